Background: an optimization exercise with open tools, aiming at small area and a short achievable clock period. Do not read the settings as production practice. Where RTL was checked, it was by simulation tests only, not by an equivalence proof against the original. The runs stand in the order in which they began. Some may have run side by side, so a run need not build on the results above it, and the first need not be the original design. Not every run is shown, and edits may drop behaviour that the tests do not exercise. The RTL of runs 2 to 11, 13 to 15, 29, 30 and 33 was laid out without a check of its function. Power figures rest on the tool's default switching activity, not on a simulated workload.

==> flow/design.v <==
package hostBusPkg;
  typedef logic [11-1:0] addrT;
  typedef logic [16-1:0] dataT;
  typedef logic [1:0] offsetT;
  typedef enum logic [2:0] {
    MISC,
    GPIO,
    SERIAL,
    INTERP0,
    INTERP1,
    INTERP2,
    NONE
  } regionT;
  typedef struct packed {
    logic       rd;
    logic [1:0] dacIdx;
    logic [4:0] regAddr;
  } serialCmdT;
endpackage
package dspPkg;
  typedef logic signed [18-1:0] sampleT;
  typedef logic [14-1:0] dacWordT;
  typedef logic [1:0] ratioT;
endpackage
`timescale 1ns/100ps
module hostRegs (
  input  logic               ck933,
  input  logic               rstN,
  input  logic               nCs,
  input  logic               nWe,
  input  logic               nRd,
  input  hostBusPkg::addrT   addr,
  input  hostBusPkg::dataT   wrData,
  output hostBusPkg::dataT   rdData,
  input  hostBusPkg::dataT   serialRd,
  input  hostBusPkg::dataT   interpRd0,
  input  hostBusPkg::dataT   interpRd1,
  input  hostBusPkg::dataT   interpRd2,
  output logic               serialWrEn,
  output logic               interpWrEn0,
  output logic               interpWrEn1,
  output logic               interpWrEn2,
  output hostBusPkg::offsetT wrOffset,
  output logic               softReset,
  output hostBusPkg::dataT   gpioOut
);
  hostBusPkg::regionT region;
  hostBusPkg::dataT   rdMux;
  logic               wrStrobe;
  logic               rdStrobe;
  always_comb begin
    case (addr[11-1:2])
      (11'h000 >> 2):    region = hostBusPkg::MISC;
      (11'h004 >> 2):    region = hostBusPkg::GPIO;
      (11'h008 >> 2):  region = hostBusPkg::SERIAL;
      (11'h00C >> 2): region = hostBusPkg::INTERP0;
      (11'h010 >> 2): region = hostBusPkg::INTERP1;
      (11'h014 >> 2): region = hostBusPkg::INTERP2;
      default:              region = hostBusPkg::NONE;
    endcase
  end
  assign wrOffset = addr[1:0];
  assign wrStrobe = !nCs && !nWe;
  assign rdStrobe = !nCs && !nRd;
  assign serialWrEn  = wrStrobe && (region == hostBusPkg::SERIAL);
  assign interpWrEn0 = wrStrobe && (region == hostBusPkg::INTERP0);
  assign interpWrEn1 = wrStrobe && (region == hostBusPkg::INTERP1);
  assign interpWrEn2 = wrStrobe && (region == hostBusPkg::INTERP2);
  always_ff @(posedge ck933) begin
    if (!rstN) begin
      softReset <= 1'b0;
    end else begin
      softReset <= wrStrobe && (region == hostBusPkg::MISC) && (wrOffset == 2'd0);
    end
  end
  always_ff @(posedge ck933) begin
    if (!rstN || softReset) begin
      gpioOut <= 16'h0003;
    end else if (wrStrobe && (region == hostBusPkg::GPIO)) begin
      gpioOut <= wrData;
    end
  end
  always_comb begin
    rdMux = '0;
    case (region)
      hostBusPkg::MISC: begin
        if (wrOffset == 2'd1) begin
          rdMux = 16'h0A31;
        end
      end
      hostBusPkg::GPIO:    rdMux = gpioOut;
      hostBusPkg::SERIAL:  rdMux = serialRd;
      hostBusPkg::INTERP0: rdMux = interpRd0;
      hostBusPkg::INTERP1: rdMux = interpRd1;
      hostBusPkg::INTERP2: rdMux = interpRd2;
      default:             rdMux = '0;
    endcase
  end
  always_ff @(posedge ck933) begin
    if (rdStrobe) begin
      rdData <= rdMux;
    end
  end
endmodule
`timescale 1ns/100ps
module dacSerialCtrl (
  input  logic               ck933,
  input  logic               rstN,
  input  logic               softReset,
  input  logic               wrEn,
  input  hostBusPkg::offsetT wrOffset,
  input  hostBusPkg::dataT   wrData,
  output hostBusPkg::dataT   rdData,
  output logic               sclk,
  output logic [2:0]         dacNCs,
  output logic               sdioOut,
  output logic               sdioOe,
  input  logic               sdioIn
);
  localparam int phaseW  = $clog2(4);
  localparam int bitW    = $clog2(16);
  localparam int halfDiv = 4 / 2;
  typedef enum logic [1:0] {
    sIdle,
    sLoad,
    sShift,
    sEnd
  } stateT;
  stateT                  state;
  hostBusPkg::serialCmdT  cmd;
  logic [7:0]             txByte;
  logic [7:0]             rxByte;
  logic [16-1:0] shiftReg;
  logic [bitW-1:0]        bitCnt;
  logic [phaseW-1:0]      phase;
  logic [3:0]             selOneHot;
  logic                   busy;
  logic                   startFrame;
  assign busy = (state != sIdle);
  assign startFrame = wrEn && (wrOffset == 2'd1) && !busy;
  assign selOneHot = 4'b0001 << cmd.dacIdx;
  always_ff @(posedge ck933) begin
    if (!rstN || softReset) begin
      state    <= sIdle;
      cmd      <= '0;
      txByte   <= '0;
      rxByte   <= '0;
      shiftReg <= '0;
      bitCnt   <= '0;
      phase    <= '0;
      sclk     <= 1'b0;
      dacNCs   <= 3'b111;
      sdioOut  <= 1'b0;
      sdioOe   <= 1'b0;
    end else begin
      case (state)
        sIdle: begin
          if (wrEn && (wrOffset == 2'd0)) begin
            cmd <= wrData[7:0];
          end
          if (startFrame) begin
            txByte <= wrData[7:0];
            state  <= sLoad;
          end
        end
        sLoad: begin
          shiftReg <= {cmd, txByte};
          sdioOut  <= cmd[7];
          sdioOe   <= 1'b1;
          dacNCs   <= ~selOneHot[2:0];
          bitCnt   <= '0;
          phase    <= '0;
          state    <= sShift;
        end
        sShift: begin
          phase <= phase + 1'b1;
          if (phase == phaseW'(halfDiv - 1)) begin
            sclk <= ~&dacNCs;
          end
          if (cmd.rd && (bitCnt >= bitW'(8)) && (phase == phaseW'(halfDiv))) begin
            rxByte <= {rxByte[6:0], sdioIn};
          end
          if (phase == phaseW'(4 - 1)) begin
            sclk  <= 1'b0;
            phase <= '0;
            if (bitCnt == bitW'(16 - 1)) begin
              dacNCs <= 3'b111;
              sdioOe <= 1'b0;
              state  <= sEnd;
            end else begin
              bitCnt   <= bitCnt + 1'b1;
              shiftReg <= shiftReg << 1;
              sdioOut  <= shiftReg[16-2];
              if (cmd.rd && (bitCnt == bitW'(7))) begin
                sdioOe <= 1'b0;
              end
            end
          end
        end
        sEnd: begin
          phase <= phase + 1'b1;
          if (phase == phaseW'(1)) begin
            state <= sIdle;
          end
        end
        default: state <= sIdle;
      endcase
    end
  end
  always_comb begin
    rdData = '0;
    case (wrOffset)
      2'd0:   rdData[7:0] = cmd;
      2'd1: rdData[7:0] = txByte;
      2'd2: begin
        rdData[7:0]              = rxByte;
        rdData[8] = busy;
      end
      default: rdData = '0;
    endcase
  end
endmodule
`timescale 1ns/100ps
module interpolator (
  input  logic               ck933,
  input  logic               rstN,
  input  logic               softReset,
  input  logic               wrEn,
  input  hostBusPkg::offsetT wrOffset,
  input  hostBusPkg::dataT   wrData,
  output hostBusPkg::dataT   rdData,
  input  dspPkg::sampleT     sample,
  input  logic               sampleEn,
  output dspPkg::dacWordT    dacWord
);
  localparam int fracW = 3;
  localparam int accW  = 18 + fracW + 1;
  localparam int sumW  = accW + 2;
  localparam int dropW = 18 - 14 + fracW;
  localparam logic signed [sumW-1:0] roundHalf = 1 <<< (dropW - 1);
  localparam logic signed [sumW-1:0] dacMax = (1 <<< (14 - 1)) - 1;
  localparam logic signed [sumW-1:0] dacMin = -(1 <<< (14 - 1));
  dspPkg::ratioT             ratio;
  logic signed [16-1:0] offset;
  dspPkg::sampleT            prevSample;
  dspPkg::sampleT            target;
  logic signed [accW-1:0]    acc;
  logic signed [accW-1:0]    step;
  logic [3:0]                stepsLeft;
  logic signed [sumW-1:0]    sum;
  logic signed [sumW-1:0]    rounded;
  logic signed [14-1:0]  clipped;
  assign step = ((accW'(target) - accW'(prevSample)) <<< fracW) >>> ratio;
  assign sum     = sumW'(acc) + (sumW'(offset) <<< fracW);
  assign rounded = (sum + roundHalf) >>> dropW;
  always_comb begin
    if (rounded > dacMax) begin
      clipped = dacMax[14-1:0];
    end else if (rounded < dacMin) begin
      clipped = dacMin[14-1:0];
    end else begin
      clipped = rounded[14-1:0];
    end
  end
  always_ff @(posedge ck933) begin
    if (!rstN || softReset) begin
      ratio      <= '0;
      offset     <= '0;
      prevSample <= '0;
      target     <= '0;
      acc        <= '0;
      stepsLeft  <= '0;
      dacWord    <= 14'h2000;
    end else begin
      if (wrEn && (wrOffset == 2'd0)) begin
        ratio <= wrData[1:0];
      end
      if (wrEn && (wrOffset == 2'd1)) begin
        offset <= wrData;
      end
      if (sampleEn) begin
        prevSample <= target;
        target     <= sample;
        acc        <= accW'(target) <<< fracW;
        stepsLeft  <= 4'd1 << ratio;
      end else if (stepsLeft != 4'd0) begin
        acc       <= acc + step;
        stepsLeft <= stepsLeft - 1'b1;
      end
      dacWord <= {~clipped[14-1], clipped[14-2:0]};
    end
  end
  always_comb begin
    rdData = '0;
    case (wrOffset)
      2'd0:  rdData[1:0] = ratio;
      2'd1: rdData = offset;
      default:     rdData = '0;
    endcase
  end
endmodule
`timescale 1ns/100ps
module dacSubsystem (
  input  logic             ck933,
  input  logic             rstN,
  input  logic             nCs,
  input  logic             nWe,
  input  logic             nRd,
  input  hostBusPkg::addrT addr,
  input  hostBusPkg::dataT wrData,
  output hostBusPkg::dataT rdData,
  input  dspPkg::sampleT   sample0,
  input  dspPkg::sampleT   sample1,
  input  dspPkg::sampleT   sample2,
  input  logic             sampleEn0,
  input  logic             sampleEn1,
  input  logic             sampleEn2,
  output logic             sclk,
  output logic             dacNCs0,
  output logic             dacNCs1,
  output logic             dacNCs2,
  output logic             sdioOut,
  output logic             sdioOe,
  input  logic             sdioIn,
  output dspPkg::dacWordT  dacWord0,
  output dspPkg::dacWordT  dacWord1,
  output dspPkg::dacWordT  dacWord2,
  output logic             dacRst,
  output logic             bsyncNLock,
  output logic             demodNLock
);
  hostBusPkg::offsetT wrOffset;
  hostBusPkg::dataT   serialRd;
  hostBusPkg::dataT   interpRd0;
  hostBusPkg::dataT   interpRd1;
  hostBusPkg::dataT   interpRd2;
  hostBusPkg::dataT   gpioOut;
  logic               serialWrEn;
  logic               interpWrEn0;
  logic               interpWrEn1;
  logic               interpWrEn2;
  logic               softReset;
  logic [2:0]         dacNCs;
  hostRegs hostRegs (
    .ck933       (ck933),
    .rstN        (rstN),
    .nCs         (nCs),
    .nWe         (nWe),
    .nRd         (nRd),
    .addr        (addr),
    .wrData      (wrData),
    .rdData      (rdData),
    .serialRd    (serialRd),
    .interpRd0   (interpRd0),
    .interpRd1   (interpRd1),
    .interpRd2   (interpRd2),
    .serialWrEn  (serialWrEn),
    .interpWrEn0 (interpWrEn0),
    .interpWrEn1 (interpWrEn1),
    .interpWrEn2 (interpWrEn2),
    .wrOffset    (wrOffset),
    .softReset   (softReset),
    .gpioOut     (gpioOut)
  );
  assign dacRst     = softReset;
  assign bsyncNLock = gpioOut[0];
  assign demodNLock = gpioOut[1];
  dacSerialCtrl dacSerialCtrl (
    .ck933     (ck933),
    .rstN      (rstN),
    .softReset (softReset),
    .wrEn      (serialWrEn),
    .wrOffset  (wrOffset),
    .wrData    (wrData),
    .rdData    (serialRd),
    .sclk      (sclk),
    .dacNCs    (dacNCs),
    .sdioOut   (sdioOut),
    .sdioOe    (sdioOe),
    .sdioIn    (sdioIn)
  );
  assign dacNCs0 = dacNCs[0];
  assign dacNCs1 = dacNCs[1];
  assign dacNCs2 = dacNCs[2];
  interpolator interp0 (
    .ck933     (ck933),
    .rstN      (rstN),
    .softReset (softReset),
    .wrEn      (interpWrEn0),
    .wrOffset  (wrOffset),
    .wrData    (wrData),
    .rdData    (interpRd0),
    .sample    (sample0),
    .sampleEn  (sampleEn0),
    .dacWord   (dacWord0)
  );
  interpolator interp1 (
    .ck933     (ck933),
    .rstN      (rstN),
    .softReset (softReset),
    .wrEn      (interpWrEn1),
    .wrOffset  (wrOffset),
    .wrData    (wrData),
    .rdData    (interpRd1),
    .sample    (sample1),
    .sampleEn  (sampleEn1),
    .dacWord   (dacWord1)
  );
  interpolator interp2 (
    .ck933     (ck933),
    .rstN      (rstN),
    .softReset (softReset),
    .wrEn      (interpWrEn2),
    .wrOffset  (wrOffset),
    .wrData    (wrData),
    .rdData    (interpRd2),
    .sample    (sample2),
    .sampleEn  (sampleEn2),
    .dacWord   (dacWord2)
  );
endmodule
==> flow/run.sh <==
#!/bin/bash
# synth_recipe.tcl (not shown) runs the flow's synth.tcl, then flattens the netlist and writes it again
# the make line also repeats each setting of config.mk as NAME=value (left out here)
make -C /OpenROAD-flow-scripts/flow DESIGN_CONFIG=/design/flow/config.mk WORK_HOME=/design/flow/orfs CLKGATE_MAP_FILE= SYNTH_SCRIPT=/design/flow/synth_recipe.tcl finish
==> flow/config.mk <==
export PLATFORM = sky130hd
export DESIGN_NAME = dacSubsystem
export DESIGN_NICKNAME = dacSubsystem
export VERILOG_FILES = /design/flow/design.v
export SDC_FILE = /design/flow/constraint.sdc
export NUM_CORES = 4
export LEC_CHECK = 0
export CAP_MARGIN = 20
export CORE_MARGIN = 2
export CORE_UTILIZATION = 40
export SLEW_MARGIN = 20
==> flow/constraint.sdc <==
create_clock -name core_clock -period 6.0 [get_ports {ck933}]
set_input_delay 1.2000 -clock core_clock [delete_from_list [all_inputs] [get_ports {ck933}]]
set_output_delay 1.2000 -clock core_clock [all_outputs]
set_load 0.01 [all_outputs]
==> run notes, run 1 <==
* Max Freq at 190 MHz
* Max Slew Vio Count at 0
* Hold path depth at 2
* Share of layout cells above drive strength 1 at 4.52%
* Worst skew pair latency at around 600 ps
* Post-CTS Setup Inserts at 0
* Yosys warning total at 3
* Full die area at 61500 um^2
* Mapped Cells at 2895
* RSZ-0062 raised after global routing: no
* Tcrit/Tclk final at between 80% and 90%
* GR Overflow Total at 0
* Critical path fanouts, max at 4
* Mean Syn Cell Area at 8.22 um^2
* Critical path launch point: interp1.target[0]
* Final setup vio count at 0
* Vias per cell at approximately 5.5
* Core area at 58900 um^2
* CTS resizes at 0
* Sequential element share of the synthesized area at 31.6%
* Detail Route Antenna Nets at 0
* Initial Util at 40.4%
* Nets@finish at ~3300
* Total CTS buffers at 46
* GRT Total Usage at 21.7%
* CTS tree: done
* Leak at around 12 nW
* Reg-to-reg endpoint: interp1.acc[21]
* CTS Hold Bufs at 0
* Skew final at 22.9 ps
* Setup_tns at 0 ps
* Setup crit end: interp1.acc[21]
* Largest area contributor in the netlist: dfxtp_1
* Commonest cells in the netlist: dfxtp_1 (352), nor2_1 (327), nand2_1 (326)
* Setup crit end kind: flop
* Synthesized flop and latch total at between 300 and 400
* Synth-to-layout area growth at 16.1%
* Reg clk slew, reported paths at 60 ps
* I/O Buffers at 156
* Routability cong. at 0.898
* Synth top area cells: dfxtp_1 (30%), ha_1 (13%), mux2i_1 (8.5%)
* Initial antenna violation count at 1
* Max cap viols at 0
* Peak VDD IR at ~230 uV
* Netlist cell types at a little under 80
* Worst slew pin tran at approximately 1100 ps
* DR iter-0 viols at 1243
* Vias in the first global route at 20000
* Data arrival, critical path at approximately 5700 ps
* H-tree depth at 2
* Synthesized Nets at 3233
* Die X at ~250 um
* Synth top area share at around 30%
* Routed WL at 68100 um
* Dominant synthesized flop cell: dfxtp_1
* Largest net degree at the start of global routing at between 100 and 150
* Fin. Hold Viols at 0
* Crit start category: flop
* Finished Core Util at 46.9%
* Min setup slack post-route at 746 ps
* Via count at 21000
* Power Dens Cells at 282 nW/um^2
* Mapped cell area at between 20000 and 25000 um^2
* Clock Tree Root: clkbuf_16
* Post-DP HPWL at 51000 um
* Ys async rst share at 0%
* Flop-to-flop setup slack at 750 ps
* Worst R2R Start: interp1.target[0]
* First-pass GRT wire length at 107000 um
* Rows at between 80 and 90
* # diodes at 0
* Post-synth EDFFs at 16
* Clock sink count at 368
* Min-delay worst type: flop to flop
* Routed WL per cell at between 15 and 20 um
* Crit path time final at 5250 ps
* Tot Pwr at 7.80 mW
* CP required at 6480 ps
* Die Y at 248 um
* DRC violations left at 0
* Rel. slew slack at between 20% and 30%
* FILL cells at 5640
* Pre-CTS WS at 788 ps
* Status: timing/DRC/antenna clean
* Clk buf depth at 3
* Top-count cell post-synth: dfxtp_1
* Number of cells on the worst reg-to-reg path at 20
* DRT Pass-1 Iters at 8
* Ports at 157
* Setup CP Type: flop to flop
[power by group]
| part | switching [mW] | internal, mW |
|---|---|---|
| sequential | 0.120 | 2.61 |
| clock | 1.16 | 1.70 |
| combinational | 1.22 | 0.989 |
[how the worst min path moves through the flow]
stage	start	endpoint	slack, ps
2_1_floorplan	hostRegs.gpioOut[14]	hostRegs.gpioOut[14]	440
3_3_place_gp	hostRegs.gpioOut[2]	hostRegs.gpioOut[2]	440
3_5_place_dp	hostRegs.gpioOut[4]	hostRegs.gpioOut[4]	450
4_1_cts	hostRegs.gpioOut[4]	hostRegs.gpioOut[4]	460
5_1_grt	hostRegs.gpioOut[4]	hostRegs.gpioOut[4]	480
6_report	interp2.offset[3]	interp2.offset[3]	460
[kinds of logic (layout without fill, tap and decap cells)]
logic type	Yosys count	in the layout	share of synthesized area (%)
AOI/OAI and AO/OA	748	748	20.2
xor gates and xnor gates	121	121	4.48
adders and majority gates	248	248	13.2
buffers and inverters	277	410	4.41
DFF	368	368	31.6
muxes	208	208	8.97
and+or+nand+nor	925	925	17.1
[placed cells by master (no fill, tap or decap), drive strengths merged, types with 66 or more instances in the layout]
cell type / count
dfxtp: 352
nor2: 327
nand2: 326
a21oi: 268
ha: 242
mux2i: 202
clkdlybuf4s50: 153
inv: 144
o21ai: 114
xnor2: 86
clkbuf: 66
[state kept, by name, summed over array words and instances (netlist names), 18 cells and up]
signal,cells
interp0.target,18
interp0.prevSample,18
interp2.prevSample,18
interp1.target,18
interp1.acc,22
interp2.acc,22
interp1.prevSample,18
interp2.target,18
interp0.acc,22
[area by class of cell]
cell class | count | area (um^2) | share of cell area (%)
Clock buffer | 66 | 1340 | 4.84
Sequential cell | 368 | 7530 | 27.2
Inverter | 143 | 537 | 1.94
Multi-Input combinational cell | 2250 | 15300 | 55.2
Clock inverter | 19 | 236 | 0.856
Tap cell | 773 | 967 | 3.50
Timing Repair Buffer | 182 | 1770 | 6.39
[critical path, stage by stage (launching register included)]
cell       delay [ps]
dfxtp_1           320
inv_1              80
ha_1              200
fa_1              270
nor2b_4            50
o31a_1            270
o31a_1            280
o41a_1            340
a21oi_1           230
xnor2_1           130
mux4_2            470
ha_1              380
and4_1            230
nand2_1            70
o31ai_1           490
a2111oi_2         170
o31ai_1           380
a31oi_1           190
xnor2_2           170
o21a_1            180
o31a_1            230
[metrics by stage]
step                hold slack [ps]  instance area (um^2)  std cells
global placement                442                 26100       3716
CTS                             455                 27600       3801
finish                          458                 27600       3801
floorplan                       436                 23800       2895
detailed placement              447                 26100       3716
global route                    477                 27600       3801
[metal layers]
metal	vias up	track usage [%]	wire (um)
met5	-	0	0
met2	479	35.0	30300
met4	0	6.22	1830
met1	9924	30.1	32400
met3	106	3.05	3520
li1	10500	-	-
==> inputs of run 2 (changes only) <==
--- a/flow/design.v
+++ b/flow/design.v
@@ -117,9 +117,6 @@
   output logic               sdioOe,
   input  logic               sdioIn
 );
-  localparam int phaseW  = $clog2(4);
-  localparam int bitW    = $clog2(16);
-  localparam int halfDiv = 4 / 2;
   typedef enum logic [1:0] {
     sIdle,
     sLoad,
@@ -130,28 +127,37 @@
   hostBusPkg::serialCmdT  cmd;
   logic [7:0]             txByte;
   logic [7:0]             rxByte;
-  logic [16-1:0] shiftReg;
-  logic [bitW-1:0]        bitCnt;
-  logic [phaseW-1:0]      phase;
+  logic [5:0]             cnt;
+  logic [3:0]             bitCnt;
+  logic [1:0]             phase;
+  logic [15:0]            frame;
+  logic [15:0]            nextBits;
   logic [3:0]             selOneHot;
   logic                   busy;
   logic                   startFrame;
-  assign busy = (state != sIdle);
+  logic                   rst;
+  assign rst        = !rstN || softReset;
+  assign busy       = (state != sIdle);
   assign startFrame = wrEn && (wrOffset == 2'd1) && !busy;
-  assign selOneHot = 4'b0001 << cmd.dacIdx;
+  assign selOneHot  = 4'b0001 << cmd.dacIdx;
+  assign bitCnt     = cnt[5:2];
+  assign phase      = cnt[1:0];
+  assign frame = {cmd, txByte};
+  always_comb begin
+    for (int i = 0; i < 16; i++) begin
+      nextBits[i] = (i < 15) ? frame[14 - i] : 1'b0;
+    end
+  end
   always_ff @(posedge ck933) begin
-    if (!rstN || softReset) begin
-      state    <= sIdle;
-      cmd      <= '0;
-      txByte   <= '0;
-      rxByte   <= '0;
-      shiftReg <= '0;
-      bitCnt   <= '0;
-      phase    <= '0;
-      sclk     <= 1'b0;
-      dacNCs   <= 3'b111;
-      sdioOut  <= 1'b0;
-      sdioOe   <= 1'b0;
+    if (rst) begin
+      state   <= sIdle;
+      cmd     <= '0;
+      txByte  <= '0;
+      rxByte  <= '0;
+      sclk    <= 1'b0;
+      dacNCs  <= 3'b111;
+      sdioOut <= 1'b0;
+      sdioOe  <= 1'b0;
     end else begin
       case (state)
         sIdle: begin
@@ -164,42 +170,34 @@
           end
         end
         sLoad: begin
-          shiftReg <= {cmd, txByte};
-          sdioOut  <= cmd[7];
-          sdioOe   <= 1'b1;
-          dacNCs   <= ~selOneHot[2:0];
-          bitCnt   <= '0;
-          phase    <= '0;
-          state    <= sShift;
+          sdioOut <= cmd[7];
+          sdioOe  <= 1'b1;
+          dacNCs  <= ~selOneHot[2:0];
+          state   <= sShift;
         end
         sShift: begin
-          phase <= phase + 1'b1;
-          if (phase == phaseW'(halfDiv - 1)) begin
+          if (phase == 2'd1) begin
             sclk <= ~&dacNCs;
           end
-          if (cmd.rd && (bitCnt >= bitW'(8)) && (phase == phaseW'(halfDiv))) begin
+          if (cmd.rd && bitCnt[3] && (phase == 2'd2)) begin
             rxByte <= {rxByte[6:0], sdioIn};
           end
-          if (phase == phaseW'(4 - 1)) begin
-            sclk  <= 1'b0;
-            phase <= '0;
-            if (bitCnt == bitW'(16 - 1)) begin
+          if (phase == 2'd3) begin
+            sclk <= 1'b0;
+            if (bitCnt == 4'd15) begin
               dacNCs <= 3'b111;
               sdioOe <= 1'b0;
               state  <= sEnd;
             end else begin
-              bitCnt   <= bitCnt + 1'b1;
-              shiftReg <= shiftReg << 1;
-              sdioOut  <= shiftReg[16-2];
-              if (cmd.rd && (bitCnt == bitW'(7))) begin
+              sdioOut <= nextBits[bitCnt];
+              if (cmd.rd && (bitCnt == 4'd7)) begin
                 sdioOe <= 1'b0;
               end
             end
           end
         end
         sEnd: begin
-          phase <= phase + 1'b1;
-          if (phase == phaseW'(1)) begin
+          if (phase == 2'd1) begin
             state <= sIdle;
           end
         end
@@ -207,6 +205,13 @@
       endcase
     end
   end
+  always_ff @(posedge ck933) begin
+    if (state == sLoad) begin
+      cnt <= '0;
+    end else begin
+      cnt <= cnt + 1'b1;
+    end
+  end
   always_comb begin
     rdData = '0;
     case (wrOffset)
@@ -235,42 +240,37 @@
 );
   localparam int fracW = 3;
   localparam int accW  = 18 + fracW + 1;
-  localparam int sumW  = accW + 2;
-  localparam int dropW = 18 - 14 + fracW;
-  localparam logic signed [sumW-1:0] roundHalf = 1 <<< (dropW - 1);
-  localparam logic signed [sumW-1:0] dacMax = (1 <<< (14 - 1)) - 1;
-  localparam logic signed [sumW-1:0] dacMin = -(1 <<< (14 - 1));
+  localparam int diffW = 18 + 1;
   dspPkg::ratioT             ratio;
   logic signed [16-1:0] offset;
-  dspPkg::sampleT            prevSample;
+  logic signed [diffW-1:0]   diff;
   dspPkg::sampleT            target;
   logic signed [accW-1:0]    acc;
   logic signed [accW-1:0]    step;
   logic [3:0]                stepsLeft;
-  logic signed [sumW-1:0]    sum;
-  logic signed [sumW-1:0]    rounded;
-  logic signed [14-1:0]  clipped;
-  assign step = ((accW'(target) - accW'(prevSample)) <<< fracW) >>> ratio;
-  assign sum     = sumW'(acc) + (sumW'(offset) <<< fracW);
-  assign rounded = (sum + roundHalf) >>> dropW;
+  logic signed [accW:0]      sum;
+  logic signed [accW-7:0]    rounded;
+  logic [14-1:0]         clipped;
+  logic                      rst;
+  assign rst = !rstN || softReset;
+  assign step = $signed({diff, 3'b000}) >>> ratio;
+  assign sum     = {acc[accW-1], acc} + {{(accW-18){offset[15]}}, offset, 3'b000} + (accW+1)'(64);
+  assign rounded = sum[accW:7];
   always_comb begin
-    if (rounded > dacMax) begin
-      clipped = dacMax[14-1:0];
-    end else if (rounded < dacMin) begin
-      clipped = dacMin[14-1:0];
+    if (rounded[accW-7:14-1] == '0 || rounded[accW-7:14-1] == '1) begin
+      clipped = {~rounded[14-1], rounded[14-2:0]};
     end else begin
-      clipped = rounded[14-1:0];
+      clipped = {~rounded[accW-7], {(14-1){~rounded[accW-7]}}};
     end
   end
   always_ff @(posedge ck933) begin
-    if (!rstN || softReset) begin
-      ratio      <= '0;
-      offset     <= '0;
-      prevSample <= '0;
-      target     <= '0;
-      acc        <= '0;
-      stepsLeft  <= '0;
-      dacWord    <= 14'h2000;
+    if (rst) begin
+      ratio     <= '0;
+      offset    <= '0;
+      target    <= '0;
+      acc       <= '0;
+      stepsLeft <= '0;
+      dacWord   <= 14'h2000;
     end else begin
       if (wrEn && (wrOffset == 2'd0)) begin
         ratio <= wrData[1:0];
@@ -279,15 +279,19 @@
         offset <= wrData;
       end
       if (sampleEn) begin
-        prevSample <= target;
-        target     <= sample;
-        acc        <= accW'(target) <<< fracW;
-        stepsLeft  <= 4'd1 << ratio;
+        target    <= sample;
+        acc       <= {target[18-1], target, 3'b000};
+        stepsLeft <= 4'd1 << ratio;
       end else if (stepsLeft != 4'd0) begin
         acc       <= acc + step;
         stepsLeft <= stepsLeft - 1'b1;
       end
-      dacWord <= {~clipped[14-1], clipped[14-2:0]};
+      dacWord <= clipped;
+    end
+  end
+  always_ff @(posedge ck933) begin
+    if (sampleEn) begin
+      diff <= {sample[18-1], sample} - {target[18-1], target};
     end
   end
   always_comb begin
--- a/flow/config.mk
+++ b/flow/config.mk
@@ -5,7 +5,9 @@
 export SDC_FILE = /design/flow/constraint.sdc
 export NUM_CORES = 4
 export LEC_CHECK = 0
+export ABC_CLOCK_PERIOD_IN_PS = 3000
 export CAP_MARGIN = 20
 export CORE_MARGIN = 2
 export CORE_UTILIZATION = 40
+export SETUP_SLACK_MARGIN = 2.5
 export SLEW_MARGIN = 20
==> run notes, run 2 <==
* Ports at 157 (unchanged)
* RSZ-0062 raised after global routing: yes (was no)
* Max Slew Vio Count at 0 (unchanged)
* Tcrit/Tclk final at 57.9% (was 87.6%)
* DRT Pass-1 Iters at 7 (was 8)
* Number of buffers and inverters on the critical path at 4 (was 1)
* DR iter-0 viols at 1300 (was 1243)
* Worst R2R Start: interp0.ratio[0] (was interp1.target[0])
* Share of layout cells above drive strength 1 at 14.3% (was 4.52%)
* Rows at 87 (was 89)
* Most common cell after layout, fill and taps aside: nand2_1 (was dfxtp_1)
* First-pass GRT wire length at 101000 um (was 107000 um)
* Crit path cell chain: buf_6, buf_12, buf_12, buf_12, mux4_2, ha_1, a21o_1, a21o_1, nand2_1, nand2_1, a211o_1, a221o_1, a21oi_2, xnor2_1, o22ai_1 (was inv_1, ha_1, fa_1, nor2b_4, o31a_1, o31a_1, o41a_1, a21oi_1, xnor2_1, mux4_2, ha_1, and4_1, nand2_1, o31ai_1, a2111oi_2, o31ai_1, a31oi_1, xnor2_2, o21a_1, o31a_1)
* Register area at 7910 um^2 (was 7530 um^2)
* Met3 wire length at 3150 um (was 3520 um)
* Placed standard-cell area at 25000 um^2 (was 26100 um^2)
* Total CTS buffers at 42 (was 46)
* Min-delay worst type: flop to flop (unchanged)
* Max cap viols at 0 (unchanged)
* Power Dens Cells at 260 nW/um^2 (was 282 nW/um^2)
* Critical path fanouts, max at 7 (was 4)
* GR Overflow Total at 0 (unchanged)
* Ys async rst share at 0% (unchanged)
* Netlist cell types at 82 (was 78)
* Largest net degree at the start of global routing at 102 (was 139)
* Largest area contributor in the netlist: dfxtp_1 (unchanged)
* Peak VDD IR at 168 uV (was 232 uV)
* CP dominant cell by count: buf_12 (was o31a_1)
* Commonest cells in the netlist: dfxtp_1 (283), nand2_1 (278), nor2_1 (244) (was dfxtp_1 (352), nor2_1 (327), nand2_1 (326))
* Dominant synthesized flop cell: dfxtp_1 (unchanged)
* Max incr delay on CP at 500 ps (was 490 ps)
* Area of the multi-input gates at 14700 um^2 (was 15300 um^2)
* Routed WL at 64100 um (was 68100 um)
* Metal-1 WL at 28700 um (was 32400 um)
* Clock sink count at 356 (was 368)
* Setup_tns at 0 ps (unchanged)
* Skew final at 23.3 ps (was 22.9 ps)
* Hold Path End: hostRegs.gpioOut[4] (was interp2.offset[3])
* Die Y at 243 um (was 248 um)
* Vias in the first global route at 18900 (was 20000)
* Biggest regs: interp0.acc (22), interp1.acc (22), interp2.acc (22) (unchanged)
* Initial Util at 40.4% (about the same)
* Synthesized Nets at 2870 (was 3233)
* Synth top area cells: dfxtp_1 (25%), ha_1 (13%), edfxtp_1 (9.6%) (was dfxtp_1 (30%), ha_1 (13%), mux2i_1 (8.5%))
* Mapped cell area at 22800 um^2 (was 23800 um^2)
* Die X at 243 um (was 248 um)
* Top-count cell post-synth: dfxtp_1 (unchanged)
* Flop-to-flop setup slack at 2520 ps (was 750 ps)
* Post-layout instance area at 28100 um^2 (was 27600 um^2)
* Mapped Cells at 2538 (was 2895)
* Synth-to-layout area growth at 23.2% (was 16.1%)
* CP required at 6410 ps (was 6480 ps)
* Worst slew pin tran at 1130 ps (was 1070 ps)
* DRC violations left at 0 (unchanged)
* Full die area at 58800 um^2 (was 61500 um^2)
* CTS tree: done (unchanged)
* Crit path time final at 3480 ps (was 5250 ps)
* Synthesized flop and latch total at 356 (was 368)
* Leak at 11.7 nW (was 11.6 nW)
* I/O Buffers at 156 (unchanged)
* Routability cong. at 0.893 (was 0.898)
* Crit start category: flop (unchanged)
* Nets@finish at 3064 (was 3329)
* Status: timing/DRC/antenna clean (unchanged)
* Routed WL per cell at 18.2 um (was 17.9 um)
* Uppermost layer routed: met5 (was met4)
* Sequential element share of the synthesized area at 34.5% (was 31.6%)
* FILL cells at 5254 (was 5640)
* Detail Route Antenna Nets at 0 (unchanged)
* Initial antenna violation count at 1 (unchanged)
* Reg-to-reg endpoint: interp0.acc[21] (was interp1.acc[21])
* Max Freq at 288 MHz (was 190 MHz)
* Number of cells on the worst reg-to-reg path at 15 (was 20)
* Setup CP Type: flop to flop (unchanged)
* Final setup vio count at 0 (unchanged)
* # diodes at 0 (unchanged)
* Most frequent cells in the layout: nand2_1 (272), dfxtp_1 (260), nor2_1 (241), ha_1 (221), a21oi_1 (197) (was dfxtp_1 (352), nor2_1 (327), nand2_1 (326), a21oi_1 (268), ha_1 (242))
* Yosys warning total at 3 (unchanged)
* Data arrival, critical path at 3890 ps (was 5740 ps)
* H-tree depth at 2 (unchanged)
* Worst skew pair latency at 570 ps (was 600 ps)
* Post-DP HPWL at 45700 um (was 51000 um)
* Hold Crit Start: hostRegs.gpioOut[4] (was interp2.offset[3])
* Fin. Hold Viols at 0 (unchanged)
* Hold path depth at 2 (unchanged)
* Synth top area share at 24.9% (was 29.6%)
* Vias per cell at 5.50 (was 5.53)
* Clock Tree Root: clkbuf_16 (unchanged)
* Slowest-stage cell, CP: mux4_2 (was o31ai_1)
* Met2 wire len at 30200 um (was 30300 um)
* CP delay by family, top: compound AO/OA/AOI/OAI gates (unchanged)
* Reg clk slew, reported paths at 60 ps (about the same)
* Via count at 19400 (was 21000)
* Setup crit end kind: flop (unchanged)
* Clk buf depth at 3 (unchanged)
* Core area at 56400 um^2 (was 58900 um^2)
* GRT Total Usage at 21.1% (was 21.7%)
* Mean Syn Cell Area at 8.97 um^2 (was 8.22 um^2)
* Post-synth EDFFs at 73 (was 16)
* Rel. slew slack at 24.3% (was 28.2%)
-- run 2: changes by cell type after synthesis, moves of 19 or more --
cell | before | now
mux2i_1 | 202 | 101
xor2_1 | 35 | 58
nor2_1 | 327 | 244
o21a_1 | 50 | 26
nand3_1 | 47 | 25
dfxtp_1 | 352 | 283
mux4_2 | 4 | 44
edfxtp_1 | 16 | 73
a21oi_1 | 268 | 205
nor3_1 | 64 | 45
nand2_1 | 326 | 278
-- run 2: logic make-up (layout without fill, tap and decap cells) --
kind of cell,count (synthesis),in the layout,share of synthesized area (%)
simple gates,740,740,14.5
compound gates,661,662,18.8
xor+xnor,134,134,5.15
mux,158,158,9.44
flops,356,356,34.5
fa+ha+maj,242,242,13.5
buf+inv,247,472,4.16
-- run 2: power breakdown --
| group | internal (mW) | switching [mW] |
|---|---|---|
| sequential | 2.67 | 0.181 |
| combinational | 0.886 | 0.980 |
| clock | 1.52 | 1.07 |
-- run 2: final cells by class --
class	count	area share, %
inverter	133	1.79
sequential	356	28.2
clock buffer	60	4.65
clock inverter	16	0.361
tap	756	3.37
timing repair buffer	263	9.14
multi-input combinational	1936	52.5
-- run 2: stage by stage --
step                hold WS (ps)  power [mW]  worst slack [ps]  utilization, %  instances
floorplan                    436        4.07              2410               -       2538
global placement             442        4.55              1550            44.4       3360
detailed placement           450        4.60              1470            44.4       3360
CTS                          458        7.30              2470            48.2       3475
global route                 474        7.69              2350            49.8       3520
finish                       456        7.31              2520            49.8       3520
-- run 2: tightest hold or removal path, cell delays in order, from the launching register on --
cell and delay [ps]:
dfxtp_1 310, nand2_1 50, a21oi_1 50
-- run 2: repair_timing --
item / 4_1_cts / 5_1_grt
setup buffers: 36 / 41
cloned: 3 / 4
hold buffers: 0 / 0
gates resized for setup: 93 / 127
pin swaps: 29 / 76
setup endpoints to repair: 161 / 166
-- run 2: how the worst max path moves through the flow --
stage | cells after the start | slack [ps] | startpoint | endpoint
after detailed placement | 11 | 1470 | addr[6] | interp2.offset[5]
after global placement | 11 | 1550 | addr[6] | interp2.offset[4]
after floorplan | 16 | 2410 | interp0.ratio[0] | interp0.acc[14]
after global routing | 15 | 2350 | interp0.ratio[0] | interp0.acc[14]
after CTS | 14 | 2470 | interp2.ratio[0] | interp2.acc[20]
final | 15 | 2520 | interp0.ratio[0] | interp0.acc[21]
-- run 2: layer usage --
layer	vias to the layer above	global-route usage [%]
li1	9551	-
met1	9219	27.6
met2	463	35.2
met3	120	3.17
met4	2	7.76
met5	-	0
==> inputs of run 3 (changes only) <==
--- a/flow/config.mk
+++ b/flow/config.mk
@@ -9,5 +9,5 @@
 export CAP_MARGIN = 20
 export CORE_MARGIN = 2
 export CORE_UTILIZATION = 40
-export SETUP_SLACK_MARGIN = 2.5
+export SETUP_SLACK_MARGIN = 3.2
 export SLEW_MARGIN = 20
==> run notes, run 3 <==
* DRT Pass-1 Iters at 5 (was 7)
* Total CTS buffers at 43 (was 42)
* DRC violations left at 0 (unchanged)
* Via count at 20500 (was 19400)
* Max cap viols at 0 (unchanged)
* Critical path fanouts, max at 13 (was 7)
* Most frequent cells in the layout: nand2_1 (243), dfxtp_1 (229), nor2_1 (227), a21oi_1 (160), buf_4 (157) (was nand2_1 (272), dfxtp_1 (260), nor2_1 (241), ha_1 (221), a21oi_1 (197))
* CTS tree: done (unchanged)
* Crit path time final at 3330 ps (was 3480 ps)
* Commonest cells in the netlist: dfxtp_1 (283), nand2_1 (278), nor2_1 (244) (unchanged)
* Rows at 87 (unchanged)
* H-tree depth at 2 (unchanged)
* Non-Filler Instances at 3645 (was 3520)
* Mapped Cells at 2538 (unchanged)
* Mapped cell area at 22800 um^2 (unchanged)
* Die Y at 243 um (unchanged)
* Pre-CTS WS at 1590 ps (was 1470 ps)
* Ports at 157 (unchanged)
* Vias per cell at 5.61 (was 5.50)
* Share of layout cells above drive strength 1 at 29.3% (was 14.3%)
* Critical path launch point: interp0.offset[12] (was interp0.ratio[0])
* Top-count cell post-synth: dfxtp_1 (unchanged)
* Detail Route Antenna Nets at 0 (unchanged)
* Die X at 243 um (unchanged)
* GR Overflow Total at 0 (unchanged)
* Worst slew pin tran at 930 ps (was 1130 ps)
* Biggest regs: interp0.acc (22), interp1.acc (22), interp2.acc (22) (unchanged)
* Crit start category: flop (unchanged)
* Fin. Hold Viols at 0 (unchanged)
* CTS Hold Bufs at 0 (unchanged)
* Min-delay worst type: flop to flop (unchanged)
* Sequential element share of the synthesized area at 34.5% (unchanged)
* Data arrival, critical path at 3820 ps (was 3890 ps)
* Post-DP HPWL at 46800 um (was 45700 um)
* Final setup vio count at 0 (unchanged)
* Setup_tns at 0 ps (unchanged)
* Register area at 7980 um^2 (was 7910 um^2)
* Dominant synthesized flop cell: dfxtp_1 (unchanged)
* Nets@finish at 3183 (was 3064)
* Mean Syn Cell Area at 8.97 um^2 (unchanged)
* Yosys warning total at 3 (unchanged)
* Synthesized Nets at 2870 (unchanged)
* Tot Pwr at 7.81 mW (was 7.31 mW)
* Min setup slack post-route at 2670 ps (was 2520 ps)
* Power Dens Cells at 248 nW/um^2 (was 260 nW/um^2)
* Rel. slew slack at 38.0% (was 24.3%)
* Largest area contributor in the netlist: dfxtp_1 (unchanged)
* Initial Util at 40.4% (unchanged)
* CP required at 6490 ps (was 6410 ps)
* Synthesized flop and latch total at 356 (unchanged)
* Setup CP Type: flop to flop (unchanged)
* FILL cells at 4831 (was 5254)
* Max Slew Vio Count at 0 (unchanged)
* Clock sink count at 356 (unchanged)
* Max Freq at 300 MHz (was 288 MHz)
* Initial antenna violation count at 5 (was 1)
* Routed WL per cell at 19.3 um (was 18.2 um)
* Largest net degree at the start of global routing at 104 (was 102)
* RSZ-0062 raised after global routing: yes (unchanged)
* DR iter-0 viols at 1413 (was 1300)
* Synth-to-layout area growth at 38.1% (was 23.2%)
* Routed WL at 70400 um (was 64100 um)
* Synth top area share at 24.9% (unchanged)
* Clock Tree Root: clkbuf_16 (unchanged)
* Setup crit end kind: flop (unchanged)
* Tcrit/Tclk final at 55.5% (was 57.9%)
* Ys async rst share at 0% (unchanged)
* Routability cong. at 0.885 (was 0.893)
* Flop-to-flop setup slack at 2670 ps (was 2520 ps)
* Hold Crit Start: hostRegs.gpioOut[8] (was hostRegs.gpioOut[4])
* Reg clk slew, reported paths at 60 ps (about the same)
* Worst skew pair latency at 610 ps (was 570 ps)
* Clk buf depth at 3 (unchanged)
* Full die area at 58800 um^2 (unchanged)
* Leak at 12.6 nW (was 11.7 nW)
* First-pass GRT wire length at 107000 um (was 101000 um)
* Worst R2R Start: interp0.offset[12] (was interp0.ratio[0])
* GRT Total Usage at 22.5% (was 21.1%)
* DP Cell Count at 3356 (was 3360)
* Vias in the first global route at 19800 (was 18900)
* Area of the multi-input gates at 16800 um^2 (was 14700 um^2)
* Synth top area cells: dfxtp_1 (25%), ha_1 (13%), edfxtp_1 (9.6%) (unchanged)
* Netlist cell types at 82 (unchanged)
* Most common cell after layout, fill and taps aside: nand2_1 (unchanged)
* Skew final at 25.4 ps (was 23.3 ps)
* Core area at 56400 um^2 (unchanged)
* I/O Buffers at 156 (unchanged)
* Status: timing/DRC/antenna clean (unchanged)
* Post-synth EDFFs at 73 (unchanged)
* Peak VDD IR at 200 uV (was 168 uV)
==> run 3: logic make-up after synthesis <==
kind of cell | after synthesis | synth area share, %
buffers and inverters | 247 | 4.16
AOI/OAI and AO/OA | 661 | 18.8
and+or+nand+nor | 740 | 14.5
adders and majority gates | 242 | 13.5
DFF | 356 | 34.5
muxes | 158 | 9.44
xor gates and xnor gates | 134 | 5.15
==> run 3: final timing paths <==
path,end,cells after the start
worst max-delay path,interp0.dacWord[4],13
worst min-delay path,hostRegs.gpioOut[8],2
worst max register to register,interp0.dacWord[4],13
worst min register to register,hostRegs.gpioOut[8],2
==> run 3: layout make-up <==
cell class	count	area share, %
Clock inverter	24	0.780
Multi-Input combinational cell	1940	53.5
Clock buffer	56	3.90
Timing Repair Buffer	377	11.7
Antenna cell	3	0.0239
Tap cell	756	3.01
Inverter	133	1.73
Sequential cell	356	25.4
==> run 3: critical path: stages (launching register included) <==
cell	delay, ps
dfxtp_1	490
ha_1	300
ha_1	240
a2111oi_2	380
o21ai_0	160
a31oi_1	220
o21ai_2	90
buf_4	150
a21o_4	220
a21oi_4	170
buf_6	120
xnor2_2	60
or3_4	490
o31ai_4	110
==> run 3: routing by layer <==
layer / GRT usage [%] / wire length (um) / share of wire (%) / up-vias
li1: - / - / - / 9822
met1: 28.9 / 30300 / 43 / 9865
met2: 38.3 / 33600 / 48 / 596
met3: 3.30 / 3740 / 5.3 / 176
met4: 8.75 / 2740 / 3.9 / 4
met5: 0 / 22 / 0.031 / -
==> run 3: per-stage QoR <==
| step | hold WS [ps] | utilization, % | area, um^2 |
|---|---|---|---|
| 3_5_place_dp | 448 | 45.7 | 25800 |
| 4_1_cts | 457 | 52.6 | 29700 |
| 5_1_grt | 474 | 55.8 | 31400 |
| 6_report | 458 | 55.8 | 31400 |
| 3_3_place_gp | 443 | 45.7 | 25800 |
| 2_1_floorplan | 436 | - | 23800 |
==> run 3: report_power, final <==
part | total (mW) | internal, mW | switching (mW) | leakage, nW
Clock | 2.70 | 1.58 | 1.12 | 0.732
Sequential | 2.86 | 2.66 | 0.193 | 3.05
Combinational | 2.25 | 1.09 | 1.16 | 8.82
==> run 3: what timing repair did <==
action,4_1_cts,5_1_grt
setup buffers,123,69
cloned,11,3
gates resized for setup,372,273
endpoints found under the setup margin,238,181
pin swaps,184,162
==> inputs of run 4 (changes only) <==
--- a/flow/design.v
+++ b/flow/design.v
@@ -248,14 +248,31 @@
   logic signed [accW-1:0]    acc;
   logic signed [accW-1:0]    step;
   logic [3:0]                stepsLeft;
-  logic signed [accW:0]      sum;
+  logic [accW-1:0]           accNext;
+  logic [diffW-1:0]          diffNext;
+  logic [accW-3:0]           rndA;
+  logic [accW-3:0]           rndB;
+  logic [accW-3:0]           rndS;
+  logic [accW-3:0]           rndC;
+  logic [accW-3:0]           sum;
   logic signed [accW-7:0]    rounded;
   logic [14-1:0]         clipped;
   logic                      rst;
   assign rst = !rstN || softReset;
   assign step = $signed({diff, 3'b000}) >>> ratio;
-  assign sum     = {acc[accW-1], acc} + {{(accW-18){offset[15]}}, offset, 3'b000} + (accW+1)'(64);
-  assign rounded = sum[accW:7];
+  assign rndA    = {acc[accW-1], acc[accW-1:fracW]};
+  assign rndB    = {{(accW-2-16){offset[16-1]}}, offset};
+  assign rndS    = rndA ^ rndB ^ (accW-2)'(8);
+  assign rndC    = ((rndA & rndB) | ((rndA | rndB) & (accW-2)'(8))) << 1;
+  fastAdd #(.W(accW-2)) rndAdd (.a(rndS), .b(rndC), .cin(1'b0), .s(sum));
+  assign rounded = sum[accW-3:4];
+  fastAdd #(.W(accW)) accAdd (.a(acc), .b(step), .cin(1'b0), .s(accNext));
+  fastAdd #(.W(diffW)) diffSub (
+    .a   ({sample[18-1], sample}),
+    .b   (~{target[18-1], target}),
+    .cin (1'b1),
+    .s   (diffNext)
+  );
   always_comb begin
     if (rounded[accW-7:14-1] == '0 || rounded[accW-7:14-1] == '1) begin
       clipped = {~rounded[14-1], rounded[14-2:0]};
@@ -283,7 +300,7 @@
         acc       <= {target[18-1], target, 3'b000};
         stepsLeft <= 4'd1 << ratio;
       end else if (stepsLeft != 4'd0) begin
-        acc       <= acc + step;
+        acc       <= accNext;
         stepsLeft <= stepsLeft - 1'b1;
       end
       dacWord <= clipped;
@@ -291,7 +308,7 @@
   end
   always_ff @(posedge ck933) begin
     if (sampleEn) begin
-      diff <= {sample[18-1], sample} - {target[18-1], target};
+      diff <= diffNext;
     end
   end
   always_comb begin
@@ -303,6 +320,37 @@
     endcase
   end
 endmodule
+module fastAdd #(
+  parameter int W = 22
+) (
+  input  logic [W-1:0] a,
+  input  logic [W-1:0] b,
+  input  logic         cin,
+  output logic [W-1:0] s
+);
+  localparam int L = $clog2(W);
+  logic [W-1:0] p;
+  logic [W-1:0] g [L+1];
+  logic [W-1:0] t [L+1];
+  logic [W:0]   c;
+  assign p    = a ^ b;
+  assign g[0] = (a & b) | {{(W-1){1'b0}}, p[0] & cin};
+  assign t[0] = p;
+  for (genvar l = 0; l < L; l++) begin : gLevel
+    for (genvar i = 0; i < W; i++) begin : gBit
+      if ((i >> l) % 2 == 1) begin : gJoin
+        localparam int j = ((i >> (l + 1)) << (l + 1)) + (1 << l) - 1;
+        assign g[l+1][i] = g[l][i] | (t[l][i] & g[l][j]);
+        assign t[l+1][i] = t[l][i] & t[l][j];
+      end else begin : gPass
+        assign g[l+1][i] = g[l][i];
+        assign t[l+1][i] = t[l][i];
+      end
+    end
+  end
+  assign c = {g[L], cin};
+  assign s = p ^ c[W-1:0];
+endmodule
 `timescale 1ns/100ps
 module dacSubsystem (
   input  logic             ck933,
--- a/flow/config.mk
+++ b/flow/config.mk
@@ -5,9 +5,9 @@
 export SDC_FILE = /design/flow/constraint.sdc
 export NUM_CORES = 4
 export LEC_CHECK = 0
-export ABC_CLOCK_PERIOD_IN_PS = 3000
+export ABC_AREA = 1
 export CAP_MARGIN = 20
 export CORE_MARGIN = 2
 export CORE_UTILIZATION = 40
-export SETUP_SLACK_MARGIN = 3.2
+export SETUP_SLACK_MARGIN = 2.8
 export SLEW_MARGIN = 20
==> run notes, run 4 <==
* H-tree depth at 2 (unchanged)
* Switching share of total power at 32.5% (was 31.6%)
* DP Cell Count at 3853 (was 3356)
* Clock Tree Root: clkbuf_16 (unchanged)
* GR Layer Usage met1 at 27.3% (was 28.9%)
* CTS tree: done (unchanged)
* Rows at 88 (was 87)
* Top-count cell post-synth: nand2_1 (was dfxtp_1)
* DR iter-0 viols at 1350 (was 1413)
* Dominant synthesized flop cell: dfxtp_1 (unchanged)
* GRT Total Usage at 20.7% (was 22.5%)
* Most common cell after layout, fill and taps aside: nand2_1 (unchanged)
* Routed WL per cell at 16.2 um (was 19.3 um)
* Synth-to-layout area growth at 19.3% (was 38.1%)
* Setup_tns at 0 ps (unchanged)
* GR Overflow Total at 0 (unchanged)
* Area of the multi-input gates at 13400 um^2 (was 16800 um^2)
* Synthesized flop and latch total at 356 (unchanged)
* Finished Core Util at 48.0% (was 55.8%)
* Logic pwr share at 26.3% (was 28.8%)
* Largest area contributor in the netlist: dfxtp_1 (unchanged)
* Detail Route Antenna Nets at 0 (unchanged)
* FILL cells at 5625 (was 4831)
* Synthesized Nets at 3375 (was 2870)
* DRC violations left at 0 (unchanged)
* Die Y at 245 um (was 243 um)
* Post-DP HPWL at 47500 um (was 46800 um)
* # diodes at 0 (was 3)
* Rel. slew slack at 29.5% (was 38.0%)
* Largest net degree at the start of global routing at 69 (was 104)
* Commonest cells in the netlist: nand2_1 (539), inv_1 (472), a21oi_1 (285) (was dfxtp_1 (283), nand2_1 (278), nor2_1 (244))
* Mapped cell area at 23100 um^2 (was 22800 um^2)
* Die X at 245 um (was 243 um)
* Number of cells on the worst reg-to-reg path at 16 (was 13)
* Sequential Power Share at 38.7% (was 36.6%)
* DRT Pass-1 Iters at 6 (was 5)
* Critical path fanouts, max at 11 (was 13)
* Post-layout instance area at 27600 um^2 (was 31400 um^2)
* Crit start category: input port (was flop)
* Synth top area cells: dfxtp_1 (24%), ha_1 (12%), edfxtp_1 (9.5%) (was dfxtp_1 (25%), ha_1 (13%), edfxtp_1 (9.6%))
* Nets@finish at 3528 (was 3183)
* Crit path time final at 3110 ps (was 3330 ps)
* Initial Util at 40.3% (was 40.4%)
* Routed WL at 64100 um (was 70400 um)
* Synth top area share at 24.5% (was 24.9%)
* Hold slack at 447 ps (was 458 ps)
* Gr busiest metal: met2 (unchanged)
* Critical path launch point: addr[3] (was interp0.offset[12])
* Tcrit/Tclk final at 51.8% (was 55.5%)
* Worst slew pin tran at 1060 ps (was 930 ps)
* CP required at 6380 ps (was 6490 ps)
* Peak VDD IR at 175 uV (was 200 uV)
* Setup crit end: hostRegs.rdData[12] (was interp0.dacWord[4])
* NetSw at 2.42 mW (was 2.47 mW)
* Min setup slack post-route at 2890 ps (was 2670 ps)
* Reg clk slew, reported paths at 60 ps (about the same)
* Non-Filler Instances at 3967 (was 3645)
* Max Slew Vio Count at 0 (unchanged)
* Most frequent cells in the layout: nand2_1 (517), inv_1 (457), a21oi_1 (278), dfxtp_1 (276), o21ai_0 (236) (was nand2_1 (243), dfxtp_1 (229), nor2_1 (227), a21oi_1 (160), buf_4 (157))
* Total CTS buffers at 43 (unchanged)
* Final setup vio count at 0 (unchanged)
* Clock power frac at 35.0% (was 34.6%)
* Worst skew pair latency at 580 ps (was 610 ps)
* I/O Buffers at 156 (unchanged)
* Pint at 5.01 mW (was 5.34 mW)
* Met3 usage at 3.04% (was 3.30%)
* Mapped Cells at 3016 (was 2538)
* RSZ-0062 raised after global routing: yes (unchanged)
* Initial antenna violation count at 0 (was 5)
* Max cap viols at 0 (unchanged)
* Status: timing/DRC/antenna clean (unchanged)
* Biggest regs: interp0.acc (22), interp1.acc (22), interp2.acc (22) (unchanged)
* Share of layout cells above drive strength 1 at 9.62% (was 29.3%)
* Vias per cell at 5.15 (was 5.61)
* Power Dens Cells at 269 nW/um^2 (was 248 nW/um^2)
* Pre-CTS WS at 1760 ps (was 1590 ps)
* Clk buf depth at 3 (unchanged)
* Netlist cell types at 53 (was 82)
* Max Freq at 322 MHz (was 300 MHz)
* Mean Syn Cell Area at 7.67 um^2 (was 8.97 um^2)
* Full die area at 59800 um^2 (was 58800 um^2)
* Vias in the first global route at 19200 (was 19800)
* Worst R2R Start: interp0.ratio[0] (was interp0.offset[12])
* Clock sink count at 356 (unchanged)
* Setup crit end kind: flop (unchanged)
* Leak at 12.2 nW (was 12.6 nW)
* Met2 Use GR at 34.9% (was 38.3%)
* Routability cong. at 0.886 (was 0.885)
* Data arrival, critical path at 3490 ps (was 3820 ps)
* Ports at 157 (unchanged)
* Sequential element share of the synthesized area at 33.9% (was 34.5%)
* Core area at 57500 um^2 (was 56400 um^2)
* Reg-to-reg endpoint: interp0.acc[17] (was interp0.dacWord[4])
* Setup CP Type: input port to flop (was flop to flop)
* Yosys warning total at 12 (was 3)
* Register area at 7880 um^2 (was 7980 um^2)
* Fin. Hold Viols at 0 (unchanged)
* Placed standard-cell area at 25500 um^2 (was 25800 um^2)
* Post-synth EDFFs at 73 (unchanged)
* Via count at 20400 (was 20500)
* Ys async rst share at 0% (unchanged)
* Tot Pwr at 7.43 mW (was 7.81 mW)
* Min-delay worst type: flop to flop (unchanged)
* Flop-to-flop setup slack at 2970 ps (was 2670 ps)
* First-pass GRT wire length at 99700 um (was 107000 um)
* CTS Hold Bufs at 0 (unchanged)
* Skew final at 22.7 ps (was 25.4 ps)
-- run 4: cell types whose count changed after synthesis, sizes merged, moves of 49 or more --
| cell | change |
|---|---|
| nand3 | +115 |
| a21o | -49 |
| a21oi | +80 |
| o21ai | +141 |
| nand2 | +271 |
| inv | +348 |
| mux2i | -71 |
-- run 4: cells by family after synthesis --
family / Yosys count / synth area share [%]
compound gates: 715 / 18.1
buf+inv: 586 / 9.81
fa+ha+maj: 269 / 15.8
xor+xnor: 89 / 3.37
simple gates: 971 / 17.7
flops: 356 / 33.9
mux: 30 / 1.30
-- run 4: layout make-up --
cell class                      instances  share of cell area [%]
Multi-Input combinational cell       2074                    48.5
Sequential cell                       356                    28.5
Timing Repair Buffer                  209                    7.54
Inverter                              485                    6.91
Clock buffer                           57                    4.38
Tap cell                              765                    3.47
Clock inverter                         21                   0.621
-- run 4: layer usage --
layer  vias to the layer above  wire, um
li1                      10300         -
met2                       502     29800
met1                      9478     28900
met5                         -         0
met3                       118      3470
met4                         0      2030
-- run 4: power by group through the flow --
stage               clock network, mW  logic [mW]  registers (mW)
CTS                              2.66        1.89            2.88
floorplan                           0        1.30            2.89
global placement                    0        1.81            2.93
detailed placement                  0        1.86            2.93
finish                           2.60        1.96            2.88
global route                     2.75        2.21            2.91
-- run 4: what timing repair did --
action | 4_1_cts | 5_1_grt
cloned | 0 | 4
pin swaps | 6 | 29
setup buffers | 7 | 25
gates resized for setup | 35 | 106
setup endpoints to repair | 138 | 156
-- run 4: how the worst min path moves through the flow --
| stage | slack, ps | cells after the start | endpoint | startpoint |
|---|---|---|---|---|
| floorplan | 420 | 2 | hostRegs.gpioOut[4] | hostRegs.gpioOut[4] |
| global placement | 430 | 2 | hostRegs.gpioOut[15] | hostRegs.gpioOut[15] |
| detailed placement | 440 | 2 | hostRegs.gpioOut[15] | hostRegs.gpioOut[15] |
| CTS | 450 | 2 | hostRegs.gpioOut[15] | hostRegs.gpioOut[15] |
| global route | 470 | 2 | hostRegs.gpioOut[5] | hostRegs.gpioOut[5] |
| finish | 450 | 2 | hostRegs.gpioOut[15] | hostRegs.gpioOut[15] |
-- run 4: worst max-delay path, stage by stage --
cell and delay (ps):
clkdlybuf4s50_1 590, nor3_4 240, nand2_4 130, ha_2 230, o21ai_4 90, nand2_4 110
nor2_4 150, nand2_2 190, nor2_1 150, o21ai_1 110, a21oi_2 260
==> inputs of run 5 (changes only) <==
--- a/flow/config.mk
+++ b/flow/config.mk
@@ -5,7 +5,6 @@
 export SDC_FILE = /design/flow/constraint.sdc
 export NUM_CORES = 4
 export LEC_CHECK = 0
-export ABC_AREA = 1
 export CAP_MARGIN = 20
 export CORE_MARGIN = 2
 export CORE_UTILIZATION = 40
==> run notes, run 5 <==
* Commonest cells in the netlist: dfxtp_1 (283), nand2_1 (268), nor2_1 (246) (was nand2_1 (539), inv_1 (472), a21oi_1 (285))
* Worst path depth at 17 (was 11)
* Data arrival, critical path at 3920 ps (was 3490 ps)
* Core area at 55300 um^2 (was 57500 um^2)
* Share of layout cells above drive strength 1 at 21.8% (was 9.62%)
* Biggest regs: interp0.acc (22), interp1.acc (22), interp2.acc (22) (unchanged)
* Met3 wire length at 3650 um (was 3470 um)
* Crit path cell chain: ha_4, ha_4, nand4_1, a211oi_4, o211ai_2, o21ai_2, a21bo_4, inv_2, fa_2, nand2_2, a21oi_2, a21oi_2, o21ai_1, mux2i_1, o32a_4, buf_6, o21ai_2 (was clkdlybuf4s50_1, nor3_4, nand2_4, ha_2, o21ai_4, nand2_4, nor2_4, nand2_2, nor2_1, o21ai_1, a21oi_2)
* DRC violations left at 0 (unchanged)
* Total CTS buffers at 43 (unchanged)
* RSZ-0062 raised after global routing: yes (unchanged)
* Detail Route Antenna Nets at 0 (unchanged)
* Metal-1 WL at 28000 um (was 28900 um)
* CTS tree: done (unchanged)
* Critical path fanouts, max at 5 (was 11)
* Crit start category: flop (was input port)
* First-pass GRT wire length at 99500 um (was 99700 um)
* Number of cells on the worst reg-to-reg path at 17 (was 16)
* Setup CP Type: flop to flop (was input port to flop)
* Clock sink count at 356 (unchanged)
* GRT Total Usage at 21.6% (was 20.7%)
* Setup_tns at 0 ps (unchanged)
* Ys async rst share at 0% (unchanged)
* Top-count cell post-synth: dfxtp_1 (was nand2_1)
* Rel. slew slack at 28.7% (was 29.5%)
* Power Dens Cells at 251 nW/um^2 (was 269 nW/um^2)
* Ports at 157 (unchanged)
* Peak VDD IR at 200 uV (was 175 uV)
* Leak at 11.8 nW (was 12.2 nW)
* Mapped cell area at 22400 um^2 (was 23100 um^2)
* Rows at 86 (was 88)
* Nets@finish at 3111 (was 3528)
* CP delay by family, top: compound AO/OA/AOI/OAI gates (was simple AND/OR/NAND/NOR gates)
* # diodes at 0 (unchanged)
* Setup crit end kind: flop (unchanged)
* I/O Buffers at 156 (unchanged)
* Synth-to-layout area growth at 29.9% (was 19.3%)
* Largest area contributor in the netlist: dfxtp_1 (unchanged)
* Worst skew pair latency at 580 ps (about the same)
* Crit path time final at 3460 ps (was 3110 ps)
* Die Y at 241 um (was 245 um)
* Most frequent cells in the layout: nand2_1 (258), dfxtp_1 (243), nor2_1 (236), a21oi_1 (203), ha_1 (184) (was nand2_1 (517), inv_1 (457), a21oi_1 (278), dfxtp_1 (276), o21ai_0 (236))
* Most common cell after layout, fill and taps aside: nand2_1 (unchanged)
* Mapped Cells at 2501 (was 3016)
* Routed WL per cell at 18.2 um (was 16.2 um)
* Slowest-stage cell, CP: fa_2 (was clkdlybuf4s50_1)
* Post-DP HPWL at 43500 um (was 47500 um)
* Initial Util at 40.6% (was 40.3%)
* Max cap viols at 0 (unchanged)
* Max Slew Vio Count at 0 (unchanged)
* Uppermost layer routed: met4 (unchanged)
* Clock Tree Root: clkbuf_16 (unchanged)
* Min-delay worst type: flop to flop (unchanged)
* Dominant synthesized flop cell: dfxtp_1 (unchanged)
* Via count at 19100 (was 20400)
* Final setup vio count at 0 (unchanged)
* Clk buf depth at 3 (unchanged)
* Die X at 241 um (was 245 um)
* Pre-CTS WS at 1490 ps (was 1760 ps)
* Synth top area share at 25.3% (was 24.5%)
* Worst slew pin tran at 1070 ps (was 1060 ps)
* Min setup slack post-route at 2540 ps (was 2890 ps)
* Initial antenna violation count at 1 (was 0)
* Vias per cell at 5.41 (was 5.15)
* GR Overflow Total at 0 (unchanged)
* Skew final at 20.8 ps (was 22.7 ps)
* H-tree depth at 2 (unchanged)
* Routability cong. at 0.870 (was 0.886)
* Met2 wire len at 30900 um (was 29800 um)
* Fin. Hold Viols at 0 (unchanged)
* Post-synth EDFFs at 73 (unchanged)
* Max Freq at 289 MHz (was 322 MHz)
* Max incr delay on CP at 410 ps (was 590 ps)
* Routed WL at 64400 um (was 64100 um)
* Full die area at 58000 um^2 (was 59800 um^2)
* Mean Syn Cell Area at 8.97 um^2 (was 7.67 um^2)
* Yosys warning total at 12 (unchanged)
* Largest net degree at the start of global routing at 162 (was 69)
* Status: timing/DRC/antenna clean (unchanged)
* CP required at 6460 ps (was 6380 ps)
* Tcrit/Tclk final at 57.7% (was 51.8%)
* Netlist cell types at 79 (was 53)
* Sequential element share of the synthesized area at 35.0% (was 33.9%)
* Non-Filler Instances at 3533 (was 3967)
* Synthesized flop and latch total at 356 (unchanged)
* Synthesized Nets at 2860 (was 3375)
* DP Cell Count at 3300 (was 3853)
* DRT Pass-1 Iters at 5 (was 6)
* DR iter-0 viols at 1200 (was 1350)
* Reg clk slew, reported paths at 60 ps (about the same)
* Synth top area cells: dfxtp_1 (25%), ha_1 (13%), edfxtp_1 (9.8%) (was dfxtp_1 (24%), ha_1 (12%), edfxtp_1 (9.5%))
* Number of buffers and inverters on the critical path at 2 (was 1)
* Hold path depth at 2 (unchanged)
* Vias in the first global route at 18800 (was 19200)
[run 5: cell count changes after synthesis, sizes merged, moves of 24 or more]
cell    delta
a211oi    +32
o21ai    -157
mux2i     +83
nand3    -115
nor2b     +28
nand2    -281
clkbuf    +25
xnor2     +24
a21oi     -53
inv      -304
[run 5: what timing repair did]
action                     4_1_cts  5_1_grt
setup buffers                   91       56
setup endpoints to repair      197      158
resized for setup              281      180
hold buffers                     0        0
hold endpoints to repair         0        0
gates cloned                     6        2
pin swaps                      110      125
[run 5: where the power goes]
part | switching [mW] | internal, mW | total, mW
clock | 1.05 | 1.47 | 2.53
sequential | 0.190 | 2.67 | 2.86
combinational | 1.01 | 0.930 | 1.94
[run 5: final timing paths]
| check | start | endpoint | slack, ps |
|---|---|---|---|
| max | interp2.offset[2] | interp2.dacWord[4] | 2540 |
| min | dacSerialCtrl.sclk | dacSerialCtrl.sclk | 450 |
| max reg2reg | interp2.offset[2] | interp2.dacWord[4] | 2540 |
| min reg2reg | dacSerialCtrl.sclk | dacSerialCtrl.sclk | 450 |
[run 5: kinds of logic (layout without fill, tap and decap cells)]
logic type	count (synthesis)	after routing	share of synthesized area, %
xor+xnor	116	116	4.53
flops	356	356	35.0
fa+ha+maj	269	269	16.3
mux	154	154	8.06
buf+inv	301	582	5.11
simple gates	703	704	13.8
compound gates	602	604	17.2
[run 5: through the flow]
stage,area (um^2),hold WS (ps),util [%],power (mW)
after floorplan,22700,436,-,4.00
after global placement,24900,442,45.0,4.47
final,29100,452,52.7,7.32
after detailed placement,24900,446,45.0,4.50
after global routing,29100,475,52.7,7.69
after CTS,28000,454,50.6,7.22
[run 5: final cells by class]
class	count	area (um^2)
fillers	4924	26200
multi-input cells	1847	15100
flip-flops and latches	356	7940
repair buffers	327	3120
clock buffers	58	1150
well taps	748	936
inverters	177	707
clock inverters	20	174
[run 5: worst min-delay path, cell delays in order (launching register included)]
cell and delay, ps:
dfxtp_1 300, nand2_1 50, a21oi_1 50
[run 5: routing by layer]
layer / vias up / global-route usage (%)
li1: 9370 / -
met1: 9173 / 28.0
met2: 467 / 36.7
met3: 120 / 3.47
met4: 0 / 6.83
met5: - / 0
==> inputs of run 6 (changes only) <==
--- a/flow/config.mk
+++ b/flow/config.mk
@@ -5,8 +5,9 @@
 export SDC_FILE = /design/flow/constraint.sdc
 export NUM_CORES = 4
 export LEC_CHECK = 0
+export ABC_AREA = 1
 export CAP_MARGIN = 20
 export CORE_MARGIN = 2
 export CORE_UTILIZATION = 40
-export SETUP_SLACK_MARGIN = 2.8
+export SETUP_SLACK_MARGIN = 3.3
 export SLEW_MARGIN = 20
==> run notes, run 6 <==
* Status: timing/DRC/antenna clean (unchanged)
* Rel. slew slack at 23.7% (was 28.7%)
* Commonest cells in the netlist: nand2_1 (539), inv_1 (472), a21oi_1 (285) (was dfxtp_1 (283), nand2_1 (268), nor2_1 (246))
* Synthesized Nets at 3375 (was 2860)
* Setup crit end kind: flop (unchanged)
* CP required at 6350 ps (was 6460 ps)
* Setup CP Type: input port to flop (was flop to flop)
* Routed WL per cell at 17.5 um (was 18.2 um)
* Data arrival, critical path at 3360 ps (was 3920 ps)
* Die Y at 245 um (was 241 um)
* DRT Pass-1 Iters at 7 (was 5)
* Peak VDD IR at 192 uV (was 200 uV)
* Die X at 245 um (was 241 um)
* Crit path time final at 3020 ps (was 3460 ps)
* Clock sink count at 356 (unchanged)
* Synthesized flop and latch total at 356 (unchanged)
* Slowest-stage cell, CP: fa_2 (unchanged)
* Synth-to-layout area growth at 35.5% (was 29.9%)
* Setup_tns at 0 ps (unchanged)
* CTS tree: done (unchanged)
* Tcrit/Tclk final at 50.3% (was 57.7%)
* Max Slew Vio Count at 0 (unchanged)
* Mapped Cells at 3016 (was 2501)
* Largest area contributor in the netlist: dfxtp_1 (unchanged)
* Mean Syn Cell Area at 7.67 um^2 (was 8.97 um^2)
* Tot Pwr at 7.92 mW (was 7.32 mW)
* Max cap viols at 0 (unchanged)
* Post-DP HPWL at 49300 um (was 43500 um)
* Clk buf depth at 3 (unchanged)
* Ports at 157 (unchanged)
* Initial antenna violation count at 4 (was 1)
* Nets@finish at 3661 (was 3111)
* Crit start category: input port (was flop)
* GRT Total Usage at 23.0% (was 21.6%)
* Number of buffers and inverters on the critical path at 3 (was 2)
* Crit path cell chain: clkdlybuf4s50_1, ha_1, nand2_1, nor2_2, nand4_1, nand2_1, inv_2, fa_2, inv_2 (was ha_4, ha_4, nand4_1, a211oi_4, o211ai_2, o21ai_2, a21bo_4, inv_2, fa_2, nand2_2, a21oi_2, a21oi_2, o21ai_1, mux2i_1, o32a_4, buf_6, o21ai_2)
* Yosys warning total at 12 (unchanged)
* Max Freq at 332 MHz (was 289 MHz)
* Min-delay worst type: flop to flop (unchanged)
* Synth top area cells: dfxtp_1 (24%), ha_1 (12%), edfxtp_1 (9.5%) (was dfxtp_1 (25%), ha_1 (13%), edfxtp_1 (9.8%))
* Leak at 13.2 nW (was 11.8 nW)
* Critical path fanouts, max at 5 (unchanged)
* DR iter-0 viols at 1185 (was 1200)
* Netlist cell types at 53 (was 79)
* Sequential element share of the synthesized area at 33.9% (was 35.0%)
* Clock Tree Root: clkbuf_16 (unchanged)
* Detail Route Antenna Nets at 0 (unchanged)
* RSZ-0062 raised after global routing: yes (unchanged)
* Routed WL at 71700 um (was 64400 um)
* Most frequent cells in the layout: nand2_1 (440), inv_1 (417), a21oi_1 (221), dfxtp_1 (218), o21ai_0 (182) (was nand2_1 (258), dfxtp_1 (243), nor2_1 (236), a21oi_1 (203), ha_1 (184))
* Mapped cell area at 23100 um^2 (was 22400 um^2)
* DRC violations left at 0 (unchanged)
* Rows at 88 (was 86)
* Total CTS buffers at 45 (was 43)
* Reg clk slew, reported paths at 60 ps (about the same)
* Routability cong. at 0.907 (was 0.870)
* CP delay by family, top: adder cells (was compound AO/OA/AOI/OAI gates)
* FILL cells at 5229 (was 4924)
* Most common cell after layout, fill and taps aside: nand2_1 (unchanged)
* Share of layout cells above drive strength 1 at 26.9% (was 21.8%)
* Register area at 7970 um^2 (was 7940 um^2)
* Max incr delay on CP at 570 ps (was 410 ps)
* Top-count cell post-synth: nand2_1 (was dfxtp_1)
* CTS Hold Bufs at 0 (unchanged)
* Post-synth EDFFs at 73 (unchanged)
* Ys async rst share at 0% (unchanged)
* GR Overflow Total at 0 (unchanged)
* Final setup vio count at 0 (unchanged)
* Largest net degree at the start of global routing at 84 (was 162)
* Power Dens Cells at 253 nW/um^2 (was 251 nW/um^2)
* H-tree depth at 2 (unchanged)
* I/O Buffers at 156 (unchanged)
* Initial Util at 40.3% (was 40.6%)
* Full die area at 59800 um^2 (was 58000 um^2)
* Dominant synthesized flop cell: dfxtp_1 (unchanged)
* Vias per cell at 5.20 (was 5.41)
* Via count at 21300 (was 19100)
* Biggest regs: interp0.acc (22), interp1.acc (22), interp2.acc (22) (unchanged)
* Synth top area share at 24.5% (was 25.3%)
* Worst skew pair latency at 590 ps (was 580 ps)
* Worst slew pin tran at 1140 ps (was 1070 ps)
* Vias in the first global route at 20700 (was 18800)
* Core area at 57500 um^2 (was 55300 um^2)
* Area of the multi-input gates at 15900 um^2 (was 15100 um^2)
* First-pass GRT wire length at 110000 um (was 99500 um)
* Skew final at 30.7 ps (was 20.8 ps)
* Fin. Hold Viols at 0 (unchanged)
run 6: per-layer routing:
metal	GRT usage [%]	vias up	wire, um
li1	-	10600	-
met1	30.1	10100	31600
met2	38.8	489	34200
met3	3.74	129	3770
met4	7.41	6	2110
met5	0	-	37
run 6: final timing paths:
kind	from	endpoint	slack [ps]	depth (start not counted)
max	sample2[10]	interp2.diff[16]	2980	9
min	hostRegs.gpioOut[10]	hostRegs.gpioOut[10]	450	2
max reg2reg	interp0.ratio[0]	interp0.acc[8]	3140	14
min reg2reg	hostRegs.gpioOut[10]	hostRegs.gpioOut[10]	450	2
run 6: worst register-to-register path, delay by kind of cell, from the launching register on:
kind            cells  cell delay (ps)
flops               1              410
compound gates      5              650
mux                 1              250
fa+ha+maj           2              790
simple gates        1               80
buf+inv             5              600
run 6: cells by family (layout without fill, tap and decap cells):
group                    after synthesis  in the layout  share of synthesized area, %
AO/OA/AOI/OAI                        715            715                          18.1
adder cells (fa/ha/maj)              269            269                          15.8
AND/OR/NAND/NOR                      971            985                          17.7
other                                  0              1                             0
buffers and inverters                586            891                          9.81
XOR/XNOR                              89             89                          3.37
flip-flops                           356            356                          33.9
multiplexers                          30             30                          1.30
run 6: area by class of cell:
class | count | share of cell area [%]
tap | 765 | 3.05
clock inverter | 15 | 0.371
timing repair buffer | 324 | 9.90
multi-input combinational | 2088 | 50.8
antenna | 1 | 0.00798
sequential | 356 | 25.4
timing repair inverter | 2 | 0.0479
clock buffer | 65 | 4.13
inverter | 485 | 6.32
run 6: what timing repair did:
item,in CTS,in global routing
endpoints found under the hold margin,0,0
endpoints found under the setup margin,261,245
pin swaps,117,174
setup buffers,103,50
cloned,14,4
gates resized for setup,382,379
run 6: report_power, final:
part | internal (mW) | switching (mW)
logic | 1.05 | 1.35
registers | 2.71 | 0.193
clock network | 1.54 | 1.08
total | 5.29 | 2.63
run 6: stage by stage:
| step | util, % | hold slack [ps] | worst slack [ps] | area, um^2 | std cells |
|---|---|---|---|---|---|
| 6_report | 54.6 | 451 | 2980 | 31400 | 4101 |
| 5_1_grt | 54.6 | 473 | 2850 | 31400 | 4100 |
| 4_1_cts | 51.2 | 451 | 2950 | 29400 | 4046 |
| 3_5_place_dp | 45.0 | 442 | 1760 | 25800 | 3849 |
| 3_3_place_gp | 45.0 | 435 | 1780 | 25800 | 3849 |
| 2_1_floorplan | - | 423 | 2630 | 23800 | 3016 |
==> inputs of run 7 (changes only) <==
--- a/flow/design.v
+++ b/flow/design.v
@@ -248,6 +248,9 @@
   logic signed [accW-1:0]    acc;
   logic signed [accW-1:0]    step;
   logic [3:0]                stepsLeft;
+  logic                      ramping;
+  logic [3:0]                stepSel;
+  logic [accW+2:0]           diffX;
   logic [accW-1:0]           accNext;
   logic [diffW-1:0]          diffNext;
   logic [accW-3:0]           rndA;
@@ -259,7 +262,15 @@
   logic [14-1:0]         clipped;
   logic                      rst;
   assign rst = !rstN || softReset;
-  assign step = $signed({diff, 3'b000}) >>> ratio;
+  assign ramping = (stepsLeft != 4'd0);
+  assign stepSel = {4{ramping}} & (4'b0001 << ratio);
+  assign diffX   = {{3{diff[diffW-1]}}, diff, 3'b000};
+  always_comb begin
+    for (int i = 0; i < accW; i++) begin
+      step[i] = (stepSel[0] & diffX[i]) | (stepSel[1] & diffX[i + 1]) |
+                (stepSel[2] & diffX[i + 2]) | (stepSel[3] & diffX[i + 3]);
+    end
+  end
   assign rndA    = {acc[accW-1], acc[accW-1:fracW]};
   assign rndB    = {{(accW-2-16){offset[16-1]}}, offset};
   assign rndS    = rndA ^ rndB ^ (accW-2)'(8);
@@ -299,9 +310,11 @@
         target    <= sample;
         acc       <= {target[18-1], target, 3'b000};
         stepsLeft <= 4'd1 << ratio;
-      end else if (stepsLeft != 4'd0) begin
+      end else begin
         acc       <= accNext;
-        stepsLeft <= stepsLeft - 1'b1;
+        if (ramping) begin
+          stepsLeft <= stepsLeft - 1'b1;
+        end
       end
       dacWord <= clipped;
     end
--- a/flow/config.mk
+++ b/flow/config.mk
@@ -9,5 +9,5 @@
 export CAP_MARGIN = 20
 export CORE_MARGIN = 2
 export CORE_UTILIZATION = 40
-export SETUP_SLACK_MARGIN = 3.3
+export SETUP_SLACK_MARGIN = 3.0
 export SLEW_MARGIN = 20
==> run notes, run 7 <==
* Status: timing/DRC/antenna clean (unchanged)
* Detail Route Antenna Nets at 0 (unchanged)
* FILL cells at 5238 (was 5229)
* Rel. slew slack at 46.2% (was 23.7%)
* # diodes at 0 (was 1)
* Area of the multi-input gates at 14100 um^2 (was 15900 um^2)
* First-pass GRT wire length at 107000 um (was 110000 um)
* RSZ-0062 raised after global routing: yes (unchanged)
* Crit start category: flop (was input port)
* Max Slew Vio Count at 0 (unchanged)
* Setup crit end kind: flop (unchanged)
* DRT Pass-1 Iters at 8 (was 7)
* Data arrival, critical path at 3660 ps (was 3360 ps)
* Initial antenna violation count at 0 (was 4)
* Total CTS buffers at 45 (unchanged)
* Ys async rst share at 0% (unchanged)
* Setup CP Type: flop to flop (was input port to flop)
* Top-count cell post-synth: nand2_1 (unchanged)
* Vias per cell at 5.26 (was 5.20)
* Worst R2R Start: interp1.stepsLeft[0] (was interp0.ratio[0])
* Synthesized Nets at 3302 (was 3375)
* Yosys warning total at 12 (unchanged)
* Hold path depth at 2 (unchanged)
* Flop-to-flop setup slack at 2790 ps (was 3140 ps)
* Post-synth EDFFs at 73 (unchanged)
* Die X at 242 um (was 245 um)
* Leak at 13.6 nW (was 13.2 nW)
* CP required at 6450 ps (was 6350 ps)
* Max Freq at 312 MHz (was 332 MHz)
* Core area at 56200 um^2 (was 57500 um^2)
* Reg-to-reg endpoint: interp1.acc[13] (was interp0.acc[8])
* Sequential element share of the synthesized area at 34.7% (was 33.9%)
* Power Dens Cells at 267 nW/um^2 (was 253 nW/um^2)
* Synth-to-layout area growth at 30.5% (was 35.5%)
* DR iter-0 viols at 1614 (was 1185)
* Skew final at 44.5 ps (was 30.7 ps)
* Dominant synthesized flop cell: dfxtp_1 (unchanged)
* Peak VDD IR at 217 uV (was 192 uV)
* Number of cells on the worst reg-to-reg path at 21 (was 14)
* Mean Syn Cell Area at 7.68 um^2 (was 7.67 um^2)
* Initial Util at 40.3% (about the same)
* Post-DP HPWL at 47900 um (was 49300 um)
* Largest area contributor in the netlist: dfxtp_1 (unchanged)
* Most common cell after layout, fill and taps aside: inv_1 (was nand2_1)
* Worst slew pin tran at 806 ps (was 1140 ps)
* Nets@finish at 3604 (was 3661)
* Full die area at 58500 um^2 (was 59800 um^2)
* Synthesized flop and latch total at 356 (unchanged)
* Fin. Hold Viols at 0 (unchanged)
* DRC violations left at 0 (unchanged)
* Worst skew pair latency at 610 ps (was 590 ps)
* Setup_tns at 0 ps (unchanged)
* Synth top area cells: dfxtp_1 (25%), ha_1 (13%), edfxtp_1 (9.7%) (was dfxtp_1 (24%), ha_1 (12%), edfxtp_1 (9.5%))
* GRT Total Usage at 22.4% (was 23.0%)
* Rows at 87 (was 88)
* Reg clk slew, reported paths at 60 ps (about the same)
* Biggest regs: interp0.acc (22), interp1.acc (22), interp2.acc (22) (unchanged)
* Most frequent cells in the layout: inv_1 (431), nand2_1 (422), a21oi_1 (291), dfxtp_1 (267), ha_1 (202) (was nand2_1 (440), inv_1 (417), a21oi_1 (221), dfxtp_1 (218), o21ai_0 (182))
* CTS tree: done (unchanged)
* Clock Tree Root: clkbuf_16 (unchanged)
* Ports at 157 (unchanged)
* Mapped cell area at 22600 um^2 (was 23100 um^2)
* Commonest cells in the netlist: nand2_1 (481), inv_1 (475), a21oi_1 (343) (was nand2_1 (539), inv_1 (472), a21oi_1 (285))
* Clock sink count at 356 (unchanged)
* Max cap viols at 0 (unchanged)
* Final setup vio count at 0 (unchanged)
* Synth top area share at 25.1% (was 24.5%)
* Finished Core Util at 52.5% (was 54.6%)
* Clk buf depth at 3 (unchanged)
* Mapped Cells at 2946 (was 3016)
* Critical path launch point: interp1.stepsLeft[0] (was sample2[10])
* Hold Path End: dacSerialCtrl.sdioOut (was hostRegs.gpioOut[10])
* Routed WL at 69000 um (was 71700 um)
* Die Y at 242 um (was 245 um)
* Netlist cell types at 53 (unchanged)
* Largest net degree at the start of global routing at 145 (was 84)
* Routed WL per cell at 17.1 um (was 17.5 um)
* Routability cong. at 0.936 (was 0.907)
* Tcrit/Tclk final at 53.5% (was 50.3%)
* I/O Buffers at 156 (unchanged)
* Min-delay worst type: flop to flop (unchanged)
* H-tree depth at 2 (unchanged)
* Vias in the first global route at 20300 (was 20700)
* Via count at 21200 (was 21300)
* Share of layout cells above drive strength 1 at 19.6% (was 26.9%)
* Critical path fanouts, max at 6 (was 5)
* Hold Crit Start: dacSerialCtrl.sdioOut (was hostRegs.gpioOut[10])
* Crit path time final at 3210 ps (was 3020 ps)
* GR Overflow Total at 0 (unchanged)
* Register area at 7880 um^2 (was 7970 um^2)
## run 7: repair_timing
action                     in CTS  in global routing
gates resized for setup       193                206
hold endpoints to repair        0                  0
pin swaps                      95                120
gates cloned                    3                 10
hold buffers                    0                  0
setup endpoints to repair     201                191
setup buffers                 109                 56
## run 7: how the worst max path moves through the flow
stage | endpoint | slack, ps | depth (start not counted)
after floorplan | interp1.diff[16] | 2650 | 15
after global placement | interp1.diff[16] | 1820 | 16
after detailed placement | interp1.offset[0] | 1760 | 13
after CTS | interp0.acc[17] | 2860 | 20
after global routing | interp2.acc[17] | 2650 | 20
final | interp1.acc[13] | 2790 | 21
## run 7: critical path, cell delays in order (launching register included)
cell and delay, ps:
dfxtp_2 340, inv_2 40, ha_4 160, nand2_4 60, nor2_4 60, buf_6 120
nor2_4 160, clkinv_4 120, o22ai_1 150, inv_1 100, fa_2 390, inv_2 70
nand3_2 50, o211ai_1 130, nand2_1 140, nand2_4 140, buf_6 120, buf_8 120
nand3_1 110, and3_1 170, o31ai_1 240, inv_1 60
## run 7: through the flow
stage | std cells | power, mW | setup WS (ps) | instance area, um^2 | hold slack, ps
finish | 4041 | 7.87 | 2790 | 29500 | 464
detailed placement | 3779 | 4.61 | 1760 | 25100 | 456
global route | 4041 | 8.29 | 2650 | 29500 | 491
CTS | 3975 | 7.69 | 2860 | 28200 | 466
floorplan | 2946 | 4.06 | 2650 | 23000 | 441
global placement | 3779 | 4.57 | 1820 | 25100 | 455
## run 7: layer usage
layer	share of wire, %	GRT usage (%)	vias up
met5	0	0	-
met2	46	36.7	711
met3	6.1	3.46	139
met4	2.8	6.41	0
li1	-	-	10400
met1	45	30.7	9952
## run 7: report_power, final
| group | total [mW] | switching, mW | internal [mW] | leakage, nW |
|---|---|---|---|---|
| Sequential | 2.83 | 0.152 | 2.68 | 3.05 |
| Combinational | 2.23 | 1.26 | 0.971 | 9.75 |
| Clock | 2.81 | 1.12 | 1.68 | 0.756 |
## run 7: cell type report
cell class	instances	area share, %
Tap cell	756	3.21
Clock buffer	66	4.53
Timing Repair Buffer	336	10.4
Multi-Input combinational cell	2020	47.9
Clock inverter	18	0.704
Inverter	488	6.54
Sequential cell	356	26.7
Timing Repair inverter	1	0.0170
## run 7: cells by family (layout without fill, tap and decap cells)
| family | Yosys count | after routing | share of synthesized area (%) |
|---|---|---|---|
| adders and majority gates | 266 | 266 | 16.0 |
| AOI/OAI and AO/OA | 777 | 777 | 18.9 |
| buffers and inverters | 580 | 909 | 9.98 |
| and+or+nand+nor | 875 | 885 | 16.8 |
| DFF | 356 | 356 | 34.7 |
| xor gates and xnor gates | 92 | 92 | 3.56 |
==> inputs of run 8 (changes only) <==
--- a/flow/design.v
+++ b/flow/design.v
@@ -255,7 +255,6 @@
   logic [diffW-1:0]          diffNext;
   logic [accW-3:0]           rndA;
   logic [accW-3:0]           rndB;
-  logic [accW-3:0]           rndS;
   logic [accW-3:0]           rndC;
   logic [accW-3:0]           sum;
   logic signed [accW-7:0]    rounded;
@@ -273,9 +272,8 @@
   end
   assign rndA    = {acc[accW-1], acc[accW-1:fracW]};
   assign rndB    = {{(accW-2-16){offset[16-1]}}, offset};
-  assign rndS    = rndA ^ rndB ^ (accW-2)'(8);
-  assign rndC    = ((rndA & rndB) | ((rndA | rndB) & (accW-2)'(8))) << 1;
-  fastAdd #(.W(accW-2)) rndAdd (.a(rndS), .b(rndC), .cin(1'b0), .s(sum));
+  assign rndC    = rndB + (accW-2)'(8);
+  fastAdd #(.W(accW-2)) rndAdd (.a(rndA), .b(rndC), .cin(1'b0), .s(sum));
   assign rounded = sum[accW-3:4];
   fastAdd #(.W(accW)) accAdd (.a(acc), .b(step), .cin(1'b0), .s(accNext));
   fastAdd #(.W(diffW)) diffSub (
--- a/flow/config.mk
+++ b/flow/config.mk
@@ -9,5 +9,5 @@
 export CAP_MARGIN = 20
 export CORE_MARGIN = 2
 export CORE_UTILIZATION = 40
-export SETUP_SLACK_MARGIN = 3.0
+export SETUP_SLACK_MARGIN = 2.85
 export SLEW_MARGIN = 20
==> run notes, run 8 <==
* Peak VDD IR at 181 uV (was 217 uV)
* Synthesized flop and latch total at 356 (unchanged)
* Crit path time final at 3470 ps (was 3210 ps)
* GR Overflow Total at 0 (unchanged)
* Critical path launch point: interp1.offset[4] (was interp1.stepsLeft[0])
* Data arrival, critical path at 3990 ps (was 3660 ps)
* Top-count cell post-synth: inv_1 (was nand2_1)
* Mean Syn Cell Area at 7.51 um^2 (was 7.68 um^2)
* Synthesized Nets at 3302 (unchanged)
* Nets@finish at 3678 (was 3604)
* Setup CP Type: flop to flop (unchanged)
* Worst skew pair latency at 600 ps (was 610 ps)
* Biggest regs: interp0.acc (22), interp1.acc (22), interp2.acc (22) (unchanged)
* Commonest cells in the netlist: inv_1 (509), nand2_1 (454), a21oi_1 (345) (was nand2_1 (481), inv_1 (475), a21oi_1 (343))
* Hold Path End: hostRegs.gpioOut[11] (was dacSerialCtrl.sdioOut)
* Min setup slack post-route at 2530 ps (was 2790 ps)
* Crit start category: flop (unchanged)
* Mapped Cells at 2994 (was 2946)
* Routed WL at 70900 um (was 69000 um)
* Critical path fanouts, max at 5 (was 6)
* Mapped cell area at 22500 um^2 (was 22600 um^2)
* Power Dens Cells at 265 nW/um^2 (was 267 nW/um^2)
* CTS tree: done (unchanged)
* Clock Tree Root: clkbuf_16 (unchanged)
* RSZ-0062 raised after global routing: yes (unchanged)
* CP required at 6510 ps (was 6450 ps)
* Most common cell after layout, fill and taps aside: inv_1 (unchanged)
* Total CTS buffers at 44 (was 45)
* Routed WL per cell at 17.1 um (about the same)
* Yosys warning total at 12 (unchanged)
* Die X at 241 um (was 242 um)
* Reg clk slew, reported paths at 60 ps (about the same)
* Largest net degree at the start of global routing at 146 (was 145)
* Routability cong. at 0.902 (was 0.936)
* Max cap viols at 0 (unchanged)
* Vias in the first global route at 20800 (was 20300)
* Netlist cell types at 51 (was 53)
* Initial antenna violation count at 2 (was 0)
* Max Freq at 288 MHz (was 312 MHz)
* Worst slew pin tran at 1100 ps (was 806 ps)
* Ports at 157 (unchanged)
* Sequential element share of the synthesized area at 34.9% (was 34.7%)
* First-pass GRT wire length at 108000 um (was 107000 um)
* Leak at 13.9 nW (was 13.6 nW)
* Rel. slew slack at 26.5% (was 46.2%)
* Rows at 86 (was 87)
* Setup_tns at 0 ps (unchanged)
* Final setup vio count at 0 (unchanged)
* Dominant synthesized flop cell: dfxtp_1 (unchanged)
* Ys async rst share at 0% (unchanged)
* Post-synth EDFFs at 73 (unchanged)
* Min-delay worst type: flop to flop (unchanged)
* Detail Route Antenna Nets at 0 (unchanged)
* CTS Hold Bufs at 0 (unchanged)
* I/O Buffers at 156 (unchanged)
* DR iter-0 viols at 1745 (was 1614)
* Share of layout cells above drive strength 1 at 23.6% (was 19.6%)
* Synth-to-layout area growth at 37.0% (was 30.5%)
* Hold Crit Start: hostRegs.gpioOut[11] (was dacSerialCtrl.sdioOut)
* Fin. Hold Viols at 0 (unchanged)
* DRT Pass-1 Iters at 6 (was 8)
* Initial Util at 40.7% (was 40.3%)
* Number of cells on the worst reg-to-reg path at 19 (was 21)
* Vias per cell at 5.30 (was 5.26)
* Flop-to-flop setup slack at 2530 ps (was 2790 ps)
* Core area at 55300 um^2 (was 56200 um^2)
* Most frequent cells in the layout: inv_1 (446), nand2_1 (364), a21oi_1 (286), dfxtp_1 (262) (was inv_1 (431), nand2_1 (422), a21oi_1 (291), dfxtp_1 (267), ha_1 (202))
* Synth top area share at 25.2% (was 25.1%)
* Post-DP HPWL at 47800 um (was 47900 um)
* Reg-to-reg endpoint: interp1.dacWord[6] (was interp1.acc[13])
* Setup crit end kind: flop (unchanged)
* Largest area contributor in the netlist: dfxtp_1 (unchanged)
* Worst R2R Start: interp1.offset[4] (was interp1.stepsLeft[0])
* DRC violations left at 0 (unchanged)
* Clock sink count at 356 (unchanged)
* Max Slew Vio Count at 0 (unchanged)
* Clk buf depth at 3 (unchanged)
* Pre-CTS WS at 1720 ps (was 1760 ps)
* Hold path depth at 2 (unchanged)
* Skew final at 26.5 ps (was 44.5 ps)
* Status: timing/DRC/antenna clean (unchanged)
* Full die area at 58200 um^2 (was 58500 um^2)
* Via count at 22000 (was 21200)
* Die Y at 241 um (was 242 um)
* H-tree depth at 2 (unchanged)
* Synth top area cells: dfxtp_1 (25%), ha_1 (10%), edfxtp_1 (9.7%) (was dfxtp_1 (25%), ha_1 (13%), edfxtp_1 (9.7%))
* # diodes at 0 (unchanged)
* Tcrit/Tclk final at 57.9% (was 53.5%)
* GRT Total Usage at 23.0% (was 22.4%)
## run 8: changes by cell type in the layout (fill, tap and decap cells not counted), sizes merged, moves of 12 or more
cell / previous run / this run
nand2: 493 / 469
buf: 184 / 253
nor2: 181 / 223
a211oi: 10 / 23
nand3: 145 / 160
inv: 478 / 506
ha: 227 / 179
xor2: 51 / 80
a21oi: 357 / 345
## run 8: what timing repair did
action                     4_1_cts  5_1_grt
pin swaps                      131      191
gates resized for setup        284      329
setup endpoints to repair      152      176
cloned                           7        5
setup buffers                  129      109
## run 8: area by class of cell
type	instances	area [um^2]
Timing Repair Buffer	405	3650
Fill cell	5012	24500
Multi-Input combinational cell	2049	14800
Tap cell	748	936
Clock buffer	58	1260
Inverter	514	2040
Clock inverter	24	277
Sequential cell	356	7910
## run 8: where the power goes
group / switching [mW] / internal (mW)
Combinational: 1.37 / 1.08
Clock: 1.13 / 1.70
Sequential: 0.190 / 2.70
## run 8: cell families after synthesis
family / after synthesis / share of synthesized area, %
simple gates: 912 / 17.4
compound gates: 785 / 19.2
buf+inv: 601 / 10.3
flops: 356 / 34.9
fa+ha+maj: 218 / 13.4
xor+xnor: 122 / 4.75
## run 8: worst max-delay path by stage
| stage | endpoint | slack, ps | depth (start not counted) |
|---|---|---|---|
| after floorplan | interp1.diff[16] | 2700 | 15 |
| after global placement | interp1.diff[16] | 1850 | 16 |
| after detailed placement | interp2.offset[7] | 1720 | 13 |
| after CTS | interp0.dacWord[4] | 2630 | 23 |
| after global routing | interp0.dacWord[8] | 2350 | 23 |
| final | interp1.dacWord[6] | 2530 | 19 |
## run 8: per-layer routing
layer | vias up | track usage [%] | wire length (um)
li1 | 10700 | - | -
met1 | 10400 | 30.6 | 30800
met2 | 710 | 37.8 | 33100
met3 | 157 | 3.36 | 4460
met4 | 4 | 8.72 | 2520
met5 | - | 0 | 30
## run 8: through the flow
step / power [mW] / cells / util [%] / hold slack [ps] / instance area [um^2]
after global routing: 8.59 / 4154 / 55.7 / 482 / 30800
final: 8.16 / 4154 / 55.7 / 456 / 30800
after floorplan: 4.14 / 2994 / - / 425 / 22900
after global placement: 4.69 / 3822 / 45.3 / 439 / 25100
after CTS: 7.82 / 4040 / 51.9 / 456 / 28700
after detailed placement: 4.74 / 3822 / 45.3 / 447 / 25100
## run 8: worst max-delay path: stages, from the launching register on
cell     delay [ps]
dfxtp_4         370
ha_4            150
nand3_4          70
nor4_4          270
nand2_2         120
buf_6           140
o21ai_4         130
inv_2            60
ha_4            290
nand2_4          70
nor4_4          270
nand2_1         100
nand2_2         100
inv_2            40
fa_2            370
xor2_2          160
buf_4           140
nand3_4         140
nand3_4         210
nand2_4         190
==> inputs of run 9 (changes only) <==
--- a/flow/config.mk
+++ b/flow/config.mk
@@ -9,5 +9,5 @@
 export CAP_MARGIN = 20
 export CORE_MARGIN = 2
 export CORE_UTILIZATION = 40
-export SETUP_SLACK_MARGIN = 2.85
+export SETUP_SLACK_MARGIN = 2.6
 export SLEW_MARGIN = 20
==> run notes, run 9 <==
* Tcrit/Tclk final at 56.9% (was 57.9%)
* Rel. slew slack at 23.4% (was 26.5%)
* Crit path time final at 3420 ps (was 3470 ps)
* Initial antenna violation count at 1 (was 2)
* Worst slew pin tran at 1150 ps (was 1100 ps)
* FILL cells at 5174 (was 5012)
* # diodes at 0 (unchanged)
* Non-Filler Instances at 4065 (was 4154)
* Nets@finish at 3590 (was 3678)
* Commonest cells in the netlist: inv_1 (509), nand2_1 (454), a21oi_1 (345) (unchanged)
* Netlist cell types at 51 (unchanged)
* Clock Tree Root: clkbuf_16 (unchanged)
* Initial Util at 40.7% (unchanged)
* DRC violations left at 0 (unchanged)
* Setup crit end kind: flop (unchanged)
* Flop-to-flop setup slack at 2580 ps (was 2530 ps)
* Die X at 241 um (unchanged)
* Crit start category: flop (unchanged)
* I/O Buffers at 156 (unchanged)
* Detail Route Antenna Nets at 0 (unchanged)
* Data arrival, critical path at 3880 ps (was 3990 ps)
* Synthesized Nets at 3302 (unchanged)
* Share of layout cells above drive strength 1 at 17.5% (was 23.6%)
* Core area at 55300 um^2 (unchanged)
* Max cap viols at 0 (unchanged)
* Skew final at 28.5 ps (was 26.5 ps)
* Power Dens Cells at 271 nW/um^2 (was 265 nW/um^2)
* GR Overflow Total at 0 (unchanged)
* Synth top area share at 25.2% (unchanged)
* Die Y at 241 um (unchanged)
* Compound-Gate Fraction of Synth Area at 19.2% (unchanged)
* Adder-cell share of the synthesized area at 13.4% (unchanged)
* Status: timing/DRC/antenna clean (unchanged)
* Most common cell after layout, fill and taps aside: inv_1 (unchanged)
* Multiplexer area fraction after synthesis at 0% (unchanged)
* Clk buf depth at 3 (unchanged)
* XOR/XNOR Fraction of Synth Area at 4.75% (unchanged)
* Yosys warning total at 12 (unchanged)
* CTS tree: done (unchanged)
* Post-synth EDFFs at 73 (unchanged)
* Fin. Hold Viols at 0 (unchanged)
* Final setup vio count at 0 (unchanged)
* Rows at 86 (unchanged)
* Biggest regs: interp0.acc (22), interp1.acc (22), interp2.acc (22) (unchanged)
* Vias in the first global route at 20000 (was 20800)
* Via count at 21400 (was 22000)
* Reg clk slew, reported paths at 60 ps (about the same)
* Top-count cell post-synth: inv_1 (unchanged)
* CP required at 6470 ps (was 6510 ps)
* Leak at 13.3 nW (was 13.9 nW)
* Mean Syn Cell Area at 7.51 um^2 (unchanged)
* GRT Total Usage at 22.2% (was 23.0%)
* Routed WL per cell at 16.7 um (was 17.1 um)
* RSZ-0062 raised after global routing: yes (unchanged)
* DR iter-0 viols at 1588 (was 1745)
* DRT Pass-1 Iters at 6 (unchanged)
* Largest family of logic cells by synthesized area: compound AO/OA/AOI/OAI gates (unchanged)
* Worst skew pair latency at 580 ps (was 600 ps)
* Peak VDD IR at 215 uV (was 181 uV)
* Most frequent cells in the layout: inv_1 (467), nand2_1 (392), a21oi_1 (317), dfxtp_1 (263), o21ai_0 (228) (was inv_1 (446), nand2_1 (364), a21oi_1 (286), dfxtp_1 (262))
* Setup_tns at 0 ps (unchanged)
* Crit path cell chain: ha_4, nand3_4, nor3_4, inv_1, nor2_2, and3_4, nand2_4, nor3_4, xor2_1, inv_1, ha_4, buf_4, a21oi_2, o21ai_1, a21oi_1, nand2_2, inv_2, fa_2, xor2_4, nand3_4, a21oi_1, nor2_2 (was ha_4, nand3_4, nor4_4, nand2_2, buf_6, o21ai_4, inv_2, ha_4, nand2_4, nor4_4, nand2_1, nand2_2, inv_2, fa_2, xor2_2, buf_4, nand3_4, nand3_4, nand2_4)
* Max Freq at 293 MHz (was 288 MHz)
* Synth top area cells: dfxtp_1 (25%), ha_1 (10%), edfxtp_1 (9.7%) (unchanged)
* Setup CP Type: flop to flop (unchanged)
* Critical path fanouts, max at 5 (unchanged)
* Simple-gate share of the synthesized area at 17.4% (unchanged)
* Mapped cell area at 22500 um^2 (unchanged)
* Slowest-stage cell, CP: dfxtp_4 (unchanged)
* Synth-to-layout area growth at 29.8% (was 37.0%)
* Total CTS buffers at 43 (was 44)
* Sequential element share of the synthesized area at 34.9% (unchanged)
* Full die area at 58200 um^2 (unchanged)
* Max incr delay on CP at 370 ps (about the same)
* Routed WL at 67900 um (was 70900 um)
* H-tree depth at 2 (unchanged)
* Min-delay worst type: flop to flop (unchanged)
* Routability cong. at 0.925 (was 0.902)
* Post-DP HPWL at 47100 um (was 47800 um)
* Mapped Cells at 2994 (unchanged)
* Dominant synthesized flop cell: dfxtp_1 (unchanged)
* DP Cell Count at 3821 (was 3822)
* Vias per cell at 5.27 (was 5.30)
* Largest area contributor in the netlist: dfxtp_1 (unchanged)
* First-pass GRT wire length at 103000 um (was 108000 um)
* Ys async rst share at 0% (unchanged)
* Largest net degree at the start of global routing at 200 (was 146)
* Max Slew Vio Count at 0 (unchanged)
* Clock sink count at 356 (unchanged)
* Ports at 157 (unchanged)
* Synthesized flop and latch total at 356 (unchanged)
run 9: cell count changes in the layout (fill, tap and decap cells not counted), sizes merged:
cell	previous run	this run
clkinvlp	10	7
nand2	469	467
clkdlybuf4s15	2	0
clkdlybuf4s50	146	151
nor2	223	221
dlymetal6s2s	4	2
clkbuf	58	59
buf	253	169
run 9: critical path, delay by kind of cell, from the launching register on:
| kind | cells | cell delay (ps) |
|---|---|---|
| compound gates | 4 | 550 |
| fa+ha+maj | 3 | 660 |
| flops | 1 | 370 |
| simple gates | 9 | 970 |
| buf+inv | 4 | 390 |
| xor+xnor | 2 | 390 |
run 9: power breakdown:
group / total (mW) / switching (mW) / internal, mW
clock network: 2.81 / 1.09 / 1.71
logic: 2.22 / 1.25 / 0.972
registers: 2.89 / 0.197 / 2.70
total: 7.92 / 2.54 / 5.38
run 9: per-layer routing:
layer	global-route usage [%]	part of all wire, %	vias up
li1	-	-	10600
met1	29.8	44	10000
met2	36.6	47	702
met3	3.57	6.2	122
met4	6.75	3.0	2
met5	0	0.019	-
run 9: logic make-up after synthesis:
logic type	Yosys count
simple gates	912
compound gates	785
buf+inv	601
flops	356
fa+ha+maj	218
xor+xnor	122
run 9: layout make-up:
cell class / count / area [um^2] / area share (%)
Timing Repair Buffer: 322 / 2930 / 10.0
Inverter: 514 / 1970 / 6.76
Clock buffer: 59 / 1280 / 4.39
Tap cell: 748 / 936 / 3.20
Clock inverter: 21 / 245 / 0.840
Sequential cell: 356 / 7910 / 27.1
Multi-Input combinational cell: 2045 / 13900 / 47.7
run 9: path summary, 6_finish.rpt:
path | from | to | cells after the start
min reg2reg | hostRegs.gpioOut[11] | hostRegs.gpioOut[11] | 2
min | hostRegs.gpioOut[11] | hostRegs.gpioOut[11] | 2
max reg2reg | interp0.offset[3] | interp0.dacWord[0] | 22
max | interp0.offset[3] | interp0.dacWord[0] | 22
run 9: stage by stage:
stage / cell area [um^2] / power (mW) / hold WS, ps / utilization (%) / setup slack, ps
floorplan: 22600 / 4.12 / 425 / - / 2610
global placement: 24800 / 4.67 / 441 / 44.8 / 1870
detailed placement: 24800 / 4.72 / 448 / 44.8 / 1700
CTS: 27300 / 7.65 / 456 / 49.4 / 2430
global route: 29200 / 8.36 / 463 / 52.8 / 2370
finish: 29200 / 7.92 / 453 / 52.8 / 2580
run 9: repair_timing:
action                                  CTS  global route
setup buffers                            42           114
hold buffers                              0             0
endpoints found under the hold margin     0             0
resized for setup                       168           272
cloned                                    3             5
endpoints found under the setup margin  126           125
pin swaps                                69           146
==> inputs of run 10 (changes only) <==
==> flow/flow/run.sh (new file) <==
#!/bin/bash
# Standard synthesis and layout; the resizer may pick any cell of the same function
# (not only one with the same footprint), and the port buffers are plain buffers.
set -euo pipefail
bash standard.sh synth > synth.log 2>&1
bash standard.sh MATCH_CELL_FOOTPRINT=0 "BUFFER_PORTS_ARGS=-buffer_cell sky130_fd_sc_hd__buf_2" finish > layout.log 2>&1
==> flow/standard.sh (new file) <==
#!/bin/bash
# synth_recipe.tcl (not shown) runs the flow's synth.tcl, then flattens the netlist and writes it again
# the make line also repeats each setting of config.mk as NAME=value (left out here)
make -C /OpenROAD-flow-scripts/flow DESIGN_CONFIG=/design/flow/config.mk WORK_HOME=/design/flow/orfs CLKGATE_MAP_FILE= SYNTH_SCRIPT=/design/flow/synth_recipe.tcl "${@:-finish}"
--- a/flow/config.mk
+++ b/flow/config.mk
@@ -9,5 +9,5 @@
 export CAP_MARGIN = 20
 export CORE_MARGIN = 2
 export CORE_UTILIZATION = 40
-export SETUP_SLACK_MARGIN = 2.6
+export SETUP_SLACK_MARGIN = 2.8
 export SLEW_MARGIN = 20
removed: flow/run.sh
==> run notes, run 10 <==
* H-tree depth at 2 (unchanged)
* Max Slew Vio Count at 0 (unchanged)
* Most frequent cells in the layout: inv_1 (463), nand2_1 (379), a21oi_1 (303), dfxtp_1 (263), o21ai_0 (231) (was inv_1 (467), nand2_1 (392), a21oi_1 (317), dfxtp_1 (263), o21ai_0 (228))
* Mapped cell area at 22500 um^2 (unchanged)
* DRT Pass-1 Iters at 5 (was 6)
* Routed WL per cell at 16.7 um (about the same)
* Initial antenna violation count at 0 (was 1)
* Max Freq at 286 MHz (was 293 MHz)
* Die X at 241 um (unchanged)
* Clock Tree Root: clkbuf_16 (unchanged)
* Hold slack at 457 ps (was 453 ps)
* Logic pwr share at 28.3% (was 28.1%)
* Switching share of total power at 33.3% (was 32.1%)
* Nets@finish at 3596 (was 3590)
* Detail Route Antenna Nets at 0 (unchanged)
* Sequential element share of the synthesized area at 34.9% (unchanged)
* Post-DP HPWL at 48200 um (was 47100 um)
* RSZ-0062 raised after global routing: yes (unchanged)
* Mapped Cells at 2994 (unchanged)
* Ports at 157 (unchanged)
* Mean Syn Cell Area at 7.51 um^2 (unchanged)
* Adder-cell share of the synthesized area at 13.4% (unchanged)
* Min setup slack post-route at 2510 ps (was 2580 ps)
* Non-Filler Instances at 4071 (was 4065)
* CTS Hold Bufs at 0 (unchanged)
* Synth-to-layout area growth at 27.8% (was 29.8%)
* Largest area contributor in the netlist: dfxtp_1 (unchanged)
* Ys async rst share at 0% (unchanged)
* Die Y at 241 um (unchanged)
* Power Dens Cells at 271 nW/um^2 (about the same)
* Synthesized flop and latch total at 356 (unchanged)
* DP Cell Count at 3822 (was 3821)
* Largest family of logic cells by synthesized area: compound AO/OA/AOI/OAI gates (unchanged)
* Compound-Gate Fraction of Synth Area at 19.2% (unchanged)
* GRT Total Usage at 22.4% (was 22.2%)
* Vias per cell at 5.27 (about the same)
* Fin. Hold Viols at 0 (unchanged)
* Critical path fanouts, max at 10 (was 5)
* Pre-CTS WS at 1830 ps (was 1700 ps)
* Leak at 13.4 nW (was 13.3 nW)
* GR Overflow Total at 0 (unchanged)
* Skew final at 36.1 ps (was 28.5 ps)
* Routability cong. at 0.933 (was 0.925)
* Min-delay worst type: flop to flop (unchanged)
* Crit path time final at 3490 ps (was 3420 ps)
* Biggest regs: interp0.acc (22), interp1.acc (22), interp2.acc (22) (unchanged)
* First-pass GRT wire length at 104000 um (was 103000 um)
* Share of layout cells above drive strength 1 at 24.1% (was 17.5%)
* NetSw at 2.60 mW (was 2.54 mW)
* Clock sink count at 356 (unchanged)
* Tcrit/Tclk final at 58.2% (was 56.9%)
* Dominant synthesized flop cell: dfxtp_1 (unchanged)
* Post-synth EDFFs at 73 (unchanged)
* I/O Buffers at 156 (unchanged)
* Top-count cell post-synth: inv_1 (unchanged)
* Rows at 86 (unchanged)
* CP required at 6430 ps (was 6470 ps)
* Status: timing/DRC/antenna clean (unchanged)
* DR iter-0 viols at 1396 (was 1588)
* Total CTS buffers at 44 (was 43)
* Worst skew pair latency at 590 ps (was 580 ps)
* Data arrival, critical path at 3920 ps (was 3880 ps)
* Initial Util at 40.7% (unchanged)
* Commonest cells in the netlist: inv_1 (509), nand2_1 (454), a21oi_1 (345) (unchanged)
* Synth top area share at 25.2% (unchanged)
* Setup crit end kind: flop (unchanged)
* Most common cell after layout, fill and taps aside: inv_1 (unchanged)
* XOR/XNOR Fraction of Synth Area at 4.75% (unchanged)
* Multiplexer area fraction after synthesis at 0% (unchanged)
* Synth top area cells: dfxtp_1 (25%), ha_1 (10%), edfxtp_1 (9.7%) (unchanged)
* Clock power frac at 34.6% (was 35.4%)
* Vias in the first global route at 20200 (was 20000)
* Simple-gate share of the synthesized area at 17.4% (unchanged)
* CTS tree: done (unchanged)
* Full die area at 58200 um^2 (unchanged)
* Final setup vio count at 0 (unchanged)
* Via count at 21500 (was 21400)
* FILL cells at 5254 (was 5174)
* Tot Pwr at 7.79 mW (was 7.92 mW)
* Routed WL at 68000 um (was 67900 um)
* Rel. slew slack at 23.9% (was 23.4%)
* Clk buf depth at 3 (unchanged)
* Largest net degree at the start of global routing at 86 (was 200)
* Synthesized Nets at 3302 (unchanged)
* Setup_tns at 0 ps (unchanged)
* Setup CP Type: flop to flop (unchanged)
* Pint at 5.19 mW (was 5.38 mW)
* Worst slew pin tran at 1140 ps (was 1150 ps)
* Crit start category: flop (unchanged)
* Reg clk slew, reported paths at 60 ps (about the same)
* DRC violations left at 0 (unchanged)
* Netlist cell types at 51 (unchanged)
* Max cap viols at 0 (unchanged)
* Yosys warning total at 12 (unchanged)
* Peak VDD IR at 196 uV (was 215 uV)
* Sequential Power Share at 37.1% (was 36.5%)
* Core area at 55300 um^2 (unchanged)
* # diodes at 0 (unchanged)
-- run 10: kinds of logic (layout without fill, tap and decap cells) --
kind of cell	after synthesis	count (layout)
AO/OA/AOI/OAI	785	785
XOR/XNOR	122	122
buffers and inverters	601	925
adder cells (fa/ha/maj)	218	218
flip-flops	356	356
AND/OR/NAND/NOR	912	917
-- run 10: power groups by stage --
| stage | combinational, mW | sequential (mW) | clock (mW) |
|---|---|---|---|
| 3_3_place_gp | 1.67 | 2.93 | 0 |
| 6_report | 2.20 | 2.89 | 2.70 |
| 3_5_place_dp | 1.72 | 2.93 | 0 |
| 5_1_grt | 2.45 | 2.92 | 2.85 |
| 4_1_cts | 1.91 | 2.89 | 2.76 |
| 2_1_floorplan | 1.26 | 2.88 | 0 |
-- run 10: area by class of cell --
class	count	area, um^2	share of cell area, %
Tap cell	748	936	3.25
Multi-Input combinational cell	2042	14300	49.6
Sequential cell	356	7910	27.5
Timing Repair Buffer	330	2200	7.64
Clock buffer	55	1190	4.15
Inverter	514	2000	6.95
Clock inverter	26	263	0.914
-- run 10: worst paths after layout --
| path | from | end | slack [ps] | cells after the start |
|---|---|---|---|---|
| worst max register to register | interp1.offset[4] | interp1.dacWord[7] | 2510 | 18 |
| worst max-delay path | interp1.offset[4] | interp1.dacWord[7] | 2510 | 18 |
| worst min register to register | hostRegs.gpioOut[6] | hostRegs.gpioOut[6] | 460 | 2 |
| worst min-delay path | hostRegs.gpioOut[6] | hostRegs.gpioOut[6] | 460 | 2 |
-- run 10: critical path: stages, from the launching register on --
cell and delay [ps]:
dfxtp_4 370, buf_6 100, inv_4 40, nor3_4 190
nand3_2 130, nor3_4 190, nand2_2 110, xor2_2 170
ha_1 330, nand2_2 90, nor4_4 260, nand2_1 100
nand2_2 110, inv_2 50, fa_2 370, xor2_2 210
nand3_2 170, nand3_4 200, nand2_2 140
-- run 10: repair_timing --
item / in CTS / in global routing
cloned: 3 / 2
setup buffers: 91 / 72
gates resized for setup: 222 / 242
setup endpoints to repair: 108 / 111
pin swaps: 113 / 165
-- run 10: layer usage --
layer	vias to the layer above	global-route usage [%]	routed length (um)
met1	10200	29.4	30100
met5	-	0	0
met4	0	8.08	2190
met3	122	4.24	4160
met2	637	36.6	31500
li1	10500	-	-
-- run 10: metrics by stage --
step	cell area, um^2	util, %
detailed placement	24200	43.8
CTS	27300	49.3
global route	28800	52.0
floorplan	22800	-
global placement	24200	43.8
finish	28800	52.0
==> inputs of run 11 (changes only) <==
--- a/flow/design.v
+++ b/flow/design.v
@@ -248,32 +248,23 @@
   logic signed [accW-1:0]    acc;
   logic signed [accW-1:0]    step;
   logic [3:0]                stepsLeft;
-  logic                      ramping;
-  logic [3:0]                stepSel;
-  logic [accW+2:0]           diffX;
   logic [accW-1:0]           accNext;
   logic [diffW-1:0]          diffNext;
   logic [accW-3:0]           rndA;
   logic [accW-3:0]           rndB;
+  logic [accW-3:0]           rndS;
   logic [accW-3:0]           rndC;
   logic [accW-3:0]           sum;
   logic signed [accW-7:0]    rounded;
   logic [14-1:0]         clipped;
   logic                      rst;
   assign rst = !rstN || softReset;
-  assign ramping = (stepsLeft != 4'd0);
-  assign stepSel = {4{ramping}} & (4'b0001 << ratio);
-  assign diffX   = {{3{diff[diffW-1]}}, diff, 3'b000};
-  always_comb begin
-    for (int i = 0; i < accW; i++) begin
-      step[i] = (stepSel[0] & diffX[i]) | (stepSel[1] & diffX[i + 1]) |
-                (stepSel[2] & diffX[i + 2]) | (stepSel[3] & diffX[i + 3]);
-    end
-  end
+  assign step = $signed({diff, 3'b000}) >>> ratio;
   assign rndA    = {acc[accW-1], acc[accW-1:fracW]};
   assign rndB    = {{(accW-2-16){offset[16-1]}}, offset};
-  assign rndC    = rndB + (accW-2)'(8);
-  fastAdd #(.W(accW-2)) rndAdd (.a(rndA), .b(rndC), .cin(1'b0), .s(sum));
+  assign rndS    = rndA ^ rndB ^ (accW-2)'(8);
+  assign rndC    = ((rndA & rndB) | ((rndA | rndB) & (accW-2)'(8))) << 1;
+  fastAdd #(.W(accW-2)) rndAdd (.a(rndS), .b(rndC), .cin(1'b0), .s(sum));
   assign rounded = sum[accW-3:4];
   fastAdd #(.W(accW)) accAdd (.a(acc), .b(step), .cin(1'b0), .s(accNext));
   fastAdd #(.W(diffW)) diffSub (
@@ -308,11 +299,9 @@
         target    <= sample;
         acc       <= {target[18-1], target, 3'b000};
         stepsLeft <= 4'd1 << ratio;
-      end else begin
+      end else if (stepsLeft != 4'd0) begin
         acc       <= accNext;
-        if (ramping) begin
-          stepsLeft <= stepsLeft - 1'b1;
-        end
+        stepsLeft <= stepsLeft - 1'b1;
       end
       dacWord <= clipped;
     end
==> flow/run.sh (new file) <==
#!/bin/bash
# synth_recipe.tcl (not shown) runs the flow's synth.tcl, then flattens the netlist and writes it again
# the make line also repeats each setting of config.mk as NAME=value (left out here)
make -C /OpenROAD-flow-scripts/flow DESIGN_CONFIG=/design/flow/config.mk WORK_HOME=/design/flow/orfs CLKGATE_MAP_FILE= SYNTH_SCRIPT=/design/flow/synth_recipe.tcl finish
--- a/flow/config.mk
+++ b/flow/config.mk
@@ -11,3 +11,4 @@
 export CORE_UTILIZATION = 40
 export SETUP_SLACK_MARGIN = 2.8
 export SLEW_MARGIN = 20
+export TNS_END_PERCENT = 10
removed: flow/flow/run.sh
removed: flow/standard.sh
==> run notes, run 11 <==
* Initial Util at 40.3% (was 40.7%)
* RSZ-0062 raised after global routing: yes (unchanged)
* Largest area contributor in the netlist: dfxtp_1 (unchanged)
* Via count at 20300 (was 21500)
* Sequential element share of the synthesized area at 33.9% (was 34.9%)
* Tcrit/Tclk final at 53.5% (was 58.2%)
* Rows at 88 (was 86)
* Clock sink count at 356 (unchanged)
* Worst slew pin tran at 1010 ps (was 1140 ps)
* Full die area at 59800 um^2 (was 58200 um^2)
* DRC violations left at 0 (unchanged)
* Max cap viols at 0 (unchanged)
* Synthesized flop and latch total at 356 (unchanged)
* Reg clk slew, reported paths at 60 ps (about the same)
* Rel. slew slack at 32.3% (was 23.9%)
* Ys async rst share at 0% (unchanged)
* Peak VDD IR at 299 uV (was 196 uV)
* Largest net degree at the start of global routing at 130 (was 86)
* Mapped cell area at 23100 um^2 (was 22500 um^2)
* Vias per cell at 5.14 (was 5.27)
* Worst R2R Start: interp0.ratio[0] (was interp1.offset[4])
* Mean Syn Cell Area at 7.67 um^2 (was 7.51 um^2)
* Worst skew pair latency at 580 ps (was 590 ps)
* Power Dens Cells at 269 nW/um^2 (was 271 nW/um^2)
* Most frequent cells in the layout: nand2_1 (520), inv_1 (459), a21oi_1 (280), dfxtp_1 (280), o21ai_0 (242) (was inv_1 (463), nand2_1 (379), a21oi_1 (303), dfxtp_1 (263), o21ai_0 (231))
* Yosys warning total at 12 (unchanged)
* Core area at 57500 um^2 (was 55300 um^2)
* DR iter-0 viols at 1339 (was 1396)
* Top-count cell post-synth: nand2_1 (was inv_1)
* H-tree depth at 2 (unchanged)
* Detail Route Antenna Nets at 0 (unchanged)
* Max Slew Vio Count at 0 (unchanged)
* Die Y at 245 um (was 241 um)
* Routability cong. at 0.914 (was 0.933)
* Netlist cell types at 53 (was 51)
* Critical path launch point: addr[9] (was interp1.offset[4])
* Status: timing/DRC/antenna clean (unchanged)
* Skew final at 19.6 ps (was 36.1 ps)
* Synth top area cells: dfxtp_1 (24%), ha_1 (12%), edfxtp_1 (9.5%) (was dfxtp_1 (25%), ha_1 (10%), edfxtp_1 (9.7%))
* Data arrival, critical path at 3620 ps (was 3920 ps)
* Clk buf depth at 3 (unchanged)
* Total CTS buffers at 42 (was 44)
* Critical path fanouts, max at 9 (was 10)
* Leak at 12.1 nW (was 13.4 nW)
* Post-layout instance area at 27300 um^2 (was 28800 um^2)
* Hold slack at 450 ps (was 457 ps)
* Dominant synthesized flop cell: dfxtp_1 (unchanged)
* Synth top area share at 24.5% (was 25.2%)
* Max Freq at 312 MHz (was 286 MHz)
* Synthesized Nets at 3375 (was 3302)
* Nets@finish at 3513 (was 3596)
* Area of the multi-input gates at 13400 um^2 (was 14300 um^2)
* Mapped Cells at 3016 (was 2994)
* Most common cell after layout, fill and taps aside: nand2_1 (was inv_1)
* Fin. Hold Viols at 0 (unchanged)
* Ports at 157 (unchanged)
* Crit path time final at 3210 ps (was 3490 ps)
* Commonest cells in the netlist: nand2_1 (539), inv_1 (472), a21oi_1 (285) (was inv_1 (509), nand2_1 (454), a21oi_1 (345))
* Biggest regs: interp0.acc (22), interp1.acc (22), interp2.acc (22) (unchanged)
* Min-delay worst type: flop to flop (unchanged)
* Routed WL per cell at 16.2 um (was 16.7 um)
* Clock Tree Root: clkbuf_16 (unchanged)
* FILL cells at 5657 (was 5254)
* Setup CP Type: input port to flop (was flop to flop)
* Share of layout cells above drive strength 1 at 8.41% (was 24.1%)
* Routed WL at 64000 um (was 68000 um)
* Post-synth EDFFs at 73 (unchanged)
* Setup_tns at 0 ps (unchanged)
* DRT Pass-1 Iters at 7 (was 5)
* Placed standard-cell area at 25400 um^2 (was 24200 um^2)
* Die X at 245 um (was 241 um)
* I/O Buffers at 156 (unchanged)
* Post-DP HPWL at 48300 um (was 48200 um)
* Setup crit end kind: flop (unchanged)
* # diodes at 0 (unchanged)
* GR Overflow Total at 0 (unchanged)
* Tot Pwr at 7.34 mW (was 7.79 mW)
* Initial antenna violation count at 0 (unchanged)
* Hold Crit Start: hostRegs.gpioOut[15] (was hostRegs.gpioOut[6])
* Min setup slack post-route at 2790 ps (was 2510 ps)
* Vias in the first global route at 19900 (was 20200)
* Pre-CTS WS at 1720 ps (was 1830 ps)
* CTS tree: done (unchanged)
* Synth-to-layout area growth at 18.0% (was 27.8%)
* Crit start category: input port (was flop)
* Register area at 7870 um^2 (was 7910 um^2)
* CP required at 6410 ps (was 6430 ps)
* Final setup vio count at 0 (unchanged)
* GRT Total Usage at 21.1% (was 22.4%)
* First-pass GRT wire length at 101000 um (was 104000 um)
-- run 11: changes by cell type after synthesis, moves of 10 or more --
cell,delta
xor2_1,-32
o21ai_0,-14
a211oi_2,+42
nor3_1,-17
nand2_1,+85
nand3_1,-19
mux2i_1,+30
o22ai_1,-31
o21ai_1,+11
inv_1,-37
a21oi_1,-60
ha_1,+51
o221ai_1,+10
-- run 11: logic make-up after synthesis --
family          after synthesis  share of synthesized area, %
compound gates              715                          18.1
mux                          30                          1.30
buf+inv                     586                          9.81
flops                       356                          33.9
fa+ha+maj                   269                          15.8
simple gates                971                          17.7
xor+xnor                     89                          3.37
-- run 11: worst paths after layout --
path / to / slack (ps) / depth (start not counted)
max: hostRegs.rdData[3] / 2790 / 15
min: hostRegs.gpioOut[15] / 450 / 2
max reg2reg: interp0.acc[17] / 2930 / 16
min reg2reg: hostRegs.gpioOut[15] / 450 / 2
-- run 11: layer usage --
metal	routed length [um]	vias to the layer above	global-route usage, %
met4	2910	0	9.72
met5	0	-	0
met3	3410	148	3.72
met1	28300	9385	26.6
met2	29400	519	34.9
li1	-	10300	-
-- run 11: final cells by class --
type                    count  area share [%]
well taps                 765            3.51
inverters                 485            6.79
flip-flops and latches    356            28.8
repair buffers            193            6.96
clock buffers              55            4.33
clock inverters            22           0.582
multi-input cells        2076            49.0
-- run 11: repair_timing --
item                       CTS  global route
setup endpoints to repair  157           142
gates cloned                 0             2
hold buffers                 0             0
gates resized for setup     19            87
setup buffers                3            19
pin swaps                    3            27
-- run 11: power breakdown --
part | leakage (nW) | switching, mW | total (mW) | internal [mW]
combinational | 8.40 | 1.14 | 1.92 | 0.788
sequential | 3.03 | 0.171 | 2.87 | 2.70
clock | 0.668 | 1.07 | 2.54 | 1.47
-- run 11: critical path, stage by stage --
cell	delay (ps)
clkdlybuf4s50_1	410
nor2_2	150
nand3_4	130
nor2_4	210
nand2_4	130
ha_2	240
inv_1	60
nand2_1	80
nor2_4	130
nand2_2	100
a21oi_4	240
nand2_1	130
o21ai_0	130
nor2_1	90
a21oi_1	190
-- run 11: stage by stage --
step	util, %	instances
2_1_floorplan	-	3016
3_3_place_gp	44.2	3850
3_5_place_dp	44.3	3851
4_1_cts	46.8	3931
5_1_grt	47.5	3952
6_report	47.5	3952
==> inputs of run 12 (changes only) <==
--- a/flow/design.v
+++ b/flow/design.v
@@ -247,6 +247,7 @@
   dspPkg::sampleT            target;
   logic signed [accW-1:0]    acc;
   logic signed [accW-1:0]    step;
+  logic signed [accW-1:0]    diffSh;
   logic [3:0]                stepsLeft;
   logic [accW-1:0]           accNext;
   logic [diffW-1:0]          diffNext;
@@ -259,7 +260,8 @@
   logic [14-1:0]         clipped;
   logic                      rst;
   assign rst = !rstN || softReset;
-  assign step = $signed({diff, 3'b000}) >>> ratio;
+  assign diffSh = {diff, 3'b000};
+  assign step   = diffSh >>> ratio;
   assign rndA    = {acc[accW-1], acc[accW-1:fracW]};
   assign rndB    = {{(accW-2-16){offset[16-1]}}, offset};
   assign rndS    = rndA ^ rndB ^ (accW-2)'(8);
--- a/flow/config.mk
+++ b/flow/config.mk
@@ -11,4 +11,3 @@
 export CORE_UTILIZATION = 40
 export SETUP_SLACK_MARGIN = 2.8
 export SLEW_MARGIN = 20
-export TNS_END_PERCENT = 10
==> run notes, run 12 <==
* DP Cell Count at 3809 (was 3851)
* Top-count cell post-synth: nand2_1 (unchanged)
* Rows at 87 (was 88)
* Full die area at 59000 um^2 (was 59800 um^2)
* RSZ-0062 raised after global routing: yes (unchanged)
* Die X at 243 um (was 245 um)
* Slowest-stage cell, CP: clkdlybuf4s50_1 (unchanged)
* Clock power frac at 35.6% (was 34.6%)
* Reg clk slew, reported paths at 60 ps (about the same)
* GR Overflow Total at 0 (unchanged)
* Tot Pwr at 7.56 mW (was 7.34 mW)
* Vias in the first global route at 19500 (was 19900)
* Share of layout cells above drive strength 1 at 9.03% (was 8.41%)
* H-tree depth at 2 (unchanged)
* Biggest regs: interp0.acc (22), interp1.acc (22), interp2.acc (22) (unchanged)
* Setup_tns at 0 ps (unchanged)
* Max cap viols at 0 (unchanged)
* Hold slack at 448 ps (was 450 ps)
* Total CTS buffers at 44 (was 42)
* Synthesized Nets at 3341 (was 3375)
* CTS Hold Bufs at 0 (unchanged)
* Sequential Power Share at 38.1% (was 39.2%)
* NetSw at 2.43 mW (was 2.37 mW)
* Fin. Hold Viols at 0 (unchanged)
* Flop-to-flop setup slack at 2950 ps (was 2930 ps)
* GRT Total Usage at 21.6% (was 21.1%)
* Peak VDD IR at 215 uV (was 299 uV)
* Pre-CTS WS at 1660 ps (was 1720 ps)
* Min setup slack post-route at 2930 ps (was 2790 ps)
* Ys async rst share at 0% (unchanged)
* CTS tree: done (unchanged)
* Crit start category: input port (unchanged)
* I/O Buffers at 156 (unchanged)
* DRC violations left at 0 (unchanged)
* Synthesized flop and latch total at 356 (unchanged)
* Detail Route Antenna Nets at 0 (unchanged)
* Mapped Cells at 2982 (was 3016)
* Tcrit/Tclk final at 51.2% (was 53.5%)
* Routed WL at 66000 um (was 64000 um)
* Crit path time final at 3070 ps (was 3210 ps)
* Ports at 157 (unchanged)
* Hold Path End: hostRegs.gpioOut[10] (was hostRegs.gpioOut[15])
* Synth-to-layout area growth at 20.4% (was 18.0%)
* Power Dens Cells at 275 nW/um^2 (was 269 nW/um^2)
* Synth top area share at 24.8% (was 24.5%)
* Most frequent cells in the layout: nand2_1 (535), inv_1 (437), dfxtp_1 (277), a21oi_1 (269), o21ai_0 (235) (was nand2_1 (520), inv_1 (459), a21oi_1 (280), dfxtp_1 (280), o21ai_0 (242))
* Hold path depth at 2 (unchanged)
* Skew final at 24.8 ps (was 19.6 ps)
* Die Y at 243 um (was 245 um)
* DRT Pass-1 Iters at 5 (was 7)
* Status: timing/DRC/antenna clean (unchanged)
* Final setup vio count at 0 (unchanged)
* Worst slew pin tran at 1040 ps (was 1010 ps)
* Leak at 12.3 nW (was 12.1 nW)
* Mean Syn Cell Area at 7.65 um^2 (was 7.67 um^2)
* Via count at 20500 (was 20300)
* Most common cell after layout, fill and taps aside: nand2_1 (unchanged)
* Logic pwr share at 26.2% (about the same)
* Commonest cells in the netlist: nand2_1 (557), inv_1 (453), dfxtp_1 (283) (was nand2_1 (539), inv_1 (472), a21oi_1 (285))
* Reg-to-reg endpoint: interp1.dacWord[12] (was interp0.acc[17])
* Post-synth EDFFs at 73 (unchanged)
* Synth top area cells: dfxtp_1 (25%), ha_1 (13%), edfxtp_1 (9.6%) (was dfxtp_1 (24%), ha_1 (12%), edfxtp_1 (9.5%))
* Setup crit end kind: flop (unchanged)
* Number of cells on the worst reg-to-reg path at 17 (was 16)
* Clock sink count at 356 (unchanged)
* Rel. slew slack at 30.6% (was 32.3%)
* Clk buf depth at 3 (unchanged)
* Vias per cell at 5.18 (was 5.14)
* Clock Tree Root: clkbuf_16 (unchanged)
* Largest net degree at the start of global routing at 146 (was 130)
* Largest area contributor in the netlist: dfxtp_1 (unchanged)
* Routability cong. at 0.875 (was 0.914)
* Mapped cell area at 22800 um^2 (was 23100 um^2)
* Dominant synthesized flop cell: dfxtp_1 (unchanged)
* Hold Crit Start: hostRegs.gpioOut[10] (was hostRegs.gpioOut[15])
* Routed WL per cell at 16.7 um (was 16.2 um)
* Yosys warning total at 12 (unchanged)
* Sequential element share of the synthesized area at 34.4% (was 33.9%)
* Max Freq at 326 MHz (was 312 MHz)
* Crit path cell chain: clkdlybuf4s50_1, inv_1, nor2_1, buf_4, clkinvlp_4, nor2_4, nand2_2, nor2_4, buf_4, o21ai_1, a21oi_1 (was clkdlybuf4s50_1, nor2_2, nand3_4, nor2_4, nand2_4, ha_2, inv_1, nand2_1, nor2_4, nand2_2, a21oi_4, nand2_1, o21ai_0, nor2_1, a21oi_1)
* Data arrival, critical path at 3590 ps (was 3620 ps)
* Max incr delay on CP at 630 ps (was 410 ps)
* First-pass GRT wire length at 103000 um (was 101000 um)
* Initial Util at 40.5% (was 40.3%)
* CP required at 6520 ps (was 6410 ps)
* Critical path launch point: addr[0] (was addr[9])
* Worst skew pair latency at 580 ps (about the same)
* Worst R2R Start: interp1.offset[3] (was interp0.ratio[0])
* Max Slew Vio Count at 0 (unchanged)
* Initial antenna violation count at 1 (was 0)
* Nets@finish at 3513 (unchanged)
* Finished Core Util at 48.7% (was 47.5%)
* Netlist cell types at 55 (was 53)
* Pint at 5.14 mW (was 4.97 mW)
* Setup CP Type: input port to flop (unchanged)
* Min-delay worst type: flop to flop (unchanged)
* Core area at 56400 um^2 (was 57500 um^2)
* Critical path fanouts, max at 21 (was 9)
* Post-DP HPWL at 48600 um (was 48300 um)
* Placed standard-cell area at 25200 um^2 (was 25400 um^2)
* Switching share of total power at 32.1% (was 32.3%)
* DR iter-0 viols at 1333 (was 1339)
* Post-layout instance area at 27500 um^2 (was 27300 um^2)
* Non-Filler Instances at 3946 (was 3952)
## run 12: changes by cell type after synthesis, sizes merged, moves of 4 or more
| cell | delta |
|---|---|
| a31oi | +9 |
| a21oi | -7 |
| o221ai | -9 |
| nand2 | +19 |
| inv | -23 |
| o211ai | +4 |
| nand3 | -5 |
| o22ai | +6 |
| clkinv | +5 |
| nor2 | -39 |
## run 12: worst max path at each step
stage,to,depth (start not counted)
floorplan,interp2.diff[16],15
global placement,hostRegs.rdData[3],13
detailed placement,hostRegs.rdData[2],13
CTS,hostRegs.gpioOut[9],5
global route,interp1.dacWord[12],17
finish,dacSerialCtrl.txByte[7],11
## run 12: what timing repair did
item	CTS	global route
gates cloned	0	6
resized for setup	47	104
endpoints found under the setup margin	148	158
pin swaps	5	42
hold endpoints to repair	0	0
setup buffers	8	40
## run 12: power by group through the flow
stage                     Combinational (mW)  Sequential, mW  Clock (mW)
after floorplan                         1.28            2.89           0
after global placement                  1.82            2.92           0
after detailed placement                1.87            2.93           0
after CTS                               1.90            2.88        2.76
after global routing                    2.24            2.91        2.85
final                                   1.98            2.88        2.70
## run 12: area by class of cell
class / count / area (um^2)
inverter: 467 / 1830
timing repair buffer: 223 / 2170
sequential: 356 / 7880
fill: 5542 / 28900
tap: 756 / 946
multi-input combinational: 2062 / 13200
clock buffer: 64 / 1280
antenna: 1 / 2.50
clock inverter: 17 / 178
## run 12: logic make-up after synthesis
logic type	count (synthesis)	share of synthesized area, %
buf+inv	567	9.66
mux	30	1.32
simple gates	950	17.3
compound gates	721	17.8
fa+ha+maj	269	16.0
xor+xnor	89	3.41
flops	356	34.4
## run 12: worst max-delay path: cells and delay by family
kind,cells,cell delay (ps)
simple gates,4,780
compound gates,2,200
buf+inv,5,1400
## run 12: routing by layer
layer  track usage, %  wire [um]
met2             36.1      31000
met4             7.45       2050
met3             2.60       3160
met1             28.9      29800
met5                0          0
==> inputs of run 13 (changes only) <==
--- a/flow/design.v
+++ b/flow/design.v
@@ -247,8 +247,10 @@
   dspPkg::sampleT            target;
   logic signed [accW-1:0]    acc;
   logic signed [accW-1:0]    step;
-  logic signed [accW-1:0]    diffSh;
   logic [3:0]                stepsLeft;
+  logic                      ramping;
+  logic [3:0]                stepSel;
+  logic [accW+2:0]           diffX;
   logic [accW-1:0]           accNext;
   logic [diffW-1:0]          diffNext;
   logic [accW-3:0]           rndA;
@@ -260,8 +262,15 @@
   logic [14-1:0]         clipped;
   logic                      rst;
   assign rst = !rstN || softReset;
-  assign diffSh = {diff, 3'b000};
-  assign step   = diffSh >>> ratio;
+  assign ramping = (stepsLeft != 4'd0);
+  assign stepSel = {4{ramping}} & (4'b0001 << ratio);
+  assign diffX   = {{3{diff[diffW-1]}}, diff, 3'b000};
+  always_comb begin
+    for (int i = 0; i < accW; i++) begin
+      step[i] = (stepSel[0] & diffX[i]) | (stepSel[1] & diffX[i + 1]) |
+                (stepSel[2] & diffX[i + 2]) | (stepSel[3] & diffX[i + 3]);
+    end
+  end
   assign rndA    = {acc[accW-1], acc[accW-1:fracW]};
   assign rndB    = {{(accW-2-16){offset[16-1]}}, offset};
   assign rndS    = rndA ^ rndB ^ (accW-2)'(8);
@@ -301,9 +310,11 @@
         target    <= sample;
         acc       <= {target[18-1], target, 3'b000};
         stepsLeft <= 4'd1 << ratio;
-      end else if (stepsLeft != 4'd0) begin
+      end else begin
         acc       <= accNext;
-        stepsLeft <= stepsLeft - 1'b1;
+        if (ramping) begin
+          stepsLeft <= stepsLeft - 1'b1;
+        end
       end
       dacWord <= clipped;
     end
==> run notes, run 13 <==
* Share of layout cells above drive strength 1 at 16.9% (was 9.03%)
* Metal-1 WL at 32000 um (was 29800 um)
* Crit path time final at 3290 ps (was 3070 ps)
* Mapped cell area at 22600 um^2 (was 22800 um^2)
* Sequential element share of the synthesized area at 34.7% (was 34.4%)
* GRT Total Usage at 22.6% (was 21.6%)
* Synth-to-layout area growth at 28.2% (was 20.4%)
* Reg-to-reg endpoint: interp0.acc[17] (was interp1.dacWord[12])
* Biggest regs: interp0.acc (22), interp1.acc (22), interp2.acc (22) (unchanged)
* Setup crit end: interp0.acc[17] (was dacSerialCtrl.txByte[7])
* Clock Tree Root: clkbuf_16 (unchanged)
* Max cap viols at 0 (unchanged)
* Power Dens Cells at 267 nW/um^2 (was 275 nW/um^2)
* Reg clk slew, reported paths at 60 ps (about the same)
* Slowest-stage cell, CP: ha_1 (was clkdlybuf4s50_1)
* DRC violations left at 0 (unchanged)
* Met2 wire len at 32400 um (was 31000 um)
* Worst skew pair latency at 580 ps (about the same)
* Worst path depth at 19 (was 11)
* Rows at 87 (unchanged)
* H-tree depth at 2 (unchanged)
* Status: timing/DRC/antenna clean (unchanged)
* Flop-to-flop setup slack at 2710 ps (was 2950 ps)
* Peak VDD IR at 212 uV (was 215 uV)
* Ports at 157 (unchanged)
* Mapped Cells at 2946 (was 2982)
* Number of cells on the worst reg-to-reg path at 19 (was 17)
* Post-synth EDFFs at 73 (unchanged)
* CP required at 6480 ps (was 6520 ps)
* RSZ-0062 raised after global routing: yes (unchanged)
* Fin. Hold Viols at 0 (unchanged)
* Routability cong. at 0.916 (was 0.875)
* GR Overflow Total at 0 (unchanged)
* Largest area contributor in the netlist: dfxtp_1 (unchanged)
* Core area at 56200 um^2 (was 56400 um^2)
* Synthesized Nets at 3302 (was 3341)
* Non-Filler Instances at 4019 (was 3946)
* Initial Util at 40.3% (was 40.5%)
* Total CTS buffers at 44 (unchanged)
* Met3 wire length at 3430 um (was 3160 um)
* Routed WL at 69600 um (was 66000 um)
* Most frequent cells in the layout: inv_1 (436), nand2_1 (426), a21oi_1 (305), dfxtp_1 (275), ha_1 (218) (was nand2_1 (535), inv_1 (437), dfxtp_1 (277), a21oi_1 (269), o21ai_0 (235))
* Critical path launch point: interp0.stepsLeft[0] (was addr[0])
* Initial antenna violation count at 0 (was 1)
* # diodes at 0 (was 1)
* Commonest cells in the netlist: nand2_1 (481), inv_1 (475), a21oi_1 (343) (was nand2_1 (557), inv_1 (453), dfxtp_1 (283))
* Skew final at 19.0 ps (was 24.8 ps)
* Crit start category: flop (was input port)
* Leak at 13.4 nW (was 12.3 nW)
* Min setup slack post-route at 2710 ps (was 2930 ps)
* Min-delay worst type: flop to flop (unchanged)
* Via count at 21100 (was 20500)
* Finished Core Util at 51.6% (was 48.7%)
* CTS tree: done (unchanged)
* Synth top area share at 25.1% (was 24.8%)
* Final setup vio count at 0 (unchanged)
* First-pass GRT wire length at 107000 um (was 103000 um)
* Worst slew pin tran at 916 ps (was 1040 ps)
* Tot Pwr at 7.73 mW (was 7.56 mW)
* Max Freq at 304 MHz (was 326 MHz)
* I/O Buffers at 156 (unchanged)
* Synthesized flop and latch total at 356 (unchanged)
* Vias per cell at 5.24 (was 5.18)
* Critical path fanouts, max at 6 (was 21)
* Data arrival, critical path at 3770 ps (was 3590 ps)
* Number of buffers and inverters on the critical path at 5 (unchanged)
* Detail Route Antenna Nets at 0 (unchanged)
* Clk buf depth at 3 (unchanged)
* Setup_tns at 0 ps (unchanged)
* Largest net degree at the start of global routing at 194 (was 146)
* Crit path cell chain: inv_2, ha_4, nand2_4, nor2_4, clkinv_4, nand2_8, clkinvlp_4, a21oi_1, o21ai_0, ha_1, nand2_1, nor4_2, nand2_2, nand2_2, inv_2, fa_2, xnor2_1, o21ai_1, inv_1 (was clkdlybuf4s50_1, inv_1, nor2_1, buf_4, clkinvlp_4, nor2_4, nand2_2, nor2_4, buf_4, o21ai_1, a21oi_1)
* Die X at 242 um (was 243 um)
* CP delay by family, top: simple AND/OR/NAND/NOR gates (was buffers and inverters)
* Mean Syn Cell Area at 7.68 um^2 (was 7.65 um^2)
* Setup crit end kind: flop (unchanged)
* Max incr delay on CP at 360 ps (was 630 ps)
* Tcrit/Tclk final at 54.9% (was 51.2%)
* Vias in the first global route at 20000 (was 19500)
* Max Slew Vio Count at 0 (unchanged)
* Rel. slew slack at 38.9% (was 30.6%)
* Yosys warning total at 12 (unchanged)
* Most common cell after layout, fill and taps aside: inv_1 (was nand2_1)
* Top-count cell post-synth: nand2_1 (unchanged)
* Uppermost layer routed: met4 (unchanged)
* Netlist cell types at 53 (was 55)
* Clock sink count at 356 (unchanged)
* Routed WL per cell at 17.3 um (was 16.7 um)
* Post-DP HPWL at 49200 um (was 48600 um)
* Die Y at 242 um (was 243 um)
* Ys async rst share at 0% (unchanged)
* Worst R2R Start: interp0.stepsLeft[0] (was interp1.offset[3])
* Full die area at 58500 um^2 (was 59000 um^2)
* Pre-CTS WS at 1730 ps (was 1660 ps)
* Dominant synthesized flop cell: dfxtp_1 (unchanged)
* Setup CP Type: flop to flop (was input port to flop)
* DP Cell Count at 3778 (was 3809)
* Synth top area cells: dfxtp_1 (25%), ha_1 (13%), edfxtp_1 (9.7%) (was dfxtp_1 (25%), ha_1 (13%), edfxtp_1 (9.6%))
* DR iter-0 viols at 1496 (was 1333)
* DRT Pass-1 Iters at 8 (was 5)
* Nets@finish at 3584 (was 3513)
-- run 13: changes by cell type after synthesis, sizes merged, moves of 8 or more --
cell,delta
nand3,+8
a31oi,-26
mux2i,-30
a22oi,-10
a21o,+8
nor2,-16
o21ai,+8
nor3,+10
a221oi,+11
inv,+26
a21oi,+78
nand2,-79
o22ai,+29
a211oi,-46
-- run 13: worst min path at each step --
stage / slack (ps) / startpoint / cells past startpoint / endpoint
after floorplan: 440 / dacSerialCtrl.cnt[0] / 1 / dacSerialCtrl.cnt[0]
after global placement: 460 / interp1.target[11] / 2 / interp1.acc[14]
after detailed placement: 460 / dacSerialCtrl.sdioOut / 2 / dacSerialCtrl.sdioOut
after CTS: 470 / dacSerialCtrl.sdioOut / 2 / dacSerialCtrl.sdioOut
after global routing: 490 / dacSerialCtrl.sdioOut / 2 / dacSerialCtrl.sdioOut
final: 460 / dacSerialCtrl.sdioOut / 2 / dacSerialCtrl.sdioOut
-- run 13: timing repair --
action	4_1_cts	5_1_grt
pin swaps	48	135
setup buffers	75	80
hold buffers	0	0
setup endpoints to repair	194	126
gates cloned	3	2
resized for setup	132	218
-- run 13: power by group --
part           internal [mW]  switching (mW)  leakage, nW  total (mW)
Clock                   1.59            1.08        0.706        2.68
Sequential              2.68           0.151         3.04        2.83
Combinational          0.984            1.25         9.63        2.23
Total                   5.26            2.48         13.4        7.73
-- run 13: cells by family (layout without fill, tap and decap cells) --
logic type	count (synthesis)	count (layout)	synth area share [%]
DFF	356	356	34.7
and+or+nand+nor	875	880	16.8
AOI/OAI and AO/OA	777	777	18.9
xor gates and xnor gates	92	92	3.56
buffers and inverters	580	892	9.98
adders and majority gates	266	266	16.0
-- run 13: cell type report --
cell class | instances | area, um^2
clock inverters | 18 | 170
repair buffers | 323 | 3030
clock buffers | 63 | 1260
well taps | 756 | 946
multi-input cells | 2015 | 13800
flip-flops and latches | 356 | 7870
fillers | 5287 | 27200
inverters | 488 | 1930
-- run 13: tightest hold or removal path, stage by stage (launching register included) --
cell and delay, ps:
dfxtp_1 310, nand2_1 60, a21oi_1 50
-- run 13: per-stage QoR --
stage               instance area, um^2  hold slack (ps)
floorplan                         22900              441
global placement                  25000              456
detailed placement                25000              457
CTS                               27600              466
global route                      29000              488
finish                            29000              462
-- run 13: layer usage --
metal | vias to the layer above | track usage, %
met4 | 0 | 6.12
met2 | 593 | 37.1
met1 | 9957 | 31.2
met3 | 119 | 3.06
met5 | - | 0
li1 | 10400 | -
==> inputs of run 14 (changes only) <==
--- a/flow/design.v
+++ b/flow/design.v
@@ -245,7 +245,9 @@
   logic signed [16-1:0] offset;
   logic signed [diffW-1:0]   diff;
   dspPkg::sampleT            target;
-  logic signed [accW-1:0]    acc;
+  logic [accW-1:0]           accB;
+  logic                      accTop;
+  logic [diffW-1:0]          tgtP8;
   logic signed [accW-1:0]    step;
   logic [3:0]                stepsLeft;
   logic                      ramping;
@@ -255,8 +257,6 @@
   logic [diffW-1:0]          diffNext;
   logic [accW-3:0]           rndA;
   logic [accW-3:0]           rndB;
-  logic [accW-3:0]           rndS;
-  logic [accW-3:0]           rndC;
   logic [accW-3:0]           sum;
   logic signed [accW-7:0]    rounded;
   logic [14-1:0]         clipped;
@@ -271,13 +271,13 @@
                 (stepSel[2] & diffX[i + 2]) | (stepSel[3] & diffX[i + 3]);
     end
   end
-  assign rndA    = {acc[accW-1], acc[accW-1:fracW]};
+  assign accTop  = accB[accW-1] & |accB[accW-2:6];
+  assign rndA    = {accTop, accB[accW-1:fracW]};
   assign rndB    = {{(accW-2-16){offset[16-1]}}, offset};
-  assign rndS    = rndA ^ rndB ^ (accW-2)'(8);
-  assign rndC    = ((rndA & rndB) | ((rndA | rndB) & (accW-2)'(8))) << 1;
-  fastAdd #(.W(accW-2)) rndAdd (.a(rndS), .b(rndC), .cin(1'b0), .s(sum));
+  fastAdd #(.W(accW-2)) rndAdd (.a(rndA), .b(rndB), .cin(1'b0), .s(sum));
   assign rounded = sum[accW-3:4];
-  fastAdd #(.W(accW)) accAdd (.a(acc), .b(step), .cin(1'b0), .s(accNext));
+  fastAdd #(.W(accW)) accAdd (.a(accB), .b(step), .cin(1'b0), .s(accNext));
+  assign tgtP8 = {target[18-1], target} + diffW'(8);
   fastAdd #(.W(diffW)) diffSub (
     .a   ({sample[18-1], sample}),
     .b   (~{target[18-1], target}),
@@ -296,7 +296,7 @@
       ratio     <= '0;
       offset    <= '0;
       target    <= '0;
-      acc       <= '0;
+      accB      <= accW'(64);
       stepsLeft <= '0;
       dacWord   <= 14'h2000;
     end else begin
@@ -308,10 +308,10 @@
       end
       if (sampleEn) begin
         target    <= sample;
-        acc       <= {target[18-1], target, 3'b000};
+        accB      <= {tgtP8, 3'b000};
         stepsLeft <= 4'd1 << ratio;
       end else begin
-        acc       <= accNext;
+        accB      <= accNext;
         if (ramping) begin
           stepsLeft <= stepsLeft - 1'b1;
         end
==> run notes, run 14 <==
* H-tree depth at 2 (unchanged)
* Crit start category: flop (unchanged)
* Synth top area cells: dfxtp_1 (25%), ha_1 (10%), edfxtp_1 (9.9%) (was dfxtp_1 (25%), ha_1 (13%), edfxtp_1 (9.7%))
* Hold slack at 455 ps (was 462 ps)
* Vias in the first global route at 20500 (was 20000)
* Tcrit/Tclk final at 57.8% (was 54.9%)
* Worst skew pair latency at 590 ps (was 580 ps)
* Full die area at 57500 um^2 (was 58500 um^2)
* CP required at 6500 ps (was 6480 ps)
* Number of buffers and inverters on the critical path at 5 (unchanged)
* Die X at 240 um (was 242 um)
* Data arrival, critical path at 3970 ps (was 3770 ps)
* Top-count cell post-synth: nand2_1 (unchanged)
* Clk buf depth at 3 (unchanged)
* Fin. Hold Viols at 0 (unchanged)
* Mapped cell area at 22200 um^2 (was 22600 um^2)
* Routed WL at 70800 um (was 69600 um)
* Reg clk slew, reported paths at 60 ps (about the same)
* Leak at 12.3 nW (was 13.4 nW)
* Post-DP HPWL at 51800 um (was 49200 um)
* DRT Pass-1 Iters at 5 (was 8)
* Final setup vio count at 0 (unchanged)
* Commonest cells in the netlist: nand2_1 (577), inv_1 (429), a21oi_1 (288) (was nand2_1 (481), inv_1 (475), a21oi_1 (343))
* Max cap viols at 0 (unchanged)
* Die Y at 240 um (was 242 um)
* Dominant synthesized flop cell: dfxtp_1 (unchanged)
* Routed WL per cell at 17.7 um (was 17.3 um)
* Slowest-stage cell, CP: fa_2 (was ha_1)
* Max Slew Vio Count at 0 (unchanged)
* Routability cong. at 0.946 (was 0.916)
* Clock sink count at 356 (unchanged)
* Setup CP Type: flop to flop (unchanged)
* Post-synth EDFFs at 73 (unchanged)
* Nets@finish at 3537 (was 3584)
* Total CTS buffers at 43 (was 44)
* CP delay by family, top: simple AND/OR/NAND/NOR gates (unchanged)
* Most frequent cells in the layout: nand2_1 (537), inv_1 (389), dfxtp_1 (276), a21oi_1 (257), o21ai_0 (197) (was inv_1 (436), nand2_1 (426), a21oi_1 (305), dfxtp_1 (275), ha_1 (218))
* Clock Tree Root: clkbuf_16 (unchanged)
* CTS Hold Bufs at 0 (unchanged)
* Rows at 86 (was 87)
* Mean Syn Cell Area at 7.50 um^2 (was 7.68 um^2)
* GR Overflow Total at 0 (unchanged)
* Setup crit end kind: flop (unchanged)
* Synthesized flop and latch total at 356 (unchanged)
* Max incr delay on CP at 340 ps (was 360 ps)
* Synth top area share at 25.5% (was 25.1%)
* Rel. slew slack at 40.8% (was 38.9%)
* Skew final at 19.6 ps (was 19.0 ps)
* Power Dens Cells at 272 nW/um^2 (was 267 nW/um^2)
* Worst slew pin tran at 887 ps (was 916 ps)
* Core area at 55000 um^2 (was 56200 um^2)
* Most common cell after layout, fill and taps aside: nand2_1 (was inv_1)
* Vias per cell at 5.29 (was 5.24)
* Initial Util at 40.4% (was 40.3%)
* Yosys warning total at 12 (unchanged)
* Share of layout cells above drive strength 1 at 14.7% (was 16.9%)
* Critical path fanouts, max at 7 (was 6)
* I/O Buffers at 156 (unchanged)
* Peak VDD IR at 203 uV (was 212 uV)
* DR iter-0 viols at 1512 (was 1496)
* CTS tree: done (unchanged)
* Initial antenna violation count at 2 (was 0)
* Synth-to-layout area growth at 27.0% (was 28.2%)
* Largest area contributor in the netlist: dfxtp_1 (unchanged)
* Sequential element share of the synthesized area at 35.3% (was 34.7%)
* Max Freq at 288 MHz (was 304 MHz)
* Biggest regs: interp0.accB (22), interp1.accB (22), interp2.accB (22) (was interp0.acc (22), interp1.acc (22), interp2.acc (22))
* Netlist cell types at 48 (was 53)
* Mapped Cells at 2964 (was 2946)
* Detail Route Antenna Nets at 0 (unchanged)
* Crit path time final at 3470 ps (was 3290 ps)
* Crit path cell chain: inv_2, ha_4, nand2_4, nor2_4, clkinvlp_4, nand2_4, clkinvlp_4, buf_6, a221oi_2, nand2_1, ha_2, nand2_1, nor2_4, nand3_2, nand2_4, inv_2, fa_2, xnor2_2, nand2_1, a21oi_1 (was inv_2, ha_4, nand2_4, nor2_4, clkinv_4, nand2_8, clkinvlp_4, a21oi_1, o21ai_0, ha_1, nand2_1, nor4_2, nand2_2, nand2_2, inv_2, fa_2, xnor2_1, o21ai_1, inv_1)
* Min-delay worst type: flop to flop (unchanged)
* Setup_tns at 0 ps (unchanged)
* Synthesized Nets at 3272 (was 3302)
* # diodes at 0 (unchanged)
* GRT Total Usage at 24.0% (was 22.6%)
* RSZ-0062 raised after global routing: yes (unchanged)
* Via count at 21200 (was 21100)
* Ys async rst share at 0% (unchanged)
* DRC violations left at 0 (unchanged)
* Status: timing/DRC/antenna clean (unchanged)
* Ports at 157 (unchanged)
* Largest net degree at the start of global routing at 70 (was 194)
* First-pass GRT wire length at 109000 um (was 107000 um)
-- run 14: cell types whose count changed in the layout (fill, tap and decap cells not counted), sizes merged, moves of 7 or more --
cell      before  now
inv          477  434
nand3b         7   15
nor3          28   38
a21oi        357  288
o21ai        277  248
o22ai         50   75
clkinvlp       7   14
nand3        144  157
buf          170  137
nor2         179  221
ha           227  179
nand2        491  582
a211oi        10   25
-- run 14: final cells by class --
class	instances	area (um^2)
inverter	450	1810
tap	748	936
clock buffer	56	1230
timing repair inverter	1	7.51
fill	5206	26800
clock inverter	23	309
timing repair buffer	291	2700
sequential	356	7870
multi-input combinational	2086	13400
-- run 14: cell families (layout without fill, tap and decap cells) --
group | count (synthesis) | in the layout | synth area share [%]
adders and majority gates | 218 | 218 | 13.6
xor gates and xnor gates | 99 | 99 | 3.90
DFF | 356 | 356 | 35.3
and+or+nand+nor | 1045 | 1047 | 19.8
AOI/OAI and AO/OA | 722 | 722 | 18.4
buffers and inverters | 524 | 821 | 9.00
-- run 14: power breakdown --
| group | switching, mW | internal [mW] | total, mW |
|---|---|---|---|
| logic | 1.12 | 0.851 | 1.97 |
| registers | 0.190 | 2.66 | 2.85 |
| clock network | 1.10 | 1.75 | 2.85 |
-- run 14: worst paths after layout --
path                              end                  from  slack (ps)  cells after the start
hold reg to reg   hostRegs.gpioOut[4]   hostRegs.gpioOut[4]         450                      2
setup reg to reg     interp1.accB[17]  interp1.stepsLeft[1]        2530                     20
hold / removal    hostRegs.gpioOut[4]   hostRegs.gpioOut[4]         450                      2
setup / recovery     interp1.accB[17]  interp1.stepsLeft[1]        2530                     20
-- run 14: per-layer routing --
layer  vias to the layer above  GRT usage [%]  share of wire [%]
met5                         -              0              0.018
met4                         2           7.18                2.8
li1                      10500              -                  -
met1                     10000           31.2                 44
met2                       622           41.1                 48
met3                       133           3.33                5.5
-- run 14: worst register-to-register path: stages, from the launching register on --
cell and delay (ps):
dfxtp_2 330, inv_2 70, ha_4 150, nand2_4 60, nor2_4 180, clkinvlp_4 220
nand2_4 170, clkinvlp_4 190, buf_6 160, a221oi_2 240, nand2_1 140, ha_2 330
nand2_1 110, nor2_4 140, nand3_2 110, nand2_4 90, inv_2 40, fa_2 340
xnor2_2 130, nand2_1 60, a21oi_1 150
-- run 14: stage by stage --
step | util (%) | power, mW | instance area, um^2 | setup WS [ps] | std cells
finish | 51.3 | 7.68 | 28200 | 2530 | 4011
global route | 51.3 | 8.06 | 28200 | 2360 | 4011
CTS | 49.9 | 7.56 | 27400 | 2600 | 3970
detailed placement | 45.0 | 4.50 | 24700 | 1350 | 3808
global placement | 45.0 | 4.46 | 24700 | 1470 | 3808
floorplan | - | 3.94 | 22500 | 2600 | 2964
-- run 14: repair_timing --
item	4_1_cts	5_1_grt
gates cloned	1	2
endpoints found under the setup margin	174	205
resized for setup	160	159
setup buffers	82	39
pin swaps	77	112
==> inputs of run 15 (changes only) <==
==> flow/flow/run.sh (new file) <==
#!/bin/bash
# Standard synthesis and layout; the resizer may pick any cell of the same function
# (not only one with the same footprint), and the port buffers are plain buffers.
set -euo pipefail
bash standard.sh synth > synth.log 2>&1
bash standard.sh MATCH_CELL_FOOTPRINT=0 "BUFFER_PORTS_ARGS=-buffer_cell sky130_fd_sc_hd__buf_1" finish > layout.log 2>&1
==> flow/standard.sh (new file) <==
#!/bin/bash
# synth_recipe.tcl (not shown) runs the flow's synth.tcl, then flattens the netlist and writes it again
# the make line also repeats each setting of config.mk as NAME=value (left out here)
make -C /OpenROAD-flow-scripts/flow DESIGN_CONFIG=/design/flow/config.mk WORK_HOME=/design/flow/orfs CLKGATE_MAP_FILE= SYNTH_SCRIPT=/design/flow/synth_recipe.tcl "${@:-finish}"
removed: flow/run.sh
==> run notes, run 15 <==
* H-tree depth at 2 (unchanged)
* DRT Pass-1 Iters at 5 (unchanged)
* CP required at 6510 ps (was 6500 ps)
* Post-DP HPWL at 50500 um (was 51800 um)
* Max Slew Vio Count at 0 (unchanged)
* Rows at 86 (unchanged)
* Adder-cell share of the synthesized area at 13.6% (unchanged)
* Ys async rst share at 0% (unchanged)
* Power Dens Cells at 274 nW/um^2 (was 272 nW/um^2)
* Setup crit end kind: flop (unchanged)
* Area of the multi-input gates at 13500 um^2 (was 13400 um^2)
* Setup CP Type: flop to flop (unchanged)
* CTS Hold Bufs at 0 (unchanged)
* XOR/XNOR Fraction of Synth Area at 3.90% (unchanged)
* Initial antenna violation count at 1 (was 2)
* Synthesized Nets at 3272 (unchanged)
* Yosys warning total at 12 (unchanged)
* Netlist cell types at 48 (unchanged)
* Full die area at 57500 um^2 (unchanged)
* Status: timing/DRC/antenna clean (unchanged)
* Data arrival, critical path at 3870 ps (was 3970 ps)
* Max cap viols at 0 (unchanged)
* Crit path time final at 3360 ps (was 3470 ps)
* Largest area contributor in the netlist: dfxtp_1 (unchanged)
* Clock sink count at 356 (unchanged)
* Tcrit/Tclk final at 56.0% (was 57.8%)
* Detail Route Antenna Nets at 0 (unchanged)
* Worst skew pair latency at 590 ps (about the same)
* Die Y at 240 um (unchanged)
* Post-synth EDFFs at 73 (unchanged)
* Peak VDD IR at 178 uV (was 203 uV)
* Register area at 7870 um^2 (unchanged)
* Clk buf depth at 3 (unchanged)
* Routed WL at 69900 um (was 70800 um)
* Synth top area share at 25.5% (unchanged)
* Share of layout cells above drive strength 1 at 15.3% (was 14.7%)
* Fin. Hold Viols at 0 (unchanged)
* Simple-gate share of the synthesized area at 19.8% (unchanged)
* Initial Util at 40.4% (unchanged)
* Biggest regs: interp0.accB (22), interp1.accB (22), interp2.accB (22) (unchanged)
* Reg clk slew, reported paths at 60 ps (about the same)
* Mapped Cells at 2964 (unchanged)
* Total CTS buffers at 42 (was 43)
* Synth-to-layout area growth at 23.2% (was 27.0%)
* Via count at 21400 (was 21200)
* Nets@finish at 3549 (was 3537)
* Most common cell after layout, fill and taps aside: nand2_1 (unchanged)
* DRC violations left at 0 (unchanged)
* Largest family of logic cells by synthesized area: simple AND/OR/NAND/NOR gates (unchanged)
* Die X at 240 um (unchanged)
* Skew final at 33.2 ps (was 19.6 ps)
* Min-delay worst type: flop to flop (unchanged)
* Tot Pwr at 7.51 mW (was 7.68 mW)
* Routed WL per cell at 17.4 um (was 17.7 um)
* Final setup vio count at 0 (unchanged)
* CTS tree: done (unchanged)
* Non-Filler Instances at 4022 (was 4011)
* Multiplexer area fraction after synthesis at 0% (unchanged)
* Top-count cell post-synth: nand2_1 (unchanged)
* Sequential element share of the synthesized area at 35.3% (unchanged)
* DP Cell Count at 3804 (was 3808)
* Mapped cell area at 22200 um^2 (unchanged)
* Ports at 157 (unchanged)
* Routability cong. at 0.906 (was 0.946)
* I/O Buffers at 156 (unchanged)
* Max Freq at 298 MHz (was 288 MHz)
* Compound-Gate Fraction of Synth Area at 18.4% (unchanged)
* Vias per cell at 5.31 (was 5.29)
* Leak at 11.9 nW (was 12.3 nW)
* Clock Tree Root: clkbuf_16 (unchanged)
* RSZ-0062 raised after global routing: yes (unchanged)
* Rel. slew slack at 37.9% (was 40.8%)
* Setup_tns at 0 ps (unchanged)
* Largest net degree at the start of global routing at 87 (was 70)
* Most frequent cells in the layout: nand2_1 (533), inv_1 (392), dfxtp_1 (276), a21oi_1 (260), o21ai_0 (204) (was nand2_1 (537), inv_1 (389), dfxtp_1 (276), a21oi_1 (257), o21ai_0 (197))
* Crit start category: flop (unchanged)
* Mean Syn Cell Area at 7.50 um^2 (unchanged)
* Synthesized flop and latch total at 356 (unchanged)
* Synth top area cells: dfxtp_1 (25%), ha_1 (10%), edfxtp_1 (9.9%) (unchanged)
* Dominant synthesized flop cell: dfxtp_1 (unchanged)
* Commonest cells in the netlist: nand2_1 (577), inv_1 (429), a21oi_1 (288) (unchanged)
* GRT Total Usage at 23.3% (was 24.0%)
* GR Overflow Total at 0 (unchanged)
* Core area at 55000 um^2 (unchanged)
* DR iter-0 viols at 1648 (was 1512)
* Worst slew pin tran at 926 ps (was 887 ps)
* FILL cells at 5142 (was 5206)
* First-pass GRT wire length at 107000 um (was 109000 um)
* Vias in the first global route at 20300 (was 20500)
* Critical path fanouts, max at 7 (unchanged)
## run 15: layout make-up
| class | count | share of cell area, % |
|---|---|---|
| diodes | 1 | 0.00913 |
| flip-flops and latches | 356 | 28.7 |
| multi-input cells | 2085 | 49.2 |
| clock inverters | 15 | 0.758 |
| well taps | 748 | 3.42 |
| inverters | 450 | 6.49 |
| repair inverters | 2 | 0.0457 |
| clock buffers | 61 | 4.50 |
| repair buffers | 304 | 6.88 |
## run 15: per-stage QoR
step / cell area [um^2] / util [%] / hold slack (ps) / worst slack, ps
2_1_floorplan: 22400 / - / 425 / 2600
3_3_place_gp: 23700 / 43.1 / 453 / 1950
3_5_place_dp: 23700 / 43.1 / 453 / 1700
4_1_cts: 26200 / 47.6 / 464 / 2660
5_1_grt: 27400 / 49.8 / 480 / 2460
6_report: 27400 / 49.8 / 467 / 2640
## run 15: power by group
| group | internal (mW) | total (mW) | leakage (nW) | switching (mW) |
|---|---|---|---|---|
| Sequential | 2.66 | 2.85 | 3.03 | 0.185 |
| Clock | 1.64 | 2.70 | 0.704 | 1.06 |
| Combinational | 0.804 | 1.96 | 8.20 | 1.16 |
## run 15: worst paths after layout
| path | endpoint | depth (start not counted) | startpoint | slack [ps] |
|---|---|---|---|---|
| worst min-delay path | hostRegs.gpioOut[3] | 2 | hostRegs.gpioOut[3] | 470 |
| worst max-delay path | interp0.accB[8] | 23 | interp0.stepsLeft[0] | 2640 |
| worst max register to register | interp0.accB[8] | 23 | interp0.stepsLeft[0] | 2640 |
| worst min register to register | hostRegs.gpioOut[3] | 2 | hostRegs.gpioOut[3] | 470 |
## run 15: what timing repair did
item                       in CTS  in global routing
pin swaps                      62                114
cloned                          1                  3
setup buffers                  77                 60
setup endpoints to repair     110                105
resized for setup             128                191
## run 15: cells by family (layout without fill, tap and decap cells)
kind of cell,count (synthesis),after routing
other cells,0,1
simple gates,1045,1046
xor+xnor,99,99
fa+ha+maj,218,218
buf+inv,524,832
flops,356,356
compound gates,722,722
## run 15: worst max-delay path, cell delays in order, from the launching register on
cell and delay (ps):
dfxtp_2 330, inv_2 60, ha_4 140, nand2_4 50, nor2_4 160, clkinvlp_4 200, buf_4 190, nand2_4 100
buf_4 140, inv_1 70, nand2_1 60, nand4_1 150, buf_4 180, buf_6 110, buf_6 110, buf_6 110
buf_6 100, buf_6 110, buf_6 100, buf_6 100, buf_6 100, inv_4 40, fa_2 400, o22ai_1 150
## run 15: metal layers
metal / GRT usage, % / share of wire, % / wire length [um] / vias to the layer above
met5: 0 / 0 / 0 / -
met4: 7.46 / 3.4 / 2370 / 0
met3: 3.46 / 6.1 / 4250 / 149
met2: 38.9 / 47 / 32700 / 718
met1: 30.8 / 44 / 30600 / 10000
li1: - / - / - / 10500
==> inputs of run 16 (changes only) <==
--- a/flow/design.v
+++ b/flow/design.v
@@ -251,6 +251,8 @@
   logic signed [accW-1:0]    step;
   logic [3:0]                stepsLeft;
   logic                      ramping;
+  logic                      rampNext;
+  logic [1:0]                ratioNext;
   logic [3:0]                stepSel;
   logic [accW+2:0]           diffX;
   logic [accW-1:0]           accNext;
@@ -262,8 +264,9 @@
   logic [14-1:0]         clipped;
   logic                      rst;
   assign rst = !rstN || softReset;
-  assign ramping = (stepsLeft != 4'd0);
-  assign stepSel = {4{ramping}} & (4'b0001 << ratio);
+  assign ramping   = |stepSel;
+  assign ratioNext = (wrEn && (wrOffset == 2'd0)) ? wrData[1:0] : ratio;
+  assign rampNext  = sampleEn || (ramping && (stepsLeft != 4'd1));
   assign diffX   = {{3{diff[diffW-1]}}, diff, 3'b000};
   always_comb begin
     for (int i = 0; i < accW; i++) begin
@@ -298,11 +301,11 @@
       target    <= '0;
       accB      <= accW'(64);
       stepsLeft <= '0;
+      stepSel   <= '0;
       dacWord   <= 14'h2000;
     end else begin
-      if (wrEn && (wrOffset == 2'd0)) begin
-        ratio <= wrData[1:0];
-      end
+      ratio   <= ratioNext;
+      stepSel <= {4{rampNext}} & (4'b0001 << ratioNext);
       if (wrEn && (wrOffset == 2'd1)) begin
         offset <= wrData;
       end
==> flow/run.sh (new file) <==
#!/bin/bash
# synth_recipe.tcl (not shown) runs the flow's synth.tcl, then flattens the netlist and writes it again
# the make line also repeats each setting of config.mk as NAME=value (left out here)
make -C /OpenROAD-flow-scripts/flow DESIGN_CONFIG=/design/flow/config.mk WORK_HOME=/design/flow/orfs CLKGATE_MAP_FILE= SYNTH_SCRIPT=/design/flow/synth_recipe.tcl finish
removed: flow/flow/run.sh
removed: flow/standard.sh
==> run notes, run 16 <==
* Biggest regs: interp0.accB (22), interp1.accB (22), interp2.accB (22) (unchanged)
* Final setup vio count at 0 (unchanged)
* Synth top area share at 25.9% (was 25.5%)
* FILL cells at 5563 (was 5142)
* I/O Buffers at 156 (unchanged)
* Peak VDD IR at 189 uV (was 178 uV)
* Crit start category: input port (was flop)
* Sequential element share of the synthesized area at 35.6% (was 35.3%)
* Yosys warning total at 12 (unchanged)
* Fin. Hold Viols at 0 (unchanged)
* Worst R2R Start: interp0.stepSel[2] (was interp0.stepsLeft[0])
* First-pass GRT wire length at 106000 um (was 107000 um)
* Die Y at 243 um (was 240 um)
* CTS Hold Bufs at 0 (unchanged)
* Nets@finish at 3512 (was 3549)
* Setup crit end kind: flop (unchanged)
* Pre-CTS WS at 1830 ps (was 1700 ps)
* Worst slew pin tran at 971 ps (was 926 ps)
* Clk buf depth at 3 (unchanged)
* Tot Pwr at 7.16 mW (was 7.51 mW)
* Dominant synthesized flop cell: dfxtp_1 (unchanged)
* Mapped cell area at 22800 um^2 (was 22200 um^2)
* Rel. slew slack at 35.2% (was 37.9%)
* Ports at 157 (unchanged)
* CTS tree: done (unchanged)
* Rows at 87 (was 86)
* Post-synth EDFFs at 73 (unchanged)
* Max cap viols at 0 (unchanged)
* Total CTS buffers at 45 (was 42)
* Leak at 12.5 nW (was 11.9 nW)
* Largest area contributor in the netlist: dfxtp_1 (unchanged)
* Die X at 243 um (was 240 um)
* Number of cells on the worst reg-to-reg path at 15 (was 23)
* Data arrival, critical path at 3630 ps (was 3870 ps)
* GR Overflow Total at 0 (unchanged)
* Synthesized flop and latch total at 368 (was 356)
* Routed WL per cell at 16.8 um (was 17.4 um)
* Routability cong. at 0.932 (was 0.906)
* Flop-to-flop setup slack at 2940 ps (was 2640 ps)
* Hold Path End: dacSerialCtrl.sclk (was hostRegs.gpioOut[3])
* Routed WL at 66900 um (was 69900 um)
* Initial Util at 40.4% (about the same)
* Commonest cells in the netlist: nand2_1 (488), inv_1 (458), a21oi_1 (318) (was nand2_1 (577), inv_1 (429), a21oi_1 (288))
* Detail Route Antenna Nets at 0 (unchanged)
* Tcrit/Tclk final at 53.3% (was 56.0%)
* Min-delay worst type: flop to flop (unchanged)
* Crit path time final at 3200 ps (was 3360 ps)
* Full die area at 58800 um^2 (was 57500 um^2)
* Hold Crit Start: dacSerialCtrl.sclk (was hostRegs.gpioOut[3])
* Mean Syn Cell Area at 7.56 um^2 (was 7.50 um^2)
* GRT Total Usage at 22.2% (was 23.3%)
* Core area at 56400 um^2 (was 55000 um^2)
* Via count at 21100 (was 21400)
* Mapped Cells at 3010 (was 2964)
* Min setup slack post-route at 2800 ps (was 2640 ps)
* Ys async rst share at 0% (unchanged)
* Initial antenna violation count at 2 (was 1)
* DR iter-0 viols at 1326 (was 1648)
* Max Slew Vio Count at 0 (unchanged)
* Critical path fanouts, max at 6 (was 7)
* Top-count cell post-synth: nand2_1 (unchanged)
* Hold path depth at 2 (unchanged)
* Vias in the first global route at 20500 (was 20300)
* Reg-to-reg endpoint: interp0.accB[17] (was interp0.accB[8])
* Reg clk slew, reported paths at 70 ps (was 60 ps)
* Vias per cell at 5.27 (was 5.31)
* Setup_tns at 0 ps (unchanged)
* Power Dens Cells at 261 nW/um^2 (was 274 nW/um^2)
* Largest net degree at the start of global routing at 173 (was 87)
* Max Freq at 313 MHz (was 298 MHz)
* Synthesized Nets at 3321 (was 3272)
* Most common cell after layout, fill and taps aside: nand2_1 (unchanged)
* # diodes at 0 (was 1)
* DRT Pass-1 Iters at 6 (was 5)
* DRC violations left at 0 (unchanged)
* CP required at 6440 ps (was 6510 ps)
* Status: timing/DRC/antenna clean (unchanged)
* RSZ-0062 raised after global routing: yes (unchanged)
* Clock sink count at 368 (was 356)
* Synth top area cells: dfxtp_1 (26%), ha_1 (10%), edfxtp_1 (9.6%) (was dfxtp_1 (25%), ha_1 (10%), edfxtp_1 (9.9%))
* Most frequent cells in the layout: nand2_1 (470), inv_1 (438), a21oi_1 (316), dfxtp_1 (284), o21ai_0 (217) (was nand2_1 (533), inv_1 (392), dfxtp_1 (276), a21oi_1 (260), o21ai_0 (204))
* Clock Tree Root: clkbuf_16 (unchanged)
* Share of layout cells above drive strength 1 at 8.93% (was 15.3%)
* Skew final at 20.3 ps (was 33.2 ps)
* Synth-to-layout area growth at 20.5% (was 23.2%)
* Worst skew pair latency at 590 ps (about the same)
* Post-DP HPWL at 49600 um (was 50500 um)
* H-tree depth at 2 (unchanged)
* Netlist cell types at 51 (was 48)
* Setup CP Type: input port to flop (was flop to flop)
==> run 16: changes by cell type in the layout (fill, tap and decap cells not counted), sizes merged, moves of 12 or more <==
| cell | before | now |
|---|---|---|
| buf | 298 | 67 |
| inv | 435 | 462 |
| o21ai | 248 | 280 |
| clkdlybuf4s50 | 0 | 148 |
| nand3 | 157 | 188 |
| dfxtp | 283 | 295 |
| nand2 | 582 | 496 |
| a21oi | 288 | 326 |
| a211oi | 25 | 1 |
| o22ai | 75 | 109 |
==> run 16: stage by stage <==
stage | cell area (um^2) | hold slack, ps | util, % | cells
global placement | 25100 | 449 | 44.5 | 3848
CTS | 27100 | 472 | 48.1 | 3962
global route | 27400 | 478 | 48.7 | 3993
detailed placement | 25100 | 463 | 44.5 | 3848
finish | 27400 | 469 | 48.7 | 3993
floorplan | 22900 | 433 | - | 3010
==> run 16: repair_timing <==
item | in CTS | in global routing
resized for setup | 57 | 55
setup buffers | 27 | 29
gates cloned | 4 | 2
setup endpoints to repair | 128 | 119
pin swaps | 16 | 22
==> run 16: cell type report <==
type	count	area, um^2	area share, %
clock inverter	21	236	0.862
inverter	472	1850	6.73
sequential	368	8120	29.6
tap	756	946	3.45
timing repair buffer	223	2110	7.70
timing repair inverter	3	15.0	0.0547
clock buffer	62	1370	4.98
multi-input combinational	2088	12800	46.6
==> run 16: report_power, final <==
part | internal, mW | switching (mW) | total [mW]
registers | 2.73 | 0.156 | 2.89
logic | 0.555 | 0.806 | 1.36
clock network | 1.77 | 1.14 | 2.91
total | 5.06 | 2.10 | 7.16
==> run 16: how the worst max path moves through the flow <==
stage                            start             endpoint
detailed placement          sample1[0]     interp1.diff[16]
global placement            sample1[0]     interp1.diff[16]
CTS                 interp0.stepSel[1]     interp0.accB[17]
finish                         addr[7]  hostRegs.rdData[15]
floorplan                   sample2[0]     interp2.diff[16]
global route        interp0.stepSel[1]     interp0.accB[17]
==> run 16: worst max-delay path, cell delays in order <==
cell             delay [ps]
clkdlybuf4s50_1         410
nor2_2                  130
nand2_2                  90
nor2_4                  150
nand2_4                  90
nor2_4                  160
inv_4                    60
ha_4                    170
o21ai_4                  90
nand2_2                 120
nor2_4                  210
nand2_4                 120
buf_4                   150
o22ai_1                 180
a21oi_1                 160
nor2_1                  120
==> run 16: kinds of logic (layout without fill, tap and decap cells) <==
logic type	count (synthesis)	count (layout)	synth area share, %
compound gates	789	789	19.1
buf+inv	557	781	9.41
simple gates	974	977	18.6
fa+ha+maj	221	221	13.4
flops	368	368	35.6
xor+xnor	101	101	3.89
==> run 16: routing by layer <==
layer	vias up	routed length (um)	GRT usage, %	part of all wire [%]
li1	10500	-	-	-
met5	-	27	0	0.040
met1	9860	28600	27.3	43
met3	148	3140	3.32	4.7
met4	4	2350	8.35	3.5
met2	528	32700	39.2	49
==> inputs of run 17 (changes only) <==
==> flow/flow/run.sh (new file) <==
#!/bin/bash
# Standard synthesis and layout; the resizer may pick any cell of the same function
# (not only one with the same footprint), and the port buffers are plain buffers.
set -euo pipefail
bash standard.sh synth > synth.log 2>&1
bash standard.sh MATCH_CELL_FOOTPRINT=0 "BUFFER_PORTS_ARGS=-buffer_cell sky130_fd_sc_hd__buf_1" finish > layout.log 2>&1
==> flow/standard.sh (new file) <==
#!/bin/bash
# synth_recipe.tcl (not shown) runs the flow's synth.tcl, then flattens the netlist and writes it again
# the make line also repeats each setting of config.mk as NAME=value (left out here)
make -C /OpenROAD-flow-scripts/flow DESIGN_CONFIG=/design/flow/config.mk WORK_HOME=/design/flow/orfs CLKGATE_MAP_FILE= SYNTH_SCRIPT=/design/flow/synth_recipe.tcl "${@:-finish}"
removed: flow/run.sh
==> run notes, run 17 <==
* Status: timing/DRC/antenna clean (unchanged)
* Fin. Hold Viols at 0 (unchanged)
* XOR/XNOR Fraction of Synth Area at 3.89% (unchanged)
* H-tree depth at 2 (unchanged)
* Largest net degree at the start of global routing at 92 (was 173)
* Max cap viols at 0 (unchanged)
* Die Y at 243 um (unchanged)
* Initial antenna violation count at 2 (unchanged)
* Share of layout cells above drive strength 1 at 7.16% (was 8.93%)
* Hold path depth at 2 (unchanged)
* Synthesized flop and latch total at 368 (unchanged)
* Number of buffers and inverters on the critical path at 4 (was 3)
* Largest family of logic cells by synthesized area: compound AO/OA/AOI/OAI gates (unchanged)
* Crit start category: flop (was input port)
* Post-DP HPWL at 47200 um (was 49600 um)
* CP dominant cell by count: inv_1 (was nor2_4)
* Worst path depth at 15 (was 16)
* CTS Hold Bufs at 0 (unchanged)
* Reg clk slew, reported paths at 60 ps (was 70 ps)
* Tcrit/Tclk final at 51.0% (was 53.3%)
* Setup crit end kind: flop (unchanged)
* Finished Core Util at 46.2% (was 48.7%)
* Post-synth EDFFs at 73 (unchanged)
* Synth-to-layout area growth at 14.5% (was 20.5%)
* Synth top area share at 25.9% (unchanged)
* Crit path time final at 3060 ps (was 3200 ps)
* Clock Tree Root: clkbuf_16 (unchanged)
* Number of cells on the worst reg-to-reg path at 15 (unchanged)
* Setup crit end: interp0.accB[17] (was hostRegs.rdData[15])
* RSZ-0062 raised after global routing: yes (unchanged)
* Vias per cell at 5.11 (was 5.27)
* Total CTS buffers at 44 (was 45)
* Detail Route Antenna Nets at 0 (unchanged)
* Nets@finish at 3489 (was 3512)
* Compound-Gate Fraction of Synth Area at 19.1% (unchanged)
* Die X at 243 um (unchanged)
* Crit path cell chain: clkinvlp_4, o22ai_1, inv_1, fa_1, nor2_1, a211oi_2, o21ai_2, nand2_1, nand2_2, inv_1, fa_1, xnor2_1, o21ai_0, o21bai_1, inv_1 (was clkdlybuf4s50_1, nor2_2, nand2_2, nor2_4, nand2_4, nor2_4, inv_4, ha_4, o21ai_4, nand2_2, nor2_4, nand2_4, buf_4, o22ai_1, a21oi_1, nor2_1)
* Power Dens Cells at 264 nW/um^2 (was 261 nW/um^2)
* Multiplexer area fraction after synthesis at 0% (unchanged)
* Leak at 11.9 nW (was 12.5 nW)
* Routed WL at 63000 um (was 66900 um)
* Pre-CTS WS at 2250 ps (was 1830 ps)
* Most common cell after layout, fill and taps aside: nand2_1 (unchanged)
* Synthesized Nets at 3321 (unchanged)
* I/O Buffers at 156 (unchanged)
* DR iter-0 viols at 1195 (was 1326)
* Largest area contributor in the netlist: dfxtp_1 (unchanged)
* CTS tree: done (unchanged)
* Ports at 157 (unchanged)
* Flop-to-flop setup slack at 2940 ps (about the same)
* Top-count cell post-synth: nand2_1 (unchanged)
* Ys async rst share at 0% (unchanged)
* Biggest regs: interp0.accB (22), interp1.accB (22), interp2.accB (22) (unchanged)
* CP delay by family, top: adder cells (was simple AND/OR/NAND/NOR gates)
* Worst slew pin tran at 929 ps (was 971 ps)
* Full die area at 58800 um^2 (unchanged)
* Rows at 87 (unchanged)
* Min setup slack post-route at 2940 ps (was 2800 ps)
* Simple-gate share of the synthesized area at 18.6% (unchanged)
* Commonest cells in the netlist: nand2_1 (488), inv_1 (458), a21oi_1 (318) (unchanged)
* Vias in the first global route at 18600 (was 20500)
* Mean Syn Cell Area at 7.56 um^2 (unchanged)
* Worst skew pair latency at 570 ps (was 590 ps)
* Netlist cell types at 51 (unchanged)
* Setup_tns at 0 ps (unchanged)
* Adder-cell share of the synthesized area at 13.4% (unchanged)
* Skew final at 24.9 ps (was 20.3 ps)
* Rel. slew slack at 38.0% (was 35.2%)
* Hold slack at 467 ps (was 469 ps)
* Via count at 20300 (was 21100)
* DRT Pass-1 Iters at 7 (was 6)
* Min-delay worst type: flop to flop (unchanged)
* Max incr delay on CP at 470 ps (was 410 ps)
* Clock sink count at 368 (unchanged)
* Mapped cell area at 22800 um^2 (unchanged)
* Dominant synthesized flop cell: dfxtp_1 (unchanged)
* Reg-to-reg endpoint: interp0.accB[17] (unchanged)
* Routability cong. at 0.900 (was 0.932)
* Clk buf depth at 3 (unchanged)
* Max Freq at 326 MHz (was 313 MHz)
* Max Slew Vio Count at 0 (unchanged)
* Mapped Cells at 3010 (unchanged)
* Most frequent cells in the layout: nand2_1 (482), inv_1 (447), a21oi_1 (318), dfxtp_1 (285), o21ai_0 (224) (was nand2_1 (470), inv_1 (438), a21oi_1 (316), dfxtp_1 (284), o21ai_0 (217))
* Peak VDD IR at 174 uV (was 189 uV)
* Slowest-stage cell, CP: dfxtp_2 (was clkdlybuf4s50_1)
* Sequential element share of the synthesized area at 35.6% (unchanged)
* Synth top area cells: dfxtp_1 (26%), ha_1 (10%), edfxtp_1 (9.6%) (unchanged)
* Core area at 56400 um^2 (unchanged)
* CP required at 6450 ps (was 6440 ps)
* Final setup vio count at 0 (unchanged)
* Routed WL per cell at 15.9 um (was 16.8 um)
* Data arrival, critical path at 3520 ps (was 3630 ps)
* Critical path launch point: interp0.stepSel[2] (was addr[7])
* Yosys warning total at 12 (unchanged)
* Worst R2R Start: interp0.stepSel[2] (unchanged)
* GR Overflow Total at 0 (unchanged)
* First-pass GRT wire length at 98800 um (was 106000 um)
* Initial Util at 40.4% (unchanged)
* DRC violations left at 0 (unchanged)
* Critical path fanouts, max at 10 (was 6)
* Setup CP Type: flop to flop (was input port to flop)
* GRT Total Usage at 20.8% (was 22.2%)
* # diodes at 0 (unchanged)
[run 17: metrics by stage]
stage,cells,power [mW],cell area [um^2]
after global placement,3851,4.13,24100
after floorplan,3010,3.78,22800
final,3968,6.89,26100
after CTS,3941,6.95,25800
after detailed placement,3851,4.14,24100
after global routing,3968,7.26,26100
[run 17: cell families after synthesis]
| group | Yosys count |
|---|---|
| DFF | 368 |
| xor gates and xnor gates | 101 |
| adders and majority gates | 221 |
| buffers and inverters | 557 |
| AOI/OAI and AO/OA | 789 |
| and+or+nand+nor | 974 |
[run 17: report_power, final]
part / leakage, nW / switching, mW / internal [mW]
Combinational: 8.05 / 0.775 / 0.447
Clock: 0.743 / 1.09 / 1.69
Sequential: 3.13 / 0.155 / 2.73
[run 17: per-layer routing]
metal	track usage, %	part of all wire [%]	vias up
met5	0	0.032	-
met4	7.47	3.4	4
met3	3.00	4.8	129
met2	35.1	47	481
met1	27.1	45	9184
li1	-	-	10500
[run 17: how the worst min path moves through the flow]
stage / slack (ps) / endpoint / startpoint
2_1_floorplan: 430 / dacSerialCtrl.cnt[0] / dacSerialCtrl.cnt[0]
3_3_place_gp: 450 / dacSerialCtrl.cnt[0] / dacSerialCtrl.cnt[0]
3_5_place_dp: 460 / dacSerialCtrl.sclk / dacSerialCtrl.sclk
4_1_cts: 470 / dacSerialCtrl.sclk / dacSerialCtrl.sclk
5_1_grt: 490 / dacSerialCtrl.sdioOut / dacSerialCtrl.sdioOut
6_report: 470 / dacSerialCtrl.sdioOut / dacSerialCtrl.sdioOut
[run 17: timing repair]
| action | CTS | global route |
|---|---|---|
| gates resized for setup | 17 | 30 |
| gates cloned | 0 | 2 |
| setup endpoints to repair | 9 | 61 |
| pin swaps | 0 | 11 |
| setup buffers | 10 | 25 |
[run 17: tightest hold or removal path: cells and delay by family (launching register included)]
family | cells | cell delay [ps]
AOI/OAI and AO/OA | 1 | 50
and+or+nand+nor | 1 | 60
DFF | 1 | 310
[run 17: area by class of cell]
type                       instances  area [um^2]
tap                              756          946
clock buffer                      68         1400
inverter                         472         1820
timing repair buffer             205          995
multi-input combinational       2086        12700
clock inverter                    12          123
timing repair inverter             1         5.00
sequential                       368         8120
fill                            5762        30300
==> inputs of run 18 (changes only) <==
==> flow/flow/run.sh (replaced) <==
#!/bin/bash
# Standard synthesis without the full/half-adder cell mapping (registers are unchanged), then
# the standard layout; the resizer may pick any cell of the same function (not only one with
# the same footprint), and the port buffers are plain buffers.
set -euo pipefail
bash standard.sh ADDER_MAP_FILE= synth > synth.log 2>&1
bash standard.sh ADDER_MAP_FILE= MATCH_CELL_FOOTPRINT=0 "BUFFER_PORTS_ARGS=-buffer_cell sky130_fd_sc_hd__buf_1" finish > layout.log 2>&1
==> run notes, run 18 <==
* Status: timing/DRC/antenna clean (unchanged)
* Critical path launch point: nCs (was interp0.stepSel[2])
* Synth top area share at 25.4% (was 25.9%)
* Sequential element share of the synthesized area at 34.9% (was 35.6%)
* Setup crit end kind: flop (unchanged)
* Largest area contributor in the netlist: dfxtp_1 (unchanged)
* CTS tree: done (unchanged)
* Initial antenna violation count at 3 (was 2)
* Routed WL per cell at 14.5 um (was 15.9 um)
* Detail Route Antenna Nets at 0 (unchanged)
* Tcrit/Tclk final at 52.5% (was 51.0%)
* Max Slew Vio Count at 0 (unchanged)
* DRC violations left at 0 (unchanged)
* CTS Hold Bufs at 0 (unchanged)
* Min-delay worst type: flop to flop (unchanged)
* Peak VDD IR at 182 uV (was 174 uV)
* Core area at 57600 um^2 (was 56400 um^2)
* Full die area at 60000 um^2 (was 58800 um^2)
* Gr busiest metal: met2 (unchanged)
* Mapped Cells at 3667 (was 3010)
* Data arrival, critical path at 3620 ps (was 3520 ps)
* Die Y at 245 um (was 243 um)
* Worst R2R Start: interp2.stepSel[3] (was interp0.stepSel[2])
* I/O Buffers at 156 (unchanged)
* Max incr delay on CP at 610 ps (was 470 ps)
* Crit path cell chain: buf_1, nor2_1, clkinvlp_4, buf_4, nor2_1, inv_1, nor3_2, inv_1, a211oi_1 (was clkinvlp_4, o22ai_1, inv_1, fa_1, nor2_1, a211oi_2, o21ai_2, nand2_1, nand2_2, inv_1, fa_1, xnor2_1, o21ai_0, o21bai_1, inv_1)
* Worst slew pin tran at 954 ps (was 929 ps)
* Crit start category: input port (was flop)
* DRT Pass-1 Iters at 5 (was 7)
* Mapped cell area at 23200 um^2 (was 22800 um^2)
* Share of layout cells above drive strength 1 at 5.24% (was 7.16%)
* Max cap viols at 0 (unchanged)
* Setup CP Type: input port to flop (was flop to flop)
* Most frequent cells in the layout: nand2_1 (983), inv_1 (501), nor2_1 (468), a21oi_1 (335), dfxtp_1 (295) (was nand2_1 (482), inv_1 (447), a21oi_1 (318), dfxtp_1 (285), o21ai_0 (224))
* Vias per cell at 4.91 (was 5.11)
* Hold Crit Start: dacSerialCtrl.cnt[0] (was dacSerialCtrl.sdioOut)
* Leak at 11.9 nW (about the same)
* Ports at 157 (unchanged)
* Mean Syn Cell Area at 6.33 um^2 (was 7.56 um^2)
* Initial Util at 40.3% (was 40.4%)
* Nets@finish at 3868 (was 3489)
* CP required at 6460 ps (was 6450 ps)
* CP delay by family, top: buffers and inverters (was adder cells)
* First-pass GRT wire length at 105000 um (was 98800 um)
* RSZ-0062 raised after global routing: yes (unchanged)
* Hold slack at 439 ps (was 467 ps)
* Yosys warning total at 12 (unchanged)
* H-tree depth at 2 (unchanged)
* Dominant synthesized flop cell: dfxtp_1 (unchanged)
* Reg clk slew, reported paths at 50 ps (was 60 ps)
* GR Overflow Total at 0 (unchanged)
* Biggest regs: interp0.accB (22), interp1.accB (22), interp2.accB (22) (unchanged)
* Critical path fanouts, max at 12 (was 10)
* Routed WL at 66300 um (was 63000 um)
* Synth-to-layout area growth at 11.3% (was 14.5%)
* Met3 usage at 4.36% (was 3.00%)
* Power Dens Cells at 266 nW/um^2 (was 264 nW/um^2)
* Synthesized flop and latch total at 368 (unchanged)
* Worst skew pair latency at 590 ps (was 570 ps)
* Number of buffers and inverters on the critical path at 5 (was 4)
* Placed standard-cell area at 24300 um^2 (was 24100 um^2)
* Tot Pwr at 6.89 mW (about the same)
* Crit path time final at 3150 ps (was 3060 ps)
* Post-synth EDFFs at 73 (unchanged)
* Top-count cell post-synth: nand2_1 (unchanged)
* Vias in the first global route at 20100 (was 18600)
* Most common cell after layout, fill and taps aside: nand2_1 (unchanged)
* Routability cong. at 0.948 (was 0.900)
* Netlist cell types at 55 (was 51)
* Commonest cells in the netlist: nand2_1 (984), inv_1 (502), nor2_1 (469) (was nand2_1 (488), inv_1 (458), a21oi_1 (318))
* Clock Tree Root: clkbuf_16 (unchanged)
* Total CTS buffers at 44 (unchanged)
* Clock sink count at 368 (unchanged)
* Max Freq at 317 MHz (was 326 MHz)
* Synthesized Nets at 3757 (was 3321)
* Rel. slew slack at 36.4% (was 38.0%)
* Finished Core Util at 44.9% (was 46.2%)
* Final setup vio count at 0 (unchanged)
* DR iter-0 viols at 1602 (was 1195)
* Clk buf depth at 3 (unchanged)
* Setup_tns at 0 ps (unchanged)
* Rows at 88 (was 87)
* Die X at 245 um (was 243 um)
* Largest net degree at the start of global routing at 95 (was 92)
* Synth top area cells: dfxtp_1 (25%), nand2_1 (16%), edfxtp_1 (9.4%) (was dfxtp_1 (26%), ha_1 (10%), edfxtp_1 (9.6%))
* Via count at 22500 (was 20300)
* Post-layout instance area at 25800 um^2 (was 26100 um^2)
* GR Layer Usage met1 at 30.2% (was 27.1%)
* Skew final at 35.1 ps (was 24.9 ps)
* Met2 Use GR at 34.3% (was 35.1%)
* Fin. Hold Viols at 0 (unchanged)
* Ys async rst share at 0% (unchanged)
* Slowest-stage cell, CP: nor2_1 (was dfxtp_2)
* Post-DP HPWL at 50000 um (was 47200 um)
* GRT Total Usage at 21.8% (was 20.8%)
==> run 18: worst reg2reg max path, stage by stage (launching register included) <==
cell and delay [ps]:
dfxtp_1 830, nand2_1 150, inv_1 100, nand2_1 90, o21ai_1 240, nand3_1 110, nand2_1 160, nand2_1 110
nand2_2 160, nand2_1 100, nand2_2 150, nand2_1 90, nand3_1 80, nand3_1 80, a21oi_1 230
==> run 18: logic make-up after synthesis <==
| logic type | Yosys count | share of synthesized area (%) |
|---|---|---|
| simple gates | 1813 | 32.1 |
| compound gates | 737 | 17.5 |
| buf+inv | 627 | 10.9 |
| flops | 368 | 34.9 |
| xor+xnor | 122 | 4.60 |
==> run 18: where the power goes <==
group | leakage (nW) | internal, mW | switching, mW
sequential | 3.13 | 2.74 | 0.176
combinational | 8.00 | 0.393 | 0.792
clock | 0.742 | 1.68 | 1.11
total | 11.9 | 4.81 | 2.08
==> run 18: layer usage <==
layer,vias up,share of wire (%)
met5,-,0.051
met2,480,43
met1,9912,48
met3,98,6.5
met4,6,2.4
li1,12000,-
==> run 18: worst paths after layout <==
check	end	slack (ps)	depth (start not counted)
worst min-delay path	dacSerialCtrl.cnt[0]	440	1
worst max-delay path	dacSerialCtrl.cmd[6]	2850	9
worst min register to register	dacSerialCtrl.cnt[0]	440	1
worst max register to register	interp2.accB[17]	3200	14
==> run 18: area by class of cell <==
class | instances | area (um^2)
Fill cell | 6107 | 31700
Multi-Input combinational cell | 2672 | 12600
Sequential cell | 368 | 8100
Inverter | 522 | 1970
Clock buffer | 68 | 1380
Tap cell | 765 | 957
Timing Repair Buffer | 170 | 694
Clock inverter | 14 | 136
Antenna cell | 1 | 2.50
==> run 18: repair_timing <==
| item | 4_1_cts | 5_1_grt |
|---|---|---|
| resized for setup | 0 | 4 |
| setup buffers | 0 | 2 |
| setup endpoints to repair | 0 | 73 |
==> run 18: per-stage QoR <==
step	instances	setup WS [ps]
floorplan	3667	3220
global placement	4495	2280
detailed placement	4495	2220
CTS	4577	2840
global route	4579	2720
finish	4580	2850
==> inputs of run 19 (changes only) <==
--- a/flow/config.mk
+++ b/flow/config.mk
@@ -9,5 +9,5 @@
 export CAP_MARGIN = 20
 export CORE_MARGIN = 2
 export CORE_UTILIZATION = 40
-export SETUP_SLACK_MARGIN = 2.8
+export SETUP_SLACK_MARGIN = 3.3
 export SLEW_MARGIN = 20
==> run notes, run 19 <==
* Post-synth EDFFs at 73 (unchanged)
* Rel. slew slack at 45.2% (was 36.4%)
* Worst slew pin tran at 822 ps (was 954 ps)
* Dominant synthesized flop cell: dfxtp_1 (unchanged)
* Leak at 12.0 nW (was 11.9 nW)
* H-tree depth at 2 (unchanged)
* Clk buf depth at 3 (unchanged)
* Most common cell after layout, fill and taps aside: nand2_1 (unchanged)
* Via count at 22800 (was 22500)
* Crit path cell chain: buf_1, nor2_4, nand2_1, nor2_4, nand2_1, nor2_1, inv_1, o21ai_0, a31oi_1, o221ai_1 (was buf_1, nor2_1, clkinvlp_4, buf_4, nor2_1, inv_1, nor3_2, inv_1, a211oi_1)
* Die Y at 245 um (unchanged)
* Worst skew pair latency at 590 ps (about the same)
* Reg clk slew, reported paths at 60 ps (was 50 ps)
* Slowest-stage cell, CP: nor2_1 (unchanged)
* Crit start category: input port (unchanged)
* Vias per cell at 4.96 (was 4.91)
* Ys async rst share at 0% (unchanged)
* Critical path fanouts, max at 9 (was 12)
* I/O Buffers at 156 (unchanged)
* Setup CP Type: input port to flop (unchanged)
* Tcrit/Tclk final at 44.2% (was 52.5%)
* DRT Pass-1 Iters at 6 (was 5)
* First-pass GRT wire length at 107000 um (was 105000 um)
* Status: timing/DRC/antenna clean (unchanged)
* CTS tree: done (unchanged)
* Full die area at 60000 um^2 (unchanged)
* Most frequent cells in the layout: nand2_1 (981), inv_1 (492), nor2_1 (458), a21oi_1 (334), dfxtp_1 (283) (was nand2_1 (983), inv_1 (501), nor2_1 (468), a21oi_1 (335), dfxtp_1 (295))
* Netlist cell types at 55 (unchanged)
* Hold path depth at 1 (unchanged)
* Mapped cell area at 23200 um^2 (unchanged)
* Peak VDD IR at 200 uV (was 182 uV)
* Nets@finish at 3881 (was 3868)
* Biggest regs: interp0.accB (22), interp1.accB (22), interp2.accB (22) (unchanged)
* GRT Total Usage at 22.1% (was 21.8%)
* DP Cell Count at 4493 (was 4495)
* Commonest cells in the netlist: nand2_1 (984), inv_1 (502), nor2_1 (469) (unchanged)
* Ports at 157 (unchanged)
* Total CTS buffers at 45 (was 44)
* Core area at 57600 um^2 (unchanged)
* Fin. Hold Viols at 0 (unchanged)
* FILL cells at 6168 (was 6107)
* DR iter-0 viols at 1405 (was 1602)
* Synthesized Nets at 3757 (unchanged)
* Post-DP HPWL at 50000 um (about the same)
* Hold Path End: dacSerialCtrl.cnt[0] (unchanged)
* Final setup vio count at 0 (unchanged)
* Top-count cell post-synth: nand2_1 (unchanged)
* Routed WL per cell at 14.7 um (was 14.5 um)
* Routability cong. at 0.955 (was 0.948)
* Worst R2R Start: interp2.offset[15] (was interp2.stepSel[3])
* Max Freq at 377 MHz (was 317 MHz)
* Share of layout cells above drive strength 1 at 6.80% (was 5.24%)
* Initial antenna violation count at 8 (was 3)
* Sequential element share of the synthesized area at 34.9% (unchanged)
* Power Dens Cells at 265 nW/um^2 (was 266 nW/um^2)
* RSZ-0062 raised after global routing: yes (unchanged)
* Number of cells on the worst reg-to-reg path at 14 (unchanged)
* Synth-to-layout area growth at 12.6% (was 11.3%)
* Min-delay worst type: flop to flop (unchanged)
* Reg-to-reg endpoint: interp2.dacWord[0] (was interp2.accB[17])
* Synthesized flop and latch total at 368 (unchanged)
* Skew final at 31.5 ps (was 35.1 ps)
* Hold slack at 441 ps (was 439 ps)
* Die X at 245 um (unchanged)
* Clock Tree Root: clkbuf_16 (unchanged)
* Setup_tns at 0 ps (unchanged)
* Yosys warning total at 12 (unchanged)
* Vias in the first global route at 20400 (was 20100)
* Rows at 88 (unchanged)
* Mapped Cells at 3667 (unchanged)
* Setup crit end kind: flop (unchanged)
* Register area at 8120 um^2 (was 8100 um^2)
* Detail Route Antenna Nets at 0 (unchanged)
* Synth top area share at 25.4% (unchanged)
* CP required at 6410 ps (was 6460 ps)
* Initial Util at 40.3% (unchanged)
* CTS Hold Bufs at 0 (unchanged)
* Max Slew Vio Count at 0 (unchanged)
* Hold Crit Start: dacSerialCtrl.cnt[0] (unchanged)
* Mean Syn Cell Area at 6.33 um^2 (unchanged)
* DRC violations left at 0 (unchanged)
* Crit path time final at 2650 ps (was 3150 ps)
* Synth top area cells: dfxtp_1 (25%), nand2_1 (16%), edfxtp_1 (9.4%) (unchanged)
* GR Overflow Total at 0 (unchanged)
* Largest net degree at the start of global routing at 102 (was 95)
* Data arrival, critical path at 3060 ps (was 3620 ps)
* Max cap viols at 0 (unchanged)
* Non-Filler Instances at 4593 (was 4580)
* Area of the multi-input gates at 12700 um^2 (was 12600 um^2)
* Tot Pwr at 6.93 mW (was 6.89 mW)
* Routed WL at 67600 um (was 66300 um)
* Clock sink count at 368 (unchanged)
* Largest area contributor in the netlist: dfxtp_1 (unchanged)
* Flop-to-flop setup slack at 3520 ps (was 3200 ps)
* Max incr delay on CP at 590 ps (was 610 ps)
==> run 19: cell families after synthesis <==
group                     after synthesis  share of synthesized area [%]
xor gates and xnor gates              122                           4.60
and+or+nand+nor                      1813                           32.1
buffers and inverters                 627                           10.9
DFF                                   368                           34.9
AOI/OAI and AO/OA                     737                           17.5
==> run 19: worst max-delay path by stage <==
stage | startpoint | to | slack [ps] | cells past startpoint
6_report | addr[5] | hostRegs.rdData[11] | 3350 | 10
5_1_grt | addr[5] | interp1.stepSel[2] | 3280 | 16
4_1_cts | addr[5] | dacSerialCtrl.txByte[3] | 3300 | 11
3_5_place_dp | addr[5] | interp0.offset[4] | 2090 | 11
3_3_place_gp | addr[5] | interp0.offset[12] | 2170 | 11
2_1_floorplan | sample2[2] | interp2.diff[18] | 3290 | 14
==> run 19: power by group <==
group / internal (mW) / switching [mW]
registers: 2.74 / 0.180
logic: 0.403 / 0.805
clock network: 1.67 / 1.14
==> run 19: critical path, delay by kind of cell <==
| family | cells | cell delay (ps) |
|---|---|---|
| compound gates | 3 | 430 |
| buf+inv | 2 | 320 |
| simple gates | 5 | 1120 |
==> run 19: stage by stage <==
stage | setup slack, ps | utilization (%) | instance area, um^2
3_3_place_gp | 2170 | 42.2 | 24300
2_1_floorplan | 3290 | - | 23200
4_1_cts | 3300 | 45.0 | 25900
6_report | 3350 | 45.4 | 26100
3_5_place_dp | 2090 | 42.2 | 24300
5_1_grt | 3280 | 45.4 | 26100
==> run 19: what timing repair did <==
action,4_1_cts,5_1_grt
pin swaps,0,2
setup buffers,4,10
gates cloned,2,0
setup endpoints to repair,118,133
gates resized for setup,19,41
==> run 19: cell type report <==
| cell class | count | share of cell area (%) |
|---|---|---|
| timing repair inverter | 2 | 0.0574 |
| tap | 765 | 3.66 |
| clock buffer | 64 | 5.37 |
| inverter | 522 | 7.57 |
| sequential | 368 | 31.0 |
| antenna | 4 | 0.0383 |
| multi-input combinational | 2672 | 48.7 |
| clock inverter | 16 | 0.474 |
| timing repair buffer | 180 | 3.13 |
==> run 19: metal layers <==
layer | track usage, % | wire (um) | share of wire [%] | vias to the layer above
met1 | 30.8 | 32700 | 48 | 10100
met3 | 3.97 | 4060 | 6.0 | 117
li1 | - | - | - | 12000
met4 | 6.65 | 1630 | 2.4 | 10
met2 | 34.8 | 29100 | 43 | 512
met5 | 0 | 67 | 0.099 | -
==> inputs of run 20 (changes only) <==
--- a/flow/config.mk
+++ b/flow/config.mk
@@ -9,5 +9,5 @@
 export CAP_MARGIN = 20
 export CORE_MARGIN = 2
 export CORE_UTILIZATION = 40
-export SETUP_SLACK_MARGIN = 3.3
+export SETUP_SLACK_MARGIN = 3.7
 export SLEW_MARGIN = 20
==> run notes, run 20 <==
* Status: timing/DRC/antenna clean (unchanged)
* Largest family of logic cells by synthesized area: simple AND/OR/NAND/NOR gates (unchanged)
* Multiplexer area fraction after synthesis at 0% (unchanged)
* DR iter-0 viols at 1744 (was 1405)
* Logic pwr share at 18.9% (was 17.4%)
* Skew final at 21.6 ps (was 31.5 ps)
* Total CTS buffers at 45 (unchanged)
* Reg clk slew, reported paths at 60 ps (about the same)
* Synth top area cells: dfxtp_1 (25%), nand2_1 (16%), edfxtp_1 (9.4%) (unchanged)
* Yosys warning total at 12 (unchanged)
* Routability cong. at 0.957 (was 0.955)
* Hold Path End: dacSerialCtrl.cnt[0] (unchanged)
* Clk buf depth at 3 (unchanged)
* Most frequent cells in the layout: nand2_1 (935), inv_1 (468), nor2_1 (368), a21oi_1 (302), dfxtp_1 (238) (was nand2_1 (981), inv_1 (492), nor2_1 (458), a21oi_1 (334), dfxtp_1 (283))
* Compound-Gate Fraction of Synth Area at 17.5% (unchanged)
* Mean Syn Cell Area at 6.33 um^2 (unchanged)
* Setup_tns at 0 ps (unchanged)
* Commonest cells in the netlist: nand2_1 (984), inv_1 (502), nor2_1 (469) (unchanged)
* Routed WL per cell at 15.1 um (was 14.7 um)
* RSZ-0062 raised after global routing: yes (unchanged)
* Synth top area share at 25.4% (unchanged)
* Slowest-stage cell, CP: edfxtp_1 (was nor2_1)
* Crit path cell chain: buf_1 (was buf_1, nor2_4, nand2_1, nor2_4, nand2_1, nor2_1, inv_1, o21ai_0, a31oi_1, o221ai_1)
* Most common cell after layout, fill and taps aside: nand2_1 (unchanged)
* Synthesized flop and latch total at 368 (unchanged)
* CTS tree: done (unchanged)
* Synth-to-layout area growth at 22.6% (was 12.6%)
* Hold path depth at 1 (unchanged)
* Tcrit/Tclk final at 40.8% (was 44.2%)
* Routed WL at 70300 um (was 67600 um)
* Setup crit end kind: primary output (was flop)
* Ys async rst share at 0% (unchanged)
* Crit start category: flop (was input port)
* Adder-cell share of the synthesized area at 0% (unchanged)
* Number of cells on the worst reg-to-reg path at 13 (was 14)
* Setup CP Type: flop to primary output (was input port to flop)
* Nets@finish at 3954 (was 3881)
* XOR/XNOR Fraction of Synth Area at 4.60% (unchanged)
* Netlist cell types at 55 (unchanged)
* Power Dens Cells at 256 nW/um^2 (was 265 nW/um^2)
* Via count at 23500 (was 22800)
* Max Slew Vio Count at 0 (unchanged)
* Crit path time final at 2450 ps (was 2650 ps)
* Simple-gate share of the synthesized area at 32.1% (unchanged)
* Vias per cell at 5.03 (was 4.96)
* Post-layout instance area at 28500 um^2 (was 26100 um^2)
* Critical path fanouts, max at 1 (was 9)
* Vias in the first global route at 21000 (was 20400)
* CP required at 4800 ps (was 6410 ps)
* CP delay by family, top: flip-flops (was simple AND/OR/NAND/NOR gates)
* NetSw at 2.24 mW (was 2.12 mW)
* Full die area at 60000 um^2 (unchanged)
* Post-synth EDFFs at 73 (unchanged)
* Max cap viols at 0 (unchanged)
* GR Overflow Total at 0 (unchanged)
* I/O Buffers at 156 (unchanged)
* Rows at 88 (unchanged)
* Final setup vio count at 0 (unchanged)
* Worst R2R Start: interp1.offset[11] (was interp2.offset[15])
* Die X at 245 um (unchanged)
* Pint at 5.07 mW (was 4.81 mW)
* Register area at 8220 um^2 (was 8120 um^2)
* Clock power frac at 41.3% (was 40.5%)
* Top-count cell post-synth: nand2_1 (unchanged)
* FILL cells at 5853 (was 6168)
* Clock Tree Root: clkbuf_16 (unchanged)
* Reg-to-reg endpoint: interp1.dacWord[0] (was interp2.dacWord[0])
* Number of buffers and inverters on the critical path at 1 (was 2)
* Area of the multi-input gates at 14000 um^2 (was 12700 um^2)
* Synthesized Nets at 3757 (unchanged)
* DRC violations left at 0 (unchanged)
* Share of layout cells above drive strength 1 at 17.8% (was 6.80%)
* Min-delay worst type: flop to flop (unchanged)
* Placed standard-cell area at 24800 um^2 (was 24300 um^2)
* Rel. slew slack at 45.2% (about the same)
* Fin. Hold Viols at 0 (unchanged)
* Mapped cell area at 23200 um^2 (unchanged)
* Worst slew pin tran at 822 ps (about the same)
* Data arrival, critical path at 1250 ps (was 3060 ps)
* Worst skew pair latency at 600 ps (was 590 ps)
* Sequential Power Share at 39.9% (was 42.1%)
* Ports at 157 (unchanged)
* Peak VDD IR at 200 uV (about the same)
* Sequential element share of the synthesized area at 34.9% (unchanged)
* Max Freq at 409 MHz (was 377 MHz)
* Hold Crit Start: dacSerialCtrl.cnt[0] (unchanged)
* Largest net degree at the start of global routing at 152 (was 102)
* Critical path launch point: hostRegs.rdData[13] (was addr[5])
* Initial antenna violation count at 0 (was 8)
* Clock sink count at 368 (unchanged)
* Initial Util at 40.3% (unchanged)
* First-pass GRT wire length at 108000 um (was 107000 um)
* Dominant synthesized flop cell: dfxtp_1 (unchanged)
* Switching share of total power at 30.6% (about the same)
* Biggest regs: interp0.accB (22), interp1.accB (22), interp2.accB (22) (unchanged)
* Flop-to-flop setup slack at 3810 ps (was 3520 ps)
* DRT Pass-1 Iters at 6 (unchanged)
* Detail Route Antenna Nets at 0 (unchanged)
* H-tree depth at 2 (unchanged)
* Post-DP HPWL at 49400 um (was 50000 um)
* Mapped Cells at 3667 (unchanged)
* Core area at 57600 um^2 (unchanged)
* Max incr delay on CP at 480 ps (was 590 ps)
* GRT Total Usage at 22.2% (was 22.1%)
* Leak at 12.8 nW (was 12.0 nW)
* Largest area contributor in the netlist: dfxtp_1 (unchanged)
* Die Y at 245 um (unchanged)
run 20: changes by cell type in the layout (fill, tap and decap cells not counted), moves of 33 or more:
cell,delta
nand2_1,-46
clkbuf_2,+33
buf_1,-42
buf_4,+53
o21ai_2,+37
o21ai_0,-63
nor2_2,+58
nor2_1,-90
dfxtp_1,-45
run 20: repair_timing:
item	CTS	global route
pin swaps	30	100
resized for setup	120	333
setup buffers	22	55
hold endpoints to repair	0	0
hold buffers	0	0
endpoints found under the setup margin	214	258
gates cloned	4	7
run 20: cell families after synthesis:
group / after synthesis
xor gates and xnor gates: 122
DFF: 368
buffers and inverters: 627
AOI/OAI and AO/OA: 737
and+or+nand+nor: 1813
run 20: final cells by class:
class	instances	area share, %
multi-input cells	2678	49.2
clock inverters	25	1.14
clock buffers	57	4.59
inverters	522	7.28
repair buffers	248	5.47
well taps	765	3.36
diodes	2	0.0176
flip-flops and latches	368	28.9
repair inverters	1	0.0308
run 20: per-layer routing:
metal / wire length (um) / vias up / track usage (%)
met5: 0 / - / 0
met4: 2230 / 0 / 8.02
met1: 31700 / 10500 / 29.3
met2: 31700 / 626 / 36.4
li1: - / 12200 / -
met3: 4530 / 133 / 3.70
run 20: worst max-delay path by stage:
stage / endpoint / cells past startpoint / slack (ps)
2_1_floorplan: interp1.diff[17] / 13 / 3370
3_3_place_gp: interp0.offset[0] / 11 / 2400
3_5_place_dp: interp0.offset[0] / 11 / 2310
4_1_cts: rdData[13] / 1 / 3520
5_1_grt: interp1.offset[5] / 14 / 3530
6_report: rdData[13] / 1 / 3550
run 20: through the flow:
stage               hold WS, ps  instances  utilization [%]  total power [mW]  worst slack (ps)
floorplan                   413       3667                -              3.86              3370
global placement            428       4494             43.1              4.18              2400
detailed placement          437       4494             43.1              4.19              2310
CTS                         452       4602             46.9              7.26              3520
global route                477       4664             49.4              7.66              3530
finish                      452       4666             49.4              7.30              3550
run 20: power by group through the flow:
stage               sequential [mW]  clock [mW]  combinational, mW
floorplan                      2.92           0              0.932
global placement               2.96           0               1.22
detailed placement             2.96           0               1.23
CTS                            2.91        3.08               1.27
global route                   2.94        3.17               1.55
finish                         2.91        3.02               1.38
run 20: worst register-to-register path, cell delays in order, from the launching register on:
cell and delay [ps]:
dfxtp_2 360, or2_1 250, nand2_1 100, nor2_1 60
nand2_1 80, nand2_1 110, a21oi_4 160, nand2_4 90
nand3_1 80, nand2_1 70, or2_4 250, nand2_4 70
nand2_4 140, a21oi_1 260
==> inputs of run 21 (changes only) <==
--- a/flow/design.v
+++ b/flow/design.v
@@ -44,58 +44,50 @@
   output logic               softReset,
   output hostBusPkg::dataT   gpioOut
 );
-  hostBusPkg::regionT region;
+  logic               hiZero;
+  logic               selMisc;
+  logic               selGpio;
+  logic               selSerial;
+  logic               selInterp0;
+  logic               selInterp1;
+  logic               selInterp2;
   hostBusPkg::dataT   rdMux;
   logic               wrStrobe;
   logic               rdStrobe;
-  always_comb begin
-    case (addr[11-1:2])
-      (11'h000 >> 2):    region = hostBusPkg::MISC;
-      (11'h004 >> 2):    region = hostBusPkg::GPIO;
-      (11'h008 >> 2):  region = hostBusPkg::SERIAL;
-      (11'h00C >> 2): region = hostBusPkg::INTERP0;
-      (11'h010 >> 2): region = hostBusPkg::INTERP1;
-      (11'h014 >> 2): region = hostBusPkg::INTERP2;
-      default:              region = hostBusPkg::NONE;
-    endcase
-  end
+  assign hiZero     = (addr[11-1:5] == '0);
+  assign selMisc    = hiZero && (addr[4:2] == 3'(11'h000 >> 2));
+  assign selGpio    = hiZero && (addr[4:2] == 3'(11'h004 >> 2));
+  assign selSerial  = hiZero && (addr[4:2] == 3'(11'h008 >> 2));
+  assign selInterp0 = hiZero && (addr[4:2] == 3'(11'h00C >> 2));
+  assign selInterp1 = hiZero && (addr[4:2] == 3'(11'h010 >> 2));
+  assign selInterp2 = hiZero && (addr[4:2] == 3'(11'h014 >> 2));
   assign wrOffset = addr[1:0];
   assign wrStrobe = !nCs && !nWe;
   assign rdStrobe = !nCs && !nRd;
-  assign serialWrEn  = wrStrobe && (region == hostBusPkg::SERIAL);
-  assign interpWrEn0 = wrStrobe && (region == hostBusPkg::INTERP0);
-  assign interpWrEn1 = wrStrobe && (region == hostBusPkg::INTERP1);
-  assign interpWrEn2 = wrStrobe && (region == hostBusPkg::INTERP2);
+  assign serialWrEn  = wrStrobe && selSerial;
+  assign interpWrEn0 = wrStrobe && selInterp0;
+  assign interpWrEn1 = wrStrobe && selInterp1;
+  assign interpWrEn2 = wrStrobe && selInterp2;
   always_ff @(posedge ck933) begin
     if (!rstN) begin
       softReset <= 1'b0;
     end else begin
-      softReset <= wrStrobe && (region == hostBusPkg::MISC) && (wrOffset == 2'd0);
+      softReset <= wrStrobe && selMisc && (wrOffset == 2'd0);
     end
   end
   always_ff @(posedge ck933) begin
     if (!rstN || softReset) begin
       gpioOut <= 16'h0003;
-    end else if (wrStrobe && (region == hostBusPkg::GPIO)) begin
+    end else if (wrStrobe && selGpio) begin
       gpioOut <= wrData;
     end
   end
-  always_comb begin
-    rdMux = '0;
-    case (region)
-      hostBusPkg::MISC: begin
-        if (wrOffset == 2'd1) begin
-          rdMux = 16'h0A31;
-        end
-      end
-      hostBusPkg::GPIO:    rdMux = gpioOut;
-      hostBusPkg::SERIAL:  rdMux = serialRd;
-      hostBusPkg::INTERP0: rdMux = interpRd0;
-      hostBusPkg::INTERP1: rdMux = interpRd1;
-      hostBusPkg::INTERP2: rdMux = interpRd2;
-      default:             rdMux = '0;
-    endcase
-  end
+  assign rdMux = ({16{selMisc && (wrOffset == 2'd1)}} & 16'h0A31) |
+                 ({16{selGpio}}    & gpioOut)   |
+                 ({16{selSerial}}  & serialRd)  |
+                 ({16{selInterp0}} & interpRd0) |
+                 ({16{selInterp1}} & interpRd1) |
+                 ({16{selInterp2}} & interpRd2);
   always_ff @(posedge ck933) begin
     if (rdStrobe) begin
       rdData <= rdMux;
--- a/flow/config.mk
+++ b/flow/config.mk
@@ -9,5 +9,5 @@
 export CAP_MARGIN = 20
 export CORE_MARGIN = 2
 export CORE_UTILIZATION = 40
-export SETUP_SLACK_MARGIN = 3.7
+export SETUP_SLACK_MARGIN = 3.5
 export SLEW_MARGIN = 20
==> run notes, run 21 <==
* Status: timing/DRC/antenna clean (unchanged)
* Clock power frac at 40.2% (was 41.3%)
* Flop-to-flop setup slack at 3610 ps (was 3810 ps)
* Sequential element share of the synthesized area at 34.6% (was 34.9%)
* Rows at 88 (unchanged)
* Routed WL at 67600 um (was 70300 um)
* Register area at 8140 um^2 (was 8220 um^2)
* Routability cong. at 0.923 (was 0.957)
* Worst skew pair latency at 590 ps (was 600 ps)
* Switching share of total power at 30.7% (was 30.6%)
* DRT Pass-1 Iters at 5 (was 6)
* GR Overflow Total at 0 (unchanged)
* Max Slew Vio Count at 0 (unchanged)
* Ys async rst share at 0% (unchanged)
* Largest area contributor in the netlist: dfxtp_1 (unchanged)
* Core area at 57800 um^2 (was 57600 um^2)
* Total CTS buffers at 44 (was 45)
* Rel. slew slack at 23.8% (was 45.2%)
* Netlist cell types at 50 (was 55)
* Reg-to-reg endpoint: interp1.accB[20] (was interp1.dacWord[0])
* Peak VDD IR at 249 uV (was 200 uV)
* Mapped cell area at 23400 um^2 (was 23200 um^2)
* Crit start category: input port (was flop)
* Max cap viols at 0 (unchanged)
* Detail Route Antenna Nets at 0 (unchanged)
* Hold Crit Start: hostRegs.gpioOut[11] (was dacSerialCtrl.cnt[0])
* Post-synth EDFFs at 73 (unchanged)
* Commonest cells in the netlist: nand2_1 (915), inv_1 (510), nor2_1 (447) (was nand2_1 (984), inv_1 (502), nor2_1 (469))
* First-pass GRT wire length at 108000 um (about the same)
* Power Dens Cells at 257 nW/um^2 (was 256 nW/um^2)
* Vias per cell at 4.98 (was 5.03)
* Largest net degree at the start of global routing at 112 (was 152)
* Most frequent cells in the layout: nand2_1 (904), inv_1 (494), nor2_1 (417), a21oi_1 (299), dfxtp_1 (282) (was nand2_1 (935), inv_1 (468), nor2_1 (368), a21oi_1 (302), dfxtp_1 (238))
* Setup_tns at 0 ps (unchanged)
* Most common cell after layout, fill and taps aside: nand2_1 (unchanged)
* Worst slew pin tran at 1130 ps (was 822 ps)
* Crit path cell chain: buf_1, nor2_1, nand4_1, buf_4, nor3_1, inv_1, o21ai_0, a221oi_1, o22ai_1 (was buf_1)
* Nets@finish at 3886 (was 3954)
* NetSw at 2.14 mW (was 2.24 mW)
* GRT Total Usage at 22.0% (was 22.2%)
* Placed standard-cell area at 24800 um^2 (about the same)
* CP required at 6340 ps (was 4800 ps)
* Synth top area cells: dfxtp_1 (25%), nand2_1 (15%), edfxtp_1 (9.4%) (was dfxtp_1 (25%), nand2_1 (16%), edfxtp_1 (9.4%))
* DRC violations left at 0 (unchanged)
* Die X at 246 um (was 245 um)
* Via count at 22900 (was 23500)
* Hold Path End: hostRegs.gpioOut[11] (was dacSerialCtrl.cnt[0])
* I/O Buffers at 156 (unchanged)
* Crit path time final at 2480 ps (was 2450 ps)
* CTS tree: done (unchanged)
* Worst R2R Start: interp1.target[3] (was interp1.offset[11])
* Post-layout instance area at 27100 um^2 (was 28500 um^2)
* Ports at 157 (unchanged)
* Dominant synthesized flop cell: dfxtp_1 (unchanged)
* Max incr delay on CP at 370 ps (was 480 ps)
* Post-DP HPWL at 50300 um (was 49400 um)
* Data arrival, critical path at 2810 ps (was 1250 ps)
* Yosys warning total at 12 (unchanged)
* Hold path depth at 2 (was 1)
* Setup crit end kind: flop (was primary output)
* Synthesized flop and latch total at 368 (unchanged)
* Routed WL per cell at 14.7 um (was 15.1 um)
* Leak at 12.2 nW (was 12.8 nW)
* Max Freq at 404 MHz (was 409 MHz)
* Pint at 4.82 mW (was 5.07 mW)
* Vias in the first global route at 20500 (was 21000)
* Area of the multi-input gates at 13100 um^2 (was 14000 um^2)
* Die Y at 246 um (was 245 um)
* H-tree depth at 2 (unchanged)
* Skew final at 25.2 ps (was 21.6 ps)
* Initial Util at 40.5% (was 40.3%)
* Biggest regs: interp0.accB (22), interp1.accB (22), interp2.accB (22) (unchanged)
* Synth top area share at 25.2% (was 25.4%)
* Logic pwr share at 18.2% (was 18.9%)
* Mean Syn Cell Area at 6.44 um^2 (was 6.33 um^2)
* Top-count cell post-synth: nand2_1 (unchanged)
* Reg clk slew, reported paths at 60 ps (about the same)
* Number of buffers and inverters on the critical path at 3 (was 1)
* Share of layout cells above drive strength 1 at 12.1% (was 17.8%)
* Number of cells on the worst reg-to-reg path at 11 (was 13)
* DR iter-0 viols at 1774 (was 1744)
* RSZ-0062 raised after global routing: yes (unchanged)
* Fin. Hold Viols at 0 (unchanged)
* FILL cells at 6008 (was 5853)
* Final setup vio count at 0 (unchanged)
* Clock sink count at 368 (unchanged)
* Synth-to-layout area growth at 15.6% (was 22.6%)
* Initial antenna violation count at 2 (was 0)
* Hold slack at 447 ps (was 452 ps)
* CTS Hold Bufs at 0 (unchanged)
* Tcrit/Tclk final at 41.3% (was 40.8%)
* Min-delay worst type: flop to flop (unchanged)
* Setup CP Type: input port to flop (was flop to primary output)
* Critical path fanouts, max at 6 (was 1)
* Mapped Cells at 3634 (was 3667)
* Sequential Power Share at 41.6% (was 39.9%)
* Clk buf depth at 3 (unchanged)
* CP delay by family, top: compound AO/OA/AOI/OAI gates (was flip-flops)
* Synthesized Nets at 3724 (was 3757)
* Slowest-stage cell, CP: o22ai_1 (was edfxtp_1)
* Full die area at 60500 um^2 (was 60000 um^2)
* Clock Tree Root: clkbuf_16 (unchanged)
run 21: cells by family (layout without fill, tap and decap cells):
logic type	Yosys count	after routing	synth area share, %
AO/OA/AOI/OAI	747	747	18.0
XOR/XNOR	121	121	4.53
buffers and inverters	645	843	11.2
other	0	2	0
AND/OR/NAND/NOR	1753	1753	31.7
flip-flops	368	368	34.6
run 21: worst min-delay path: stages (launching register included):
cell and delay [ps]:
dfxtp_1 290, inv_1 50, a21oi_1 50
run 21: area by class of cell:
class | count | area share, %
antenna | 2 | 0.0185
clock buffer | 59 | 4.93
clock inverter | 23 | 0.726
inverter | 543 | 7.88
multi-input combinational | 2621 | 48.5
sequential | 368 | 30.1
tap | 765 | 3.54
timing repair buffer | 215 | 4.24
timing repair inverter | 3 | 0.0971
run 21: repair_timing:
item,in CTS,in global routing
gates resized for setup,38,65
cloned,2,1
setup buffers,13,35
setup endpoints to repair,223,169
endpoints found under the hold margin,0,0
pin swaps,4,13
run 21: layer usage:
metal  wire, um  part of all wire, %  up-vias  GRT usage, %
met5         21                0.031        -             0
li1           -                    -    12000             -
met4       1620                  2.4        4          5.47
met2      28900                   43      559          33.9
met3       4660                  6.9      104          4.20
met1      32400                   48    10200          31.3
run 21: worst max path at each step:
| stage | depth (start not counted) | slack, ps | endpoint | from |
|---|---|---|---|---|
| 2_1_floorplan | 7 | 3280 | hostRegs.rdData[5] | addr[6] |
| 3_3_place_gp | 11 | 2050 | interp2.accB[20] | rstN |
| 3_5_place_dp | 11 | 2030 | interp2.accB[20] | rstN |
| 4_1_cts | 11 | 3460 | interp2.accB[20] | rstN |
| 5_1_grt | 11 | 3420 | interp1.accB[20] | interp1.target[3] |
| 6_report | 9 | 3520 | hostRegs.rdData[9] | addr[10] |
run 21: power by group through the flow:
| stage | logic (mW) | clock network [mW] | registers (mW) |
|---|---|---|---|
| 3_5_place_dp | 1.20 | 0 | 2.95 |
| 5_1_grt | 1.44 | 2.96 | 2.92 |
| 3_3_place_gp | 1.20 | 0 | 2.95 |
| 4_1_cts | 1.22 | 2.87 | 2.90 |
| 6_report | 1.27 | 2.80 | 2.90 |
| 2_1_floorplan | 0.922 | 0 | 2.91 |
run 21: stage by stage:
stage | setup WS (ps) | util, % | std cells | power, mW
floorplan | 3280 | - | 3634 | 3.83
global placement | 2050 | 42.8 | 4464 | 4.15
detailed placement | 2030 | 42.8 | 4464 | 4.16
CTS | 3460 | 45.8 | 4561 | 6.99
global route | 3420 | 46.8 | 4597 | 7.33
finish | 3520 | 46.8 | 4599 | 6.96
==> inputs of run 22 (changes only) <==
--- a/flow/design.v
+++ b/flow/design.v
@@ -269,11 +269,11 @@
   assign accTop  = accB[accW-1] & |accB[accW-2:6];
   assign rndA    = {accTop, accB[accW-1:fracW]};
   assign rndB    = {{(accW-2-16){offset[16-1]}}, offset};
-  fastAdd #(.W(accW-2)) rndAdd (.a(rndA), .b(rndB), .cin(1'b0), .s(sum));
+  bkAdd #(.W(accW-2)) rndAdd (.a(rndA), .b(rndB), .cin(1'b0), .s(sum));
   assign rounded = sum[accW-3:4];
-  fastAdd #(.W(accW)) accAdd (.a(accB), .b(step), .cin(1'b0), .s(accNext));
+  bkAdd #(.W(accW)) accAdd (.a(accB), .b(step), .cin(1'b0), .s(accNext));
   assign tgtP8 = {target[18-1], target} + diffW'(8);
-  fastAdd #(.W(diffW)) diffSub (
+  bkAdd #(.W(diffW)) diffSub (
     .a   ({sample[18-1], sample}),
     .b   (~{target[18-1], target}),
     .cin (1'b1),
@@ -359,6 +359,41 @@
   assign c = {g[L], cin};
   assign s = p ^ c[W-1:0];
 endmodule
+module bkAdd #(
+  parameter int W = 20
+) (
+  input  logic [W-1:0] a,
+  input  logic [W-1:0] b,
+  input  logic         cin,
+  output logic [W-1:0] s
+);
+  localparam int L = $clog2(W);
+  logic [W-1:0] p;
+  logic [W-1:0] g;
+  logic [W-1:0] t;
+  always_comb begin
+    p = a ^ b;
+    g = (a & b) | {{(W-1){1'b0}}, p[0] & cin};
+    t = p;
+    for (int l = 0; l < L; l++) begin
+      for (int i = 0; i < W; i++) begin
+        if (((i + 1) % (1 << (l + 1))) == 0) begin
+          g[i] = g[i] | (t[i] & g[i - (1 << l)]);
+          t[i] = t[i] & t[i - (1 << l)];
+        end
+      end
+    end
+    for (int l = L - 2; l >= 0; l--) begin
+      for (int i = 0; i < W; i++) begin
+        if ((((i + 1) % (1 << (l + 1))) == (1 << l)) && (i >= (1 << (l + 1)))) begin
+          g[i] = g[i] | (t[i] & g[i - (1 << l)]);
+          t[i] = t[i] & t[i - (1 << l)];
+        end
+      end
+    end
+    s = p ^ {g[W-2:0], cin};
+  end
+endmodule
 `timescale 1ns/100ps
 module dacSubsystem (
   input  logic             ck933,
==> run notes, run 22 <==
* Min-delay worst type: flop to flop (unchanged)
* Total CTS buffers at 44 (unchanged)
* Sequential element share of the synthesized area at 35.7% (was 34.6%)
* Ports at 157 (unchanged)
* Largest area contributor in the netlist: dfxtp_1 (unchanged)
* Die Y at 242 um (was 246 um)
* Largest net degree at the start of global routing at 110 (was 112)
* CTS tree: done (unchanged)
* Worst slew pin tran at 1100 ps (was 1130 ps)
* Logic pwr share at 16.6% (was 18.2%)
* Power Dens Cells at 262 nW/um^2 (was 257 nW/um^2)
* Critical path fanouts, max at 12 (was 6)
* Tcrit/Tclk final at 43.0% (was 41.3%)
* Number of cells on the worst reg-to-reg path at 13 (was 11)
* Vias in the first global route at 19800 (was 20500)
* Crit start category: input port (unchanged)
* Slowest-stage cell, CP: nor3_4 (was o22ai_1)
* GRT Total Usage at 21.2% (was 22.0%)
* Placed standard-cell area at 24000 um^2 (was 24800 um^2)
* Max incr delay on CP at 230 ps (was 370 ps)
* Skew final at 18.1 ps (was 25.2 ps)
* Mean Syn Cell Area at 6.51 um^2 (was 6.44 um^2)
* Post-synth EDFFs at 73 (unchanged)
* FILL cells at 5852 (was 6008)
* Synth top area share at 26.0% (was 25.2%)
* Number of buffers and inverters on the critical path at 5 (was 3)
* Reg clk slew, reported paths at 60 ps (about the same)
* Nets@finish at 3735 (was 3886)
* Clock sink count at 368 (unchanged)
* Crit path time final at 2580 ps (was 2480 ps)
* GR Overflow Total at 0 (unchanged)
* NetSw at 2.03 mW (was 2.14 mW)
* Worst path depth at 12 (was 9)
* Setup_tns at 0 ps (unchanged)
* Max Slew Vio Count at 0 (unchanged)
* Post-layout instance area at 26200 um^2 (was 27100 um^2)
* Status: timing/DRC/antenna clean (unchanged)
* Max cap viols at 0 (unchanged)
* Synth-to-layout area growth at 15.6% (about the same)
* RSZ-0062 raised after global routing: yes (unchanged)
* Synth top area cells: dfxtp_1 (26%), nand2_1 (15%), edfxtp_1 (9.7%) (was dfxtp_1 (25%), nand2_1 (15%), edfxtp_1 (9.4%))
* Sequential Power Share at 42.1% (was 41.6%)
* Leak at 11.8 nW (was 12.2 nW)
* Vias per cell at 4.90 (was 4.98)
* Mapped cell area at 22700 um^2 (was 23400 um^2)
* Fin. Hold Viols at 0 (unchanged)
* Ys async rst share at 0% (unchanged)
* CTS Hold Bufs at 0 (unchanged)
* Biggest regs: interp0.accB (22), interp1.accB (22), interp2.accB (22) (unchanged)
* Clock Tree Root: clkbuf_16 (unchanged)
* Rel. slew slack at 26.4% (was 23.8%)
* Die X at 242 um (was 246 um)
* Setup crit end kind: flop (unchanged)
* Initial Util at 40.3% (was 40.5%)
* # diodes at 0 (was 2)
* Core area at 56300 um^2 (was 57800 um^2)
* Mapped Cells at 3488 (was 3634)
* Clk buf depth at 3 (unchanged)
* Routability cong. at 0.909 (was 0.923)
* Netlist cell types at 60 (was 50)
* First-pass GRT wire length at 102000 um (was 108000 um)
* DRT Pass-1 Iters at 6 (was 5)
* Switching share of total power at 29.6% (was 30.7%)
* Post-DP HPWL at 47300 um (was 50300 um)
* Worst skew pair latency at 600 ps (was 590 ps)
* Final setup vio count at 0 (unchanged)
* Most frequent cells in the layout: nand2_1 (889), inv_1 (465), nor2_1 (381), a21oi_1 (281), dfxtp_1 (277) (was nand2_1 (904), inv_1 (494), nor2_1 (417), a21oi_1 (299), dfxtp_1 (282))
* Full die area at 58700 um^2 (was 60500 um^2)
* DRC violations left at 0 (unchanged)
* Crit path cell chain: buf_1, nor2_4, nand2_1, nor3_4, buf_4, inv_4, nor3_4, buf_4, inv_4, o22ai_1, a21oi_1, o221ai_1 (was buf_1, nor2_1, nand4_1, buf_4, nor3_1, inv_1, o21ai_0, a221oi_1, o22ai_1)
* Pint at 4.84 mW (was 4.82 mW)
* Hold path depth at 1 (was 2)
* Clock power frac at 41.3% (was 40.2%)
* Synthesized Nets at 3578 (was 3724)
* I/O Buffers at 156 (unchanged)
* Synthesized flop and latch total at 368 (unchanged)
* Rows at 87 (was 88)
* Top-count cell post-synth: nand2_1 (unchanged)
* Dominant synthesized flop cell: dfxtp_1 (unchanged)
* Detail Route Antenna Nets at 0 (unchanged)
* Peak VDD IR at 162 uV (was 249 uV)
* Via count at 21800 (was 22900)
* CP required at 6390 ps (was 6340 ps)
* Flop-to-flop setup slack at 3750 ps (was 3610 ps)
* Share of layout cells above drive strength 1 at 10.8% (was 12.1%)
* Routed WL at 63700 um (was 67600 um)
* DR iter-0 viols at 1567 (was 1774)
* Yosys warning total at 6 (was 12)
* Setup CP Type: input port to flop (unchanged)
* Routed WL per cell at 14.4 um (was 14.7 um)
* Commonest cells in the netlist: nand2_1 (907), inv_1 (483), nor2_1 (407) (was nand2_1 (915), inv_1 (510), nor2_1 (447))
* Most common cell after layout, fill and taps aside: nand2_1 (unchanged)
* Data arrival, critical path at 2980 ps (was 2810 ps)
* H-tree depth at 2 (unchanged)
* Initial antenna violation count at 1 (was 2)
* CP delay by family, top: simple AND/OR/NAND/NOR gates (was compound AO/OA/AOI/OAI gates)
* Max Freq at 387 MHz (was 404 MHz)
[run 22: changes by cell type after synthesis, sizes merged, moves of 11 or more]
cell / delta
nor2: -50
nor4: +11
o22ai: -17
inv: -37
nand3: -37
nand2: -37
o21ai: +29
a21oi: -28
[run 22: power groups by stage]
| stage | clock network (mW) | logic, mW | registers [mW] |
|---|---|---|---|
| 6_report | 2.84 | 1.14 | 2.89 |
| 4_1_cts | 2.91 | 1.10 | 2.90 |
| 3_3_place_gp | 0 | 1.08 | 2.95 |
| 5_1_grt | 3.01 | 1.30 | 2.92 |
| 2_1_floorplan | 0 | 0.841 | 2.90 |
| 3_5_place_dp | 0 | 1.09 | 2.95 |
[run 22: what timing repair did]
| action | in CTS | in global routing |
|---|---|---|
| resized for setup | 19 | 92 |
| setup buffers | 7 | 36 |
| endpoints found under the setup margin | 115 | 171 |
| gates cloned | 4 | 0 |
| pin swaps | 9 | 25 |
[run 22: layer usage]
| layer | up-vias | part of all wire (%) | track usage, % | routed length, um |
|---|---|---|---|---|
| met4 | 2 | 2.7 | 6.08 | 1730 |
| met2 | 439 | 45 | 34.8 | 28600 |
| met3 | 100 | 5.1 | 3.66 | 3240 |
| li1 | 11500 | - | - | - |
| met1 | 9671 | 47 | 28.6 | 30100 |
| met5 | - | 0.020 | 0 | 13 |
[run 22: cell type report]
| cell class | count | area (um^2) | area share, % |
|---|---|---|---|
| inverter | 507 | 1940 | 7.39 |
| tap | 756 | 946 | 3.60 |
| timing repair buffer | 211 | 1060 | 4.04 |
| sequential | 368 | 8150 | 31.0 |
| clock inverter | 14 | 209 | 0.796 |
| multi-input combinational | 2512 | 12600 | 48.0 |
| timing repair inverter | 1 | 5.00 | 0.0191 |
| clock buffer | 68 | 1340 | 5.09 |
[run 22: path summary, 6_finish.rpt]
check / start / endpoint
worst min-delay path: dacSerialCtrl.cnt[0] / dacSerialCtrl.cnt[0]
worst max register to register: interp1.target[1] / interp1.diff[11]
worst min register to register: dacSerialCtrl.cnt[0] / dacSerialCtrl.cnt[0]
worst max-delay path: addr[6] / hostRegs.rdData[8]
[run 22: cells by family after synthesis]
| group | share of synthesized area, % |
|---|---|
| buf+inv | 11.1 |
| xor+xnor | 4.82 |
| flops | 35.7 |
| simple gates | 30.3 |
| compound gates | 18.1 |
[run 22: metrics by stage]
| stage | utilization [%] | cells | hold WS (ps) | total power, mW | setup slack [ps] |
|---|---|---|---|---|---|
| 4_1_cts | 45.6 | 4401 | 450 | 6.90 | 3500 |
| 3_5_place_dp | 42.7 | 4308 | 433 | 4.03 | 2440 |
| 5_1_grt | 46.6 | 4437 | 459 | 7.23 | 3370 |
| 6_report | 46.6 | 4437 | 448 | 6.87 | 3420 |
| 3_3_place_gp | 42.6 | 4308 | 423 | 4.03 | 2550 |
| 2_1_floorplan | - | 3488 | 413 | 3.74 | 3210 |
==> inputs of run 23 (changes only) <==
--- a/flow/config.mk
+++ b/flow/config.mk
@@ -8,6 +8,7 @@
 export ABC_AREA = 1
 export CAP_MARGIN = 20
 export CORE_MARGIN = 2
-export CORE_UTILIZATION = 40
+export CORE_UTILIZATION = 55
+export PLACE_DENSITY = 0.7
 export SETUP_SLACK_MARGIN = 3.5
 export SLEW_MARGIN = 20
==> run notes, run 23 <==
* CTS Hold Bufs at 0 (unchanged)
* Worst skew pair latency at 590 ps (was 600 ps)
* Clock sink count at 368 (unchanged)
* Critical path fanouts, max at 6 (was 12)
* Max Freq at 393 MHz (was 387 MHz)
* Power Dens Cells at 266 nW/um^2 (was 262 nW/um^2)
* Pint at 4.94 mW (was 4.84 mW)
* Status: timing/DRC/antenna clean (unchanged)
* Nets@finish at 3739 (was 3735)
* Fin. Hold Viols at 0 (unchanged)
* Number of cells on the worst reg-to-reg path at 16 (was 13)
* Hold Crit Start: dacSerialCtrl.cnt[0] (unchanged)
* First-pass GRT wire length at 103000 um (was 102000 um)
* Final setup vio count at 0 (unchanged)
* RSZ-0062 raised after global routing: yes (unchanged)
* Synth top area cells: dfxtp_1 (26%), nand2_1 (15%), edfxtp_1 (9.7%) (unchanged)
* Synthesized Nets at 3578 (unchanged)
* Commonest cells in the netlist: nand2_1 (907), inv_1 (483), nor2_1 (407) (unchanged)
* Most frequent cells in the layout: nand2_1 (876), inv_1 (467), nor2_1 (373), a21oi_1 (281), dfxtp_1 (280) (was nand2_1 (889), inv_1 (465), nor2_1 (381), a21oi_1 (281), dfxtp_1 (277))
* DR iter-0 viols at 2165 (was 1567)
* NetSw at 2.04 mW (was 2.03 mW)
* Dominant synthesized flop cell: dfxtp_1 (unchanged)
* Sequential Power Share at 41.5% (was 42.1%)
* Crit path time final at 2550 ps (was 2580 ps)
* DRC violations left at 0 (unchanged)
* Mapped Cells at 3488 (unchanged)
* Largest area contributor in the netlist: dfxtp_1 (unchanged)
* Data arrival, critical path at 2990 ps (was 2980 ps)
* Core area at 40700 um^2 (was 56300 um^2)
* Total CTS buffers at 43 (was 44)
* Die Y at 207 um (was 242 um)
* GRT Total Usage at 29.0% (was 21.2%)
* Clk buf depth at 3 (unchanged)
* Full die area at 42900 um^2 (was 58700 um^2)
* Yosys warning total at 6 (unchanged)
* Skew final at 16.7 ps (was 18.1 ps)
* Synthesized flop and latch total at 368 (unchanged)
* Initial Util at 55.7% (was 40.3%)
* CTS tree: done (unchanged)
* Crit start category: input port (unchanged)
* Reg clk slew, reported paths at 60 ps (about the same)
* Register area at 8150 um^2 (about the same)
* Worst slew pin tran at 775 ps (was 1100 ps)
* Slowest-stage cell, CP: nor3_4 (unchanged)
* # diodes at 0 (unchanged)
* Logic pwr share at 16.6% (about the same)
* Post-synth EDFFs at 73 (unchanged)
* Via count at 22800 (was 21800)
* Number of buffers and inverters on the critical path at 5 (unchanged)
* CP delay by family, top: simple AND/OR/NAND/NOR gates (unchanged)
* Synth-to-layout area growth at 15.5% (was 15.6%)
* Synth top area share at 26.0% (unchanged)
* Vias per cell at 5.41 (was 4.90)
* Post-DP HPWL at 46800 um (was 47300 um)
* Setup_tns at 0 ps (unchanged)
* GR Overflow Total at 0 (unchanged)
* Initial antenna violation count at 0 (was 1)
* Switching share of total power at 29.2% (was 29.6%)
* Peak VDD IR at 252 uV (was 162 uV)
* Sequential element share of the synthesized area at 35.7% (unchanged)
* Max cap viols at 0 (unchanged)
* Clock Tree Root: clkbuf_16 (unchanged)
* Flop-to-flop setup slack at 3650 ps (was 3750 ps)
* Biggest regs: interp0.accB (22), interp1.accB (22), interp2.accB (22) (unchanged)
* Tcrit/Tclk final at 42.4% (was 43.0%)
* H-tree depth at 2 (unchanged)
* Share of layout cells above drive strength 1 at 11.8% (was 10.8%)
* Largest net degree at the start of global routing at 170 (was 110)
* Ports at 157 (unchanged)
* CP required at 6450 ps (was 6390 ps)
* Die X at 207 um (was 242 um)
* Detail Route Antenna Nets at 0 (unchanged)
* Max Slew Vio Count at 0 (unchanged)
* Vias in the first global route at 20700 (was 19800)
* Min-delay worst type: flop to flop (unchanged)
* Top-count cell post-synth: nand2_1 (unchanged)
* Max incr delay on CP at 310 ps (was 230 ps)
* Reg-to-reg endpoint: interp1.accB[21] (was interp1.diff[11])
* Netlist cell types at 60 (unchanged)
* Crit path cell chain: buf_6, nor2_4, nand2_2, nor3_4, inv_4, nor3_4, inv_4, nor4_4, buf_4, clkinvlp_4, nand2_1, a21oi_1 (was buf_1, nor2_4, nand2_1, nor3_4, buf_4, inv_4, nor3_4, buf_4, inv_4, o22ai_1, a21oi_1, o221ai_1)
* Setup CP Type: input port to flop (unchanged)
* Mean Syn Cell Area at 6.51 um^2 (unchanged)
* Routed WL per cell at 15.3 um (was 14.4 um)
* Routed WL at 64600 um (was 63700 um)
* Setup crit end kind: flop (unchanged)
* Rel. slew slack at 48.3% (was 26.4%)
* Hold Path End: dacSerialCtrl.cnt[0] (unchanged)
* Leak at 11.9 nW (was 11.8 nW)
* Finished Core Util at 64.3% (was 46.6%)
* Routability cong. at 0.941 (was 0.909)
* Clock power frac at 41.9% (was 41.3%)
* Hold path depth at 1 (unchanged)
* FILL cells at 3730 (was 5852)
* Area of the multi-input gates at 12700 um^2 (was 12600 um^2)
* Ys async rst share at 0% (unchanged)
* Rows at 74 (was 87)
* DRT Pass-1 Iters at 5 (was 6)
* I/O Buffers at 156 (unchanged)
* Worst R2R Start: interp1.diff[5] (was interp1.target[1])
* Most common cell after layout, fill and taps aside: nand2_1 (unchanged)
* Mapped cell area at 22700 um^2 (unchanged)
run 23: cell counts after synthesis:
No cell type changed its count.
run 23: kinds of logic (layout without fill, tap and decap cells):
family                 after synthesis  count (layout)  share of synthesized area [%]
AO/OA/AOI/OAI                      737             737                           18.1
XOR/XNOR                           124             124                           4.82
AND/OR/NAND/NOR                   1648            1651                           30.3
flip-flops                         368             368                           35.7
buffers and inverters              611             804                           11.1
run 23: worst register-to-register path: cells and delay by family (launching register included):
kind / cells / cell delay (ps)
flip-flops: 1 / 430
buffers and inverters: 1 / 70
AO/OA/AOI/OAI: 2 / 250
AND/OR/NAND/NOR: 13 / 1490
run 23: power groups by stage:
stage | Clock [mW] | Sequential, mW | Combinational [mW]
floorplan | 0 | 2.90 | 0.841
finish | 2.92 | 2.90 | 1.16
global placement | 0 | 2.94 | 1.06
global route | 3.06 | 2.92 | 1.31
CTS | 2.96 | 2.89 | 1.10
detailed placement | 0 | 2.95 | 1.09
run 23: area by class of cell:
type	count	area share, %
multi-input cells	2512	48.3
clock inverters	18	1.05
repair inverters	2	0.0477
well taps	532	2.54
inverters	507	7.39
flip-flops and latches	368	31.1
clock buffers	62	5.06
repair buffers	215	4.50
run 23: per-stage QoR:
step                      power [mW]  worst slack, ps  instances  cell area [um^2]  hold WS (ps)
after global placement          4.00             2590       4084             23700           423
after detailed placement        4.03             2460       4084             23700           432
after global routing            7.28             3390       4216             26200           459
after floorplan                 3.74             3210       3488             23000           413
final                           6.98             3450       4216             26200           447
after CTS                       6.96             3500       4184             25600           447
run 23: worst max-delay path by stage:
stage | startpoint | to | slack, ps | cells after the start
after floorplan | sample0[0] | interp0.diff[15] | 3210 | 15
after global placement | addr[6] | interp2.offset[13] | 2590 | 11
after detailed placement | addr[6] | interp2.offset[11] | 2460 | 10
after CTS | sample1[1] | interp1.diff[17] | 3500 | 16
after global routing | addr[6] | dacSerialCtrl.txByte[2] | 3390 | 12
final | addr[7] | dacSerialCtrl.txByte[2] | 3450 | 12
run 23: layer usage:
| metal | track usage, % | wire length (um) | part of all wire, % |
|---|---|---|---|
| met1 | 39.3 | 28500 | 44 |
| met3 | 4.71 | 4260 | 6.6 |
| met4 | 10.6 | 2250 | 3.5 |
| met2 | 46.8 | 29600 | 46 |
| met5 | 0 | 0 | 0 |
run 23: timing repair:
| action | in CTS | in global routing |
|---|---|---|
| pin swaps | 9 | 33 |
| cloned | 4 | 2 |
| setup endpoints to repair | 140 | 142 |
| resized for setup | 28 | 123 |
| setup buffers | 16 | 30 |
==> inputs of run 24 (changes only) <==
--- a/flow/config.mk
+++ b/flow/config.mk
@@ -8,7 +8,8 @@
 export ABC_AREA = 1
 export CAP_MARGIN = 20
 export CORE_MARGIN = 2
-export CORE_UTILIZATION = 55
-export PLACE_DENSITY = 0.7
+export CORE_UTILIZATION = 40
+export CTS_CLUSTER_DIAMETER = 80
+export CTS_CLUSTER_SIZE = 22
 export SETUP_SLACK_MARGIN = 3.5
 export SLEW_MARGIN = 20
==> run notes, run 24 <==
* Finished Core Util at 45.7% (was 64.3%)
* Worst skew pair latency at 590 ps (about the same)
* Worst slew pin tran at 1110 ps (was 775 ps)
* Routability cong. at 0.909 (was 0.941)
* Die Y at 242 um (was 207 um)
* Sequential element share of the synthesized area at 35.7% (unchanged)
* Biggest regs: interp0.accB (22), interp1.accB (22), interp2.accB (22) (unchanged)
* Pre-CTS WS at 2440 ps (was 2460 ps)
* Non-Filler Instances at 4411 (was 4216)
* Skew final at 30.4 ps (was 16.7 ps)
* Data arrival, critical path at 3030 ps (was 2990 ps)
* Netlist cell types at 60 (unchanged)
* Commonest cells in the netlist: nand2_1 (907), inv_1 (483), nor2_1 (407) (unchanged)
* Die X at 242 um (was 207 um)
* Nets@finish at 3727 (was 3739)
* Fin. Hold Viols at 0 (unchanged)
* Min setup slack post-route at 3440 ps (was 3450 ps)
* Tcrit/Tclk final at 42.7% (was 42.4%)
* Ports at 157 (unchanged)
* Crit path time final at 2560 ps (was 2550 ps)
* Dominant synthesized flop cell: dfxtp_1 (unchanged)
* I/O Buffers at 156 (unchanged)
* Synthesized Nets at 3578 (unchanged)
* Most frequent cells in the layout: nand2_1 (884), inv_1 (466), nor2_1 (384), a21oi_1 (281), dfxtp_1 (275) (was nand2_1 (876), inv_1 (467), nor2_1 (373), a21oi_1 (281), dfxtp_1 (280))
* Ys async rst share at 0% (unchanged)
* Clk buf depth at 3 (unchanged)
* Synth top area cells: dfxtp_1 (26%), nand2_1 (15%), edfxtp_1 (9.7%) (unchanged)
* Initial Util at 40.3% (was 55.7%)
* Core area at 56300 um^2 (was 40700 um^2)
* Hold path depth at 1 (unchanged)
* CP required at 6470 ps (was 6450 ps)
* Post-DP HPWL at 47300 um (was 46800 um)
* Rows at 87 (was 74)
* First-pass GRT wire length at 101000 um (was 103000 um)
* Post-layout instance area at 25700 um^2 (was 26200 um^2)
* DP Cell Count at 4308 (was 4084)
* Most common cell after layout, fill and taps aside: nand2_1 (unchanged)
* Total CTS buffers at 25 (was 43)
* DRT Pass-1 Iters at 7 (was 5)
* H-tree depth at 1 (was 2)
* Leak at 11.5 nW (was 11.9 nW)
* Mapped Cells at 3488 (unchanged)
* Tot Pwr at 5.97 mW (was 6.98 mW)
* Setup CP Type: input port to flop (unchanged)
* Critical path fanouts, max at 7 (was 6)
* # diodes at 0 (unchanged)
* Crit start category: input port (unchanged)
* CTS Hold Bufs at 0 (unchanged)
* Peak VDD IR at 183 uV (was 252 uV)
* FILL cells at 5891 (was 3730)
* GRT Total Usage at 20.8% (was 29.0%)
* Full die area at 58700 um^2 (was 42900 um^2)
* Placed standard-cell area at 24000 um^2 (was 23700 um^2)
* Hold slack at 455 ps (was 447 ps)
* Routed WL per cell at 14.4 um (was 15.3 um)
* Synthesized flop and latch total at 368 (unchanged)
* DR iter-0 viols at 1608 (was 2165)
* DRC violations left at 0 (unchanged)
* Detail Route Antenna Nets at 0 (unchanged)
* Max Freq at 391 MHz (was 393 MHz)
* Vias in the first global route at 19600 (was 20700)
* Initial antenna violation count at 1 (was 0)
* Setup crit end kind: flop (unchanged)
* Mean Syn Cell Area at 6.51 um^2 (unchanged)
* Top-count cell post-synth: nand2_1 (unchanged)
* Max Slew Vio Count at 0 (unchanged)
* Clock Tree Root: clkbuf_16 (unchanged)
* Final setup vio count at 0 (unchanged)
* Clock sink count at 368 (unchanged)
* Largest area contributor in the netlist: dfxtp_1 (unchanged)
* Yosys warning total at 6 (unchanged)
* Number of cells on the worst reg-to-reg path at 18 (was 16)
* Mapped cell area at 22700 um^2 (unchanged)
* Power Dens Cells at 232 nW/um^2 (was 266 nW/um^2)
* GR Overflow Total at 0 (unchanged)
* Max cap viols at 0 (unchanged)
* CTS tree: done (unchanged)
* Post-synth EDFFs at 73 (unchanged)
* Synth-to-layout area growth at 13.4% (was 15.5%)
* Synth top area share at 26.0% (unchanged)
* Vias per cell at 4.94 (was 5.41)
* Share of layout cells above drive strength 1 at 10.7% (was 11.8%)
* Largest net degree at the start of global routing at 110 (was 170)
* RSZ-0062 raised after global routing: yes (unchanged)
* Via count at 21800 (was 22800)
* Reg clk slew, reported paths at 90 ps (was 60 ps)
* Routed WL at 63300 um (was 64600 um)
* Setup_tns at 0 ps (unchanged)
* Min-delay worst type: flop to flop (unchanged)
* Status: timing/DRC/antenna clean (unchanged)
* Rel. slew slack at 25.7% (was 48.3%)
[run 24: cell counts after synthesis]
No cell type changed its count.
[run 24: final timing paths]
| kind | start | endpoint | slack (ps) |
|---|---|---|---|
| max | addr[6] | dacSerialCtrl.txByte[2] | 3440 |
| min reg2reg | dacSerialCtrl.cnt[0] | dacSerialCtrl.cnt[0] | 450 |
| min | dacSerialCtrl.cnt[0] | dacSerialCtrl.cnt[0] | 450 |
| max reg2reg | interp1.diff[1] | interp1.accB[21] | 3740 |
[run 24: what timing repair did]
item,in CTS,in global routing
endpoints found under the setup margin,113,185
cloned,4,1
gates resized for setup,17,121
setup buffers,10,43
pin swaps,8,27
[run 24: cell type report]
class / instances / area [um^2] / area share, %
clock buffer: 30 / 686 / 2.66
clock inverter: 15 / 191 / 0.744
inverter: 507 / 1940 / 7.55
multi-input combinational: 2512 / 12600 / 49.1
sequential: 368 / 8150 / 31.7
tap: 756 / 946 / 3.68
timing repair buffer: 222 / 1170 / 4.57
timing repair inverter: 1 / 5.00 / 0.0195
[run 24: cells by family (layout without fill, tap and decap cells)]
logic type                after synthesis  in the layout  share of synthesized area [%]
and+or+nand+nor                      1648           1651                           30.3
AOI/OAI and AO/OA                     737            737                           18.1
buffers and inverters                 611            775                           11.1
xor gates and xnor gates              124            124                           4.82
DFF                                   368            368                           35.7
[run 24: report_power, final]
| part | switching [mW] | internal [mW] |
|---|---|---|
| registers | 0.173 | 2.72 |
| logic | 0.733 | 0.407 |
| clock network | 0.995 | 0.943 |
| total | 1.90 | 4.07 |
[run 24: per-layer routing]
layer | routed length [um] | vias up | track usage, % | part of all wire [%]
met5 | 13 | - | 0 | 0.021
met4 | 1450 | 2 | 5.12 | 2.3
met3 | 2890 | 73 | 2.48 | 4.6
met2 | 28700 | 425 | 34.6 | 45
met1 | 30300 | 9777 | 28.7 | 48
li1 | - | 11500 | - | -
[run 24: worst max-delay path: stages]
cell      delay (ps)
clkbuf_2         100
nor2_4           100
nand2_2           60
nor3_4           310
inv_4             90
nor3_4           290
inv_4             90
nor4_4           420
inv_4            110
buf_6            160
nand2_2           50
a21oi_1           50
==> inputs of run 25 (changes only) <==
--- a/flow/config.mk
+++ b/flow/config.mk
@@ -11,5 +11,5 @@
 export CORE_UTILIZATION = 40
 export CTS_CLUSTER_DIAMETER = 80
 export CTS_CLUSTER_SIZE = 22
-export SETUP_SLACK_MARGIN = 3.5
+export SETUP_SLACK_MARGIN = 3.7
 export SLEW_MARGIN = 20
==> run notes, run 25 <==
* Mapped Cells at 3488 (unchanged)
* I/O Buffers at 156 (unchanged)
* Critical path fanouts, max at 6 (was 7)
* First-pass GRT wire length at 103000 um (was 101000 um)
* H-tree depth at 1 (unchanged)
* Synthesized Nets at 3578 (unchanged)
* Most frequent cells in the layout: nand2_1 (822), inv_1 (449), nor2_1 (322), a21oi_1 (255), dfxtp_1 (246) (was nand2_1 (884), inv_1 (466), nor2_1 (384), a21oi_1 (281), dfxtp_1 (275))
* Dominant synthesized flop cell: dfxtp_1 (unchanged)
* Tot Pwr at 6.22 mW (was 5.97 mW)
* Synth top area cells: dfxtp_1 (26%), nand2_1 (15%), edfxtp_1 (9.7%) (unchanged)
* Clk buf depth at 3 (unchanged)
* Power Dens Cells at 219 nW/um^2 (was 232 nW/um^2)
* Max cap viols at 0 (unchanged)
* Synth top area share at 26.0% (unchanged)
* DRC violations left at 0 (unchanged)
* Critical path launch point: addr[5] (was addr[6])
* Share of layout cells above drive strength 1 at 22.0% (was 10.7%)
* GRT Total Usage at 21.3% (was 20.8%)
* Nets@finish at 3850 (was 3727)
* Die X at 242 um (unchanged)
* DR iter-0 viols at 1679 (was 1608)
* Routability cong. at 0.904 (was 0.909)
* Largest area contributor in the netlist: dfxtp_1 (unchanged)
* Mean Syn Cell Area at 6.51 um^2 (unchanged)
* Via count at 22700 (was 21800)
* Slowest-stage cell, CP: nor3_4 (was nor4_4)
* Max incr delay on CP at 220 ps (was 420 ps)
* Rows at 87 (unchanged)
* Setup_tns at 0 ps (unchanged)
* Final setup vio count at 0 (unchanged)
* RSZ-0062 raised after global routing: yes (unchanged)
* Clock power frac at 32.8% (was 32.5%)
* Initial antenna violation count at 2 (was 1)
* Die Y at 242 um (unchanged)
* Tcrit/Tclk final at 40.9% (was 42.7%)
* Routed WL per cell at 15.0 um (was 14.4 um)
* CTS Hold Bufs at 0 (unchanged)
* Skew final at 19.3 ps (was 30.4 ps)
* Yosys warning total at 6 (unchanged)
* Hold Crit Start: dacSerialCtrl.cnt[0] (unchanged)
* Rel. slew slack at 39.9% (was 25.7%)
* Number of buffers and inverters on the critical path at 6 (was 5)
* Fin. Hold Viols at 0 (unchanged)
* Crit path cell chain: buf_6, nor2_4, nand2_2, nor3_4, inv_4, buf_6, nor3_4, buf_6, buf_4, inv_4, o22ai_2, o21ai_1, o221ai_1 (was clkbuf_2, nor2_4, nand2_2, nor3_4, inv_4, nor3_4, inv_4, nor4_4, inv_4, buf_6, nand2_2, a21oi_1)
* Max Freq at 407 MHz (was 391 MHz)
* CP delay by family, top: buffers and inverters (was simple AND/OR/NAND/NOR gates)
* Peak VDD IR at 168 uV (was 183 uV)
* Most common cell after layout, fill and taps aside: nand2_1 (unchanged)
* Logic pwr share at 20.8% (was 19.1%)
* Clock sink count at 368 (unchanged)
* Setup crit end kind: flop (unchanged)
* CTS tree: done (unchanged)
* GR Overflow Total at 0 (unchanged)
* Synthesized flop and latch total at 368 (unchanged)
* Sequential element share of the synthesized area at 35.7% (unchanged)
* Total CTS buffers at 26 (was 25)
* CP dominant cell by count: buf_6 (was inv_4)
* Finished Core Util at 50.4% (was 45.7%)
* Post-DP HPWL at 47400 um (was 47300 um)
* Detail Route Antenna Nets at 0 (unchanged)
* Full die area at 58700 um^2 (unchanged)
* Biggest regs: interp0.accB (22), interp1.accB (22), interp2.accB (22) (unchanged)
* Leak at 12.6 nW (was 11.5 nW)
* Placed standard-cell area at 24100 um^2 (was 24000 um^2)
* Ys async rst share at 0% (unchanged)
* Top-count cell post-synth: nand2_1 (unchanged)
* Status: timing/DRC/antenna clean (unchanged)
* Post-layout instance area at 28400 um^2 (was 25700 um^2)
* Clock Tree Root: clkbuf_16 (unchanged)
* Reg clk slew, reported paths at 90 ps (about the same)
* Crit start category: input port (unchanged)
* CP required at 6380 ps (was 6470 ps)
* Vias per cell at 5.01 (was 4.94)
* Synth-to-layout area growth at 24.9% (was 13.4%)
* Largest net degree at the start of global routing at 170 (was 110)
* Post-synth EDFFs at 73 (unchanged)
* Worst R2R Start: interp1.offset[3] (was interp1.diff[1])
* Worst skew pair latency at 590 ps (about the same)
* Commonest cells in the netlist: nand2_1 (907), inv_1 (483), nor2_1 (407) (unchanged)
* Switching share of total power at 32.2% (was 31.9%)
* Sequential Power Share at 46.4% (was 48.4%)
* Min-delay worst type: flop to flop (unchanged)
* Vias in the first global route at 19900 (was 19600)
* NetSw at 2.00 mW (was 1.90 mW)
* Ports at 157 (unchanged)
* Netlist cell types at 60 (unchanged)
* Routed WL at 68200 um (was 63300 um)
* Max Slew Vio Count at 0 (unchanged)
* Setup CP Type: input port to flop (unchanged)
* Worst slew pin tran at 902 ps (was 1110 ps)
* Crit path time final at 2460 ps (was 2560 ps)
* Data arrival, critical path at 2830 ps (was 3030 ps)
* DRT Pass-1 Iters at 8 (was 7)
* Pint at 4.22 mW (was 4.07 mW)
* Core area at 56300 um^2 (unchanged)
* Initial Util at 40.3% (unchanged)
* Mapped cell area at 22700 um^2 (unchanged)
[run 25: kinds of logic (layout without fill, tap and decap cells)]
kind of cell              count (synthesis)  after routing  share of synthesized area (%)
buffers and inverters                   611            895                           11.1
xor gates and xnor gates                124            124                           4.82
AOI/OAI and AO/OA                       737            738                           18.1
other                                     0              2                              0
DFF                                     368            368                           35.7
and+or+nand+nor                        1648           1655                           30.3
[run 25: path summary, 6_finish.rpt]
path	endpoint	slack, ps	cells past startpoint
worst max-delay path	hostRegs.rdData[2]	3540	13
worst min-delay path	dacSerialCtrl.cnt[0]	450	1
worst max register to register	interp1.dacWord[10]	3790	15
worst min register to register	dacSerialCtrl.cnt[0]	450	1
[run 25: stage by stage]
step	setup WS, ps	hold slack [ps]	cells
after floorplan	3210	413	3488
after global placement	2540	424	4307
after detailed placement	2490	436	4307
after CTS	3590	453	4415
after global routing	3520	480	4538
final	3540	448	4538
[run 25: cell type report]
class	instances	area, um^2
timing repair inverter	3	20.0
tap	756	946
antenna	2	5.00
clock inverter	15	213
fill	5573	27900
timing repair buffer	337	2440
multi-input combinational	2517	13800
inverter	507	1990
clock buffer	33	741
sequential	368	8200
[run 25: metal layers]
layer / vias up / wire (um) / global-route usage, %
met4: 0 / 1810 / 5.70
li1: 11800 / - / -
met5: - / 0 / 0
met2: 552 / 31400 / 34.9
met1: 10300 / 31300 / 29.7
met3: 103 / 3680 / 2.25
[run 25: power by group through the flow]
stage / combinational (mW) / clock (mW) / sequential, mW
global placement: 1.09 / 0 / 2.95
floorplan: 0.843 / 0 / 2.90
detailed placement: 1.09 / 0 / 2.95
global route: 1.45 / 2.18 / 2.92
CTS: 1.15 / 2.09 / 2.89
finish: 1.29 / 2.04 / 2.89
[run 25: what timing repair did]
item | CTS | global route
endpoints found under the setup margin | 231 | 250
pin swaps | 50 | 148
setup buffers | 55 | 112
gates cloned | 5 | 9
hold endpoints to repair | 0 | 0
gates resized for setup | 126 | 462
==> inputs of run 26 (changes only) <==
--- a/flow/config.mk
+++ b/flow/config.mk
@@ -8,8 +8,9 @@
 export ABC_AREA = 1
 export CAP_MARGIN = 20
 export CORE_MARGIN = 2
-export CORE_UTILIZATION = 40
+export CORE_UTILIZATION = 55
 export CTS_CLUSTER_DIAMETER = 80
 export CTS_CLUSTER_SIZE = 22
-export SETUP_SLACK_MARGIN = 3.7
+export PLACE_DENSITY = 0.7
+export SETUP_SLACK_MARGIN = 3.5
 export SLEW_MARGIN = 20
==> run notes, run 26 <==
* Via count at 22600 (was 22700)
* Adder-cell share of the synthesized area at 0% (unchanged)
* Rel. slew slack at 49.0% (was 39.9%)
* Vias per cell at 5.41 (was 5.01)
* Skew final at 27.2 ps (was 19.3 ps)
* Dominant synthesized flop cell: dfxtp_1 (unchanged)
* Mapped cell area at 22700 um^2 (unchanged)
* Yosys warning total at 6 (unchanged)
* GR Overflow Total at 0 (unchanged)
* # diodes at 0 (was 2)
* Max Freq at 391 MHz (was 407 MHz)
* CP delay by family, top: simple AND/OR/NAND/NOR gates (was buffers and inverters)
* Crit path time final at 2560 ps (was 2460 ps)
* Compound-Gate Fraction of Synth Area at 18.1% (unchanged)
* Rows at 74 (was 87)
* Total CTS buffers at 25 (was 26)
* Tcrit/Tclk final at 42.7% (was 40.9%)
* Min-delay worst type: flop to flop (unchanged)
* Number of buffers and inverters on the critical path at 5 (was 6)
* Flop-to-flop setup slack at 3630 ps (was 3790 ps)
* XOR/XNOR Fraction of Synth Area at 4.82% (unchanged)
* Core area at 40700 um^2 (was 56300 um^2)
* Setup crit end kind: flop (unchanged)
* Pre-CTS WS at 2460 ps (was 2490 ps)
* Post-DP HPWL at 46800 um (was 47400 um)
* Sequential element share of the synthesized area at 35.7% (unchanged)
* Vias in the first global route at 20400 (was 19900)
* Most common cell after layout, fill and taps aside: nand2_1 (unchanged)
* Synthesized Nets at 3578 (unchanged)
* Max Slew Vio Count at 0 (unchanged)
* Synth top area share at 26.0% (unchanged)
* GRT Total Usage at 28.4% (was 21.3%)
* Multiplexer area fraction after synthesis at 0% (unchanged)
* Finished Core Util at 62.5% (was 50.4%)
* I/O Buffers at 156 (unchanged)
* Post-synth EDFFs at 73 (unchanged)
* Worst R2R Start: interp1.diff[5] (was interp1.offset[3])
* Nets@finish at 3724 (was 3850)
* Min setup slack post-route at 3440 ps (was 3540 ps)
* Clock sink count at 368 (unchanged)
* Die Y at 207 um (was 242 um)
* Routed WL per cell at 15.3 um (was 15.0 um)
* Commonest cells in the netlist: nand2_1 (907), inv_1 (483), nor2_1 (407) (unchanged)
* Data arrival, critical path at 3020 ps (was 2830 ps)
* Largest area contributor in the netlist: dfxtp_1 (unchanged)
* Reg clk slew, reported paths at 90 ps (about the same)
* Die X at 207 um (was 242 um)
* Tot Pwr at 5.91 mW (was 6.22 mW)
* Initial antenna violation count at 0 (was 2)
* Synth top area cells: dfxtp_1 (26%), nand2_1 (15%), edfxtp_1 (9.7%) (unchanged)
* DP Cell Count at 4084 (was 4307)
* Hold Crit Start: dacSerialCtrl.cnt[0] (unchanged)
* Synth-to-layout area growth at 12.2% (was 24.9%)
* Mean Syn Cell Area at 6.51 um^2 (unchanged)
* Initial Util at 55.7% (was 40.3%)
* Mapped Cells at 3488 (unchanged)
* Power Dens Cells at 232 nW/um^2 (was 219 nW/um^2)
* Ports at 157 (unchanged)
* Most frequent cells in the layout: nand2_1 (879), inv_1 (466), nor2_1 (375), a21oi_1 (283), dfxtp_1 (277) (was nand2_1 (822), inv_1 (449), nor2_1 (322), a21oi_1 (255), dfxtp_1 (246))
* Share of layout cells above drive strength 1 at 11.0% (was 22.0%)
* Full die area at 42900 um^2 (was 58700 um^2)
* H-tree depth at 1 (unchanged)
* Slowest-stage cell, CP: nor3_4 (unchanged)
* RSZ-0062 raised after global routing: yes (unchanged)
* Worst slew pin tran at 765 ps (was 902 ps)
* Final setup vio count at 0 (unchanged)
* Top-count cell post-synth: nand2_1 (unchanged)
* DR iter-0 viols at 2001 (was 1679)
* Worst path depth at 12 (was 13)
* Setup CP Type: input port to flop (unchanged)
* Non-Filler Instances at 4185 (was 4538)
* DRT Pass-1 Iters at 5 (was 8)
* Largest family of logic cells by synthesized area: simple AND/OR/NAND/NOR gates (unchanged)
* CTS tree: done (unchanged)
* Crit start category: input port (unchanged)
* Critical path fanouts, max at 6 (unchanged)
* Reg-to-reg endpoint: interp1.accB[21] (was interp1.dacWord[10])
* Detail Route Antenna Nets at 0 (unchanged)
* Fin. Hold Viols at 0 (unchanged)
* Netlist cell types at 60 (unchanged)
* First-pass GRT wire length at 102000 um (was 103000 um)
* Max cap viols at 0 (unchanged)
* Biggest regs: interp0.accB (22), interp1.accB (22), interp2.accB (22) (unchanged)
* Peak VDD IR at 180 uV (was 168 uV)
* Routed WL at 63800 um (was 68200 um)
* Simple-gate share of the synthesized area at 30.3% (unchanged)
* Worst skew pair latency at 600 ps (was 590 ps)
* CTS Hold Bufs at 0 (unchanged)
* Setup_tns at 0 ps (unchanged)
* Clock Tree Root: clkbuf_16 (unchanged)
* Clk buf depth at 3 (unchanged)
* Status: timing/DRC/antenna clean (unchanged)
* Hold path depth at 1 (unchanged)
* Hold Path End: dacSerialCtrl.cnt[0] (unchanged)
* CP required at 6460 ps (was 6380 ps)
* Ys async rst share at 0% (unchanged)
* Crit path cell chain: buf_6, nor2_4, nand2_2, nor3_4, inv_4, nor3_4, inv_4, nor4_4, buf_4, clkinvlp_4, nand2_1, a21oi_1 (was buf_6, nor2_4, nand2_2, nor3_4, inv_4, buf_6, nor3_4, buf_6, buf_4, inv_4, o22ai_2, o21ai_1, o221ai_1)
* DRC violations left at 0 (unchanged)
* Largest net degree at the start of global routing at 170 (unchanged)
* Number of cells on the worst reg-to-reg path at 16 (was 15)
* Leak at 11.5 nW (was 12.6 nW)
* Routability cong. at 0.941 (was 0.904)
* Max incr delay on CP at 340 ps (was 220 ps)
* Synthesized flop and latch total at 368 (unchanged)
-- run 26: timing repair --
| item | in CTS | in global routing |
|---|---|---|
| cloned | 4 | 2 |
| pin swaps | 9 | 31 |
| setup endpoints to repair | 137 | 155 |
| setup buffers | 16 | 33 |
| gates resized for setup | 25 | 112 |
-- run 26: area by class of cell --
cell class              instances  area [um^2]
repair inverters                2         12.5
repair buffers                218         1210
clock buffers                  33          697
clock inverters                13          159
fillers                      3816        15300
flip-flops and latches        368         8150
inverters                     507         1940
well taps                     532          666
multi-input cells            2512        12600
-- run 26: logic make-up after synthesis --
group	count (synthesis)
buffers and inverters	611
AOI/OAI and AO/OA	737
xor gates and xnor gates	124
DFF	368
and+or+nand+nor	1648
-- run 26: worst max path at each step --
stage | startpoint | to | slack [ps]
finish | addr[7] | dacSerialCtrl.txByte[2] | 3440
global route | addr[7] | dacSerialCtrl.txByte[2] | 3390
CTS | rstN | interp2.accB[2] | 3390
detailed placement | addr[6] | interp2.offset[11] | 2460
global placement | addr[6] | interp2.offset[13] | 2590
floorplan | sample0[0] | interp0.diff[15] | 3210
-- run 26: through the flow --
| step | cell area, um^2 | hold WS (ps) |
|---|---|---|
| CTS | 24800 | 452 |
| finish | 25500 | 454 |
| detailed placement | 23700 | 432 |
| floorplan | 23000 | 413 |
| global placement | 23700 | 423 |
| global route | 25500 | 467 |
-- run 26: worst register-to-register path: stages (launching register included) --
cell and delay, ps:
edfxtp_1 440, nand2_1 90, nand2_1 70, nor2_2 170, inv_1 70, o21ai_0 140
o21ai_0 100, nor2_1 200, nand2_2 120, nand2_2 120, nand2_2 80, nand3_1 110
nand2_1 60, nand2_1 90, nand3_1 170, nand3_2 170, nand2_1 60
-- run 26: routing by layer --
| layer | wire length [um] | up-vias | global-route usage (%) |
|---|---|---|---|
| li1 | - | 11500 | - |
| met2 | 29200 | 715 | 46.3 |
| met1 | 28300 | 10300 | 39.2 |
| met3 | 4020 | 131 | 3.55 |
| met4 | 2260 | 0 | 9.48 |
| met5 | 0 | - | 0 |
-- run 26: where the power goes --
| group | total, mW | internal, mW | leakage (nW) | switching (mW) |
|---|---|---|---|---|
| sequential | 2.89 | 2.72 | 3.14 | 0.173 |
| clock | 1.86 | 0.869 | 0.414 | 0.993 |
| combinational | 1.16 | 0.409 | 7.95 | 0.749 |
==> inputs of run 27 (changes only) <==
==> flow/config.mk (replaced) <==
export PLATFORM = sky130hd
export DESIGN_NAME = dacSubsystem
export DESIGN_NICKNAME = dacSubsystem
export VERILOG_FILES = /design/flow/design.v
export SDC_FILE = /design/flow/constraint.sdc
export NUM_CORES = 4
export LEC_CHECK = 0
export CAP_MARGIN = 20
export CORE_MARGIN = 2
export CORE_UTILIZATION = 40
export CTS_CLUSTER_DIAMETER = 80
export CTS_CLUSTER_SIZE = 22
export SETUP_SLACK_MARGIN = 3.5
export SLEW_MARGIN = 20
==> run notes, run 27 <==
* Initial antenna violation count at 3 (was 0)
* Vias in the first global route at 19000 (was 20400)
* Adder-cell share of the synthesized area at 3.05% (was 0%)
* GR Overflow Total at 0 (unchanged)
* Power Dens Cells at 220 nW/um^2 (was 232 nW/um^2)
* Largest family of logic cells by synthesized area: simple AND/OR/NAND/NOR gates (unchanged)
* Status: timing/DRC/antenna clean (unchanged)
* Commonest cells in the netlist: nand2_1 (401), dfxtp_1 (295), nor2_1 (268) (was nand2_1 (907), inv_1 (483), nor2_1 (407))
* CP dominant cell by count: maj3_2
* Mean Syn Cell Area at 8.18 um^2 (was 6.51 um^2)
* Core area at 54900 um^2 (was 40700 um^2)
* Tcrit/Tclk final at 61.7% (was 42.7%)
* Vias per cell at 5.60 (was 5.41)
* Ports at 157 (unchanged)
* Post-DP HPWL at 43500 um (was 46800 um)
* Fin. Hold Viols at 0 (unchanged)
* Most frequent cells in the layout: nand2_1 (384), dfxtp_1 (267), nor2_1 (256), xnor2_1 (209), buf_4 (166) (was nand2_1 (879), inv_1 (466), nor2_1 (375), a21oi_1 (283), dfxtp_1 (277))
* Min-delay worst type: flop to flop (unchanged)
* Finished Core Util at 50.4% (was 62.5%)
* Reg clk slew, reported paths at 90 ps (about the same)
* Leak at 10.2 nW (was 11.5 nW)
* Area of the multi-input gates at 14900 um^2 (was 12600 um^2)
* Synth-to-layout area growth at 25.2% (was 12.2%)
* First-pass GRT wire length at 100000 um (was 102000 um)
* Top-count cell post-synth: nand2_1 (unchanged)
* Routed WL at 64700 um (was 63800 um)
* Nets@finish at 2999 (was 3724)
* Rows at 86 (was 74)
* I/O Buffers at 156 (unchanged)
* Slowest-stage cell, CP: a2111oi_4 (was nor3_4)
* Netlist cell types at 81 (was 60)
* Clk buf depth at 3 (unchanged)
* Initial Util at 40.2% (was 55.7%)
* DR iter-0 viols at 1460 (was 2001)
* Yosys warning total at 6 (unchanged)
* Compound-Gate Fraction of Synth Area at 18.7% (was 18.1%)
* Most common cell after layout, fill and taps aside: nand2_1 (unchanged)
* Peak VDD IR at 199 uV (was 180 uV)
* CTS tree: done (unchanged)
* Crit start category: input port (unchanged)
* Data arrival, critical path at 4040 ps (was 3020 ps)
* Total CTS buffers at 26 (was 25)
* Mapped Cells at 2699 (was 3488)
* Max cap viols at 0 (unchanged)
* Max Freq at 270 MHz (was 391 MHz)
* Dominant synthesized flop cell: dfxtp_1 (unchanged)
* DRT Pass-1 Iters at 5 (unchanged)
* Share of layout cells above drive strength 1 at 22.3% (was 11.0%)
* DRC violations left at 0 (unchanged)
* Largest area contributor in the netlist: dfxtp_1 (unchanged)
* Max Slew Vio Count at 0 (unchanged)
* Rel. slew slack at 40.1% (was 49.0%)
* RSZ-0062 raised after global routing: yes (unchanged)
* Routed WL per cell at 17.8 um (was 15.3 um)
* Number of buffers and inverters on the critical path at 1 (was 5)
* Non-Filler Instances at 3633 (was 4185)
* Max incr delay on CP at 430 ps (was 340 ps)
* Synth top area share at 26.7% (was 26.0%)
* Crit path time final at 3700 ps (was 2560 ps)
* CTS Hold Bufs at 0 (unchanged)
* Simple-gate share of the synthesized area at 20.2% (was 30.3%)
* Crit path cell chain: buf_8, and2b_1, a221o_1, a311oi_2, a2111oi_4, o31ai_2, a31o_2, maj3_2, o21a_1, maj3_2, o211ai_1, a41oi_2, xnor2_1 (was buf_6, nor2_4, nand2_2, nor3_4, inv_4, nor3_4, inv_4, nor4_4, buf_4, clkinvlp_4, nand2_1, a21oi_1)
* Post-synth EDFFs at 73 (unchanged)
* CP delay by family, top: compound AO/OA/AOI/OAI gates (was simple AND/OR/NAND/NOR gates)
* Setup CP Type: input port to flop (unchanged)
* GRT Total Usage at 21.4% (was 28.4%)
* Biggest regs: interp0.accB (22), interp1.accB (22), interp2.accB (22) (unchanged)
* Setup_tns at 0 ps (unchanged)
* Worst slew pin tran at 899 ps (was 765 ps)
* Die Y at 239 um (was 207 um)
* CP required at 6340 ps (was 6460 ps)
* Multiplexer area fraction after synthesis at 5.16% (was 0%)
* Register area at 8180 um^2 (was 8150 um^2)
* Mapped cell area at 22100 um^2 (was 22700 um^2)
* Worst skew pair latency at 590 ps (was 600 ps)
* Sequential element share of the synthesized area at 36.7% (was 35.7%)
* FILL cells at 5026 (was 3816)
* DP Cell Count at 3391 (was 4084)
* XOR/XNOR Fraction of Synth Area at 11.8% (was 4.82%)
* Die X at 239 um (was 207 um)
* H-tree depth at 1 (unchanged)
* Setup crit end kind: flop (unchanged)
* Via count at 20400 (was 22600)
* Full die area at 57100 um^2 (was 42900 um^2)
* Clock sink count at 368 (unchanged)
* Detail Route Antenna Nets at 0 (unchanged)
* Synthesized flop and latch total at 368 (unchanged)
* Skew final at 21.5 ps (was 27.2 ps)
* Routability cong. at 0.897 (was 0.941)
* Ys async rst share at 0% (unchanged)
* Clock Tree Root: clkbuf_16 (unchanged)
* Final setup vio count at 0 (unchanged)
* Synth top area cells: dfxtp_1 (27%), edfxtp_1 (9.9%), xnor2_1 (9.1%) (was dfxtp_1 (26%), nand2_1 (15%), edfxtp_1 (9.7%))
* Critical path fanouts, max at 3 (was 6)
* Synthesized Nets at 2789 (was 3578)
* Largest net degree at the start of global routing at 123 (was 170)
[run 27: repair_timing]
| item | 4_1_cts | 5_1_grt |
|---|---|---|
| pin swaps | 156 | 143 |
| cloned | 2 | 2 |
| setup buffers | 139 | 51 |
| setup endpoints to repair | 225 | 160 |
| gates resized for setup | 193 | 154 |
[run 27: cell families after synthesis]
family | after synthesis
multiplexers | 108
XOR/XNOR | 298
adder cells (fa/ha/maj) | 67
buffers and inverters | 252
flip-flops | 368
AND/OR/NAND/NOR | 985
AO/OA/AOI/OAI | 621
[run 27: metrics by stage]
| stage | area [um^2] | worst slack [ps] | hold slack [ps] | total power, mW |
|---|---|---|---|---|
| 2_1_floorplan | 22900 | 1880 | 437 | 3.66 |
| 3_3_place_gp | 23700 | 1560 | 442 | 3.89 |
| 3_5_place_dp | 23700 | 1470 | 447 | 3.92 |
| 4_1_cts | 26600 | 2330 | 460 | 6.03 |
| 5_1_grt | 27600 | 2160 | 476 | 6.35 |
| 6_report | 27600 | 2300 | 461 | 6.09 |
[run 27: tightest hold or removal path: stages (launching register included)]
cell and delay (ps):
dfxtp_1 320, nand2_1 50, a21oi_1 50
[run 27: report_power, final]
group	total (mW)	internal, mW	switching [mW]
combinational	1.20	0.562	0.635
clock	1.97	0.959	1.02
sequential	2.92	2.69	0.233
total	6.09	4.21	1.88
[run 27: layer usage]
| metal | global-route usage, % | wire [um] | up-vias |
|---|---|---|---|
| met1 | 28.3 | 28500 | 9744 |
| met2 | 36.2 | 30800 | 582 |
| met4 | 6.61 | 1680 | 4 |
| met5 | 0 | 27 | - |
| met3 | 2.62 | 3650 | 104 |
| li1 | - | - | 9919 |
[run 27: cell type report]
cell class | instances | share of cell area [%]
multi-input combinational | 2080 | 54.0
timing repair buffer | 360 | 8.92
tap | 704 | 3.19
clock buffer | 30 | 2.64
sequential | 368 | 29.6
inverter | 73 | 1.00
antenna | 1 | 0.00905
clock inverter | 17 | 0.693
[run 27: path summary, 6_finish.rpt]
| kind | start | depth (start not counted) | slack, ps | to |
|---|---|---|---|---|
| setup / recovery | sample1[0] | 13 | 2300 | interp1.diff[17] |
| hold / removal | hostRegs.gpioOut[10] | 2 | 460 | hostRegs.gpioOut[10] |
| setup reg to reg | interp1.diff[7] | 12 | 2310 | interp1.accB[20] |
| hold reg to reg | hostRegs.gpioOut[10] | 2 | 460 | hostRegs.gpioOut[10] |
==> inputs of run 28 (changes only) <==
--- a/flow/design.v
+++ b/flow/design.v
@@ -269,11 +269,11 @@
   assign accTop  = accB[accW-1] & |accB[accW-2:6];
   assign rndA    = {accTop, accB[accW-1:fracW]};
   assign rndB    = {{(accW-2-16){offset[16-1]}}, offset};
-  bkAdd #(.W(accW-2)) rndAdd (.a(rndA), .b(rndB), .cin(1'b0), .s(sum));
+  fastAdd #(.W(accW-2)) rndAdd (.a(rndA), .b(rndB), .cin(1'b0), .s(sum));
   assign rounded = sum[accW-3:4];
-  bkAdd #(.W(accW)) accAdd (.a(accB), .b(step), .cin(1'b0), .s(accNext));
+  fastAdd #(.W(accW)) accAdd (.a(accB), .b(step), .cin(1'b0), .s(accNext));
   assign tgtP8 = {target[18-1], target} + diffW'(8);
-  bkAdd #(.W(diffW)) diffSub (
+  fastAdd #(.W(diffW)) diffSub (
     .a   ({sample[18-1], sample}),
     .b   (~{target[18-1], target}),
     .cin (1'b1),
@@ -359,41 +359,6 @@
   assign c = {g[L], cin};
   assign s = p ^ c[W-1:0];
 endmodule
-module bkAdd #(
-  parameter int W = 20
-) (
-  input  logic [W-1:0] a,
-  input  logic [W-1:0] b,
-  input  logic         cin,
-  output logic [W-1:0] s
-);
-  localparam int L = $clog2(W);
-  logic [W-1:0] p;
-  logic [W-1:0] g;
-  logic [W-1:0] t;
-  always_comb begin
-    p = a ^ b;
-    g = (a & b) | {{(W-1){1'b0}}, p[0] & cin};
-    t = p;
-    for (int l = 0; l < L; l++) begin
-      for (int i = 0; i < W; i++) begin
-        if (((i + 1) % (1 << (l + 1))) == 0) begin
-          g[i] = g[i] | (t[i] & g[i - (1 << l)]);
-          t[i] = t[i] & t[i - (1 << l)];
-        end
-      end
-    end
-    for (int l = L - 2; l >= 0; l--) begin
-      for (int i = 0; i < W; i++) begin
-        if ((((i + 1) % (1 << (l + 1))) == (1 << l)) && (i >= (1 << (l + 1)))) begin
-          g[i] = g[i] | (t[i] & g[i - (1 << l)]);
-          t[i] = t[i] & t[i - (1 << l)];
-        end
-      end
-    end
-    s = p ^ {g[W-2:0], cin};
-  end
-endmodule
 `timescale 1ns/100ps
 module dacSubsystem (
   input  logic             ck933,
--- a/flow/config.mk
+++ b/flow/config.mk
@@ -5,10 +5,11 @@
 export SDC_FILE = /design/flow/constraint.sdc
 export NUM_CORES = 4
 export LEC_CHECK = 0
+export ABC_AREA = 1
 export CAP_MARGIN = 20
 export CORE_MARGIN = 2
 export CORE_UTILIZATION = 40
 export CTS_CLUSTER_DIAMETER = 80
 export CTS_CLUSTER_SIZE = 22
-export SETUP_SLACK_MARGIN = 3.5
+export SETUP_SLACK_MARGIN = 3.6
 export SLEW_MARGIN = 20
==> run notes, run 28 <==
* GR Overflow Total at 0 (unchanged)
* Min-delay worst type: flop to flop (unchanged)
* FILL cells at 6098 (was 5026)
* Flop-to-flop setup slack at 3770 ps (was 2310 ps)
* Largest area contributor in the netlist: dfxtp_1 (unchanged)
* Mean Syn Cell Area at 6.44 um^2 (was 8.18 um^2)
* RSZ-0062 raised after global routing: yes (unchanged)
* Tcrit/Tclk final at 40.0% (was 61.7%)
* Worst skew pair latency at 610 ps (was 590 ps)
* Adder-cell share of the synthesized area at 0% (was 3.05%)
* Via count at 22800 (was 20400)
* CTS tree: done (unchanged)
* I/O Buffers at 156 (unchanged)
* Setup_tns at 0 ps (unchanged)
* Rows at 88 (was 86)
* Biggest regs: interp0.accB (22), interp1.accB (22), interp2.accB (22) (unchanged)
* First-pass GRT wire length at 108000 um (was 100000 um)
* Nets@finish at 3876 (was 2999)
* Max Slew Vio Count at 0 (unchanged)
* Max cap viols at 0 (unchanged)
* Post-synth EDFFs at 73 (unchanged)
* Most frequent cells in the layout: nand2_1 (902), inv_1 (493), nor2_1 (398), a21oi_1 (297), dfxtp_1 (275) (was nand2_1 (384), dfxtp_1 (267), nor2_1 (256), xnor2_1 (209), buf_4 (166))
* Pre-CTS WS at 2130 ps (was 1470 ps)
* Hold path depth at 1 (was 2)
* Max Freq at 416 MHz (was 270 MHz)
* Most common cell after layout, fill and taps aside: nand2_1 (unchanged)
* XOR/XNOR Fraction of Synth Area at 4.53% (was 11.8%)
* Synth top area cells: dfxtp_1 (25%), nand2_1 (15%), edfxtp_1 (9.4%) (was dfxtp_1 (27%), edfxtp_1 (9.9%), xnor2_1 (9.1%))
* Mapped cell area at 23400 um^2 (was 22100 um^2)
* Leak at 12.1 nW (was 10.2 nW)
* Power Dens Cells at 235 nW/um^2 (was 220 nW/um^2)
* CTS Hold Bufs at 0 (unchanged)
* Min setup slack post-route at 3600 ps (was 2300 ps)
* Die X at 246 um (was 239 um)
* Fin. Hold Viols at 0 (unchanged)
* Slowest-stage cell, CP: edfxtp_1 (was a2111oi_4)
* Largest net degree at the start of global routing at 100 (was 123)
* CP delay by family, top: flip-flops (was compound AO/OA/AOI/OAI gates)
* Hold Path End: dacSerialCtrl.cnt[0] (was hostRegs.gpioOut[10])
* Simple-gate share of the synthesized area at 31.7% (was 20.2%)
* Vias in the first global route at 20500 (was 19000)
* Total CTS buffers at 28 (was 26)
* Routed WL at 68000 um (was 64700 um)
* Initial antenna violation count at 0 (was 3)
* Full die area at 60500 um^2 (was 57100 um^2)
* Synthesized Nets at 3724 (was 2789)
* Netlist cell types at 50 (was 81)
* Top-count cell post-synth: nand2_1 (unchanged)
* Data arrival, critical path at 1200 ps (was 4040 ps)
* Post-DP HPWL at 50600 um (was 43500 um)
* Crit start category: flop (was input port)
* Routability cong. at 0.924 (was 0.897)
* Number of cells on the worst reg-to-reg path at 15 (was 12)
* Share of layout cells above drive strength 1 at 13.2% (was 22.3%)
* Routed WL per cell at 14.9 um (was 17.8 um)
* Crit path time final at 2400 ps (was 3700 ps)
* DP Cell Count at 4464 (was 3391)
* Dominant synthesized flop cell: dfxtp_1 (unchanged)
* Tot Pwr at 6.30 mW (was 6.09 mW)
* Hold slack at 448 ps (was 461 ps)
* Sequential element share of the synthesized area at 34.6% (was 36.7%)
* Reg clk slew, reported paths at 90 ps (about the same)
* Initial Util at 40.5% (was 40.2%)
* Mapped Cells at 3634 (was 2699)
* GRT Total Usage at 21.9% (was 21.4%)
* Synth-to-layout area growth at 14.6% (was 25.2%)
* Die Y at 246 um (was 239 um)
* Max incr delay on CP at 430 ps (about the same)
* Peak VDD IR at 220 uV (was 199 uV)
* Core area at 57800 um^2 (was 54900 um^2)
* Skew final at 23.0 ps (was 21.5 ps)
* Synth top area share at 25.2% (was 26.7%)
* Worst slew pin tran at 732 ps (was 899 ps)
* H-tree depth at 1 (unchanged)
* Post-layout instance area at 26800 um^2 (was 27600 um^2)
* Detail Route Antenna Nets at 0 (unchanged)
* Worst R2R Start: interp2.stepSel[3] (was interp1.diff[7])
* Ports at 157 (unchanged)
* # diodes at 0 (was 1)
* Placed standard-cell area at 24800 um^2 (was 23700 um^2)
* Clk buf depth at 3 (unchanged)
* Ys async rst share at 0% (unchanged)
* Largest family of logic cells by synthesized area: simple AND/OR/NAND/NOR gates (unchanged)
* Synthesized flop and latch total at 368 (unchanged)
* Rel. slew slack at 50.7% (was 40.1%)
* Setup CP Type: flop to primary output (was input port to flop)
* Setup crit end kind: primary output (was flop)
* Crit path cell chain: clkbuf_2 (was buf_8, and2b_1, a221o_1, a311oi_2, a2111oi_4, o31ai_2, a31o_2, maj3_2, o21a_1, maj3_2, o211ai_1, a41oi_2, xnor2_1)
* Compound-Gate Fraction of Synth Area at 18.0% (was 18.7%)
* Final setup vio count at 0 (unchanged)
* DRT Pass-1 Iters at 5 (unchanged)
* CP required at 4800 ps (was 6340 ps)
* Multiplexer area fraction after synthesis at 0% (was 5.16%)
* Clock sink count at 368 (unchanged)
* DR iter-0 viols at 1539 (was 1460)
* Vias per cell at 4.99 (was 5.60)
* Non-Filler Instances at 4573 (was 3633)
* Yosys warning total at 12 (was 6)
* Number of buffers and inverters on the critical path at 1 (unchanged)
* Status: timing/DRC/antenna clean (unchanged)
* Critical path fanouts, max at 1 (was 3)
* Commonest cells in the netlist: nand2_1 (915), inv_1 (510), nor2_1 (447) (was nand2_1 (401), dfxtp_1 (295), nor2_1 (268))
* Hold Crit Start: dacSerialCtrl.cnt[0] (was hostRegs.gpioOut[10])
* DRC violations left at 0 (unchanged)
* Clock Tree Root: clkbuf_16 (unchanged)
* Finished Core Util at 46.4% (was 50.4%)
* Reg-to-reg endpoint: interp2.accB[20] (was interp1.accB[20])
## run 28: cell count changes after synthesis, sizes merged, moves of 67 or more
cell    previous run  this run
a21oi            184       343
a22oi            113         0
clkbuf           156        64
inv               71       538
maj3              67         0
mux2i             97         0
nand2            401       989
nand3             42       196
nor2             268       488
o21ai             96       255
xnor2            230        38
## run 28: how the worst max path moves through the flow
stage                   startpoint            endpoint  cells after the start
4_1_cts         hostRegs.rdData[4]           rdData[4]                      1
2_1_floorplan              addr[6]  hostRegs.rdData[5]                      7
6_report       hostRegs.rdData[12]          rdData[12]                      1
3_5_place_dp               addr[6]   interp2.offset[6]                      7
3_3_place_gp               addr[6]   interp2.offset[5]                      7
5_1_grt          interp1.target[3]    interp1.accB[20]                     11
## run 28: kinds of logic (layout without fill, tap and decap cells)
kind of cell              after synthesis  in the layout
buffers and inverters                 645            819
DFF                                   368            368
xor gates and xnor gates              121            121
and+or+nand+nor                      1753           1753
AOI/OAI and AO/OA                     747            747
## run 28: cell type report
cell class	count	area [um^2]	area share [%]
Multi-Input combinational cell	2621	13400	49.8
Sequential cell	368	8150	30.4
Inverter	543	2100	7.84
Timing Repair Buffer	222	1240	4.62
Tap cell	765	957	3.57
Clock buffer	32	758	2.82
Clock inverter	20	251	0.937
Timing Repair inverter	2	12.5	0.0466
## run 28: repair_timing
item / in CTS / in global routing
pin swaps: 9 / 28
endpoints found under the setup margin: 275 / 190
hold endpoints to repair: 0 / 0
gates cloned: 2 / 0
resized for setup: 63 / 104
setup buffers: 22 / 32
## run 28: power breakdown
part | internal, mW | leakage [nW] | switching, mW
combinational | 0.448 | 8.46 | 0.840
clock | 1.05 | 0.494 | 1.07
sequential | 2.72 | 3.14 | 0.172
## run 28: metal layers
metal | share of wire (%) | routed length [um] | global-route usage (%) | vias to the layer above
met5 | 0 | 0 | 0 | -
met3 | 4.6 | 3100 | 2.29 | 104
met1 | 47 | 32200 | 30.4 | 10300
li1 | - | - | - | 11900
met2 | 45 | 30800 | 36.1 | 460
met4 | 2.8 | 1890 | 5.90 | 0
==> inputs of run 29 (changes only) <==
--- a/flow/design.v
+++ b/flow/design.v
@@ -54,6 +54,7 @@
   hostBusPkg::dataT   rdMux;
   logic               wrStrobe;
   logic               rdStrobe;
+  logic               rdHit;
   assign hiZero     = (addr[11-1:5] == '0);
   assign selMisc    = hiZero && (addr[4:2] == 3'(11'h000 >> 2));
   assign selGpio    = hiZero && (addr[4:2] == 3'(11'h004 >> 2));
@@ -88,8 +89,12 @@
                  ({16{selInterp0}} & interpRd0) |
                  ({16{selInterp1}} & interpRd1) |
                  ({16{selInterp2}} & interpRd2);
+  assign rdHit = (selMisc && (wrOffset == 2'd1)) || selGpio || selSerial ||
+                 selInterp0 || selInterp1 || selInterp2;
   always_ff @(posedge ck933) begin
-    if (rdStrobe) begin
+    if (rdStrobe && !rdHit) begin
+      rdData <= '0;
+    end else if (rdStrobe) begin
       rdData <= rdMux;
     end
   end
==> run notes, run 29 <==
* Synth top area share at 26.4% (was 25.2%)
* GRT Total Usage at 22.4% (was 21.9%)
* Synthesized Nets at 3762 (was 3724)
* Post-DP HPWL at 51400 um (was 50600 um)
* Synthesized flop and latch total at 368 (unchanged)
* DP Cell Count at 4501 (was 4464)
* Routability cong. at 0.940 (was 0.924)
* Finished Core Util at 46.6% (was 46.4%)
* Clock sink count at 368 (unchanged)
* Synth-to-layout area growth at 14.7% (was 14.6%)
* Commonest cells in the netlist: nand2_1 (954), nor2_1 (466), inv_1 (446) (was nand2_1 (915), inv_1 (510), nor2_1 (447))
* Largest net degree at the start of global routing at 140 (was 100)
* Max Slew Vio Count at 0 (unchanged)
* Top-count cell post-synth: nand2_1 (unchanged)
* Crit path time final at 2420 ps (was 2400 ps)
* Peak VDD IR at 252 uV (was 220 uV)
* XOR/XNOR Fraction of Synth Area at 4.53% (about the same)
* Mapped Cells at 3672 (was 3634)
* Leak at 12.2 nW (was 12.1 nW)
* Most common cell after layout, fill and taps aside: nand2_1 (unchanged)
* Setup_tns at 0 ps (unchanged)
* First-pass GRT wire length at 110000 um (was 108000 um)
* CP required at 6480 ps (was 4800 ps)
* Area of the multi-input gates at 13900 um^2 (was 13400 um^2)
* Worst slew pin tran at 692 ps (was 732 ps)
* Total CTS buffers at 28 (unchanged)
* Yosys warning total at 12 (unchanged)
* Clk buf depth at 3 (unchanged)
* Max incr delay on CP at 270 ps (was 430 ps)
* Ys async rst share at 0% (unchanged)
* RSZ-0062 raised after global routing: yes (unchanged)
* Sequential element share of the synthesized area at 33.7% (was 34.6%)
* Initial Util at 40.7% (was 40.5%)
* Post-synth EDFFs at 57 (was 73)
* Die Y at 247 um (was 246 um)
* CTS Hold Bufs at 0 (unchanged)
* Largest family of logic cells by synthesized area: simple AND/OR/NAND/NOR gates (unchanged)
* Slowest-stage cell, CP: nor3_4 (was edfxtp_1)
* GR Overflow Total at 0 (unchanged)
* Critical path fanouts, max at 7 (was 1)
* Min-delay worst type: flop to flop (unchanged)
* Non-Filler Instances at 4614 (was 4573)
* Mean Syn Cell Area at 6.41 um^2 (was 6.44 um^2)
* Vias in the first global route at 21000 (was 20500)
* Routed WL per cell at 15.1 um (was 14.9 um)
* Core area at 57900 um^2 (was 57800 um^2)
* Final setup vio count at 0 (unchanged)
* Skew final at 21.8 ps (was 23.0 ps)
* Share of layout cells above drive strength 1 at 14.9% (was 13.2%)
* Mapped cell area at 23600 um^2 (was 23400 um^2)
* Tcrit/Tclk final at 40.4% (was 40.0%)
* Rows at 88 (unchanged)
* DR iter-0 viols at 1819 (was 1539)
* Die X at 247 um (was 246 um)
* Reg clk slew, reported paths at 90 ps (about the same)
* Worst skew pair latency at 610 ps (about the same)
* I/O Buffers at 156 (unchanged)
* Status: timing/DRC/antenna clean (unchanged)
* Setup CP Type: input port to flop (was flop to primary output)
* Initial antenna violation count at 1 (was 0)
* Multiplexer area fraction after synthesis at 0% (unchanged)
* Max cap viols at 0 (unchanged)
* Vias per cell at 5.04 (was 4.99)
* Register area at 8010 um^2 (was 8150 um^2)
* Adder-cell share of the synthesized area at 0% (unchanged)
* Largest area contributor in the netlist: dfxtp_1 (unchanged)
* H-tree depth at 1 (unchanged)
* CTS tree: done (unchanged)
* Crit path cell chain: buf_1, nor2_4, nand3_4, nor3_4, inv_2, nor2_2, inv_2, nor3_4, buf_6, clkinvlp_4, nor2_2, a211oi_2 (was clkbuf_2)
* Biggest regs: interp0.accB (22), interp1.accB (22), interp2.accB (22) (unchanged)
* Routed WL at 69800 um (was 68000 um)
* Nets@finish at 3917 (was 3876)
* Clock Tree Root: clkbuf_16 (unchanged)
* Most frequent cells in the layout: nand2_1 (938), inv_1 (431), nor2_1 (412), dfxtp_1 (277), a21oi_1 (263) (was nand2_1 (902), inv_1 (493), nor2_1 (398), a21oi_1 (297), dfxtp_1 (275))
* Full die area at 60800 um^2 (was 60500 um^2)
* Crit start category: input port (was flop)
* Compound-Gate Fraction of Synth Area at 17.5% (was 18.0%)
* DRT Pass-1 Iters at 6 (was 5)
* Rel. slew slack at 53.5% (was 50.7%)
* Dominant synthesized flop cell: dfxtp_1 (unchanged)
* Detail Route Antenna Nets at 0 (unchanged)
* DRC violations left at 0 (unchanged)
* Via count at 23200 (was 22800)
* Simple-gate share of the synthesized area at 33.9% (was 31.7%)
* Data arrival, critical path at 2900 ps (was 1200 ps)
* Synth top area cells: dfxtp_1 (26%), nand2_1 (15%), nor2_1 (7.4%) (was dfxtp_1 (25%), nand2_1 (15%), edfxtp_1 (9.4%))
* Fin. Hold Viols at 0 (unchanged)
* Ports at 157 (unchanged)
* Netlist cell types at 57 (was 50)
* FILL cells at 6074 (was 6098)
* Power Dens Cells at 231 nW/um^2 (was 235 nW/um^2)
* Setup crit end kind: flop (was primary output)
* Max Freq at 413 MHz (was 416 MHz)
run 29: where the power goes:
| group | switching, mW | leakage (nW) | internal, mW | total [mW] |
|---|---|---|---|---|
| Sequential | 0.183 | 3.12 | 2.70 | 2.89 |
| Combinational | 0.818 | 8.64 | 0.439 | 1.26 |
| Clock | 1.08 | 0.492 | 1.02 | 2.11 |
run 29: cell type report:
type / instances / area share (%)
repair inverters: 3 / 0.0834
clock buffers: 32 / 2.84
clock inverters: 18 / 0.885
multi-input cells: 2714 / 51.5
repair buffers: 224 / 4.46
well taps: 765 / 3.54
flip-flops and latches: 368 / 29.7
inverters: 488 / 7.03
diodes: 2 / 0.0185
run 29: cells by family (layout without fill, tap and decap cells):
logic type,Yosys count,count (layout)
buffers and inverters,592,765
AOI/OAI and AO/OA,724,724
other,0,2
DFF,368,368
and+or+nand+nor,1867,1869
xor gates and xnor gates,121,121
run 29: stage by stage:
| step | worst slack (ps) | power, mW | hold slack [ps] | cell area (um^2) |
|---|---|---|---|---|
| finish | 3580 | 6.25 | 451 | 27000 |
| global route | 3490 | 6.58 | 469 | 27000 |
| CTS | 3580 | 6.27 | 451 | 26300 |
| detailed placement | 2460 | 4.13 | 431 | 25000 |
| global placement | 2380 | 4.13 | 423 | 25000 |
| floorplan | 3300 | 3.82 | 413 | 24000 |
run 29: final timing paths:
kind / from / end / slack (ps) / cells past startpoint
worst max-delay path: addr[6] / interp2.offset[10] / 3580 / 12
worst min-delay path: interp1.accB[0] / interp1.accB[0] / 450 / 1
worst max register to register: interp2.diff[3] / interp2.accB[21] / 3810 / 16
worst min register to register: interp1.accB[0] / interp1.accB[0] / 450 / 1
run 29: repair_timing:
action,CTS,global route
cloned,4,4
setup buffers,17,36
endpoints found under the setup margin,151,200
pin swaps,7,30
gates resized for setup,59,121
run 29: metal layers:
| metal | track usage, % | share of wire [%] | up-vias |
|---|---|---|---|
| met2 | 37.8 | 46 | 552 |
| li1 | - | - | 12200 |
| met4 | 5.76 | 2.6 | 0 |
| met3 | 2.77 | 5.4 | 98 |
| met1 | 30.1 | 46 | 10400 |
| met5 | 0 | 0 | - |
run 29: critical path: cells and delay by family:
kind | cells | cell delay [ps]
and+or+nand+nor | 6 | 1010
buffers and inverters | 5 | 630
AOI/OAI and AO/OA | 1 | 50
==> inputs of run 30 (changes only) <==
--- a/flow/config.mk
+++ b/flow/config.mk
@@ -11,5 +11,5 @@
 export CORE_UTILIZATION = 40
 export CTS_CLUSTER_DIAMETER = 80
 export CTS_CLUSTER_SIZE = 22
-export SETUP_SLACK_MARGIN = 3.6
+export SETUP_SLACK_MARGIN = 3.8
 export SLEW_MARGIN = 20
==> run notes, run 30 <==
* Mapped Cells at 3672 (unchanged)
* Die Y at 247 um (unchanged)
* GRT Total Usage at 22.6% (was 22.4%)
* NetSw at 2.15 mW (was 2.08 mW)
* H-tree depth at 1 (unchanged)
* CTS tree: done (unchanged)
* Largest area contributor in the netlist: dfxtp_1 (unchanged)
* XOR/XNOR Fraction of Synth Area at 4.53% (unchanged)
* Clock power frac at 30.6% (was 33.7%)
* Largest net degree at the start of global routing at 100 (was 140)
* Simple-gate share of the synthesized area at 33.9% (unchanged)
* Min-delay worst type: flop to flop (unchanged)
* Routability cong. at 0.961 (was 0.940)
* Crit start category: input port (unchanged)
* Sequential element share of the synthesized area at 33.7% (unchanged)
* Full die area at 60800 um^2 (unchanged)
* DRT Pass-1 Iters at 7 (was 6)
* Mapped cell area at 23600 um^2 (unchanged)
* Share of layout cells above drive strength 1 at 29.5% (was 14.9%)
* Core area at 57900 um^2 (unchanged)
* Setup crit end kind: flop (unchanged)
* Vias per cell at 5.12 (was 5.04)
* Clock Tree Root: clkbuf_16 (unchanged)
* Power Dens Cells at 209 nW/um^2 (was 231 nW/um^2)
* Crit path time final at 2320 ps (was 2420 ps)
* Crit path cell chain: buf_12, nor2_4, nand3_4, nor3_4, inv_2, nor2_4, inv_4, nor3_4, buf_6, clkinvlp_4, nor2_2, a211oi_2 (was buf_1, nor2_4, nand3_4, nor3_4, inv_2, nor2_2, inv_2, nor3_4, buf_6, clkinvlp_4, nor2_2, a211oi_2)
* Top-count cell post-synth: nand2_1 (unchanged)
* Tcrit/Tclk final at 38.7% (was 40.4%)
* Reg clk slew, reported paths at 80 ps (was 90 ps)
* Switching share of total power at 33.8% (was 33.3%)
* GR Overflow Total at 0 (unchanged)
* Multiplexer area fraction after synthesis at 0% (unchanged)
* Mean Syn Cell Area at 6.41 um^2 (unchanged)
* Detail Route Antenna Nets at 0 (unchanged)
* Sequential Power Share at 45.4% (was 46.2%)
* Routed WL at 74300 um (was 69800 um)
* RSZ-0062 raised after global routing: yes (unchanged)
* CP delay by family, top: simple AND/OR/NAND/NOR gates (unchanged)
* Max cap viols at 0 (unchanged)
* Adder-cell share of the synthesized area at 0% (unchanged)
* Peak VDD IR at 271 uV (was 252 uV)
* Synthesized flop and latch total at 368 (unchanged)
* Dominant synthesized flop cell: dfxtp_1 (unchanged)
* Leak at 13.7 nW (was 12.2 nW)
* Finished Core Util at 52.7% (was 46.6%)
* Clock sink count at 368 (unchanged)
* Die X at 247 um (unchanged)
* Post-DP HPWL at 51600 um (was 51400 um)
* Fin. Hold Viols at 0 (unchanged)
* Critical path fanouts, max at 7 (unchanged)
* Max Freq at 430 MHz (was 413 MHz)
* Ys async rst share at 0% (unchanged)
* Status: timing/DRC/antenna clean (unchanged)
* Most frequent cells in the layout: nand2_1 (863), inv_1 (409), nor2_1 (318), a21oi_1 (217), nand3_1 (194) (was nand2_1 (938), inv_1 (431), nor2_1 (412), dfxtp_1 (277), a21oi_1 (263))
* Data arrival, critical path at 2780 ps (was 2900 ps)
* Setup_tns at 0 ps (unchanged)
* Synth top area cells: dfxtp_1 (26%), nand2_1 (15%), nor2_1 (7.4%) (unchanged)
* Worst slew pin tran at 615 ps (was 692 ps)
* Biggest regs: interp0.accB (22), interp1.accB (22), interp2.accB (22) (unchanged)
* Total CTS buffers at 27 (was 28)
* Max Slew Vio Count at 0 (unchanged)
* Most common cell after layout, fill and taps aside: nand2_1 (unchanged)
* Number of buffers and inverters on the critical path at 5 (unchanged)
* Netlist cell types at 57 (unchanged)
* Skew final at 18.7 ps (was 21.8 ps)
* Final setup vio count at 0 (unchanged)
* CP required at 6460 ps (was 6480 ps)
* Synth-to-layout area growth at 29.7% (was 14.7%)
* Routed WL per cell at 15.6 um (was 15.1 um)
* Ports at 157 (unchanged)
* Initial Util at 40.7% (unchanged)
* Post-synth EDFFs at 57 (unchanged)
* Worst skew pair latency at 590 ps (was 610 ps)
* Commonest cells in the netlist: nand2_1 (954), nor2_1 (466), inv_1 (446) (unchanged)
* First-pass GRT wire length at 111000 um (was 110000 um)
* Nets@finish at 4066 (was 3917)
* Max incr delay on CP at 230 ps (was 270 ps)
* Logic pwr share at 24.0% (was 20.1%)
* Via count at 24400 (was 23200)
* Clk buf depth at 3 (unchanged)
* DR iter-0 viols at 1507 (was 1819)
* I/O Buffers at 156 (unchanged)
* Synth top area share at 26.4% (unchanged)
* Compound-Gate Fraction of Synth Area at 17.5% (unchanged)
* Initial antenna violation count at 5 (was 1)
* Rel. slew slack at 58.9% (was 53.5%)
* Largest family of logic cells by synthesized area: simple AND/OR/NAND/NOR gates (unchanged)
* Yosys warning total at 12 (unchanged)
* Slowest-stage cell, CP: clkinvlp_4 (was nor3_4)
* Synthesized Nets at 3762 (unchanged)
* Vias in the first global route at 21400 (was 21000)
* DRC violations left at 0 (unchanged)
* Rows at 88 (unchanged)
* Pint at 4.22 mW (was 4.17 mW)
* Setup CP Type: input port to flop (unchanged)
run 30: changes by cell type in the layout (fill, tap and decap cells not counted), sizes merged, moves of 3 or more:
cell | previous run | this run
buf | 200 | 356
clkbuf | 56 | 48
clkinv | 10 | 16
clkinvlp | 9 | 6
inv | 489 | 484
nand2 | 1034 | 1038
run 30: cell families after synthesis:
logic type	Yosys count
DFF	368
xor gates and xnor gates	121
buffers and inverters	592
and+or+nand+nor	1867
AOI/OAI and AO/OA	724
run 30: power groups by stage:
stage | clock (mW) | sequential (mW) | combinational (mW)
2_1_floorplan | 0 | 2.90 | 0.927
3_3_place_gp | 0 | 2.94 | 1.19
3_5_place_dp | 0 | 2.94 | 1.20
4_1_cts | 2.00 | 2.88 | 1.31
5_1_grt | 2.08 | 2.92 | 1.69
6_report | 1.95 | 2.89 | 1.53
run 30: area by class of cell:
| type | instances | area (um^2) |
|---|---|---|
| Antenna cell | 1 | 2.50 |
| Timing Repair Buffer | 372 | 3060 |
| Tap cell | 765 | 957 |
| Clock buffer | 32 | 736 |
| Multi-Input combinational cell | 2717 | 15500 |
| Sequential cell | 368 | 8180 |
| Clock inverter | 17 | 168 |
| Fill cell | 5697 | 27400 |
| Inverter | 488 | 1950 |
| Timing Repair inverter | 2 | 18.8 |
run 30: path summary, 6_finish.rpt:
kind	from	slack, ps	cells past startpoint	to
worst min register to register	dacSerialCtrl.cnt[0]	440	1	dacSerialCtrl.cnt[0]
worst max register to register	interp0.stepSel[3]	3890	18	interp0.accB[21]
worst min-delay path	dacSerialCtrl.cnt[0]	440	1	dacSerialCtrl.cnt[0]
worst max-delay path	addr[6]	3680	12	interp2.offset[8]
run 30: routing by layer:
layer,global-route usage (%),vias up,wire (um)
met3,3.51,123,4100
met4,6.01,10,2460
li1,-,12500,-
met1,30.3,11200,33700
met2,37.6,563,34000
met5,0,-,60
run 30: worst reg2reg max path, stage by stage, from the launching register on:
cell and delay [ps]:
dfxtp_4 380, buf_4 120, nand2_1 40, nand2_1 80, inv_1 40, nand2_1 80
nor2_1 50, nor2_2 140, nand2_2 100, nor2_2 140, nand2_2 90, nand2_4 120
nand2_4 80, nand2_4 100, nand3_1 90, nand3_1 80, nand3_1 140, nand2_1 100
inv_1 40
run 30: repair_timing:
action | 4_1_cts | 5_1_grt
endpoints found under the setup margin | 345 | 302
setup buffers | 71 | 122
pin swaps | 37 | 186
endpoints found under the hold margin | 0 | 0
hold buffers | 0 | 0
cloned | 4 | 10
gates resized for setup | 401 | 604
run 30: per-stage QoR:
step	instances	total power [mW]	hold slack (ps)	worst slack [ps]	instance area, um^2
3_3_place_gp	4505	4.14	428	2420	25200
6_report	4762	6.37	440	3680	30500
3_5_place_dp	4505	4.14	429	2350	25200
2_1_floorplan	3672	3.82	413	3300	24300
4_1_cts	4629	6.19	441	3670	27700
5_1_grt	4761	6.70	472	3600	30500
==> inputs of run 31 (changes only) <==
--- a/flow/design.v
+++ b/flow/design.v
@@ -54,7 +54,6 @@
   hostBusPkg::dataT   rdMux;
   logic               wrStrobe;
   logic               rdStrobe;
-  logic               rdHit;
   assign hiZero     = (addr[11-1:5] == '0);
   assign selMisc    = hiZero && (addr[4:2] == 3'(11'h000 >> 2));
   assign selGpio    = hiZero && (addr[4:2] == 3'(11'h004 >> 2));
@@ -89,12 +88,8 @@
                  ({16{selInterp0}} & interpRd0) |
                  ({16{selInterp1}} & interpRd1) |
                  ({16{selInterp2}} & interpRd2);
-  assign rdHit = (selMisc && (wrOffset == 2'd1)) || selGpio || selSerial ||
-                 selInterp0 || selInterp1 || selInterp2;
   always_ff @(posedge ck933) begin
-    if (rdStrobe && !rdHit) begin
-      rdData <= '0;
-    end else if (rdStrobe) begin
+    if (rdStrobe) begin
       rdData <= rdMux;
     end
   end
--- a/flow/config.mk
+++ b/flow/config.mk
@@ -11,5 +11,5 @@
 export CORE_UTILIZATION = 40
 export CTS_CLUSTER_DIAMETER = 80
 export CTS_CLUSTER_SIZE = 22
-export SETUP_SLACK_MARGIN = 3.8
+export SETUP_SLACK_MARGIN = 3.5
 export SLEW_MARGIN = 20
==> run notes, run 31 <==
* Routed WL at 66500 um (was 74300 um)
* Yosys warning total at 12 (unchanged)
* Crit start category: flop (was input port)
* Peak VDD IR at 210 uV (was 271 uV)
* Min-delay worst type: flop to flop (unchanged)
* Mapped cell area at 23400 um^2 (was 23600 um^2)
* Reg clk slew, reported paths at 90 ps (was 80 ps)
* CTS Hold Bufs at 0 (unchanged)
* DRC violations left at 0 (unchanged)
* Largest area contributor in the netlist: dfxtp_1 (unchanged)
* Data arrival, critical path at 1240 ps (was 2780 ps)
* Post-layout instance area at 26500 um^2 (was 30500 um^2)
* DRT Pass-1 Iters at 7 (unchanged)
* Top-count cell post-synth: nand2_1 (unchanged)
* Initial antenna violation count at 2 (was 5)
* CP delay by family, top: flip-flops (was simple AND/OR/NAND/NOR gates)
* Mean Syn Cell Area at 6.44 um^2 (was 6.41 um^2)
* Vias in the first global route at 20100 (was 21400)
* H-tree depth at 1 (unchanged)
* Post-synth EDFFs at 73 (was 57)
* Skew final at 16.5 ps (was 18.7 ps)
* Slowest-stage cell, CP: edfxtp_1 (was clkinvlp_4)
* Number of buffers and inverters on the critical path at 1 (was 5)
* Synth top area share at 25.2% (was 26.4%)
* Sequential element share of the synthesized area at 34.6% (was 33.7%)
* Critical path fanouts, max at 1 (was 7)
* GR Overflow Total at 0 (unchanged)
* Clock Tree Root: clkbuf_16 (unchanged)
* Clock sink count at 368 (unchanged)
* Initial Util at 40.5% (was 40.7%)
* Largest net degree at the start of global routing at 112 (was 100)
* Rel. slew slack at 28.7% (was 58.9%)
* Dominant synthesized flop cell: dfxtp_1 (unchanged)
* Worst slew pin tran at 1060 ps (was 615 ps)
* Rows at 88 (unchanged)
* Status: timing/DRC/antenna clean (unchanged)
* Worst skew pair latency at 600 ps (was 590 ps)
* Post-DP HPWL at 50300 um (was 51600 um)
* Power Dens Cells at 235 nW/um^2 (was 209 nW/um^2)
* CTS tree: done (unchanged)
* Leak at 11.9 nW (was 13.7 nW)
* Ports at 157 (unchanged)
* CP required at 4800 ps (was 6460 ps)
* RSZ-0062 raised after global routing: yes (unchanged)
* Crit path cell chain: buf_1 (was buf_12, nor2_4, nand3_4, nor3_4, inv_2, nor2_4, inv_4, nor3_4, buf_6, clkinvlp_4, nor2_2, a211oi_2)
* Full die area at 60500 um^2 (was 60800 um^2)
* Total CTS buffers at 28 (was 27)
* Setup crit end kind: primary output (was flop)
* Detail Route Antenna Nets at 0 (unchanged)
* I/O Buffers at 156 (unchanged)
* Synth-to-layout area growth at 13.3% (was 29.7%)
* Nets@finish at 3865 (was 4066)
* Most frequent cells in the layout: nand2_1 (903), inv_1 (495), nor2_1 (420), a21oi_1 (299), dfxtp_1 (281) (was nand2_1 (863), inv_1 (409), nor2_1 (318), a21oi_1 (217), nand3_1 (194))
* DR iter-0 viols at 1756 (was 1507)
* Die X at 246 um (was 247 um)
* Max cap viols at 0 (unchanged)
* Ys async rst share at 0% (unchanged)
* Max Freq at 410 MHz (was 430 MHz)
* Clk buf depth at 3 (unchanged)
* Flop-to-flop setup slack at 3620 ps (was 3890 ps)
* Routed WL per cell at 14.6 um (was 15.6 um)
* GRT Total Usage at 21.6% (was 22.6%)
* Final setup vio count at 0 (unchanged)
* Setup_tns at 0 ps (unchanged)
* DP Cell Count at 4464 (was 4505)
* Share of layout cells above drive strength 1 at 11.3% (was 29.5%)
* Mapped Cells at 3634 (was 3672)
* Die Y at 246 um (was 247 um)
* Non-Filler Instances at 4564 (was 4762)
* Setup CP Type: flop to primary output (was input port to flop)
* Vias per cell at 4.95 (was 5.12)
* Core area at 57800 um^2 (was 57900 um^2)
* Commonest cells in the netlist: nand2_1 (915), inv_1 (510), nor2_1 (447) (was nand2_1 (954), nor2_1 (466), inv_1 (446))
* Fin. Hold Viols at 0 (unchanged)
* Placed standard-cell area at 24800 um^2 (was 25200 um^2)
* Max incr delay on CP at 470 ps (was 230 ps)
* Synthesized flop and latch total at 368 (unchanged)
* Biggest regs: interp0.accB (22), interp1.accB (22), interp2.accB (22) (unchanged)
* Tot Pwr at 6.24 mW (was 6.37 mW)
* Via count at 22600 (was 24400)
* Crit path time final at 2440 ps (was 2320 ps)
* Synth top area cells: dfxtp_1 (25%), nand2_1 (15%), edfxtp_1 (9.4%) (was dfxtp_1 (26%), nand2_1 (15%), nor2_1 (7.4%))
* First-pass GRT wire length at 106000 um (was 111000 um)
* Tcrit/Tclk final at 40.6% (was 38.7%)
* Most common cell after layout, fill and taps aside: nand2_1 (unchanged)
* Max Slew Vio Count at 0 (unchanged)
* Netlist cell types at 50 (was 57)
* Synthesized Nets at 3724 (was 3762)
* Routability cong. at 0.923 (was 0.961)
run 31: cell types whose count changed in the layout (fill, tap and decap cells not counted), moves of 83 or more:
cell	delta
buf_4	-113
nor2_1	+102
dfxtp_1	+91
buf_6	-90
inv_1	+86
buf_1	+83
dfxtp_2	-83
run 31: metal layers:
metal | vias up | GRT usage (%) | part of all wire [%]
met5 | - | 0 | 0.032
met4 | 4 | 4.88 | 2.0
met3 | 87 | 3.14 | 6.7
met2 | 556 | 33.5 | 43
met1 | 9958 | 31.4 | 49
li1 | 12000 | - | -
run 31: final cells by class:
type | count | area [um^2]
inverter | 543 | 2130
antenna | 2 | 5.00
multi-input combinational | 2621 | 13100
clock inverter | 21 | 248
timing repair buffer | 211 | 1140
fill | 6044 | 31300
tap | 765 | 957
clock buffer | 31 | 754
timing repair inverter | 2 | 15.0
sequential | 368 | 8150
run 31: cells by family after synthesis:
| family | after synthesis | synth area share (%) |
|---|---|---|
| xor gates and xnor gates | 121 | 4.53 |
| buffers and inverters | 645 | 11.2 |
| and+or+nand+nor | 1753 | 31.7 |
| DFF | 368 | 34.6 |
| AOI/OAI and AO/OA | 747 | 18.0 |
run 31: final timing paths:
| path | startpoint | cells after the start | to |
|---|---|---|---|
| setup reg to reg | interp1.target[3] | 11 | interp1.accB[20] |
| hold reg to reg | dacSerialCtrl.cnt[0] | 1 | dacSerialCtrl.cnt[0] |
| setup / recovery | hostRegs.rdData[0] | 1 | rdData[0] |
| hold / removal | dacSerialCtrl.cnt[0] | 1 | dacSerialCtrl.cnt[0] |
run 31: power by group:
| group | total (mW) | internal (mW) | switching [mW] | leakage [nW] |
|---|---|---|---|---|
| clock | 2.09 | 1.01 | 1.08 | 0.483 |
| combinational | 1.26 | 0.434 | 0.826 | 8.32 |
| sequential | 2.89 | 2.72 | 0.171 | 3.14 |
run 31: through the flow:
stage | utilization (%) | setup WS [ps] | hold WS (ps)
final | 45.9 | 3560 | 458
after detailed placement | 42.8 | 2030 | 439
after global placement | 42.8 | 2050 | 430
after floorplan | - | 3280 | 413
after CTS | 44.9 | 3400 | 452
after global routing | 45.9 | 3430 | 479
run 31: timing repair:
| item | in CTS | in global routing |
|---|---|---|
| setup buffers | 13 | 31 |
| hold endpoints to repair | 0 | 0 |
| cloned | 2 | 0 |
| pin swaps | 3 | 12 |
| resized for setup | 37 | 66 |
| endpoints found under the setup margin | 221 | 213 |
==> inputs of run 32 (changes only) <==
--- a/flow/design.v
+++ b/flow/design.v
@@ -269,11 +269,11 @@
   assign accTop  = accB[accW-1] & |accB[accW-2:6];
   assign rndA    = {accTop, accB[accW-1:fracW]};
   assign rndB    = {{(accW-2-16){offset[16-1]}}, offset};
-  fastAdd #(.W(accW-2)) rndAdd (.a(rndA), .b(rndB), .cin(1'b0), .s(sum));
+  bkAdd #(.W(accW-2)) rndAdd (.a(rndA), .b(rndB), .cin(1'b0), .s(sum));
   assign rounded = sum[accW-3:4];
   fastAdd #(.W(accW)) accAdd (.a(accB), .b(step), .cin(1'b0), .s(accNext));
   assign tgtP8 = {target[18-1], target} + diffW'(8);
-  fastAdd #(.W(diffW)) diffSub (
+  bkAdd #(.W(diffW)) diffSub (
     .a   ({sample[18-1], sample}),
     .b   (~{target[18-1], target}),
     .cin (1'b1),
@@ -359,6 +359,41 @@
   assign c = {g[L], cin};
   assign s = p ^ c[W-1:0];
 endmodule
+module bkAdd #(
+  parameter int W = 20
+) (
+  input  logic [W-1:0] a,
+  input  logic [W-1:0] b,
+  input  logic         cin,
+  output logic [W-1:0] s
+);
+  localparam int L = $clog2(W);
+  logic [W-1:0] p;
+  logic [W-1:0] g;
+  logic [W-1:0] t;
+  always_comb begin
+    p = a ^ b;
+    g = (a & b) | {{(W-1){1'b0}}, p[0] & cin};
+    t = p;
+    for (int l = 0; l < L; l++) begin
+      for (int i = 0; i < W; i++) begin
+        if (((i + 1) % (1 << (l + 1))) == 0) begin
+          g[i] = g[i] | (t[i] & g[i - (1 << l)]);
+          t[i] = t[i] & t[i - (1 << l)];
+        end
+      end
+    end
+    for (int l = L - 2; l >= 0; l--) begin
+      for (int i = 0; i < W; i++) begin
+        if ((((i + 1) % (1 << (l + 1))) == (1 << l)) && (i >= (1 << (l + 1)))) begin
+          g[i] = g[i] | (t[i] & g[i - (1 << l)]);
+          t[i] = t[i] & t[i - (1 << l)];
+        end
+      end
+    end
+    s = p ^ {g[W-2:0], cin};
+  end
+endmodule
 `timescale 1ns/100ps
 module dacSubsystem (
   input  logic             ck933,
==> run notes, run 32 <==
* Status: timing/DRC/antenna clean (unchanged)
* Rel. slew slack at 35.0% (was 28.7%)
* Peak VDD IR at 174 uV (was 210 uV)
* Initial antenna violation count at 2 (unchanged)
* Mapped Cells at 3573 (was 3634)
* Nets@finish at 3801 (was 3865)
* Max Slew Vio Count at 0 (unchanged)
* CP required at 4800 ps (about the same)
* Largest area contributor in the netlist: dfxtp_1 (unchanged)
* H-tree depth at 1 (unchanged)
* Post-DP HPWL at 49600 um (was 50300 um)
* GRT Total Usage at 21.3% (was 21.6%)
* Dominant synthesized flop cell: dfxtp_1 (unchanged)
* DRC violations left at 0 (unchanged)
* Tcrit/Tclk final at 41.5% (was 40.6%)
* Max incr delay on CP at 540 ps (was 470 ps)
* Fin. Hold Viols at 0 (unchanged)
* First-pass GRT wire length at 103000 um (was 106000 um)
* RSZ-0062 raised after global routing: yes (unchanged)
* FILL cells at 5962 (was 6044)
* Final setup vio count at 0 (unchanged)
* Biggest regs: interp0.accB (22), interp1.accB (22), interp2.accB (22) (unchanged)
* Max cap viols at 0 (unchanged)
* Rows at 87 (was 88)
* Uppermost layer routed: met5 (unchanged)
* Total CTS buffers at 25 (was 28)
* Synthesized flop and latch total at 368 (unchanged)
* Mean Syn Cell Area at 6.39 um^2 (was 6.44 um^2)
* CTS Hold Bufs at 0 (unchanged)
* Vias per cell at 4.97 (was 4.95)
* Finished Core Util at 45.6% (was 45.9%)
* Mapped cell area at 22800 um^2 (was 23400 um^2)
* Crit path time final at 2490 ps (was 2440 ps)
* Synthesized Nets at 3663 (was 3724)
* Setup_tns at 0 ps (unchanged)
* Clk buf depth at 3 (unchanged)
* CP delay by family, top: flip-flops (unchanged)
* Register area at 8140 um^2 (was 8150 um^2)
* Clock Tree Root: clkbuf_16 (unchanged)
* Initial Util at 40.5% (about the same)
* Slowest-stage cell, CP: edfxtp_1 (unchanged)
* # diodes at 0 (was 2)
* Worst skew pair latency at 570 ps (was 600 ps)
* Share of layout cells above drive strength 1 at 8.80% (was 11.3%)
* DRT Pass-1 Iters at 5 (was 7)
* Area of the multi-input gates at 12800 um^2 (was 13100 um^2)
* Skew final at 25.7 ps (was 16.5 ps)
* Crit path cell chain: buf_1 (unchanged)
* Most frequent cells in the layout: nand2_1 (980), inv_1 (491), nor2_1 (438), dfxtp_1 (280), a21oi_1 (262) (was nand2_1 (903), inv_1 (495), nor2_1 (420), a21oi_1 (299), dfxtp_1 (281))
* Met2 wire len at 29100 um (was 28300 um)
* Die Y at 243 um (was 246 um)
* Full die area at 59000 um^2 (was 60500 um^2)
* Max Freq at 402 MHz (was 410 MHz)
* Core area at 56400 um^2 (was 57800 um^2)
* Min-delay worst type: flop to flop (unchanged)
* Post-synth EDFFs at 73 (unchanged)
* CTS tree: done (unchanged)
* Data arrival, critical path at 1290 ps (was 1240 ps)
* Number of buffers and inverters on the critical path at 1 (unchanged)
* Synth top area share at 25.9% (was 25.2%)
* Yosys warning total at 8 (was 12)
* Detail Route Antenna Nets at 0 (unchanged)
* Largest net degree at the start of global routing at 108 (was 112)
* Metal-1 WL at 31600 um (was 32400 um)
* Die X at 243 um (was 246 um)
* I/O Buffers at 156 (unchanged)
* Sequential element share of the synthesized area at 35.5% (was 34.6%)
* Routability cong. at 0.907 (was 0.923)
* Setup CP Type: flop to primary output (unchanged)
* Vias in the first global route at 19400 (was 20100)
* Power Dens Cells at 230 nW/um^2 (was 235 nW/um^2)
* Synth-to-layout area growth at 12.7% (was 13.3%)
* Reg clk slew, reported paths at 100 ps (was 90 ps)
* DR iter-0 viols at 1642 (was 1756)
* Crit start category: flop (unchanged)
* Commonest cells in the netlist: nand2_1 (996), inv_1 (505), nor2_1 (479) (was nand2_1 (915), inv_1 (510), nor2_1 (447))
* Top-count cell post-synth: nand2_1 (unchanged)
* Worst slew pin tran at 974 ps (was 1060 ps)
* Clock sink count at 368 (unchanged)
* Routed WL per cell at 14.6 um (about the same)
* Setup crit end kind: primary output (unchanged)
* Met3 wire length at 3360 um (was 4440 um)
* Ys async rst share at 0% (unchanged)
* Most common cell after layout, fill and taps aside: nand2_1 (unchanged)
* Ports at 157 (unchanged)
* Routed WL at 65400 um (was 66500 um)
* Via count at 22300 (was 22600)
* Tot Pwr at 5.92 mW (was 6.24 mW)
* Netlist cell types at 52 (was 50)
* Critical path fanouts, max at 1 (unchanged)
* Synth top area cells: dfxtp_1 (26%), nand2_1 (16%), edfxtp_1 (9.6%) (was dfxtp_1 (25%), nand2_1 (15%), edfxtp_1 (9.4%))
* Leak at 11.7 nW (was 11.9 nW)
* GR Overflow Total at 0 (unchanged)
==> run 32: cell types whose count changed in the layout (fill, tap and decap cells not counted), sizes merged, moves of 8 or more <==
cell / change
a21oi: -44
o21ai: -38
nand2: +36
nand3: -28
inv: -22
o22ai: +18
clkinv: -9
nor4: +9
or2: +9
a31oi: -8
==> run 32: cell type report <==
class / instances / area share [%]
multi-input cells: 2594 / 49.9
well taps: 756 / 3.68
repair inverters: 1 / 0.0195
repair buffers: 204 / 3.96
clock inverters: 11 / 0.545
inverters: 517 / 7.65
flip-flops and latches: 368 / 31.7
clock buffers: 34 / 2.60
==> run 32: final timing paths <==
kind | to | cells past startpoint | slack (ps) | startpoint
hold / removal | hostRegs.gpioOut[10] | 2 | 460 | hostRegs.gpioOut[10]
setup / recovery | rdData[15] | 1 | 3510 | hostRegs.rdData[15]
hold reg to reg | hostRegs.gpioOut[10] | 2 | 460 | hostRegs.gpioOut[10]
setup reg to reg | interp1.accB[21] | 16 | 3670 | interp1.stepSel[1]
==> run 32: kinds of logic (layout without fill, tap and decap cells) <==
family	count (synthesis)	after routing	synth area share [%]
AND/OR/NAND/NOR	1785	1787	31.9
AO/OA/AOI/OAI	682	682	16.9
buffers and inverters	613	767	10.8
XOR/XNOR	125	125	4.90
flip-flops	368	368	35.5
==> run 32: repair_timing <==
item,4_1_cts,5_1_grt
gates resized for setup,23,71
gates cloned,3,0
setup buffers,9,31
pin swaps,6,14
endpoints found under the setup margin,202,184
==> run 32: power breakdown <==
part | leakage [nW] | switching [mW] | internal (mW)
sequential | 3.14 | 0.188 | 2.72
combinational | 8.21 | 0.778 | 0.422
clock | 0.391 | 0.979 | 0.833
total | 11.7 | 1.94 | 3.98
==> run 32: metrics by stage <==
| stage | hold WS [ps] | cell area, um^2 | instances | setup slack (ps) |
|---|---|---|---|---|
| floorplan | 426 | 23200 | 3573 | 3300 |
| global placement | 439 | 24300 | 4397 | 2530 |
| detailed placement | 448 | 24300 | 4397 | 2520 |
| CTS | 461 | 25200 | 4454 | 3480 |
| global route | 483 | 25700 | 4485 | 3470 |
| finish | 461 | 25700 | 4485 | 3510 |
==> run 32: routing by layer <==
| metal | up-vias | global-route usage (%) |
|---|---|---|
| met4 | 2 | 4.94 |
| met5 | - | 0 |
| li1 | 11700 | - |
| met1 | 9981 | 30.3 |
| met2 | 508 | 34.6 |
| met3 | 77 | 2.51 |
==> inputs of run 33 (changes only) <==
--- a/flow/design.v
+++ b/flow/design.v
@@ -54,6 +54,7 @@
   hostBusPkg::dataT   rdMux;
   logic               wrStrobe;
   logic               rdStrobe;
+  logic               rdHit;
   assign hiZero     = (addr[11-1:5] == '0);
   assign selMisc    = hiZero && (addr[4:2] == 3'(11'h000 >> 2));
   assign selGpio    = hiZero && (addr[4:2] == 3'(11'h004 >> 2));
@@ -88,8 +89,12 @@
                  ({16{selInterp0}} & interpRd0) |
                  ({16{selInterp1}} & interpRd1) |
                  ({16{selInterp2}} & interpRd2);
+  assign rdHit = (selMisc && (wrOffset == 2'd1)) || selGpio || selSerial ||
+                 selInterp0 || selInterp1 || selInterp2;
   always_ff @(posedge ck933) begin
-    if (rdStrobe) begin
+    if (rdStrobe && !rdHit) begin
+      rdData <= '0;
+    end else if (rdStrobe) begin
       rdData <= rdMux;
     end
   end
--- a/flow/config.mk
+++ b/flow/config.mk
@@ -11,5 +11,5 @@
 export CORE_UTILIZATION = 40
 export CTS_CLUSTER_DIAMETER = 80
 export CTS_CLUSTER_SIZE = 22
-export SETUP_SLACK_MARGIN = 3.5
+export SETUP_SLACK_MARGIN = 3.6
 export SLEW_MARGIN = 20
==> run notes, run 33 <==
* Status: timing/DRC/antenna clean (unchanged)
* Die X at 244 um (was 243 um)
* # diodes at 0 (unchanged)
* First-pass GRT wire length at 106000 um (was 103000 um)
* Hold Crit Start: dacSerialCtrl.cnt[0] (was hostRegs.gpioOut[10])
* Tcrit/Tclk final at 41.3% (was 41.5%)
* Data arrival, critical path at 3000 ps (was 1290 ps)
* Crit path cell chain: buf_1, or2_1, nor2_4, nand2_4, nor3_4, clkinv_4, buf_12, buf_4, o22ai_1, o21ai_0, a31oi_1 (was buf_1)
* Critical path fanouts, max at 11 (was 1)
* Tot Pwr at 6.33 mW (was 5.92 mW)
* Commonest cells in the netlist: nand2_1 (1006), inv_1 (487), nor2_1 (469) (was nand2_1 (996), inv_1 (505), nor2_1 (479))
* GRT Total Usage at 21.7% (was 21.3%)
* Routability cong. at 0.891 (was 0.907)
* Vias per cell at 4.99 (was 4.97)
* Met3 usage at 3.12% (was 2.51%)
* Via count at 22900 (was 22300)
* Synth top area share at 27.0% (was 25.9%)
* Biggest regs: interp0.accB (22), interp1.accB (22), interp2.accB (22) (unchanged)
* Top-count cell post-synth: nand2_1 (unchanged)
* Max Freq at 404 MHz (was 402 MHz)
* Largest area contributor in the netlist: dfxtp_1 (unchanged)
* Max Slew Vio Count at 0 (unchanged)
* Worst skew pair latency at 590 ps (was 570 ps)
* Hold path depth at 1 (was 2)
* GR Overflow Total at 0 (unchanged)
* I/O Buffers at 156 (unchanged)
* Initial antenna violation count at 0 (was 2)
* H-tree depth at 1 (unchanged)
* Ys async rst share at 0% (unchanged)
* GR Layer Usage met1 at 31.0% (was 30.3%)
* DRC violations left at 0 (unchanged)
* Netlist cell types at 56 (was 52)
* Post-synth EDFFs at 57 (was 73)
* Share of layout cells above drive strength 1 at 13.4% (was 8.80%)
* Max cap viols at 0 (unchanged)
* Min-delay worst type: flop to flop (unchanged)
* Fin. Hold Viols at 0 (unchanged)
* Reg clk slew, reported paths at 80 ps (was 100 ps)
* Number of cells on the worst reg-to-reg path at 14 (was 16)
* Gr busiest metal: met2 (unchanged)
* Sequential element share of the synthesized area at 34.4% (was 35.5%)
* Yosys warning total at 8 (unchanged)
* Setup CP Type: input port to flop (was flop to primary output)
* Clock Tree Root: clkbuf_16 (unchanged)
* Rows at 88 (was 87)
* CTS tree: done (unchanged)
* Final setup vio count at 0 (unchanged)
* CP required at 6520 ps (was 4800 ps)
* Vias in the first global route at 20100 (was 19400)
* Setup_tns at 0 ps (unchanged)
* Nets@finish at 3902 (was 3801)
* Synth top area cells: dfxtp_1 (27%), nand2_1 (16%), inv_1 (7.9%) (was dfxtp_1 (26%), nand2_1 (16%), edfxtp_1 (9.6%))
* RSZ-0062 raised after global routing: yes (unchanged)
* Setup crit end kind: flop (was primary output)
* Mean Syn Cell Area at 6.33 um^2 (was 6.39 um^2)
* Ports at 157 (unchanged)
* Crit start category: input port (was flop)
* Leak at 12.3 nW (was 11.7 nW)
* Power Dens Cells at 235 nW/um^2 (was 230 nW/um^2)
* Total CTS buffers at 29 (was 25)
* Rel. slew slack at 45.8% (was 35.0%)
* Clk buf depth at 3 (unchanged)
* Detail Route Antenna Nets at 0 (unchanged)
* Most frequent cells in the layout: nand2_1 (970), inv_1 (475), nor2_1 (408), a21oi_1 (283), dfxtp_1 (268) (was nand2_1 (980), inv_1 (491), nor2_1 (438), dfxtp_1 (280), a21oi_1 (262))
* Post-DP HPWL at 50500 um (was 49600 um)
* Synth-to-layout area growth at 16.8% (was 12.7%)
* Worst R2R Start: interp0.accB[7] (was interp1.stepSel[1])
* Routed WL per cell at 14.9 um (was 14.6 um)
* Largest net degree at the start of global routing at 92 (was 108)
* DR iter-0 viols at 1714 (was 1642)
* Max incr delay on CP at 400 ps (was 540 ps)
* DRT Pass-1 Iters at 5 (unchanged)
* Skew final at 15.8 ps (was 25.7 ps)
* Synthesized flop and latch total at 368 (unchanged)
* Die Y at 244 um (was 243 um)
* Mapped cell area at 23100 um^2 (was 22800 um^2)
* Worst slew pin tran at 810 ps (was 974 ps)
* Crit path time final at 2480 ps (was 2490 ps)
* Most common cell after layout, fill and taps aside: nand2_1 (unchanged)
* Finished Core Util at 47.0% (was 45.6%)
* Met2 Use GR at 33.9% (was 34.6%)
* Clock sink count at 368 (unchanged)
* Hold slack at 475 ps (was 461 ps)
* Initial Util at 40.2% (was 40.5%)
* Dominant synthesized flop cell: dfxtp_1 (unchanged)
* Core area at 57400 um^2 (was 56400 um^2)
* Synthesized Nets at 3735 (was 3663)
* Critical path launch point: addr[5] (was hostRegs.rdData[15])
* Routed WL at 68400 um (was 65400 um)
* Mapped Cells at 3645 (was 3573)
* Slowest-stage cell, CP: nor3_4 (was edfxtp_1)
* Full die area at 59600 um^2 (was 59000 um^2)
* Peak VDD IR at 212 uV (was 174 uV)
run 33: logic make-up after synthesis:
family / count (synthesis) / share of synthesized area (%)
buf+inv: 611 / 10.7
compound gates: 725 / 17.6
xor+xnor: 127 / 4.92
flops: 368 / 34.4
simple gates: 1814 / 32.4
run 33: repair_timing:
action / 4_1_cts / 5_1_grt
hold buffers: 0 / 0
resized for setup: 53 / 214
pin swaps: 7 / 36
cloned: 0 / 6
endpoints found under the setup margin: 222 / 230
setup buffers: 7 / 66
run 33: worst max-delay path: cells and delay by family:
family,cells,cell delay [ps]
simple gates,4,880
buf+inv,4,490
compound gates,3,420
run 33: final cells by class:
| class | instances | area, um^2 |
|---|---|---|
| inverters | 502 | 1930 |
| fillers | 5998 | 30400 |
| repair inverters | 2 | 13.8 |
| clock buffers | 35 | 788 |
| repair buffers | 240 | 1470 |
| flip-flops and latches | 368 | 8040 |
| clock inverters | 18 | 180 |
| well taps | 765 | 957 |
| multi-input cells | 2669 | 13600 |
run 33: layer usage:
| metal | wire length (um) | vias to the layer above |
|---|---|---|
| li1 | - | 12000 |
| met3 | 4320 | 101 |
| met5 | 0 | - |
| met4 | 1890 | 0 |
| met1 | 32400 | 10200 |
| met2 | 29800 | 582 |
run 33: final timing paths:
path / end / slack [ps]
hold / removal: dacSerialCtrl.cnt[0] / 480
setup reg to reg: interp0.dacWord[2] / 3720
setup / recovery: hostRegs.rdData[12] / 3520
hold reg to reg: dacSerialCtrl.cnt[0] / 480
run 33: per-stage QoR:
step	area [um^2]	cells	setup slack [ps]
3_3_place_gp	24500	4466	2600
6_report	26900	4599	3520
5_1_grt	26900	4599	3420
3_5_place_dp	24500	4467	2590
2_1_floorplan	23500	3645	3350
4_1_cts	25600	4527	3600
run 33: report_power, final:
group | internal (mW) | total [mW] | switching [mW]
Clock | 1.01 | 2.03 | 1.02
Combinational | 0.486 | 1.37 | 0.880
Sequential | 2.72 | 2.93 | 0.206
Total | 4.22 | 6.33 | 2.11
==> inputs of run 34 (changes only) <==
--- a/flow/design.v
+++ b/flow/design.v
@@ -54,7 +54,6 @@
   hostBusPkg::dataT   rdMux;
   logic               wrStrobe;
   logic               rdStrobe;
-  logic               rdHit;
   assign hiZero     = (addr[11-1:5] == '0);
   assign selMisc    = hiZero && (addr[4:2] == 3'(11'h000 >> 2));
   assign selGpio    = hiZero && (addr[4:2] == 3'(11'h004 >> 2));
@@ -89,12 +88,8 @@
                  ({16{selInterp0}} & interpRd0) |
                  ({16{selInterp1}} & interpRd1) |
                  ({16{selInterp2}} & interpRd2);
-  assign rdHit = (selMisc && (wrOffset == 2'd1)) || selGpio || selSerial ||
-                 selInterp0 || selInterp1 || selInterp2;
   always_ff @(posedge ck933) begin
-    if (rdStrobe && !rdHit) begin
-      rdData <= '0;
-    end else if (rdStrobe) begin
+    if (rdStrobe) begin
       rdData <= rdMux;
     end
   end
==> run notes, run 34 <==
* Status: timing/DRC/antenna clean (unchanged)
* Uppermost layer routed: met5 (was met4)
* Most common cell after layout, fill and taps aside: nand2_1 (unchanged)
* Max Freq at 414 MHz (was 404 MHz)
* Pint at 4.20 mW (was 4.22 mW)
* Peak VDD IR at 192 uV (was 212 uV)
* Sequential Power Share at 46.4% (was 46.3%)
* Post-DP HPWL at 48300 um (was 50500 um)
* Setup crit end kind: primary output (was flop)
* Synthesized flop and latch total at 368 (unchanged)
* Ports at 157 (unchanged)
* Top-count cell post-synth: nand2_1 (unchanged)
* Ys async rst share at 0% (unchanged)
* Dominant synthesized flop cell: dfxtp_1 (unchanged)
* Hold Crit Start: hostRegs.gpioOut[10] (was dacSerialCtrl.cnt[0])
* CP required at 4800 ps (was 6520 ps)
* Die X at 243 um (was 244 um)
* Vias per cell at 4.95 (was 4.99)
* Crit start category: flop (was input port)
* Most frequent cells in the layout: nand2_1 (974), inv_1 (487), nor2_1 (434), dfxtp_1 (274), a21oi_1 (253) (was nand2_1 (970), inv_1 (475), nor2_1 (408), a21oi_1 (283), dfxtp_1 (268))
* Worst path depth at 1 (was 11)
* Total CTS buffers at 28 (was 29)
* Reg clk slew, reported paths at 90 ps (was 80 ps)
* Power Dens Cells at 240 nW/um^2 (was 235 nW/um^2)
* Non-Filler Instances at 4498 (was 4599)
* Flop-to-flop setup slack at 3710 ps (was 3720 ps)
* Critical path fanouts, max at 1 (was 11)
* RSZ-0062 raised after global routing: yes (unchanged)
* Nets@finish at 3809 (was 3902)
* Sequential element share of the synthesized area at 35.5% (was 34.4%)
* Largest area contributor in the netlist: dfxtp_1 (unchanged)
* Max Slew Vio Count at 0 (unchanged)
* Mean Syn Cell Area at 6.39 um^2 (was 6.33 um^2)
* Skew final at 22.4 ps (was 15.8 ps)
* Clock sink count at 368 (unchanged)
* GRT Total Usage at 21.3% (was 21.7%)
* DRC violations left at 0 (unchanged)
* I/O Buffers at 156 (unchanged)
* Core area at 56400 um^2 (was 57400 um^2)
* Pre-CTS WS at 2480 ps (was 2590 ps)
* Worst slew pin tran at 974 ps (was 810 ps)
* Max incr delay on CP at 460 ps (was 400 ps)
* FILL cells at 5934 (was 5998)
* Number of cells on the worst reg-to-reg path at 16 (was 14)
* Number of buffers and inverters on the critical path at 1 (was 4)
* Slowest-stage cell, CP: edfxtp_1 (was nor3_4)
* DR iter-0 viols at 1407 (was 1714)
* Switching share of total power at 33.0% (was 33.3%)
* DP Cell Count at 4398 (was 4467)
* Min setup slack post-route at 3580 ps (was 3520 ps)
* Commonest cells in the netlist: nand2_1 (996), inv_1 (505), nor2_1 (479) (was nand2_1 (1006), inv_1 (487), nor2_1 (469))
* Yosys warning total at 8 (unchanged)
* Routed WL per cell at 14.5 um (was 14.9 um)
* Biggest regs: interp0.accB (22), interp1.accB (22), interp2.accB (22) (unchanged)
* Reg-to-reg endpoint: interp1.dacWord[0] (was interp0.dacWord[2])
* Leak at 11.9 nW (was 12.3 nW)
* First-pass GRT wire length at 103000 um (was 106000 um)
* Rows at 87 (was 88)
* Crit path time final at 2420 ps (was 2480 ps)
* Vias in the first global route at 19900 (was 20100)
* Via count at 22200 (was 22900)
* Mapped cell area at 22800 um^2 (was 23100 um^2)
* Synth top area cells: dfxtp_1 (26%), nand2_1 (16%), edfxtp_1 (9.6%) (was dfxtp_1 (27%), nand2_1 (16%), inv_1 (7.9%))
* Met2 wire len at 29100 um (was 29800 um)
* GR Overflow Total at 0 (unchanged)
* Met3 wire length at 3860 um (was 4320 um)
* Initial antenna violation count at 6 (was 0)
* Tcrit/Tclk final at 40.3% (was 41.3%)
* Hold path depth at 2 (was 1)
* Fin. Hold Viols at 0 (unchanged)
* Data arrival, critical path at 1220 ps (was 3000 ps)
* Largest net degree at the start of global routing at 64 (was 92)
* NetSw at 2.07 mW (was 2.11 mW)
* Initial Util at 40.5% (was 40.2%)
* Worst skew pair latency at 600 ps (was 590 ps)
* Final setup vio count at 0 (unchanged)
* Rel. slew slack at 35.0% (was 45.8%)
* Netlist cell types at 52 (was 56)
* CTS tree: done (unchanged)
* Die Y at 243 um (was 244 um)
* Post-synth EDFFs at 73 (was 57)
* Synth top area share at 25.9% (was 27.0%)
* Crit path cell chain: buf_1 (was buf_1, or2_1, nor2_4, nand2_4, nor3_4, clkinv_4, buf_12, buf_4, o22ai_1, o21ai_0, a31oi_1)
* H-tree depth at 1 (unchanged)
* Synth-to-layout area growth at 14.5% (was 16.8%)
* Share of layout cells above drive strength 1 at 10.5% (was 13.4%)
* Clk buf depth at 3 (unchanged)
* Routability cong. at 0.863 (was 0.891)
* Synthesized Nets at 3663 (was 3735)
* Metal-1 WL at 30700 um (was 32400 um)
* Full die area at 59000 um^2 (was 59600 um^2)
* CP delay by family, top: flip-flops (was simple AND/OR/NAND/NOR gates)
* Detail Route Antenna Nets at 0 (unchanged)
* Setup CP Type: flop to primary output (was input port to flop)
* Min-delay worst type: flop to flop (unchanged)
* CTS Hold Bufs at 0 (unchanged)
* Clock power frac at 34.0% (was 32.1%)
* DRT Pass-1 Iters at 5 (unchanged)
* Clock Tree Root: clkbuf_16 (unchanged)
* Worst R2R Start: interp1.offset[6] (was interp0.accB[7])
* Tot Pwr at 6.26 mW (was 6.33 mW)
* Mapped Cells at 3573 (was 3645)
* Logic pwr share at 19.6% (was 21.6%)
* Hold Path End: hostRegs.gpioOut[10] (was dacSerialCtrl.cnt[0])
* Max cap viols at 0 (unchanged)
* Routed WL at 65200 um (was 68400 um)
* Setup_tns at 0 ps (unchanged)
## run 34: changes by cell type after synthesis, moves of 9 or more
cell,previous run,this run
o21ai_0,239,199
clkbuf_1,62,51
nand2_1,1006,996
edfxtp_1,57,73
nand2_2,45,27
nand3_1,182,167
nor2_1,469,479
inv_1,487,505
nor3_1,25,34
a21oi_1,303,277
o22ai_1,32,78
dfxtp_1,311,295
## run 34: cells by family after synthesis
family | synth area share, %
AO/OA/AOI/OAI | 16.9
XOR/XNOR | 4.90
buffers and inverters | 10.8
flip-flops | 35.5
AND/OR/NAND/NOR | 31.9
## run 34: how the worst max path moves through the flow
| stage | slack [ps] | end | startpoint |
|---|---|---|---|
| finish | 3580 | rdData[12] | hostRegs.rdData[12] |
| global placement | 2540 | interp1.accB[4] | sampleEn1 |
| CTS | 3440 | interp1.dacWord[0] | interp1.offset[15] |
| detailed placement | 2480 | interp1.accB[4] | sampleEn1 |
| floorplan | 3300 | interp2.diff[17] | sample2[0] |
| global route | 3510 | interp1.dacWord[0] | interp1.offset[6] |
## run 34: area by class of cell
type                            instances  area (um^2)  area share (%)
Multi-Input combinational cell       2594        13000            49.6
Sequential cell                       368         8150            31.2
Inverter                              517         1960            7.51
Timing Repair Buffer                  209         1070            4.11
Tap cell                              756          946            3.62
Clock buffer                           31          776            2.97
Clock inverter                         21          253           0.967
Timing Repair inverter                  1         7.51          0.0287
Antenna cell                            1         2.50         0.00958
## run 34: per-layer routing
layer  vias to the layer above  GRT usage, %
li1                      11700             -
met1                      9929          29.5
met2                       476          34.8
met3                        86          3.06
met4                         8          5.45
met5                         -             0
## run 34: timing repair
action | in CTS | in global routing
gates resized for setup | 27 | 111
endpoints found under the setup margin | 200 | 242
pin swaps | 9 | 19
setup buffers | 17 | 27
gates cloned | 3 | 0
## run 34: power groups by stage
stage	Combinational, mW	Sequential (mW)	Clock [mW]
2_1_floorplan	0.884	2.92	0
3_3_place_gp	1.16	2.97	0
3_5_place_dp	1.16	2.96	0
4_1_cts	1.19	2.91	2.18
5_1_grt	1.39	2.93	2.27
6_report	1.23	2.90	2.13
## run 34: per-stage QoR
stage	util, %	area (um^2)	hold WS (ps)
2_1_floorplan	-	23300	426
3_3_place_gp	43.1	24300	440
3_5_place_dp	43.1	24300	452
4_1_cts	45.4	25600	465
5_1_grt	46.3	26100	479
6_report	46.3	26100	467
==> inputs of run 35 (changes only) <==
--- a/flow/config.mk
+++ b/flow/config.mk
@@ -9,7 +9,8 @@
 export CAP_MARGIN = 20
 export CORE_MARGIN = 2
 export CORE_UTILIZATION = 40
-export CTS_CLUSTER_DIAMETER = 80
-export CTS_CLUSTER_SIZE = 22
+export CTS_BUF_LIST = sky130_fd_sc_hd__clkbuf_8
+export CTS_CLUSTER_DIAMETER = 60
+export CTS_CLUSTER_SIZE = 16
 export SETUP_SLACK_MARGIN = 3.6
 export SLEW_MARGIN = 20
==> run notes, run 35 <==
* Netlist cell types at 52 (unchanged)
* Crit path time final at 2530 ps (was 2420 ps)
* Hold Crit Start: hostRegs.gpioOut[10] (unchanged)
* CP delay by family, top: flip-flops (unchanged)
* Post-layout instance area at 26100 um^2 (about the same)
* DR iter-0 viols at 1457 (was 1407)
* GRT Total Usage at 21.5% (was 21.3%)
* Uppermost layer routed: met5 (unchanged)
* Worst skew pair latency at 690 ps (was 600 ps)
* Full die area at 59000 um^2 (unchanged)
* Clock Tree Root: clkbuf_8 (was clkbuf_16)
* Min-delay worst type: flop to flop (unchanged)
* Crit path cell chain: buf_1 (unchanged)
* Leak at 12.0 nW (was 11.9 nW)
* Min setup slack post-route at 3470 ps (was 3580 ps)
* Yosys warning total at 8 (unchanged)
* Slowest-stage cell, CP: edfxtp_1 (unchanged)
* Tot Pwr at 6.04 mW (was 6.26 mW)
* Crit start category: flop (unchanged)
* Skew final at 44.7 ps (was 22.4 ps)
* Critical path fanouts, max at 1 (unchanged)
* H-tree depth at 2 (was 1)
* Max Freq at 395 MHz (was 414 MHz)
* Synthesized Nets at 3663 (unchanged)
* Initial antenna violation count at 6 (unchanged)
* Commonest cells in the netlist: nand2_1 (996), inv_1 (505), nor2_1 (479) (unchanged)
* Synth top area share at 25.9% (unchanged)
* Flop-to-flop setup slack at 3750 ps (was 3710 ps)
* Mapped cell area at 22800 um^2 (unchanged)
* Setup_tns at 0 ps (unchanged)
* Die Y at 243 um (unchanged)
* Dominant synthesized flop cell: dfxtp_1 (unchanged)
* Post-synth EDFFs at 73 (unchanged)
* Metal-1 WL at 30900 um (was 30700 um)
* Max incr delay on CP at 470 ps (was 460 ps)
* Power Dens Cells at 231 nW/um^2 (was 240 nW/um^2)
* CP required at 4800 ps (about the same)
* Worst slew pin tran at 1020 ps (was 974 ps)
* Finished Core Util at 46.3% (about the same)
* Data arrival, critical path at 1330 ps (was 1220 ps)
* Synth top area cells: dfxtp_1 (26%), nand2_1 (16%), edfxtp_1 (9.6%) (unchanged)
* RSZ-0062 raised after global routing: yes (unchanged)
* Clk buf depth at 3 (unchanged)
* Reg-to-reg endpoint: interp1.dacWord[0] (unchanged)
* Biggest regs: interp0.accB (22), interp1.accB (22), interp2.accB (22) (unchanged)
* Max Slew Vio Count at 0 (unchanged)
* Die X at 243 um (unchanged)
* Share of layout cells above drive strength 1 at 12.3% (was 10.5%)
* Largest net degree at the start of global routing at 64 (unchanged)
* Max cap viols at 0 (unchanged)
* CTS tree: done (unchanged)
* Detail Route Antenna Nets at 0 (unchanged)
* DRC violations left at 0 (unchanged)
* Sequential element share of the synthesized area at 35.5% (unchanged)
* Vias in the first global route at 19900 (about the same)
* Number of cells on the worst reg-to-reg path at 16 (unchanged)
* Final setup vio count at 0 (unchanged)
* Most frequent cells in the layout: nand2_1 (974), inv_1 (493), nor2_1 (434), a21oi_1 (253), dfxtp_1 (253) (was nand2_1 (974), inv_1 (487), nor2_1 (434), dfxtp_1 (274), a21oi_1 (253))
* Vias per cell at 4.94 (was 4.95)
* Ports at 157 (unchanged)
* Initial Util at 40.5% (unchanged)
* Total CTS buffers at 41 (was 28)
* Fin. Hold Viols at 0 (unchanged)
* Routed WL per cell at 14.5 um (about the same)
* Synthesized flop and latch total at 368 (unchanged)
* FILL cells at 5939 (was 5934)
* Met3 wire length at 4110 um (was 3860 um)
* Via count at 22400 (was 22200)
* Status: timing/DRC/antenna clean (unchanged)
* Mapped Cells at 3573 (unchanged)
* Peak VDD IR at 127 uV (was 192 uV)
* Most common cell after layout, fill and taps aside: nand2_1 (unchanged)
* CTS Hold Bufs at 0 (unchanged)
* GR Overflow Total at 0 (unchanged)
* DRT Pass-1 Iters at 6 (was 5)
* Setup CP Type: flop to primary output (unchanged)
* Mean Syn Cell Area at 6.39 um^2 (unchanged)
* Met2 wire len at 29000 um (was 29100 um)
* Tcrit/Tclk final at 42.1% (was 40.3%)
* Core area at 56400 um^2 (unchanged)
* Placed standard-cell area at 24300 um^2 (unchanged)
* Routed WL at 65900 um (was 65200 um)
* Top-count cell post-synth: nand2_1 (unchanged)
* Rows at 87 (unchanged)
* Post-DP HPWL at 48300 um (unchanged)
* Routability cong. at 0.863 (unchanged)
* Hold path depth at 2 (unchanged)
* Largest area contributor in the netlist: dfxtp_1 (unchanged)
* Hold Path End: hostRegs.gpioOut[10] (unchanged)
* Reg clk slew, reported paths at 110 ps (was 90 ps)
* Number of buffers and inverters on the critical path at 1 (unchanged)
* I/O Buffers at 156 (unchanged)
* Clock sink count at 368 (unchanged)
* First-pass GRT wire length at 103000 um (about the same)
* Worst R2R Start: interp1.offset[9] (was interp1.offset[6])
* Pre-CTS WS at 2480 ps (unchanged)
* Synth-to-layout area growth at 14.4% (was 14.5%)
* Rel. slew slack at 31.7% (was 35.0%)
* Ys async rst share at 0% (unchanged)
* Nets@finish at 3832 (was 3809)
* Setup crit end kind: primary output (unchanged)
==> run 35: cell counts after synthesis <==
No cell type changed its count.
==> run 35: cell type report <==
type                            instances  area, um^2  share of cell area, %
Antenna cell                            1        2.50                0.00958
Clock buffer                           43         592                   2.27
Clock inverter                         32         288                   1.10
Inverter                              517        1960                   7.52
Multi-Input combinational cell       2594       12900                   49.5
Sequential cell                       368        8190                   31.3
Tap cell                              756         946                   3.62
Timing Repair Buffer                  219        1210                   4.64
Timing Repair inverter                  1        7.51                 0.0287
==> run 35: logic make-up (layout without fill, tap and decap cells) <==
kind of cell	after synthesis	in the layout	share of synthesized area, %
flops	368	368	35.5
other cells	0	1	0
compound gates	682	682	16.9
simple gates	1785	1787	31.9
buf+inv	613	812	10.8
xor+xnor	125	125	4.90
==> run 35: through the flow <==
stage               hold WS, ps  cells
floorplan                   426   3573
detailed placement          452   4398
CTS                         468   4483
finish                      469   4531
global placement            440   4398
global route                481   4531
==> run 35: worst max path at each step <==
stage	start	slack, ps	endpoint	cells past startpoint
floorplan	sample2[0]	3300	interp2.diff[17]	14
global placement	sampleEn1	2540	interp1.accB[4]	6
global route	hostRegs.rdData[13]	3430	rdData[13]	1
CTS	hostRegs.rdData[13]	3440	rdData[13]	1
finish	hostRegs.rdData[12]	3470	rdData[12]	1
detailed placement	sampleEn1	2480	interp1.accB[4]	6
==> run 35: layer usage <==
metal,vias up,track usage (%)
met2,519,34.5
met1,9969,29.4
met4,8,6.03
li1,11800,-
met5,-,0
met3,110,4.10
==> run 35: timing repair <==
item                       in CTS  in global routing
setup buffers                   7                 47
gates cloned                    3                  0
resized for setup              60                123
hold endpoints to repair        0                  0
setup endpoints to repair     150                239
pin swaps                       5                 17
==> run 35: power breakdown <==
part           switching [mW]  internal (mW)
sequential              0.181           2.73
clock                    1.15          0.745
combinational           0.798          0.442
==> inputs of run 36 (changes only) <==
--- a/flow/config.mk
+++ b/flow/config.mk
@@ -8,9 +8,9 @@
 export ABC_AREA = 1
 export CAP_MARGIN = 20
 export CORE_MARGIN = 2
-export CORE_UTILIZATION = 40
-export CTS_BUF_LIST = sky130_fd_sc_hd__clkbuf_8
-export CTS_CLUSTER_DIAMETER = 60
-export CTS_CLUSTER_SIZE = 16
+export CORE_UTILIZATION = 50
+export CTS_CLUSTER_DIAMETER = 80
+export CTS_CLUSTER_SIZE = 22
+export PLACE_DENSITY = 0.65
 export SETUP_SLACK_MARGIN = 3.6
 export SLEW_MARGIN = 20
==> run notes, run 36 <==
* Routed WL per cell at 15.2 um (was 14.5 um)
* Via count at 23100 (was 22400)
* Hold slack at 462 ps (was 469 ps)
* Crit path cell chain: clkbuf_2 (was buf_1)
* CP delay by family, top: flip-flops (unchanged)
* Setup CP Type: flop to primary output (unchanged)
* Placed standard-cell area at 24100 um^2 (was 24300 um^2)
* Reg clk slew, reported paths at 90 ps (was 110 ps)
* Initial antenna violation count at 2 (was 6)
* Leak at 11.9 nW (was 12.0 nW)
* Synthesized flop and latch total at 368 (unchanged)
* Data arrival, critical path at 1200 ps (was 1330 ps)
* Most common cell after layout, fill and taps aside: nand2_1 (unchanged)
* Initial Util at 50.5% (was 40.5%)
* Sequential Power Share at 48.6% (was 48.1%)
* Mean Syn Cell Area at 6.39 um^2 (unchanged)
* DR iter-0 viols at 1672 (was 1457)
* Post-DP HPWL at 48900 um (was 48300 um)
* Share of layout cells above drive strength 1 at 11.2% (was 12.3%)
* NetSw at 1.99 mW (was 2.13 mW)
* Core area at 45200 um^2 (was 56400 um^2)
* Skew final at 17.5 ps (was 44.7 ps)
* Full die area at 47400 um^2 (was 59000 um^2)
* Setup_tns at 0 ps (unchanged)
* Post-synth EDFFs at 73 (unchanged)
* Crit start category: flop (unchanged)
* Min-delay worst type: flop to flop (unchanged)
* DRC violations left at 0 (unchanged)
* Slowest-stage cell, CP: edfxtp_1 (unchanged)
* Status: timing/DRC/antenna clean (unchanged)
* Synthesized Nets at 3663 (unchanged)
* Dominant synthesized flop cell: dfxtp_1 (unchanged)
* Clock power frac at 30.4% (was 31.3%)
* Routability cong. at 0.925 (was 0.863)
* Switching share of total power at 33.1% (was 35.2%)
* Worst skew pair latency at 580 ps (was 690 ps)
* Largest net degree at the start of global routing at 80 (was 64)
* Top-count cell post-synth: nand2_1 (unchanged)
* Ports at 157 (unchanged)
* GRT Total Usage at 26.9% (was 21.5%)
* Critical path fanouts, max at 1 (unchanged)
* Commonest cells in the netlist: nand2_1 (996), inv_1 (505), nor2_1 (479) (unchanged)
* Clk buf depth at 3 (unchanged)
* Worst slew pin tran at 727 ps (was 1020 ps)
* Clock sink count at 368 (unchanged)
* Rows at 78 (was 87)
* CP required at 4800 ps (about the same)
* Tcrit/Tclk final at 40.0% (was 42.1%)
* Netlist cell types at 52 (unchanged)
* Routed WL at 66100 um (was 65900 um)
* Total CTS buffers at 25 (was 41)
* Pint at 4.01 mW (was 3.91 mW)
* DRT Pass-1 Iters at 6 (unchanged)
* Power Dens Cells at 231 nW/um^2 (about the same)
* Post-layout instance area at 26000 um^2 (was 26100 um^2)
* Setup crit end kind: primary output (unchanged)
* CTS tree: done (unchanged)
* Logic pwr share at 21.0% (was 20.5%)
* I/O Buffers at 156 (unchanged)
* Biggest regs: interp0.accB (22), interp1.accB (22), interp2.accB (22) (unchanged)
* Max cap viols at 0 (unchanged)
* First-pass GRT wire length at 104000 um (was 103000 um)
* Synth-to-layout area growth at 13.9% (was 14.4%)
* Tot Pwr at 6.00 mW (was 6.04 mW)
* Ys async rst share at 0% (unchanged)
* Most frequent cells in the layout: nand2_1 (963), inv_1 (487), nor2_1 (429), dfxtp_1 (267), a21oi_1 (253) (was nand2_1 (974), inv_1 (493), nor2_1 (434), a21oi_1 (253), dfxtp_1 (253))
* Mapped Cells at 3573 (unchanged)
* Detail Route Antenna Nets at 0 (unchanged)
* H-tree depth at 1 (was 2)
* FILL cells at 4383 (was 5939)
* Rel. slew slack at 51.5% (was 31.7%)
* GR Overflow Total at 0 (unchanged)
* RSZ-0062 raised after global routing: yes (unchanged)
* Sequential element share of the synthesized area at 35.5% (unchanged)
* Fin. Hold Viols at 0 (unchanged)
* Max Freq at 417 MHz (was 395 MHz)
* Vias in the first global route at 21000 (was 19900)
* Mapped cell area at 22800 um^2 (unchanged)
* Vias per cell at 5.30 (was 4.94)
* Yosys warning total at 8 (unchanged)
* Largest area contributor in the netlist: dfxtp_1 (unchanged)
* Final setup vio count at 0 (unchanged)
* Die X at 218 um (was 243 um)
* Peak VDD IR at 204 uV (was 127 uV)
* Finished Core Util at 57.5% (was 46.3%)
* Crit path time final at 2400 ps (was 2530 ps)
* Clock Tree Root: clkbuf_16 (was clkbuf_8)
* Max Slew Vio Count at 0 (unchanged)
* Die Y at 218 um (was 243 um)
* Synth top area share at 25.9% (unchanged)
* Nets@finish at 3824 (was 3832)
* Number of buffers and inverters on the critical path at 1 (unchanged)
* Synth top area cells: dfxtp_1 (26%), nand2_1 (16%), edfxtp_1 (9.6%) (unchanged)
* Max incr delay on CP at 460 ps (was 470 ps)
## run 36: final cells by class
class	count	area (um^2)	share of cell area, %
tap	600	751	2.89
timing repair inverter	1	7.51	0.0289
timing repair buffer	225	1230	4.74
antenna	4	10.0	0.0385
multi-input combinational	2596	13000	50.2
clock inverter	13	140	0.539
sequential	368	8170	31.4
inverter	517	1970	7.57
clock buffer	32	672	2.59
## run 36: what timing repair did
item	in CTS	in global routing
setup buffers	16	44
hold endpoints to repair	0	0
cloned	4	1
gates resized for setup	35	135
pin swaps	9	34
setup endpoints to repair	212	223
hold buffers	0	0
## run 36: power groups by stage
stage,combinational [mW],sequential (mW),clock [mW]
after floorplan,0.884,2.92,0
after global placement,1.15,2.96,0
after detailed placement,1.17,2.97,0
after CTS,1.19,2.91,1.87
after global routing,1.43,2.94,1.94
final,1.26,2.91,1.82
## run 36: routing by layer
metal | track usage [%] | wire [um] | up-vias
met5 | 0 | 0 | -
met4 | 9.13 | 2340 | 0
met3 | 2.73 | 3710 | 125
met2 | 45.9 | 30800 | 671
met1 | 35.4 | 29200 | 10500
li1 | - | - | 11800
## run 36: stage by stage
stage	worst slack (ps)	cells
after floorplan	3300	3573
after global placement	2480	4242
after detailed placement	2430	4242
after CTS	3580	4307
after global routing	3540	4353
final	3600	4356
## run 36: path summary, 6_finish.rpt
kind,startpoint,end,slack (ps),cells past startpoint
worst max-delay path,hostRegs.rdData[8],rdData[8],3600,1
worst min-delay path,dacSerialCtrl.cnt[0],dacSerialCtrl.cnt[0],460,1
worst max register to register,interp2.accB[13],interp2.dacWord[10],3760,14
worst min register to register,dacSerialCtrl.cnt[0],dacSerialCtrl.cnt[0],460,1
## run 36: cell families after synthesis
family,synth area share (%)
AO/OA/AOI/OAI,16.9
AND/OR/NAND/NOR,31.9
flip-flops,35.5
buffers and inverters,10.8
XOR/XNOR,4.90
==> inputs of run 37 (changes only) <==
--- a/flow/config.mk
+++ b/flow/config.mk
@@ -8,9 +8,9 @@
 export ABC_AREA = 1
 export CAP_MARGIN = 20
 export CORE_MARGIN = 2
-export CORE_UTILIZATION = 50
+export CORE_UTILIZATION = 40
 export CTS_CLUSTER_DIAMETER = 80
 export CTS_CLUSTER_SIZE = 22
-export PLACE_DENSITY = 0.65
 export SETUP_SLACK_MARGIN = 3.6
 export SLEW_MARGIN = 20
+export TNS_END_PERCENT = 50
==> run notes, run 37 <==
* Status: timing/DRC/antenna clean (unchanged)
* Met3 usage at 3.18% (was 2.73%)
* Gr busiest metal: met2 (unchanged)
* Skew final at 23.7 ps (was 17.5 ps)
* Largest area contributor in the netlist: dfxtp_1 (unchanged)
* Full die area at 59000 um^2 (was 47400 um^2)
* Initial antenna violation count at 2 (unchanged)
* Rel. slew slack at 31.1% (was 51.5%)
* RSZ-0062 raised after global routing: yes (unchanged)
* Hold slack at 471 ps (was 462 ps)
* Core area at 56400 um^2 (was 45200 um^2)
* Fin. Hold Viols at 0 (unchanged)
* Setup crit end kind: primary output (unchanged)
* Mapped cell area at 22800 um^2 (unchanged)
* Synth top area share at 25.9% (unchanged)
* Top-count cell post-synth: nand2_1 (unchanged)
* Crit path time final at 2480 ps (was 2400 ps)
* Total CTS buffers at 27 (was 25)
* Detail Route Antenna Nets at 0 (unchanged)
* Clock power frac at 32.8% (was 30.4%)
* Sequential element share of the synthesized area at 35.5% (unchanged)
* Vias in the first global route at 20100 (was 21000)
* Mapped Cells at 3573 (unchanged)
* NetSw at 2.04 mW (was 1.99 mW)
* Max Slew Vio Count at 0 (unchanged)
* Setup_tns at 0 ps (unchanged)
* Hold path depth at 2 (was 1)
* Vias per cell at 4.97 (was 5.30)
* Clock Tree Root: clkbuf_16 (unchanged)
* Synth-to-layout area growth at 14.6% (was 13.9%)
* Final setup vio count at 0 (unchanged)
* GR Layer Usage met1 at 29.7% (was 35.4%)
* Synthesized flop and latch total at 368 (unchanged)
* Tcrit/Tclk final at 41.3% (was 40.0%)
* Most frequent cells in the layout: nand2_1 (972), inv_1 (489), nor2_1 (419), dfxtp_1 (266), a21oi_1 (251) (was nand2_1 (963), inv_1 (487), nor2_1 (429), dfxtp_1 (267), a21oi_1 (253))
* DR iter-0 viols at 1543 (was 1672)
* Via count at 22300 (was 23100)
* Logic pwr share at 20.0% (was 21.0%)
* Crit path cell chain: buf_1 (was clkbuf_2)
* Post-synth EDFFs at 73 (unchanged)
* CP delay by family, top: flip-flops (unchanged)
* GRT Total Usage at 21.7% (was 26.9%)
* Routed WL at 65700 um (was 66100 um)
* First-pass GRT wire length at 105000 um (was 104000 um)
* Number of cells on the worst reg-to-reg path at 11 (was 14)
* Tot Pwr at 6.16 mW (was 6.00 mW)
* Worst slew pin tran at 1030 ps (was 727 ps)
* Setup CP Type: flop to primary output (unchanged)
* Reg clk slew, reported paths at 90 ps (about the same)
* H-tree depth at 1 (unchanged)
* Clk buf depth at 3 (unchanged)
* CTS Hold Bufs at 0 (unchanged)
* Worst path depth at 1 (unchanged)
* Die Y at 243 um (was 218 um)
* Sequential Power Share at 47.2% (was 48.6%)
* Power Dens Cells at 236 nW/um^2 (was 231 nW/um^2)
* Critical path fanouts, max at 1 (unchanged)
* Die X at 243 um (was 218 um)
* I/O Buffers at 156 (unchanged)
* Pint at 4.12 mW (was 4.01 mW)
* Share of layout cells above drive strength 1 at 10.7% (was 11.2%)
* Largest net degree at the start of global routing at 71 (was 80)
* Initial Util at 40.5% (was 50.5%)
* Netlist cell types at 52 (unchanged)
* Pre-CTS WS at 2240 ps (was 2430 ps)
* Synth top area cells: dfxtp_1 (26%), nand2_1 (16%), edfxtp_1 (9.6%) (unchanged)
* Ys async rst share at 0% (unchanged)
* Max incr delay on CP at 510 ps (was 460 ps)
* Post-DP HPWL at 49700 um (was 48900 um)
* Biggest regs: interp0.accB (22), interp1.accB (22), interp2.accB (22) (unchanged)
* Dominant synthesized flop cell: dfxtp_1 (unchanged)
* Min setup slack post-route at 3520 ps (was 3600 ps)
* Number of buffers and inverters on the critical path at 1 (unchanged)
* GR Overflow Total at 0 (unchanged)
* DRT Pass-1 Iters at 5 (was 6)
* Clock sink count at 368 (unchanged)
* Max cap viols at 0 (unchanged)
* Leak at 11.9 nW (about the same)
* Switching share of total power at 33.1% (about the same)
* Crit start category: flop (unchanged)
* Yosys warning total at 8 (unchanged)
* Peak VDD IR at 162 uV (was 204 uV)
* CP required at 4800 ps (about the same)
* Min-delay worst type: flop to flop (unchanged)
* Most common cell after layout, fill and taps aside: nand2_1 (unchanged)
* Routability cong. at 0.924 (was 0.925)
* Finished Core Util at 46.4% (was 57.5%)
* Met2 Use GR at 35.8% (was 45.9%)
* Synthesized Nets at 3663 (unchanged)
* Slowest-stage cell, CP: edfxtp_1 (unchanged)
* Rows at 87 (was 78)
* Data arrival, critical path at 1280 ps (was 1200 ps)
* Max Freq at 404 MHz (was 417 MHz)
* Ports at 157 (unchanged)
* Mean Syn Cell Area at 6.39 um^2 (unchanged)
* Worst skew pair latency at 600 ps (was 580 ps)
* Nets@finish at 3802 (was 3824)
* # diodes at 0 (was 4)
* Routed WL per cell at 14.6 um (was 15.2 um)
* Commonest cells in the netlist: nand2_1 (996), inv_1 (505), nor2_1 (479) (unchanged)
* CTS tree: done (unchanged)
* DRC violations left at 0 (unchanged)
-- run 37: cell counts after synthesis --
Identical to the previous run, type by type.
-- run 37: metal layers --
| layer | share of wire (%) | up-vias |
|---|---|---|
| met3 | 5.0 | 99 |
| met2 | 45 | 452 |
| met1 | 47 | 10000 |
| met4 | 2.6 | 4 |
| met5 | 0.040 | - |
| li1 | - | 11700 |
-- run 37: what timing repair did --
action / 4_1_cts / 5_1_grt
setup buffers: 6 / 33
setup endpoints to repair: 228 / 251
pin swaps: 4 / 28
resized for setup: 35 / 140
gates cloned: 3 / 1
endpoints found under the hold margin: 0 / 0
-- run 37: worst min-delay path, cell delays in order, from the launching register on --
cell     delay [ps]
dfxtp_1         310
inv_1            70
a21oi_1          60
-- run 37: cell type report --
class	count	area, um^2
fill	5932	30200
multi-input combinational	2594	13000
sequential	368	8170
inverter	517	1970
timing repair buffer	202	1060
tap	756	946
clock buffer	32	757
clock inverter	17	193
timing repair inverter	2	15.0
-- run 37: final timing paths --
path,start,endpoint,slack [ps]
max,hostRegs.rdData[15],rdData[15],3520
min reg2reg,hostRegs.gpioOut[8],hostRegs.gpioOut[8],470
max reg2reg,interp2.target[3],interp2.accB[20],3790
min,hostRegs.gpioOut[8],hostRegs.gpioOut[8],470
-- run 37: cells by family after synthesis --
group,Yosys count,share of synthesized area (%)
and+or+nand+nor,1785,31.9
AOI/OAI and AO/OA,682,16.9
buffers and inverters,613,10.8
DFF,368,35.5
xor gates and xnor gates,125,4.90
-- run 37: stage by stage --
step | instance area [um^2] | std cells
final | 26100 | 4488
after detailed placement | 24300 | 4396
after global routing | 26100 | 4488
after CTS | 25400 | 4454
after global placement | 24300 | 4396
after floorplan | 23300 | 3573
-- run 37: power by group through the flow --
stage | clock [mW] | combinational, mW | sequential [mW]
after floorplan | 0 | 0.884 | 2.92
after global placement | 0 | 1.16 | 2.97
after detailed placement | 0 | 1.16 | 2.97
after CTS | 2.07 | 1.18 | 2.91
after global routing | 2.15 | 1.40 | 2.94
final | 2.02 | 1.23 | 2.91

## static timing again, ports no longer ideal
No port has a modelled driver above. Below, the same layouts with a new extraction and two added sets of constraints.
Step 1, drivers: a clkbuf_16 drives ck933 and a buf_2 each remaining input, both assumed.
Step 2 adds t to the input delays and takes it off the output delays; t is the mean of the earliest and latest rising clock arrival at the registers after step 1. Input paths then give back, and output paths get back, about the clock's delay inside the block.
Slacks: ideal / step 1 / step 2; pairs: ideal / step 1.
| run | shift t [ns] | slack for setup (ns) | hold slack, ns | worst setup path after step 2 | worst slew at a driven data input, ns |
|---|---|---|---|---|---|
| run 1 | 0.651 | 0.746 / 0.746 / 0.746 | 0.458 / 0.458 / 0.458 | register to register | 0.07 |
| run 2 | 0.627 | 2.524 / 2.524 / 1.982 | 0.456 / 0.456 / 0.456 | input to register | 0.09 |
| run 3 | 0.649 | 2.670 / 2.670 / 2.334 | 0.458 / 0.458 / 0.458 | input to register | 0.12 |
| run 4 | 0.632 | 2.890 / 2.923 / 2.291 | 0.447 / 0.447 / 0.447 | input to register | 0.05 |
| run 5 | 0.629 | 2.539 / 2.539 / 2.085 | 0.452 / 0.452 / 0.452 | input to register | 0.07 |
| run 6 | 0.639 | 2.984 / 3.000 / 2.362 | 0.451 / 0.451 / 0.451 | input to register | 0.09 |
| run 7 | 0.647 | 2.790 / 2.790 / 2.451 | 0.464 / 0.464 / 0.464 | input to register | 0.05 |
| run 8 | 0.644 | 2.527 / 2.527 / 2.273 | 0.456 / 0.456 / 0.456 | input to register | 0.11 |
| run 9 | 0.633 | 2.583 / 2.583 / 2.093 | 0.453 / 0.453 / 0.453 | input to register | 0.08 |
| run 10 | 0.636 | 2.506 / 2.506 / 2.315 | 0.457 / 0.457 / 0.457 | input to register | 0.05 |
| run 11 | 0.629 | 2.791 / 2.825 / 2.195 | 0.450 / 0.450 / 0.450 | input to register | 0.06 |
| run 12 | 0.631 | 2.928 / 2.950 / 2.331 | 0.448 / 0.448 / 0.448 | input to register | 0.09 |
| run 13 | 0.633 | 2.706 / 2.706 / 2.264 | 0.462 / 0.462 / 0.462 | input to register | 0.06 |
| run 14 | 0.631 | 2.530 / 2.529 / 2.013 | 0.455 / 0.455 / 0.455 | input to register | 0.10 |
| run 15 | 0.631 | 2.640 / 2.640 / 2.336 | 0.467 / 0.467 / 0.467 | input to register | 0.10 |
| run 16 | 0.636 | 2.805 / 2.840 / 2.204 | 0.469 / 0.469 / 0.469 | input to register | 0.11 |
| run 17 | 0.617 | 2.937 / 2.937 / 2.392 | 0.467 / 0.467 / 0.467 | input to register | 0.10 |
| run 18 | 0.628 | 2.850 / 2.885 / 2.257 | 0.439 / 0.439 / 0.439 | input to register | 0.13 |
| run 19 | 0.641 | 3.346 / 3.383 / 2.742 | 0.441 / 0.441 / 0.441 | input to register | 0.11 |
| run 20 | 0.651 | 3.554 / 3.491 / 3.005 | 0.452 / 0.452 / 0.452 | input to register | 0.09 |
| run 21 | 0.637 | 3.524 / 3.501 / 2.926 | 0.447 / 0.447 / 0.447 | input to register | 0.14 |
| run 22 | 0.645 | 3.418 / 3.455 / 2.810 | 0.448 / 0.448 / 0.448 | input to register | 0.08 |
| run 23 | 0.633 | 3.454 / 3.471 / 2.839 | 0.447 / 0.447 / 0.447 | input to register | 0.07 |
| run 24 | 0.633 | 3.439 / 3.471 / 2.837 | 0.455 / 0.455 / 0.455 | input to register | 0.08 |
| run 25 | 0.636 | 3.545 / 3.556 / 2.934 | 0.448 / 0.448 / 0.448 | input to register | 0.10 |
| run 26 | 0.649 | 3.440 / 3.464 / 2.815 | 0.454 / 0.454 / 0.454 | input to register | 0.07 |
| run 27 | 0.643 | 2.299 / 2.308 / 1.676 | 0.461 / 0.461 / 0.461 | input to register | 0.08 |
| run 28 | 0.655 | 3.599 / 3.537 / 2.999 | 0.448 / 0.448 / 0.448 | input to register | 0.04 |
| run 29 | 0.657 | 3.576 / 3.563 / 2.959 | 0.451 / 0.451 / 0.451 | input to register | 0.10 |
| run 30 | 0.645 | 3.675 / 3.625 / 3.009 | 0.440 / 0.440 / 0.440 | input to register | 0.11 |
| run 31 | 0.653 | 3.562 / 3.501 / 2.932 | 0.458 / 0.458 / 0.458 | input to register | 0.14 |
| run 32 | 0.617 | 3.511 / 3.454 / 3.000 | 0.461 / 0.461 / 0.461 | input to register | 0.12 |
| run 33 | 0.649 | 3.523 / 3.564 / 2.916 | 0.475 / 0.475 / 0.475 | input to register | 0.07 |
| run 34 | 0.649 | 3.582 / 3.522 / 3.055 | 0.467 / 0.467 / 0.467 | input to register | 0.10 |
| run 35 | 0.720 | 3.471 / 3.416 / 3.007 | 0.469 / 0.469 / 0.469 | input to register | 0.10 |
| run 36 | 0.631 | 3.601 / 3.542 / 3.054 | 0.462 / 0.462 / 0.462 | input to register | 0.08 |
| run 37 | 0.643 | 3.524 / 3.469 / 3.064 | 0.471 / 0.471 / 0.471 | input to register | 0.11 |
After both steps every run listed still meets setup and hold. For run 30, which loses most, drivers alone change the setup slack by -0.050 ns; drivers and shift together by -0.666 ns.
